From an optimization exercise on the open Yosys and OpenROAD flow, aimed at small area, a short achievable clock period and few clock cycles per item; shortcuts taken in it are not production practice.
At most, simulation tests tie the RTL to the original design; equivalence was not proved.
Order is by start time. A run may have started before the one above it ended, and the first run may already hold edits.
The series may have gaps, and a smaller design here may also do less where the tests do not look.
No functional check of the RTL was part of runs 2, 3, 6 to 8, 11 to 14, 19 and 24.
Power and IR drop assume default switching activity.

File: flow/design.v
`default_nettype none
package vsll_pkg;
  localparam int ADC_W = 12;
  localparam int REQ_W = 7;
  localparam int MV_W = 16;
  localparam int CC_W = 8;
  localparam int CNT_W = 16;
  localparam int CFG_IDX_W = 3;
  localparam int CFG_DATA_W = 16;
  localparam int ADC_FULL_SCALE = 4095;
  localparam logic [1:0] CLASS_LOW = 2'd0;
  localparam logic [1:0] CLASS_HIGH = 2'd1;
  localparam logic [1:0] CLASS_BAND = 2'd2;
  localparam logic [CFG_IDX_W-1:0] REG_LOW_THRESHOLD = 3'd0;
  localparam logic [CFG_IDX_W-1:0] REG_HIGH_THRESHOLD = 3'd1;
  localparam logic [CFG_IDX_W-1:0] REG_LIMIT_CEILING = 3'd2;
  localparam logic [CFG_IDX_W-1:0] REG_CONFIRM_CYCLES = 3'd3;
  localparam logic [CFG_IDX_W-1:0] REG_PAUSE_DOWN_INIT = 3'd4;
  localparam logic [CFG_IDX_W-1:0] REG_PAUSE_UP_LOW = 3'd5;
  localparam logic [CFG_IDX_W-1:0] REG_PAUSE_UP_HIGH = 3'd6;
  localparam logic [CFG_IDX_W-1:0] REG_MAX_NO_NOMINAL = 3'd7;
  localparam logic [MV_W-1:0] RST_LOW_THRESHOLD = 16'd11000;
  localparam logic [MV_W-1:0] RST_HIGH_THRESHOLD = 16'd13000;
  localparam logic [REQ_W-1:0] RST_LIMIT_CEILING = 7'd10;
  localparam logic [CC_W-1:0] RST_CONFIRM_CYCLES = 8'd4;
  localparam logic [CNT_W-1:0] RST_PAUSE_DOWN_INIT = 16'd10;
  localparam logic [CNT_W-1:0] RST_PAUSE_UP_LOW = 16'd50;
  localparam logic [CNT_W-1:0] RST_PAUSE_UP_HIGH = 16'd20;
  localparam logic [CNT_W-1:0] RST_MAX_NO_NOMINAL = 16'd1000;
  typedef struct packed {
    logic [ADC_W-1:0] adc_sample;
    logic [REQ_W-1:0] required_step;
  } in_item_t;
  typedef struct packed {
    logic [MV_W-1:0]  filtered_mv;
    logic [1:0]       level_class;
    logic [REQ_W-1:0] curr_limit;
    logic             limit_moved;
    logic             no_nominal_error;
    logic [CNT_W-1:0] error_total;
  } out_item_t;
  typedef struct packed {
    logic [MV_W-1:0]  low_threshold_mv;
    logic [MV_W-1:0]  high_threshold_mv;
    logic [REQ_W-1:0] limit_ceiling;
    logic [CC_W-1:0]  confirm_cycles;
    logic [CNT_W-1:0] pause_down_init;
    logic [CNT_W-1:0] pause_up_after_low;
    logic [CNT_W-1:0] pause_up_after_high;
    logic [CNT_W-1:0] max_no_nominal;
  } cfg_t;
  typedef struct packed {
    logic [1:0]       level_class;
    logic [REQ_W-1:0] curr_limit;
    logic             limit_moved;
    logic             no_nominal_error;
    logic [CNT_W-1:0] error_total;
  } lvl_res_t;
endpackage
`default_nettype wire
`default_nettype none
module vsll_mul #(
  parameter int A_W = 25,
  parameter int B_W = 21
) (
  input  wire logic               clk,
  input  wire logic [A_W-1:0]     a,
  input  wire logic [B_W-1:0]     b,
  output logic      [A_W+B_W-1:0] p
);
  always_ff @(posedge clk) begin
    p <= (A_W+B_W)'(a) * (A_W+B_W)'(b);
  end
endmodule
`default_nettype wire
`default_nettype none
import vsll_pkg::*;
module vsll_ring #(
  parameter int AVG_DEPTH = 16,
  parameter int SUM_W = 16
) (
  input  wire logic                        clk,
  input  wire logic                        rst,
  input  wire logic                        wr,
  input  wire logic [vsll_pkg::ADC_W-1:0]  sample,
  output logic      [SUM_W-1:0]            sum
);
  localparam int PTR_W = (AVG_DEPTH > 1) ? $clog2(AVG_DEPTH) : 1;
  logic [ADC_W-1:0] mem [AVG_DEPTH];
  logic [ADC_W-1:0] rdata;
  logic [ADC_W-1:0] old_sample;
  logic [PTR_W-1:0] ptr;
  logic             wrapped;
  assign old_sample = wrapped ? rdata : '0;
  always_ff @(posedge clk) begin
    rdata <= mem[ptr];
    if (wr) begin
      mem[ptr] <= sample;
    end
  end
  always_ff @(posedge clk) begin
    if (rst) begin
      ptr <= '0;
      wrapped <= 1'b0;
      sum <= '0;
    end else if (wr) begin
      sum <= sum - SUM_W'(old_sample) + SUM_W'(sample);
      if (ptr == PTR_W'(AVG_DEPTH - 1)) begin
        ptr <= '0;
        wrapped <= 1'b1;
      end else begin
        ptr <= ptr + PTR_W'(1);
      end
    end
  end
endmodule
`default_nettype wire
`default_nettype none
import vsll_pkg::*;
module vsll_level (
  input  wire logic                       clk,
  input  wire logic                       rst,
  input  wire logic                       upd,
  input  wire vsll_pkg::cfg_t             cfg,
  input  wire logic [vsll_pkg::MV_W-1:0]  mv,
  input  wire logic [vsll_pkg::REQ_W-1:0] request,
  output vsll_pkg::lvl_res_t              res
);
  logic [REQ_W-1:0] limit_reg, limit_next;
  logic [REQ_W-1:0] previous_request;
  logic [CC_W-1:0]  low_confirm_count, low_confirm_count_next;
  logic [CC_W-1:0]  high_confirm_count, high_confirm_count_next;
  logic [CNT_W-1:0] raise_pause, raise_pause_next, raise_dec;
  logic [CNT_W-1:0] lower_pause, lower_pause_next, lower_dec;
  logic [CNT_W-1:0] no_nominal_count, no_nominal_count_next, no_nominal_bump;
  logic [CNT_W-1:0] error_counter;
  logic [1:0]       cls;
  logic             step_up;
  logic             step_down;
  logic             err;
  logic [9:0]       sum_raw;
  always_comb begin
    if (mv < cfg.low_threshold_mv) begin
      cls = CLASS_LOW;
    end else if (mv > cfg.high_threshold_mv) begin
      cls = CLASS_HIGH;
    end else begin
      cls = CLASS_BAND;
    end
    raise_dec = (raise_pause != '0) ? raise_pause - CNT_W'(1) : raise_pause;
    lower_dec = (lower_pause != '0) ? lower_pause - CNT_W'(1) : lower_pause;
    no_nominal_bump = (no_nominal_count < cfg.max_no_nominal) ?
                      no_nominal_count + CNT_W'(1) : no_nominal_count;
    low_confirm_count_next = low_confirm_count;
    high_confirm_count_next = high_confirm_count;
    raise_pause_next = raise_dec;
    lower_pause_next = lower_dec;
    no_nominal_count_next = no_nominal_count;
    step_up = 1'b0;
    step_down = 1'b0;
    case (cls)
      CLASS_LOW: begin
        high_confirm_count_next = cfg.confirm_cycles;
        low_confirm_count_next = (low_confirm_count != '0) ?
                                 low_confirm_count - CC_W'(1) : low_confirm_count;
        if (low_confirm_count_next == '0 && raise_dec == '0 &&
            limit_reg < cfg.limit_ceiling) begin
          raise_pause_next = cfg.pause_down_init;
          lower_pause_next = cfg.pause_up_after_low;
          step_up = 1'b1;
        end
        no_nominal_count_next = no_nominal_bump;
      end
      CLASS_HIGH: begin
        low_confirm_count_next = cfg.confirm_cycles;
        high_confirm_count_next = (high_confirm_count != '0) ?
                                  high_confirm_count - CC_W'(1) : high_confirm_count;
        if (high_confirm_count_next == '0) begin
          no_nominal_count_next = '0;
          if (lower_dec == '0 && limit_reg != '0) begin
            raise_pause_next = cfg.pause_down_init;
            lower_pause_next = cfg.pause_up_after_high;
            step_down = 1'b1;
          end
        end else begin
          no_nominal_count_next = no_nominal_bump;
        end
      end
      default: begin
        low_confirm_count_next = cfg.confirm_cycles;
        high_confirm_count_next = cfg.confirm_cycles;
        no_nominal_count_next = no_nominal_bump;
      end
    endcase
    sum_raw = 10'(limit_reg) + 10'(request) + 10'(step_up)
            - 10'(step_down) - 10'(previous_request);
    if (sum_raw[9]) begin
      limit_next = '0;
    end else if (sum_raw[8:0] > 9'(cfg.limit_ceiling)) begin
      limit_next = cfg.limit_ceiling;
    end else begin
      limit_next = sum_raw[REQ_W-1:0];
    end
    err = (no_nominal_count_next >= cfg.max_no_nominal);
    res.level_class = cls;
    res.curr_limit = limit_next;
    res.limit_moved = (limit_next != limit_reg);
    res.no_nominal_error = err;
    res.error_total = err ? error_counter + CNT_W'(1) : error_counter;
  end
  always_ff @(posedge clk) begin
    if (rst) begin
      limit_reg <= '0;
      previous_request <= RST_LIMIT_CEILING;
      low_confirm_count <= RST_CONFIRM_CYCLES;
      high_confirm_count <= RST_CONFIRM_CYCLES;
      raise_pause <= '0;
      lower_pause <= '0;
      no_nominal_count <= '0;
      error_counter <= '0;
    end else if (upd) begin
      limit_reg <= limit_next;
      low_confirm_count <= low_confirm_count_next;
      high_confirm_count <= high_confirm_count_next;
      raise_pause <= raise_pause_next;
      lower_pause <= lower_pause_next;
      no_nominal_count <= no_nominal_count_next;
      error_counter <= res.error_total;
      if (!err) begin
        previous_request <= request;
      end
    end
  end
endmodule
`default_nettype wire
`default_nettype none
import vsll_pkg::*;
module voltage_sag_load_limiter #(
  parameter int AVG_DEPTH = 16,
  parameter int VREF_MV = 3300,
  parameter int DIVIDER_RATIO = 11
) (
  input  wire logic                            clk,
  input  wire logic                            rst,
  input  wire logic                            in_valid,
  output logic                                 in_stall,
  input  wire logic [18:0]                     in_data,
  output logic                                 out_valid,
  input  wire logic                            out_stall,
  output logic [42:0]                          out_data,
  input  wire logic                            cfg_we,
  input  wire logic [vsll_pkg::CFG_IDX_W-1:0]  cfg_index,
  input  wire logic [vsll_pkg::CFG_DATA_W-1:0] cfg_data
);
  localparam int SUM_W = ADC_W + $clog2(AVG_DEPTH);
  localparam int VREF_W = $clog2(VREF_MV + 1);
  localparam int DIV_W = $clog2(DIVIDER_RATIO + 1);
  localparam int D_W = $clog2(AVG_DEPTH + 1);
  localparam int P_W = ADC_W + VREF_W;
  localparam longint M1 = (longint'(1) << SUM_W) / AVG_DEPTH;
  localparam int M1_W = SUM_W + 1;
  localparam longint M2 = (longint'(1) << P_W) / ADC_FULL_SCALE;
  localparam int M2_W = $clog2(M2 + 1);
  localparam int A_W = (SUM_W > P_W) ? SUM_W : P_W;
  localparam int B0_W = (M1_W > M2_W) ? M1_W : M2_W;
  localparam int B1_W = (B0_W > VREF_W) ? B0_W : VREF_W;
  localparam int B2_W = (B1_W > ADC_W) ? B1_W : ADC_W;
  localparam int B3_W = (B2_W > DIV_W) ? B2_W : DIV_W;
  localparam int B_W = (B3_W > D_W) ? B3_W : D_W;
  localparam int PR_W = A_W + B_W;
  localparam int Q_W = (ADC_W > VREF_W) ? ADC_W : VREF_W;
  typedef enum logic [8:0] {
    S_IDLE = 9'b000000001,
    S_SUM  = 9'b000000010,
    S_MA   = 9'b000000100,
    S_MB   = 9'b000001000,
    S_MC   = 9'b000010000,
    S_MD   = 9'b000100000,
    S_ME   = 9'b001000000,
    S_MF   = 9'b010000000,
    S_LVL  = 9'b100000000
  } state_t;
  state_t           state, state_next;
  vsll_pkg::cfg_t   cfg;
  logic [ADC_W-1:0] sample_q;
  logic [REQ_W-1:0] request_q;
  logic [SUM_W-1:0] sum;
  logic [A_W-1:0]   mul_a;
  logic [B_W-1:0]   mul_b;
  logic [PR_W-1:0]  prod;
  logic [Q_W-1:0]   qest, qest_next;
  logic [P_W-1:0]   scaled, scaled_next;
  logic [SUM_W-1:0] rem1;
  logic [P_W-1:0]   rem2;
  logic [ADC_W-1:0] avg;
  logic [VREF_W-1:0] quot2;
  vsll_pkg::in_item_t  in_d;
  vsll_pkg::out_item_t out_q;
  logic             in_fire;
  logic             lvl_fire;
  vsll_pkg::lvl_res_t lvl_res;
  assign in_d = in_data;
  assign out_data = out_q;
  assign in_stall = (state != S_IDLE);
  assign in_fire = in_valid && !in_stall;
  assign lvl_fire = (state == S_LVL) && (!out_valid || !out_stall);
  vsll_ring #(
    .AVG_DEPTH(AVG_DEPTH),
    .SUM_W(SUM_W)
  ) u_ring (
    .clk(clk),
    .rst(rst),
    .wr(state == S_SUM),
    .sample(sample_q),
    .sum(sum)
  );
  vsll_mul #(
    .A_W(A_W),
    .B_W(B_W)
  ) u_mul (
    .clk(clk),
    .a(mul_a),
    .b(mul_b),
    .p(prod)
  );
  vsll_level u_level (
    .clk(clk),
    .rst(rst),
    .upd(lvl_fire),
    .cfg(cfg),
    .mv(prod[MV_W-1:0]),
    .request(request_q),
    .res(lvl_res)
  );
  always_comb begin
    mul_a = '0;
    mul_b = '0;
    qest_next = qest;
    scaled_next = scaled;
    rem1 = sum - prod[SUM_W-1:0];
    rem2 = scaled - prod[P_W-1:0];
    avg = qest[ADC_W-1:0] + ADC_W'(rem1 >= SUM_W'(AVG_DEPTH));
    quot2 = qest[VREF_W-1:0] + VREF_W'(rem2 >= P_W'(ADC_FULL_SCALE));
    state_next = state;
    case (state)
      S_IDLE: begin
        if (in_fire) begin
          state_next = S_SUM;
        end
      end
      S_SUM: begin
        state_next = S_MA;
      end
      S_MA: begin
        mul_a = A_W'(sum);
        mul_b = B_W'(M1);
        state_next = S_MB;
      end
      S_MB: begin
        qest_next = Q_W'(prod[SUM_W +: ADC_W]);
        mul_a = A_W'(prod[SUM_W +: ADC_W]);
        mul_b = B_W'(AVG_DEPTH);
        state_next = S_MC;
      end
      S_MC: begin
        mul_a = A_W'(avg);
        mul_b = B_W'(VREF_MV);
        state_next = S_MD;
      end
      S_MD: begin
        scaled_next = prod[P_W-1:0];
        mul_a = A_W'(prod[P_W-1:0]);
        mul_b = B_W'(M2);
        state_next = S_ME;
      end
      S_ME: begin
        qest_next = Q_W'(prod[P_W +: VREF_W]);
        mul_a = A_W'(prod[P_W +: VREF_W]);
        mul_b = B_W'(ADC_FULL_SCALE);
        state_next = S_MF;
      end
      S_MF: begin
        mul_a = A_W'(quot2);
        mul_b = B_W'(DIVIDER_RATIO);
        state_next = S_LVL;
      end
      S_LVL: begin
        mul_a = A_W'(prod[MV_W-1:0]);
        mul_b = B_W'(1);
        if (lvl_fire) begin
          state_next = S_IDLE;
        end
      end
      default: begin
        state_next = S_IDLE;
      end
    endcase
  end
  always_ff @(posedge clk) begin
    if (rst) begin
      state <= S_IDLE;
    end else begin
      state <= state_next;
    end
  end
  always_ff @(posedge clk) begin
    qest <= qest_next;
    scaled <= scaled_next;
    if (in_fire) begin
      sample_q <= in_d.adc_sample;
      request_q <= in_d.required_step;
    end
  end
  always_ff @(posedge clk) begin
    if (rst) begin
      cfg.low_threshold_mv <= RST_LOW_THRESHOLD;
      cfg.high_threshold_mv <= RST_HIGH_THRESHOLD;
      cfg.limit_ceiling <= RST_LIMIT_CEILING;
      cfg.confirm_cycles <= RST_CONFIRM_CYCLES;
      cfg.pause_down_init <= RST_PAUSE_DOWN_INIT;
      cfg.pause_up_after_low <= RST_PAUSE_UP_LOW;
      cfg.pause_up_after_high <= RST_PAUSE_UP_HIGH;
      cfg.max_no_nominal <= RST_MAX_NO_NOMINAL;
    end else if (cfg_we) begin
      case (cfg_index)
        REG_LOW_THRESHOLD: cfg.low_threshold_mv <= cfg_data;
        REG_HIGH_THRESHOLD: cfg.high_threshold_mv <= cfg_data;
        REG_LIMIT_CEILING: cfg.limit_ceiling <= cfg_data[REQ_W-1:0];
        REG_CONFIRM_CYCLES: cfg.confirm_cycles <= cfg_data[CC_W-1:0];
        REG_PAUSE_DOWN_INIT: cfg.pause_down_init <= cfg_data;
        REG_PAUSE_UP_LOW: cfg.pause_up_after_low <= cfg_data;
        REG_PAUSE_UP_HIGH: cfg.pause_up_after_high <= cfg_data;
        REG_MAX_NO_NOMINAL: cfg.max_no_nominal <= cfg_data;
        default: begin
        end
      endcase
    end
  end
  always_ff @(posedge clk) begin
    if (rst) begin
      out_valid <= 1'b0;
    end else if (lvl_fire) begin
      out_valid <= 1'b1;
    end else if (!out_stall) begin
      out_valid <= 1'b0;
    end
  end
  always_ff @(posedge clk) begin
    if (lvl_fire) begin
      out_q.filtered_mv <= prod[MV_W-1:0];
      out_q.level_class <= lvl_res.level_class;
      out_q.curr_limit <= lvl_res.curr_limit;
      out_q.limit_moved <= lvl_res.limit_moved;
      out_q.no_nominal_error <= lvl_res.no_nominal_error;
      out_q.error_total <= lvl_res.error_total;
    end
  end
endmodule
`default_nettype wire
File: flow/run.sh
#!/bin/bash
# synth_recipe.tcl (not shown) runs the flow's synth.tcl, then flattens the netlist and writes it again
# the make line also repeats each setting of config.mk as NAME=value (left out here)
make -C /OpenROAD-flow-scripts/flow DESIGN_CONFIG=/design/flow/config.mk WORK_HOME=/design/flow/orfs CLKGATE_MAP_FILE= SYNTH_SCRIPT=/design/flow/synth_recipe.tcl finish
File: flow/config.mk
export PLATFORM = sky130hd
export DESIGN_NAME = voltage_sag_load_limiter
export DESIGN_NICKNAME = voltage_sag_load_limiter
export VERILOG_FILES = /design/flow/design.v
export SDC_FILE = /design/flow/constraint.sdc
export NUM_CORES = 4
export LEC_CHECK = 0
export CAP_MARGIN = 20
export CORE_MARGIN = 2
export CORE_UTILIZATION = 40
export PLACE_DENSITY = 0.6
export SLEW_MARGIN = 20
File: flow/constraint.sdc
create_clock -name core_clock -period 11.0 [get_ports {clk}]
set_input_delay 2.2000 -clock core_clock [delete_from_list [all_inputs] [get_ports {clk}]]
set_output_delay 2.2000 -clock core_clock [all_outputs]
set_load 0.01 [all_outputs]
==> results of run 1 <==
-- cell families after synthesis --
group | share of synthesized area [%]
simple gates | 13.2
buf+inv | 5.85
xor+xnor | 2.84
fa+ha+maj | 22.2
mux | 4.67
compound gates | 12.5
other cells | 0.0201
flops | 38.6
-- power by group through the flow --
stage | clock (uW) | sequential, uW | combinational (uW)
after floorplan | 0 | 2430 | 1550
after global placement | 0 | 2460 | 1970
after detailed placement | 0 | 2460 | 1990
after CTS | 2350 | 2420 | 2010
after global routing | 2430 | 2420 | 2300
final | 2300 | 2420 | 2030
-- critical path: cells and delay by family, from the launching register on --
kind / cells / cell delay, ns
AO/OA/AOI/OAI: 16 / 3.84
XOR/XNOR: 2 / 0.32
adder cells (fa/ha/maj): 9 / 3.82
buffers and inverters: 4 / 0.37
flip-flops: 1 / 0.42
AND/OR/NAND/NOR: 7 / 1.49
-- worst max-delay path by stage --
stage	start	end	slack, ns	cells past startpoint
after global placement	u_mul.p[0]	u_mul.p[34]	0.51	39
after floorplan	state[2]	u_mul.p[34]	1.14	23
after CTS	u_mul.p[0]	u_mul.p[34]	0.20	39
after detailed placement	u_mul.p[0]	u_mul.p[34]	0.23	39
final	u_mul.p[0]	u_mul.p[34]	0.66	38
after global routing	u_mul.p[0]	u_mul.p[34]	-0.008	39
-- area by class of cell --
class                      instances  area (um2)  share of cell area (%)
multi-input combinational       2602       21300                    50.0
sequential                       574       14400                    33.8
clock buffer                      97        1960                    4.59
tap                             1254        1570                    3.68
timing repair buffer             154        1400                    3.27
clock inverter                    30         330                   0.775
inverter                         449        1690                    3.95
-- cells in the final DEF (no fill, tap or decap), types with 15 or more instances in the layout --
master,count
and2_1,36
nor4_1,27
a221oi_1,16
a21oi_1,233
nand2b_1,34
ha_1,247
inv_1,446
edfxtp_1,290
a31oi_1,25
clkbuf_16,72
nor2_1,229
nor3_1,64
fa_1,260
o21ai_0,120
a21o_1,68
mux2i_1,22
mux2_2,15
xor2_1,54
buf_4,66
conb_1,132
mux4_2,60
a211oi_1,24
a22oi_1,17
and3_1,20
clkdlybuf4s50_1,86
clkbuf_1,18
nand3_1,62
nand4_1,30
dfxtp_1,281
or3_1,29
o211ai_1,38
nand2_1,371
xnor2_1,67
nor2b_1,32
o21a_1,20
-- per-layer routing --
layer / global-route usage (%) / wire length, um / vias up
met5: 0 / 17 / -
met4: 7.15 / 3210 / 2
met3: 3.07 / 4550 / 164
met2: 35.0 / 47000 / 657
met1: 27.2 / 43000 / 13321
li1: - / - / 12988
-- per-stage QoR --
stage	setup slack (ns)	util [%]
global route	-0.00829	45.9
detailed placement	0.227	43.4
finish	0.663	45.9
CTS	0.202	45.8
floorplan	1.14	-
global placement	0.507	43.4
-- what timing repair did --
action                     CTS  global route
setup endpoints to repair    0             8
hold endpoints to repair     0             0
resized for setup            0            13
setup buffers                0             0
==> metrics.md, run 1 <==
| Metric | Value |
|---|---|
| Outcome | `complete, no violations` |
| Routed wire per std cell | `19.0 um` |
| Cell variety after synth | `96` |
| CP max-delay cell | `or4b_2` |
| Register share of total power | `35.8%` |
| Register area share after synthesis | `38.6%` |
| Final instance area | `0.0426 mm2` |
| Max reg flops | `192` |
| Post-synth ARST share | `0%` |
| Drt first pass iters | `6` |
| Cts hold-fix bufs | `0` |
| Die Height | `309 um` |
| TritonCTS Buffers | `69` |
| Post-Layout Cell Count | `5160` |
| Final Cycle Share | `94.0%` |
| Top reg by flops | `u_ring.mem` |
| Setup TNS | `0 ns` |
| Num Clock Sinks | `574` |
| Crit Path Max Fanout | `7` |
| Critical path type | `register to register` |
| Post-Place Cell Area | `0.0403 mm2` |
| VDD IR max | `0.235 mV` |
| Comb power frac | `30.1%` |
| P_leak | `0.0176 uW` |
| Largest regs | `u_ring.mem x192, cfg x111, out_q x43` |
| PwrDens | `158 mW/mm2` |
| Internal power | `4540 uW` |
| # IOs | `88` |
| Syn avg cell area | `10.3 um2` |
| Number of diodes | `0` |
| Slew Viols, Final | `0` |
| HPWL after DPL | `70.7 mm` |
| Pin count of the biggest net entering global routing | `73` |
| Mapped Area | `0.0373 mm2` |
| Top-count cell post-synth | `inv_1` |
| Most used cell along the critical path | `fa_1` |
| Clock Skew | `0.0346 ns` |
| Worst rel slew slack | `27.5%` |
| Top-area cell type share of the netlist area | `23.3%` |
| Clk pin slew, worst setup/hold paths | `0.06 ns` |
| DRT iter0 DRCs | `2060` |
| Layout fillers | `8620` |
| Initial antenna violation count | `2` |
| Mapped Cells | `3620` |
| Hold_ws | `0.453 ns` |
| Worst r2r dst | `u_mul.p[34]` |
| Vias in the first global route | `26875` |
| Drt total wl | `97.8 mm` |
| All-Layer GR Usage | `20.7%` |
| FMAX | `96.7 MHz` |
| Clk buf depth | `3` |
| Synth area leader | `edfxtp_1` |
| Sw Ratio | `32.6%` |
| First-pass GRT wire length | `154 mm` |
| Endpoints failing hold | `0` |
| Flop2flop setup slack | `0.66 ns` |
| Setup-failing EPs final | `0` |
| Root Buffer | `clkbuf_16` |
| Total chip power | `6750 uW` |
| Die ar. | `0.0957 mm2` |
| Ys Warns | `4` |
| Placed Cells incl. Taps | `5032` |
| Row count | `112` |
| Vias post-DR | `27132` |
| Critical Path AT | `10.90 ns` |
| Synth top cells by count | `inv_1, nand2_1, edfxtp_1, dfxtp_1, fa_1` |
| Share of layout cells above drive strength 1 | `8.40%` |
| Quantity of I/O buffers inserted on ports | `87` |
| CTS tree | `built` |
| Antenna-violating nets left | `0` |
| Hold path depth | `2` |
| Worst setup EP type | `register` |
| Vias per inst | `5.26` |
| Synth top area cells | `edfxtp_1, dfxtp_1, fa_1` |
| R2R cell count | `38` |
| CP peak stage delay | `0.65 ns` |
| Max Cap Violations | `0` |
| Clock network fraction of total power | `34.1%` |
| Worst EP required | `11.56 ns` |
| Gr ovfl total | `0` |
| Ys flop type | `edfxtp_1` |
| Residual DRC count | `0` |
| CTS H-tree lvls | `3` |
| Clock Latency Late Sink | `0.64 ns` |
| Sw Pwr | `2200 uW` |
| Worst Tran Pin Value | `1.08 ns` |
| Clock period minus worst slack | `10.34 ns` |
| Hold Startpoint | `cfg[24]` |
| Die width | `309 um` |
| Core Box Area | `0.0929 mm2` |
| Register bit total from synthesis | `574` |
| Min-Delay Path Class | `register to register` |
| Routability cong. | `0.928` |
| Nets@finish | `4400` |
| Hold EP | `cfg[24]` |
| Number of enable flip-flop cells after synthesis | `290` |
| Initial Util | `40.1%` |
| Origin of the critical flop-to-flop path | `u_mul.p[0]` |
| CP startpoint kind | `register` |
| Layout area overhead | `14.3%` |
Testbench counts, summed over its fixed seeds: cycles 72,032, items 8,000.
==> run 2: changes to the inputs <==
==> flow/design.v (replaced) <==
`default_nettype none
package vsll_pkg;
  localparam int ADC_W = 12;
  localparam int REQ_W = 7;
  localparam int MV_W = 16;
  localparam int CC_W = 8;
  localparam int CNT_W = 16;
  localparam int CFG_IDX_W = 3;
  localparam int CFG_DATA_W = 16;
  localparam int ADC_FULL_SCALE = 4095;
  localparam logic [1:0] CLASS_LOW = 2'd0;
  localparam logic [1:0] CLASS_HIGH = 2'd1;
  localparam logic [1:0] CLASS_BAND = 2'd2;
  localparam logic [CFG_IDX_W-1:0] REG_LOW_THRESHOLD = 3'd0;
  localparam logic [CFG_IDX_W-1:0] REG_HIGH_THRESHOLD = 3'd1;
  localparam logic [CFG_IDX_W-1:0] REG_LIMIT_CEILING = 3'd2;
  localparam logic [CFG_IDX_W-1:0] REG_CONFIRM_CYCLES = 3'd3;
  localparam logic [CFG_IDX_W-1:0] REG_PAUSE_DOWN_INIT = 3'd4;
  localparam logic [CFG_IDX_W-1:0] REG_PAUSE_UP_LOW = 3'd5;
  localparam logic [CFG_IDX_W-1:0] REG_PAUSE_UP_HIGH = 3'd6;
  localparam logic [CFG_IDX_W-1:0] REG_MAX_NO_NOMINAL = 3'd7;
  localparam logic [MV_W-1:0] RST_LOW_THRESHOLD = 16'd11000;
  localparam logic [MV_W-1:0] RST_HIGH_THRESHOLD = 16'd13000;
  localparam logic [REQ_W-1:0] RST_LIMIT_CEILING = 7'd10;
  localparam logic [CC_W-1:0] RST_CONFIRM_CYCLES = 8'd4;
  localparam logic [CNT_W-1:0] RST_PAUSE_DOWN_INIT = 16'd10;
  localparam logic [CNT_W-1:0] RST_PAUSE_UP_LOW = 16'd50;
  localparam logic [CNT_W-1:0] RST_PAUSE_UP_HIGH = 16'd20;
  localparam logic [CNT_W-1:0] RST_MAX_NO_NOMINAL = 16'd1000;
  typedef struct packed {
    logic [ADC_W-1:0] adc_sample;
    logic [REQ_W-1:0] required_step;
  } in_item_t;
  typedef struct packed {
    logic [MV_W-1:0]  filtered_mv;
    logic [1:0]       level_class;
    logic [REQ_W-1:0] curr_limit;
    logic             limit_moved;
    logic             no_nominal_error;
    logic [CNT_W-1:0] error_total;
  } out_item_t;
  typedef struct packed {
    logic [MV_W-1:0]  low_threshold_mv;
    logic [MV_W-1:0]  high_threshold_mv;
    logic [REQ_W-1:0] limit_ceiling;
    logic [CC_W-1:0]  confirm_cycles;
    logic [CNT_W-1:0] pause_down_init;
    logic [CNT_W-1:0] pause_up_after_low;
    logic [CNT_W-1:0] pause_up_after_high;
    logic [CNT_W-1:0] max_no_nominal;
  } cfg_t;
  typedef struct packed {
    logic [1:0]       level_class;
    logic [REQ_W-1:0] curr_limit;
    logic             limit_moved;
    logic             no_nominal_error;
    logic [CNT_W-1:0] error_total;
  } lvl_res_t;
endpackage
`default_nettype wire
`default_nettype none
import vsll_pkg::*;
module voltage_sag_load_limiter #(
  parameter int AVG_DEPTH = 16,
  parameter int VREF_MV = 3300,
  parameter int DIVIDER_RATIO = 11
) (
  input  wire logic                            clk,
  input  wire logic                            rst,
  input  wire logic                            in_valid,
  output logic                                 in_stall,
  input  wire logic [18:0]                     in_data,
  output logic                                 out_valid,
  input  wire logic                            out_stall,
  output logic [42:0]                          out_data,
  input  wire logic                            cfg_we,
  input  wire logic [vsll_pkg::CFG_IDX_W-1:0]  cfg_index,
  input  wire logic [vsll_pkg::CFG_DATA_W-1:0] cfg_data
);
  logic [15:0] cfg_low, cfg_high, cfg_pdi, cfg_pul, cfg_puh, cfg_maxnn;
  logic [6:0]  cfg_ceil;
  logic [7:0]  cfg_cc;
  always_ff @(posedge clk) begin
    if (rst) begin
      cfg_low <= RST_LOW_THRESHOLD;
      cfg_high <= RST_HIGH_THRESHOLD;
      cfg_ceil <= RST_LIMIT_CEILING;
      cfg_cc <= RST_CONFIRM_CYCLES;
      cfg_pdi <= RST_PAUSE_DOWN_INIT;
      cfg_pul <= RST_PAUSE_UP_LOW;
      cfg_puh <= RST_PAUSE_UP_HIGH;
      cfg_maxnn <= RST_MAX_NO_NOMINAL;
    end else if (cfg_we) begin
      case (cfg_index)
        3'd0: cfg_low <= cfg_data;
        3'd1: cfg_high <= cfg_data;
        3'd2: cfg_ceil <= cfg_data[6:0];
        3'd3: cfg_cc <= cfg_data[7:0];
        3'd4: cfg_pdi <= cfg_data;
        3'd5: cfg_pul <= cfg_data;
        3'd6: cfg_puh <= cfg_data;
        default: cfg_maxnn <= cfg_data;
      endcase
    end
  end
  logic        sk_v;
  logic [18:0] sk;
  logic        g;
  logic        x_v;
  logic [18:0] x;
  logic        v1, v2, v3, v4;
  assign in_stall = sk_v;
  assign g = !out_valid || !out_stall;
  assign x_v = sk_v || in_valid;
  assign x = sk_v ? sk : in_data;
  always_ff @(posedge clk) begin
    if (!sk_v) sk <= in_data;
  end
  always_ff @(posedge clk) begin
    if (rst) begin
      sk_v <= 1'b0;
      v1 <= 1'b0;
      v2 <= 1'b0;
      v3 <= 1'b0;
      v4 <= 1'b0;
      out_valid <= 1'b0;
    end else begin
      if (sk_v) begin
        if (g) sk_v <= 1'b0;
      end else if (in_valid && !g) begin
        sk_v <= 1'b1;
      end
      if (g) begin
        v1 <= x_v;
        v2 <= v1;
        v3 <= v2;
        v4 <= v3;
        out_valid <= v4;
      end
    end
  end
  logic [11:0] win [17];
  logic [4:0]  fill;
  logic [6:0]  req1, req2, req3, req4;
  always_ff @(posedge clk) begin
    if (x_v && g) begin
      win[0] <= x[18:7];
      for (int i = 1; i < 17; i++) win[i] <= win[i-1];
    end
    if (g) begin
      req1 <= x[6:0];
      req2 <= req1;
      req3 <= req2;
      req4 <= req3;
    end
  end
  logic [15:0] sum;
  always_ff @(posedge clk) begin
    if (rst) begin
      fill <= '0;
      sum <= '0;
    end else begin
      if (x_v && g && fill != 5'd17) fill <= fill + 5'd1;
      if (v1 && g) sum <= sum + 16'(win[0]) - 16'((fill == 5'd17) ? win[16] : 12'd0);
    end
  end
  logic [11:0] avg;
  logic [23:0] prod;
  assign avg = sum[15:4];
  always_ff @(posedge clk) begin
    if (g) prod <= (24'(avg) << 12) - (24'(avg) << 10) + (24'(avg) << 8)
                 - (24'(avg) << 5) + (24'(avg) << 2);
  end
  logic [11:0] ph, pl;
  logic        pc;
  logic [15:0] mv4;
  assign ph = prod[23:12];
  assign pl = prod[11:0];
  assign pc = (13'(ph) + 13'(pl)) >= 13'd4095;
  always_ff @(posedge clk) begin
    if (g) mv4 <= (16'(ph) << 3) + (16'(ph) << 1) + 16'(ph) + (pc ? 16'd11 : 16'd0);
  end
  logic [6:0]  limit, prev_req;
  logic [7:0]  low_cnt, high_cnt;
  logic [15:0] raise_pause, lower_pause, nn_count, err_total;
  logic [15:0] mv_o;
  logic [1:0]  cls_o;
  logic        moved_o, nne_o;
  logic [1:0]  cls;
  logic [15:0] rp, lp;
  logic [7:0]  lc_n, hc_n;
  logic [15:0] rp_n, lp_n, nn_n;
  logic        up, down, miss, err;
  logic [9:0]  lsum;
  logic [6:0]  lim_n;
  always_comb begin
    if (mv4 < cfg_low) cls = CLASS_LOW;
    else if (mv4 > cfg_high) cls = CLASS_HIGH;
    else cls = CLASS_BAND;
    rp = (raise_pause != 16'd0) ? raise_pause - 16'd1 : 16'd0;
    lp = (lower_pause != 16'd0) ? lower_pause - 16'd1 : 16'd0;
    lc_n = low_cnt;
    hc_n = high_cnt;
    rp_n = rp;
    lp_n = lp;
    up = 1'b0;
    down = 1'b0;
    miss = 1'b1;
    nn_n = nn_count;
    case (cls)
      CLASS_LOW: begin
        hc_n = cfg_cc;
        lc_n = (low_cnt != 8'd0) ? low_cnt - 8'd1 : 8'd0;
        if (lc_n == 8'd0 && rp == 16'd0 && limit < cfg_ceil) begin
          rp_n = cfg_pdi;
          lp_n = cfg_pul;
          up = 1'b1;
        end
      end
      CLASS_HIGH: begin
        lc_n = cfg_cc;
        hc_n = (high_cnt != 8'd0) ? high_cnt - 8'd1 : 8'd0;
        if (hc_n == 8'd0) begin
          miss = 1'b0;
          nn_n = 16'd0;
          if (lp == 16'd0 && limit != 7'd0) begin
            rp_n = cfg_pdi;
            lp_n = cfg_puh;
            down = 1'b1;
          end
        end
      end
      default: begin
        lc_n = cfg_cc;
        hc_n = cfg_cc;
      end
    endcase
    if (miss && nn_count < cfg_maxnn) nn_n = nn_count + 16'd1;
    lsum = 10'(limit) + 10'(req4) + 10'(up) - 10'(down) - 10'(prev_req);
    if (lsum[9]) lim_n = 7'd0;
    else if (lsum[8:0] > 9'(cfg_ceil)) lim_n = cfg_ceil;
    else lim_n = lsum[6:0];
    err = (nn_n >= cfg_maxnn);
  end
  always_ff @(posedge clk) begin
    if (rst) begin
      limit <= 7'd0;
      prev_req <= RST_LIMIT_CEILING;
      low_cnt <= RST_CONFIRM_CYCLES;
      high_cnt <= RST_CONFIRM_CYCLES;
      raise_pause <= '0;
      lower_pause <= '0;
      nn_count <= '0;
      err_total <= '0;
    end else if (v4 && g) begin
      limit <= lim_n;
      low_cnt <= lc_n;
      high_cnt <= hc_n;
      raise_pause <= rp_n;
      lower_pause <= lp_n;
      nn_count <= nn_n;
      if (err) err_total <= err_total + 16'd1;
      else prev_req <= req4;
    end
  end
  always_ff @(posedge clk) begin
    if (v4 && g) begin
      mv_o <= mv4;
      cls_o <= cls;
      moved_o <= (lim_n != limit);
      nne_o <= err;
    end
  end
  assign out_data = {mv_o, cls_o, limit, moved_o, nne_o, err_total};
endmodule
`default_nettype wire
==> metrics.md, run 2 <==
| Metric | Value |
|---|---|
| Outcome | `complete, no violations` |
| Slew Viols, Final | `0 (unchanged)` |
| Clock period minus worst slack | `7.74 ns (-2.60 ns)` |
| Worst Tran Pin Value | `1.03 ns (-0.0544 ns)` |
| Routability cong. | `0.854 (-8.0%)` |
| Gr ovfl total | `0 (unchanged)` |
| Number of diodes | `0 (unchanged)` |
| Post-CTS resize count | `0 (unchanged)` |
| Ys Warns | `2 (-2)` |
| Sequential cell area | `0.0137 mm2 (-4.6%)` |
| Most used cell along the critical path | `fa_1` |
| Unrepaired setup endpoints after global routing | `no` |
| All-Layer GR Usage | `17.4% (-3.3 points)` |
| Initial antenna violation count | `0 (-2)` |
| Hold path depth | `0 (-2)` |
| Register area share after synthesis | `50.8% (+12 points)` |
| Cts hold-fix bufs | `0 (unchanged)` |
| Die ar. | `0.0696 mm2 (-27%)` |
| Crit Path Max Fanout | `32 (+25)` |
| Placed Cells incl. Taps | `3438 (-32%)` |
| Most frequent cells in the layout | `nand2_1, edfxtp_1, dfxtp_1` |
| Post-synth ARST share | `0% (unchanged)` |
| Critical path's top delay family | `adder cells` |
| CP Buf/Inv Count | `5 (+1)` |
| Met2 Resource Use GR | `29.7% (-5.3 points)` |
| CP startpoint kind | `register` |
| Die width | `264 um (-15%)` |
| Top-count cell post-synth | `nand2_1` |
| Setup-failing EPs final | `0 (unchanged)` |
| Largest regs | `win x204, prod x22, sk x19` |
| Synth area leader | `edfxtp_1` |
| Register bit total from synthesis | `541 (-5.7%)` |
| CTS tree | `built` |
| Crit path depth | `29 (-24%)` |
| Top-area cell type share of the netlist area | `32.2% (+8.9 points)` |
| PwrDens | `246 mW/mm2 (+55%)` |
| Post-Layout Cell Count | `3550 (-31%)` |
| Cell variety after synth | `79 (-18%)` |
| TritonCTS Buffers | `59 (-14%)` |
| Met3 GRT Util | `2.31% (-0.76 points)` |
| Share of layout cells above drive strength 1 | `6.43% (-2.0 points)` |
| CP peak stage delay | `0.50 ns (-0.15 ns)` |
| Syn avg cell area | `10.5 um2 (+2.1%)` |
| FMAX | `129 MHz (+34%)` |
| Min-Delay Path Class | `register to register` |
| Top reg by flops | `win` |
| HPWL after DPL | `42.6 mm (-40%)` |
| Max reg flops | `204 (+6.3%)` |
| Nets@finish | `2931 (-33%)` |
| Core Box Area | `0.0670 mm2 (-28%)` |
| Vias per inst | `5.41 (+2.8%)` |
| Final Cycle Share | `70.4% (-24 points)` |
| Root Buffer | `clkbuf_16` |
| R2R cell count | `29 (-24%)` |
| Quantity of I/O buffers inserted on ports | `87 (unchanged)` |
| Worst setup EP type | `register` |
| # IOs | `88 (unchanged)` |
| DRT iter0 DRCs | `1300 (-37%)` |
| Initial Util | `40.3% (+0.14 points)` |
| First-pass GRT wire length | `99.0 mm (-36%)` |
| Num Clock Sinks | `541 (-5.7%)` |
| Clock Skew | `0.0290 ns (-0.00559 ns)` |
| Die Height | `264 um (-15%)` |
| Drt first pass iters | `7 (+1)` |
| Critical Path AT | `8.10 ns (-2.80 ns)` |
| Clk buf depth | `3 (unchanged)` |
| Row count | `95 (-15%)` |
| Setup TNS | `0 ns (unchanged)` |
| Clock Latency Late Sink | `0.62 ns (-0.02 ns)` |
| Clk pin slew, worst setup/hold paths | `0.06 ns (about the same)` |
| Endpoints failing hold | `0 (unchanged)` |
| Worst rel slew slack | `31.6% (+4.0 points)` |
| Layout area overhead | `14.0%` |
| Worst EP required | `11.35 ns (-0.21 ns)` |
| Mapped Area | `0.0270 mm2 (-28%)` |
| P_leak | `0.0119 uW (-32%)` |
| CP max-delay cell | `fa_1` |
| Met1 Track Usage GR | `22.8% (-4.4 points)` |
| Antenna-violating nets left | `0 (unchanged)` |
| Vias in the first global route | `18797 (-30%)` |
| Grt peak-use layer | `met2` |
| CTS H-tree lvls | `2 (-1)` |
| Synth top area cells | `edfxtp_1, dfxtp_1, ha_1` |
| Residual DRC count | `0 (unchanged)` |
| Ys flop type | `edfxtp_1` |
| Drt total wl | `61.8 mm (-37%)` |
| Mapped Cells | `2567 (-29%)` |
| Postcts setup bufs | `0 (unchanged)` |
| Pin count of the biggest net entering global routing | `125 (+71%)` |
| Number of enable flip-flop cells after synthesis | `290 (unchanged)` |
| Max Cap Violations | `0 (unchanged)` |
| Commonest non-fill, non-tap cell in the layout | `nand2_1` |
| VDD IR max | `0.198 mV (-16%)` |
| Multi-input gate area | `0.0121 mm2 (-43%)` |
| Routed wire per std cell | `17.4 um (-8.1%)` |
| Synth top cells by count | `nand2_1, edfxtp_1, dfxtp_1, ha_1, a21oi_1` |
| Vias post-DR | `19190 (-29%)` |
| Critical path type | `register to register` |
| Layout fillers | `6167 (-28%)` |
==> run 2: changes by cell type in the layout (fill, tap and decap cells not counted), moves of 44 or more <==
| cell | before | now |
|---|---|---|
| mux4_2 | 60 | 0 |
| buf_4 | 66 | 22 |
| nor2_1 | 229 | 143 |
| inv_1 | 446 | 189 |
| conb_1 | 132 | 0 |
| nand2_1 | 371 | 326 |
| fa_1 | 260 | 55 |
==> run 2: kinds of logic (layout without fill, tap and decap cells) <==
| group | count (synthesis) | count (layout) | synth area share [%] |
|---|---|---|---|
| adder cells (fa/ha/maj) | 261 | 261 | 13.6 |
| buffers and inverters | 303 | 413 | 4.43 |
| AND/OR/NAND/NOR | 798 | 798 | 14.0 |
| multiplexers | 35 | 35 | 1.39 |
| AO/OA/AOI/OAI | 535 | 535 | 12.7 |
| flip-flops | 541 | 541 | 50.8 |
| XOR/XNOR | 94 | 94 | 3.05 |
==> run 2: metrics by stage <==
| stage | instance area [um2] | power, uW | worst slack, ns | utilization (%) | hold WS (ns) |
|---|---|---|---|---|---|
| 2_1_floorplan | 27000 | 4810 | 2.35 | - | 0.400 |
| 3_3_place_gp | 28700 | 5480 | 3.45 | 42.8 | 0.403 |
| 3_5_place_dp | 28700 | 5530 | 3.30 | 42.8 | 0.405 |
| 4_1_cts | 30800 | 7630 | 3.29 | 45.9 | 0.416 |
| 5_1_grt | 30800 | 8100 | 2.77 | 45.9 | 0.418 |
| 6_report | 30800 | 7570 | 3.26 | 45.9 | 0.411 |
==> run 2: final timing paths <==
check / slack, ns / startpoint / to
setup reg to reg: 3.26 / mv4[14] / moved_o
hold reg to reg: 0.41 / win[7][7] / win[8][7]
hold / removal: 0.41 / win[7][7] / win[8][7]
setup / recovery: 3.26 / mv4[14] / moved_o
==> run 2: where the power goes <==
part | switching (uW) | total (uW) | internal [uW] | leakage (uW)
clock network | 822 | 2070 | 1240 | 0.00102
logic | 1630 | 2890 | 1250 | 0.00599
registers | 136 | 2610 | 2480 | 0.00492
total | 2590 | 7570 | 4980 | 0.0119
==> run 2: area by class of cell <==
cell class | instances | share of cell area [%]
Clock buffer | 84 | 5.77
Timing Repair Buffer | 110 | 3.46
Clock inverter | 27 | 0.963
Inverter | 192 | 2.34
Multi-Input combinational cell | 1723 | 39.3
Tap cell | 873 | 3.55
Sequential cell | 541 | 44.6
==> run 2: per-layer routing <==
metal	part of all wire [%]	vias up
met5	0	-
met2	48	418
met1	44	9337
li1	-	9312
met4	3.2	0
met3	4.3	123
==> run 3: changes to the inputs <==
--- a/flow/design.v
+++ b/flow/design.v
@@ -104,80 +104,93 @@
     end
   end
-  logic        sk_v;
-  logic [18:0] sk;
-  logic        g;
-  logic        x_v;
-  logic [18:0] x;
-  logic        v1, v2, v3, v4;
-  assign in_stall = sk_v;
-  assign g = !out_valid || !out_stall;
-  assign x_v = sk_v || in_valid;
-  assign x = sk_v ? sk : in_data;
-  always_ff @(posedge clk) begin
-    if (!sk_v) sk <= in_data;
-  end
-  always_ff @(posedge clk) begin
-    if (rst) begin
-      sk_v <= 1'b0;
+  logic aux_v;             
+  logic v0, v1, v2, v3;
+  logic blocked, fire, load3;
+  assign in_stall = aux_v;
+  assign blocked = out_valid && out_stall;
+  assign fire = v3 && !blocked;
+  assign load3 = !v3 || !blocked;
+  always_ff @(posedge clk) begin
+    if (rst) begin
+      aux_v <= 1'b0;
+      v0 <= 1'b0;
       v1 <= 1'b0;
       v2 <= 1'b0;
       v3 <= 1'b0;
-      v4 <= 1'b0;
       out_valid <= 1'b0;
     end else begin
-      if (sk_v) begin
-        if (g) sk_v <= 1'b0;
-      end else if (in_valid && !g) begin
-        sk_v <= 1'b1;
+      if (!aux_v) begin
+        v0 <= in_valid;
+        v1 <= v0;
+        v2 <= v1;
       end
-      if (g) begin
-        v1 <= x_v;
-        v2 <= v1;
-        v3 <= v2;
-        v4 <= v3;
-        out_valid <= v4;
-      end
-    end
-  end
-  logic [11:0] win [17];
+      aux_v <= !load3 && (aux_v || v2);
+      if (load3) v3 <= aux_v || v2;
+      if (fire) out_valid <= 1'b1;
+      else if (!out_stall) out_valid <= 1'b0;
+    end
+  end
+  logic [11:0] w0;
+  logic [6:0]  req0, req1, req2;
+  always_ff @(posedge clk) begin
+    if (!aux_v) begin
+      w0 <= in_data[18:7];
+      req0 <= in_data[6:0];
+      req1 <= req0;
+      req2 <= req1;
+    end
+  end
+  logic [11:0] win [1:16];
   logic [4:0]  fill;
-  logic [6:0]  req1, req2, req3, req4;
-  always_ff @(posedge clk) begin
-    if (x_v && g) begin
-      win[0] <= x[18:7];
-      for (int i = 1; i < 17; i++) win[i] <= win[i-1];
-    end
-    if (g) begin
-      req1 <= x[6:0];
-      req2 <= req1;
-      req3 <= req2;
-      req4 <= req3;
-    end
-  end
   logic [15:0] sum;
+  logic        shift;
+  assign shift = v0 && !aux_v;
+  always_ff @(posedge clk) begin
+    if (shift) begin
+      win[1] <= w0;
+      for (int i = 2; i <= 16; i++) win[i] <= win[i-1];
+    end
+  end
   always_ff @(posedge clk) begin
     if (rst) begin
       fill <= '0;
       sum <= '0;
-    end else begin
-      if (x_v && g && fill != 5'd17) fill <= fill + 5'd1;
-      if (v1 && g) sum <= sum + 16'(win[0]) - 16'((fill == 5'd17) ? win[16] : 12'd0);
+    end else if (shift) begin
+      if (!fill[4]) fill <= fill + 5'd1;
+      sum <= sum + 16'(w0) - 16'(fill[4] ? win[16] : 12'd0);
     end
   end
   logic [11:0] avg;
-  logic [23:0] prod;
+  logic [23:0] qsum;
+  logic [11:0] q2;
   assign avg = sum[15:4];
-  always_ff @(posedge clk) begin
-    if (g) prod <= (24'(avg) << 12) - (24'(avg) << 10) + (24'(avg) << 8)
-                 - (24'(avg) << 5) + (24'(avg) << 2);
-  end
-  logic [11:0] ph, pl;
-  logic        pc;
-  logic [15:0] mv4;
-  assign ph = prod[23:12];
-  assign pl = prod[11:0];
-  assign pc = (13'(ph) + 13'(pl)) >= 13'd4095;
-  always_ff @(posedge clk) begin
-    if (g) mv4 <= (16'(ph) << 3) + (16'(ph) << 1) + 16'(ph) + (pc ? 16'd11 : 16'd0);
+  assign qsum = (24'(avg) << 11) - (24'(avg) << 9) + (24'(avg) << 7) - (24'(avg) << 4)
+              + (24'(avg) << 1) + 24'(avg >> 1) - 24'(avg >> 3) + 24'(avg >> 5)
+              - 24'(avg >> 9);
+  always_ff @(posedge clk) begin
+    if (!aux_v) q2 <= qsum[22:11];
+  end
+  logic [11:0] aux_q;
+  logic [6:0]  aux_req;
+  always_ff @(posedge clk) begin
+    if (!aux_v) begin
+      aux_q <= q2;
+      aux_req <= req2;
+    end
+  end
+  logic [11:0] q3in;
+  logic [15:0] mv3n;
+  logic [15:0] mv3;
+  logic        lt3, gt3;
+  logic [6:0]  req3;
+  assign q3in = aux_v ? aux_q : q2;
+  assign mv3n = (16'(q3in) << 3) + (16'(q3in) << 1) + 16'(q3in);
+  always_ff @(posedge clk) begin
+    if (load3) begin
+      mv3 <= mv3n;
+      lt3 <= mv3n < cfg_low;
+      gt3 <= mv3n > cfg_high;
+      req3 <= aux_v ? aux_req : req2;
+    end
   end
   logic [6:0]  limit, prev_req;
@@ -187,59 +200,31 @@
   logic [1:0]  cls_o;
   logic        moved_o, nne_o;
-  logic [1:0]  cls;
+  logic        c_low, c_high;
   logic [15:0] rp, lp;
   logic [7:0]  lc_n, hc_n;
   logic [15:0] rp_n, lp_n, nn_n;
-  logic        up, down, miss, err;
+  logic        up, down, hz, err;
   logic [9:0]  lsum;
   logic [6:0]  lim_n;
   always_comb begin
-    if (mv4 < cfg_low) cls = CLASS_LOW;
-    else if (mv4 > cfg_high) cls = CLASS_HIGH;
-    else cls = CLASS_BAND;
+    c_low = lt3;
+    c_high = !lt3 && gt3;
     rp = (raise_pause != 16'd0) ? raise_pause - 16'd1 : 16'd0;
     lp = (lower_pause != 16'd0) ? lower_pause - 16'd1 : 16'd0;
-    lc_n = low_cnt;
-    hc_n = high_cnt;
-    rp_n = rp;
-    lp_n = lp;
-    up = 1'b0;
-    down = 1'b0;
-    miss = 1'b1;
-    nn_n = nn_count;
-    case (cls)
-      CLASS_LOW: begin
-        hc_n = cfg_cc;
-        lc_n = (low_cnt != 8'd0) ? low_cnt - 8'd1 : 8'd0;
-        if (lc_n == 8'd0 && rp == 16'd0 && limit < cfg_ceil) begin
-          rp_n = cfg_pdi;
-          lp_n = cfg_pul;
-          up = 1'b1;
-        end
-      end
-      CLASS_HIGH: begin
-        lc_n = cfg_cc;
-        hc_n = (high_cnt != 8'd0) ? high_cnt - 8'd1 : 8'd0;
-        if (hc_n == 8'd0) begin
-          miss = 1'b0;
-          nn_n = 16'd0;
-          if (lp == 16'd0 && limit != 7'd0) begin
-            rp_n = cfg_pdi;
-            lp_n = cfg_puh;
-            down = 1'b1;
-          end
-        end
-      end
-      default: begin
-        lc_n = cfg_cc;
-        hc_n = cfg_cc;
-      end
-    endcase
-    if (miss && nn_count < cfg_maxnn) nn_n = nn_count + 16'd1;
-    lsum = 10'(limit) + 10'(req4) + 10'(up) - 10'(down) - 10'(prev_req);
+    lc_n = c_low ? ((low_cnt != 8'd0) ? low_cnt - 8'd1 : 8'd0) : cfg_cc;
+    hc_n = c_high ? ((high_cnt != 8'd0) ? high_cnt - 8'd1 : 8'd0) : cfg_cc;
+    up = c_low && (low_cnt[7:1] == 7'd0) && (raise_pause[15:1] == 15'd0) && (limit < cfg_ceil);
+    hz = c_high && (high_cnt[7:1] == 7'd0);
+    down = hz && (lower_pause[15:1] == 15'd0) && (limit != 7'd0);
+    rp_n = (up || down) ? cfg_pdi : rp;
+    lp_n = up ? cfg_pul : (down ? cfg_puh : lp);
+    if (hz) nn_n = 16'd0;
+    else if (nn_count < cfg_maxnn) nn_n = nn_count + 16'd1;
+    else nn_n = nn_count;
+    err = hz ? (cfg_maxnn == 16'd0) : (17'(nn_count) + 17'd1 >= 17'(cfg_maxnn));
+    lsum = 10'(limit) + 10'(req3) + 10'(up) - 10'(down) - 10'(prev_req);
     if (lsum[9]) lim_n = 7'd0;
     else if (lsum[8:0] > 9'(cfg_ceil)) lim_n = cfg_ceil;
     else lim_n = lsum[6:0];
-    err = (nn_n >= cfg_maxnn);
   end
   always_ff @(posedge clk) begin
@@ -253,5 +238,5 @@
       nn_count <= '0;
       err_total <= '0;
-    end else if (v4 && g) begin
+    end else if (fire) begin
       limit <= lim_n;
       low_cnt <= lc_n;
@@ -261,11 +246,11 @@
       nn_count <= nn_n;
       if (err) err_total <= err_total + 16'd1;
-      else prev_req <= req4;
-    end
-  end
-  always_ff @(posedge clk) begin
-    if (v4 && g) begin
-      mv_o <= mv4;
-      cls_o <= cls;
+      else prev_req <= req3;
+    end
+  end
+  always_ff @(posedge clk) begin
+    if (fire) begin
+      mv_o <= mv3;
+      cls_o <= c_low ? CLASS_LOW : (c_high ? CLASS_HIGH : CLASS_BAND);
       moved_o <= (lim_n != limit);
       nne_o <= err;
==> metrics.md, run 3 <==
| Metric | Value |
|---|---|
| Outcome | `complete, no violations` |
| R2R cell count | `28 (-3.4%)` |
| CP max-delay cell | `and4_4` |
| Top reg by flops | `win` |
| Antenna-violating nets left | `0 (unchanged)` |
| Origin of the critical flop-to-flop path | `lt3` |
| Clk pin slew, worst setup/hold paths | `0.07 ns (about the same)` |
| FMAX | `123 MHz (-4.8%)` |
| Vias post-DR | `18513 (-3.5%)` |
| Synth top cells by count | `nand2_1, edfxtp_1, dfxtp_1, inv_1, a21oi_1` |
| Largest family of logic cells by synthesized area | `adder cells` |
| Syn avg cell area | `10.5 um2 (+0.22%)` |
| Worst setup EP type | `register` |
| Initial antenna violation count | `0 (unchanged)` |
| Pin count of the biggest net entering global routing | `122 (-2.4%)` |
| XOR/XNOR share of the synthesized area | `2.17% (-0.88 points)` |
| VDD IR max | `0.196 mV (-1.1%)` |
| Place WS | `3.05 ns (-0.246 ns)` |
| Vias in the first global route | `18647 (-0.80%)` |
| Num Clock Sinks | `533 (-1.5%)` |
| Mapped Cells | `2525 (-1.6%)` |
| Initial Util | `40.4% (+0.14 points)` |
| CP peak stage delay | `0.63 ns (+0.13 ns)` |
| Cts hold-fix bufs | `0 (unchanged)` |
| Residual DRC count | `0 (unchanged)` |
| Mapped Area | `0.0266 mm2 (-1.4%)` |
| First-pass GRT wire length | `98.9 mm (-0.17%)` |
| Die Height | `262 um (-0.70%)` |
| Clock Skew | `0.0240 ns (-0.00501 ns)` |
| CTS tree | `built` |
| Top-count cell post-synth | `nand2_1` |
| Most frequent cells in the layout | `nand2_1, edfxtp_1, dfxtp_1` |
| Adder-Cell Fraction of Synth Area | `15.0% (+1.3 points)` |
| Postcts setup bufs | `0 (unchanged)` |
| CTS H-tree lvls | `2 (unchanged)` |
| Met3 GRT Util | `2.58% (+0.27 points)` |
| Cell variety after synth | `84 (+6.3%)` |
| Core Box Area | `0.0659 mm2 (-1.8%)` |
| CP startpoint kind | `register` |
| Ys flop type | `edfxtp_1` |
| Clk buf depth | `3 (unchanged)` |
| PwrDens | `255 mW/mm2 (+3.6%)` |
| Number of diodes | `0 (unchanged)` |
| Worst r2r dst | `moved_o` |
| Unrepaired setup endpoints after global routing | `no` |
| Drt first pass iters | `5 (-2)` |
| P_leak | `0.0117 uW (-1.6%)` |
| Die ar. | `0.0686 mm2 (-1.4%)` |
| Min-Delay Path Class | `register to register` |
| Clock Latency Late Sink | `0.62 ns (about the same)` |
| Compound-Gate Fraction of Synth Area | `12.4% (-0.23 points)` |
| Final WS setup | `2.87 ns (-0.388 ns)` |
| Row count | `94 (-1.1%)` |
| Placed Cells incl. Taps | `3395 (-1.3%)` |
| Root Buffer | `clkbuf_16` |
| Layout area overhead | `13.8%` |
| DRT iter0 DRCs | `1216 (-6.5%)` |
| Register bit total from synthesis | `533 (-1.5%)` |
| Routed wire per std cell | `17.6 um (+1.1%)` |
| Gr ovfl total | `0 (unchanged)` |
| Worst rel slew slack | `32.5% (+0.89 points)` |
| Post-Layout Cell Count | `3500 (-1.4%)` |
| Simple-gate share of the synthesized area | `12.9% (-1.1 points)` |
| Drt total wl | `61.7 mm (-0.27%)` |
| Ys Warns | `2 (unchanged)` |
| Quantity of I/O buffers inserted on ports | `87 (unchanged)` |
| Max reg flops | `192 (-5.9%)` |
| Grt peak-use layer | `met2` |
| Vias per inst | `5.29 (-2.1%)` |
| Max Cap Violations | `0 (unchanged)` |
| TritonCTS Buffers | `56 (-5.1%)` |
| Critical Path AT | `8.49 ns (+0.39 ns)` |
| Register area share after synthesis | `50.7% (-0.17 points)` |
| Most used cell along the critical path | `inv_1` |
| Clock period minus worst slack | `8.13 ns (+0.388 ns)` |
| Multiplexer share of the synthesized area | `1.63% (+0.24 points)` |
| Flop2flop setup slack | `2.87 ns (-0.39 ns)` |
| Number of enable flip-flop cells after synthesis | `282 (-2.8%)` |
| Hold EP | `win[12][7]` |
| Commonest non-fill, non-tap cell in the layout | `nand2_1` |
| Nets@finish | `2903 (-0.96%)` |
| Endpoints failing hold | `0 (unchanged)` |
| # IOs | `88 (unchanged)` |
| Routability cong. | `0.882 (+3.2%)` |
| Worst EP required | `11.36 ns (about the same)` |
| Worst Tran Pin Value | `1.01 ns (-0.0134 ns)` |
| Critical path type | `register to register` |
| Crit Path Max Fanout | `29 (-9.4%)` |
| All-Layer GR Usage | `18.0% (+0.57 points)` |
| Synth area leader | `edfxtp_1` |
| Setup-failing EPs final | `0 (unchanged)` |
| Final Cycle Share | `73.9% (+3.5 points)` |
| Slew Viols, Final | `0 (unchanged)` |
| Post-synth ARST share | `0% (unchanged)` |
| HPWL after DPL | `41.5 mm (-2.4%)` |
| Setup TNS | `0 ns (unchanged)` |
| Hold Startpoint | `win[11][7]` |
| Met1 Track Usage GR | `23.2% (+0.38 points)` |
| Synth top area cells | `edfxtp_1, dfxtp_1, ha_1` |
| Crit path from | `lt3` |
| Die width | `262 um (-0.70%)` |
| Hold path depth | `0 (unchanged)` |
| Met2 Resource Use GR | `30.8% (+1.1 points)` |
| Top-area cell type share of the netlist area | `31.8% (-0.44 points)` |
| Share of layout cells above drive strength 1 | `6.37% (-0.052 points)` |
| Post-CTS resize count | `0 (unchanged)` |
run 3: layout make-up:
type | instances | area [um2]
fill | 6069 | 35600
sequential | 533 | 13500
multi-input combinational | 1643 | 11800
clock buffer | 75 | 1530
tap | 864 | 1080
timing repair buffer | 104 | 1000
inverter | 251 | 951
clock inverter | 30 | 463
run 3: logic make-up after synthesis:
group / after synthesis
simple gates: 751
buf+inv: 349
xor+xnor: 66
compound gates: 515
mux: 40
fa+ha+maj: 271
flops: 533
run 3: power by group:
group          switching (uW)  internal (uW)
Clock                     800           1240
Sequential               68.0           2380
Combinational            1870           1350
run 3: worst max path at each step:
stage / to / slack (ns)
after global routing: moved_o / 2.34
after detailed placement: moved_o / 3.05
final: moved_o / 2.87
after CTS: moved_o / 3.02
after global placement: moved_o / 3.18
after floorplan: win[10][0] / 2.77
run 3: worst max-delay path, delay by kind of cell, from the launching register on:
kind | cells | cell delay, ns
DFF | 1 | 0.57
xor gates and xnor gates | 1 | 0.24
buffers and inverters | 6 | 0.85
AOI/OAI and AO/OA | 9 | 2.11
muxes | 1 | 0.44
and+or+nand+nor | 6 | 1.75
adders and majority gates | 5 | 1.91
run 3: through the flow:
stage | instance area [um2] | hold WS [ns] | total power [uW] | utilization [%]
floorplan | 26600 | 0.400 | 4860 | -
global placement | 28300 | 0.402 | 5590 | 42.9
detailed placement | 28300 | 0.405 | 5710 | 42.9
CTS | 30300 | 0.409 | 7800 | 46.0
global route | 30300 | 0.406 | 8340 | 46.0
finish | 30300 | 0.412 | 7710 | 46.0
run 3: metal layers:
layer | wire (um) | share of wire (%) | vias up
met1 | 27400 | 44 | 9018
met4 | 2020 | 3.3 | 0
li1 | - | - | 9003
met3 | 2570 | 4.2 | 105
met5 | 0 | 0 | -
met2 | 29600 | 48 | 387
==> run 4: changes to the inputs <==
--- a/flow/design.v
+++ b/flow/design.v
@@ -107,5 +107,6 @@
   logic v0, v1, v2, v3;
   logic blocked, fire, load3;
-  assign in_stall = aux_v;
+  logic stall_q;           
+  assign in_stall = stall_q;
   assign blocked = out_valid && out_stall;
   assign fire = v3 && !blocked;
@@ -114,4 +115,5 @@
     if (rst) begin
       aux_v <= 1'b0;
+      stall_q <= 1'b0;
       v0 <= 1'b0;
       v1 <= 1'b0;
@@ -126,4 +128,5 @@
       end
       aux_v <= !load3 && (aux_v || v2);
+      stall_q <= !load3 && (aux_v || v2);
       if (load3) v3 <= aux_v || v2;
       if (fire) out_valid <= 1'b1;
@@ -185,10 +188,24 @@
   logic [6:0]  req3;
   assign q3in = aux_v ? aux_q : q2;
-  assign mv3n = (16'(q3in) << 3) + (16'(q3in) << 1) + 16'(q3in);
+  logic [17:0] m_s, m_c, lo_s, lo_c, hi_s, hi_c, lo_d, hi_d, lown, high18;
+  always_comb begin
+    m_s = 18'(q3in) ^ (18'(q3in) << 1) ^ (18'(q3in) << 3);
+    m_c = ((18'(q3in) & (18'(q3in) << 1)) | (18'(q3in) & (18'(q3in) << 3))
+          | ((18'(q3in) << 1) & (18'(q3in) << 3))) << 1;
+    mv3n = 16'(m_s + m_c);
+    lown = ~(18'(cfg_low));
+    high18 = 18'(cfg_high);
+    lo_s = m_s ^ m_c ^ lown;
+    lo_c = ((m_s & m_c) | (m_s & lown) | (m_c & lown)) << 1;
+    lo_d = lo_s + lo_c + 18'd1;
+    hi_s = high18 ^ ~m_s ^ ~m_c;
+    hi_c = ((high18 & ~m_s) | (high18 & ~m_c) | (~m_s & ~m_c)) << 1;
+    hi_d = hi_s + hi_c + 18'd2;
+  end
   always_ff @(posedge clk) begin
     if (load3) begin
       mv3 <= mv3n;
-      lt3 <= mv3n < cfg_low;
-      gt3 <= mv3n > cfg_high;
+      lt3 <= lo_d[17];
+      gt3 <= hi_d[17];
       req3 <= aux_v ? aux_req : req2;
     end
@@ -201,10 +218,28 @@
   logic        moved_o, nne_o;
   logic        c_low, c_high;
-  logic [15:0] rp, lp;
+  logic [15:0] rp, lp, et_inc;
   logic [7:0]  lc_n, hc_n;
   logic [15:0] rp_n, lp_n, nn_n;
-  logic        up, down, hz, err;
-  logic [9:0]  lsum;
-  logic [6:0]  lim_n;
+  logic        up, down, hz, err, lim_nz;
+  logic [9:0]  vm, v0c, vp;
+  logic [6:0]  lm, l0, lp7, lim_n;
+  logic        mm, m0, mp, moved;
+  function automatic logic [7:0] clampm(input logic [9:0] v, input logic eq,
+                                        input logic [6:0] ceil, input logic [6:0] lim,
+                                        input logic nz);
+    logic [6:0] r;
+    logic       m;
+    if (v[9]) begin
+      r = 7'd0;
+      m = nz;
+    end else if (v[8:0] > 9'(ceil)) begin
+      r = ceil;
+      m = (lim != ceil);
+    end else begin
+      r = v[6:0];
+      m = !eq;
+    end
+    clampm = {m, r};
+  endfunction
   always_comb begin
     c_low = lt3;
@@ -214,7 +249,8 @@
     lc_n = c_low ? ((low_cnt != 8'd0) ? low_cnt - 8'd1 : 8'd0) : cfg_cc;
     hc_n = c_high ? ((high_cnt != 8'd0) ? high_cnt - 8'd1 : 8'd0) : cfg_cc;
+    lim_nz = (limit != 7'd0);
     up = c_low && (low_cnt[7:1] == 7'd0) && (raise_pause[15:1] == 15'd0) && (limit < cfg_ceil);
     hz = c_high && (high_cnt[7:1] == 7'd0);
-    down = hz && (lower_pause[15:1] == 15'd0) && (limit != 7'd0);
+    down = hz && (lower_pause[15:1] == 15'd0) && lim_nz;
     rp_n = (up || down) ? cfg_pdi : rp;
     lp_n = up ? cfg_pul : (down ? cfg_puh : lp);
@@ -223,8 +259,13 @@
     else nn_n = nn_count;
     err = hz ? (cfg_maxnn == 16'd0) : (17'(nn_count) + 17'd1 >= 17'(cfg_maxnn));
-    lsum = 10'(limit) + 10'(req3) + 10'(up) - 10'(down) - 10'(prev_req);
-    if (lsum[9]) lim_n = 7'd0;
-    else if (lsum[8:0] > 9'(cfg_ceil)) lim_n = cfg_ceil;
-    else lim_n = lsum[6:0];
+    et_inc = err_total + 16'd1;
+    vm = 10'(limit) + 10'(req3) - 10'(prev_req) - 10'd1;
+    v0c = 10'(limit) + 10'(req3) - 10'(prev_req);
+    vp = 10'(limit) + 10'(req3) - 10'(prev_req) + 10'd1;
+    {mm, lm} = clampm(vm, (8'(req3) == 8'(prev_req) + 8'd1), cfg_ceil, limit, lim_nz);
+    {m0, l0} = clampm(v0c, (req3 == prev_req), cfg_ceil, limit, lim_nz);
+    {mp, lp7} = clampm(vp, (8'(req3) + 8'd1 == 8'(prev_req)), cfg_ceil, limit, lim_nz);
+    lim_n = up ? lp7 : (down ? lm : l0);
+    moved = up ? mp : (down ? mm : m0);
   end
   always_ff @(posedge clk) begin
@@ -245,5 +286,5 @@
       lower_pause <= lp_n;
       nn_count <= nn_n;
-      if (err) err_total <= err_total + 16'd1;
+      if (err) err_total <= et_inc;
       else prev_req <= req3;
     end
@@ -253,5 +294,5 @@
       mv_o <= mv3;
       cls_o <= c_low ? CLASS_LOW : (c_high ? CLASS_HIGH : CLASS_BAND);
-      moved_o <= (lim_n != limit);
+      moved_o <= moved;
       nne_o <= err;
     end
==> metrics.md, run 4 <==
| Metric | Value |
|---|---|
| Postcts setup bufs | `0 (unchanged)` |
| Antenna-violating nets left | `0 (unchanged)` |
| Placed Cells incl. Taps | `3710 (+9.3%)` |
| Ys Warns | `2 (unchanged)` |
| Number of diodes | `0 (unchanged)` |
| Die ar. | `0.0731 mm2 (+6.6%)` |
| Layout fillers | `6615 (+9.0%)` |
| Root Buffer | `clkbuf_16` |
| Final WS setup | `5.03 ns (+2.16 ns)` |
| Initial Util | `40.5% (+0.059 points)` |
| Sequential cell area | `0.0135 mm2 (unchanged)` |
| Worst r2r dst | `limit[0]` |
| Hold path depth | `0 (unchanged)` |
| Critical path type | `register to register` |
| Clk pin slew, worst setup/hold paths | `0.06 ns (about the same)` |
| Worst rel slew slack | `29.2% (-3.2 points)` |
| Hold_ws | `0.398 ns (-0.0145 ns)` |
| Worst setup EP type | `register` |
| Core Box Area | `0.0701 mm2 (+6.5%)` |
| Vias in the first global route | `20539 (+10%)` |
| Cts hold-fix bufs | `0 (unchanged)` |
| Synth top area cells | `edfxtp_1, dfxtp_1, ha_1` |
| Die Height | `270 um (+3.2%)` |
| Drt total wl | `67.2 mm (+9.0%)` |
| Max Cap Violations | `0 (unchanged)` |
| CTS tree | `built` |
| Top-area cell type share of the netlist area | `29.8% (-2.0 points)` |
| Routability cong. | `0.911 (+3.3%)` |
| Pin count of the biggest net entering global routing | `131 (+7.4%)` |
| Clk buf depth | `3 (unchanged)` |
| Top-count cell post-synth | `nand2_1` |
| Multi-input gate area | `0.0135 mm2 (+15%)` |
| Commonest non-fill, non-tap cell in the layout | `nand2_1` |
| Slew Viols, Final | `0 (unchanged)` |
| Setup TNS | `0 ns (unchanged)` |
| # IOs | `88 (unchanged)` |
| Quantity of I/O buffers inserted on ports | `87 (unchanged)` |
| Crit Path Max Fanout | `8 (-72%)` |
| Mapped Cells | `2760 (+9.3%)` |
| Hold Startpoint | `mv3[14]` |
| All-Layer GR Usage | `18.2% (+0.18 points)` |
| Register bit total from synthesis | `533 (unchanged)` |
| Post-Place Cell Area | `0.0302 mm2 (+6.8%)` |
| Outcome | `complete, no violations` |
| Place WS | `5.16 ns (+2.10 ns)` |
| Cell variety after synth | `98 (+17%)` |
| CP startpoint kind | `register` |
| Vias per inst | `5.32 (+0.56%)` |
| Origin of the critical flop-to-flop path | `req3[1]` |
| Routed wire per std cell | `17.6 um (about the same)` |
| Post-CTS resize count | `0 (unchanged)` |
| Final instance area | `0.0322 mm2 (+6.4%)` |
| Worst Tran Pin Value | `1.06 ns (+0.0464 ns)` |
| Clock period minus worst slack | `5.97 ns (-2.16 ns)` |
| Synth top cells by count | `nand2_1, edfxtp_1, inv_1, dfxtp_1, a21oi_1` |
| Layout area overhead | `13.4%` |
| Min-Delay Path Class | `register to register` |
| Mapped Area | `0.0284 mm2 (+6.7%)` |
| Post-synth ARST share | `0% (unchanged)` |
| TritonCTS Buffers | `58 (+3.6%)` |
| Row count | `97 (+3.2%)` |
| Clock Latency Late Sink | `0.64 ns (+0.02 ns)` |
| Nets@finish | `3203 (+10%)` |
| Register area share after synthesis | `47.5% (-3.2 points)` |
| Vias post-DR | `20313 (+9.7%)` |
| Setup-failing EPs final | `0 (unchanged)` |
| R2R cell count | `21 (-25%)` |
| Ys flop type | `edfxtp_1` |
| Critical Path AT | `6.42 ns (-2.07 ns)` |
| First-pass GRT wire length | `108 mm (+9.1%)` |
| PwrDens | `247 mW/mm2 (-3.1%)` |
| FMAX | `168 MHz (+36%)` |
| HPWL after DPL | `47.6 mm (+15%)` |
| Max reg flops | `192 (unchanged)` |
| Clock Skew | `0.0426 ns (+0.0186 ns)` |
| Num Clock Sinks | `533 (unchanged)` |
| Hold EP | `mv_o[14]` |
| Residual DRC count | `0 (unchanged)` |
| Most frequent cells in the layout | `nand2_1, edfxtp_1, inv_1` |
| Post-Layout Cell Count | `3819 (+9.1%)` |
| Number of enable flip-flop cells after synthesis | `282 (unchanged)` |
| Endpoints failing hold | `0 (unchanged)` |
| Crit path from | `req3[1]` |
| Synth area leader | `edfxtp_1` |
| Drt first pass iters | `5 (unchanged)` |
| Syn avg cell area | `10.3 um2 (-2.4%)` |
| CTS H-tree lvls | `2 (unchanged)` |
| Unrepaired setup endpoints after global routing | `no` |
| Gr ovfl total | `0 (unchanged)` |
| Top reg by flops | `win` |
| Share of layout cells above drive strength 1 | `6.04% (-0.33 points)` |
| DRT iter0 DRCs | `1212 (-0.33%)` |
| Flop2flop setup slack | `5.03 ns (+2.16 ns)` |
| VDD IR max | `0.185 mV (-5.9%)` |
| Worst EP required | `11.46 ns (+0.10 ns)` |
| Final Cycle Share | `54.3% (-20 points)` |
| Die width | `270 um (+3.2%)` |
| Initial antenna violation count | `0 (unchanged)` |
| P_leak | `0.0127 uW (+7.9%)` |
==> run 4: cell types whose count changed in the layout (fill, tap and decap cells not counted), moves of 14 or more <==
| cell | before | now |
|---|---|---|
| a21oi_1 | 194 | 239 |
| o211ai_1 | 37 | 23 |
| ha_1 | 192 | 228 |
| nand3_1 | 56 | 77 |
| nor2_1 | 157 | 200 |
| inv_1 | 247 | 270 |
| fa_1 | 79 | 102 |
| xnor2_1 | 49 | 64 |
==> run 4: layout make-up <==
class                           instances  area share [%]
Clock buffer                           78            5.10
Clock inverter                         31            1.09
Inverter                              278            3.27
Multi-Input combinational cell       1856            41.9
Sequential cell                       533            41.9
Tap cell                              940            3.65
Timing Repair Buffer                  103            3.09
==> run 4: cells by family after synthesis <==
logic type | count (synthesis) | share of synthesized area [%]
XOR/XNOR | 91 | 2.83
multiplexers | 41 | 1.56
AO/OA/AOI/OAI | 542 | 12.0
flip-flops | 533 | 47.5
buffers and inverters | 371 | 4.99
AND/OR/NAND/NOR | 852 | 13.9
adder cells (fa/ha/maj) | 330 | 17.2
==> run 4: how the worst max path moves through the flow <==
stage                  to  slack (ns)  depth (start not counted)
2_1_floorplan  win[10][0]        3.11                          5
3_3_place_gp     limit[0]        5.20                         21
3_5_place_dp     limit[0]        5.16                         21
4_1_cts          limit[0]        5.11                         21
5_1_grt          limit[0]        4.67                         21
6_report         limit[0]        5.03                         21
==> run 4: layer usage <==
| layer | track usage [%] | vias up | routed length [um] |
|---|---|---|---|
| li1 | - | 9799 | - |
| met3 | 2.94 | 131 | 3460 |
| met1 | 23.3 | 9866 | 29400 |
| met2 | 31.2 | 517 | 32500 |
| met5 | 0 | - | 0 |
| met4 | 5.98 | 0 | 1870 |
==> run 4: through the flow <==
| step | util, % | power [uW] |
|---|---|---|
| floorplan | - | 5190 |
| global placement | 43.1 | 5890 |
| detailed placement | 43.1 | 5990 |
| finish | 45.9 | 7950 |
| global route | 45.9 | 8680 |
| CTS | 45.9 | 8060 |
==> run 4: power breakdown <==
group,total [uW],internal (uW),switching (uW),leakage [uW]
combinational,3480,1560,1920,0.00692
sequential,2470,2390,80.4,0.00476
clock,2000,1170,827,0.000973
==> run 4: worst max-delay path, cell delays in order (launching register included) <==
cell and delay [ns]:
edfxtp_1 0.49, inv_1 0.10, fa_1 0.57, inv_1 0.06, ha_1 0.32, a211oi_2 0.34, o21ba_2 0.22, or2_4 0.15
inv_2 0.10, nor4_2 0.47, xnor2_1 0.20, inv_1 0.08, ha_1 0.29, and2_0 0.16, nand4_1 0.16, o311ai_0 0.14
nand3_1 0.25, a311oi_1 0.51, o21ai_0 0.22, a222oi_1 0.62, o221a_2 0.31, a221oi_2 0.06
Testbench counts for the RTL of run 4, summed over its fixed seeds: cycles 8,160, items 8,000.
==> run 5: changes to the inputs <==
==> flow/flow/run.sh (new file) <==
#!/bin/bash
# Standard layout, with the timing repair aimed at a tighter setup target than the clock
# period (the clock period and every constraint stay as given).
set -euo pipefail
bash standard.sh SETUP_SLACK_MARGIN=7 finish > standard_flow.log 2>&1
==> flow/standard.sh (new file) <==
#!/bin/bash
# synth_recipe.tcl (not shown) runs the flow's synth.tcl, then flattens the netlist and writes it again
# the make line also repeats each setting of config.mk as NAME=value (left out here)
make -C /OpenROAD-flow-scripts/flow DESIGN_CONFIG=/design/flow/config.mk WORK_HOME=/design/flow/orfs CLKGATE_MAP_FILE= SYNTH_SCRIPT=/design/flow/synth_recipe.tcl "${@:-finish}"
removed: flow/run.sh
==> metrics.md, run 5 <==
| Metric | Value |
|---|---|
| Layout area overhead | `19.7%` |
| Antenna-violating nets left | `0 (unchanged)` |
| Vias post-DR | `20785 (+2.3%)` |
| Post-synth ARST share | `0% (unchanged)` |
| Row count | `97 (unchanged)` |
| Outcome | `complete, no violations` |
| Routability cong. | `0.925 (+1.5%)` |
| Layout fillers | `6487 (-1.9%)` |
| # IOs | `88 (unchanged)` |
| Syn avg cell area | `10.3 um2 (unchanged)` |
| Unrepaired setup endpoints after global routing | `yes` |
| Top reg by flops | `win` |
| Nets@finish | `3299 (+3.0%)` |
| Placed Cells incl. Taps | `3710 (unchanged)` |
| Final instance area | `0.0340 mm2 (+5.5%)` |
| Most frequent cells in the layout | `nand2_1, edfxtp_1, inv_1` |
| HPWL after DPL | `47.6 mm (+0.18%)` |
| Critical path type | `register to register` |
| Initial Util | `40.5% (unchanged)` |
| Die Height | `270 um (unchanged)` |
| Clk buf depth | `3 (unchanged)` |
| Root Buffer | `clkbuf_16` |
| Drt first pass iters | `6 (+1)` |
| Register bit total from synthesis | `533 (unchanged)` |
| Die width | `270 um (unchanged)` |
| Clock Skew | `0.0423 ns (-0.000284 ns)` |
| Origin of the critical flop-to-flop path | `req3[1]` |
| Endpoints failing hold | `0 (unchanged)` |
| Routed wire per std cell | `18.1 um (+2.7%)` |
| VDD IR max | `0.183 mV (-0.94%)` |
| Setup-failing EPs final | `0 (unchanged)` |
| Worst Tran Pin Value | `0.982 ns (-0.0778 ns)` |
| Core Box Area | `0.0701 mm2 (unchanged)` |
| CTS tree | `built` |
| Share of layout cells above drive strength 1 | `14.0% (+7.9 points)` |
| Pin count of the biggest net entering global routing | `133 (+1.5%)` |
| Sequential cell area | `0.0136 mm2 (+0.46%)` |
| Ys flop type | `edfxtp_1` |
| Number of enable flip-flop cells after synthesis | `282 (unchanged)` |
| Vias per inst | `5.31 (-0.16%)` |
| Drt total wl | `70.7 mm (+5.2%)` |
| Post-Place Cell Area | `0.0305 mm2 (+0.79%)` |
| R2R cell count | `22 (+4.8%)` |
| Number of diodes | `0 (unchanged)` |
| Worst EP required | `11.45 ns (about the same)` |
| Mapped Area | `0.0284 mm2 (unchanged)` |
| Clock Latency Late Sink | `0.63 ns (about the same)` |
| Worst setup EP type | `register` |
| Crit Path Max Fanout | `7 (-1)` |
| Setup TNS | `0 ns (unchanged)` |
| Flop2flop setup slack | `6.14 ns (+1.11 ns)` |
| Register area share after synthesis | `47.5% (unchanged)` |
| Cell variety after synth | `98 (unchanged)` |
| PwrDens | `263 mW/mm2 (+6.6%)` |
| Ys Warns | `2 (unchanged)` |
| CP startpoint kind | `register` |
| Top-count cell post-synth | `nand2_1` |
| Top-area cell type share of the netlist area | `29.8% (unchanged)` |
| FMAX | `206 MHz (+23%)` |
| Gr ovfl total | `0 (unchanged)` |
| Min-Delay Path Class | `register to register` |
| All-Layer GR Usage | `18.7% (+0.51 points)` |
| Critical Path AT | `5.31 ns (-1.11 ns)` |
| Die ar. | `0.0731 mm2 (unchanged)` |
| Quantity of I/O buffers inserted on ports | `87 (unchanged)` |
| Worst rel slew slack | `34.0% (+4.7 points)` |
| Clk pin slew, worst setup/hold paths | `0.06 ns (about the same)` |
| Commonest non-fill, non-tap cell in the layout | `nand2_1` |
| First-pass GRT wire length | `111 mm (+2.9%)` |
| Total chip power | `8940 uW (+12%)` |
| Slew Viols, Final | `0 (unchanged)` |
| Max Cap Violations | `0 (unchanged)` |
| Num Clock Sinks | `533 (unchanged)` |
| Initial antenna violation count | `0 (unchanged)` |
| Cts hold-fix bufs | `0 (unchanged)` |
| Synth top area cells | `edfxtp_1, dfxtp_1, ha_1` |
| P_leak | `0.0132 uW (+4.7%)` |
| CTS H-tree lvls | `2 (unchanged)` |
| Synth top cells by count | `nand2_1, edfxtp_1, inv_1, dfxtp_1, a21oi_1` |
| Mapped Cells | `2760 (unchanged)` |
| Worst r2r dst | `limit[0]` |
| Vias in the first global route | `20661 (+0.59%)` |
| Max reg flops | `192 (unchanged)` |
| Crit path from | `req3[1]` |
| TritonCTS Buffers | `57 (-1.7%)` |
| End of the critical path | `limit[0]` |
| Multi-input gate area | `0.0144 mm2 (+6.7%)` |
| Final Cycle Share | `44.2% (-10 points)` |
| Post-Layout Cell Count | `3914 (+2.5%)` |
| Clock period minus worst slack | `4.86 ns (-1.11 ns)` |
| Residual DRC count | `0 (unchanged)` |
| Synth area leader | `edfxtp_1` |
| DRT iter0 DRCs | `1320 (+8.9%)` |
## run 5: worst min-delay path by stage
stage                           from          to  slack, ns  depth (start not counted)
after global routing       win[7][5]   win[8][5]       0.42                          0
after CTS                 win[2][11]  win[3][11]       0.41                          0
after floorplan               mv3[0]     mv_o[0]       0.40                          0
final                     win[2][11]  win[3][11]       0.41                          0
after detailed placement  win[13][0]  win[14][0]       0.40                          0
after global placement     win[6][8]   win[7][8]       0.40                          0
## run 5: report_power, final
| group | internal [uW] | leakage (uW) | switching, uW |
|---|---|---|---|
| Clock | 1070 | 0.000896 | 824 |
| Combinational | 2200 | 0.00758 | 2380 |
| Sequential | 2390 | 0.00477 | 78.7 |
## run 5: area by class of cell
| cell class | instances | area share (%) |
|---|---|---|
| Multi-Input combinational cell | 1858 | 42.4 |
| Sequential cell | 533 | 39.9 |
| Timing Repair Buffer | 198 | 5.54 |
| Clock buffer | 68 | 4.41 |
| Tap cell | 940 | 3.46 |
| Inverter | 278 | 3.26 |
| Clock inverter | 39 | 1.02 |
## run 5: repair_timing
item,in CTS,in global routing
cloned,2,2
pin swaps,52,73
gates resized for setup,118,80
setup buffers,58,34
endpoints found under the setup margin,71,137
## run 5: cell families after synthesis
family          synth area share, %
simple gates                   13.9
compound gates                 12.0
flops                          47.5
buf+inv                        4.99
fa+ha+maj                      17.2
xor+xnor                       2.83
mux                            1.56
## run 5: layer usage
| layer | routed length [um] | global-route usage [%] |
|---|---|---|
| met5 | 0 | 0 |
| met4 | 2300 | 6.89 |
| met3 | 3430 | 2.57 |
| met2 | 34600 | 31.8 |
| met1 | 30500 | 24.3 |
## run 5: stage by stage
stage,worst slack (ns),hold slack [ns],util (%)
after floorplan,6.31,0.400,-
after global placement,5.51,0.402,43.4
after detailed placement,5.47,0.405,43.4
after CTS,6.28,0.413,47.5
after global routing,6.00,0.418,48.4
final,6.14,0.407,48.4
## run 5: critical path: stages, from the launching register on
cell and delay (ns):
edfxtp_1 0.40, inv_2 0.05, fa_1 0.57, inv_2 0.06, ha_4 0.25, a211oi_4 0.30, o21ba_4 0.18, or2_4 0.15
inv_8 0.05, nor4_4 0.31, xnor2_2 0.16, inv_2 0.07, ha_4 0.26, and2_4 0.13, nand4_1 0.13, o311ai_1 0.12
nand3_1 0.24, and4bb_2 0.41, o21ai_2 0.08, a222oi_1 0.32, buf_4 0.21, o221a_4 0.19, a221oi_2 0.05
==> run 6: changes to the inputs <==
--- a/flow/design.v
+++ b/flow/design.v
@@ -104,4 +104,11 @@
     end
   end
+  logic [6:0]  limit, prev_req;
+  logic [7:0]  low_cnt, high_cnt;
+  logic [15:0] raise_pause, lower_pause, nn_count, err_total;
+  logic [15:0] mv_o;
+  logic [1:0]  cls_o;
+  logic        moved_o, nne_o;
+  logic        err;
   logic aux_v;             
   logic v0, v1, v2, v3;
@@ -203,4 +210,20 @@
     hi_d = hi_s + hi_c + 18'd2;
   end
+  logic [6:0] req3n;
+  logic [8:0] dA, dB, d3;
+  logic       dzA, dzB, dmA, dmB, dpA, dpB;
+  logic       dz3, dm3, dp3;
+  logic       use_a;
+  always_comb begin
+    req3n = aux_v ? aux_req : req2;
+    dA = 9'(req3n) - 9'(req3);
+    dB = 9'(req3n) - 9'(prev_req);
+    dzA = (req3n == req3);
+    dzB = (req3n == prev_req);
+    dmA = (8'(req3n) + 8'd1 == 8'(req3));
+    dmB = (8'(req3n) + 8'd1 == 8'(prev_req));
+    dpA = (8'(req3n) == 8'(req3) + 8'd1);
+    dpB = (8'(req3n) == 8'(prev_req) + 8'd1);
+  end
   always_ff @(posedge clk) begin
     if (load3) begin
@@ -208,18 +231,23 @@
       lt3 <= lo_d[17];
       gt3 <= hi_d[17];
-      req3 <= aux_v ? aux_req : req2;
+      req3 <= req3n;
+      if (use_a) begin
+        d3 <= dA;
+        dz3 <= dzA;
+        dm3 <= dmA;
+        dp3 <= dpA;
+      end else begin
+        d3 <= dB;
+        dz3 <= dzB;
+        dm3 <= dmB;
+        dp3 <= dpB;
+      end
     end
   end
-  logic [6:0]  limit, prev_req;
-  logic [7:0]  low_cnt, high_cnt;
-  logic [15:0] raise_pause, lower_pause, nn_count, err_total;
-  logic [15:0] mv_o;
-  logic [1:0]  cls_o;
-  logic        moved_o, nne_o;
   logic        c_low, c_high;
   logic [15:0] rp, lp, et_inc;
   logic [7:0]  lc_n, hc_n;
   logic [15:0] rp_n, lp_n, nn_n;
-  logic        up, down, hz, err, lim_nz;
+  logic        up, down, hz, lim_nz;
   logic [9:0]  vm, v0c, vp;
   logic [6:0]  lm, l0, lp7, lim_n;
@@ -260,10 +288,11 @@
     err = hz ? (cfg_maxnn == 16'd0) : (17'(nn_count) + 17'd1 >= 17'(cfg_maxnn));
     et_inc = err_total + 16'd1;
-    vm = 10'(limit) + 10'(req3) - 10'(prev_req) - 10'd1;
-    v0c = 10'(limit) + 10'(req3) - 10'(prev_req);
-    vp = 10'(limit) + 10'(req3) - 10'(prev_req) + 10'd1;
-    {mm, lm} = clampm(vm, (8'(req3) == 8'(prev_req) + 8'd1), cfg_ceil, limit, lim_nz);
-    {m0, l0} = clampm(v0c, (req3 == prev_req), cfg_ceil, limit, lim_nz);
-    {mp, lp7} = clampm(vp, (8'(req3) + 8'd1 == 8'(prev_req)), cfg_ceil, limit, lim_nz);
+    vm = 10'(limit) + {d3[8], d3} - 10'd1;
+    v0c = 10'(limit) + {d3[8], d3};
+    vp = 10'(limit) + {d3[8], d3} + 10'd1;
+    {mm, lm} = clampm(vm, dp3, cfg_ceil, limit, lim_nz);
+    {m0, l0} = clampm(v0c, dz3, cfg_ceil, limit, lim_nz);
+    {mp, lp7} = clampm(vp, dm3, cfg_ceil, limit, lim_nz);
+    use_a = fire && !err;
     lim_n = up ? lp7 : (down ? lm : l0);
     moved = up ? mp : (down ? mm : m0);
==> metrics.md, run 6 <==
| Metric | Value |
|---|---|
| Num Clock Sinks | `544 (+2.1%)` |
| Internal power | `5630 uW (-0.53%)` |
| TritonCTS Buffers | `59 (+3.5%)` |
| Core Box Area | `0.0717 mm2 (+2.3%)` |
| Vias per inst | `5.28 (-0.54%)` |
| Root Buffer | `clkbuf_16` |
| Top-area cell type share of the netlist area | `30.2% (+0.41 points)` |
| Worst setup EP type | `register` |
| Nets@finish | `3344 (+1.4%)` |
| Register share of total power | `28.6% (+1.0 points)` |
| Die ar. | `0.0750 mm2 (+2.5%)` |
| Row count | `98 (+1.0%)` |
| Mapped Area | `0.0291 mm2 (+2.5%)` |
| Final Cycle Share | `40.6% (-3.6 points)` |
| Setup-failing EPs final | `0 (unchanged)` |
| DRT iter0 DRCs | `1504 (+14%)` |
| Clock period minus worst slack | `4.46 ns (-0.395 ns)` |
| Gr ovfl total | `0 (unchanged)` |
| Synth top cells by count | `nand2_1, edfxtp_1, inv_1, dfxtp_1, ha_1` |
| HPWL after DPL | `47.8 mm (+0.36%)` |
| Ys Warns | `2 (unchanged)` |
| Cell variety after synth | `93 (-5.1%)` |
| First-pass GRT wire length | `111 mm (+0.19%)` |
| Critical path type | `register to register` |
| Outcome | `complete, no violations` |
| Min-Delay Path Class | `register to register` |
| Critical Path AT | `4.85 ns (-0.46 ns)` |
| FMAX | `224 MHz (+8.8%)` |
| Initial Util | `40.6% (+0.096 points)` |
| Die width | `274 um (+1.2%)` |
| Share of layout cells above drive strength 1 | `15.6% (+1.6 points)` |
| Slew Viols, Final | `0 (unchanged)` |
| Vias in the first global route | `20647 (-0.068%)` |
| Unrepaired setup endpoints after global routing | `yes` |
| Sw Ratio | `35.8% (-0.88 points)` |
| Synth area leader | `edfxtp_1` |
| Worst EP required | `11.39 ns (-0.06 ns)` |
| # IOs | `88 (unchanged)` |
| Simple-gate share of the synthesized area | `14.5% (+0.59 points)` |
| Adder-Cell Fraction of Synth Area | `16.8% (-0.39 points)` |
| Largest family of logic cells by synthesized area | `adder cells` |
| Mapped Cells | `2795 (+1.3%)` |
| PwrDens | `249 mW/mm2 (-5.2%)` |
| Max Cap Violations | `0 (unchanged)` |
| Post-synth ARST share | `0% (unchanged)` |
| P_leak | `0.0137 uW (+3.6%)` |
| Clock Latency Late Sink | `0.66 ns (+0.03 ns)` |
| CTS H-tree lvls | `2 (unchanged)` |
| Initial antenna violation count | `1 (+1)` |
| Worst rel slew slack | `31.5% (-2.4 points)` |
| Endpoints failing hold | `0 (unchanged)` |
| Crit Path Max Fanout | `3 (-4)` |
| Layout area overhead | `20.9%` |
| Layout fillers | `6415 (-1.1%)` |
| Vias post-DR | `20964 (+0.86%)` |
| XOR/XNOR share of the synthesized area | `3.31% (+0.48 points)` |
| Commonest non-fill, non-tap cell in the layout | `nand2_1` |
| Sw Pwr | `3140 uW (-4.2%)` |
| Synth top area cells | `edfxtp_1, dfxtp_1, ha_1` |
| Comb power frac | `47.7% (-3.5 points)` |
| Final WS setup | `6.54 ns (+0.395 ns)` |
| Pin count of the biggest net entering global routing | `118 (-11%)` |
| Drt first pass iters | `5 (-1)` |
| Drt total wl | `71.0 mm (+0.39%)` |
| Register bit total from synthesis | `544 (+2.1%)` |
| Ys flop type | `edfxtp_1` |
| Setup TNS | `0 ns (unchanged)` |
| Clock network fraction of total power | `23.7% (+2.5 points)` |
| Place WS | `5.26 ns (-0.205 ns)` |
| VDD IR max | `0.163 mV (-11%)` |
| Quantity of I/O buffers inserted on ports | `87 (unchanged)` |
| Residual DRC count | `0 (unchanged)` |
| Clk pin slew, worst setup/hold paths | `0.06 ns (about the same)` |
| All-Layer GR Usage | `18.5% (-0.21 points)` |
| Compound-Gate Fraction of Synth Area | `11.1% (-0.95 points)` |
| Clock Skew | `0.0519 ns (+0.00955 ns)` |
| Max reg flops | `192 (unchanged)` |
| Worst Tran Pin Value | `1.02 ns (+0.0375 ns)` |
| Syn avg cell area | `10.4 um2 (+1.2%)` |
| CP startpoint kind | `register` |
| CTS tree | `built` |
| Top reg by flops | `win` |
| Multiplexer share of the synthesized area | `2.09% (+0.53 points)` |
| Top-count cell post-synth | `nand2_1` |
| Number of diodes | `0 (unchanged)` |
| Clk buf depth | `3 (unchanged)` |
| Antenna-violating nets left | `0 (unchanged)` |
| Number of enable flip-flop cells after synthesis | `293 (+3.9%)` |
| Die Height | `274 um (+1.2%)` |
| Routed wire per std cell | `17.9 um (-1.0%)` |
| Most frequent cells in the layout | `nand2_1, edfxtp_1, inv_1` |
| Routability cong. | `0.888 (-4.0%)` |
| Register area share after synthesis | `47.5% (about the same)` |
run 6: cell types whose count changed in the layout (fill, tap and decap cells not counted), sizes merged, moves of 10 or more:
cell    change
clkinv     -10
edfxtp     +11
inv        -10
mux2i      +13
nand2      +14
nand2b     +11
nand3      -33
nand3b     +34
xnor2      +11
run 6: path summary, 6_finish.rpt:
check	cells past startpoint	endpoint	from	slack (ns)
worst max-delay path	17	q2[8]	sum[13]	6.54
worst min-delay path	0	win[12][9]	win[11][9]	0.41
worst max register to register	17	q2[8]	sum[13]	6.54
worst min register to register	0	win[12][9]	win[11][9]	0.41
run 6: kinds of logic after synthesis:
kind of cell,Yosys count
simple gates,881
flops,544
compound gates,516
buf+inv,357
fa+ha+maj,333
xor+xnor,110
mux,54
run 6: metal layers:
metal | share of wire, % | track usage (%)
met1 | 45 | 24.7
met2 | 48 | 31.0
met3 | 4.4 | 2.47
met4 | 3.1 | 6.07
met5 | 0.013 | 0
run 6: power groups by stage:
stage,sequential [uW],combinational (uW),clock (uW)
global route,2520,4750,2220
finish,2510,4180,2080
global placement,2560,3360,0
detailed placement,2560,3480,0
floorplan,2520,2720,0
CTS,2510,3740,2130
run 6: layout make-up:
| class | count | area, um2 | share of cell area [%] |
|---|---|---|---|
| timing repair buffer | 205 | 1980 | 5.62 |
| clock buffer | 75 | 1670 | 4.75 |
| multi-input combinational | 1895 | 15000 | 42.6 |
| inverter | 263 | 1030 | 2.92 |
| clock inverter | 37 | 425 | 1.21 |
| sequential | 544 | 13900 | 39.5 |
| tap | 950 | 1190 | 3.38 |
run 6: critical path, cell delays in order (launching register included):
cell and delay, ns:
dfxtp_4 0.35, buf_6 0.12, ha_4 0.25, inv_2 0.04, fa_1 0.55, fa_1 0.43, fa_1 0.55, ha_4 0.22
a21o_1 0.17, a21oi_2 0.16, a211oi_2 0.11, o21a_1 0.22, o211ai_1 0.26, nand3b_1 0.19, buf_4 0.18, a21o_1 0.18
a21oi_2 0.15, xnor2_1 0.08
run 6: what timing repair did:
action,4_1_cts,5_1_grt
setup buffers,57,44
gates cloned,3,2
hold endpoints to repair,0,0
setup endpoints to repair,78,55
hold buffers,0,0
resized for setup,96,123
pin swaps,37,77
run 6: per-stage QoR:
step / utilization [%] / hold slack, ns / std cells / total power, uW / instance area [um2]
2_1_floorplan: - / 0.400 / 2795 / 5240 / 29400
3_3_place_gp: 43.4 / 0.403 / 3751 / 5920 / 31100
3_5_place_dp: 43.4 / 0.405 / 3751 / 6040 / 31100
4_1_cts: 47.6 / 0.416 / 3923 / 8380 / 34200
5_1_grt: 49.0 / 0.420 / 3969 / 9490 / 35200
6_report: 49.0 / 0.415 / 3969 / 8770 / 35200
==> run 7: changes to the inputs <==
--- a/flow/design.v
+++ b/flow/design.v
@@ -172,41 +172,50 @@
   end
   logic [11:0] avg;
-  logic [23:0] qsum;
-  logic [11:0] q2;
+  logic [21:0] p2;
   assign avg = sum[15:4];
-  assign qsum = (24'(avg) << 11) - (24'(avg) << 9) + (24'(avg) << 7) - (24'(avg) << 4)
-              + (24'(avg) << 1) + 24'(avg >> 1) - 24'(avg >> 3) + 24'(avg >> 5)
-              - 24'(avg >> 9);
   always_ff @(posedge clk) begin
-    if (!aux_v) q2 <= qsum[22:11];
+    if (!aux_v) p2 <= (22'(avg) << 10) - (22'(avg) << 8) + (22'(avg) << 6) - (22'(avg) << 3)
+                     + 22'(avg);
   end
-  logic [11:0] aux_q;
+  logic [21:0] aux_p;
   logic [6:0]  aux_req;
   always_ff @(posedge clk) begin
     if (!aux_v) begin
-      aux_q <= q2;
+      aux_p <= p2;
       aux_req <= req2;
     end
   end
-  logic [11:0] q3in;
+  logic [21:0] p3in;
+  logic [11:0] ph;
+  logic [11:0] pl;
+  logic        pc;
   logic [15:0] mv3n;
+  logic [17:0] m_s, m_c, lown, high18;
+  logic [17:0] loA_s, loA_c, hiA_s, hiA_c, loA_d, hiA_d, loB_d, hiB_d;
+  logic [15:0] mvA, mvB;
   logic [15:0] mv3;
   logic        lt3, gt3;
   logic [6:0]  req3;
-  assign q3in = aux_v ? aux_q : q2;
-  logic [17:0] m_s, m_c, lo_s, lo_c, hi_s, hi_c, lo_d, hi_d, lown, high18;
   always_comb begin
-    m_s = 18'(q3in) ^ (18'(q3in) << 1) ^ (18'(q3in) << 3);
-    m_c = ((18'(q3in) & (18'(q3in) << 1)) | (18'(q3in) & (18'(q3in) << 3))
-          | ((18'(q3in) << 1) & (18'(q3in) << 3))) << 1;
-    mv3n = 16'(m_s + m_c);
+    p3in = aux_v ? aux_p : p2;
+    ph = p3in[21:10];
+    pl = {p3in[9:0], 2'b00};
+    pc = (13'(ph) + 13'(pl) + 13'd1) >= 13'd4096;
+    m_s = 18'(ph) ^ (18'(ph) << 1) ^ (18'(ph) << 3);
+    m_c = ((18'(ph) & (18'(ph) << 1)) | (18'(ph) & (18'(ph) << 3))
+          | ((18'(ph) << 1) & (18'(ph) << 3))) << 1;
+    mvA = 16'(m_s + m_c);
+    mvB = 16'(m_s + m_c + 18'd11);
     lown = ~(18'(cfg_low));
     high18 = 18'(cfg_high);
-    lo_s = m_s ^ m_c ^ lown;
-    lo_c = ((m_s & m_c) | (m_s & lown) | (m_c & lown)) << 1;
-    lo_d = lo_s + lo_c + 18'd1;
-    hi_s = high18 ^ ~m_s ^ ~m_c;
-    hi_c = ((high18 & ~m_s) | (high18 & ~m_c) | (~m_s & ~m_c)) << 1;
-    hi_d = hi_s + hi_c + 18'd2;
+    loA_s = m_s ^ m_c ^ lown;
+    loA_c = ((m_s & m_c) | (m_s & lown) | (m_c & lown)) << 1;
+    loA_d = loA_s + loA_c + 18'd1;
+    loB_d = loA_s + loA_c + 18'd12;
+    hiA_s = high18 ^ ~m_s ^ ~m_c;
+    hiA_c = ((high18 & ~m_s) | (high18 & ~m_c) | (~m_s & ~m_c)) << 1;
+    hiA_d = hiA_s + hiA_c + 18'd2;
+    hiB_d = hiA_s + hiA_c - 18'd9;
+    mv3n = pc ? mvB : mvA;
   end
   logic [6:0] req3n;
@@ -229,6 +238,6 @@
     if (load3) begin
       mv3 <= mv3n;
-      lt3 <= lo_d[17];
-      gt3 <= hi_d[17];
+      lt3 <= pc ? loB_d[17] : loA_d[17];
+      gt3 <= pc ? hiB_d[17] : hiA_d[17];
       req3 <= req3n;
       if (use_a) begin
==> metrics.md, run 7 <==
| Metric | Value |
|---|---|
| CP startpoint kind | `register` |
| Post-Place Cell Area | `0.0321 mm2 (+3.1%)` |
| Most used cell along the critical path | `fa_1` |
| Vias in the first global route | `21985 (+6.5%)` |
| Quantity of I/O buffers inserted on ports | `87 (unchanged)` |
| Row count | `100 (+2.0%)` |
| Ys Warns | `2 (unchanged)` |
| Mapped Cells | `2932 (+4.9%)` |
| CP cell instances | `buf_6 > buf_16 > mux2_4 > fa_1 > inv_2 > fa_1 > inv_1 > ha_4 > or3_1 > o21ai_2 > o21bai_4 > nand2b_1 > o2111ai_1 > o31a_1 > a2111oi_4 > o211ai_1 > a41o_1` |
| Core Box Area | `0.0743 mm2 (+3.6%)` |
| Synth top area cells | `edfxtp_1, dfxtp_1, ha_1` |
| Largest regs | `win x192, aux_p x22, p2 x22` |
| Commonest non-fill, non-tap cell in the layout | `nand2_1` |
| CP peak stage delay | `0.58 ns (+0.03 ns)` |
| Top reg by flops | `win` |
| Routed wire per std cell | `18.2 um (+1.7%)` |
| Endpoints failing hold | `0 (unchanged)` |
| Syn avg cell area | `10.2 um2 (-1.9%)` |
| Die width | `278 um (+1.4%)` |
| Setup TNS | `0 ns (unchanged)` |
| Vias per inst | `5.37 (+1.7%)` |
| CP max-delay cell | `fa_1` |
| Hold Startpoint | `mv3[10]` |
| Pin count of the biggest net entering global routing | `119 (+0.85%)` |
| Ys flop type | `edfxtp_1` |
| Final Cycle Share | `39.4% (-1.2 points)` |
| Top-area cell type share of the netlist area | `30.4% (+0.15 points)` |
| Final instance area | `0.0361 mm2 (+2.6%)` |
| Crit path from | `stall_q` |
| Register area share after synthesis | `47.8% (+0.33 points)` |
| Vias post-DR | `22139 (+5.6%)` |
| Unrepaired setup endpoints after global routing | `yes` |
| Number of diodes | `0 (unchanged)` |
| Min-Delay Path Class | `register to register` |
| Origin of the critical flop-to-flop path | `stall_q` |
| CTS H-tree lvls | `2 (unchanged)` |
| Num Clock Sinks | `564 (+3.7%)` |
| Drt total wl | `75.0 mm (+5.6%)` |
| Initial antenna violation count | `0 (-1)` |
| DRT iter0 DRCs | `1490 (-0.93%)` |
| Worst Tran Pin Value | `1.06 ns (+0.0407 ns)` |
| Mapped Area | `0.0300 mm2 (+2.9%)` |
| Worst rel slew slack | `28.4% (-3.2 points)` |
| Max Cap Violations | `0 (unchanged)` |
| Setup-failing EPs final | `0 (unchanged)` |
| Number of enable flip-flop cells after synthesis | `303 (+3.4%)` |
| Most frequent cells in the layout | `nand2_1, edfxtp_1, dfxtp_1` |
| FMAX | `231 MHz (+3.1%)` |
| Share of layout cells above drive strength 1 | `14.7% (-0.95 points)` |
| All-Layer GR Usage | `19.0% (+0.52 points)` |
| Worst EP required | `11.42 ns (+0.03 ns)` |
| Clock Skew | `0.0399 ns (-0.0120 ns)` |
| Final WS setup | `6.67 ns (+0.132 ns)` |
| Outcome | `complete, no violations` |
| Synth area leader | `edfxtp_1` |
| Initial Util | `40.3% (-0.27 points)` |
| Post-synth ARST share | `0% (unchanged)` |
| Max reg flops | `192 (unchanged)` |
| Die ar. | `0.0771 mm2 (+2.9%)` |
| Critical path type | `register to register` |
| First-pass GRT wire length | `119 mm (+6.8%)` |
| Clock period minus worst slack | `4.33 ns (-0.132 ns)` |
| Top-count cell post-synth | `nand2_1` |
| Clk pin slew, worst setup/hold paths | `0.06 ns (about the same)` |
| Worst setup EP type | `register` |
| Gr ovfl total | `0 (unchanged)` |
| Routability cong. | `0.886 (-0.24%)` |
| Drt first pass iters | `5 (unchanged)` |
| Place WS | `5.29 ns (+0.0298 ns)` |
| Register bit total from synthesis | `564 (+3.7%)` |
| Die Height | `278 um (+1.4%)` |
| HPWL after DPL | `50.5 mm (+5.5%)` |
| Nets@finish | `3438 (+2.8%)` |
| Clk buf depth | `3 (unchanged)` |
| TritonCTS Buffers | `61 (+3.4%)` |
| Crit Path Max Fanout | `6 (+3)` |
| Root Buffer | `clkbuf_16` |
| Clock Latency Late Sink | `0.66 ns (about the same)` |
| Synth top cells by count | `nand2_1, edfxtp_1, dfxtp_1, inv_1, a21oi_1` |
| Cell variety after synth | `94 (+1.1%)` |
| Final Core Density | `48.6% (-0.47 points)` |
| Cts hold-fix bufs | `0 (unchanged)` |
| Antenna-violating nets left | `0 (unchanged)` |
| Critical Path AT | `4.75 ns (-0.10 ns)` |
| # IOs | `88 (unchanged)` |
| Layout area overhead | `20.5%` |
| CTS tree | `built` |
| Residual DRC count | `0 (unchanged)` |
| Slew Viols, Final | `0 (unchanged)` |
-- run 7: metrics by stage --
stage	cells	hold slack, ns
2_1_floorplan	2932	0.400
3_3_place_gp	3909	0.401
3_5_place_dp	3909	0.405
4_1_cts	4088	0.406
5_1_grt	4122	0.421
6_report	4122	0.407
-- run 7: kinds of logic after synthesis --
logic type,synth area share [%]
mux,2.18
simple gates,14.2
fa+ha+maj,14.1
compound gates,12.8
buf+inv,4.43
flops,47.8
xor+xnor,4.44
-- run 7: layout make-up --
cell class	instances	area [um2]
tap	969	1210
timing repair buffer	199	1900
sequential	564	14400
fill	6772	38200
multi-input combinational	2024	15500
inverter	251	966
clock inverter	29	405
clock buffer	86	1710
-- run 7: repair_timing --
action,in CTS,in global routing
hold endpoints to repair,0,0
gates resized for setup,166,72
setup buffers,59,33
pin swaps,77,55
setup endpoints to repair,96,121
gates cloned,5,0
-- run 7: final timing paths --
path                                  to  slack (ns)  depth (start not counted)
worst max-delay path                 lt3        6.67                         17
worst max register to register       lt3        6.67                         17
worst min register to register  mv_o[10]        0.41                          0
worst min-delay path            mv_o[10]        0.41                          0
-- run 7: worst max-delay path: cells and delay by family, from the launching register on --
kind	cells	cell delay, ns
AOI/OAI and AO/OA	7	1.25
adders and majority gates	3	1.32
buffers and inverters	4	0.39
DFF	1	0.36
muxes	1	0.34
and+or+nand+nor	2	0.45
-- run 7: metal layers --
metal  vias to the layer above  GRT usage, %  share of wire [%]
met1                     10834          24.7                 44
met3                       124          2.49                4.5
li1                      10705             -                  -
met5                         -             0                  0
met2                       476          33.1                 49
met4                         0          5.72                2.7
Power of run 7 is not shown: the default activity estimate is doubtful for this run.
==> run 8: changes to the inputs <==
--- a/flow/design.v
+++ b/flow/design.v
@@ -259,4 +259,5 @@
   logic [15:0] rp_n, lp_n, nn_n;
   logic        up, down, hz, lim_nz;
+  logic        nn_lt, nn_ge1, max_nz, max_le1, cmp_lt, cmp_ge1, cmp_ge2;
   logic [9:0]  vm, v0c, vp;
   logic [6:0]  lm, l0, lp7, lim_n;
@@ -293,7 +294,12 @@
     lp_n = up ? cfg_pul : (down ? cfg_puh : lp);
     if (hz) nn_n = 16'd0;
-    else if (nn_count < cfg_maxnn) nn_n = nn_count + 16'd1;
+    else if (nn_lt) nn_n = nn_count + 16'd1;
     else nn_n = nn_count;
-    err = hz ? (cfg_maxnn == 16'd0) : (17'(nn_count) + 17'd1 >= 17'(cfg_maxnn));
+    err = hz ? (cfg_maxnn == 16'd0) : nn_ge1;
+    max_nz = (cfg_maxnn != 16'd0);
+    max_le1 = (cfg_maxnn[15:1] == 15'd0);
+    cmp_lt = (nn_count < cfg_maxnn);
+    cmp_ge1 = (17'(nn_count) + 17'd1 >= 17'(cfg_maxnn));
+    cmp_ge2 = (17'(nn_count) + 17'd2 >= 17'(cfg_maxnn));
     et_inc = err_total + 16'd1;
     vm = 10'(limit) + {d3[8], d3} - 10'd1;
@@ -303,5 +309,5 @@
     {m0, l0} = clampm(v0c, dz3, cfg_ceil, limit, lim_nz);
     {mp, lp7} = clampm(vp, dm3, cfg_ceil, limit, lim_nz);
-    use_a = fire && !err;
+    use_a = v3 && !err;
     lim_n = up ? lp7 : (down ? lm : l0);
     moved = up ? mp : (down ? mm : m0);
@@ -328,4 +334,21 @@
     end
   end
+  always_ff @(posedge clk) begin
+    if (fire) begin
+      if (hz) begin
+        nn_lt <= max_nz;
+        nn_ge1 <= max_le1;
+      end else if (nn_lt) begin
+        nn_lt <= !nn_ge1;
+        nn_ge1 <= cmp_ge2;
+      end else begin
+        nn_lt <= 1'b0;
+        nn_ge1 <= 1'b1;
+      end
+    end else begin
+      nn_lt <= cmp_lt;
+      nn_ge1 <= cmp_ge1;
+    end
+  end
   always_ff @(posedge clk) begin
     if (fire) begin
==> metrics.md, run 8 <==
| Metric | Value |
|---|---|
| Origin of the critical flop-to-flop path | `stall_q` |
| Num Clock Sinks | `566 (+0.35%)` |
| Clock Skew | `0.0304 ns (-0.00945 ns)` |
| Routed wire per std cell | `18.1 um (-0.30%)` |
| Post-synth ARST share | `0% (unchanged)` |
| Final Core Density | `48.3% (-0.31 points)` |
| Cts hold-fix bufs | `0 (unchanged)` |
| Mapped Cells | `2980 (+1.6%)` |
| Internal power | `6860 uW` |
| Min-Delay Path Class | `register to register` |
| Vias in the first global route | `22017 (+0.15%)` |
| Placed Cells incl. Taps | `3947 (+0.97%)` |
| Critical path's top delay family | `adder cells` |
| Mapped Area | `0.0303 mm2 (+1.2%)` |
| Worst rel slew slack | `20.4% (-7.9 points)` |
| Unrepaired setup endpoints after global routing | `yes` |
| Layout area overhead | `19.0%` |
| Final WS setup | `6.65 ns (-0.0239 ns)` |
| VDD IR max | `0.290 mV` |
| Number of diodes | `0 (unchanged)` |
| CP startpoint kind | `register` |
| P_leak | `0.0142 uW` |
| Row count | `100 (unchanged)` |
| Comb power frac | `57.0%` |
| Hold EP | `mv_o[12]` |
| Root Buffer | `clkbuf_16` |
| Setup-failing EPs final | `0 (unchanged)` |
| Slew Viols, Final | `0 (unchanged)` |
| Worst setup EP type | `register` |
| Nets@finish | `3493 (+1.6%)` |
| Cell variety after synth | `91 (-3.2%)` |
| Register bit total from synthesis | `566 (+0.35%)` |
| Crit Path Max Fanout | `6 (unchanged)` |
| Register area share after synthesis | `47.4% (-0.41 points)` |
| Register share of total power | `23.4%` |
| First-pass GRT wire length | `119 mm (+0.69%)` |
| Clk pin slew, worst setup/hold paths | `0.06 ns (about the same)` |
| Antenna-violating nets left | `0 (unchanged)` |
| Layout fillers | `6676 (-1.4%)` |
| Critical Path AT | `4.73 ns (-0.02 ns)` |
| Clock period minus worst slack | `4.35 ns (+0.0239 ns)` |
| Vias post-DR | `22501 (+1.6%)` |
| Core Box Area | `0.0747 mm2 (+0.50%)` |
| HPWL after DPL | `51.2 mm (+1.5%)` |
| Max Cap Violations | `0 (unchanged)` |
| Die ar. | `0.0780 mm2 (+1.1%)` |
| Outcome | `complete, no violations` |
| Clock network fraction of total power | `19.5%` |
| Clk buf depth | `3 (unchanged)` |
| Final Cycle Share | `39.6% (+0.22 points)` |
| PwrDens | `315 mW/mm2` |
| CP peak stage delay | `0.60 ns (+0.02 ns)` |
| Routability cong. | `0.891 (+0.61%)` |
| Number of enable flip-flop cells after synthesis | `303 (unchanged)` |
| Hold path depth | `0 (unchanged)` |
| All-Layer GR Usage | `19.2% (+0.16 points)` |
| Ys flop type | `edfxtp_1` |
| # IOs | `88 (unchanged)` |
| Share of layout cells above drive strength 1 | `13.1% (-1.6 points)` |
| CP max-delay cell | `fa_1` |
| TritonCTS Buffers | `66 (+8.2%)` |
| Quantity of I/O buffers inserted on ports | `87 (unchanged)` |
| Drt total wl | `75.5 mm (+0.67%)` |
| CTS H-tree lvls | `3 (+1)` |
| Most frequent cells in the layout | `nand2_1, edfxtp_1, dfxtp_1` |
| Synth top cells by count | `nand2_1, edfxtp_1, dfxtp_1, a21oi_1, ha_1` |
| Gr ovfl total | `0 (unchanged)` |
| Max reg flops | `192 (unchanged)` |
| Top reg by flops | `win` |
| Clock Latency Late Sink | `0.62 ns (-0.04 ns)` |
| Drt first pass iters | `6 (+1)` |
| Initial antenna violation count | `0 (unchanged)` |
| Die Height | `279 um (+0.57%)` |
| FMAX | `230 MHz (-0.55%)` |
| Sw Ratio | `39.6%` |
| CP Buf/Inv Count | `3 (-1)` |
| R2R cell count | `16 (-1)` |
| Worst Tran Pin Value | `1.18 ns (+0.123 ns)` |
| CTS tree | `built` |
| Place WS | `6.05 ns (+0.762 ns)` |
| Ys Warns | `2 (unchanged)` |
| Hold_ws | `0.396 ns (-0.0116 ns)` |
| Initial Util | `40.6% (+0.26 points)` |
| Endpoints failing hold | `0 (unchanged)` |
| Syn avg cell area | `10.2 um2 (-0.48%)` |
| Top-count cell post-synth | `nand2_1` |
| Vias per inst | `5.41 (+0.66%)` |
| Worst EP required | `11.38 ns (-0.04 ns)` |
| Synth area leader | `edfxtp_1` |
| CP cell instances | `buf_12 > buf_16 > mux2i_4 > buf_6 > fa_2 > fa_1 > ha_4 > a21oi_4 > o211ai_1 > o41ai_2 > a2bb2oi_2 > nand2b_1 > xnor2_1 > nor4_2 > nand4bb_1 > a21o_1` |
| Flop2flop setup slack | `6.65 ns (-0.02 ns)` |
| Top-area cell type share of the netlist area | `30.0% (-0.35 points)` |
| Critical path type | `register to register` |
| Sw Pwr | `4500 uW` |
| Residual DRC count | `0 (unchanged)` |
| Pin count of the biggest net entering global routing | `134 (+13%)` |
| Hold Startpoint | `mv3[12]` |
| Commonest non-fill, non-tap cell in the layout | `nand2_1` |
| Setup TNS | `0 ns (unchanged)` |
| Worst r2r dst | `gt3` |
| Largest regs | `win x192, aux_p x22, p2 x22` |
| Die width | `279 um (+0.57%)` |
| Synth top area cells | `edfxtp_1, dfxtp_1, ha_1` |
| DRT iter0 DRCs | `1579 (+6.0%)` |
| Post-Layout Cell Count | `4162 (+0.97%)` |
==> run 8: power by group through the flow <==
stage / clock, uW / sequential [uW] / combinational (uW)
4_1_cts: 2280 / 2670 / 6060
3_3_place_gp: 0 / 2710 / 5400
5_1_grt: 2360 / 2680 / 7180
3_5_place_dp: 0 / 2710 / 5510
2_1_floorplan: 0 / 2660 / 4420
6_report: 2220 / 2660 / 6480
==> run 8: worst max path at each step <==
stage,startpoint,end,cells after the start
after floorplan,stall_q,gt3,18
after global placement,stall_q,gt3,16
after detailed placement,stall_q,gt3,16
after CTS,stall_q,gt3,18
after global routing,stall_q,gt3,16
final,stall_q,gt3,16
==> run 8: area by class of cell <==
cell class | count | area, um2 | area share [%]
multi-input combinational | 2070 | 15500 | 43.0
sequential | 566 | 14400 | 39.9
timing repair buffer | 196 | 1800 | 5.00
clock buffer | 83 | 1790 | 4.96
tap | 969 | 1210 | 3.36
inverter | 240 | 936 | 2.60
clock inverter | 38 | 420 | 1.17
==> run 8: repair_timing <==
action | CTS | global route
cloned | 3 | 0
pin swaps | 56 | 53
gates resized for setup | 98 | 61
setup buffers | 46 | 45
endpoints found under the setup margin | 43 | 40
==> run 8: kinds of logic after synthesis <==
logic type	count (synthesis)	share of synthesized area (%)
and+or+nand+nor	941	14.4
DFF	566	47.4
adders and majority gates	312	14.7
xor gates and xnor gates	163	4.79
AOI/OAI and AO/OA	589	12.2
muxes	64	2.20
buffers and inverters	345	4.36
==> run 8: routing by layer <==
metal / track usage (%) / vias to the layer above / part of all wire (%)
li1: - / 10853 / -
met2: 31.8 / 572 / 47
met3: 3.15 / 123 / 4.9
met1: 25.8 / 10953 / 46
met4: 5.54 / 0 / 2.3
met5: 0 / - / 0
==> run 8: through the flow <==
step	power, uW	instance area [um2]
global placement	8110	32400
global route	12200	36100
finish	11400	36100
CTS	11000	35500
detailed placement	8220	32400
floorplan	7080	30600
==> run 8: worst register-to-register path, cell delays in order, from the launching register on <==
cell and delay (ns):
dfxtp_4 0.38, buf_12 0.12, buf_16 0.14, mux2i_4 0.29, buf_6 0.13, fa_2 0.48
fa_1 0.61, ha_4 0.23, a21oi_4 0.13, o211ai_1 0.15, o41ai_2 0.46, a2bb2oi_2 0.22
nand2b_1 0.08, xnor2_1 0.16, nor4_2 0.23, nand4bb_1 0.15, a21o_1 0.18
==> run 9: changes to the inputs <==
--- a/flow/design.v
+++ b/flow/design.v
@@ -178,12 +178,4 @@
                      + 22'(avg);
   end
-  logic [21:0] aux_p;
-  logic [6:0]  aux_req;
-  always_ff @(posedge clk) begin
-    if (!aux_v) begin
-      aux_p <= p2;
-      aux_req <= req2;
-    end
-  end
   logic [21:0] p3in;
   logic [11:0] ph;
@@ -198,5 +190,5 @@
   logic [6:0]  req3;
   always_comb begin
-    p3in = aux_v ? aux_p : p2;
+    p3in = p2;
     ph = p3in[21:10];
     pl = {p3in[9:0], 2'b00};
@@ -219,4 +211,18 @@
     mv3n = pc ? mvB : mvA;
   end
+  logic [15:0] aux_mv;
+  logic        aux_lt, aux_gt;
+  logic [6:0]  aux_req;
+  logic        lt3n, gt3n;
+  assign lt3n = pc ? loB_d[17] : loA_d[17];
+  assign gt3n = pc ? hiB_d[17] : hiA_d[17];
+  always_ff @(posedge clk) begin
+    if (!aux_v) begin
+      aux_mv <= mv3n;
+      aux_lt <= lt3n;
+      aux_gt <= gt3n;
+      aux_req <= req2;
+    end
+  end
   logic [6:0] req3n;
   logic [8:0] dA, dB, d3;
@@ -237,7 +243,7 @@
   always_ff @(posedge clk) begin
     if (load3) begin
-      mv3 <= mv3n;
-      lt3 <= pc ? loB_d[17] : loA_d[17];
-      gt3 <= pc ? hiB_d[17] : hiA_d[17];
+      mv3 <= aux_v ? aux_mv : mv3n;
+      lt3 <= aux_v ? aux_lt : lt3n;
+      gt3 <= aux_v ? aux_gt : gt3n;
       req3 <= req3n;
       if (use_a) begin
==> metrics.md, run 9 <==
| Metric | Value |
|---|---|
| Drt total wl | `72.4 mm (-4.1%)` |
| Setup-failing EPs final | `0 (unchanged)` |
| Clk buf depth | `3 (unchanged)` |
| CP Buf/Inv Count | `1 (-2)` |
| All-Layer GR Usage | `18.4% (-0.82 points)` |
| Placed Cells incl. Taps | `3987 (+1.0%)` |
| Outcome | `complete, no violations` |
| Num Clock Sinks | `562 (-0.71%)` |
| Commonest non-fill, non-tap cell in the layout | `nand2_1` |
| Antenna-violating nets left | `0 (unchanged)` |
| Mapped Area | `0.0302 mm2 (-0.27%)` |
| First-pass GRT wire length | `114 mm (-4.5%)` |
| Top-area cell type share of the netlist area | `30.1% (+0.082 points)` |
| Ys flop type | `edfxtp_1` |
| Row count | `100 (unchanged)` |
| Number of enable flip-flop cells after synthesis | `303 (unchanged)` |
| Clock period minus worst slack | `4.07 ns (-0.280 ns)` |
| Drt first pass iters | `5 (-1)` |
| Clk pin slew, worst setup/hold paths | `0.06 ns (about the same)` |
| Worst EP required | `11.48 ns (+0.10 ns)` |
| Unrepaired setup endpoints after global routing | `yes` |
| Layout area overhead | `16.2%` |
| Critical path's top delay family | `simple AND/OR/NAND/NOR gates` |
| TritonCTS Buffers | `60 (-9.1%)` |
| # IOs | `88 (unchanged)` |
| Post-Layout Cell Count | `4143 (-0.46%)` |
| Max reg flops | `192 (unchanged)` |
| Final Cycle Share | `37.0% (-2.5 points)` |
| Top-count cell post-synth | `nand2_1` |
| DRT iter0 DRCs | `1418 (-10%)` |
| CTS H-tree lvls | `2 (-1)` |
| Vias in the first global route | `20776 (-5.6%)` |
| Min-Delay Path Class | `register to register` |
| HPWL after DPL | `49.8 mm (-2.8%)` |
| Worst Tran Pin Value | `1.01 ns (-0.172 ns)` |
| Register bit total from synthesis | `562 (-0.71%)` |
| FMAX | `245 MHz (+6.9%)` |
| Slew Viols, Final | `0 (unchanged)` |
| Gr ovfl total | `0 (unchanged)` |
| Clock Skew | `0.0220 ns (-0.00841 ns)` |
| CTS tree | `built` |
| CP startpoint kind | `register` |
| Core Box Area | `0.0746 mm2 (-0.17%)` |
| Share of layout cells above drive strength 1 | `10.0% (-3.1 points)` |
| Initial Util | `40.5% (-0.043 points)` |
| Synth top cells by count | `nand2_1, edfxtp_1, dfxtp_1, a21oi_1, ha_1` |
| Routed wire per std cell | `17.5 um (-3.6%)` |
| Vias per inst | `5.25 (-3.0%)` |
| Mapped Cells | `3011 (+1.0%)` |
| Most frequent cells in the layout | `nand2_1, edfxtp_1, dfxtp_1` |
| Worst setup EP type | `register` |
| Nets@finish | `3474 (-0.54%)` |
| Post-synth ARST share | `0% (unchanged)` |
| CP peak stage delay | `0.53 ns (-0.07 ns)` |
| Endpoints failing hold | `0 (unchanged)` |
| Top reg by flops | `win` |
| Worst rel slew slack | `32.6% (+12 points)` |
| Max Cap Violations | `0 (unchanged)` |
| Crit Path Max Fanout | `7 (+1)` |
| Die ar. | `0.0778 mm2 (-0.27%)` |
| Die Height | `279 um (-0.13%)` |
| Residual DRC count | `0 (unchanged)` |
| Vias post-DR | `21736 (-3.4%)` |
| Setup TNS | `0 ns (unchanged)` |
| PwrDens | `313 mW/mm2 (-0.53%)` |
| Critical path type | `register to register` |
| Number of diodes | `0 (unchanged)` |
| Largest regs | `win x192, p2 x22` |
| Critical Path AT | `4.56 ns (-0.17 ns)` |
| Initial antenna violation count | `0 (unchanged)` |
| VDD IR max | `0.285 mV (-1.7%)` |
| CP cell instances | `ha_2 > fa_2 > a211o_4 > and2_4 > or4_4 > nor2_4 > nand2_2 > xnor2_4 > ha_4 > nand4_1 > o22ai_2 > a21oi_2 > a21oi_4 > buf_12 > mux2_4 > a211oi_2 > nor3_1` |
| CP max-delay cell | `or4_4` |
| Quantity of I/O buffers inserted on ports | `87 (unchanged)` |
| Hold_ws | `0.405 ns (+0.00914 ns)` |
| Cell variety after synth | `81 (-11%)` |
| Root Buffer | `clkbuf_16` |
| Routability cong. | `0.877 (-1.6%)` |
| Clock Latency Late Sink | `0.64 ns (+0.02 ns)` |
| Syn avg cell area | `10.0 um2 (-1.3%)` |
| Synth area leader | `edfxtp_1` |
| Ys Warns | `2 (unchanged)` |
| Die width | `279 um (-0.13%)` |
| P_leak | `0.0139 uW (-1.8%)` |
| Cts hold-fix bufs | `0 (unchanged)` |
| Pin count of the biggest net entering global routing | `125 (-6.7%)` |
| Register area share after synthesis | `47.3% (-0.14 points)` |
| Synth top area cells | `edfxtp_1, dfxtp_1, ha_1` |
[run 9: changes by cell type after synthesis, sizes merged, moves of 10 or more]
cell    delta
o21ai     +25
a211o     +10
nand3     -17
clkbuf    -13
nor4      -10
mux2      -11
nor2      +57
a211oi    +18
nand3b    +31
o211ai    -30
[run 9: kinds of logic (layout without fill, tap and decap cells)]
| logic type | after synthesis | count (layout) | synth area share, % |
|---|---|---|---|
| simple gates | 985 | 985 | 15.1 |
| compound gates | 617 | 617 | 12.6 |
| flops | 562 | 562 | 47.3 |
| buf+inv | 332 | 495 | 4.25 |
| fa+ha+maj | 309 | 309 | 14.6 |
| xor+xnor | 162 | 162 | 4.70 |
| mux | 44 | 44 | 1.50 |
[run 9: layer usage]
layer	part of all wire [%]	wire length (um)	track usage [%]	up-vias
met5	0	0	0	-
met2	46	33100	29.6	453
met4	2.5	1810	5.56	0
li1	-	-	-	10840
met1	47	34200	25.6	10331
met3	4.5	3290	2.54	112
[run 9: per-stage QoR]
step	util (%)	setup slack, ns	area (um2)	power [uW]
after detailed placement	43.0	6.20	32100	8140
after CTS	46.6	6.92	34700	10700
after global routing	47.1	6.75	35100	11900
after global placement	43.0	6.22	32100	8120
final	47.1	6.93	35100	11000
after floorplan	-	6.98	30300	6930
[run 9: final timing paths]
kind,startpoint,endpoint,slack [ns],cells past startpoint
worst max-delay path,d3[0],limit[4],6.93,17
worst min-delay path,mv3[6],mv_o[6],0.40,0
worst max register to register,d3[0],limit[4],6.93,17
worst min register to register,mv3[6],mv_o[6],0.40,0
[run 9: area by class of cell]
| cell class | instances | area (um2) |
|---|---|---|
| multi-input combinational | 2117 | 15200 |
| clock buffer | 78 | 1700 |
| clock inverter | 36 | 389 |
| tap | 969 | 1210 |
| inverter | 233 | 883 |
| sequential | 562 | 14300 |
| fill | 6954 | 39400 |
| timing repair buffer | 148 | 1430 |
[run 9: worst reg2reg max path, cell delays in order (launching register included)]
cell and delay (ns):
edfxtp_1 0.37, ha_2 0.21, fa_2 0.35, a211o_4 0.36, and2_4 0.20, or4_4 0.54
nor2_4 0.14, nand2_2 0.11, xnor2_4 0.20, ha_4 0.31, nand4_1 0.09, o22ai_2 0.17
a21oi_2 0.06, a21oi_4 0.14, buf_12 0.15, mux2_4 0.31, a211oi_2 0.19, nor3_1 0.06
[run 9: timing repair]
item | 4_1_cts | 5_1_grt
setup buffers | 24 | 16
pin swaps | 32 | 37
resized for setup | 77 | 68
setup endpoints to repair | 93 | 38
gates cloned | 1 | 0
[run 9: power by group]
group          total [uW]  switching (uW)  internal, uW
Sequential           2670             109          2570
Combinational        6240            3510          2730
Clock                2090             875          1220
Total               11000            4490          6510
Testbench counts for the RTL of run 9, summed over its fixed seeds: cycles 8,160, items 8,000.
==> run 10: changes to the inputs <==
==> flow/flow/run.sh (replaced) <==
#!/bin/bash
# Standard layout, with the timing repair aimed at a tighter setup target than the clock
# period (the clock period and every constraint stay as given).
set -euo pipefail
bash standard.sh SETUP_SLACK_MARGIN=7.4 finish > standard_flow.log 2>&1
==> metrics.md, run 10 <==
| Metric | Value |
|---|---|
| DRT iter0 DRCs | `1415 (-0.21%)` |
| Final instance area | `0.0360 mm2 (+2.4%)` |
| Origin of the critical flop-to-flop path | `d3[0]` |
| Synth top area cells | `edfxtp_1, dfxtp_1, ha_1` |
| CP cell instances | `ha_2 > fa_2 > a211o_4 > and2_4 > or4_4 > nor2_4 > nand2_2 > xnor2_2 > ha_1 > a211oi_2 > a21oi_2 > a21oi_4 > mux2_4 > a211oi_2 > nor3_1` |
| Post-Place Cell Area | `0.0322 mm2 (+0.36%)` |
| Antenna-violating nets left | `0 (unchanged)` |
| Synth top cells by count | `nand2_1, edfxtp_1, dfxtp_1, a21oi_1, ha_1` |
| Critical path type | `register to register` |
| Clock Latency Late Sink | `0.67 ns (+0.03 ns)` |
| Num Clock Sinks | `562 (unchanged)` |
| End of the critical path | `limit[6]` |
| Layout fillers | `6843 (-1.6%)` |
| FMAX | `244 MHz (-0.70%)` |
| Crit Path Max Fanout | `5 (-2)` |
| Unrepaired setup endpoints after global routing | `yes` |
| Critical Path AT | `4.61 ns (+0.05 ns)` |
| Top-count cell post-synth | `nand2_1` |
| Crit path from | `d3[0]` |
| Vias in the first global route | `21269 (+2.4%)` |
| Setup TNS | `0 ns (unchanged)` |
| Row count | `100 (unchanged)` |
| Worst rel slew slack | `47.9% (+15 points)` |
| Endpoints failing hold | `0 (unchanged)` |
| Final Core Density | `48.2% (+1.1 points)` |
| Ys flop type | `edfxtp_1` |
| Flop2flop setup slack | `6.90 ns (-0.03 ns)` |
| Worst r2r dst | `limit[6]` |
| Gr ovfl total | `0 (unchanged)` |
| Clk pin slew, worst setup/hold paths | `0.07 ns (about the same)` |
| Ys Warns | `2 (unchanged)` |
| Die Height | `279 um (unchanged)` |
| HPWL after DPL | `50.2 mm (+0.84%)` |
| CTS tree | `built` |
| First-pass GRT wire length | `118 mm (+3.2%)` |
| Pin count of the biggest net entering global routing | `129 (+3.2%)` |
| CTS H-tree lvls | `2 (unchanged)` |
| Core Box Area | `0.0746 mm2 (unchanged)` |
| Initial antenna violation count | `2 (+2)` |
| Initial Util | `40.5% (unchanged)` |
| Worst EP required | `11.50 ns (+0.02 ns)` |
| CP startpoint kind | `register` |
| Most frequent cells in the layout | `nand2_1, edfxtp_1, dfxtp_1` |
| Layout area overhead | `19.1%` |
| Share of layout cells above drive strength 1 | `14.3% (+4.2 points)` |
| Max reg flops | `192 (unchanged)` |
| Clock period minus worst slack | `4.10 ns (+0.0289 ns)` |
| Number of diodes | `0 (unchanged)` |
| Quantity of I/O buffers inserted on ports | `87 (unchanged)` |
| Min-Delay Path Class | `register to register` |
| Clock Skew | `0.0457 ns (+0.0236 ns)` |
| Outcome | `complete, no violations` |
| Worst Tran Pin Value | `0.779 ns (-0.232 ns)` |
| Worst setup EP type | `register` |
| Vias post-DR | `22144 (+1.9%)` |
| Cts hold-fix bufs | `0 (unchanged)` |
| CP peak stage delay | `0.53 ns (about the same)` |
| Vias per inst | `5.29 (+0.78%)` |
| Mapped Cells | `3011 (unchanged)` |
| Max Cap Violations | `0 (unchanged)` |
| # IOs | `88 (unchanged)` |
| Root Buffer | `clkbuf_16` |
| Clk buf depth | `3 (unchanged)` |
| Post-synth ARST share | `0% (unchanged)` |
| Largest regs | `win x192, p2 x22` |
| Cell variety after synth | `81 (unchanged)` |
| CP max-delay cell | `or4_4` |
| TritonCTS Buffers | `61 (+1.7%)` |
| Nets@finish | `3521 (+1.4%)` |
| Final Cycle Share | `37.3% (+0.26 points)` |
| Die width | `279 um (unchanged)` |
| Hold_ws | `0.390 ns (-0.0151 ns)` |
| Residual DRC count | `0 (unchanged)` |
| Drt first pass iters | `5 (unchanged)` |
| Routability cong. | `0.888 (+1.2%)` |
| Setup-failing EPs final | `0 (unchanged)` |
| Slew Viols, Final | `0 (unchanged)` |
| Syn avg cell area | `10.0 um2 (unchanged)` |
| R2R cell count | `15 (-2)` |
| Drt total wl | `75.1 mm (+3.7%)` |
| Synth area leader | `edfxtp_1` |
| Die ar. | `0.0778 mm2 (unchanged)` |
| Register bit total from synthesis | `562 (unchanged)` |
| Most used cell along the critical path | `a211oi_2` |
| Routed wire per std cell | `17.9 um (+2.6%)` |
| Number of enable flip-flop cells after synthesis | `303 (unchanged)` |
| Register area share after synthesis | `47.3% (unchanged)` |
| All-Layer GR Usage | `19.0% (+0.67 points)` |
| Mapped Area | `0.0302 mm2 (unchanged)` |
| Commonest non-fill, non-tap cell in the layout | `nand2_1` |
| Top-area cell type share of the netlist area | `30.1% (unchanged)` |
| Top reg by flops | `win` |
[run 10: cell counts after synthesis]
Identical to the previous run, type by type.
[run 10: cell type report]
cell class                      instances  area, um2  area share [%]
Timing Repair Buffer                  194       1830            5.09
Clock inverter                         35        344           0.956
Clock buffer                           78       1640            4.56
Tap cell                              969       1210            3.37
Multi-Input combinational cell       2117      15700            43.6
Inverter                              233        905            2.51
Sequential cell                       562      14400            39.9
[run 10: per-stage QoR]
step	worst slack, ns	cells
6_report	6.90	4188
5_1_grt	6.77	4188
4_1_cts	6.91	4152
3_5_place_dp	6.19	3987
3_3_place_gp	6.23	3987
2_1_floorplan	7.02	3011
[run 10: how the worst min path moves through the flow]
stage | slack [ns] | cells after the start | from | endpoint
floorplan | 0.40 | 0 | mv3[0] | mv_o[0]
global placement | 0.40 | 0 | mv3[8] | mv_o[8]
detailed placement | 0.40 | 0 | mv3[11] | mv_o[11]
CTS | 0.40 | 0 | win[7][11] | win[8][11]
global route | 0.41 | 0 | win[13][11] | win[14][11]
finish | 0.39 | 0 | win[10][11] | win[11][11]
[run 10: kinds of logic (layout without fill, tap and decap cells)]
group / count (synthesis) / count (layout) / share of synthesized area [%]
simple gates: 985 / 985 / 15.1
compound gates: 617 / 617 / 12.6
flops: 562 / 562 / 47.3
buf+inv: 332 / 540 / 4.25
fa+ha+maj: 309 / 309 / 14.6
xor+xnor: 162 / 162 / 4.70
mux: 44 / 44 / 1.50
[run 10: worst max-delay path, delay by kind of cell, from the launching register on]
kind	cells	cell delay [ns]
compound gates	5	1.20
simple gates	5	0.97
fa+ha+maj	3	0.95
flops	1	0.37
mux	1	0.34
xor+xnor	1	0.14
[run 10: layer usage]
| layer | vias up | part of all wire [%] | global-route usage (%) |
|---|---|---|---|
| met5 | - | 0 | 0 |
| met4 | 0 | 2.5 | 5.43 |
| met3 | 118 | 4.7 | 2.53 |
| met2 | 498 | 46 | 31.0 |
| met1 | 10603 | 47 | 26.6 |
| li1 | 10925 | - | - |
[run 10: what timing repair did]
action | CTS | global route
gates cloned | 4 | 0
endpoints found under the setup margin | 351 | 264
pin swaps | 45 | 82
setup buffers | 48 | 36
gates resized for setup | 219 | 141
hold endpoints to repair | 0 | 0
Power of run 10 is not shown: the default activity estimate is doubtful for this run.
==> run 11: changes to the inputs <==
--- a/flow/design.v
+++ b/flow/design.v
@@ -112,5 +112,5 @@
   logic        err;
   logic aux_v;             
-  logic v0, v1, v2, v3;
+  logic v1, v2, v3;
   logic blocked, fire, load3;
   logic stall_q;           
@@ -123,5 +123,4 @@
       aux_v <= 1'b0;
       stall_q <= 1'b0;
-      v0 <= 1'b0;
       v1 <= 1'b0;
       v2 <= 1'b0;
@@ -130,6 +129,5 @@
     end else begin
       if (!aux_v) begin
-        v0 <= in_valid;
-        v1 <= v0;
+        v1 <= in_valid;
         v2 <= v1;
       end
@@ -141,11 +139,8 @@
     end
   end
-  logic [11:0] w0;
-  logic [6:0]  req0, req1, req2;
+  logic [6:0]  req1, req2;
   always_ff @(posedge clk) begin
     if (!aux_v) begin
-      w0 <= in_data[18:7];
-      req0 <= in_data[6:0];
-      req1 <= req0;
+      req1 <= in_data[6:0];
       req2 <= req1;
     end
@@ -155,8 +150,8 @@
   logic [15:0] sum;
   logic        shift;
-  assign shift = v0 && !aux_v;
+  assign shift = in_valid && !aux_v;
   always_ff @(posedge clk) begin
     if (shift) begin
-      win[1] <= w0;
+      win[1] <= in_data[18:7];
       for (int i = 2; i <= 16; i++) win[i] <= win[i-1];
     end
@@ -168,5 +163,5 @@
     end else if (shift) begin
       if (!fill[4]) fill <= fill + 5'd1;
-      sum <= sum + 16'(w0) - 16'(fill[4] ? win[16] : 12'd0);
+      sum <= sum + 16'(in_data[18:7]) - 16'(fill[4] ? win[16] : 12'd0);
     end
   end
@@ -266,4 +261,5 @@
   logic        up, down, hz, lim_nz;
   logic        nn_lt, nn_ge1, max_nz, max_le1, cmp_lt, cmp_ge1, cmp_ge2;
+  logic [16:0] nn_gap;
   logic [9:0]  vm, v0c, vp;
   logic [6:0]  lm, l0, lp7, lim_n;
@@ -305,7 +301,8 @@
     max_nz = (cfg_maxnn != 16'd0);
     max_le1 = (cfg_maxnn[15:1] == 15'd0);
-    cmp_lt = (nn_count < cfg_maxnn);
-    cmp_ge1 = (17'(nn_count) + 17'd1 >= 17'(cfg_maxnn));
-    cmp_ge2 = (17'(nn_count) + 17'd2 >= 17'(cfg_maxnn));
+    nn_gap = {1'b0, cfg_maxnn} - {1'b0, nn_count};
+    cmp_lt = !nn_gap[16] && (nn_gap != 17'd0);
+    cmp_ge1 = nn_gap[16] || (nn_gap[15:1] == 15'd0);
+    cmp_ge2 = nn_gap[16] || (nn_gap[15:2] == 14'd0 && nn_gap[1:0] != 2'd3);
     et_inc = err_total + 16'd1;
     vm = 10'(limit) + {d3[8], d3} - 10'd1;
==> flow/flow/run.sh (replaced) <==
#!/bin/bash
# Standard layout, with the timing repair aimed at a tighter setup target than the clock
# period (the clock period and every constraint stay as given).
set -euo pipefail
bash standard.sh SETUP_SLACK_MARGIN=7 finish > standard_flow.log 2>&1
==> metrics.md, run 11 <==
| Metric | Value |
|---|---|
| Outcome | `complete, no violations` |
| CTS tree | `built` |
| CP max-delay cell | `fa_1` |
| Share of layout cells above drive strength 1 | `14.6% (+0.31 points)` |
| Vias post-DR | `22389 (+1.1%)` |
| Worst rel slew slack | `23.0% (-25 points)` |
| Clock Skew | `0.0508 ns (+0.00512 ns)` |
| Final instance area | `0.0351 mm2 (-2.5%)` |
| Worst EP required | `11.34 ns (-0.16 ns)` |
| Max Cap Violations | `0 (unchanged)` |
| CTS H-tree lvls | `2 (unchanged)` |
| Die ar. | `0.0763 mm2 (-1.9%)` |
| Synth area leader | `edfxtp_1` |
| Min-Delay Path Class | `register to register` |
| Setup-failing EPs final | `0 (unchanged)` |
| Clock Latency Late Sink | `0.64 ns (-0.03 ns)` |
| Top-area cell type share of the netlist area | `28.8% (-1.3 points)` |
| Gr ovfl total | `0 (unchanged)` |
| Sequential cell area | `0.0137 mm2 (-4.3%)` |
| Hold path depth | `0 (unchanged)` |
| Critical path type | `register to register` |
| Worst setup EP type | `register` |
| CP peak stage delay | `0.62 ns (+0.09 ns)` |
| Ys flop type | `edfxtp_1` |
| Mapped Cells | `2983 (-0.93%)` |
| Largest regs | `win x192, p2 x22` |
| CP startpoint kind | `register` |
| Top reg by flops | `win` |
| Commonest non-fill, non-tap cell in the layout | `nand2_1` |
| Layout fillers | `6702 (-2.1%)` |
| Crit Path Max Fanout | `4 (-1)` |
| Die Height | `276 um (-0.94%)` |
| Routed wire per std cell | `18.0 um (+0.63%)` |
| Syn avg cell area | `9.94 um2 (-0.98%)` |
| Hold_ws | `0.414 ns (+0.0249 ns)` |
| Endpoints failing hold | `0 (unchanged)` |
| First-pass GRT wire length | `119 mm (+1.3%)` |
| Quantity of I/O buffers inserted on ports | `87 (unchanged)` |
| Drt total wl | `74.7 mm (-0.57%)` |
| Initial Util | `40.5% (about the same)` |
| HPWL after DPL | `51.5 mm (+2.5%)` |
| Die width | `276 um (-0.94%)` |
| Unrepaired setup endpoints after global routing | `yes` |
| Cts hold-fix bufs | `0 (unchanged)` |
| Drt first pass iters | `6 (+1)` |
| Vias per inst | `5.41 (+2.3%)` |
| Mapped Area | `0.0296 mm2 (-1.9%)` |
| Post-synth ARST share | `0% (unchanged)` |
| Nets@finish | `3450 (-2.0%)` |
| Post-Place Cell Area | `0.0316 mm2 (-1.8%)` |
| Clk buf depth | `3 (unchanged)` |
| FMAX | `231 MHz (-5.2%)` |
| Antenna-violating nets left | `0 (unchanged)` |
| R2R cell count | `14 (-1)` |
| Critical Path AT | `4.66 ns (+0.05 ns)` |
| Slew Viols, Final | `0 (unchanged)` |
| Setup TNS | `0 ns (unchanged)` |
| Final Core Density | `47.9% (-0.32 points)` |
| Register area share after synthesis | `46.2% (-1.1 points)` |
| Register bit total from synthesis | `542 (-3.6%)` |
| Synth top cells by count | `nand2_1, edfxtp_1, dfxtp_1, a21oi_1` |
| CP cell instances | `fa_1 > inv_2 > fa_1 > ha_4 > a2111oi_4 > buf_4 > o21ai_4 > nand2_2 > o2111ai_2 > a21oi_2 > xnor2_2 > or3b_4 > o311ai_4 > o311ai_4` |
| Clk pin slew, worst setup/hold paths | `0.06 ns (about the same)` |
| DRT iter0 DRCs | `1517 (+7.2%)` |
| Pin count of the biggest net entering global routing | `138 (+7.0%)` |
| Clock period minus worst slack | `4.33 ns (+0.223 ns)` |
| Synth top area cells | `edfxtp_1, dfxtp_1, ha_1` |
| Cell variety after synth | `103 (+27%)` |
| Max reg flops | `192 (unchanged)` |
| Residual DRC count | `0 (unchanged)` |
| Vias in the first global route | `22156 (+4.2%)` |
| Initial antenna violation count | `2 (unchanged)` |
| Routability cong. | `0.886 (-0.24%)` |
| Most frequent cells in the layout | `nand2_1, edfxtp_1, dfxtp_1` |
| # IOs | `88 (unchanged)` |
| Root Buffer | `clkbuf_16` |
| Top-count cell post-synth | `nand2_1` |
| Worst Tran Pin Value | `1.16 ns (+0.377 ns)` |
| Number of diodes | `0 (unchanged)` |
| All-Layer GR Usage | `19.2% (+0.13 points)` |
| Core Box Area | `0.0732 mm2 (-1.8%)` |
| Multi-input gate area | `0.0157 mm2 (unchanged)` |
| Number of enable flip-flop cells after synthesis | `284 (-6.3%)` |
| TritonCTS Buffers | `58 (-4.9%)` |
| Ys Warns | `2 (unchanged)` |
| Layout area overhead | `18.4%` |
| Row count | `99 (-1.0%)` |
| Final Cycle Share | `39.3% (+2.0 points)` |
| Num Clock Sinks | `542 (-3.6%)` |
-- run 11: worst paths after layout --
| path | startpoint | end | slack [ns] |
|---|---|---|---|
| max | p2[15] | gt3 | 6.67 |
| min | mv3[10] | mv_o[10] | 0.41 |
| max reg2reg | p2[15] | gt3 | 6.67 |
| min reg2reg | mv3[10] | mv_o[10] | 0.41 |
-- run 11: logic make-up (layout without fill, tap and decap cells) --
| family | after synthesis | in the layout | synth area share [%] |
|---|---|---|---|
| mux | 51 | 51 | 1.89 |
| compound gates | 630 | 631 | 13.6 |
| fa+ha+maj | 278 | 278 | 13.6 |
| buf+inv | 337 | 532 | 4.45 |
| xor+xnor | 140 | 140 | 4.16 |
| flops | 542 | 542 | 46.2 |
| simple gates | 1005 | 1005 | 16.1 |
-- run 11: through the flow --
step | std cells | setup slack [ns]
2_1_floorplan | 2983 | 6.56
3_3_place_gp | 3953 | 5.69
3_5_place_dp | 3953 | 5.69
4_1_cts | 4109 | 6.72
5_1_grt | 4138 | 6.59
6_report | 4138 | 6.67
-- run 11: worst max-delay path: cells and delay by family, from the launching register on --
family	cells	cell delay, ns
DFF	1	0.50
xor gates and xnor gates	1	0.11
and+or+nand+nor	2	0.52
AOI/OAI and AO/OA	6	1.22
buffers and inverters	2	0.24
adders and majority gates	3	1.42
-- run 11: layout make-up --
cell class / instances / area share [%]
clock buffer: 66 / 4.25
clock inverter: 44 / 1.18
inverter: 245 / 2.76
multi-input combinational: 2105 / 44.7
sequential: 542 / 39.1
tap: 959 / 3.42
timing repair buffer: 177 / 4.54
-- run 11: what timing repair did --
action / in CTS / in global routing
setup endpoints to repair: 167 / 48
pin swaps: 59 / 67
cloned: 0 / 1
setup buffers: 46 / 28
gates resized for setup: 156 / 101
-- run 11: routing by layer --
layer / track usage [%] / routed length [um] / vias to the layer above / part of all wire (%)
met5: 0 / 20 / - / 0.027
met4: 6.96 / 2790 / 4 / 3.7
met3: 2.78 / 3250 / 167 / 4.4
met2: 32.8 / 35800 / 512 / 48
met1: 24.7 / 32900 / 10858 / 44
li1: - / - / 10848 / -
Power of run 11 is not shown: the default activity estimate is doubtful for this run.
==> run 12: changes to the inputs <==
==> flow/flow/run.sh (replaced) <==
#!/bin/bash
# Standard layout, with the timing repair aimed at a tighter setup target than the clock
# period (the clock period and every constraint stay as given).
set -euo pipefail
bash standard.sh SETUP_SLACK_MARGIN=6.8 finish > standard_flow.log 2>&1
==> metrics.md, run 12 <==
| Metric | Value |
|---|---|
| Share of layout cells above drive strength 1 | `13.2% (-1.4 points)` |
| Ys flop type | `edfxtp_1` |
| Register bit total from synthesis | `542 (unchanged)` |
| Register area share after synthesis | `46.2% (unchanged)` |
| Synth area leader | `edfxtp_1` |
| Drt first pass iters | `5 (-1)` |
| Critical Path AT | `4.68 ns (+0.02 ns)` |
| Critical path type | `register to register` |
| Syn avg cell area | `9.94 um2 (unchanged)` |
| Routability cong. | `0.879 (-0.70%)` |
| Initial antenna violation count | `3 (+1)` |
| Max Cap Violations | `0 (unchanged)` |
| Post-Place Cell Area | `0.0316 mm2 (about the same)` |
| Drt total wl | `76.5 mm (+2.5%)` |
| Wire length on met3 | `3.73 mm (+15%)` |
| Num Clock Sinks | `542 (unchanged)` |
| Final Core Density | `48.0% (+0.075 points)` |
| Die ar. | `0.0763 mm2 (unchanged)` |
| Largest regs | `win x192, p2 x22` |
| Most frequent cells in the layout | `nand2_1, edfxtp_1, dfxtp_1` |
| Commonest non-fill, non-tap cell in the layout | `nand2_1` |
| Top-area cell type share of the netlist area | `28.8% (unchanged)` |
| First-pass GRT wire length | `121 mm (+1.0%)` |
| Worst rel slew slack | `29.0% (+6.0 points)` |
| Unrepaired setup endpoints after global routing | `yes` |
| Gr ovfl total | `0 (unchanged)` |
| Root Buffer | `clkbuf_16` |
| Initial Util | `40.5% (unchanged)` |
| Max reg flops | `192 (unchanged)` |
| Clock Skew | `0.0358 ns (-0.0150 ns)` |
| Ys Warns | `2 (unchanged)` |
| Antenna-violating nets left | `0 (unchanged)` |
| CP startpoint kind | `register` |
| # IOs | `88 (unchanged)` |
| Mapped Cells | `2983 (unchanged)` |
| Die Height | `276 um (unchanged)` |
| Place WS | `5.45 ns (-0.238 ns)` |
| Pin count of the biggest net entering global routing | `137 (-0.72%)` |
| Top-count cell post-synth | `nand2_1` |
| Mapped Area | `0.0296 mm2 (unchanged)` |
| Synth top cells by count | `nand2_1, edfxtp_1, dfxtp_1, a21oi_1` |
| Post-synth ARST share | `0% (unchanged)` |
| Cts hold-fix bufs | `0 (unchanged)` |
| Die width | `276 um (unchanged)` |
| Top reg by flops | `win` |
| Layout area overhead | `18.6%` |
| Top sig layer | `met5` |
| Crit Path Max Fanout | `4 (unchanged)` |
| All-Layer GR Usage | `19.4% (+0.21 points)` |
| Residual DRC count | `0 (unchanged)` |
| DRT iter0 DRCs | `1738 (+15%)` |
| Clk pin slew, worst setup/hold paths | `0.06 ns (about the same)` |
| Worst EP required | `11.41 ns (+0.07 ns)` |
| Slew Viols, Final | `0 (unchanged)` |
| Vias in the first global route | `22632 (+2.1%)` |
| Min-Delay Path Class | `register to register` |
| Final WS setup | `6.73 ns (+0.0556 ns)` |
| Synth top area cells | `edfxtp_1, dfxtp_1, ha_1` |
| Clk buf depth | `3 (unchanged)` |
| TritonCTS Buffers | `58 (unchanged)` |
| Endpoints failing hold | `0 (unchanged)` |
| Quantity of I/O buffers inserted on ports | `87 (unchanged)` |
| Vias post-DR | `22703 (+1.4%)` |
| Clock Latency Late Sink | `0.63 ns (about the same)` |
| Routed wire per std cell | `18.5 um (+2.3%)` |
| Row count | `99 (unchanged)` |
| Setup-failing EPs final | `0 (unchanged)` |
| FMAX | `234 MHz (+1.3%)` |
| Worst Tran Pin Value | `1.07 ns (-0.0902 ns)` |
| Cell variety after synth | `103 (unchanged)` |
| CTS H-tree lvls | `2 (unchanged)` |
| Final Cycle Share | `38.8% (-0.51 points)` |
| Number of enable flip-flop cells after synthesis | `284 (unchanged)` |
| Nets@finish | `3457 (+0.20%)` |
| Met1 wire length | `33.0 mm (+0.30%)` |
| Final instance area | `0.0351 mm2 (+0.16%)` |
| Setup TNS | `0 ns (unchanged)` |
| Core Box Area | `0.0732 mm2 (unchanged)` |
| Wire length on met2 | `36.8 mm (+3.0%)` |
| Worst setup EP type | `register` |
| HPWL after DPL | `51.9 mm (+0.79%)` |
| Vias per inst | `5.48 (+1.3%)` |
| Clock period minus worst slack | `4.27 ns (-0.0556 ns)` |
| CTS tree | `built` |
| Outcome | `complete, no violations` |
==> run 12: cell counts after synthesis <==
No cell type changed its count.
==> run 12: cell type report <==
class	instances	area, um2
inverter	245	953
antenna	2	5.00
clock inverter	40	562
multi-input combinational	2104	15500
fill	6605	38100
timing repair buffer	185	1710
clock buffer	67	1510
sequential	542	13700
tap	959	1200
==> run 12: worst paths after layout <==
path,start,to,slack [ns],cells after the start
setup / recovery,p2[12],gt3,6.73,13
hold / removal,mv3[0],mv_o[0],0.40,0
setup reg to reg,p2[12],gt3,6.73,13
hold reg to reg,mv3[0],mv_o[0],0.40,0
==> run 12: logic make-up after synthesis <==
group	synth area share (%)
AOI/OAI and AO/OA	13.6
xor gates and xnor gates	4.16
adders and majority gates	13.6
buffers and inverters	4.45
DFF	46.2
muxes	1.89
and+or+nand+nor	16.1
==> run 12: critical path, stage by stage (launching register included) <==
cell       delay [ns]
edfxtp_1         0.52
fa_1             0.61
inv_2            0.07
fa_1             0.60
ha_4             0.24
a2111oi_4        0.41
o21ai_2          0.17
a31oi_2          0.25
o21ai_1          0.12
xnor2_1          0.15
nand4b_1         0.23
nor4_4           0.18
a41oi_1          0.16
o311ai_1         0.35
==> run 12: layer usage <==
metal	vias up	global-route usage, %
met5	-	0
met4	4	7.82
met3	179	2.89
met2	592	33.2
met1	11053	24.5
li1	10875	-
==> run 12: per-stage QoR <==
stage	std cells	hold slack, ns
6_report	4144	0.401
5_1_grt	4142	0.418
4_1_cts	4101	0.396
3_5_place_dp	3954	0.405
3_3_place_gp	3953	0.404
2_1_floorplan	2983	0.400
==> run 12: what timing repair did <==
action	CTS	global route
cloned	1	1
pin swaps	44	71
setup endpoints to repair	84	27
gates resized for setup	109	97
setup buffers	39	39
Power of run 12 is not shown: the default activity estimate is doubtful for this run.
==> run 13: changes to the inputs <==
--- a/flow/design.v
+++ b/flow/design.v
@@ -112,5 +112,5 @@
   logic        err;
   logic aux_v;             
-  logic v1, v2, v3;
+  logic v0, v1, v2, v3;
   logic blocked, fire, load3;
   logic stall_q;           
@@ -123,4 +123,5 @@
       aux_v <= 1'b0;
       stall_q <= 1'b0;
+      v0 <= 1'b0;
       v1 <= 1'b0;
       v2 <= 1'b0;
@@ -129,5 +130,6 @@
     end else begin
       if (!aux_v) begin
-        v1 <= in_valid;
+        v0 <= in_valid;
+        v1 <= v0;
         v2 <= v1;
       end
@@ -139,8 +141,11 @@
     end
   end
-  logic [6:0]  req1, req2;
+  logic [11:0] w0;
+  logic [6:0]  req0, req1, req2;
   always_ff @(posedge clk) begin
     if (!aux_v) begin
-      req1 <= in_data[6:0];
+      w0 <= in_data[18:7];
+      req0 <= in_data[6:0];
+      req1 <= req0;
       req2 <= req1;
     end
@@ -150,8 +155,8 @@
   logic [15:0] sum;
   logic        shift;
-  assign shift = in_valid && !aux_v;
+  assign shift = v0 && !aux_v;
   always_ff @(posedge clk) begin
     if (shift) begin
-      win[1] <= in_data[18:7];
+      win[1] <= w0;
       for (int i = 2; i <= 16; i++) win[i] <= win[i-1];
     end
@@ -163,5 +168,5 @@
     end else if (shift) begin
       if (!fill[4]) fill <= fill + 5'd1;
-      sum <= sum + 16'(in_data[18:7]) - 16'(fill[4] ? win[16] : 12'd0);
+      sum <= sum + 16'(w0) - 16'(fill[4] ? win[16] : 12'd0);
     end
   end
@@ -222,4 +227,5 @@
   logic [6:0] req3n;
   logic [8:0] dA, dB, d3;
+  logic [9:0] eA, eB, e3;
   logic       dzA, dzB, dmA, dmB, dpA, dpB;
   logic       dz3, dm3, dp3;
@@ -229,4 +235,6 @@
     dA = 9'(req3n) - 9'(req3);
     dB = 9'(req3n) - 9'(prev_req);
+    eA = 10'(req3n) - 10'(req3) - 10'(cfg_ceil);
+    eB = 10'(req3n) - 10'(prev_req) - 10'(cfg_ceil);
     dzA = (req3n == req3);
     dzB = (req3n == prev_req);
@@ -244,4 +252,5 @@
       if (use_a) begin
         d3 <= dA;
+        e3 <= eA;
         dz3 <= dzA;
         dm3 <= dmA;
@@ -249,4 +258,5 @@
       end else begin
         d3 <= dB;
+        e3 <= eB;
         dz3 <= dzB;
         dm3 <= dmB;
@@ -262,8 +272,8 @@
   logic        nn_lt, nn_ge1, max_nz, max_le1, cmp_lt, cmp_ge1, cmp_ge2;
   logic [16:0] nn_gap;
-  logic [9:0]  vm, v0c, vp;
+  logic [9:0]  vm, v0c, vp, w;
   logic [6:0]  lm, l0, lp7, lim_n;
   logic        mm, m0, mp, moved;
-  function automatic logic [7:0] clampm(input logic [9:0] v, input logic eq,
+  function automatic logic [7:0] clampm(input logic [9:0] v, input logic over, input logic eq,
                                         input logic [6:0] ceil, input logic [6:0] lim,
                                         input logic nz);
@@ -273,5 +283,5 @@
       r = 7'd0;
       m = nz;
-    end else if (v[8:0] > 9'(ceil)) begin
+    end else if (over) begin
       r = ceil;
       m = (lim != ceil);
@@ -309,7 +319,8 @@
     v0c = 10'(limit) + {d3[8], d3};
     vp = 10'(limit) + {d3[8], d3} + 10'd1;
-    {mm, lm} = clampm(vm, dp3, cfg_ceil, limit, lim_nz);
-    {m0, l0} = clampm(v0c, dz3, cfg_ceil, limit, lim_nz);
-    {mp, lp7} = clampm(vp, dm3, cfg_ceil, limit, lim_nz);
+    w = 10'(limit) + e3;
+    {mm, lm} = clampm(vm, !w[9] && (w[8:1] != 8'd0), dp3, cfg_ceil, limit, lim_nz);
+    {m0, l0} = clampm(v0c, !w[9] && (w != 10'd0), dz3, cfg_ceil, limit, lim_nz);
+    {mp, lp7} = clampm(vp, !w[9], dm3, cfg_ceil, limit, lim_nz);
     use_a = v3 && !err;
     lim_n = up ? lp7 : (down ? lm : l0);
==> flow/flow/run.sh (replaced) <==
#!/bin/bash
# Standard layout, with two changes to how it is made (the clock period and every constraint
# stay as given): every port still gets a buffer, but a plain buf_2 instead of the default
# delay cell, and the timing repair aims at a tighter setup target than the clock period.
set -euo pipefail
bash standard.sh SETUP_SLACK_MARGIN=7 'BUFFER_PORTS_ARGS=-buffer_cell sky130_fd_sc_hd__buf_2' finish > standard_flow.log 2>&1
==> metrics.md, run 13 <==
| Metric | Value |
|---|---|
| Top-area cell type share of the netlist area | `30.9% (+2.2 points)` |
| R2R cell count | `14 (+1)` |
| Layout fillers | `6963 (+5.4%)` |
| End of the critical path | `gt3` |
| Gr ovfl total | `0 (unchanged)` |
| Pin count of the biggest net entering global routing | `142 (+3.6%)` |
| Clock period minus worst slack | `4.23 ns (-0.0373 ns)` |
| CP max-delay cell | `fa_1` |
| Crit path from | `p2[12]` |
| Mapped Cells | `3013 (+1.0%)` |
| Worst Tran Pin Value | `1.02 ns (-0.0413 ns)` |
| HPWL after DPL | `48.4 mm (-6.7%)` |
| Vias in the first global route | `20466 (-9.6%)` |
| CTS H-tree lvls | `3 (+1)` |
| Register bit total from synthesis | `571 (+5.4%)` |
| Drt first pass iters | `5 (unchanged)` |
| CTS tree | `built` |
| Hold_ws | `0.413 ns (+0.0113 ns)` |
| Multi-input gate area | `0.0150 mm2 (-3.3%)` |
| Share of layout cells above drive strength 1 | `12.5% (-0.66 points)` |
| Die ar. | `0.0780 mm2 (+2.2%)` |
| Clock Latency Late Sink | `0.60 ns (-0.03 ns)` |
| Number of enable flip-flop cells after synthesis | `312 (+9.9%)` |
| All-Layer GR Usage | `17.9% (-1.4 points)` |
| Num Clock Sinks | `571 (+5.4%)` |
| Critical Path AT | `4.58 ns (-0.10 ns)` |
| Final Cycle Share | `38.5% (-0.34 points)` |
| Root Buffer | `clkbuf_16` |
| Antenna-violating nets left | `0 (unchanged)` |
| Initial Util | `40.6% (+0.068 points)` |
| Crit Path Max Fanout | `5 (+1)` |
| Post-Place Cell Area | `0.0317 mm2 (+0.34%)` |
| Commonest non-fill, non-tap cell in the layout | `nand2_1` |
| Final Core Density | `46.8% (-1.2 points)` |
| Top-count cell post-synth | `nand2_1` |
| Clk buf depth | `3 (unchanged)` |
| Nets@finish | `3450 (-0.20%)` |
| Endpoints failing hold | `0 (unchanged)` |
| Outcome | `complete, no violations` |
| Layout area overhead | `15.3%` |
| FMAX | `236 MHz (+0.88%)` |
| Mapped Area | `0.0303 mm2 (+2.2%)` |
| Vias post-DR | `21801 (-4.0%)` |
| First-pass GRT wire length | `112 mm (-6.7%)` |
| CP startpoint kind | `register` |
| Setup-failing EPs final | `0 (unchanged)` |
| Unrepaired setup endpoints after global routing | `yes` |
| Clk pin slew, worst setup/hold paths | `0.06 ns (about the same)` |
| Origin of the critical flop-to-flop path | `p2[12]` |
| Residual DRC count | `0 (unchanged)` |
| Quantity of I/O buffers inserted on ports | `87 (unchanged)` |
| Routability cong. | `0.882 (+0.32%)` |
| Ys Warns | `2 (unchanged)` |
| Clock Skew | `0.0210 ns (-0.0147 ns)` |
| Largest regs | `win x192, p2 x22` |
| Die Height | `279 um (+1.1%)` |
| Slew Viols, Final | `0 (unchanged)` |
| Worst r2r dst | `gt3` |
| Crit path depth | `14 (+1)` |
| CP cell instances | `buf_4 > fa_1 > inv_2 > fa_1 > ha_4 > nand2_2 > o2111ai_4 > o31ai_4 > o21bai_1 > a21oi_1 > xor2_1 > or4_1 > o31a_1 > o221a_2` |
| Setup TNS | `0 ns (unchanged)` |
| Most used cell along the critical path | `fa_1` |
| Synth top cells by count | `nand2_1, edfxtp_1, dfxtp_1, a21oi_1, inv_1` |
| Syn avg cell area | `10.1 um2 (+1.2%)` |
| Top reg by flops | `win` |
| Die width | `279 um (+1.1%)` |
| Row count | `100 (+1.0%)` |
| Cts hold-fix bufs | `0 (unchanged)` |
| Worst EP required | `11.34 ns (-0.07 ns)` |
| Initial antenna violation count | `2 (-1)` |
| Cell variety after synth | `79 (-23%)` |
| Max reg flops | `192 (unchanged)` |
| Core Box Area | `0.0747 mm2 (+2.0%)` |
| CP Buf/Inv Count | `2 (+1)` |
| Max Cap Violations | `0 (unchanged)` |
| Routed wire per std cell | `17.1 um (-7.1%)` |
| Vias per inst | `5.25 (-4.2%)` |
| Most frequent cells in the layout | `nand2_1, edfxtp_1, dfxtp_1` |
| Register area share after synthesis | `48.0% (+1.8 points)` |
| Synth area leader | `edfxtp_1` |
| Critical path type | `register to register` |
| Post-synth ARST share | `0% (unchanged)` |
| # IOs | `88 (unchanged)` |
| Synth top area cells | `edfxtp_1, dfxtp_1, ha_1` |
| Min-Delay Path Class | `register to register` |
| CP peak stage delay | `0.56 ns (-0.05 ns)` |
| Worst setup EP type | `register` |
| DRT iter0 DRCs | `1212 (-30%)` |
| Critical path's top delay family | `adder cells` |
| TritonCTS Buffers | `66 (+14%)` |
| Worst rel slew slack | `30.9% (+1.9 points)` |
| Final instance area | `0.0349 mm2 (-0.57%)` |
| Flop2flop setup slack | `6.77 ns (+0.04 ns)` |
| Sequential cell area | `0.0146 mm2 (+6.3%)` |
| Drt total wl | `71.2 mm (-6.9%)` |
| Ys flop type | `edfxtp_1` |
==> run 13: cell types whose count changed after synthesis, sizes merged, moves of 14 or more <==
cell    delta
edfxtp    +28
a211oi    -22
mux2i     -14
clkbuf    +16
nand2     +27
nor2      -32
a21o      +28
xnor2     +23
==> run 13: worst reg2reg max path: stages, from the launching register on <==
cell and delay (ns):
edfxtp_1 0.47, buf_4 0.18, fa_1 0.56, inv_2 0.06
fa_1 0.54, ha_4 0.24, nand2_2 0.11, o2111ai_4 0.15
o31ai_4 0.28, o21bai_1 0.11, a21oi_1 0.18, xor2_1 0.09
or4_1 0.50, o31a_1 0.25, o221a_2 0.25
==> run 13: per-stage QoR <==
step	instances	setup slack [ns]
5_1_grt	4154	6.67
2_1_floorplan	3013	6.91
3_5_place_dp	3980	6.43
3_3_place_gp	3980	6.50
6_report	4154	6.77
4_1_cts	4130	6.94
==> run 13: worst min-delay path by stage <==
stage / to / from / depth (start not counted) / slack, ns
after floorplan: mv_o[0] / mv3[0] / 0 / 0.40
after global placement: win[9][9] / win[8][9] / 0 / 0.40
after detailed placement: win[11][10] / win[10][10] / 0 / 0.40
after CTS: win[15][0] / win[14][0] / 0 / 0.41
after global routing: win[2][8] / win[1][8] / 0 / 0.42
final: win[4][7] / win[3][7] / 0 / 0.41
==> run 13: metal layers <==
metal  wire (um)  track usage (%)  up-vias
li1            -                -    10887
met1       33600             24.6    10374
met2       33000             29.3      415
met3        2330             2.37      125
met4        2250             5.89        0
met5           0                0        -
==> run 13: logic make-up after synthesis <==
group | Yosys count | synth area share, %
XOR/XNOR | 158 | 4.57
buffers and inverters | 349 | 4.41
flip-flops | 571 | 48.0
AO/OA/AOI/OAI | 644 | 13.5
adder cells (fa/ha/maj) | 275 | 13.2
multiplexers | 32 | 1.10
AND/OR/NAND/NOR | 984 | 15.1
==> run 13: timing repair <==
item,CTS,global route
gates cloned,0,0
endpoints found under the setup margin,23,31
pin swaps,15,34
gates resized for setup,57,81
setup buffers,30,22
==> run 13: area by class of cell <==
cell class / count / share of cell area (%)
multi-input cells: 2093 / 42.9
flip-flops and latches: 571 / 41.7
clock buffers: 93 / 5.36
well taps: 969 / 3.47
repair buffers: 157 / 2.91
inverters: 243 / 2.67
clock inverters: 27 / 1.01
diodes: 1 / 0.00716
Power of run 13 is not shown: the default activity estimate is doubtful for this run.
==> run 14: changes to the inputs <==
--- a/flow/config.mk
+++ b/flow/config.mk
@@ -9,4 +9,5 @@
 export CORE_MARGIN = 2
 export CORE_UTILIZATION = 40
+export CTS_BUF_LIST = sky130_fd_sc_hd__clkbuf_4 sky130_fd_sc_hd__clkbuf_8
 export PLACE_DENSITY = 0.6
 export SLEW_MARGIN = 20
==> metrics.md, run 14 <==
| Metric | Value |
|---|---|
| Outcome | `complete, no violations` |
| Min-Delay Path Class | `register to register` |
| Unrepaired setup endpoints after global routing | `yes` |
| Core Box Area | `0.0747 mm2 (unchanged)` |
| Ys Warns | `2 (unchanged)` |
| Worst EP required | `11.48 ns (+0.14 ns)` |
| Initial Util | `40.6% (unchanged)` |
| Setup-failing EPs final | `0 (unchanged)` |
| CP cell instances | `buf_6 > fa_1 > inv_2 > fa_1 > ha_4 > o21ai_2 > o21ai_2 > a21oi_2 > xor2_1 > nor4b_2 > nand4_1 > or4_1 > o31a_1 > o221a_2` |
| Drt total wl | `71.3 mm (+0.16%)` |
| Cts hold-fix bufs | `0 (unchanged)` |
| Syn avg cell area | `10.1 um2 (unchanged)` |
| Slew Viols, Final | `0 (unchanged)` |
| Most frequent cells in the layout | `nand2_1, edfxtp_1, dfxtp_1` |
| Vias in the first global route | `20923 (+2.2%)` |
| CP max-delay cell | `fa_1` |
| Clk pin slew, worst setup/hold paths | `0.07 ns (about the same)` |
| Synth area leader | `edfxtp_1` |
| Routability cong. | `0.882 (unchanged)` |
| Initial antenna violation count | `3 (+1)` |
| Final Core Density | `46.6% (-0.17 points)` |
| Critical path type | `register to register` |
| Mapped Area | `0.0303 mm2 (unchanged)` |
| Drt first pass iters | `5 (unchanged)` |
| CP peak stage delay | `0.53 ns (-0.03 ns)` |
| FMAX | `241 MHz (+1.9%)` |
| Mapped Cells | `3013 (unchanged)` |
| Grt peak-use layer | `met2` |
| Register area share after synthesis | `48.0% (unchanged)` |
| Endpoints failing hold | `0 (unchanged)` |
| Layout fillers | `7044 (+1.2%)` |
| Max reg flops | `192 (unchanged)` |
| Die ar. | `0.0780 mm2 (unchanged)` |
| Met2 Resource Use GR | `29.4% (+0.15 points)` |
| Die Height | `279 um (unchanged)` |
| Gr ovfl total | `0 (unchanged)` |
| Setup TNS | `0 ns (unchanged)` |
| Top-area cell type share of the netlist area | `30.9% (unchanged)` |
| Top reg by flops | `win` |
| Final Cycle Share | `37.8% (-0.73 points)` |
| Residual DRC count | `0 (unchanged)` |
| Commonest non-fill, non-tap cell in the layout | `nand2_1` |
| # IOs | `88 (unchanged)` |
| CTS H-tree lvls | `3 (unchanged)` |
| Worst setup EP type | `register` |
| DRT iter0 DRCs | `1205 (-0.58%)` |
| Met1 Track Usage GR | `24.5% (-0.14 points)` |
| Synth top cells by count | `nand2_1, edfxtp_1, dfxtp_1, a21oi_1, inv_1` |
| Placed Cells incl. Taps | `3980 (unchanged)` |
| Clk buf depth | `3 (unchanged)` |
| First-pass GRT wire length | `113 mm (+0.88%)` |
| CTS tree | `built` |
| CP startpoint kind | `register` |
| Largest regs | `win x192, p2 x22` |
| Post-Layout Cell Count | `4214 (+1.4%)` |
| TritonCTS Buffers | `98 (+48%)` |
| Root Buffer | `clkbuf_8` |
| Pin count of the biggest net entering global routing | `142 (unchanged)` |
| Ys flop type | `edfxtp_1` |
| Nets@finish | `3479 (+0.84%)` |
| Layout area overhead | `14.9%` |
| Max Cap Violations | `0 (unchanged)` |
| Crit Path Max Fanout | `5 (unchanged)` |
| Row count | `100 (unchanged)` |
| Routed wire per std cell | `16.9 um (-1.3%)` |
| Met3 GRT Util | `2.56% (+0.19 points)` |
| Number of enable flip-flop cells after synthesis | `312 (unchanged)` |
| Register bit total from synthesis | `571 (unchanged)` |
| Worst Tran Pin Value | `1.17 ns (+0.150 ns)` |
| Clock Skew | `0.0603 ns (+0.0392 ns)` |
| Num Clock Sinks | `571 (unchanged)` |
| Vias post-DR | `22029 (+1.0%)` |
| Top-count cell post-synth | `nand2_1` |
| Quantity of I/O buffers inserted on ports | `87 (unchanged)` |
| Hold_ws | `0.403 ns (-0.0101 ns)` |
| HPWL after DPL | `48.4 mm (unchanged)` |
| Critical Path AT | `4.64 ns (+0.06 ns)` |
| Synth top area cells | `edfxtp_1, dfxtp_1, ha_1` |
| All-Layer GR Usage | `18.1% (+0.17 points)` |
| Clock period minus worst slack | `4.15 ns (-0.0801 ns)` |
| Clock Latency Late Sink | `0.73 ns (+0.13 ns)` |
| Post-synth ARST share | `0% (unchanged)` |
| Vias per inst | `5.23 (-0.39%)` |
| Share of layout cells above drive strength 1 | `14.1% (+1.6 points)` |
| Antenna-violating nets left | `0 (unchanged)` |
| Die width | `279 um (unchanged)` |
| Worst rel slew slack | `21.7% (-9.1 points)` |
| Cell variety after synth | `79 (unchanged)` |
==> run 14: what timing repair did <==
item / CTS / global route
setup endpoints to repair: 24 / 25
gates resized for setup: 49 / 73
endpoints found under the hold margin: 0 / 0
cloned: 0 / 0
setup buffers: 31 / 19
pin swaps: 36 / 26
==> run 14: layout make-up <==
class                      instances  area, um2  area share (%)
timing repair buffer             154        967            2.78
clock inverter                    40        395            1.14
antenna                            2       5.00          0.0144
inverter                         243        931            2.67
multi-input combinational       2093      15000            43.0
tap                              969       1210            3.48
sequential                       571      14600            41.9
clock buffer                     142       1770            5.09
==> run 14: final timing paths <==
| path | end | slack, ns | cells past startpoint | from |
|---|---|---|---|---|
| min reg2reg | req2[2] | 0.40 | 0 | req1[2] |
| max reg2reg | gt3 | 6.85 | 14 | p2[12] |
| max | gt3 | 6.85 | 14 | p2[12] |
| min | req2[2] | 0.40 | 0 | req1[2] |
==> run 14: metrics by stage <==
stage,setup WS [ns],area (um2)
final,6.85,34800
after global routing,6.72,34800
after CTS,6.95,34300
after detailed placement,6.43,31700
after global placement,6.50,31700
after floorplan,6.91,30400
==> run 14: metal layers <==
layer | share of wire (%) | up-vias
met5 | 0 | -
met4 | 3.1 | 0
met3 | 3.6 | 134
met2 | 47 | 445
met1 | 47 | 10481
li1 | - | 10969
==> run 14: kinds of logic (layout without fill, tap and decap cells) <==
group	Yosys count	after routing	share of synthesized area, %
and+or+nand+nor	984	984	15.1
AOI/OAI and AO/OA	644	644	13.5
DFF	571	571	48.0
buffers and inverters	349	579	4.41
adders and majority gates	275	275	13.2
xor gates and xnor gates	158	158	4.57
muxes	32	32	1.10
other	0	2	0
==> run 14: critical path: cells and delay by family, from the launching register on <==
family	cells	cell delay, ns
buffers and inverters	2	0.22
XOR/XNOR	1	0.21
flip-flops	1	0.46
adder cells (fa/ha/maj)	3	1.38
AO/OA/AOI/OAI	5	0.88
AND/OR/NAND/NOR	3	0.80
Power of run 14 is not shown: the default activity estimate is doubtful for this run.
==> run 15: changes to the inputs <==
--- a/flow/design.v
+++ b/flow/design.v
@@ -112,5 +112,5 @@
   logic        err;
   logic aux_v;             
-  logic v0, v1, v2, v3;
+  logic v0, v1, v2, vq, v3;
   logic blocked, fire, load3;
   logic stall_q;           
@@ -124,4 +124,5 @@
       stall_q <= 1'b0;
       v0 <= 1'b0;
+      vq <= 1'b0;
       v1 <= 1'b0;
       v2 <= 1'b0;
@@ -133,8 +134,9 @@
         v1 <= v0;
         v2 <= v1;
+        vq <= v2;
       end
-      aux_v <= !load3 && (aux_v || v2);
-      stall_q <= !load3 && (aux_v || v2);
-      if (load3) v3 <= aux_v || v2;
+      aux_v <= !load3 && (aux_v || vq);
+      stall_q <= !load3 && (aux_v || vq);
+      if (load3) v3 <= aux_v || vq;
       if (fire) out_valid <= 1'b1;
       else if (!out_stall) out_valid <= 1'b0;
@@ -178,43 +180,46 @@
                      + 22'(avg);
   end
-  logic [21:0] p3in;
   logic [11:0] ph;
   logic [11:0] pl;
   logic        pc;
+  logic [11:0] qq;
+  logic [6:0]  reqq;
+  always_comb begin
+    ph = p2[21:10];
+    pl = {p2[9:0], 2'b00};
+    pc = (13'(ph) + 13'(pl) + 13'd1) >= 13'd4096;
+  end
+  always_ff @(posedge clk) begin
+    if (!aux_v) begin
+      qq <= ph + 12'(pc);
+      reqq <= req2;
+    end
+  end
   logic [15:0] mv3n;
   logic [17:0] m_s, m_c, lown, high18;
-  logic [17:0] loA_s, loA_c, hiA_s, hiA_c, loA_d, hiA_d, loB_d, hiB_d;
-  logic [15:0] mvA, mvB;
+  logic [17:0] lo_s, lo_c, hi_s, hi_c, lo_d, hi_d;
   logic [15:0] mv3;
   logic        lt3, gt3;
   logic [6:0]  req3;
+  logic        lt3n, gt3n;
   always_comb begin
-    p3in = p2;
-    ph = p3in[21:10];
-    pl = {p3in[9:0], 2'b00};
-    pc = (13'(ph) + 13'(pl) + 13'd1) >= 13'd4096;
-    m_s = 18'(ph) ^ (18'(ph) << 1) ^ (18'(ph) << 3);
-    m_c = ((18'(ph) & (18'(ph) << 1)) | (18'(ph) & (18'(ph) << 3))
-          | ((18'(ph) << 1) & (18'(ph) << 3))) << 1;
-    mvA = 16'(m_s + m_c);
-    mvB = 16'(m_s + m_c + 18'd11);
+    m_s = 18'(qq) ^ (18'(qq) << 1) ^ (18'(qq) << 3);
+    m_c = ((18'(qq) & (18'(qq) << 1)) | (18'(qq) & (18'(qq) << 3))
+          | ((18'(qq) << 1) & (18'(qq) << 3))) << 1;
+    mv3n = 16'(m_s + m_c);
     lown = ~(18'(cfg_low));
     high18 = 18'(cfg_high);
-    loA_s = m_s ^ m_c ^ lown;
-    loA_c = ((m_s & m_c) | (m_s & lown) | (m_c & lown)) << 1;
-    loA_d = loA_s + loA_c + 18'd1;
-    loB_d = loA_s + loA_c + 18'd12;
-    hiA_s = high18 ^ ~m_s ^ ~m_c;
-    hiA_c = ((high18 & ~m_s) | (high18 & ~m_c) | (~m_s & ~m_c)) << 1;
-    hiA_d = hiA_s + hiA_c + 18'd2;
-    hiB_d = hiA_s + hiA_c - 18'd9;
-    mv3n = pc ? mvB : mvA;
+    lo_s = m_s ^ m_c ^ lown;
+    lo_c = ((m_s & m_c) | (m_s & lown) | (m_c & lown)) << 1;
+    lo_d = lo_s + lo_c + 18'd1;
+    lt3n = lo_d[17];
+    hi_s = high18 ^ ~m_s ^ ~m_c;
+    hi_c = ((high18 & ~m_s) | (high18 & ~m_c) | (~m_s & ~m_c)) << 1;
+    hi_d = hi_s + hi_c + 18'd2;
+    gt3n = hi_d[17];
   end
   logic [15:0] aux_mv;
   logic        aux_lt, aux_gt;
   logic [6:0]  aux_req;
-  logic        lt3n, gt3n;
-  assign lt3n = pc ? loB_d[17] : loA_d[17];
-  assign gt3n = pc ? hiB_d[17] : hiA_d[17];
   always_ff @(posedge clk) begin
     if (!aux_v) begin
@@ -222,5 +227,5 @@
       aux_lt <= lt3n;
       aux_gt <= gt3n;
-      aux_req <= req2;
+      aux_req <= reqq;
     end
   end
@@ -232,5 +237,5 @@
   logic       use_a;
   always_comb begin
-    req3n = aux_v ? aux_req : req2;
+    req3n = aux_v ? aux_req : reqq;
     dA = 9'(req3n) - 9'(req3);
     dB = 9'(req3n) - 9'(prev_req);
--- a/flow/config.mk
+++ b/flow/config.mk
@@ -9,5 +9,4 @@
 export CORE_MARGIN = 2
 export CORE_UTILIZATION = 40
-export CTS_BUF_LIST = sky130_fd_sc_hd__clkbuf_4 sky130_fd_sc_hd__clkbuf_8
 export PLACE_DENSITY = 0.6
 export SLEW_MARGIN = 20
==> metrics.md, run 15 <==
| Metric | Value |
|---|---|
| Post-Place Cell Area | `0.0315 mm2 (-0.73%)` |
| FMAX | `257 MHz (+6.7%)` |
| Gr ovfl total | `0 (unchanged)` |
| Met1 Track Usage GR | `22.3% (-2.2 points)` |
| Mapped Cells | `2913 (-3.3%)` |
| Post-synth ARST share | `0% (unchanged)` |
| Commonest non-fill, non-tap cell in the layout | `nand2_1` |
| DRT iter0 DRCs | `1448 (+20%)` |
| Clock Latency Late Sink | `0.63 ns (-0.10 ns)` |
| Max reg flops | `192 (unchanged)` |
| Clock network fraction of total power | `26.6%` |
| P_leak | `0.0135 uW` |
| Grt peak-use layer | `met2` |
| Worst EP required | `11.34 ns (-0.14 ns)` |
| Antenna-violating nets left | `0 (unchanged)` |
| Vias post-DR | `21226 (-3.6%)` |
| Comb power frac | `39.7%` |
| Num Clock Sinks | `591 (+3.5%)` |
| Drt total wl | `67.5 mm (-5.4%)` |
| Drt first pass iters | `6 (+1)` |
| Final instance area | `0.0341 mm2 (-2.1%)` |
| Core Box Area | `0.0743 mm2 (-0.50%)` |
| Register area share after synthesis | `50.4% (+2.4 points)` |
| Unrepaired setup endpoints after global routing | `yes` |
| Slew Viols, Final | `0 (unchanged)` |
| Hold_ws | `0.401 ns (-0.00163 ns)` |
| Worst Tran Pin Value | `1.06 ns (-0.118 ns)` |
| Synth top cells by count | `nand2_1, edfxtp_1, dfxtp_1, nor2_1, a21oi_1` |
| Max Cap Violations | `0 (unchanged)` |
| Clock Skew | `0.0316 ns (-0.0287 ns)` |
| CP max-delay cell | `or4_4` |
| Quantity of I/O buffers inserted on ports | `87 (unchanged)` |
| Register bit total from synthesis | `591 (+3.5%)` |
| Worst setup EP type | `register` |
| Min-Delay Path Class | `register to register` |
| Outcome | `complete, no violations` |
| HPWL after DPL | `47.5 mm (-1.9%)` |
| Share of layout cells above drive strength 1 | `9.74% (-4.4 points)` |
| CTS tree | `built` |
| Critical path type | `register to register` |
| Layout fillers | `6913 (-1.9%)` |
| PwrDens | `250 mW/mm2` |
| Synth top area cells | `edfxtp_1, dfxtp_1, ha_1` |
| Final Core Density | `45.9% (-0.74 points)` |
| Nets@finish | `3334 (-4.2%)` |
| Register share of total power | `33.7%` |
| VDD IR max | `0.152 mV` |
| Critical Path AT | `4.24 ns (-0.40 ns)` |
| Die ar. | `0.0773 mm2 (-0.89%)` |
| Worst rel slew slack | `29.6% (+7.9 points)` |
| Endpoints failing hold | `0 (unchanged)` |
| Initial Util | `40.4% (-0.16 points)` |
| Mapped Area | `0.0300 mm2 (-0.90%)` |
| CP cell instances | `or3_4 > or4_4 > o311ai_4 > buf_12 > mux2_2 > ha_1 > a21o_1 > a21o_1 > a21oi_1 > o21bai_1 > a21o_1 > a21oi_1 > xor2_1` |
| Die Height | `278 um (-0.44%)` |
| Layout area overhead | `13.5%` |
| Number of enable flip-flop cells after synthesis | `331 (+6.1%)` |
| Residual DRC count | `0 (unchanged)` |
| Vias per inst | `5.27 (+0.75%)` |
| Sw Ratio | `34.8%` |
| Setup TNS | `0 ns (unchanged)` |
| Ys flop type | `edfxtp_1` |
| Die width | `278 um (-0.44%)` |
| CP startpoint kind | `register` |
| Ys Warns | `2 (unchanged)` |
| CTS H-tree lvls | `3 (unchanged)` |
| First-pass GRT wire length | `109 mm (-3.5%)` |
| Top-count cell post-synth | `nand2_1` |
| Top-area cell type share of the netlist area | `33.1% (+2.2 points)` |
| All-Layer GR Usage | `17.4% (-0.67 points)` |
| Clock period minus worst slack | `3.89 ns (-0.259 ns)` |
| Met2 Resource Use GR | `30.0% (+0.55 points)` |
| Vias in the first global route | `21009 (+0.41%)` |
| Clk buf depth | `3 (unchanged)` |
| Most frequent cells in the layout | `nand2_1, edfxtp_1, nor2_1` |
| Cts hold-fix bufs | `0 (unchanged)` |
| Cell variety after synth | `79 (unchanged)` |
| Most used cell along the critical path | `a21o_1` |
| Pin count of the biggest net entering global routing | `126 (-11%)` |
| Largest regs | `win x192, p2 x22` |
| Sw Pwr | `2960 uW` |
| Clk pin slew, worst setup/hold paths | `0.06 ns (about the same)` |
| Setup-failing EPs final | `0 (unchanged)` |
| Syn avg cell area | `10.3 um2 (+2.5%)` |
| Crit Path Max Fanout | `11 (+6)` |
| Synth area leader | `edfxtp_1` |
| Met3 GRT Util | `2.69% (+0.13 points)` |
| Final Cycle Share | `35.4% (-2.4 points)` |
| Routability cong. | `0.899 (+1.8%)` |
| CP peak stage delay | `0.59 ns (+0.06 ns)` |
| Top reg by flops | `win` |
| Root Buffer | `clkbuf_16` |
| Row count | `100 (unchanged)` |
| Internal power | `5550 uW` |
| TritonCTS Buffers | `66 (-33%)` |
| Routed wire per std cell | `16.8 um (-1.0%)` |
| # IOs | `88 (unchanged)` |
| Initial antenna violation count | `2 (-1)` |
## run 15: final cells by class
type / count / area [um2] / area share, %
clock inverters: 34 / 473 / 1.39
diodes: 2 / 5.00 / 0.0147
clock buffers: 85 / 1810 / 5.32
multi-input cells: 1988 / 13700 / 40.3
flip-flops and latches: 591 / 15200 / 44.5
well taps: 969 / 1210 / 3.56
repair buffers: 123 / 766 / 2.25
inverters: 238 / 911 / 2.67
## run 15: worst max-delay path, delay by kind of cell (launching register included)
kind                     cells  cell delay, ns
adder cells (fa/ha/maj)      1            0.29
buffers and inverters        1            0.18
XOR/XNOR                     1            0.09
flip-flops                   1            0.35
multiplexers                 1            0.38
AO/OA/AOI/OAI                7            1.30
AND/OR/NAND/NOR              2            1.02
## run 15: power by group through the flow
stage	combinational, uW	sequential (uW)	clock, uW
after floorplan	2580	2860	0
after global routing	3960	2900	2420
after global placement	3220	2920	0
final	3380	2870	2260
after detailed placement	3290	2930	0
after CTS	3370	2880	2320
## run 15: logic make-up (layout without fill, tap and decap cells)
group | after synthesis | count (layout) | share of synthesized area [%]
other | 0 | 2 | 0
multiplexers | 45 | 45 | 1.55
buffers and inverters | 334 | 480 | 4.24
AO/OA/AOI/OAI | 565 | 565 | 11.5
XOR/XNOR | 134 | 134 | 3.93
adder cells (fa/ha/maj) | 283 | 283 | 13.7
flip-flops | 591 | 591 | 50.4
AND/OR/NAND/NOR | 961 | 961 | 14.6
## run 15: worst paths after layout
check | startpoint | slack (ns) | cells past startpoint | end
setup / recovery | high_cnt[2] | 7.11 | 13 | e3[7]
hold / removal | req0[5] | 0.40 | 0 | req1[5]
setup reg to reg | high_cnt[2] | 7.11 | 13 | e3[7]
hold reg to reg | req0[5] | 0.40 | 0 | req1[5]
## run 15: through the flow
step	instances	power [uW]	setup WS, ns
final	4030	8520	7.11
after global routing	4030	9280	6.94
after CTS	4012	8570	6.96
after detailed placement	3891	6220	6.33
after global placement	3891	6140	6.41
after floorplan	2913	5430	7.03
## run 15: per-layer routing
metal,up-vias,part of all wire [%]
li1,10394,-
met3,132,4.7
met5,-,0
met4,0,3.0
met2,490,48
met1,10210,44
## run 15: what timing repair did
action,CTS,global route
setup buffers,2,14
pin swaps,1,10
gates cloned,0,1
setup endpoints to repair,28,17
resized for setup,12,26
Testbench counts for the RTL of run 15, summed over its fixed seeds: cycles 8,192, items 8,000.
==> run 16: changes to the inputs <==
--- a/flow/config.mk
+++ b/flow/config.mk
@@ -9,4 +9,5 @@
 export CORE_MARGIN = 2
 export CORE_UTILIZATION = 40
+export CTS_BUF_LIST = sky130_fd_sc_hd__clkbuf_4 sky130_fd_sc_hd__clkbuf_8
 export PLACE_DENSITY = 0.6
 export SLEW_MARGIN = 20
==> metrics.md, run 16 <==
| Metric | Value |
|---|---|
| Outcome | `complete, no violations` |
| Clock Skew | `0.0338 ns (+0.00221 ns)` |
| Largest regs | `win x192, p2 x22` |
| Min-Delay Path Class | `register to register` |
| DRT iter0 DRCs | `1447 (-0.069%)` |
| Crit Path Max Fanout | `11 (unchanged)` |
| Initial Util | `40.4% (unchanged)` |
| Synth top area cells | `edfxtp_1, dfxtp_1, ha_1` |
| Unrepaired setup endpoints after global routing | `no` |
| CTS tree | `built` |
| Root Buffer | `clkbuf_8` |
| Total chip power | `8420 uW (-1.1%)` |
| Die width | `278 um (unchanged)` |
| Die Height | `278 um (unchanged)` |
| Clk pin slew, worst setup/hold paths | `0.06 ns (about the same)` |
| All-Layer GR Usage | `17.5% (+0.073 points)` |
| Synth top cells by count | `nand2_1, edfxtp_1, dfxtp_1, nor2_1, a21oi_1` |
| Cell variety after synth | `79 (unchanged)` |
| First-pass GRT wire length | `110 mm (+0.38%)` |
| Mapped Cells | `2913 (unchanged)` |
| Worst Tran Pin Value | `1.07 ns (+0.0104 ns)` |
| Drt total wl | `68.0 mm (+0.66%)` |
| Endpoints failing hold | `0 (unchanged)` |
| Max Cap Violations | `0 (unchanged)` |
| Setup-failing EPs final | `0 (unchanged)` |
| Register bit total from synthesis | `591 (unchanged)` |
| Drt first pass iters | `5 (-1)` |
| CP cell instances | `or3_4 > or4_4 > o311ai_4 > buf_12 > mux2_2 > ha_1 > a21o_1 > a21o_1 > a21oi_1 > o21bai_1 > a21o_1 > a21oi_1 > xor2_1` |
| Critical path type | `register to register` |
| Quantity of I/O buffers inserted on ports | `87 (unchanged)` |
| Row count | `100 (unchanged)` |
| Slew Viols, Final | `0 (unchanged)` |
| Top reg by flops | `win` |
| TritonCTS Buffers | `98 (+48%)` |
| Nets@finish | `3363 (+0.87%)` |
| Mapped Area | `0.0300 mm2 (unchanged)` |
| Num Clock Sinks | `591 (unchanged)` |
| Share of layout cells above drive strength 1 | `11.7% (+2.0 points)` |
| Initial antenna violation count | `3 (+1)` |
| Vias post-DR | `21408 (+0.86%)` |
| Worst rel slew slack | `28.9% (-0.69 points)` |
| Synth area leader | `edfxtp_1` |
| Top-area cell type share of the netlist area | `33.1% (unchanged)` |
| Pin count of the biggest net entering global routing | `126 (unchanged)` |
| Most used cell along the critical path | `a21o_1` |
| Final Core Density | `45.8% (-0.071 points)` |
| Ys flop type | `edfxtp_1` |
| VDD IR max | `0.160 mV (+5.0%)` |
| Syn avg cell area | `10.3 um2 (unchanged)` |
| Cts hold-fix bufs | `0 (unchanged)` |
| Clock period minus worst slack | `3.88 ns (-0.0147 ns)` |
| PwrDens | `247 mW/mm2 (-0.94%)` |
| Register area share after synthesis | `50.4% (unchanged)` |
| Clk buf depth | `3 (unchanged)` |
| Final Cycle Share | `35.3% (-0.13 points)` |
| # IOs | `88 (unchanged)` |
| Clock Latency Late Sink | `0.75 ns (+0.12 ns)` |
| CP startpoint kind | `register` |
| Vias in the first global route | `21267 (+1.2%)` |
| CP max-delay cell | `or4_4` |
| Critical Path AT | `4.33 ns (+0.09 ns)` |
| Top-count cell post-synth | `nand2_1` |
| Worst EP required | `11.45 ns (+0.11 ns)` |
| Setup TNS | `0 ns (unchanged)` |
| Most frequent cells in the layout | `nand2_1, edfxtp_1, nor2_1` |
| Ys Warns | `2 (unchanged)` |
| Vias per inst | `5.23 (-0.69%)` |
| Max reg flops | `192 (unchanged)` |
| Core Box Area | `0.0743 mm2 (unchanged)` |
| Antenna-violating nets left | `0 (unchanged)` |
| CP peak stage delay | `0.59 ns (about the same)` |
| P_leak | `0.0136 uW (+0.47%)` |
| Routed wire per std cell | `16.6 um (-0.89%)` |
| Routability cong. | `0.899 (unchanged)` |
| Post-synth ARST share | `0% (unchanged)` |
| FMAX | `258 MHz (+0.38%)` |
| Gr ovfl total | `0 (unchanged)` |
| Commonest non-fill, non-tap cell in the layout | `nand2_1` |
| CTS H-tree lvls | `3 (unchanged)` |
| Residual DRC count | `0 (unchanged)` |
| Number of enable flip-flop cells after synthesis | `331 (unchanged)` |
| Worst setup EP type | `register` |
| HPWL after DPL | `47.5 mm (unchanged)` |
| Layout area overhead | `13.4%` |
| Die ar. | `0.0773 mm2 (unchanged)` |
run 16: cell counts after synthesis:
Identical to the previous run, type by type.
run 16: repair_timing:
item / in CTS / in global routing
setup endpoints to repair: 28 / 15
gates cloned: 0 / 1
gates resized for setup: 11 / 26
setup buffers: 2 / 12
pin swaps: 1 / 10
run 16: kinds of logic after synthesis:
logic type,count (synthesis),share of synthesized area (%)
XOR/XNOR,134,3.93
buffers and inverters,334,4.24
adder cells (fa/ha/maj),283,13.7
AND/OR/NAND/NOR,961,14.6
multiplexers,45,1.55
flip-flops,591,50.4
AO/OA/AOI/OAI,565,11.5
run 16: final timing paths:
kind	start	to	slack (ns)	cells after the start
worst max-delay path	high_cnt[2]	e3[7]	7.12	13
worst min register to register	win[1][1]	win[2][1]	0.40	0
worst min-delay path	win[1][1]	win[2][1]	0.40	0
worst max register to register	high_cnt[2]	e3[7]	7.12	13
run 16: power breakdown:
| part | switching, uW | total, uW | internal (uW) |
|---|---|---|---|
| registers | 151 | 2870 | 2720 |
| logic | 1870 | 3380 | 1510 |
| clock network | 952 | 2170 | 1220 |
| total | 2980 | 8420 | 5450 |
run 16: cell type report:
type                            instances  area, um2
Tap cell                              969       1210
Timing Repair Buffer                  120        723
Sequential cell                       591      15200
Multi-Input combinational cell       1988      13700
Antenna cell                            3       7.51
Fill cell                            6975      40300
Clock inverter                         38        440
Clock buffer                          146       1840
Inverter                              238        908
run 16: metal layers:
layer | track usage, % | wire, um | vias to the layer above
li1 | - | - | 10473
met1 | 22.0 | 29800 | 10296
met2 | 29.7 | 32600 | 479
met3 | 3.00 | 2970 | 160
met4 | 7.37 | 2530 | 0
met5 | 0 | 0 | -
run 16: worst max-delay path, delay by kind of cell (launching register included):
kind	cells	cell delay (ns)
AND/OR/NAND/NOR	2	1.02
XOR/XNOR	1	0.09
flip-flops	1	0.35
AO/OA/AOI/OAI	7	1.31
buffers and inverters	1	0.18
adder cells (fa/ha/maj)	1	0.29
multiplexers	1	0.38
run 16: metrics by stage:
step	hold WS [ns]	cells	area [um2]	setup slack (ns)
after floorplan	0.400	2913	30000	7.03
after global placement	0.400	3891	31500	6.41
after detailed placement	0.405	3891	31500	6.33
after CTS	0.387	4077	33800	6.98
after global routing	0.410	4093	34000	6.98
final	0.402	4093	34000	7.12
==> run 17: changes to the inputs <==
--- a/flow/config.mk
+++ b/flow/config.mk
@@ -8,6 +8,6 @@
 export CAP_MARGIN = 20
 export CORE_MARGIN = 2
-export CORE_UTILIZATION = 40
+export CORE_UTILIZATION = 55
 export CTS_BUF_LIST = sky130_fd_sc_hd__clkbuf_4 sky130_fd_sc_hd__clkbuf_8
-export PLACE_DENSITY = 0.6
+export PLACE_DENSITY = 0.7
 export SLEW_MARGIN = 20
==> metrics.md, run 17 <==
| Metric | Value |
|---|---|
| Outcome | `complete, no violations` |
| Syn avg cell area | `10.3 um2 (unchanged)` |
| Mapped Area | `0.0300 mm2 (unchanged)` |
| CTS H-tree lvls | `3 (unchanged)` |
| Compound-Gate Fraction of Synth Area | `11.5% (unchanged)` |
| Root Buffer | `clkbuf_8` |
| Critical Path AT | `1.65 ns (-2.68 ns)` |
| Worst setup EP type | `primary output` |
| TritonCTS Buffers | `91 (-7.1%)` |
| Clock Latency Late Sink | `0.72 ns (-0.03 ns)` |
| Adder-Cell Fraction of Synth Area | `13.7% (unchanged)` |
| Synth top area cells | `edfxtp_1, dfxtp_1, ha_1` |
| Max Cap Violations | `0 (unchanged)` |
| P_leak | `0.0134 uW (-1.2%)` |
| Register area share after synthesis | `50.4% (unchanged)` |
| Initial Util | `55.7% (+15 points)` |
| Mapped Cells | `2913 (unchanged)` |
| Core Box Area | `0.0539 mm2 (-27%)` |
| Min-Delay Path Class | `register to register` |
| Crit Path Max Fanout | `41 (+30)` |
| Endpoints failing hold | `0 (unchanged)` |
| Nets@finish | `3348 (-0.45%)` |
| DRT iter0 DRCs | `1570 (+8.5%)` |
| Cell variety after synth | `79 (unchanged)` |
| Worst EP required | `8.80 ns (-2.65 ns)` |
| Initial antenna violation count | `2 (-1)` |
| Largest regs | `win x192, p2 x22` |
| CP startpoint kind | `register` |
| Num Clock Sinks | `591 (unchanged)` |
| Top-area cell type share of the netlist area | `33.1% (unchanged)` |
| Clk pin slew, worst setup/hold paths | `0.06 ns (about the same)` |
| Clock Skew | `0.0571 ns (+0.0234 ns)` |
| Vias per inst | `5.66 (+8.2%)` |
| Unrepaired setup endpoints after global routing | `yes` |
| Layout fillers | `4351 (-38%)` |
| Vias in the first global route | `21301 (+0.16%)` |
| # IOs | `88 (unchanged)` |
| All-Layer GR Usage | `23.9% (+6.4 points)` |
| Clock period minus worst slack | `3.85 ns (-0.0289 ns)` |
| Die Height | `238 um (-15%)` |
| Drt total wl | `66.8 mm (-1.8%)` |
| Setup TNS | `0 ns (unchanged)` |
| Synth area leader | `edfxtp_1` |
| Worst Tran Pin Value | `1.03 ns (-0.0359 ns)` |
| CTS tree | `built` |
| Slew Viols, Final | `0 (unchanged)` |
| Routability cong. | `0.898 (about the same)` |
| Hold_ws | `0.398 ns (-0.00407 ns)` |
| Die ar. | `0.0565 mm2 (-27%)` |
| PwrDens | `247 mW/mm2 (about the same)` |
| VDD IR max | `0.238 mV (+49%)` |
| Simple-gate share of the synthesized area | `14.6% (unchanged)` |
| Worst rel slew slack | `31.3% (+2.4 points)` |
| Post-Layout Cell Count | `3801 (-7.1%)` |
| Die width | `238 um (-15%)` |
| Placed Cells incl. Taps | `3618 (-7.0%)` |
| Number of enable flip-flop cells after synthesis | `331 (unchanged)` |
| Final instance area | `0.0334 mm2 (-2.0%)` |
| Row count | `85 (-15%)` |
| Pin count of the biggest net entering global routing | `135 (+7.1%)` |
| FMAX | `260 MHz (+0.75%)` |
| HPWL after DPL | `46.2 mm (-2.7%)` |
| Antenna-violating nets left | `0 (unchanged)` |
| Layout area overhead | `11.1%` |
| Residual DRC count | `0 (unchanged)` |
| Multiplexer share of the synthesized area | `1.55% (unchanged)` |
| Flop2flop setup slack | `7.15 ns (+0.03 ns)` |
| Top reg by flops | `win` |
| XOR/XNOR share of the synthesized area | `3.93% (unchanged)` |
| Share of layout cells above drive strength 1 | `11.2% (-0.50 points)` |
| Clk buf depth | `3 (unchanged)` |
| Synth top cells by count | `nand2_1, edfxtp_1, dfxtp_1, nor2_1, a21oi_1` |
| Critical path type | `register to primary output` |
| Largest family of logic cells by synthesized area | `simple AND/OR/NAND/NOR gates` |
| Drt first pass iters | `6 (+1)` |
| Post-Place Cell Area | `0.0311 mm2 (-1.1%)` |
| Top-count cell post-synth | `nand2_1` |
| Vias post-DR | `21502 (+0.44%)` |
| Post-synth ARST share | `0% (unchanged)` |
| First-pass GRT wire length | `109 mm (-1.2%)` |
| Setup-failing EPs final | `0 (unchanged)` |
| Final Cycle Share | `35.0% (-0.26 points)` |
| Quantity of I/O buffers inserted on ports | `87 (unchanged)` |
| Routed wire per std cell | `17.6 um (+5.8%)` |
| Ys Warns | `2 (unchanged)` |
| Ys flop type | `edfxtp_1` |
| Register bit total from synthesis | `591 (unchanged)` |
| Most frequent cells in the layout | `nand2_1, edfxtp_1, nor2_1` |
| Max reg flops | `192 (unchanged)` |
| Gr ovfl total | `0 (unchanged)` |
| Commonest non-fill, non-tap cell in the layout | `nand2_1` |
[run 17: cell count changes in the layout (fill, tap and decap cells not counted), moves of 3 or more]
cell and delta:
clkinv_16 -3, bufinv_16 -4, inv_16 -3, clkinv_2 -3
clkinv_8 +4, clkbuf_8 -10, buf_4 -9, clkbuf_4 +8
[run 17: cell families after synthesis]
logic type	count (synthesis)
AOI/OAI and AO/OA	565
xor gates and xnor gates	134
adders and majority gates	283
buffers and inverters	334
DFF	591
muxes	45
and+or+nand+nor	961
[run 17: final timing paths]
kind | startpoint | end | depth (start not counted)
setup / recovery | stall_q | in_stall | 2
hold / removal | mv3[7] | mv_o[7] | 0
setup reg to reg | sum[5] | p2[20] | 16
hold reg to reg | mv3[7] | mv_o[7] | 0
[run 17: timing repair]
action / 4_1_cts / 5_1_grt
endpoints found under the setup margin: 13 / 34
pin swaps: 2 / 14
setup buffers: 1 / 5
cloned: 0 / 1
hold buffers: 0 / 0
resized for setup: 11 / 33
[run 17: routing by layer]
| layer | part of all wire, % | track usage (%) | vias to the layer above |
|---|---|---|---|
| met4 | 3.1 | 9.24 | 0 |
| met5 | 0 | 0 | - |
| li1 | - | - | 10434 |
| met2 | 48 | 40.9 | 597 |
| met1 | 44 | 30.6 | 10329 |
| met3 | 5.0 | 3.74 | 142 |
[run 17: report_power, final]
part           internal [uW]  switching, uW  total [uW]
registers               2720            154        2870
clock network           1060            878        1940
logic                   1530           1910        3440
[run 17: final cells by class]
class	instances	area [um2]	area share, %
sequential	591	15200	45.4
antenna	4	10.0	0.0300
tap	696	871	2.61
timing repair buffer	112	667	2.00
inverter	238	911	2.73
clock inverter	28	233	0.698
multi-input combinational	1988	13700	41.2
clock buffer	144	1760	5.28
[run 17: worst max-delay path: stages (launching register included)]
cell     delay (ns)
dfxtp_2        0.44
buf_6          0.32
buf_2          0.20
[run 17: per-stage QoR]
stage | power (uW) | utilization [%] | setup WS [ns]
after CTS | 8230 | 61.5 | 7.00
after floorplan | 5430 | - | 7.03
after global placement | 6080 | 57.7 | 6.45
final | 8260 | 61.9 | 7.15
after detailed placement | 6230 | 57.8 | 6.40
after global routing | 8960 | 61.9 | 6.98
==> run 18: changes to the inputs <==
--- a/flow/config.mk
+++ b/flow/config.mk
@@ -8,6 +8,8 @@
 export CAP_MARGIN = 20
 export CORE_MARGIN = 2
-export CORE_UTILIZATION = 55
-export CTS_BUF_LIST = sky130_fd_sc_hd__clkbuf_4 sky130_fd_sc_hd__clkbuf_8
-export PLACE_DENSITY = 0.7
+export CORE_UTILIZATION = 40
+export CTS_BUF_LIST = sky130_fd_sc_hd__clkbuf_8 sky130_fd_sc_hd__clkbuf_16
+export CTS_CLUSTER_DIAMETER = 80
+export CTS_CLUSTER_SIZE = 20
+export PLACE_DENSITY = 0.6
 export SLEW_MARGIN = 20
==> metrics.md, run 18 <==
| Metric | Value |
|---|---|
| Outcome | `complete, no violations` |
| Hold path depth | `0 (unchanged)` |
| Die Height | `278 um (+17%)` |
| R2R cell count | `13 (-3)` |
| Clock Skew | `0.0282 ns (-0.0290 ns)` |
| Core Box Area | `0.0743 mm2 (+38%)` |
| Routed wire per std cell | `16.8 um (-4.4%)` |
| Simple-gate share of the synthesized area | `14.6% (unchanged)` |
| CTS tree | `built` |
| Slew Viols, Final | `0 (unchanged)` |
| Synth top cells by count | `nand2_1, edfxtp_1, dfxtp_1, nor2_1, a21oi_1` |
| Post-Place Cell Area | `0.0315 mm2 (+1.1%)` |
| Compound-Gate Fraction of Synth Area | `11.5% (unchanged)` |
| Register area share after synthesis | `50.4% (unchanged)` |
| Die ar. | `0.0773 mm2 (+37%)` |
| Setup TNS | `0 ns (unchanged)` |
| P_leak | `0.0131 uW (-2.6%)` |
| Clk pin slew, worst setup/hold paths | `0.09 ns (+0.03 ns)` |
| Worst EP required | `11.35 ns (+2.55 ns)` |
| Largest family of logic cells by synthesized area | `simple AND/OR/NAND/NOR gates` |
| CP Buf/Inv Count | `1 (-1)` |
| Synth top area cells | `edfxtp_1, dfxtp_1, ha_1` |
| Most frequent cells in the layout | `nand2_1, edfxtp_1, nor2_1` |
| Drt first pass iters | `5 (-1)` |
| Vias per inst | `5.31 (-6.2%)` |
| Adder-Cell Fraction of Synth Area | `13.7% (unchanged)` |
| Clock period minus worst slack | `3.87 ns (+0.0193 ns)` |
| Unrepaired setup endpoints after global routing | `yes` |
| Residual DRC count | `0 (unchanged)` |
| Flop2flop setup slack | `7.13 ns (-0.02 ns)` |
| Final WS setup | `7.13 ns (-0.0193 ns)` |
| Number of enable flip-flop cells after synthesis | `331 (unchanged)` |
| Vias in the first global route | `20668 (-3.0%)` |
| Final Cycle Share | `35.2% (+0.18 points)` |
| Commonest non-fill, non-tap cell in the layout | `nand2_1` |
| Largest regs | `win x192, p2 x22` |
| Hold Startpoint | `mv3[7]` |
| Syn avg cell area | `10.3 um2 (unchanged)` |
| Endpoints failing hold | `0 (unchanged)` |
| Mapped Area | `0.0300 mm2 (unchanged)` |
| Worst setup EP type | `register` |
| Max reg flops | `192 (unchanged)` |
| Layout area overhead | `10.1%` |
| Num Clock Sinks | `591 (unchanged)` |
| Worst Tran Pin Value | `0.986 ns (-0.0445 ns)` |
| CP cell instances | `nand2b_2 > o41ai_1 > o311ai_4 > buf_12 > mux2_2 > ha_1 > a21o_1 > a21o_1 > a21oi_1 > o21bai_1 > a21o_1 > a21oi_1 > xor2_1` |
| Most used cell along the critical path | `a21o_1` |
| Post-synth ARST share | `0% (unchanged)` |
| Share of layout cells above drive strength 1 | `8.31% (-2.9 points)` |
| CTS H-tree lvls | `2 (-1)` |
| Ys flop type | `edfxtp_1` |
| All-Layer GR Usage | `17.1% (-6.8 points)` |
| XOR/XNOR share of the synthesized area | `3.93% (unchanged)` |
| Initial antenna violation count | `2 (unchanged)` |
| Critical path's top delay family | `compound AO/OA/AOI/OAI gates` |
| Gr ovfl total | `0 (unchanged)` |
| CP peak stage delay | `0.76 ns (+0.32 ns)` |
| Max Cap Violations | `0 (unchanged)` |
| Quantity of I/O buffers inserted on ports | `87 (unchanged)` |
| Worst r2r dst | `e3[7]` |
| Worst rel slew slack | `34.1% (+2.7 points)` |
| CP startpoint kind | `register` |
| Antenna-violating nets left | `0 (unchanged)` |
| Die width | `278 um (+17%)` |
| HPWL after DPL | `47.5 mm (+2.7%)` |
| Multiplexer share of the synthesized area | `1.55% (unchanged)` |
| DRT iter0 DRCs | `1504 (-4.2%)` |
| Top-count cell post-synth | `nand2_1` |
| Clk buf depth | `3 (unchanged)` |
| Initial Util | `40.4% (-15 points)` |
| Place WS | `6.33 ns (-0.0656 ns)` |
| Row count | `100 (+18%)` |
| Final instance area | `0.0331 mm2 (-0.92%)` |
| Top-area cell type share of the netlist area | `33.1% (unchanged)` |
| Setup-failing EPs final | `0 (unchanged)` |
| Top reg by flops | `win` |
| Ys Warns | `2 (unchanged)` |
| Clock Latency Late Sink | `0.61 ns (-0.11 ns)` |
| Cell variety after synth | `79 (unchanged)` |
| Root Buffer | `clkbuf_16` |
| VDD IR max | `0.155 mV (-35%)` |
| Origin of the critical flop-to-flop path | `lt3` |
| Hold EP | `mv_o[7]` |
| Crit Path Max Fanout | `12 (-71%)` |
| Pin count of the biggest net entering global routing | `126 (-6.7%)` |
| CP max-delay cell | `o41ai_1` |
| First-pass GRT wire length | `108 mm (-0.60%)` |
| Nets@finish | `3306 (-1.3%)` |
| Critical path type | `register to register` |
| Routability cong. | `0.899 (about the same)` |
| Mapped Cells | `2913 (unchanged)` |
| # IOs | `88 (unchanged)` |
| PwrDens | `235 mW/mm2 (-5.2%)` |
| TritonCTS Buffers | `39 (-57%)` |
| Drt total wl | `66.8 mm (+0.13%)` |
| Vias post-DR | `21126 (-1.7%)` |
| FMAX | `258 MHz (-0.50%)` |
| Register bit total from synthesis | `591 (unchanged)` |
| Critical Path AT | `4.22 ns (+2.57 ns)` |
| Synth area leader | `edfxtp_1` |
| Min-Delay Path Class | `register to register` |
-- run 18: changes by cell type in the layout (fill, tap and decap cells not counted), sizes merged --
cell / before / now
buf: 111 / 121
bufinv: 1 / 0
clkbuf: 145 / 42
clkinv: 24 / 9
diode: 4 / 2
inv: 238 / 256
-- run 18: routing by layer --
metal,vias up,share of wire [%],GRT usage [%]
met2,476,48,29.3
li1,10314,-,-
met5,-,0,0
met3,133,4.6,2.43
met4,0,3.4,6.08
met1,10203,44,22.0
-- run 18: worst max-delay path by stage --
stage                start       end  slack, ns  depth (start not counted)
2_1_floorplan    out_stall     d3[0]       7.03                          1
3_3_place_gp     out_stall  limit[1]       6.41                          8
3_5_place_dp     out_stall  limit[1]       6.33                          8
4_1_cts        high_cnt[2]     e3[7]       7.00                         13
5_1_grt             sum[6]    p2[20]       6.94                         14
6_report               lt3     e3[7]       7.13                         13
-- run 18: through the flow --
stage          instances  hold slack (ns)  util, %  power [uW]
6_report            3981            0.413     44.5        7750
5_1_grt             3981            0.420     44.5        8490
4_1_cts             3964            0.412     44.1        7800
3_5_place_dp        3891            0.405     42.4        6220
3_3_place_gp        3891            0.400     42.4        6140
2_1_floorplan       2913            0.400        -        5430
-- run 18: power breakdown --
group | switching (uW) | internal (uW)
Combinational | 1870 | 1520
Sequential | 151 | 2720
Clock | 803 | 692
-- run 18: layout make-up --
cell class / instances / area, um2
antenna: 2 / 5.00
clock buffer: 41 / 1000
clock inverter: 30 / 250
fill: 7047 / 41300
inverter: 238 / 911
multi-input combinational: 1988 / 13700
sequential: 591 / 15200
tap: 969 / 1210
timing repair buffer: 122 / 762
-- run 18: logic make-up (layout without fill, tap and decap cells) --
family | after synthesis | in the layout
simple gates | 961 | 961
fa+ha+maj | 283 | 283
mux | 45 | 45
xor+xnor | 134 | 134
other cells | 0 | 2
flops | 591 | 591
buf+inv | 334 | 431
compound gates | 565 | 565
-- run 18: timing repair --
| action | in CTS | in global routing |
|---|---|---|
| hold buffers | 0 | 0 |
| resized for setup | 13 | 28 |
| setup buffers | 2 | 13 |
| setup endpoints to repair | 27 | 17 |
| gates cloned | 0 | 1 |
| pin swaps | 1 | 13 |
==> run 19: changes to the inputs <==
--- a/flow/design.v
+++ b/flow/design.v
@@ -196,8 +196,7 @@
     end
   end
-  logic [15:0] mv3n;
   logic [17:0] m_s, m_c, lown, high18;
   logic [17:0] lo_s, lo_c, hi_s, hi_c, lo_d, hi_d;
-  logic [15:0] mv3;
+  logic [11:0] q4;
   logic        lt3, gt3;
   logic [6:0]  req3;
@@ -207,5 +206,4 @@
     m_c = ((18'(qq) & (18'(qq) << 1)) | (18'(qq) & (18'(qq) << 3))
           | ((18'(qq) << 1) & (18'(qq) << 3))) << 1;
-    mv3n = 16'(m_s + m_c);
     lown = ~(18'(cfg_low));
     high18 = 18'(cfg_high);
@@ -219,10 +217,10 @@
     gt3n = hi_d[17];
   end
-  logic [15:0] aux_mv;
+  logic [11:0] aux_q;
   logic        aux_lt, aux_gt;
   logic [6:0]  aux_req;
   always_ff @(posedge clk) begin
     if (!aux_v) begin
-      aux_mv <= mv3n;
+      aux_q <= qq;
       aux_lt <= lt3n;
       aux_gt <= gt3n;
@@ -251,5 +249,5 @@
   always_ff @(posedge clk) begin
     if (load3) begin
-      mv3 <= aux_v ? aux_mv : mv3n;
+      q4 <= aux_v ? aux_q : qq;
       lt3 <= aux_v ? aux_lt : lt3n;
       gt3 <= aux_v ? aux_gt : gt3n;
@@ -372,5 +370,5 @@
   always_ff @(posedge clk) begin
     if (fire) begin
-      mv_o <= mv3;
+      mv_o <= (16'(q4) << 3) + (16'(q4) << 1) + 16'(q4);
       cls_o <= c_low ? CLASS_LOW : (c_high ? CLASS_HIGH : CLASS_BAND);
       moved_o <= moved;
--- a/flow/config.mk
+++ b/flow/config.mk
@@ -8,8 +8,8 @@
 export CAP_MARGIN = 20
 export CORE_MARGIN = 2
-export CORE_UTILIZATION = 40
+export CORE_UTILIZATION = 55
 export CTS_BUF_LIST = sky130_fd_sc_hd__clkbuf_8 sky130_fd_sc_hd__clkbuf_16
 export CTS_CLUSTER_DIAMETER = 80
 export CTS_CLUSTER_SIZE = 20
-export PLACE_DENSITY = 0.6
+export PLACE_DENSITY = 0.7
 export SLEW_MARGIN = 20
==> metrics.md, run 19 <==
| Metric | Value |
|---|---|
| Core Box Area | `0.0538 mm2 (-28%)` |
| Syn avg cell area | `10.4 um2 (+0.97%)` |
| Slew Viols, Final | `0 (unchanged)` |
| Final WS setup | `7.02 ns (-0.113 ns)` |
| First-pass GRT wire length | `105 mm (-2.8%)` |
| Quantity of I/O buffers inserted on ports | `87 (unchanged)` |
| Mapped Cells | `2876 (-1.3%)` |
| Drt total wl | `64.9 mm (-2.8%)` |
| CP peak stage delay | `0.53 ns (-0.23 ns)` |
| CTS tree | `built` |
| Post-synth ARST share | `0% (unchanged)` |
| # IOs | `88 (unchanged)` |
| Clk pin slew, worst setup/hold paths | `0.08 ns (about the same)` |
| P_leak | `0.0129 uW (-1.2%)` |
| Post-Layout Cell Count | `3661 (-8.0%)` |
| Top-area cell type share of the netlist area | `32.8% (-0.30 points)` |
| Vias per inst | `5.72 (+7.9%)` |
| Top-count cell post-synth | `nand2_1` |
| Endpoints failing hold | `0 (unchanged)` |
| Die ar. | `0.0563 mm2 (-27%)` |
| Residual DRC count | `0 (unchanged)` |
| Unrepaired setup endpoints after global routing | `yes` |
| Min-Delay Path Class | `register to register` |
| Clock Latency Late Sink | `0.59 ns (-0.02 ns)` |
| Die Height | `237 um (-15%)` |
| Commonest non-fill, non-tap cell in the layout | `nand2_1` |
| Critical path's top delay family | `adder cells` |
| Final instance area | `0.0327 mm2 (-1.2%)` |
| XOR/XNOR share of the synthesized area | `4.21% (+0.28 points)` |
| CP cell instances | `buf_4 > fa_1 > inv_1 > fa_1 > ha_1 > ha_2 > nor2_1 > nor2_1 > o41a_1 > a41oi_2 > a211oi_2 > a41o_1 > or4_4 > o311ai_4 > xnor2_1` |
| Outcome | `complete, no violations` |
| Number of enable flip-flop cells after synthesis | `327 (-1.2%)` |
| Mapped Area | `0.0299 mm2 (-0.31%)` |
| Pin count of the biggest net entering global routing | `130 (+3.2%)` |
| Clk buf depth | `3 (unchanged)` |
| Setup-failing EPs final | `0 (unchanged)` |
| Clock period minus worst slack | `3.98 ns (+0.113 ns)` |
| Compound-Gate Fraction of Synth Area | `11.9% (+0.39 points)` |
| HPWL after DPL | `45.0 mm (-5.1%)` |
| CP Buf/Inv Count | `2 (+1)` |
| Max reg flops | `192 (unchanged)` |
| Synth top area cells | `edfxtp_1, dfxtp_1, ha_1` |
| Max Cap Violations | `0 (unchanged)` |
| Synth top cells by count | `nand2_1, edfxtp_1, dfxtp_1, inv_1, a21oi_1` |
| Critical Path AT | `4.31 ns (+0.09 ns)` |
| Largest regs | `win x192, p2 x22` |
| Top reg by flops | `win` |
| Setup TNS | `0 ns (unchanged)` |
| TritonCTS Buffers | `38 (-2.6%)` |
| VDD IR max | `0.176 mV (+13%)` |
| CP max-delay cell | `fa_1` |
| Hold_ws | `0.405 ns (-0.00769 ns)` |
| Die width | `237 um (-15%)` |
| Simple-gate share of the synthesized area | `13.8% (-0.84 points)` |
| Critical path type | `register to register` |
| FMAX | `251 MHz (-2.8%)` |
| All-Layer GR Usage | `22.9% (+5.8 points)` |
| Multiplexer share of the synthesized area | `1.25% (-0.29 points)` |
| Antenna-violating nets left | `0 (unchanged)` |
| Num Clock Sinks | `583 (-1.4%)` |
| Initial antenna violation count | `4 (+2)` |
| Flop2flop setup slack | `7.02 ns (-0.11 ns)` |
| Row count | `85 (-15%)` |
| Register bit total from synthesis | `583 (-1.4%)` |
| PwrDens | `241 mW/mm2 (+2.6%)` |
| Cts hold-fix bufs | `0 (unchanged)` |
| Drt first pass iters | `5 (unchanged)` |
| CP startpoint kind | `register` |
| Nets@finish | `3269 (-1.1%)` |
| Vias post-DR | `20957 (-0.80%)` |
| Clock Skew | `0.0203 ns (-0.00781 ns)` |
| Adder-Cell Fraction of Synth Area | `14.4% (+0.73 points)` |
| Layout area overhead | `9.08%` |
| Layout fillers | `4363 (-38%)` |
| Worst rel slew slack | `27.0% (-7.0 points)` |
| Synth area leader | `edfxtp_1` |
| Gr ovfl total | `0 (unchanged)` |
| Place WS | `6.06 ns (-0.276 ns)` |
| Cell variety after synth | `78 (-1.3%)` |
| Vias in the first global route | `20631 (-0.18%)` |
| DRT iter0 DRCs | `1204 (-20%)` |
| Crit Path Max Fanout | `3 (-9)` |
| Worst setup EP type | `register` |
| Share of layout cells above drive strength 1 | `8.91% (+0.61 points)` |
| Routed wire per std cell | `17.7 um (+5.7%)` |
| Register area share after synthesis | `49.9% (-0.51 points)` |
| Root Buffer | `clkbuf_16` |
| Most frequent cells in the layout | `nand2_1, edfxtp_1, inv_1` |
| CTS H-tree lvls | `2 (unchanged)` |
| Largest family of logic cells by synthesized area | `adder cells` |
| Initial Util | `55.6% (+15 points)` |
| Placed Cells incl. Taps | `3577 (-8.1%)` |
| Ys flop type | `edfxtp_1` |
| Routability cong. | `0.866 (-3.6%)` |
| Worst Tran Pin Value | `1.09 ns (+0.109 ns)` |
| Final Cycle Share | `36.2% (+1.0 points)` |
| Ys Warns | `2 (unchanged)` |
| Worst EP required | `11.33 ns (-0.02 ns)` |
| Post-Place Cell Area | `0.0310 mm2 (-1.5%)` |
-- run 19: cell count changes after synthesis, sizes merged, moves of 6 or more --
cell / previous run / this run
nor2: 259 / 198
nor3: 55 / 79
xor2: 50 / 42
nand4: 26 / 20
nor4: 26 / 16
fa: 75 / 84
inv: 236 / 250
xnor2: 84 / 101
nor2b: 28 / 17
mux2i: 34 / 24
o21ai: 113 / 87
o211ai: 10 / 38
-- run 19: worst paths after layout --
path / start / cells after the start / to
min: win[6][4] / 0 / win[7][4]
min reg2reg: win[6][4] / 0 / win[7][4]
max reg2reg: sum[5] / 15 / p2[20]
max: sum[5] / 15 / p2[20]
-- run 19: report_power, final --
part	switching [uW]	internal, uW
Combinational	1900	1650
Clock	756	709
Sequential	182	2650
-- run 19: final cells by class --
type	instances	area [um2]	share of cell area, %
clock buffers	41	1010	3.11
diodes	3	7.51	0.0230
flip-flops and latches	583	15000	45.8
well taps	696	871	2.67
multi-input cells	1942	13900	42.7
clock inverters	29	210	0.644
repair buffers	114	684	2.10
inverters	253	967	2.96
-- run 19: what timing repair did --
action | CTS | global route
setup endpoints to repair | 28 | 34
setup buffers | 7 | 4
pin swaps | 4 | 22
gates cloned | 0 | 0
resized for setup | 36 | 40
-- run 19: worst register-to-register path, stage by stage, from the launching register on --
cell and delay, ns:
dfxtp_4 0.36, buf_4 0.13, fa_1 0.53, inv_1 0.05
fa_1 0.46, ha_1 0.33, ha_2 0.32, nor2_1 0.13
nor2_1 0.07, o41a_1 0.16, a41oi_2 0.21, a211oi_2 0.12
a41o_1 0.21, or4_4 0.44, o311ai_4 0.09, xnor2_1 0.11
-- run 19: cell families after synthesis --
| group | Yosys count |
|---|---|
| AND/OR/NAND/NOR | 900 |
| adder cells (fa/ha/maj) | 294 |
| XOR/XNOR | 143 |
| buffers and inverters | 351 |
| multiplexers | 36 |
| AO/OA/AOI/OAI | 569 |
| flip-flops | 583 |
-- run 19: layer usage --
metal / GRT usage (%) / part of all wire, %
met5: 0 / 0.011
met4: 8.54 / 3.6
met3: 3.44 / 5.0
met2: 38.7 / 48
met1: 30.0 / 43
-- run 19: through the flow --
| step | total power [uW] | utilization (%) |
|---|---|---|
| 6_report | 7850 | 60.7 |
| 5_1_grt | 8500 | 60.7 |
| 4_1_cts | 7740 | 60.3 |
| 3_5_place_dp | 6150 | 57.7 |
| 3_3_place_gp | 5990 | 57.6 |
| 2_1_floorplan | 5390 | - |
==> run 20: changes to the inputs <==
--- a/flow/design.v
+++ b/flow/design.v
@@ -196,7 +196,8 @@
     end
   end
+  logic [15:0] mv3n;
   logic [17:0] m_s, m_c, lown, high18;
   logic [17:0] lo_s, lo_c, hi_s, hi_c, lo_d, hi_d;
-  logic [11:0] q4;
+  logic [15:0] mv3;
   logic        lt3, gt3;
   logic [6:0]  req3;
@@ -206,4 +207,5 @@
     m_c = ((18'(qq) & (18'(qq) << 1)) | (18'(qq) & (18'(qq) << 3))
           | ((18'(qq) << 1) & (18'(qq) << 3))) << 1;
+    mv3n = 16'(m_s + m_c);
     lown = ~(18'(cfg_low));
     high18 = 18'(cfg_high);
@@ -217,10 +219,10 @@
     gt3n = hi_d[17];
   end
-  logic [11:0] aux_q;
+  logic [15:0] aux_mv;
   logic        aux_lt, aux_gt;
   logic [6:0]  aux_req;
   always_ff @(posedge clk) begin
     if (!aux_v) begin
-      aux_q <= qq;
+      aux_mv <= mv3n;
       aux_lt <= lt3n;
       aux_gt <= gt3n;
@@ -249,5 +251,5 @@
   always_ff @(posedge clk) begin
     if (load3) begin
-      q4 <= aux_v ? aux_q : qq;
+      mv3 <= aux_v ? aux_mv : mv3n;
       lt3 <= aux_v ? aux_lt : lt3n;
       gt3 <= aux_v ? aux_gt : gt3n;
@@ -370,5 +372,5 @@
   always_ff @(posedge clk) begin
     if (fire) begin
-      mv_o <= (16'(q4) << 3) + (16'(q4) << 1) + 16'(q4);
+      mv_o <= mv3;
       cls_o <= c_low ? CLASS_LOW : (c_high ? CLASS_HIGH : CLASS_BAND);
       moved_o <= moved;
==> metrics.md, run 20 <==
| Metric | Value |
|---|---|
| Pin count of the biggest net entering global routing | `135 (+3.8%)` |
| Placed Cells incl. Taps | `3618 (+1.1%)` |
| Commonest non-fill, non-tap cell in the layout | `nand2_1` |
| Clock Latency Late Sink | `0.58 ns (about the same)` |
| Drt first pass iters | `5 (unchanged)` |
| Clock period minus worst slack | `3.87 ns (-0.112 ns)` |
| Mapped Area | `0.0300 mm2 (+0.31%)` |
| FMAX | `258 MHz (+2.9%)` |
| Clk pin slew, worst setup/hold paths | `0.08 ns (about the same)` |
| Top-count cell post-synth | `nand2_1` |
| Top sig layer | `met4` |
| Min-Delay Path Class | `register to register` |
| Initial antenna violation count | `0 (-4)` |
| HPWL after DPL | `46.2 mm (+2.6%)` |
| CP peak stage delay | `0.44 ns (-0.09 ns)` |
| Critical path type | `register to primary output` |
| Die Height | `238 um (+0.15%)` |
| Wire length on met3 | `2.38 mm (-26%)` |
| Die width | `238 um (+0.15%)` |
| Unrepaired setup endpoints after global routing | `yes` |
| VDD IR max | `0.233 mV (+32%)` |
| Routability cong. | `0.898 (+3.7%)` |
| Post-synth ARST share | `0% (unchanged)` |
| Core Box Area | `0.0539 mm2 (+0.20%)` |
| Synth area leader | `edfxtp_1` |
| Worst setup EP type | `primary output` |
| Cell variety after synth | `79 (+1.3%)` |
| Endpoints failing hold | `0 (unchanged)` |
| Largest regs | `win x192, p2 x22` |
| Post-Layout Cell Count | `3692 (+0.85%)` |
| Top-area cell type share of the netlist area | `33.1% (+0.30 points)` |
| CP max-delay cell | `dfxtp_2` |
| Critical path's top delay family | `buffers and inverters` |
| Die ar. | `0.0565 mm2 (+0.30%)` |
| Flop2flop setup slack | `7.14 ns (+0.12 ns)` |
| CTS tree | `built` |
| Worst r2r dst | `p2[20]` |
| Top reg by flops | `win` |
| Ys flop type | `edfxtp_1` |
| Met1 wire length | `29.3 mm (+4.0%)` |
| Root Buffer | `clkbuf_16` |
| Slew Viols, Final | `0 (unchanged)` |
| Number of diodes | `0 (-3)` |
| Final Cycle Share | `35.2% (-1.0 points)` |
| Row count | `85 (unchanged)` |
| Gr ovfl total | `0 (unchanged)` |
| First-pass GRT wire length | `107 mm (+1.8%)` |
| Drt total wl | `65.6 mm (+1.1%)` |
| Vias per inst | `5.70 (-0.35%)` |
| CP startpoint kind | `register` |
| Hold EP | `mv_o[7]` |
| Vias post-DR | `21061 (+0.50%)` |
| Num Clock Sinks | `591 (+1.4%)` |
| Share of layout cells above drive strength 1 | `7.64% (-1.3 points)` |
| Hold Startpoint | `mv3[7]` |
| CTS H-tree lvls | `2 (unchanged)` |
| R2R cell count | `15 (unchanged)` |
| Setup-failing EPs final | `0 (unchanged)` |
| Antenna-violating nets left | `0 (unchanged)` |
| CP Buf/Inv Count | `2 (unchanged)` |
| Register bit total from synthesis | `591 (+1.4%)` |
| Worst EP required | `8.80 ns (-2.53 ns)` |
| CP cell instances | `buf_4 > buf_2` |
| Syn avg cell area | `10.3 um2 (-0.96%)` |
| Worst Tran Pin Value | `1.02 ns (-0.0735 ns)` |
| Worst rel slew slack | `31.9% (+4.9 points)` |
| Synth top area cells | `edfxtp_1, dfxtp_1, ha_1` |
| Wire length on met2 | `32.1 mm (+3.0%)` |
| Origin of the critical flop-to-flop path | `sum[12]` |
| Outcome | `complete, no violations` |
| Setup TNS | `0 ns (unchanged)` |
| All-Layer GR Usage | `23.4% (+0.51 points)` |
| DRT iter0 DRCs | `1742 (+45%)` |
| Ys Warns | `2 (unchanged)` |
| Hold path depth | `0 (unchanged)` |
| TritonCTS Buffers | `37 (-2.6%)` |
| Most frequent cells in the layout | `nand2_1, edfxtp_1, nor2_1` |
| Critical Path AT | `1.67 ns (-2.64 ns)` |
| Clock Skew | `0.0250 ns (+0.00465 ns)` |
| Nets@finish | `3295 (+0.80%)` |
| Vias in the first global route | `20687 (+0.27%)` |
| Residual DRC count | `0 (unchanged)` |
| # IOs | `88 (unchanged)` |
| Synth top cells by count | `nand2_1, edfxtp_1, dfxtp_1, nor2_1, a21oi_1` |
| Max reg flops | `192 (unchanged)` |
| Quantity of I/O buffers inserted on ports | `87 (unchanged)` |
| PwrDens | `237 mW/mm2 (-1.6%)` |
| Mapped Cells | `2913 (+1.3%)` |
| Register area share after synthesis | `50.4% (+0.51 points)` |
| Max Cap Violations | `0 (unchanged)` |
| Routed wire per std cell | `17.8 um (+0.23%)` |
| Number of enable flip-flop cells after synthesis | `331 (+1.2%)` |
| Crit Path Max Fanout | `41 (+38)` |
| Layout area overhead | `8.20%` |
| Initial Util | `55.7% (+0.062 points)` |
| Clk buf depth | `3 (unchanged)` |
| P_leak | `0.0130 uW (+0.55%)` |
==> run 20: cell types whose count changed after synthesis, moves of 10 or more <==
cell      before  now
inv_1        250  236
mux2i_1       24   34
nor2_1       198  259
nor2b_1       17   28
nor3_1        77   54
nor4_1        16   26
o211ai_1      38   10
o21ai_0       82  112
xnor2_1      100   83
==> run 20: stage by stage <==
stage          power (uW)  hold slack (ns)  area, um2  setup WS, ns  util, %
2_1_floorplan        5430            0.400      30000          7.03        -
3_3_place_gp         6080            0.401      31100          6.45     57.7
3_5_place_dp         6230            0.405      31100          6.40     57.8
4_1_cts              7660            0.413      32300          7.01     59.9
5_1_grt              8370            0.416      32500          6.91     60.3
6_report             7690            0.410      32500          7.13     60.3
==> run 20: timing repair <==
item	in CTS	in global routing
endpoints found under the setup margin	12	49
hold buffers	0	0
resized for setup	10	37
setup buffers	1	6
cloned	0	1
pin swaps	1	11
==> run 20: cells by family (layout without fill, tap and decap cells) <==
logic type      Yosys count  count (layout)  share of synthesized area [%]
simple gates            961             961                           14.6
flops                   591             591                           50.4
compound gates          565             565                           11.5
buf+inv                 334             417                           4.24
fa+ha+maj               283             283                           13.7
xor+xnor                134             134                           3.93
mux                      45              45                           1.55
==> run 20: final cells by class <==
type | count | area (um2)
Clock buffer | 37 | 926
Fill cell | 4438 | 21400
Sequential cell | 591 | 15200
Inverter | 238 | 916
Multi-Input combinational cell | 1988 | 13800
Timing Repair Buffer | 113 | 687
Clock inverter | 29 | 178
Tap cell | 696 | 871
==> run 20: worst max path at each step <==
stage          slack (ns)       from          end  depth (start not counted)
2_1_floorplan        7.03  out_stall        d3[0]                          1
3_3_place_gp         6.45  out_stall  nn_count[0]                          9
3_5_place_dp         6.40  out_stall     limit[1]                          8
4_1_cts              7.01     sum[5]       p2[20]                         16
5_1_grt              6.91     sum[6]       p2[21]                         14
6_report             7.13    stall_q     in_stall                          2
==> run 20: per-layer routing <==
metal  GRT usage, %  up-vias
met1           30.7    10184
met4           7.74        0
met2           41.0      485
met5              0        -
met3           2.26      109
li1               -    10283
==> run 20: power by group <==
part	leakage (uW)	total [uW]	internal, uW	switching, uW
Combinational	0.00699	3440	1540	1900
Clock	0.000613	1380	632	745
Sequential	0.00536	2870	2720	154
Testbench counts for the RTL of run 20, summed over its fixed seeds: cycles 8,192, items 8,000.
==> run 21: changes to the inputs <==
--- a/flow/flow/run.sh
+++ b/flow/flow/run.sh
@@ -4,3 +4,3 @@
 # delay cell, and the timing repair aims at a tighter setup target than the clock period.
 set -euo pipefail
-bash standard.sh SETUP_SLACK_MARGIN=7 'BUFFER_PORTS_ARGS=-buffer_cell sky130_fd_sc_hd__buf_2' finish > standard_flow.log 2>&1
+bash standard.sh SETUP_SLACK_MARGIN=7.2 'BUFFER_PORTS_ARGS=-buffer_cell sky130_fd_sc_hd__buf_2' finish > standard_flow.log 2>&1
==> metrics.md, run 21 <==
| Metric | Value |
|---|---|
| Residual DRC count | `0 (unchanged)` |
| Die width | `238 um (unchanged)` |
| DRT iter0 DRCs | `1516 (-13%)` |
| Vias post-DR | `21329 (+1.3%)` |
| PwrDens | `245 mW/mm2 (+3.6%)` |
| Clock Latency Late Sink | `0.59 ns (about the same)` |
| All-Layer GR Usage | `23.8% (+0.38 points)` |
| Clk buf depth | `3 (unchanged)` |
| Commonest non-fill, non-tap cell in the layout | `nand2_1` |
| Most frequent cells in the layout | `nand2_1, edfxtp_1, nor2_1` |
| VDD IR max | `0.254 mV (+9.2%)` |
| First-pass GRT wire length | `108 mm (+1.2%)` |
| Antenna-violating nets left | `0 (unchanged)` |
| Worst setup EP type | `register` |
| Register bit total from synthesis | `591 (unchanged)` |
| Critical path type | `register to register` |
| Worst Tran Pin Value | `1.13 ns (+0.105 ns)` |
| Top-count cell post-synth | `nand2_1` |
| Routed wire per std cell | `18.1 um (+1.6%)` |
| Top-area cell type share of the netlist area | `33.1% (unchanged)` |
| Flop2flop setup slack | `7.18 ns (+0.04 ns)` |
| Post-synth ARST share | `0% (unchanged)` |
| Worst EP required | `11.34 ns (+2.54 ns)` |
| Num Clock Sinks | `591 (unchanged)` |
| Outcome | `complete, no violations` |
| Place WS | `6.44 ns (+0.0451 ns)` |
| Nets@finish | `3309 (+0.42%)` |
| Max Cap Violations | `0 (unchanged)` |
| Mapped Area | `0.0300 mm2 (unchanged)` |
| Synth area leader | `edfxtp_1` |
| Slew Viols, Final | `0 (unchanged)` |
| Post-Place Cell Area | `0.0311 mm2 (about the same)` |
| FMAX | `262 MHz (+1.4%)` |
| Worst rel slew slack | `24.9% (-7.0 points)` |
| Hold_ws | `0.407 ns (-0.00260 ns)` |
| Crit Path Max Fanout | `4 (-90%)` |
| Gr ovfl total | `0 (unchanged)` |
| Root Buffer | `clkbuf_16` |
| Syn avg cell area | `10.3 um2 (unchanged)` |
| Ys flop type | `edfxtp_1` |
| Top reg by flops | `win` |
| Largest regs | `win x192, p2 x22` |
| TritonCTS Buffers | `39 (+5.4%)` |
| Critical Path AT | `4.15 ns (+2.48 ns)` |
| Setup TNS | `0 ns (unchanged)` |
| Vias in the first global route | `20988 (+1.5%)` |
| Clock Skew | `0.0221 ns (-0.00286 ns)` |
| Final Cycle Share | `34.7% (-0.48 points)` |
| P_leak | `0.0131 uW (+1.2%)` |
| Mapped Cells | `2913 (unchanged)` |
| Pin count of the biggest net entering global routing | `145 (+7.4%)` |
| Ys Warns | `2 (unchanged)` |
| HPWL after DPL | `46.6 mm (+0.95%)` |
| # IOs | `88 (unchanged)` |
| Drt first pass iters | `7 (+2)` |
| Number of enable flip-flop cells after synthesis | `331 (unchanged)` |
| CTS H-tree lvls | `2 (unchanged)` |
| Register area share after synthesis | `50.4% (unchanged)` |
| Final instance area | `0.0329 mm2 (+1.4%)` |
| Layout area overhead | `9.70%` |
| Unrepaired setup endpoints after global routing | `yes` |
| Setup-failing EPs final | `0 (unchanged)` |
| Synth top area cells | `edfxtp_1, dfxtp_1, ha_1` |
| Max reg flops | `192 (unchanged)` |
| Vias per inst | `5.75 (+0.73%)` |
| Final WS setup | `7.18 ns (+0.0523 ns)` |
| Endpoints failing hold | `0 (unchanged)` |
| Routability cong. | `0.895 (-0.36%)` |
| Share of layout cells above drive strength 1 | `9.39% (+1.7 points)` |
| Initial antenna violation count | `1 (+1)` |
| Quantity of I/O buffers inserted on ports | `87 (unchanged)` |
| Clock period minus worst slack | `3.82 ns (-0.0523 ns)` |
| CTS tree | `built` |
| Die ar. | `0.0565 mm2 (unchanged)` |
| Die Height | `238 um (unchanged)` |
| Initial Util | `55.7% (unchanged)` |
| Core Box Area | `0.0539 mm2 (unchanged)` |
| Synth top cells by count | `nand2_1, edfxtp_1, dfxtp_1, nor2_1, a21oi_1` |
| Clk pin slew, worst setup/hold paths | `0.09 ns (about the same)` |
| CP startpoint kind | `register` |
| Row count | `85 (unchanged)` |
| Min-Delay Path Class | `register to register` |
| Drt total wl | `67.1 mm (+2.2%)` |
| Cell variety after synth | `79 (unchanged)` |
-- run 21: changes by cell type in the layout (fill, tap and decap cells not counted), sizes merged --
cell and change:
diode +2, clkinv +3, inv -5, bufinv +4
clkbuf +5, buf +11
-- run 21: area by class of cell --
type | instances | area (um2)
antenna | 2 | 5.00
clock buffer | 41 | 1010
clock inverter | 31 | 270
fill | 4300 | 21000
inverter | 238 | 930
multi-input combinational | 1988 | 13900
sequential | 591 | 15200
tap | 696 | 871
timing repair buffer | 125 | 774
-- run 21: repair_timing --
item / 4_1_cts / 5_1_grt
endpoints found under the setup margin: 34 / 34
setup buffers: 7 / 15
hold buffers: 0 / 0
gates cloned: 0 / 1
endpoints found under the hold margin: 0 / 0
pin swaps: 13 / 14
gates resized for setup: 31 / 48
-- run 21: cell families after synthesis --
logic type               Yosys count  share of synthesized area, %
XOR/XNOR                         134                          3.93
buffers and inverters            334                          4.24
AND/OR/NAND/NOR                  961                          14.6
AO/OA/AOI/OAI                    565                          11.5
flip-flops                       591                          50.4
multiplexers                      45                          1.55
adder cells (fa/ha/maj)          283                          13.7
-- run 21: through the flow --
step                total power [uW]  utilization (%)  std cells
floorplan                       5430                -       2913
global placement                6140             57.7       3615
detailed placement              6270             57.7       3615
CTS                             7950             60.4       3694
global route                    8720             61.1       3710
finish                          8070             61.1       3712
-- run 21: power breakdown --
part | internal (uW) | total [uW] | switching [uW] | leakage (uW)
Sequential | 2720 | 2860 | 143 | 0.00536
Clock | 757 | 1530 | 771 | 0.000685
Combinational | 1660 | 3690 | 2030 | 0.00708
Total | 5130 | 8070 | 2940 | 0.0131
-- run 21: final timing paths --
path,start,endpoint,cells past startpoint
worst min register to register,win[6][8],win[7][8],0
worst max register to register,sum[5],p2[20],16
worst max-delay path,sum[5],p2[20],16
worst min-delay path,win[6][8],win[7][8],0
-- run 21: worst max-delay path: stages, from the launching register on --
cell      delay, ns
dfxtp_4        0.37
inv_4          0.04
fa_1           0.52
inv_1          0.05
fa_1           0.50
inv_1          0.06
fa_1           0.49
inv_2          0.05
ha_4           0.28
buf_6          0.10
nand2_2        0.05
o21a_1         0.17
a311oi_2       0.34
o21ai_2        0.13
a21oi_2        0.19
o221ai_2       0.12
xnor2_1        0.14
-- run 21: metal layers --
metal | GRT usage, % | wire, um | vias up
met4 | 8.48 | 2260 | 0
met5 | 0 | 0 | -
met2 | 41.1 | 32700 | 507
met1 | 31.3 | 29000 | 10350
met3 | 2.53 | 3120 | 143
li1 | - | - | 10329
==> run 22: changes to the inputs <==
--- a/flow/flow/run.sh
+++ b/flow/flow/run.sh
@@ -4,3 +4,3 @@
 # delay cell, and the timing repair aims at a tighter setup target than the clock period.
 set -euo pipefail
-bash standard.sh SETUP_SLACK_MARGIN=7.2 'BUFFER_PORTS_ARGS=-buffer_cell sky130_fd_sc_hd__buf_2' finish > standard_flow.log 2>&1
+bash standard.sh SETUP_SLACK_MARGIN=7 'BUFFER_PORTS_ARGS=-buffer_cell sky130_fd_sc_hd__buf_2' finish > standard_flow.log 2>&1
--- a/flow/config.mk
+++ b/flow/config.mk
@@ -8,8 +8,8 @@
 export CAP_MARGIN = 20
 export CORE_MARGIN = 2
-export CORE_UTILIZATION = 55
+export CORE_UTILIZATION = 65
 export CTS_BUF_LIST = sky130_fd_sc_hd__clkbuf_8 sky130_fd_sc_hd__clkbuf_16
 export CTS_CLUSTER_DIAMETER = 80
 export CTS_CLUSTER_SIZE = 20
-export PLACE_DENSITY = 0.7
+export PLACE_DENSITY = 0.8
 export SLEW_MARGIN = 20
==> metrics.md, run 22 <==
| Metric | Value |
|---|---|
| Ys Warns | `2 (unchanged)` |
| CP peak stage delay | `0.54 ns (+0.02 ns)` |
| Largest regs | `win x192, p2 x22` |
| Endpoints failing hold | `0 (unchanged)` |
| Worst EP required | `11.33 ns (about the same)` |
| Root Buffer | `clkbuf_16` |
| Top-area cell type share of the netlist area | `33.1% (unchanged)` |
| Cell variety after synth | `79 (unchanged)` |
| Nets@finish | `3302 (-0.21%)` |
| Core Box Area | `0.0455 mm2 (-16%)` |
| Max Cap Violations | `0 (unchanged)` |
| Pin count of the biggest net entering global routing | `151 (+4.1%)` |
| Setup TNS | `0 ns (unchanged)` |
| CTS H-tree lvls | `2 (unchanged)` |
| Register share of total power | `36.8% (+1.4 points)` |
| CP Buf/Inv Count | `2 (-3)` |
| Clk buf depth | `3 (unchanged)` |
| Flop2flop setup slack | `7.11 ns (-0.08 ns)` |
| DRT iter0 DRCs | `2115 (+40%)` |
| Clock Skew | `0.0193 ns (-0.00283 ns)` |
| Mapped Area | `0.0300 mm2 (unchanged)` |
| Top sig layer | `met5` |
| Die Height | `219 um (-7.9%)` |
| Worst Tran Pin Value | `1.08 ns (-0.0489 ns)` |
| Hold Startpoint | `req1[1]` |
| P_leak | `0.0130 uW (-0.82%)` |
| Commonest non-fill, non-tap cell in the layout | `nand2_1` |
| Vias per inst | `5.97 (+3.9%)` |
| Sw Ratio | `36.8% (+0.40 points)` |
| Post-Layout Cell Count | `3609 (-2.8%)` |
| Share of layout cells above drive strength 1 | `7.92% (-1.5 points)` |
| Post-synth ARST share | `0% (unchanged)` |
| Worst r2r dst | `p2[21]` |
| Clock Latency Late Sink | `0.58 ns (about the same)` |
| CP max-delay cell | `fa_1` |
| FMAX | `257 MHz (-1.9%)` |
| CP cell instances | `buf_4 > fa_1 > inv_1 > fa_1 > ha_1 > ha_2 > or3_4 > o211ai_1 > a21boi_1 > nor3_1 > o31ai_1 > a21oi_1 > o21ai_1 > xnor2_1` |
| Critical path's top delay family | `adder cells` |
| Clk pin slew, worst setup/hold paths | `0.09 ns (about the same)` |
| First-pass GRT wire length | `108 mm (-0.22%)` |
| Crit Path Max Fanout | `5 (+1)` |
| Outcome | `complete, no violations` |
| VDD IR max | `0.312 mV (+23%)` |
| Routed wire per std cell | `18.7 um (+3.7%)` |
| Synth area leader | `edfxtp_1` |
| Comb power frac | `45.0% (-0.7 points)` |
| Critical path type | `register to register` |
| Top-count cell post-synth | `nand2_1` |
| # IOs | `88 (unchanged)` |
| Drt first pass iters | `5 (-2)` |
| HPWL after DPL | `46.5 mm (-0.35%)` |
| Most used cell along the critical path | `fa_1` |
| CP startpoint kind | `register` |
| Min-Delay Path Class | `register to register` |
| Residual DRC count | `0 (unchanged)` |
| Final Cycle Share | `35.4% (+0.68 points)` |
| Met1 wire length | `28.5 mm (-1.9%)` |
| Quantity of I/O buffers inserted on ports | `87 (unchanged)` |
| Die width | `219 um (-7.9%)` |
| Wire length on met2 | `33.4 mm (+2.2%)` |
| Vias post-DR | `21550 (+1.0%)` |
| Register bit total from synthesis | `591 (unchanged)` |
| Top reg by flops | `win` |
| Critical Path AT | `4.22 ns (+0.07 ns)` |
| Unrepaired setup endpoints after global routing | `no` |
| Most frequent cells in the layout | `nand2_1, edfxtp_1, nor2_1` |
| PwrDens | `240 mW/mm2 (-2.0%)` |
| Cts hold-fix bufs | `0 (unchanged)` |
| Antenna-violating nets left | `0 (unchanged)` |
| TritonCTS Buffers | `38 (-2.6%)` |
| Wire length on met3 | `3.46 mm (+11%)` |
| Drt total wl | `67.6 mm (+0.83%)` |
| Number of enable flip-flop cells after synthesis | `331 (unchanged)` |
| Gr ovfl total | `0 (unchanged)` |
| Max reg flops | `192 (unchanged)` |
| Layout area overhead | `8.25%` |
| Multi-input gate area | `0.0137 mm2 (-1.2%)` |
| All-Layer GR Usage | `28.3% (+4.5 points)` |
| Clock period minus worst slack | `3.89 ns (+0.0753 ns)` |
| Num Clock Sinks | `591 (unchanged)` |
| R2R cell count | `14 (-2)` |
| Vias in the first global route | `21107 (+0.57%)` |
| Sequential cell area | `0.0152 mm2 (about the same)` |
| Setup-failing EPs final | `0 (unchanged)` |
| Routability cong. | `0.943 (+5.4%)` |
| Sw Pwr | `2870 uW (-2.3%)` |
| Register area share after synthesis | `50.4% (unchanged)` |
| Origin of the critical flop-to-flop path | `sum[5]` |
| Syn avg cell area | `10.3 um2 (unchanged)` |
| Worst setup EP type | `register` |
| Synth top area cells | `edfxtp_1, dfxtp_1, ha_1` |
| Ys flop type | `edfxtp_1` |
| CTS tree | `built` |
| Internal power | `4930 uW (-3.9%)` |
| Initial antenna violation count | `2 (+1)` |
| Initial Util | `66.0% (+10 points)` |
| Slew Viols, Final | `0 (unchanged)` |
| Row count | `78 (-8.2%)` |
| Layout fillers | `3294 (-23%)` |
| Die ar. | `0.0479 mm2 (-15%)` |
| Worst rel slew slack | `28.2% (+3.3 points)` |
| Clock network fraction of total power | `18.2% (-0.7 points)` |
| Mapped Cells | `2913 (unchanged)` |
| Hold EP | `req2[1]` |
| Synth top cells by count | `nand2_1, edfxtp_1, dfxtp_1, nor2_1, a21oi_1` |
| Placed Cells incl. Taps | `3520 (-2.6%)` |
| Hold path depth | `0 (unchanged)` |
[run 22: kinds of logic (layout without fill, tap and decap cells)]
logic type | count (synthesis) | in the layout | share of synthesized area, %
XOR/XNOR | 134 | 134 | 3.93
multiplexers | 45 | 45 | 1.55
adder cells (fa/ha/maj) | 283 | 283 | 13.7
AO/OA/AOI/OAI | 565 | 565 | 11.5
buffers and inverters | 334 | 427 | 4.24
AND/OR/NAND/NOR | 961 | 961 | 14.6
other | 0 | 3 | 0
flip-flops | 591 | 591 | 50.4
[run 22: per-stage QoR]
stage | area [um2] | hold WS (ns) | util (%) | worst slack, ns | total power [uW]
2_1_floorplan | 30000 | 0.400 | - | 7.03 | 5430
3_3_place_gp | 31000 | 0.401 | 68.2 | 6.35 | 6090
3_5_place_dp | 31000 | 0.405 | 68.2 | 6.28 | 6270
4_1_cts | 32300 | 0.420 | 70.9 | 7.01 | 7740
5_1_grt | 32500 | 0.423 | 71.5 | 6.99 | 8420
6_report | 32500 | 0.416 | 71.5 | 7.11 | 7800
[run 22: per-layer routing]
layer	GRT usage [%]	vias up
li1	-	10317
met1	36.9	10396
met2	49.0	686
met3	3.35	149
met4	9.91	2
met5	0	-
[run 22: power groups by stage]
stage	clock network, uW	registers [uW]	logic (uW)
floorplan	0	2860	2580
global placement	0	2910	3170
finish	1420	2870	3510
global route	1520	2900	4010
CTS	1450	2870	3420
detailed placement	0	2920	3340
[run 22: timing repair]
action	in CTS	in global routing
setup endpoints to repair	76	37
cloned	0	2
gates resized for setup	16	30
setup buffers	1	12
pin swaps	1	13
[run 22: worst max path at each step]
stage	depth (start not counted)	endpoint	startpoint
after detailed placement	10	err_total[15]	out_stall
after global routing	14	p2[20]	sum[4]
after CTS	14	p2[21]	sum[7]
after floorplan	1	d3[0]	out_stall
after global placement	10	err_total[13]	out_stall
final	14	p2[21]	sum[5]
[run 22: layout make-up]
type,instances,share of cell area [%]
sequential,591,46.7
multi-input combinational,1988,42.3
clock buffer,40,3.04
inverter,238,2.88
tap,600,2.31
timing repair buffer,118,2.20
clock inverter,30,0.581
timing repair inverter,1,0.0269
antenna,3,0.0231
[run 22: worst reg2reg max path, stage by stage (launching register included)]
cell and delay (ns):
dfxtp_4 0.37, buf_4 0.14, fa_1 0.54, inv_1 0.07, fa_1 0.47, ha_1 0.32, ha_2 0.22, or3_4 0.38
o211ai_1 0.24, a21boi_1 0.12, nor3_1 0.21, o31ai_1 0.11, a21oi_1 0.22, o21ai_1 0.10, xnor2_1 0.13
==> run 23: changes to the inputs <==
--- a/flow/config.mk
+++ b/flow/config.mk
@@ -8,8 +8,8 @@
 export CAP_MARGIN = 20
 export CORE_MARGIN = 2
-export CORE_UTILIZATION = 65
+export CORE_UTILIZATION = 55
 export CTS_BUF_LIST = sky130_fd_sc_hd__clkbuf_8 sky130_fd_sc_hd__clkbuf_16
-export CTS_CLUSTER_DIAMETER = 80
-export CTS_CLUSTER_SIZE = 20
-export PLACE_DENSITY = 0.8
+export CTS_CLUSTER_DIAMETER = 90
+export CTS_CLUSTER_SIZE = 26
+export PLACE_DENSITY = 0.7
 export SLEW_MARGIN = 20
==> metrics.md, run 23 <==
| Metric | Value |
|---|---|
| Outcome | `complete, no violations` |
| FMAX | `257 MHz (about the same)` |
| Register bit total from synthesis | `591 (unchanged)` |
| Share of layout cells above drive strength 1 | `7.50% (-0.41 points)` |
| Routed wire per std cell | `17.7 um (-5.7%)` |
| Setup TNS | `0 ns (unchanged)` |
| Worst rel slew slack | `32.0% (+3.8 points)` |
| VDD IR max | `0.234 mV (-25%)` |
| Drt total wl | `65.1 mm (-3.7%)` |
| All-Layer GR Usage | `23.1% (-5.2 points)` |
| Met3 GRT Util | `1.93% (-1.4 points)` |
| Worst r2r dst | `p2[20]` |
| Pin count of the biggest net entering global routing | `135 (-11%)` |
| Quantity of I/O buffers inserted on ports | `87 (unchanged)` |
| Die Height | `238 um (+8.6%)` |
| Layout area overhead | `7.33%` |
| Gr ovfl total | `0 (unchanged)` |
| Flop2flop setup slack | `7.13 ns (+0.02 ns)` |
| Clock period minus worst slack | `3.90 ns (+0.00279 ns)` |
| Unrepaired setup endpoints after global routing | `yes` |
| Routability cong. | `0.898 (-4.8%)` |
| Row count | `85 (+9.0%)` |
| Crit path from | `stall_q` |
| Worst Tran Pin Value | `1.02 ns (-0.0573 ns)` |
| Post-synth ARST share | `0% (unchanged)` |
| CTS tree | `built` |
| Register area share after synthesis | `50.4% (unchanged)` |
| PwrDens | `233 mW/mm2 (-3.0%)` |
| Top reg by flops | `win` |
| Final Core Density | `59.8% (-12 points)` |
| Die width | `238 um (+8.6%)` |
| R2R cell count | `16 (+2)` |
| First-pass GRT wire length | `106 mm (-1.8%)` |
| Largest regs | `win x192, p2 x22` |
| Setup-failing EPs final | `0 (unchanged)` |
| Crit Path Max Fanout | `41 (+36)` |
| Ys flop type | `edfxtp_1` |
| Max Cap Violations | `0 (unchanged)` |
| Syn avg cell area | `10.3 um2 (unchanged)` |
| End of the critical path | `in_stall` |
| Synth top cells by count | `nand2_1, edfxtp_1, dfxtp_1, nor2_1, a21oi_1` |
| Num Clock Sinks | `591 (unchanged)` |
| Initial antenna violation count | `1 (-1)` |
| Nets@finish | `3290 (-0.36%)` |
| Grt peak-use layer | `met2` |
| Max reg flops | `192 (unchanged)` |
| Met1 Track Usage GR | `30.3% (-6.6 points)` |
| Vias post-DR | `20975 (-2.7%)` |
| Core Box Area | `0.0539 mm2 (+19%)` |
| Met2 Resource Use GR | `40.6% (-8.4 points)` |
| Clock Latency Late Sink | `0.63 ns (+0.05 ns)` |
| CP startpoint kind | `register` |
| CTS H-tree lvls | `1 (-1)` |
| Critical Path AT | `1.70 ns (-2.52 ns)` |
| Initial Util | `55.7% (-10 points)` |
| Commonest non-fill, non-tap cell in the layout | `nand2_1` |
| Most frequent cells in the layout | `nand2_1, edfxtp_1, nor2_1` |
| Drt first pass iters | `5 (unchanged)` |
| P_leak | `0.0128 uW (-1.5%)` |
| Vias per inst | `5.70 (-4.6%)` |
| Cts hold-fix bufs | `0 (unchanged)` |
| Number of enable flip-flop cells after synthesis | `331 (unchanged)` |
| Clk pin slew, worst setup/hold paths | `0.10 ns (about the same)` |
| Worst setup EP type | `primary output` |
| Critical path type | `register to primary output` |
| Hold_ws | `0.418 ns (+0.00211 ns)` |
| Clock Skew | `0.0460 ns (+0.0267 ns)` |
| TritonCTS Buffers | `27 (-29%)` |
| Vias in the first global route | `20596 (-2.4%)` |
| # IOs | `88 (unchanged)` |
| Die ar. | `0.0565 mm2 (+18%)` |
| Layout fillers | `4457 (+35%)` |
| Mapped Area | `0.0300 mm2 (unchanged)` |
| Cell variety after synth | `79 (unchanged)` |
| Ys Warns | `2 (unchanged)` |
| Top-area cell type share of the netlist area | `33.1% (unchanged)` |
| Top-count cell post-synth | `nand2_1` |
| Origin of the critical flop-to-flop path | `sum[5]` |
| Worst EP required | `8.80 ns (-2.53 ns)` |
| Synth top area cells | `edfxtp_1, dfxtp_1, ha_1` |
| Final Cycle Share | `35.4% (about the same)` |
| Antenna-violating nets left | `0 (unchanged)` |
| Endpoints failing hold | `0 (unchanged)` |
| Clk buf depth | `3 (unchanged)` |
| HPWL after DPL | `46.2 mm (-0.60%)` |
| Residual DRC count | `0 (unchanged)` |
| Slew Viols, Final | `0 (unchanged)` |
| Min-Delay Path Class | `register to register` |
| Root Buffer | `clkbuf_16` |
| Synth area leader | `edfxtp_1` |
| Mapped Cells | `2913 (unchanged)` |
| DRT iter0 DRCs | `1558 (-26%)` |
-- run 23: worst min-delay path by stage --
stage	slack, ns	start	to	cells past startpoint
finish	0.42	win[13][3]	win[14][3]	0
detailed placement	0.40	mv3[7]	mv_o[7]	0
floorplan	0.40	mv3[0]	mv_o[0]	0
CTS	0.42	win[4][6]	win[5][6]	0
global placement	0.40	win[5][5]	win[6][5]	0
global route	0.42	win[3][3]	win[4][3]	0
-- run 23: cell type report --
class	count	area [um2]	area share, %
Timing Repair Buffer	118	708	2.20
Clock inverter	21	115	0.357
Multi-Input combinational cell	1988	13700	42.7
Inverter	238	917	2.85
Clock buffer	29	703	2.18
Antenna cell	2	5.00	0.0155
Tap cell	696	871	2.70
Sequential cell	591	15200	47.0
-- run 23: worst max-delay path, stage by stage (launching register included) --
cell	delay, ns
dfxtp_2	0.45
buf_4	0.43
buf_2	0.22
-- run 23: cells by family (layout without fill, tap and decap cells) --
family | Yosys count | in the layout | synth area share [%]
xor gates and xnor gates | 134 | 134 | 3.93
buffers and inverters | 334 | 406 | 4.24
muxes | 45 | 45 | 1.55
adders and majority gates | 283 | 283 | 13.7
DFF | 591 | 591 | 50.4
other | 0 | 2 | 0
and+or+nand+nor | 961 | 961 | 14.6
AOI/OAI and AO/OA | 565 | 565 | 11.5
-- run 23: routing by layer --
| metal | vias to the layer above | wire length (um) |
|---|---|---|
| li1 | 10266 | - |
| met1 | 10107 | 28800 |
| met2 | 487 | 31700 |
| met3 | 115 | 2620 |
| met4 | 0 | 2020 |
| met5 | - | 0 |
-- run 23: power by group --
group | switching (uW) | internal, uW | leakage, uW | total, uW
clock network | 685 | 475 | 0.000462 | 1160
registers | 153 | 2720 | 0.00536 | 2870
logic | 1920 | 1550 | 0.00700 | 3480
total | 2760 | 4750 | 0.0128 | 7510
-- run 23: metrics by stage --
stage                     instance area [um2]  cells  total power (uW)  setup slack [ns]
after CTS                               32000   3669              7450              7.00
final                                   32200   3683              7510              7.10
after global placement                  31100   3618              6080              6.45
after detailed placement                31100   3618              6230              6.40
after global routing                    32200   3681              8160              6.97
after floorplan                         30000   2913              5430              7.03
-- run 23: repair_timing --
item                                    CTS  global route
hold endpoints to repair                  0             0
gates cloned                              0             1
endpoints found under the setup margin   13            45
setup buffers                             1            11
pin swaps                                 1            16
gates resized for setup                  12            33
==> run 24: changes to the inputs <==
--- a/flow/design.v
+++ b/flow/design.v
@@ -233,5 +233,4 @@
   logic [8:0] dA, dB, d3;
   logic [9:0] eA, eB, e3;
-  logic       dzA, dzB, dmA, dmB, dpA, dpB;
   logic       dz3, dm3, dp3;
   logic       use_a;
@@ -242,10 +241,4 @@
     eA = 10'(req3n) - 10'(req3) - 10'(cfg_ceil);
     eB = 10'(req3n) - 10'(prev_req) - 10'(cfg_ceil);
-    dzA = (req3n == req3);
-    dzB = (req3n == prev_req);
-    dmA = (8'(req3n) + 8'd1 == 8'(req3));
-    dmB = (8'(req3n) + 8'd1 == 8'(prev_req));
-    dpA = (8'(req3n) == 8'(req3) + 8'd1);
-    dpB = (8'(req3n) == 8'(prev_req) + 8'd1);
   end
   always_ff @(posedge clk) begin
@@ -258,13 +251,7 @@
         d3 <= dA;
         e3 <= eA;
-        dz3 <= dzA;
-        dm3 <= dmA;
-        dp3 <= dpA;
       end else begin
         d3 <= dB;
         e3 <= eB;
-        dz3 <= dzB;
-        dm3 <= dmB;
-        dp3 <= dpB;
       end
     end
@@ -324,4 +311,7 @@
     v0c = 10'(limit) + {d3[8], d3};
     vp = 10'(limit) + {d3[8], d3} + 10'd1;
+    dz3 = (d3 == 9'd0);
+    dm3 = (d3 == 9'h1ff);
+    dp3 = (d3 == 9'd1);
     w = 10'(limit) + e3;
     {mm, lm} = clampm(vm, !w[9] && (w[8:1] != 8'd0), dp3, cfg_ceil, limit, lim_nz);
--- a/flow/config.mk
+++ b/flow/config.mk
@@ -10,6 +10,6 @@
 export CORE_UTILIZATION = 55
 export CTS_BUF_LIST = sky130_fd_sc_hd__clkbuf_8 sky130_fd_sc_hd__clkbuf_16
-export CTS_CLUSTER_DIAMETER = 90
-export CTS_CLUSTER_SIZE = 26
+export CTS_CLUSTER_DIAMETER = 80
+export CTS_CLUSTER_SIZE = 20
 export PLACE_DENSITY = 0.7
 export SLEW_MARGIN = 20
==> metrics.md, run 24 <==
| Metric | Value |
|---|---|
| Hold EP | `mv_o[4]` |
| Vias in the first global route | `20629 (+0.16%)` |
| Share of layout cells above drive strength 1 | `10.8% (+3.3 points)` |
| Quantity of I/O buffers inserted on ports | `87 (unchanged)` |
| Slew Viols, Final | `0 (unchanged)` |
| Critical path type | `register to register` |
| PwrDens | `248 mW/mm2 (+6.5%)` |
| HPWL after DPL | `46.8 mm (+1.3%)` |
| Min-Delay Path Class | `register to register` |
| Worst rel slew slack | `26.3% (-5.7 points)` |
| All-Layer GR Usage | `24.1% (+1.0 points)` |
| DRT iter0 DRCs | `1857 (+19%)` |
| Num Clock Sinks | `588 (-0.51%)` |
| Routed wire per std cell | `18.9 um (+6.6%)` |
| Clock Skew | `0.0242 ns (-0.0218 ns)` |
| Hold Startpoint | `mv3[4]` |
| Routability cong. | `0.877 (-2.3%)` |
| Commonest non-fill, non-tap cell in the layout | `nand2_1` |
| Endpoints failing hold | `0 (unchanged)` |
| Vias per inst | `5.83 (+2.4%)` |
| Synth top cells by count | `nand2_1, edfxtp_1, dfxtp_1, a21oi_1, inv_1` |
| Layout area overhead | `10.3%` |
| Cell variety after synth | `85 (+7.6%)` |
| Mapped Cells | `2790 (-4.2%)` |
| Setup TNS | `0 ns (unchanged)` |
| Most frequent cells in the layout | `nand2_1, edfxtp_1, dfxtp_1` |
| Top reg by flops | `win` |
| Clk pin slew, worst setup/hold paths | `0.09 ns (about the same)` |
| Clock period minus worst slack | `4.04 ns (+0.145 ns)` |
| Layout fillers | `4262 (-4.4%)` |
| Top-area cell type share of the netlist area | `33.6% (+0.53 points)` |
| Register bit total from synthesis | `588 (-0.51%)` |
| Ys Warns | `2 (unchanged)` |
| Mapped Area | `0.0293 mm2 (-2.5%)` |
| Register share of total power | `35.7% (-2.5 points)` |
| Max reg flops | `192 (unchanged)` |
| Clk buf depth | `3 (unchanged)` |
| Synth top area cells | `edfxtp_1, dfxtp_1, ha_1` |
| Pin count of the biggest net entering global routing | `115 (-15%)` |
| Row count | `84 (-1.2%)` |
| Post-synth ARST share | `0% (unchanged)` |
| Internal power | `5050 uW (+6.4%)` |
| Synth area leader | `edfxtp_1` |
| TritonCTS Buffers | `38 (+41%)` |
| Clock network fraction of total power | `18.2% (+2.7 points)` |
| Hold path depth | `0 (unchanged)` |
| P_leak | `0.0125 uW (-2.2%)` |
| # IOs | `88 (unchanged)` |
| Number of enable flip-flop cells after synthesis | `328 (-0.91%)` |
| Largest regs | `win x192, p2 x22` |
| Clock Latency Late Sink | `0.59 ns (-0.04 ns)` |
| Gr ovfl total | `0 (unchanged)` |
| Setup-failing EPs final | `0 (unchanged)` |
| Vias post-DR | `20952 (-0.11%)` |
| CP startpoint kind | `register` |
| CTS H-tree lvls | `2 (+1)` |
| Final Cycle Share | `36.7% (+1.3 points)` |
| Die width | `235 um (-1.2%)` |
| Drt first pass iters | `6 (+1)` |
| Ys flop type | `edfxtp_1` |
| VDD IR max | `0.331 mV (+42%)` |
| Sw Ratio | `37.0% (+0.26 points)` |
| R2R cell count | `18 (+2)` |
| Crit Path Max Fanout | `3 (-93%)` |
| Die Height | `235 um (-1.2%)` |
| Register area share after synthesis | `51.4% (+0.96 points)` |
| Max Cap Violations | `0 (unchanged)` |
| Unrepaired setup endpoints after global routing | `yes` |
| Worst setup EP type | `register` |
| Initial Util | `55.6% (-0.062 points)` |
| First-pass GRT wire length | `108 mm (+2.3%)` |
| Multi-input gate area | `0.0135 mm2 (-2.0%)` |
| Sw Pwr | `2970 uW (+7.6%)` |
| Critical Path AT | `4.38 ns (+2.68 ns)` |
| CTS tree | `built` |
| Antenna-violating nets left | `0 (unchanged)` |
| Worst r2r dst | `e3[7]` |
| Worst EP required | `11.33 ns (+2.53 ns)` |
| Die ar. | `0.0551 mm2 (-2.4%)` |
| Hold_ws | `0.412 ns (-0.00590 ns)` |
| Sequential cell area | `0.0151 mm2 (-0.50%)` |
| Residual DRC count | `0 (unchanged)` |
| FMAX | `247 MHz (-3.6%)` |
| Nets@finish | `3187 (-3.1%)` |
| Root Buffer | `clkbuf_16` |
| Drt total wl | `67.7 mm (+4.0%)` |
| Top-count cell post-synth | `nand2_1` |
| Flop2flop setup slack | `6.96 ns (-0.17 ns)` |
| Outcome | `complete, no violations` |
| Worst Tran Pin Value | `1.10 ns (+0.0802 ns)` |
| Core Box Area | `0.0527 mm2 (-2.3%)` |
| Comb power frac | `46.1% (-0.2 points)` |
| Origin of the critical flop-to-flop path | `cfg_maxnn[15]` |
| Initial antenna violation count | `12 (+11)` |
| Syn avg cell area | `10.5 um2 (+1.8%)` |
==> run 24: changes by cell type after synthesis, sizes merged, moves of 15 or more <==
cell    before  now
inv        236  221
nand3b      24    8
a211o       16    0
a21oi      245  229
nand2      369  349
nand3       61   86
nor2       259  205
==> run 24: cell type report <==
cell class,instances,area share (%)
tap,688,2.66
sequential,588,46.7
clock inverter,30,0.635
multi-input combinational,1889,41.7
timing repair buffer,131,2.53
clock buffer,40,3.10
inverter,222,2.67
antenna,4,0.0310
==> run 24: stage by stage <==
step	total power (uW)	utilization, %	area [um2]	cells	setup slack, ns
detailed placement	6240	57.7	30400	3489	6.19
finish	8020	61.4	32300	3592	6.96
floorplan	5390	-	29300	2790	7.00
global route	8680	61.3	32300	3588	6.80
CTS	7780	60.3	31700	3567	6.92
global placement	6040	57.7	30400	3489	6.31
==> run 24: power groups by stage <==
stage	logic (uW)	clock network [uW]	registers, uW
after floorplan	2550	0	2850
after detailed placement	3320	0	2920
after global placement	3130	0	2910
after global routing	4220	1560	2890
after CTS	3430	1490	2870
final	3690	1460	2860
==> run 24: repair_timing <==
item,CTS,global route
gates resized for setup,26,73
setup buffers,8,20
pin swaps,3,38
hold buffers,0,0
setup endpoints to repair,19,23
==> run 24: worst max-delay path: stages, from the launching register on <==
cell,delay (ns)
dfxtp_1,0.36
nor4_1,0.27
nand4_1,0.17
or3_4,0.43
and3_4,0.20
mux2_4,0.31
inv_2,0.08
ha_4,0.19
nor2b_4,0.12
o21ai_1,0.13
nand2b_1,0.11
and2_4,0.18
o21ai_2,0.16
nand2b_1,0.12
xor2_2,0.29
ha_4,0.26
a21o_1,0.19
a21oi_2,0.15
xnor2_1,0.09
==> run 24: routing by layer <==
layer / wire length (um) / vias up / track usage (%)
li1: - / 10000 / -
met2: 32500 / 596 / 41.0
met3: 3960 / 158 / 3.92
met1: 28900 / 10184 / 31.4
met5: 95 / - / 0
met4: 2270 / 14 / 8.19
==> run 24: worst max path at each step <==
stage,from,to,slack (ns),depth (start not counted)
3_3_place_gp,out_stall,nn_count[12],6.31,11
3_5_place_dp,lt3,e3[7],6.19,20
4_1_cts,lt3,e3[7],6.92,18
6_report,cfg_maxnn[15],e3[7],6.96,18
5_1_grt,cfg_maxnn[3],e3[7],6.80,18
2_1_floorplan,lt3,e3[7],7.00,19
==> run 24: cell families (layout without fill, tap and decap cells) <==
| logic type | after synthesis | count (layout) | share of synthesized area [%] |
|---|---|---|---|
| AO/OA/AOI/OAI | 553 | 553 | 11.7 |
| XOR/XNOR | 112 | 112 | 3.35 |
| adder cells (fa/ha/maj) | 274 | 274 | 13.6 |
| buffers and inverters | 313 | 423 | 4.12 |
| flip-flops | 588 | 588 | 51.4 |
| multiplexers | 43 | 43 | 1.55 |
| other | 0 | 4 | 0 |
| AND/OR/NAND/NOR | 907 | 907 | 14.3 |
==> run 25: changes to the inputs <==
--- a/flow/design.v
+++ b/flow/design.v
@@ -115,4 +115,5 @@
   logic blocked, fire, load3;
   logic stall_q;           
+  logic aux_v2;            
   assign in_stall = stall_q;
   assign blocked = out_valid && out_stall;
@@ -123,4 +124,5 @@
       aux_v <= 1'b0;
       stall_q <= 1'b0;
+      aux_v2 <= 1'b0;
       v0 <= 1'b0;
       vq <= 1'b0;
@@ -138,4 +140,5 @@
       aux_v <= !load3 && (aux_v || vq);
       stall_q <= !load3 && (aux_v || vq);
+      aux_v2 <= !load3 && (aux_v2 || vq);
       if (load3) v3 <= aux_v || vq;
       if (fire) out_valid <= 1'b1;
@@ -236,5 +239,5 @@
   logic       use_a;
   always_comb begin
-    req3n = aux_v ? aux_req : reqq;
+    req3n = aux_v2 ? aux_req : reqq;
     dA = 9'(req3n) - 9'(req3);
     dB = 9'(req3n) - 9'(prev_req);
==> metrics.md, run 25 <==
| Metric | Value |
|---|---|
| Ys flop type | `edfxtp_1` |
| Drt total wl | `64.8 mm (-4.2%)` |
| Die Height | `235 um (-0.11%)` |
| Outcome | `complete, no violations` |
| Antenna-violating nets left | `0 (unchanged)` |
| Crit path from | `high_cnt[2]` |
| Routed wire per std cell | `18.3 um (-3.0%)` |
| P_leak | `0.0125 uW (-0.36%)` |
| Final Cycle Share | `36.1% (-0.68 points)` |
| Max Cap Violations | `0 (unchanged)` |
| Die ar. | `0.0550 mm2 (-0.21%)` |
| CTS H-tree lvls | `2 (unchanged)` |
| PwrDens | `244 mW/mm2 (-1.8%)` |
| Origin of the critical flop-to-flop path | `high_cnt[2]` |
| Comb power frac | `45.4% (-0.7 points)` |
| Synth area leader | `edfxtp_1` |
| Top-count cell post-synth | `nand2_1` |
| Vias post-DR | `20350 (-2.9%)` |
| Clock network fraction of total power | `17.4% (-0.8 points)` |
| Worst EP required | `11.32 ns (about the same)` |
| Post-synth ARST share | `0% (unchanged)` |
| Placed Cells incl. Taps | `3465 (-0.69%)` |
| Initial antenna violation count | `4 (-8)` |
| Clock period minus worst slack | `3.97 ns (-0.0746 ns)` |
| Routability cong. | `0.913 (+4.1%)` |
| Share of layout cells above drive strength 1 | `9.32% (-1.4 points)` |
| FMAX | `252 MHz (+1.9%)` |
| Synth top cells by count | `nand2_1, edfxtp_1, dfxtp_1, inv_1, a21oi_1` |
| Worst rel slew slack | `31.0% (+4.7 points)` |
| Mapped Area | `0.0292 mm2 (-0.22%)` |
| Flop2flop setup slack | `7.03 ns (+0.07 ns)` |
| Vias in the first global route | `19946 (-3.3%)` |
| Crit Path Max Fanout | `4 (+1)` |
| Number of enable flip-flop cells after synthesis | `335 (+2.1%)` |
| Min-Delay Path Class | `register to register` |
| Post-Layout Cell Count | `3546 (-1.3%)` |
| Register share of total power | `37.2% (+1.5 points)` |
| Critical path type | `register to register` |
| CP Buf/Inv Count | `1 (unchanged)` |
| Worst setup EP type | `register` |
| Final Core Density | `60.4% (-0.94 points)` |
| Worst Tran Pin Value | `1.03 ns (-0.0651 ns)` |
| Die width | `235 um (-0.11%)` |
| All-Layer GR Usage | `23.7% (-0.44 points)` |
| Commonest non-fill, non-tap cell in the layout | `nand2_1` |
| Row count | `84 (unchanged)` |
| Syn avg cell area | `10.6 um2 (+0.58%)` |
| Clk buf depth | `3 (unchanged)` |
| VDD IR max | `0.234 mV (-29%)` |
| Hold path depth | `0 (unchanged)` |
| CP cell instances | `or4_4 > o31ai_4 > nand2_1 > nand2_2 > nand2_4 > mux2_4 > ha_4 > fa_2 > o21ai_1 > a21oi_1 > xnor2_1 > ha_1 > inv_1 > nor2_1 > o21ai_1 > nand2b_1 > a21oi_2 > xnor2_1` |
| Unrepaired setup endpoints after global routing | `yes` |
| # IOs | `88 (unchanged)` |
| Sw Ratio | `36.8% (-0.24 points)` |
| First-pass GRT wire length | `103 mm (-4.6%)` |
| Register area share after synthesis | `51.8% (+0.42 points)` |
| HPWL after DPL | `45.2 mm (-3.5%)` |
| Clock Latency Late Sink | `0.58 ns (about the same)` |
| Num Clock Sinks | `589 (+0.17%)` |
| Worst r2r dst | `e3[7]` |
| Internal power | `4890 uW (-3.1%)` |
| Root Buffer | `clkbuf_16` |
| Critical path's top delay family | `simple AND/OR/NAND/NOR gates` |
| CP peak stage delay | `0.57 ns (+0.14 ns)` |
| Ys Warns | `2 (unchanged)` |
| Register bit total from synthesis | `589 (+0.17%)` |
| Synth top area cells | `edfxtp_1, dfxtp_1, ha_1` |
| R2R cell count | `18 (unchanged)` |
| CP max-delay cell | `or4_4` |
| Quantity of I/O buffers inserted on ports | `87 (unchanged)` |
| Largest regs | `win x192, p2 x22` |
| Setup TNS | `0 ns (unchanged)` |
| Setup-failing EPs final | `0 (unchanged)` |
| Hold EP | `win[15][1]` |
| Layout fillers | `4276 (+0.33%)` |
| Most frequent cells in the layout | `nand2_1, edfxtp_1, dfxtp_1` |
| Top-area cell type share of the netlist area | `34.4% (+0.79 points)` |
| CP startpoint kind | `register` |
| Core Box Area | `0.0526 mm2 (-0.20%)` |
| TritonCTS Buffers | `36 (-5.3%)` |
| Hold Startpoint | `win[14][1]` |
| Endpoints failing hold | `0 (unchanged)` |
| Clk pin slew, worst setup/hold paths | `0.09 ns (about the same)` |
| CTS tree | `built` |
| Drt first pass iters | `5 (-1)` |
| Nets@finish | `3147 (-1.3%)` |
| Slew Viols, Final | `0 (unchanged)` |
| Sw Pwr | `2850 uW (-4.1%)` |
| Layout area overhead | `8.64%` |
| Max reg flops | `192 (unchanged)` |
| Residual DRC count | `0 (unchanged)` |
| Pin count of the biggest net entering global routing | `125 (+8.7%)` |
| Cell variety after synth | `84 (-1.2%)` |
| Gr ovfl total | `0 (unchanged)` |
| Initial Util | `55.6% (about the same)` |
| DRT iter0 DRCs | `1513 (-19%)` |
| Mapped Cells | `2768 (-0.79%)` |
| Cts hold-fix bufs | `0 (unchanged)` |
| Clock Skew | `0.0194 ns (-0.00480 ns)` |
| Vias per inst | `5.74 (-1.6%)` |
| Critical Path AT | `4.29 ns (-0.09 ns)` |
| Top reg by flops | `win` |
==> run 25: cell types whose count changed after synthesis, sizes merged, moves of 5 or more <==
cell	delta
dfxtp	-6
clkbuf	-5
nand2	+35
inv	+7
nand3	-13
a21oi	-11
edfxtp	+7
nor2b	-5
or3	-10
buf	+7
nor3	-13
nor2	-12
==> run 25: kinds of logic after synthesis <==
family / synth area share [%]
adder cells (fa/ha/maj): 13.6
flip-flops: 51.8
buffers and inverters: 4.30
XOR/XNOR: 3.48
multiplexers: 1.67
AO/OA/AOI/OAI: 11.3
AND/OR/NAND/NOR: 13.8
==> run 25: worst max path at each step <==
stage / to / slack (ns) / cells past startpoint
after floorplan: e3[7] / 7.01 / 18
after global placement: limit[4] / 6.44 / 10
after detailed placement: limit[4] / 6.34 / 10
after CTS: e3[7] / 6.97 / 18
after global routing: e3[7] / 6.85 / 18
final: e3[7] / 7.03 / 18
==> run 25: area by class of cell <==
| type | count | area (um2) | area share (%) |
|---|---|---|---|
| flip-flops and latches | 589 | 15200 | 47.8 |
| multi-input cells | 1858 | 13100 | 41.2 |
| well taps | 688 | 861 | 2.71 |
| repair buffers | 117 | 674 | 2.12 |
| clock buffers | 38 | 940 | 2.96 |
| diodes | 3 | 7.51 | 0.0236 |
| clock inverters | 25 | 124 | 0.390 |
| inverters | 228 | 877 | 2.76 |
==> run 25: worst reg2reg max path, cell delays in order, from the launching register on <==
cell	delay, ns
dfxtp_4	0.36
or4_4	0.57
o31ai_4	0.28
nand2_1	0.11
nand2_2	0.14
nand2_4	0.08
mux2_4	0.33
ha_4	0.16
fa_2	0.35
o21ai_1	0.13
a21oi_1	0.10
xnor2_1	0.23
ha_1	0.29
inv_1	0.09
nor2_1	0.06
o21ai_1	0.11
nand2b_1	0.08
a21oi_2	0.16
xnor2_1	0.08
==> run 25: power groups by stage <==
stage,clock network (uW),logic (uW),registers [uW]
2_1_floorplan,0,2570,2860
3_3_place_gp,0,3170,2920
3_5_place_dp,0,3320,2930
4_1_cts,1380,3400,2880
5_1_grt,1460,4040,2900
6_report,1350,3520,2880
==> run 25: repair_timing <==
| action | 4_1_cts | 5_1_grt |
|---|---|---|
| setup endpoints to repair | 12 | 29 |
| pin swaps | 7 | 22 |
| resized for setup | 28 | 48 |
| endpoints found under the hold margin | 0 | 0 |
| setup buffers | 7 | 8 |
==> run 25: routing by layer <==
layer  up-vias  global-route usage (%)  part of all wire, %
li1       9861                       -                    -
met3       147                    3.46                  5.0
met2       522                    39.5                   47
met5         -                       0                0.037
met1      9816                    31.0                   44
met4         4                    9.69                  4.0
==> run 25: per-stage QoR <==
step | worst slack (ns) | instance area, um2 | hold WS [ns] | total power, uW
after floorplan | 7.01 | 29200 | 0.400 | 5430
after global placement | 6.44 | 30300 | 0.403 | 6090
after detailed placement | 6.34 | 30300 | 0.405 | 6250
after CTS | 6.97 | 31500 | 0.419 | 7660
after global routing | 6.85 | 31700 | 0.423 | 8400
final | 7.03 | 31700 | 0.413 | 7740
Testbench counts for the RTL of run 25, summed over its fixed seeds: cycles 8,192, items 8,000.
==> run 26: changes to the inputs <==
--- a/flow/flow/run.sh
+++ b/flow/flow/run.sh
@@ -4,3 +4,3 @@
 # delay cell, and the timing repair aims at a tighter setup target than the clock period.
 set -euo pipefail
-bash standard.sh SETUP_SLACK_MARGIN=7 'BUFFER_PORTS_ARGS=-buffer_cell sky130_fd_sc_hd__buf_2' finish > standard_flow.log 2>&1
+bash standard.sh SETUP_SLACK_MARGIN=7.2 'BUFFER_PORTS_ARGS=-buffer_cell sky130_fd_sc_hd__buf_2' finish > standard_flow.log 2>&1
==> metrics.md, run 26 <==
| Metric | Value |
|---|---|
| FMAX | `261 MHz (+3.7%)` |
| All-Layer GR Usage | `23.6% (-0.024 points)` |
| Worst Tran Pin Value | `1.03 ns (-0.000698 ns)` |
| Nets@finish | `3173 (+0.83%)` |
| Layout area overhead | `10.5%` |
| Min-Delay Path Class | `register to register` |
| Antenna-violating nets left | `0 (unchanged)` |
| HPWL after DPL | `44.7 mm (-1.0%)` |
| Row count | `84 (unchanged)` |
| CTS H-tree lvls | `2 (unchanged)` |
| Vias in the first global route | `19756 (-0.95%)` |
| R2R cell count | `15 (-3)` |
| Hold_ws | `0.412 ns (-0.000876 ns)` |
| Quantity of I/O buffers inserted on ports | `87 (unchanged)` |
| Crit Path Max Fanout | `4 (unchanged)` |
| Num Clock Sinks | `589 (unchanged)` |
| Worst rel slew slack | `30.8% (-0.21 points)` |
| CP cell instances | `clkinv_4 > fa_1 > inv_1 > fa_1 > fa_1 > ha_4 > a21oi_4 > nor2_2 > a21oi_2 > a31oi_4 > a211o_1 > a21oi_2 > o21bai_1 > a21oi_2 > xnor2_1` |
| Post-synth ARST share | `0% (unchanged)` |
| Critical Path AT | `4.17 ns (-0.12 ns)` |
| P_leak | `0.0127 uW (+1.8%)` |
| Number of enable flip-flop cells after synthesis | `335 (unchanged)` |
| Top sig layer | `met5` |
| Drt total wl | `65.4 mm (+0.83%)` |
| Cell variety after synth | `84 (unchanged)` |
| Share of layout cells above drive strength 1 | `11.4% (+2.1 points)` |
| Mapped Cells | `2768 (unchanged)` |
| Initial antenna violation count | `6 (+2)` |
| Outcome | `complete, no violations` |
| Synth top cells by count | `nand2_1, edfxtp_1, dfxtp_1, inv_1, a21oi_1` |
| Mapped Area | `0.0292 mm2 (unchanged)` |
| Crit path depth | `15 (-3)` |
| Top-area cell type share of the netlist area | `34.4% (unchanged)` |
| Hold path depth | `0 (unchanged)` |
| Unrepaired setup endpoints after global routing | `yes` |
| # IOs | `88 (unchanged)` |
| Most frequent cells in the layout | `nand2_1, edfxtp_1, dfxtp_1` |
| Die Height | `235 um (unchanged)` |
| Cts hold-fix bufs | `0 (unchanged)` |
| Wire length on met3 | `3.08 mm (-5.3%)` |
| Wire length on met2 | `31.7 mm (+3.4%)` |
| Layout fillers | `4209 (-1.6%)` |
| Clock period minus worst slack | `3.83 ns (-0.141 ns)` |
| Met1 wire length | `28.7 mm (+1.0%)` |
| CP max-delay cell | `fa_1` |
| Synth area leader | `edfxtp_1` |
| Clock Latency Late Sink | `0.60 ns (+0.02 ns)` |
| Ys Warns | `2 (unchanged)` |
| Worst setup EP type | `register` |
| Ys flop type | `edfxtp_1` |
| Commonest non-fill, non-tap cell in the layout | `nand2_1` |
| PwrDens | `249 mW/mm2 (+2.3%)` |
| CP Buf/Inv Count | `2 (+1)` |
| Die ar. | `0.0550 mm2 (unchanged)` |
| Routed wire per std cell | `18.3 um (about the same)` |
| Top reg by flops | `win` |
| Syn avg cell area | `10.6 um2 (unchanged)` |
| DRT iter0 DRCs | `1653 (+9.3%)` |
| Total chip power | `8050 uW (+4.1%)` |
| Vias post-DR | `20576 (+1.1%)` |
| Final Cycle Share | `34.8% (-1.3 points)` |
| Slew Viols, Final | `0 (unchanged)` |
| CTS tree | `built` |
| Gr ovfl total | `0 (unchanged)` |
| Worst EP required | `11.35 ns (+0.03 ns)` |
| Clk buf depth | `3 (unchanged)` |
| CP startpoint kind | `register` |
| Setup-failing EPs final | `0 (unchanged)` |
| First-pass GRT wire length | `103 mm (+0.29%)` |
| Clock Skew | `0.0343 ns (+0.0149 ns)` |
| Max reg flops | `192 (unchanged)` |
| CP peak stage delay | `0.54 ns (-0.03 ns)` |
| Largest regs | `win x192, p2 x22` |
| Drt first pass iters | `5 (unchanged)` |
| Post-Place Cell Area | `0.0303 mm2 (+0.12%)` |
| Die width | `235 um (unchanged)` |
| Setup TNS | `0 ns (unchanged)` |
| Routability cong. | `0.883 (-3.3%)` |
| Final Core Density | `61.5% (+1.1 points)` |
| Register area share after synthesis | `51.8% (unchanged)` |
| Residual DRC count | `0 (unchanged)` |
| Initial Util | `55.6% (unchanged)` |
| Vias per inst | `5.76 (+0.29%)` |
| Final instance area | `0.0323 mm2 (+1.8%)` |
| Register bit total from synthesis | `589 (unchanged)` |
| Synth top area cells | `edfxtp_1, dfxtp_1, ha_1` |
| TritonCTS Buffers | `37 (+2.8%)` |
| Clk pin slew, worst setup/hold paths | `0.09 ns (about the same)` |
| Pin count of the biggest net entering global routing | `119 (-4.8%)` |
| Endpoints failing hold | `0 (unchanged)` |
| VDD IR max | `0.269 mV (+15%)` |
| Critical path type | `register to register` |
| Core Box Area | `0.0526 mm2 (unchanged)` |
| Max Cap Violations | `0 (unchanged)` |
| Critical path's top delay family | `adder cells` |
| Top-count cell post-synth | `nand2_1` |
| Root Buffer | `clkbuf_16` |
[run 26: changes by cell type in the layout (fill, tap and decap cells not counted), moves of 3 or more]
| cell | delta |
|---|---|
| buf_4 | +21 |
| ha_4 | +6 |
| a21oi_2 | +3 |
| dfxtp_1 | -6 |
| ha_1 | -6 |
| nor2_2 | +3 |
| inv_2 | +3 |
| a21oi_1 | -4 |
| nor2_1 | -3 |
| dfxtp_2 | +6 |
[run 26: stage by stage]
step / cells / setup WS [ns]
2_1_floorplan: 2768 / 7.20
3_3_place_gp: 3463 / 6.44
3_5_place_dp: 3463 / 6.38
4_1_cts: 3554 / 7.11
5_1_grt: 3573 / 7.00
6_report: 3575 / 7.17
[run 26: cell type report]
| class | instances | area [um2] | area share (%) |
|---|---|---|---|
| clock inverters | 29 | 203 | 0.627 |
| repair buffers | 142 | 892 | 2.76 |
| flip-flops and latches | 589 | 15200 | 47.0 |
| diodes | 2 | 5.00 | 0.0155 |
| multi-input cells | 1858 | 13300 | 41.2 |
| clock buffers | 39 | 976 | 3.02 |
| inverters | 228 | 880 | 2.72 |
| well taps | 688 | 861 | 2.66 |
[run 26: kinds of logic (layout without fill, tap and decap cells)]
kind of cell	count (synthesis)	in the layout	synth area share, %
xor+xnor	116	116	3.48
mux	47	47	1.67
fa+ha+maj	274	274	13.6
flops	589	589	51.8
simple gates	886	886	13.8
buf+inv	321	438	4.30
other cells	0	2	0
compound gates	535	535	11.3
[run 26: routing by layer]
| metal | global-route usage [%] | up-vias |
|---|---|---|
| met5 | 0 | - |
| met4 | 7.88 | 8 |
| met3 | 3.20 | 129 |
| met2 | 40.4 | 482 |
| met1 | 31.1 | 10059 |
| li1 | - | 9898 |
[run 26: power breakdown]
part,switching (uW),internal [uW],leakage [uW]
Sequential,151,2720,0.00536
Clock,766,663,0.000646
Combinational,2070,1690,0.00671
Total,2990,5070,0.0127
[run 26: worst paths after layout]
kind             start         to  slack, ns
max             sum[4]     p2[21]       7.17
min          win[1][0]  win[2][0]       0.41
max reg2reg     sum[4]     p2[21]       7.17
min reg2reg  win[1][0]  win[2][0]       0.41
[run 26: timing repair]
| item | 4_1_cts | 5_1_grt |
|---|---|---|
| gates resized for setup | 53 | 62 |
| pin swaps | 31 | 37 |
| setup buffers | 23 | 19 |
| endpoints found under the setup margin | 36 | 36 |

[re-timing with driven ports]
Ports are ideal in the flow. The routed layouts listed here were re-timed in OpenROAD. Step 1 assumes that a clkbuf_16 drives the clock port and a buf_2 every other input. Step 2 times the ports against the registers' clock, not the clock port: input delays grow and output delays shrink by t, the midpoint of the rising clock arrivals with the driver on. a / b / c = ideal ports / drivers / drivers and shift; a / b = the first two.
run	t, ns	setup WS [ns]	hold WS [ns]	worst setup path at the end	clock arrival spread, ns
run 1	0.685	0.663 / 0.663 / 0.663	0.453 / 0.453 / 0.453	register to register	0.035 / 0.035
run 2	0.665	3.258 / 3.258 / 3.258	0.411 / 0.411 / 0.411	register to register	0.031 / 0.031
run 3	0.667	2.870 / 2.870 / 2.870	0.412 / 0.412 / 0.412	register to register	0.025 / 0.025
run 4	0.671	5.032 / 5.032 / 5.032	0.398 / 0.398 / 0.398	register to register	0.046 / 0.046
run 5	0.672	6.142 / 6.142 / 6.142	0.407 / 0.407 / 0.407	register to register	0.046 / 0.046
run 6	0.690	6.537 / 6.537 / 5.984	0.415 / 0.415 / 0.415	input to register	0.053 / 0.053
run 7	0.707	6.669 / 6.669 / 6.239	0.407 / 0.407 / 0.407	input to register	0.040 / 0.040
run 8	0.672	6.645 / 6.645 / 6.474	0.396 / 0.396 / 0.396	input to register	0.030 / 0.030
run 9	0.686	6.925 / 6.925 / 6.498	0.405 / 0.405 / 0.405	input to register	0.024 / 0.024
run 10	0.709	6.896 / 6.896 / 6.790	0.390 / 0.390 / 0.390	input to register	0.049 / 0.050
run 11	0.680	6.673 / 6.673 / 6.100	0.414 / 0.414 / 0.414	input to register	0.052 / 0.052
run 12	0.674	6.729 / 6.729 / 6.145	0.401 / 0.401 / 0.401	input to register	0.039 / 0.038
run 13	0.655	6.766 / 6.766 / 6.567	0.413 / 0.413 / 0.413	input to register	0.022 / 0.021
run 14	0.761	6.846 / 6.846 / 6.501	0.403 / 0.403 / 0.403	input to register	0.065 / 0.066
run 15	0.676	7.105 / 7.105 / 6.578	0.401 / 0.401 / 0.401	input to register	0.042 / 0.043
run 16	0.786	7.120 / 7.120 / 6.455	0.402 / 0.402 / 0.402	input to register	0.051 / 0.051
run 17	0.738	7.149 / 7.098 / 6.527	0.398 / 0.398 / 0.398	input to register	0.057 / 0.058
run 18	0.656	7.129 / 7.129 / 6.594	0.413 / 0.413 / 0.413	input to register	0.029 / 0.030
run 19	0.636	7.016 / 7.016 / 6.569	0.405 / 0.405 / 0.405	input to register	0.026 / 0.026
run 20	0.634	7.129 / 7.070 / 6.639	0.410 / 0.410 / 0.410	input to register	0.032 / 0.032
run 21	0.634	7.181 / 7.181 / 6.740	0.407 / 0.407 / 0.407	input to register	0.028 / 0.028
run 22	0.635	7.105 / 7.105 / 6.612	0.416 / 0.416 / 0.416	input to register	0.021 / 0.020
run 23	0.666	7.103 / 7.041 / 6.511	0.418 / 0.418 / 0.418	input to register	0.046 / 0.046
run 24	0.631	6.958 / 6.958 / 6.514	0.412 / 0.412 / 0.412	input to register	0.025 / 0.025
run 25	0.625	7.032 / 7.032 / 6.604	0.413 / 0.413 / 0.413	input to register	0.028 / 0.028
run 26	0.647	7.173 / 7.173 / 6.732	0.412 / 0.412 / 0.412	input to register	0.039 / 0.039
After both steps every run listed still meets setup and hold. For run 16, which loses most, drivers alone change the setup slack by 0.000 ns; drivers and shift together by -0.665 ns.
